This design comes from an exercise in tuning for small area, a short achievable clock period and few clock cycles per item on the open sky130 flow, not from production work.
In this exercise RTL edits were held to simulation tests only and were not proved equivalent to the original.
Runs are listed by start time; runs that overlapped did not see each other's results, and the first one shown may already differ from the original design.
Not every run is shown, and edits may drop behaviour that the tests do not exercise.
Power figures rest on the tool's default switching activity, not on a simulated workload.

[flow/design.v]
module dot9
(
    input  logic        clk,
    input  logic [71:0] a,      
    input  logic [71:0] b,      
    output logic [19:0] ra,     
    output logic [19:0] rb      
);
    logic pp1;
    logic pp2;
    logic pp3;
    logic pp4;
    logic pp5;
    logic pp6;
    logic pp7;
    logic pp8;
    logic pp9;
    logic pp10;
    logic pp11;
    logic pp12;
    logic pp13;
    logic pp14;
    logic pp15;
    logic pp16;
    logic pp17;
    logic pp18;
    logic pp19;
    logic pp20;
    logic pp21;
    logic pp22;
    logic pp23;
    logic pp24;
    logic pp25;
    logic pp26;
    logic pp27;
    logic pp28;
    logic pp29;
    logic pp30;
    logic pp31;
    logic pp32;
    logic pp33;
    logic pp34;
    logic pp35;
    logic pp36;
    logic pp37;
    logic pp38;
    logic pp39;
    logic pp40;
    logic pp41;
    logic pp42;
    logic pp43;
    logic pp44;
    logic pp45;
    logic pp46;
    logic pp47;
    logic pp48;
    logic pp49;
    logic pp50;
    logic pp51;
    logic pp52;
    logic pp53;
    logic pp54;
    logic pp55;
    logic pp56;
    logic pp57;
    logic pp58;
    logic pp59;
    logic pp60;
    logic pp61;
    logic pp62;
    logic pp63;
    logic pp64;
    logic pp65;
    logic pp66;
    logic pp67;
    logic pp68;
    logic pp69;
    logic pp70;
    logic pp71;
    logic pp72;
    logic pp73;
    logic pp74;
    logic pp75;
    logic pp76;
    logic pp77;
    logic pp78;
    logic pp79;
    logic pp80;
    logic pp81;
    logic pp82;
    logic pp83;
    logic pp84;
    logic pp85;
    logic pp86;
    logic pp87;
    logic pp88;
    logic pp89;
    logic pp90;
    logic pp91;
    logic pp92;
    logic pp93;
    logic pp94;
    logic pp95;
    logic pp96;
    logic pp97;
    logic pp98;
    logic pp99;
    logic pp100;
    logic pp101;
    logic pp102;
    logic pp103;
    logic pp104;
    logic pp105;
    logic pp106;
    logic pp107;
    logic pp108;
    logic pp109;
    logic pp110;
    logic pp111;
    logic pp112;
    logic pp113;
    logic pp114;
    logic pp115;
    logic pp116;
    logic pp117;
    logic pp118;
    logic pp119;
    logic pp120;
    logic pp121;
    logic pp122;
    logic pp123;
    logic pp124;
    logic pp125;
    logic pp126;
    logic pp127;
    logic pp128;
    logic pp129;
    logic pp130;
    logic pp131;
    logic pp132;
    logic pp133;
    logic pp134;
    logic pp135;
    logic pp136;
    logic pp137;
    logic pp138;
    logic pp139;
    logic pp140;
    logic pp141;
    logic pp142;
    logic pp143;
    logic pp144;
    logic pp145;
    logic pp146;
    logic pp147;
    logic pp148;
    logic pp149;
    logic pp150;
    logic pp151;
    logic pp152;
    logic pp153;
    logic pp154;
    logic pp155;
    logic pp156;
    logic pp157;
    logic pp158;
    logic pp159;
    logic pp160;
    logic pp161;
    logic pp162;
    logic pp163;
    logic pp164;
    logic pp165;
    logic pp166;
    logic pp167;
    logic pp168;
    logic pp169;
    logic pp170;
    logic pp171;
    logic pp172;
    logic pp173;
    logic pp174;
    logic pp175;
    logic pp176;
    logic pp177;
    logic pp178;
    logic pp179;
    logic pp180;
    logic pp181;
    logic pp182;
    logic pp183;
    logic pp184;
    logic pp185;
    logic pp186;
    logic pp187;
    logic pp188;
    logic pp189;
    logic pp190;
    logic pp191;
    logic pp192;
    logic pp193;
    logic pp194;
    logic pp195;
    logic pp196;
    logic pp197;
    logic pp198;
    logic pp199;
    logic pp200;
    logic pp201;
    logic pp202;
    logic pp203;
    logic pp204;
    logic pp205;
    logic pp206;
    logic pp207;
    logic pp208;
    logic pp209;
    logic pp210;
    logic pp211;
    logic pp212;
    logic pp213;
    logic pp214;
    logic pp215;
    logic pp216;
    logic pp217;
    logic pp218;
    logic pp219;
    logic pp220;
    logic pp221;
    logic pp222;
    logic pp223;
    logic pp224;
    logic pp225;
    logic pp226;
    logic pp227;
    logic pp228;
    logic pp229;
    logic pp230;
    logic pp231;
    logic pp232;
    logic pp233;
    logic pp234;
    logic pp235;
    logic pp236;
    logic pp237;
    logic pp238;
    logic pp239;
    logic pp240;
    logic pp241;
    logic pp242;
    logic pp243;
    logic pp244;
    logic pp245;
    logic pp246;
    logic pp247;
    logic pp248;
    logic pp249;
    logic pp250;
    logic pp251;
    logic pp252;
    logic pp253;
    logic pp254;
    logic pp255;
    logic pp256;
    logic pp257;
    logic pp258;
    logic pp259;
    logic pp260;
    logic pp261;
    logic pp262;
    logic pp263;
    logic pp264;
    logic pp265;
    logic pp266;
    logic pp267;
    logic pp268;
    logic pp269;
    logic pp270;
    logic pp271;
    logic pp272;
    logic pp273;
    logic pp274;
    logic pp275;
    logic pp276;
    logic pp277;
    logic pp278;
    logic pp279;
    logic pp280;
    logic pp281;
    logic pp282;
    logic pp283;
    logic pp284;
    logic pp285;
    logic pp286;
    logic pp287;
    logic pp288;
    logic pp289;
    logic pp290;
    logic pp291;
    logic pp292;
    logic pp293;
    logic pp294;
    logic pp295;
    logic pp296;
    logic pp297;
    logic pp298;
    logic pp299;
    logic pp300;
    logic pp301;
    logic pp302;
    logic pp303;
    logic pp304;
    logic pp305;
    logic pp306;
    logic pp307;
    logic pp308;
    logic pp309;
    logic pp310;
    logic pp311;
    logic pp312;
    logic pp313;
    logic pp314;
    logic pp315;
    logic pp316;
    logic pp317;
    logic pp318;
    logic pp319;
    logic pp320;
    logic pp321;
    logic pp322;
    logic pp323;
    logic pp324;
    logic pp325;
    logic pp326;
    logic pp327;
    logic pp328;
    logic pp329;
    logic pp330;
    logic pp331;
    logic pp332;
    logic pp333;
    logic pp334;
    logic pp335;
    logic pp336;
    logic pp337;
    logic pp338;
    logic pp339;
    logic pp340;
    logic pp341;
    logic pp342;
    logic pp343;
    logic pp344;
    logic pp345;
    logic pp346;
    logic pp347;
    logic pp348;
    logic pp349;
    logic pp350;
    logic pp351;
    logic pp352;
    logic pp353;
    logic pp354;
    logic pp355;
    logic pp356;
    logic pp357;
    logic pp358;
    logic pp359;
    logic pp360;
    logic pp361;
    logic pp362;
    logic pp363;
    logic pp364;
    logic pp365;
    logic pp366;
    logic pp367;
    logic pp368;
    logic pp369;
    logic pp370;
    logic pp371;
    logic pp372;
    logic pp373;
    logic pp374;
    logic pp375;
    logic pp376;
    logic pp377;
    logic pp378;
    logic pp379;
    logic pp380;
    logic pp381;
    logic pp382;
    logic pp383;
    logic pp384;
    logic pp385;
    logic pp386;
    logic pp387;
    logic pp388;
    logic pp389;
    logic pp390;
    logic pp391;
    logic pp392;
    logic pp393;
    logic pp394;
    logic pp395;
    logic pp396;
    logic pp397;
    logic pp398;
    logic pp399;
    logic pp400;
    logic pp401;
    logic pp402;
    logic pp403;
    logic pp404;
    logic pp405;
    logic pp406;
    logic pp407;
    logic pp408;
    logic pp409;
    logic pp410;
    logic pp411;
    logic pp412;
    logic pp413;
    logic pp414;
    logic pp415;
    logic pp416;
    logic pp417;
    logic pp418;
    logic pp419;
    logic pp420;
    logic pp421;
    logic pp422;
    logic pp423;
    logic pp424;
    logic pp425;
    logic pp426;
    logic pp427;
    logic pp428;
    logic pp429;
    logic pp430;
    logic pp431;
    logic pp432;
    logic pp433;
    logic pp434;
    logic pp435;
    logic pp436;
    logic pp437;
    logic pp438;
    logic pp439;
    logic pp440;
    logic pp441;
    logic pp442;
    logic pp443;
    logic pp444;
    logic pp445;
    logic pp446;
    logic pp447;
    logic pp448;
    logic pp449;
    logic pp450;
    logic pp451;
    logic pp452;
    logic pp453;
    logic pp454;
    logic pp455;
    logic pp456;
    logic pp457;
    logic pp458;
    logic pp459;
    logic pp460;
    logic pp461;
    logic pp462;
    logic pp463;
    logic pp464;
    logic pp465;
    logic pp466;
    logic pp467;
    logic pp468;
    logic pp469;
    logic pp470;
    logic pp471;
    logic pp472;
    logic pp473;
    logic pp474;
    logic pp475;
    logic pp476;
    logic pp477;
    logic pp478;
    logic pp479;
    logic pp480;
    logic pp481;
    logic pp482;
    logic pp483;
    logic pp484;
    logic pp485;
    logic pp486;
    logic pp487;
    logic pp488;
    logic pp489;
    logic pp490;
    logic pp491;
    logic pp492;
    logic pp493;
    logic pp494;
    logic pp495;
    logic pp496;
    logic pp497;
    logic pp498;
    logic pp499;
    logic pp500;
    logic pp501;
    logic pp502;
    logic pp503;
    logic pp504;
    logic pp505;
    logic pp506;
    logic pp507;
    logic pp508;
    logic pp509;
    logic pp510;
    logic pp511;
    logic pp512;
    logic pp513;
    logic pp514;
    logic pp515;
    logic pp516;
    logic pp517;
    logic pp518;
    logic pp519;
    logic pp520;
    logic pp521;
    logic pp522;
    logic pp523;
    logic pp524;
    logic pp525;
    logic pp526;
    logic pp527;
    logic pp528;
    logic pp529;
    logic pp530;
    logic pp531;
    logic pp532;
    logic pp533;
    logic pp534;
    logic pp535;
    logic pp536;
    logic pp537;
    logic pp538;
    logic pp539;
    logic pp540;
    logic pp541;
    logic pp542;
    logic pp543;
    logic pp544;
    logic pp545;
    logic pp546;
    logic pp547;
    logic pp548;
    logic pp549;
    logic pp550;
    logic pp551;
    logic pp552;
    logic pp553;
    logic pp554;
    logic pp555;
    logic pp556;
    logic pp557;
    logic pp558;
    logic pp559;
    logic pp560;
    logic pp561;
    logic pp562;
    logic pp563;
    logic pp564;
    logic pp565;
    logic pp566;
    logic pp567;
    logic pp568;
    logic pp569;
    logic pp570;
    logic pp571;
    logic pp572;
    logic pp573;
    logic pp574;
    logic pp575;
    logic pp576;
    logic s577;
    logic c578;
    logic s579;
    logic c580;
    logic s581;
    logic c582;
    logic s583;
    logic c584;
    logic s585;
    logic c586;
    logic s587;
    logic c588;
    logic s589;
    logic c590;
    logic s591;
    logic c592;
    logic s593;
    logic c594;
    logic s595;
    logic c596;
    logic s597;
    logic c598;
    logic s599;
    logic c600;
    logic s601;
    logic c602;
    logic s603;
    logic c604;
    logic s605;
    logic c606;
    logic s607;
    logic c608;
    logic s609;
    logic c610;
    logic s611;
    logic c612;
    logic s613;
    logic c614;
    logic s615;
    logic c616;
    logic s617;
    logic c618;
    logic s619;
    logic c620;
    logic s621;
    logic c622;
    logic s623;
    logic c624;
    logic s625;
    logic c626;
    logic s627;
    logic c628;
    logic s629;
    logic c630;
    logic s631;
    logic c632;
    logic s633;
    logic c634;
    logic s635;
    logic c636;
    logic s637;
    logic c638;
    logic s639;
    logic c640;
    logic s641;
    logic c642;
    logic s643;
    logic c644;
    logic s645;
    logic c646;
    logic s647;
    logic c648;
    logic s649;
    logic c650;
    logic s651;
    logic c652;
    logic s653;
    logic c654;
    logic s655;
    logic c656;
    logic s657;
    logic c658;
    logic s659;
    logic c660;
    logic s661;
    logic c662;
    logic s663;
    logic c664;
    logic s665;
    logic c666;
    logic s667;
    logic c668;
    logic s669;
    logic c670;
    logic s671;
    logic c672;
    logic s673;
    logic c674;
    logic s675;
    logic c676;
    logic s677;
    logic c678;
    logic s679;
    logic c680;
    logic s681;
    logic c682;
    logic s683;
    logic c684;
    logic s685;
    logic c686;
    logic s687;
    logic c688;
    logic s689;
    logic c690;
    logic s691;
    logic c692;
    logic s693;
    logic c694;
    logic s695;
    logic c696;
    logic s697;
    logic c698;
    logic s699;
    logic c700;
    logic s701;
    logic c702;
    logic s703;
    logic c704;
    logic s705;
    logic c706;
    logic s707;
    logic c708;
    logic s709;
    logic c710;
    logic s711;
    logic c712;
    logic s713;
    logic c714;
    logic s715;
    logic c716;
    logic s717;
    logic c718;
    logic s719;
    logic c720;
    logic s721;
    logic c722;
    logic s723;
    logic c724;
    logic s725;
    logic c726;
    logic s727;
    logic c728;
    logic s729;
    logic c730;
    logic s731;
    logic c732;
    logic s733;
    logic c734;
    logic s735;
    logic c736;
    logic s737;
    logic c738;
    logic s739;
    logic c740;
    logic s741;
    logic c742;
    logic s743;
    logic c744;
    logic s745;
    logic c746;
    logic s747;
    logic c748;
    logic s749;
    logic c750;
    logic s751;
    logic c752;
    logic s753;
    logic c754;
    logic s755;
    logic c756;
    logic s757;
    logic c758;
    logic s759;
    logic c760;
    logic s761;
    logic c762;
    logic s763;
    logic c764;
    logic s765;
    logic c766;
    logic s767;
    logic c768;
    logic s769;
    logic c770;
    logic s771;
    logic c772;
    logic s773;
    logic c774;
    logic s775;
    logic c776;
    logic s777;
    logic c778;
    logic s779;
    logic c780;
    logic s781;
    logic c782;
    logic s783;
    logic c784;
    logic s785;
    logic c786;
    logic s787;
    logic c788;
    logic s789;
    logic c790;
    logic s791;
    logic c792;
    logic s793;
    logic c794;
    logic s795;
    logic c796;
    logic s797;
    logic c798;
    logic s799;
    logic c800;
    logic s801;
    logic c802;
    logic s803;
    logic c804;
    logic s805;
    logic c806;
    logic s807;
    logic c808;
    logic s809;
    logic c810;
    logic s811;
    logic c812;
    logic s813;
    logic c814;
    logic s815;
    logic c816;
    logic s817;
    logic c818;
    logic s819;
    logic c820;
    logic s821;
    logic c822;
    logic s823;
    logic c824;
    logic s825;
    logic c826;
    logic s827;
    logic c828;
    logic s829;
    logic c830;
    logic s831;
    logic c832;
    logic s833;
    logic c834;
    logic s835;
    logic c836;
    logic s837;
    logic c838;
    logic s839;
    logic c840;
    logic s841;
    logic c842;
    logic s843;
    logic c844;
    logic s845;
    logic c846;
    logic s847;
    logic c848;
    logic s849;
    logic c850;
    logic s851;
    logic c852;
    logic s853;
    logic c854;
    logic s855;
    logic c856;
    logic s857;
    logic c858;
    logic s859;
    logic c860;
    logic s861;
    logic c862;
    logic s863;
    logic c864;
    logic s865;
    logic c866;
    logic s867;
    logic c868;
    logic s869;
    logic c870;
    logic s871;
    logic c872;
    logic s873;
    logic c874;
    logic s875;
    logic c876;
    logic s877;
    logic c878;
    logic s879;
    logic c880;
    logic s881;
    logic c882;
    logic s883;
    logic c884;
    logic s885;
    logic c886;
    logic s887;
    logic c888;
    logic s889;
    logic c890;
    logic s891;
    logic c892;
    logic s893;
    logic c894;
    logic s895;
    logic c896;
    logic s897;
    logic c898;
    logic s899;
    logic c900;
    logic s901;
    logic c902;
    logic s903;
    logic c904;
    logic s905;
    logic c906;
    logic s907;
    logic c908;
    logic s909;
    logic c910;
    logic s911;
    logic c912;
    logic s913;
    logic c914;
    logic s915;
    logic c916;
    logic s917;
    logic c918;
    logic s919;
    logic c920;
    logic s921;
    logic c922;
    logic s923;
    logic c924;
    logic s925;
    logic c926;
    logic s927;
    logic c928;
    logic s929;
    logic c930;
    logic s931;
    logic c932;
    logic s933;
    logic c934;
    logic s935;
    logic c936;
    logic s937;
    logic c938;
    logic s939;
    logic c940;
    logic s941;
    logic c942;
    logic s943;
    logic c944;
    logic s945;
    logic c946;
    logic s947;
    logic c948;
    logic s949;
    logic c950;
    logic s951;
    logic c952;
    logic s953;
    logic c954;
    logic s955;
    logic c956;
    logic s957;
    logic c958;
    logic s959;
    logic c960;
    logic s961;
    logic c962;
    logic s963;
    logic c964;
    logic s965;
    logic c966;
    logic s967;
    logic c968;
    logic s969;
    logic c970;
    logic s971;
    logic c972;
    logic s973;
    logic c974;
    logic s975;
    logic c976;
    logic s977;
    logic c978;
    logic s979;
    logic c980;
    logic s981;
    logic c982;
    logic s983;
    logic c984;
    logic s985;
    logic c986;
    logic s987;
    logic c988;
    logic s989;
    logic c990;
    logic s991;
    logic c992;
    logic s993;
    logic c994;
    logic s995;
    logic c996;
    logic s997;
    logic c998;
    logic s999;
    logic c1000;
    logic s1001;
    logic c1002;
    logic s1003;
    logic c1004;
    logic s1005;
    logic c1006;
    logic s1007;
    logic c1008;
    logic s1009;
    logic c1010;
    logic s1011;
    logic c1012;
    logic s1013;
    logic c1014;
    logic s1015;
    logic c1016;
    logic s1017;
    logic c1018;
    logic s1019;
    logic c1020;
    logic s1021;
    logic c1022;
    logic s1023;
    logic c1024;
    logic s1025;
    logic c1026;
    logic s1027;
    logic c1028;
    logic s1029;
    logic c1030;
    logic s1031;
    logic c1032;
    logic s1033;
    logic c1034;
    logic s1035;
    logic c1036;
    logic s1037;
    logic c1038;
    logic s1039;
    logic c1040;
    logic s1041;
    logic c1042;
    logic s1043;
    logic c1044;
    logic s1045;
    logic c1046;
    logic s1047;
    logic c1048;
    logic s1049;
    logic c1050;
    logic s1051;
    logic c1052;
    logic s1053;
    logic c1054;
    logic s1055;
    logic c1056;
    logic s1057;
    logic c1058;
    logic s1059;
    logic c1060;
    logic s1061;
    logic c1062;
    logic s1063;
    logic c1064;
    logic s1065;
    logic c1066;
    logic s1067;
    logic c1068;
    logic s1069;
    logic c1070;
    logic s1071;
    logic c1072;
    logic s1073;
    logic c1074;
    logic s1075;
    logic c1076;
    logic s1077;
    logic c1078;
    logic s1079;
    logic c1080;
    logic s1081;
    logic c1082;
    logic s1083;
    logic c1084;
    logic s1085;
    logic c1086;
    logic s1087;
    logic c1088;
    logic s1089;
    logic c1090;
    logic s1091;
    logic c1092;
    logic s1093;
    logic c1094;
    logic s1095;
    logic c1096;
    logic s1097;
    logic c1098;
    logic s1099;
    logic c1100;
    logic s1101;
    logic c1102;
    logic s1103;
    logic c1104;
    logic s1105;
    logic c1106;
    logic s1107;
    logic c1108;
    logic s1109;
    logic c1110;
    logic s1111;
    logic c1112;
    logic s1113;
    logic c1114;
    logic s1115;
    logic c1116;
    logic s1117;
    logic c1118;
    logic s1119;
    logic c1120;
    logic s1121;
    logic c1122;
    logic s1123;
    logic c1124;
    logic s1125;
    logic c1126;
    logic s1127;
    logic c1128;
    logic s1129;
    logic c1130;
    logic s1131;
    logic c1132;
    logic s1133;
    logic c1134;
    logic s1135;
    logic c1136;
    logic s1137;
    logic c1138;
    logic s1139;
    logic c1140;
    logic s1141;
    logic c1142;
    logic s1143;
    logic c1144;
    logic s1145;
    logic c1146;
    logic s1147;
    logic c1148;
    logic s1149;
    logic c1150;
    logic s1151;
    logic c1152;
    logic s1153;
    logic c1154;
    logic s1155;
    logic c1156;
    logic s1157;
    logic c1158;
    logic s1159;
    logic c1160;
    logic s1161;
    logic c1162;
    logic s1163;
    logic c1164;
    logic s1165;
    logic c1166;
    logic s1167;
    logic c1168;
    logic s1169;
    logic c1170;
    logic s1171;
    logic c1172;
    logic s1173;
    logic c1174;
    logic s1175;
    logic c1176;
    logic s1177;
    logic c1178;
    logic s1179;
    logic c1180;
    logic s1181;
    logic c1182;
    logic s1183;
    logic c1184;
    logic s1185;
    logic c1186;
    logic s1187;
    logic c1188;
    logic s1189;
    logic c1190;
    logic s1191;
    logic c1192;
    logic s1193;
    logic c1194;
    logic s1195;
    logic c1196;
    logic s1197;
    logic c1198;
    logic s1199;
    logic c1200;
    logic s1201;
    logic c1202;
    logic s1203;
    logic c1204;
    logic s1205;
    logic c1206;
    logic s1207;
    logic c1208;
    logic s1209;
    logic c1210;
    logic s1211;
    logic c1212;
    logic s1213;
    logic c1214;
    logic s1215;
    logic c1216;
    logic s1217;
    logic c1218;
    logic s1219;
    logic c1220;
    logic s1221;
    logic c1222;
    logic s1223;
    logic c1224;
    logic s1225;
    logic c1226;
    logic s1227;
    logic c1228;
    logic s1229;
    logic c1230;
    logic s1231;
    logic c1232;
    logic s1233;
    logic c1234;
    logic s1235;
    logic c1236;
    logic s1237;
    logic c1238;
    logic s1239;
    logic c1240;
    logic s1241;
    logic c1242;
    logic s1243;
    logic c1244;
    logic s1245;
    logic c1246;
    logic s1247;
    logic c1248;
    logic s1249;
    logic c1250;
    logic s1251;
    logic c1252;
    logic s1253;
    logic c1254;
    logic s1255;
    logic c1256;
    logic s1257;
    logic c1258;
    logic s1259;
    logic c1260;
    logic s1261;
    logic c1262;
    logic s1263;
    logic c1264;
    logic s1265;
    logic c1266;
    logic s1267;
    logic c1268;
    logic s1269;
    logic c1270;
    logic s1271;
    logic c1272;
    logic s1273;
    logic c1274;
    logic s1275;
    logic c1276;
    logic s1277;
    logic c1278;
    logic s1279;
    logic c1280;
    logic s1281;
    logic c1282;
    logic s1283;
    logic c1284;
    logic s1285;
    logic c1286;
    logic s1287;
    logic c1288;
    logic s1289;
    logic c1290;
    logic s1291;
    logic c1292;
    logic s1293;
    logic c1294;
    logic s1295;
    logic c1296;
    logic s1297;
    logic c1298;
    logic s1299;
    logic c1300;
    logic s1301;
    logic c1302;
    logic s1303;
    logic c1304;
    logic s1305;
    logic c1306;
    logic s1307;
    logic c1308;
    logic s1309;
    logic c1310;
    logic s1311;
    logic c1312;
    logic s1313;
    logic c1314;
    logic s1315;
    logic c1316;
    logic s1317;
    logic c1318;
    logic s1319;
    logic c1320;
    logic s1321;
    logic c1322;
    logic s1323;
    logic c1324;
    logic s1325;
    logic c1326;
    logic s1327;
    logic c1328;
    logic s1329;
    logic c1330;
    logic s1331;
    logic c1332;
    logic s1333;
    logic c1334;
    logic s1335;
    logic c1336;
    logic s1337;
    logic c1338;
    logic s1339;
    logic c1340;
    logic s1341;
    logic c1342;
    logic s1343;
    logic c1344;
    logic s1345;
    logic c1346;
    logic s1347;
    logic c1348;
    logic s1349;
    logic c1350;
    logic s1351;
    logic c1352;
    logic s1353;
    logic c1354;
    logic s1355;
    logic c1356;
    logic s1357;
    logic c1358;
    logic s1359;
    logic c1360;
    logic s1361;
    logic c1362;
    logic s1363;
    logic c1364;
    logic s1365;
    logic c1366;
    logic s1367;
    logic c1368;
    logic s1369;
    logic c1370;
    logic s1371;
    logic c1372;
    logic s1373;
    logic c1374;
    logic s1375;
    logic c1376;
    logic s1377;
    logic c1378;
    logic s1379;
    logic c1380;
    logic s1381;
    logic c1382;
    logic s1383;
    logic c1384;
    logic s1385;
    logic c1386;
    logic s1387;
    logic c1388;
    logic s1389;
    logic c1390;
    logic s1391;
    logic c1392;
    logic s1393;
    logic c1394;
    logic s1395;
    logic c1396;
    logic s1397;
    logic c1398;
    logic s1399;
    logic c1400;
    logic s1401;
    logic c1402;
    logic s1403;
    logic c1404;
    logic s1405;
    logic c1406;
    logic s1407;
    logic c1408;
    logic s1409;
    logic c1410;
    logic s1411;
    logic c1412;
    logic s1413;
    logic c1414;
    logic s1415;
    logic c1416;
    logic s1417;
    logic c1418;
    logic s1419;
    logic c1420;
    logic s1421;
    logic c1422;
    logic s1423;
    logic c1424;
    logic s1425;
    logic c1426;
    logic s1427;
    logic c1428;
    logic s1429;
    logic c1430;
    logic s1431;
    logic c1432;
    logic s1433;
    logic c1434;
    logic s1435;
    logic c1436;
    logic s1437;
    logic c1438;
    logic s1439;
    logic c1440;
    logic s1441;
    logic c1442;
    logic s1443;
    logic c1444;
    logic s1445;
    logic c1446;
    logic s1447;
    logic c1448;
    logic s1449;
    logic c1450;
    logic s1451;
    logic c1452;
    logic s1453;
    logic c1454;
    logic s1455;
    logic c1456;
    logic s1457;
    logic c1458;
    logic s1459;
    logic c1460;
    logic s1461;
    logic c1462;
    logic s1463;
    logic c1464;
    logic s1465;
    logic c1466;
    logic s1467;
    logic c1468;
    logic s1469;
    logic c1470;
    logic s1471;
    logic c1472;
    logic s1473;
    logic c1474;
    logic s1475;
    logic c1476;
    logic s1477;
    logic c1478;
    logic s1479;
    logic c1480;
    logic s1481;
    logic c1482;
    logic s1483;
    logic c1484;
    logic s1485;
    logic c1486;
    logic s1487;
    logic c1488;
    logic s1489;
    logic c1490;
    logic s1491;
    logic c1492;
    logic s1493;
    logic c1494;
    logic s1495;
    logic c1496;
    logic s1497;
    logic c1498;
    logic s1499;
    logic c1500;
    logic s1501;
    logic c1502;
    logic s1503;
    logic c1504;
    logic s1505;
    logic c1506;
    logic s1507;
    logic c1508;
    logic s1509;
    logic c1510;
    logic s1511;
    logic c1512;
    logic s1513;
    logic c1514;
    logic s1515;
    logic c1516;
    logic s1517;
    logic c1518;
    logic s1519;
    logic c1520;
    logic s1521;
    logic c1522;
    logic s1523;
    logic c1524;
    logic s1525;
    logic c1526;
    logic s1527;
    logic c1528;
    logic s1529;
    logic c1530;
    logic s1531;
    logic c1532;
    logic s1533;
    logic c1534;
    logic s1535;
    logic c1536;
    logic s1537;
    logic c1538;
    logic s1539;
    logic c1540;
    logic s1541;
    logic c1542;
    logic s1543;
    logic c1544;
    logic s1545;
    logic c1546;
    logic s1547;
    logic c1548;
    logic s1549;
    logic c1550;
    logic s1551;
    logic c1552;
    logic s1553;
    logic c1554;
    logic s1555;
    logic c1556;
    logic s1557;
    logic c1558;
    logic s1559;
    logic c1560;
    logic s1561;
    logic c1562;
    logic s1563;
    logic c1564;
    logic s1565;
    logic c1566;
    logic s1567;
    logic c1568;
    logic s1569;
    logic c1570;
    logic s1571;
    logic c1572;
    logic s1573;
    logic c1574;
    logic s1575;
    logic c1576;
    logic s1577;
    logic c1578;
    logic s1579;
    logic c1580;
    logic s1581;
    logic c1582;
    logic s1583;
    logic c1584;
    logic s1585;
    logic c1586;
    logic s1587;
    logic c1588;
    logic s1589;
    logic c1590;
    logic s1591;
    logic c1592;
    logic s1593;
    logic c1594;
    logic s1595;
    logic c1596;
    logic s1597;
    logic c1598;
    logic s1599;
    logic c1600;
    logic s1601;
    logic c1602;
    logic s1603;
    logic c1604;
    logic s1605;
    logic c1606;
    logic s1607;
    logic c1608;
    logic s1609;
    logic c1610;
    logic s1611;
    logic c1612;
    logic s1613;
    logic c1614;
    logic s1615;
    logic c1616;
    logic s1617;
    logic c1618;
    logic s1619;
    logic c1620;
    logic s1621;
    logic c1622;
    logic s1623;
    logic c1624;
    logic s1625;
    logic c1626;
    logic s1627;
    logic c1628;
    logic s1629;
    logic c1630;
    logic s1631;
    logic c1632;
    logic s1633;
    logic c1634;
    logic s1635;
    logic c1636;
    logic s1637;
    logic c1638;
    logic s1639;
    logic c1640;
    logic s1641;
    logic c1642;
    logic s1643;
    logic c1644;
    logic s1645;
    logic c1646;
    logic s1647;
    logic c1648;
    logic s1649;
    logic c1650;
    logic s1651;
    logic c1652;
    logic s1653;
    logic c1654;
    logic s1655;
    logic c1656;
    logic s1657;
    logic c1658;
    logic s1659;
    logic c1660;
    logic s1661;
    logic c1662;
    logic s1663;
    logic c1664;
    logic s1665;
    logic c1666;
    logic s1667;
    logic c1668;
    logic s1669;
    logic c1670;
    logic s1671;
    logic c1672;
    logic s1673;
    logic c1674;
    logic s1675;
    logic c1676;
    logic s1677;
    logic c1678;
    logic s1679;
    logic c1680;
    logic s1681;
    logic c1682;
    logic s1683;
    logic c1684;
    logic s1685;
    logic c1686;
    logic q0;
    logic q1;
    logic q2;
    logic q3;
    logic q4;
    logic q5;
    logic q6;
    logic q7;
    logic q8;
    logic q9;
    logic q10;
    logic q11;
    logic q12;
    logic q13;
    logic q14;
    logic q15;
    logic q16;
    logic q17;
    logic q18;
    logic q19;
    logic q20;
    logic q21;
    logic q22;
    logic q23;
    logic q24;
    logic q25;
    logic q26;
    logic q27;
    logic q28;
    logic q29;
    logic q30;
    logic q31;
    logic q32;
    logic q33;
    logic q34;
    logic q35;
    logic q36;
    logic q37;
    logic q38;
    logic q39;
    logic q40;
    logic q41;
    logic q42;
    logic q43;
    logic q44;
    logic q45;
    logic q46;
    logic q47;
    logic q48;
    logic q49;
    logic q50;
    logic q51;
    logic q52;
    logic q53;
    logic q54;
    logic q55;
    logic q56;
    logic q57;
    logic q58;
    logic q59;
    logic q60;
    logic q61;
    logic q62;
    logic q63;
    logic q64;
    logic q65;
    logic q66;
    logic q67;
    logic q68;
    logic q69;
    logic q70;
    logic q71;
    logic q72;
    logic q73;
    logic q74;
    logic q75;
    logic q76;
    logic q77;
    logic q78;
    logic q79;
    logic q80;
    logic q81;
    logic q82;
    logic q83;
    logic q84;
    logic q85;
    logic q86;
    logic q87;
    logic [19:0] xa;
    logic [19:0] xb;
    assign pp1 = a[0] & b[0];
    assign pp2 = a[0] & b[1];
    assign pp3 = a[0] & b[2];
    assign pp4 = a[0] & b[3];
    assign pp5 = a[0] & b[4];
    assign pp6 = a[0] & b[5];
    assign pp7 = a[0] & b[6];
    assign pp8 = ~(a[0] & b[7]);
    assign pp9 = a[1] & b[0];
    assign pp10 = a[1] & b[1];
    assign pp11 = a[1] & b[2];
    assign pp12 = a[1] & b[3];
    assign pp13 = a[1] & b[4];
    assign pp14 = a[1] & b[5];
    assign pp15 = a[1] & b[6];
    assign pp16 = ~(a[1] & b[7]);
    assign pp17 = a[2] & b[0];
    assign pp18 = a[2] & b[1];
    assign pp19 = a[2] & b[2];
    assign pp20 = a[2] & b[3];
    assign pp21 = a[2] & b[4];
    assign pp22 = a[2] & b[5];
    assign pp23 = a[2] & b[6];
    assign pp24 = ~(a[2] & b[7]);
    assign pp25 = a[3] & b[0];
    assign pp26 = a[3] & b[1];
    assign pp27 = a[3] & b[2];
    assign pp28 = a[3] & b[3];
    assign pp29 = a[3] & b[4];
    assign pp30 = a[3] & b[5];
    assign pp31 = a[3] & b[6];
    assign pp32 = ~(a[3] & b[7]);
    assign pp33 = a[4] & b[0];
    assign pp34 = a[4] & b[1];
    assign pp35 = a[4] & b[2];
    assign pp36 = a[4] & b[3];
    assign pp37 = a[4] & b[4];
    assign pp38 = a[4] & b[5];
    assign pp39 = a[4] & b[6];
    assign pp40 = ~(a[4] & b[7]);
    assign pp41 = a[5] & b[0];
    assign pp42 = a[5] & b[1];
    assign pp43 = a[5] & b[2];
    assign pp44 = a[5] & b[3];
    assign pp45 = a[5] & b[4];
    assign pp46 = a[5] & b[5];
    assign pp47 = a[5] & b[6];
    assign pp48 = ~(a[5] & b[7]);
    assign pp49 = a[6] & b[0];
    assign pp50 = a[6] & b[1];
    assign pp51 = a[6] & b[2];
    assign pp52 = a[6] & b[3];
    assign pp53 = a[6] & b[4];
    assign pp54 = a[6] & b[5];
    assign pp55 = a[6] & b[6];
    assign pp56 = ~(a[6] & b[7]);
    assign pp57 = a[7] & b[0];
    assign pp58 = a[7] & b[1];
    assign pp59 = a[7] & b[2];
    assign pp60 = a[7] & b[3];
    assign pp61 = a[7] & b[4];
    assign pp62 = a[7] & b[5];
    assign pp63 = a[7] & b[6];
    assign pp64 = ~(a[7] & b[7]);
    assign pp65 = a[8] & b[8];
    assign pp66 = a[8] & b[9];
    assign pp67 = a[8] & b[10];
    assign pp68 = a[8] & b[11];
    assign pp69 = a[8] & b[12];
    assign pp70 = a[8] & b[13];
    assign pp71 = a[8] & b[14];
    assign pp72 = ~(a[8] & b[15]);
    assign pp73 = a[9] & b[8];
    assign pp74 = a[9] & b[9];
    assign pp75 = a[9] & b[10];
    assign pp76 = a[9] & b[11];
    assign pp77 = a[9] & b[12];
    assign pp78 = a[9] & b[13];
    assign pp79 = a[9] & b[14];
    assign pp80 = ~(a[9] & b[15]);
    assign pp81 = a[10] & b[8];
    assign pp82 = a[10] & b[9];
    assign pp83 = a[10] & b[10];
    assign pp84 = a[10] & b[11];
    assign pp85 = a[10] & b[12];
    assign pp86 = a[10] & b[13];
    assign pp87 = a[10] & b[14];
    assign pp88 = ~(a[10] & b[15]);
    assign pp89 = a[11] & b[8];
    assign pp90 = a[11] & b[9];
    assign pp91 = a[11] & b[10];
    assign pp92 = a[11] & b[11];
    assign pp93 = a[11] & b[12];
    assign pp94 = a[11] & b[13];
    assign pp95 = a[11] & b[14];
    assign pp96 = ~(a[11] & b[15]);
    assign pp97 = a[12] & b[8];
    assign pp98 = a[12] & b[9];
    assign pp99 = a[12] & b[10];
    assign pp100 = a[12] & b[11];
    assign pp101 = a[12] & b[12];
    assign pp102 = a[12] & b[13];
    assign pp103 = a[12] & b[14];
    assign pp104 = ~(a[12] & b[15]);
    assign pp105 = a[13] & b[8];
    assign pp106 = a[13] & b[9];
    assign pp107 = a[13] & b[10];
    assign pp108 = a[13] & b[11];
    assign pp109 = a[13] & b[12];
    assign pp110 = a[13] & b[13];
    assign pp111 = a[13] & b[14];
    assign pp112 = ~(a[13] & b[15]);
    assign pp113 = a[14] & b[8];
    assign pp114 = a[14] & b[9];
    assign pp115 = a[14] & b[10];
    assign pp116 = a[14] & b[11];
    assign pp117 = a[14] & b[12];
    assign pp118 = a[14] & b[13];
    assign pp119 = a[14] & b[14];
    assign pp120 = ~(a[14] & b[15]);
    assign pp121 = a[15] & b[8];
    assign pp122 = a[15] & b[9];
    assign pp123 = a[15] & b[10];
    assign pp124 = a[15] & b[11];
    assign pp125 = a[15] & b[12];
    assign pp126 = a[15] & b[13];
    assign pp127 = a[15] & b[14];
    assign pp128 = ~(a[15] & b[15]);
    assign pp129 = a[16] & b[16];
    assign pp130 = a[16] & b[17];
    assign pp131 = a[16] & b[18];
    assign pp132 = a[16] & b[19];
    assign pp133 = a[16] & b[20];
    assign pp134 = a[16] & b[21];
    assign pp135 = a[16] & b[22];
    assign pp136 = ~(a[16] & b[23]);
    assign pp137 = a[17] & b[16];
    assign pp138 = a[17] & b[17];
    assign pp139 = a[17] & b[18];
    assign pp140 = a[17] & b[19];
    assign pp141 = a[17] & b[20];
    assign pp142 = a[17] & b[21];
    assign pp143 = a[17] & b[22];
    assign pp144 = ~(a[17] & b[23]);
    assign pp145 = a[18] & b[16];
    assign pp146 = a[18] & b[17];
    assign pp147 = a[18] & b[18];
    assign pp148 = a[18] & b[19];
    assign pp149 = a[18] & b[20];
    assign pp150 = a[18] & b[21];
    assign pp151 = a[18] & b[22];
    assign pp152 = ~(a[18] & b[23]);
    assign pp153 = a[19] & b[16];
    assign pp154 = a[19] & b[17];
    assign pp155 = a[19] & b[18];
    assign pp156 = a[19] & b[19];
    assign pp157 = a[19] & b[20];
    assign pp158 = a[19] & b[21];
    assign pp159 = a[19] & b[22];
    assign pp160 = ~(a[19] & b[23]);
    assign pp161 = a[20] & b[16];
    assign pp162 = a[20] & b[17];
    assign pp163 = a[20] & b[18];
    assign pp164 = a[20] & b[19];
    assign pp165 = a[20] & b[20];
    assign pp166 = a[20] & b[21];
    assign pp167 = a[20] & b[22];
    assign pp168 = ~(a[20] & b[23]);
    assign pp169 = a[21] & b[16];
    assign pp170 = a[21] & b[17];
    assign pp171 = a[21] & b[18];
    assign pp172 = a[21] & b[19];
    assign pp173 = a[21] & b[20];
    assign pp174 = a[21] & b[21];
    assign pp175 = a[21] & b[22];
    assign pp176 = ~(a[21] & b[23]);
    assign pp177 = a[22] & b[16];
    assign pp178 = a[22] & b[17];
    assign pp179 = a[22] & b[18];
    assign pp180 = a[22] & b[19];
    assign pp181 = a[22] & b[20];
    assign pp182 = a[22] & b[21];
    assign pp183 = a[22] & b[22];
    assign pp184 = ~(a[22] & b[23]);
    assign pp185 = a[23] & b[16];
    assign pp186 = a[23] & b[17];
    assign pp187 = a[23] & b[18];
    assign pp188 = a[23] & b[19];
    assign pp189 = a[23] & b[20];
    assign pp190 = a[23] & b[21];
    assign pp191 = a[23] & b[22];
    assign pp192 = ~(a[23] & b[23]);
    assign pp193 = a[24] & b[24];
    assign pp194 = a[24] & b[25];
    assign pp195 = a[24] & b[26];
    assign pp196 = a[24] & b[27];
    assign pp197 = a[24] & b[28];
    assign pp198 = a[24] & b[29];
    assign pp199 = a[24] & b[30];
    assign pp200 = ~(a[24] & b[31]);
    assign pp201 = a[25] & b[24];
    assign pp202 = a[25] & b[25];
    assign pp203 = a[25] & b[26];
    assign pp204 = a[25] & b[27];
    assign pp205 = a[25] & b[28];
    assign pp206 = a[25] & b[29];
    assign pp207 = a[25] & b[30];
    assign pp208 = ~(a[25] & b[31]);
    assign pp209 = a[26] & b[24];
    assign pp210 = a[26] & b[25];
    assign pp211 = a[26] & b[26];
    assign pp212 = a[26] & b[27];
    assign pp213 = a[26] & b[28];
    assign pp214 = a[26] & b[29];
    assign pp215 = a[26] & b[30];
    assign pp216 = ~(a[26] & b[31]);
    assign pp217 = a[27] & b[24];
    assign pp218 = a[27] & b[25];
    assign pp219 = a[27] & b[26];
    assign pp220 = a[27] & b[27];
    assign pp221 = a[27] & b[28];
    assign pp222 = a[27] & b[29];
    assign pp223 = a[27] & b[30];
    assign pp224 = ~(a[27] & b[31]);
    assign pp225 = a[28] & b[24];
    assign pp226 = a[28] & b[25];
    assign pp227 = a[28] & b[26];
    assign pp228 = a[28] & b[27];
    assign pp229 = a[28] & b[28];
    assign pp230 = a[28] & b[29];
    assign pp231 = a[28] & b[30];
    assign pp232 = ~(a[28] & b[31]);
    assign pp233 = a[29] & b[24];
    assign pp234 = a[29] & b[25];
    assign pp235 = a[29] & b[26];
    assign pp236 = a[29] & b[27];
    assign pp237 = a[29] & b[28];
    assign pp238 = a[29] & b[29];
    assign pp239 = a[29] & b[30];
    assign pp240 = ~(a[29] & b[31]);
    assign pp241 = a[30] & b[24];
    assign pp242 = a[30] & b[25];
    assign pp243 = a[30] & b[26];
    assign pp244 = a[30] & b[27];
    assign pp245 = a[30] & b[28];
    assign pp246 = a[30] & b[29];
    assign pp247 = a[30] & b[30];
    assign pp248 = ~(a[30] & b[31]);
    assign pp249 = a[31] & b[24];
    assign pp250 = a[31] & b[25];
    assign pp251 = a[31] & b[26];
    assign pp252 = a[31] & b[27];
    assign pp253 = a[31] & b[28];
    assign pp254 = a[31] & b[29];
    assign pp255 = a[31] & b[30];
    assign pp256 = ~(a[31] & b[31]);
    assign pp257 = a[32] & b[32];
    assign pp258 = a[32] & b[33];
    assign pp259 = a[32] & b[34];
    assign pp260 = a[32] & b[35];
    assign pp261 = a[32] & b[36];
    assign pp262 = a[32] & b[37];
    assign pp263 = a[32] & b[38];
    assign pp264 = ~(a[32] & b[39]);
    assign pp265 = a[33] & b[32];
    assign pp266 = a[33] & b[33];
    assign pp267 = a[33] & b[34];
    assign pp268 = a[33] & b[35];
    assign pp269 = a[33] & b[36];
    assign pp270 = a[33] & b[37];
    assign pp271 = a[33] & b[38];
    assign pp272 = ~(a[33] & b[39]);
    assign pp273 = a[34] & b[32];
    assign pp274 = a[34] & b[33];
    assign pp275 = a[34] & b[34];
    assign pp276 = a[34] & b[35];
    assign pp277 = a[34] & b[36];
    assign pp278 = a[34] & b[37];
    assign pp279 = a[34] & b[38];
    assign pp280 = ~(a[34] & b[39]);
    assign pp281 = a[35] & b[32];
    assign pp282 = a[35] & b[33];
    assign pp283 = a[35] & b[34];
    assign pp284 = a[35] & b[35];
    assign pp285 = a[35] & b[36];
    assign pp286 = a[35] & b[37];
    assign pp287 = a[35] & b[38];
    assign pp288 = ~(a[35] & b[39]);
    assign pp289 = a[36] & b[32];
    assign pp290 = a[36] & b[33];
    assign pp291 = a[36] & b[34];
    assign pp292 = a[36] & b[35];
    assign pp293 = a[36] & b[36];
    assign pp294 = a[36] & b[37];
    assign pp295 = a[36] & b[38];
    assign pp296 = ~(a[36] & b[39]);
    assign pp297 = a[37] & b[32];
    assign pp298 = a[37] & b[33];
    assign pp299 = a[37] & b[34];
    assign pp300 = a[37] & b[35];
    assign pp301 = a[37] & b[36];
    assign pp302 = a[37] & b[37];
    assign pp303 = a[37] & b[38];
    assign pp304 = ~(a[37] & b[39]);
    assign pp305 = a[38] & b[32];
    assign pp306 = a[38] & b[33];
    assign pp307 = a[38] & b[34];
    assign pp308 = a[38] & b[35];
    assign pp309 = a[38] & b[36];
    assign pp310 = a[38] & b[37];
    assign pp311 = a[38] & b[38];
    assign pp312 = ~(a[38] & b[39]);
    assign pp313 = a[39] & b[32];
    assign pp314 = a[39] & b[33];
    assign pp315 = a[39] & b[34];
    assign pp316 = a[39] & b[35];
    assign pp317 = a[39] & b[36];
    assign pp318 = a[39] & b[37];
    assign pp319 = a[39] & b[38];
    assign pp320 = ~(a[39] & b[39]);
    assign pp321 = a[40] & b[40];
    assign pp322 = a[40] & b[41];
    assign pp323 = a[40] & b[42];
    assign pp324 = a[40] & b[43];
    assign pp325 = a[40] & b[44];
    assign pp326 = a[40] & b[45];
    assign pp327 = a[40] & b[46];
    assign pp328 = ~(a[40] & b[47]);
    assign pp329 = a[41] & b[40];
    assign pp330 = a[41] & b[41];
    assign pp331 = a[41] & b[42];
    assign pp332 = a[41] & b[43];
    assign pp333 = a[41] & b[44];
    assign pp334 = a[41] & b[45];
    assign pp335 = a[41] & b[46];
    assign pp336 = ~(a[41] & b[47]);
    assign pp337 = a[42] & b[40];
    assign pp338 = a[42] & b[41];
    assign pp339 = a[42] & b[42];
    assign pp340 = a[42] & b[43];
    assign pp341 = a[42] & b[44];
    assign pp342 = a[42] & b[45];
    assign pp343 = a[42] & b[46];
    assign pp344 = ~(a[42] & b[47]);
    assign pp345 = a[43] & b[40];
    assign pp346 = a[43] & b[41];
    assign pp347 = a[43] & b[42];
    assign pp348 = a[43] & b[43];
    assign pp349 = a[43] & b[44];
    assign pp350 = a[43] & b[45];
    assign pp351 = a[43] & b[46];
    assign pp352 = ~(a[43] & b[47]);
    assign pp353 = a[44] & b[40];
    assign pp354 = a[44] & b[41];
    assign pp355 = a[44] & b[42];
    assign pp356 = a[44] & b[43];
    assign pp357 = a[44] & b[44];
    assign pp358 = a[44] & b[45];
    assign pp359 = a[44] & b[46];
    assign pp360 = ~(a[44] & b[47]);
    assign pp361 = a[45] & b[40];
    assign pp362 = a[45] & b[41];
    assign pp363 = a[45] & b[42];
    assign pp364 = a[45] & b[43];
    assign pp365 = a[45] & b[44];
    assign pp366 = a[45] & b[45];
    assign pp367 = a[45] & b[46];
    assign pp368 = ~(a[45] & b[47]);
    assign pp369 = a[46] & b[40];
    assign pp370 = a[46] & b[41];
    assign pp371 = a[46] & b[42];
    assign pp372 = a[46] & b[43];
    assign pp373 = a[46] & b[44];
    assign pp374 = a[46] & b[45];
    assign pp375 = a[46] & b[46];
    assign pp376 = ~(a[46] & b[47]);
    assign pp377 = a[47] & b[40];
    assign pp378 = a[47] & b[41];
    assign pp379 = a[47] & b[42];
    assign pp380 = a[47] & b[43];
    assign pp381 = a[47] & b[44];
    assign pp382 = a[47] & b[45];
    assign pp383 = a[47] & b[46];
    assign pp384 = ~(a[47] & b[47]);
    assign pp385 = a[48] & b[48];
    assign pp386 = a[48] & b[49];
    assign pp387 = a[48] & b[50];
    assign pp388 = a[48] & b[51];
    assign pp389 = a[48] & b[52];
    assign pp390 = a[48] & b[53];
    assign pp391 = a[48] & b[54];
    assign pp392 = ~(a[48] & b[55]);
    assign pp393 = a[49] & b[48];
    assign pp394 = a[49] & b[49];
    assign pp395 = a[49] & b[50];
    assign pp396 = a[49] & b[51];
    assign pp397 = a[49] & b[52];
    assign pp398 = a[49] & b[53];
    assign pp399 = a[49] & b[54];
    assign pp400 = ~(a[49] & b[55]);
    assign pp401 = a[50] & b[48];
    assign pp402 = a[50] & b[49];
    assign pp403 = a[50] & b[50];
    assign pp404 = a[50] & b[51];
    assign pp405 = a[50] & b[52];
    assign pp406 = a[50] & b[53];
    assign pp407 = a[50] & b[54];
    assign pp408 = ~(a[50] & b[55]);
    assign pp409 = a[51] & b[48];
    assign pp410 = a[51] & b[49];
    assign pp411 = a[51] & b[50];
    assign pp412 = a[51] & b[51];
    assign pp413 = a[51] & b[52];
    assign pp414 = a[51] & b[53];
    assign pp415 = a[51] & b[54];
    assign pp416 = ~(a[51] & b[55]);
    assign pp417 = a[52] & b[48];
    assign pp418 = a[52] & b[49];
    assign pp419 = a[52] & b[50];
    assign pp420 = a[52] & b[51];
    assign pp421 = a[52] & b[52];
    assign pp422 = a[52] & b[53];
    assign pp423 = a[52] & b[54];
    assign pp424 = ~(a[52] & b[55]);
    assign pp425 = a[53] & b[48];
    assign pp426 = a[53] & b[49];
    assign pp427 = a[53] & b[50];
    assign pp428 = a[53] & b[51];
    assign pp429 = a[53] & b[52];
    assign pp430 = a[53] & b[53];
    assign pp431 = a[53] & b[54];
    assign pp432 = ~(a[53] & b[55]);
    assign pp433 = a[54] & b[48];
    assign pp434 = a[54] & b[49];
    assign pp435 = a[54] & b[50];
    assign pp436 = a[54] & b[51];
    assign pp437 = a[54] & b[52];
    assign pp438 = a[54] & b[53];
    assign pp439 = a[54] & b[54];
    assign pp440 = ~(a[54] & b[55]);
    assign pp441 = a[55] & b[48];
    assign pp442 = a[55] & b[49];
    assign pp443 = a[55] & b[50];
    assign pp444 = a[55] & b[51];
    assign pp445 = a[55] & b[52];
    assign pp446 = a[55] & b[53];
    assign pp447 = a[55] & b[54];
    assign pp448 = ~(a[55] & b[55]);
    assign pp449 = a[56] & b[56];
    assign pp450 = a[56] & b[57];
    assign pp451 = a[56] & b[58];
    assign pp452 = a[56] & b[59];
    assign pp453 = a[56] & b[60];
    assign pp454 = a[56] & b[61];
    assign pp455 = a[56] & b[62];
    assign pp456 = ~(a[56] & b[63]);
    assign pp457 = a[57] & b[56];
    assign pp458 = a[57] & b[57];
    assign pp459 = a[57] & b[58];
    assign pp460 = a[57] & b[59];
    assign pp461 = a[57] & b[60];
    assign pp462 = a[57] & b[61];
    assign pp463 = a[57] & b[62];
    assign pp464 = ~(a[57] & b[63]);
    assign pp465 = a[58] & b[56];
    assign pp466 = a[58] & b[57];
    assign pp467 = a[58] & b[58];
    assign pp468 = a[58] & b[59];
    assign pp469 = a[58] & b[60];
    assign pp470 = a[58] & b[61];
    assign pp471 = a[58] & b[62];
    assign pp472 = ~(a[58] & b[63]);
    assign pp473 = a[59] & b[56];
    assign pp474 = a[59] & b[57];
    assign pp475 = a[59] & b[58];
    assign pp476 = a[59] & b[59];
    assign pp477 = a[59] & b[60];
    assign pp478 = a[59] & b[61];
    assign pp479 = a[59] & b[62];
    assign pp480 = ~(a[59] & b[63]);
    assign pp481 = a[60] & b[56];
    assign pp482 = a[60] & b[57];
    assign pp483 = a[60] & b[58];
    assign pp484 = a[60] & b[59];
    assign pp485 = a[60] & b[60];
    assign pp486 = a[60] & b[61];
    assign pp487 = a[60] & b[62];
    assign pp488 = ~(a[60] & b[63]);
    assign pp489 = a[61] & b[56];
    assign pp490 = a[61] & b[57];
    assign pp491 = a[61] & b[58];
    assign pp492 = a[61] & b[59];
    assign pp493 = a[61] & b[60];
    assign pp494 = a[61] & b[61];
    assign pp495 = a[61] & b[62];
    assign pp496 = ~(a[61] & b[63]);
    assign pp497 = a[62] & b[56];
    assign pp498 = a[62] & b[57];
    assign pp499 = a[62] & b[58];
    assign pp500 = a[62] & b[59];
    assign pp501 = a[62] & b[60];
    assign pp502 = a[62] & b[61];
    assign pp503 = a[62] & b[62];
    assign pp504 = ~(a[62] & b[63]);
    assign pp505 = a[63] & b[56];
    assign pp506 = a[63] & b[57];
    assign pp507 = a[63] & b[58];
    assign pp508 = a[63] & b[59];
    assign pp509 = a[63] & b[60];
    assign pp510 = a[63] & b[61];
    assign pp511 = a[63] & b[62];
    assign pp512 = ~(a[63] & b[63]);
    assign pp513 = a[64] & b[64];
    assign pp514 = a[64] & b[65];
    assign pp515 = a[64] & b[66];
    assign pp516 = a[64] & b[67];
    assign pp517 = a[64] & b[68];
    assign pp518 = a[64] & b[69];
    assign pp519 = a[64] & b[70];
    assign pp520 = ~(a[64] & b[71]);
    assign pp521 = a[65] & b[64];
    assign pp522 = a[65] & b[65];
    assign pp523 = a[65] & b[66];
    assign pp524 = a[65] & b[67];
    assign pp525 = a[65] & b[68];
    assign pp526 = a[65] & b[69];
    assign pp527 = a[65] & b[70];
    assign pp528 = ~(a[65] & b[71]);
    assign pp529 = a[66] & b[64];
    assign pp530 = a[66] & b[65];
    assign pp531 = a[66] & b[66];
    assign pp532 = a[66] & b[67];
    assign pp533 = a[66] & b[68];
    assign pp534 = a[66] & b[69];
    assign pp535 = a[66] & b[70];
    assign pp536 = ~(a[66] & b[71]);
    assign pp537 = a[67] & b[64];
    assign pp538 = a[67] & b[65];
    assign pp539 = a[67] & b[66];
    assign pp540 = a[67] & b[67];
    assign pp541 = a[67] & b[68];
    assign pp542 = a[67] & b[69];
    assign pp543 = a[67] & b[70];
    assign pp544 = ~(a[67] & b[71]);
    assign pp545 = a[68] & b[64];
    assign pp546 = a[68] & b[65];
    assign pp547 = a[68] & b[66];
    assign pp548 = a[68] & b[67];
    assign pp549 = a[68] & b[68];
    assign pp550 = a[68] & b[69];
    assign pp551 = a[68] & b[70];
    assign pp552 = ~(a[68] & b[71]);
    assign pp553 = a[69] & b[64];
    assign pp554 = a[69] & b[65];
    assign pp555 = a[69] & b[66];
    assign pp556 = a[69] & b[67];
    assign pp557 = a[69] & b[68];
    assign pp558 = a[69] & b[69];
    assign pp559 = a[69] & b[70];
    assign pp560 = ~(a[69] & b[71]);
    assign pp561 = a[70] & b[64];
    assign pp562 = a[70] & b[65];
    assign pp563 = a[70] & b[66];
    assign pp564 = a[70] & b[67];
    assign pp565 = a[70] & b[68];
    assign pp566 = a[70] & b[69];
    assign pp567 = a[70] & b[70];
    assign pp568 = ~(a[70] & b[71]);
    assign pp569 = a[71] & b[64];
    assign pp570 = a[71] & b[65];
    assign pp571 = a[71] & b[66];
    assign pp572 = a[71] & b[67];
    assign pp573 = a[71] & b[68];
    assign pp574 = a[71] & b[69];
    assign pp575 = a[71] & b[70];
    assign pp576 = ~(a[71] & b[71]);
    assign s577 = pp1 ^ pp65 ^ pp129;
    assign c578 = (pp1 & pp65) | (pp1 & pp129) | (pp65 & pp129);
    assign s579 = pp193 ^ pp257 ^ pp321;
    assign c580 = (pp193 & pp257) | (pp193 & pp321) | (pp257 & pp321);
    assign s581 = pp385 ^ pp449 ^ pp513;
    assign c582 = (pp385 & pp449) | (pp385 & pp513) | (pp449 & pp513);
    assign s583 = pp2 ^ pp9 ^ pp66;
    assign c584 = (pp2 & pp9) | (pp2 & pp66) | (pp9 & pp66);
    assign s585 = pp73 ^ pp130 ^ pp137;
    assign c586 = (pp73 & pp130) | (pp73 & pp137) | (pp130 & pp137);
    assign s587 = pp194 ^ pp201 ^ pp258;
    assign c588 = (pp194 & pp201) | (pp194 & pp258) | (pp201 & pp258);
    assign s589 = pp265 ^ pp322 ^ pp329;
    assign c590 = (pp265 & pp322) | (pp265 & pp329) | (pp322 & pp329);
    assign s591 = pp386 ^ pp393 ^ pp450;
    assign c592 = (pp386 & pp393) | (pp386 & pp450) | (pp393 & pp450);
    assign s593 = pp457 ^ pp514 ^ pp521;
    assign c594 = (pp457 & pp514) | (pp457 & pp521) | (pp514 & pp521);
    assign s595 = pp3 ^ pp10 ^ pp17;
    assign c596 = (pp3 & pp10) | (pp3 & pp17) | (pp10 & pp17);
    assign s597 = pp67 ^ pp74 ^ pp81;
    assign c598 = (pp67 & pp74) | (pp67 & pp81) | (pp74 & pp81);
    assign s599 = pp131 ^ pp138 ^ pp145;
    assign c600 = (pp131 & pp138) | (pp131 & pp145) | (pp138 & pp145);
    assign s601 = pp195 ^ pp202 ^ pp209;
    assign c602 = (pp195 & pp202) | (pp195 & pp209) | (pp202 & pp209);
    assign s603 = pp259 ^ pp266 ^ pp273;
    assign c604 = (pp259 & pp266) | (pp259 & pp273) | (pp266 & pp273);
    assign s605 = pp323 ^ pp330 ^ pp337;
    assign c606 = (pp323 & pp330) | (pp323 & pp337) | (pp330 & pp337);
    assign s607 = pp387 ^ pp394 ^ pp401;
    assign c608 = (pp387 & pp394) | (pp387 & pp401) | (pp394 & pp401);
    assign s609 = pp451 ^ pp458 ^ pp465;
    assign c610 = (pp451 & pp458) | (pp451 & pp465) | (pp458 & pp465);
    assign s611 = pp515 ^ pp522 ^ pp529;
    assign c612 = (pp515 & pp522) | (pp515 & pp529) | (pp522 & pp529);
    assign s613 = pp4 ^ pp11 ^ pp18;
    assign c614 = (pp4 & pp11) | (pp4 & pp18) | (pp11 & pp18);
    assign s615 = pp25 ^ pp68 ^ pp75;
    assign c616 = (pp25 & pp68) | (pp25 & pp75) | (pp68 & pp75);
    assign s617 = pp82 ^ pp89 ^ pp132;
    assign c618 = (pp82 & pp89) | (pp82 & pp132) | (pp89 & pp132);
    assign s619 = pp139 ^ pp146 ^ pp153;
    assign c620 = (pp139 & pp146) | (pp139 & pp153) | (pp146 & pp153);
    assign s621 = pp196 ^ pp203 ^ pp210;
    assign c622 = (pp196 & pp203) | (pp196 & pp210) | (pp203 & pp210);
    assign s623 = pp217 ^ pp260 ^ pp267;
    assign c624 = (pp217 & pp260) | (pp217 & pp267) | (pp260 & pp267);
    assign s625 = pp274 ^ pp281 ^ pp324;
    assign c626 = (pp274 & pp281) | (pp274 & pp324) | (pp281 & pp324);
    assign s627 = pp331 ^ pp338 ^ pp345;
    assign c628 = (pp331 & pp338) | (pp331 & pp345) | (pp338 & pp345);
    assign s629 = pp388 ^ pp395 ^ pp402;
    assign c630 = (pp388 & pp395) | (pp388 & pp402) | (pp395 & pp402);
    assign s631 = pp409 ^ pp452 ^ pp459;
    assign c632 = (pp409 & pp452) | (pp409 & pp459) | (pp452 & pp459);
    assign s633 = pp466 ^ pp473 ^ pp516;
    assign c634 = (pp466 & pp473) | (pp466 & pp516) | (pp473 & pp516);
    assign s635 = pp523 ^ pp530 ^ pp537;
    assign c636 = (pp523 & pp530) | (pp523 & pp537) | (pp530 & pp537);
    assign s637 = pp5 ^ pp12 ^ pp19;
    assign c638 = (pp5 & pp12) | (pp5 & pp19) | (pp12 & pp19);
    assign s639 = pp26 ^ pp33 ^ pp69;
    assign c640 = (pp26 & pp33) | (pp26 & pp69) | (pp33 & pp69);
    assign s641 = pp76 ^ pp83 ^ pp90;
    assign c642 = (pp76 & pp83) | (pp76 & pp90) | (pp83 & pp90);
    assign s643 = pp97 ^ pp133 ^ pp140;
    assign c644 = (pp97 & pp133) | (pp97 & pp140) | (pp133 & pp140);
    assign s645 = pp147 ^ pp154 ^ pp161;
    assign c646 = (pp147 & pp154) | (pp147 & pp161) | (pp154 & pp161);
    assign s647 = pp197 ^ pp204 ^ pp211;
    assign c648 = (pp197 & pp204) | (pp197 & pp211) | (pp204 & pp211);
    assign s649 = pp218 ^ pp225 ^ pp261;
    assign c650 = (pp218 & pp225) | (pp218 & pp261) | (pp225 & pp261);
    assign s651 = pp268 ^ pp275 ^ pp282;
    assign c652 = (pp268 & pp275) | (pp268 & pp282) | (pp275 & pp282);
    assign s653 = pp289 ^ pp325 ^ pp332;
    assign c654 = (pp289 & pp325) | (pp289 & pp332) | (pp325 & pp332);
    assign s655 = pp339 ^ pp346 ^ pp353;
    assign c656 = (pp339 & pp346) | (pp339 & pp353) | (pp346 & pp353);
    assign s657 = pp389 ^ pp396 ^ pp403;
    assign c658 = (pp389 & pp396) | (pp389 & pp403) | (pp396 & pp403);
    assign s659 = pp410 ^ pp417 ^ pp453;
    assign c660 = (pp410 & pp417) | (pp410 & pp453) | (pp417 & pp453);
    assign s661 = pp460 ^ pp467 ^ pp474;
    assign c662 = (pp460 & pp467) | (pp460 & pp474) | (pp467 & pp474);
    assign s663 = pp481 ^ pp517 ^ pp524;
    assign c664 = (pp481 & pp517) | (pp481 & pp524) | (pp517 & pp524);
    assign s665 = pp531 ^ pp538 ^ pp545;
    assign c666 = (pp531 & pp538) | (pp531 & pp545) | (pp538 & pp545);
    assign s667 = pp6 ^ pp13 ^ pp20;
    assign c668 = (pp6 & pp13) | (pp6 & pp20) | (pp13 & pp20);
    assign s669 = pp27 ^ pp34 ^ pp41;
    assign c670 = (pp27 & pp34) | (pp27 & pp41) | (pp34 & pp41);
    assign s671 = pp70 ^ pp77 ^ pp84;
    assign c672 = (pp70 & pp77) | (pp70 & pp84) | (pp77 & pp84);
    assign s673 = pp91 ^ pp98 ^ pp105;
    assign c674 = (pp91 & pp98) | (pp91 & pp105) | (pp98 & pp105);
    assign s675 = pp134 ^ pp141 ^ pp148;
    assign c676 = (pp134 & pp141) | (pp134 & pp148) | (pp141 & pp148);
    assign s677 = pp155 ^ pp162 ^ pp169;
    assign c678 = (pp155 & pp162) | (pp155 & pp169) | (pp162 & pp169);
    assign s679 = pp198 ^ pp205 ^ pp212;
    assign c680 = (pp198 & pp205) | (pp198 & pp212) | (pp205 & pp212);
    assign s681 = pp219 ^ pp226 ^ pp233;
    assign c682 = (pp219 & pp226) | (pp219 & pp233) | (pp226 & pp233);
    assign s683 = pp262 ^ pp269 ^ pp276;
    assign c684 = (pp262 & pp269) | (pp262 & pp276) | (pp269 & pp276);
    assign s685 = pp283 ^ pp290 ^ pp297;
    assign c686 = (pp283 & pp290) | (pp283 & pp297) | (pp290 & pp297);
    assign s687 = pp326 ^ pp333 ^ pp340;
    assign c688 = (pp326 & pp333) | (pp326 & pp340) | (pp333 & pp340);
    assign s689 = pp347 ^ pp354 ^ pp361;
    assign c690 = (pp347 & pp354) | (pp347 & pp361) | (pp354 & pp361);
    assign s691 = pp390 ^ pp397 ^ pp404;
    assign c692 = (pp390 & pp397) | (pp390 & pp404) | (pp397 & pp404);
    assign s693 = pp411 ^ pp418 ^ pp425;
    assign c694 = (pp411 & pp418) | (pp411 & pp425) | (pp418 & pp425);
    assign s695 = pp454 ^ pp461 ^ pp468;
    assign c696 = (pp454 & pp461) | (pp454 & pp468) | (pp461 & pp468);
    assign s697 = pp475 ^ pp482 ^ pp489;
    assign c698 = (pp475 & pp482) | (pp475 & pp489) | (pp482 & pp489);
    assign s699 = pp518 ^ pp525 ^ pp532;
    assign c700 = (pp518 & pp525) | (pp518 & pp532) | (pp525 & pp532);
    assign s701 = pp539 ^ pp546 ^ pp553;
    assign c702 = (pp539 & pp546) | (pp539 & pp553) | (pp546 & pp553);
    assign s703 = pp7 ^ pp14 ^ pp21;
    assign c704 = (pp7 & pp14) | (pp7 & pp21) | (pp14 & pp21);
    assign s705 = pp28 ^ pp35 ^ pp42;
    assign c706 = (pp28 & pp35) | (pp28 & pp42) | (pp35 & pp42);
    assign s707 = pp49 ^ pp71 ^ pp78;
    assign c708 = (pp49 & pp71) | (pp49 & pp78) | (pp71 & pp78);
    assign s709 = pp85 ^ pp92 ^ pp99;
    assign c710 = (pp85 & pp92) | (pp85 & pp99) | (pp92 & pp99);
    assign s711 = pp106 ^ pp113 ^ pp135;
    assign c712 = (pp106 & pp113) | (pp106 & pp135) | (pp113 & pp135);
    assign s713 = pp142 ^ pp149 ^ pp156;
    assign c714 = (pp142 & pp149) | (pp142 & pp156) | (pp149 & pp156);
    assign s715 = pp163 ^ pp170 ^ pp177;
    assign c716 = (pp163 & pp170) | (pp163 & pp177) | (pp170 & pp177);
    assign s717 = pp199 ^ pp206 ^ pp213;
    assign c718 = (pp199 & pp206) | (pp199 & pp213) | (pp206 & pp213);
    assign s719 = pp220 ^ pp227 ^ pp234;
    assign c720 = (pp220 & pp227) | (pp220 & pp234) | (pp227 & pp234);
    assign s721 = pp241 ^ pp263 ^ pp270;
    assign c722 = (pp241 & pp263) | (pp241 & pp270) | (pp263 & pp270);
    assign s723 = pp277 ^ pp284 ^ pp291;
    assign c724 = (pp277 & pp284) | (pp277 & pp291) | (pp284 & pp291);
    assign s725 = pp298 ^ pp305 ^ pp327;
    assign c726 = (pp298 & pp305) | (pp298 & pp327) | (pp305 & pp327);
    assign s727 = pp334 ^ pp341 ^ pp348;
    assign c728 = (pp334 & pp341) | (pp334 & pp348) | (pp341 & pp348);
    assign s729 = pp355 ^ pp362 ^ pp369;
    assign c730 = (pp355 & pp362) | (pp355 & pp369) | (pp362 & pp369);
    assign s731 = pp391 ^ pp398 ^ pp405;
    assign c732 = (pp391 & pp398) | (pp391 & pp405) | (pp398 & pp405);
    assign s733 = pp412 ^ pp419 ^ pp426;
    assign c734 = (pp412 & pp419) | (pp412 & pp426) | (pp419 & pp426);
    assign s735 = pp433 ^ pp455 ^ pp462;
    assign c736 = (pp433 & pp455) | (pp433 & pp462) | (pp455 & pp462);
    assign s737 = pp469 ^ pp476 ^ pp483;
    assign c738 = (pp469 & pp476) | (pp469 & pp483) | (pp476 & pp483);
    assign s739 = pp490 ^ pp497 ^ pp519;
    assign c740 = (pp490 & pp497) | (pp490 & pp519) | (pp497 & pp519);
    assign s741 = pp526 ^ pp533 ^ pp540;
    assign c742 = (pp526 & pp533) | (pp526 & pp540) | (pp533 & pp540);
    assign s743 = pp547 ^ pp554 ^ pp561;
    assign c744 = (pp547 & pp554) | (pp547 & pp561) | (pp554 & pp561);
    assign s745 = pp8 ^ pp15 ^ pp22;
    assign c746 = (pp8 & pp15) | (pp8 & pp22) | (pp15 & pp22);
    assign s747 = pp29 ^ pp36 ^ pp43;
    assign c748 = (pp29 & pp36) | (pp29 & pp43) | (pp36 & pp43);
    assign s749 = pp50 ^ pp57 ^ pp72;
    assign c750 = (pp50 & pp57) | (pp50 & pp72) | (pp57 & pp72);
    assign s751 = pp79 ^ pp86 ^ pp93;
    assign c752 = (pp79 & pp86) | (pp79 & pp93) | (pp86 & pp93);
    assign s753 = pp100 ^ pp107 ^ pp114;
    assign c754 = (pp100 & pp107) | (pp100 & pp114) | (pp107 & pp114);
    assign s755 = pp121 ^ pp136 ^ pp143;
    assign c756 = (pp121 & pp136) | (pp121 & pp143) | (pp136 & pp143);
    assign s757 = pp150 ^ pp157 ^ pp164;
    assign c758 = (pp150 & pp157) | (pp150 & pp164) | (pp157 & pp164);
    assign s759 = pp171 ^ pp178 ^ pp185;
    assign c760 = (pp171 & pp178) | (pp171 & pp185) | (pp178 & pp185);
    assign s761 = pp200 ^ pp207 ^ pp214;
    assign c762 = (pp200 & pp207) | (pp200 & pp214) | (pp207 & pp214);
    assign s763 = pp221 ^ pp228 ^ pp235;
    assign c764 = (pp221 & pp228) | (pp221 & pp235) | (pp228 & pp235);
    assign s765 = pp242 ^ pp249 ^ pp264;
    assign c766 = (pp242 & pp249) | (pp242 & pp264) | (pp249 & pp264);
    assign s767 = pp271 ^ pp278 ^ pp285;
    assign c768 = (pp271 & pp278) | (pp271 & pp285) | (pp278 & pp285);
    assign s769 = pp292 ^ pp299 ^ pp306;
    assign c770 = (pp292 & pp299) | (pp292 & pp306) | (pp299 & pp306);
    assign s771 = pp313 ^ pp328 ^ pp335;
    assign c772 = (pp313 & pp328) | (pp313 & pp335) | (pp328 & pp335);
    assign s773 = pp342 ^ pp349 ^ pp356;
    assign c774 = (pp342 & pp349) | (pp342 & pp356) | (pp349 & pp356);
    assign s775 = pp363 ^ pp370 ^ pp377;
    assign c776 = (pp363 & pp370) | (pp363 & pp377) | (pp370 & pp377);
    assign s777 = pp392 ^ pp399 ^ pp406;
    assign c778 = (pp392 & pp399) | (pp392 & pp406) | (pp399 & pp406);
    assign s779 = pp413 ^ pp420 ^ pp427;
    assign c780 = (pp413 & pp420) | (pp413 & pp427) | (pp420 & pp427);
    assign s781 = pp434 ^ pp441 ^ pp456;
    assign c782 = (pp434 & pp441) | (pp434 & pp456) | (pp441 & pp456);
    assign s783 = pp463 ^ pp470 ^ pp477;
    assign c784 = (pp463 & pp470) | (pp463 & pp477) | (pp470 & pp477);
    assign s785 = pp484 ^ pp491 ^ pp498;
    assign c786 = (pp484 & pp491) | (pp484 & pp498) | (pp491 & pp498);
    assign s787 = pp505 ^ pp520 ^ pp527;
    assign c788 = (pp505 & pp520) | (pp505 & pp527) | (pp520 & pp527);
    assign s789 = pp534 ^ pp541 ^ pp548;
    assign c790 = (pp534 & pp541) | (pp534 & pp548) | (pp541 & pp548);
    assign s791 = pp555 ^ pp562 ^ pp569;
    assign c792 = (pp555 & pp562) | (pp555 & pp569) | (pp562 & pp569);
    assign s793 = pp16 ^ pp23 ^ pp30;
    assign c794 = (pp16 & pp23) | (pp16 & pp30) | (pp23 & pp30);
    assign s795 = pp37 ^ pp44 ^ pp51;
    assign c796 = (pp37 & pp44) | (pp37 & pp51) | (pp44 & pp51);
    assign s797 = pp58 ^ pp80 ^ pp87;
    assign c798 = (pp58 & pp80) | (pp58 & pp87) | (pp80 & pp87);
    assign s799 = pp94 ^ pp101 ^ pp108;
    assign c800 = (pp94 & pp101) | (pp94 & pp108) | (pp101 & pp108);
    assign s801 = pp115 ^ pp122 ^ pp144;
    assign c802 = (pp115 & pp122) | (pp115 & pp144) | (pp122 & pp144);
    assign s803 = pp151 ^ pp158 ^ pp165;
    assign c804 = (pp151 & pp158) | (pp151 & pp165) | (pp158 & pp165);
    assign s805 = pp172 ^ pp179 ^ pp186;
    assign c806 = (pp172 & pp179) | (pp172 & pp186) | (pp179 & pp186);
    assign s807 = pp208 ^ pp215 ^ pp222;
    assign c808 = (pp208 & pp215) | (pp208 & pp222) | (pp215 & pp222);
    assign s809 = pp229 ^ pp236 ^ pp243;
    assign c810 = (pp229 & pp236) | (pp229 & pp243) | (pp236 & pp243);
    assign s811 = pp250 ^ pp272 ^ pp279;
    assign c812 = (pp250 & pp272) | (pp250 & pp279) | (pp272 & pp279);
    assign s813 = pp286 ^ pp293 ^ pp300;
    assign c814 = (pp286 & pp293) | (pp286 & pp300) | (pp293 & pp300);
    assign s815 = pp307 ^ pp314 ^ pp336;
    assign c816 = (pp307 & pp314) | (pp307 & pp336) | (pp314 & pp336);
    assign s817 = pp343 ^ pp350 ^ pp357;
    assign c818 = (pp343 & pp350) | (pp343 & pp357) | (pp350 & pp357);
    assign s819 = pp364 ^ pp371 ^ pp378;
    assign c820 = (pp364 & pp371) | (pp364 & pp378) | (pp371 & pp378);
    assign s821 = pp400 ^ pp407 ^ pp414;
    assign c822 = (pp400 & pp407) | (pp400 & pp414) | (pp407 & pp414);
    assign s823 = pp421 ^ pp428 ^ pp435;
    assign c824 = (pp421 & pp428) | (pp421 & pp435) | (pp428 & pp435);
    assign s825 = pp442 ^ pp464 ^ pp471;
    assign c826 = (pp442 & pp464) | (pp442 & pp471) | (pp464 & pp471);
    assign s827 = pp478 ^ pp485 ^ pp492;
    assign c828 = (pp478 & pp485) | (pp478 & pp492) | (pp485 & pp492);
    assign s829 = pp499 ^ pp506 ^ pp528;
    assign c830 = (pp499 & pp506) | (pp499 & pp528) | (pp506 & pp528);
    assign s831 = pp535 ^ pp542 ^ pp549;
    assign c832 = (pp535 & pp542) | (pp535 & pp549) | (pp542 & pp549);
    assign s833 = pp556 ^ pp563 ^ pp570;
    assign c834 = (pp556 & pp563) | (pp556 & pp570) | (pp563 & pp570);
    assign s835 = pp24 ^ pp31 ^ pp38;
    assign c836 = (pp24 & pp31) | (pp24 & pp38) | (pp31 & pp38);
    assign s837 = pp45 ^ pp52 ^ pp59;
    assign c838 = (pp45 & pp52) | (pp45 & pp59) | (pp52 & pp59);
    assign s839 = pp88 ^ pp95 ^ pp102;
    assign c840 = (pp88 & pp95) | (pp88 & pp102) | (pp95 & pp102);
    assign s841 = pp109 ^ pp116 ^ pp123;
    assign c842 = (pp109 & pp116) | (pp109 & pp123) | (pp116 & pp123);
    assign s843 = pp152 ^ pp159 ^ pp166;
    assign c844 = (pp152 & pp159) | (pp152 & pp166) | (pp159 & pp166);
    assign s845 = pp173 ^ pp180 ^ pp187;
    assign c846 = (pp173 & pp180) | (pp173 & pp187) | (pp180 & pp187);
    assign s847 = pp216 ^ pp223 ^ pp230;
    assign c848 = (pp216 & pp223) | (pp216 & pp230) | (pp223 & pp230);
    assign s849 = pp237 ^ pp244 ^ pp251;
    assign c850 = (pp237 & pp244) | (pp237 & pp251) | (pp244 & pp251);
    assign s851 = pp280 ^ pp287 ^ pp294;
    assign c852 = (pp280 & pp287) | (pp280 & pp294) | (pp287 & pp294);
    assign s853 = pp301 ^ pp308 ^ pp315;
    assign c854 = (pp301 & pp308) | (pp301 & pp315) | (pp308 & pp315);
    assign s855 = pp344 ^ pp351 ^ pp358;
    assign c856 = (pp344 & pp351) | (pp344 & pp358) | (pp351 & pp358);
    assign s857 = pp365 ^ pp372 ^ pp379;
    assign c858 = (pp365 & pp372) | (pp365 & pp379) | (pp372 & pp379);
    assign s859 = pp408 ^ pp415 ^ pp422;
    assign c860 = (pp408 & pp415) | (pp408 & pp422) | (pp415 & pp422);
    assign s861 = pp429 ^ pp436 ^ pp443;
    assign c862 = (pp429 & pp436) | (pp429 & pp443) | (pp436 & pp443);
    assign s863 = pp472 ^ pp479 ^ pp486;
    assign c864 = (pp472 & pp479) | (pp472 & pp486) | (pp479 & pp486);
    assign s865 = pp493 ^ pp500 ^ pp507;
    assign c866 = (pp493 & pp500) | (pp493 & pp507) | (pp500 & pp507);
    assign s867 = pp536 ^ pp543 ^ pp550;
    assign c868 = (pp536 & pp543) | (pp536 & pp550) | (pp543 & pp550);
    assign s869 = pp557 ^ pp564 ^ pp571;
    assign c870 = (pp557 & pp564) | (pp557 & pp571) | (pp564 & pp571);
    assign s871 = pp32 ^ pp39 ^ pp46;
    assign c872 = (pp32 & pp39) | (pp32 & pp46) | (pp39 & pp46);
    assign s873 = pp53 ^ pp60 ^ pp96;
    assign c874 = (pp53 & pp60) | (pp53 & pp96) | (pp60 & pp96);
    assign s875 = pp103 ^ pp110 ^ pp117;
    assign c876 = (pp103 & pp110) | (pp103 & pp117) | (pp110 & pp117);
    assign s877 = pp124 ^ pp160 ^ pp167;
    assign c878 = (pp124 & pp160) | (pp124 & pp167) | (pp160 & pp167);
    assign s879 = pp174 ^ pp181 ^ pp188;
    assign c880 = (pp174 & pp181) | (pp174 & pp188) | (pp181 & pp188);
    assign s881 = pp224 ^ pp231 ^ pp238;
    assign c882 = (pp224 & pp231) | (pp224 & pp238) | (pp231 & pp238);
    assign s883 = pp245 ^ pp252 ^ pp288;
    assign c884 = (pp245 & pp252) | (pp245 & pp288) | (pp252 & pp288);
    assign s885 = pp295 ^ pp302 ^ pp309;
    assign c886 = (pp295 & pp302) | (pp295 & pp309) | (pp302 & pp309);
    assign s887 = pp316 ^ pp352 ^ pp359;
    assign c888 = (pp316 & pp352) | (pp316 & pp359) | (pp352 & pp359);
    assign s889 = pp366 ^ pp373 ^ pp380;
    assign c890 = (pp366 & pp373) | (pp366 & pp380) | (pp373 & pp380);
    assign s891 = pp416 ^ pp423 ^ pp430;
    assign c892 = (pp416 & pp423) | (pp416 & pp430) | (pp423 & pp430);
    assign s893 = pp437 ^ pp444 ^ pp480;
    assign c894 = (pp437 & pp444) | (pp437 & pp480) | (pp444 & pp480);
    assign s895 = pp487 ^ pp494 ^ pp501;
    assign c896 = (pp487 & pp494) | (pp487 & pp501) | (pp494 & pp501);
    assign s897 = pp508 ^ pp544 ^ pp551;
    assign c898 = (pp508 & pp544) | (pp508 & pp551) | (pp544 & pp551);
    assign s899 = pp558 ^ pp565 ^ pp572;
    assign c900 = (pp558 & pp565) | (pp558 & pp572) | (pp565 & pp572);
    assign s901 = pp40 ^ pp47 ^ pp54;
    assign c902 = (pp40 & pp47) | (pp40 & pp54) | (pp47 & pp54);
    assign s903 = pp61 ^ pp104 ^ pp111;
    assign c904 = (pp61 & pp104) | (pp61 & pp111) | (pp104 & pp111);
    assign s905 = pp118 ^ pp125 ^ pp168;
    assign c906 = (pp118 & pp125) | (pp118 & pp168) | (pp125 & pp168);
    assign s907 = pp175 ^ pp182 ^ pp189;
    assign c908 = (pp175 & pp182) | (pp175 & pp189) | (pp182 & pp189);
    assign s909 = pp232 ^ pp239 ^ pp246;
    assign c910 = (pp232 & pp239) | (pp232 & pp246) | (pp239 & pp246);
    assign s911 = pp253 ^ pp296 ^ pp303;
    assign c912 = (pp253 & pp296) | (pp253 & pp303) | (pp296 & pp303);
    assign s913 = pp310 ^ pp317 ^ pp360;
    assign c914 = (pp310 & pp317) | (pp310 & pp360) | (pp317 & pp360);
    assign s915 = pp367 ^ pp374 ^ pp381;
    assign c916 = (pp367 & pp374) | (pp367 & pp381) | (pp374 & pp381);
    assign s917 = pp424 ^ pp431 ^ pp438;
    assign c918 = (pp424 & pp431) | (pp424 & pp438) | (pp431 & pp438);
    assign s919 = pp445 ^ pp488 ^ pp495;
    assign c920 = (pp445 & pp488) | (pp445 & pp495) | (pp488 & pp495);
    assign s921 = pp502 ^ pp509 ^ pp552;
    assign c922 = (pp502 & pp509) | (pp502 & pp552) | (pp509 & pp552);
    assign s923 = pp559 ^ pp566 ^ pp573;
    assign c924 = (pp559 & pp566) | (pp559 & pp573) | (pp566 & pp573);
    assign s925 = pp48 ^ pp55 ^ pp62;
    assign c926 = (pp48 & pp55) | (pp48 & pp62) | (pp55 & pp62);
    assign s927 = pp112 ^ pp119 ^ pp126;
    assign c928 = (pp112 & pp119) | (pp112 & pp126) | (pp119 & pp126);
    assign s929 = pp176 ^ pp183 ^ pp190;
    assign c930 = (pp176 & pp183) | (pp176 & pp190) | (pp183 & pp190);
    assign s931 = pp240 ^ pp247 ^ pp254;
    assign c932 = (pp240 & pp247) | (pp240 & pp254) | (pp247 & pp254);
    assign s933 = pp304 ^ pp311 ^ pp318;
    assign c934 = (pp304 & pp311) | (pp304 & pp318) | (pp311 & pp318);
    assign s935 = pp368 ^ pp375 ^ pp382;
    assign c936 = (pp368 & pp375) | (pp368 & pp382) | (pp375 & pp382);
    assign s937 = pp432 ^ pp439 ^ pp446;
    assign c938 = (pp432 & pp439) | (pp432 & pp446) | (pp439 & pp446);
    assign s939 = pp496 ^ pp503 ^ pp510;
    assign c940 = (pp496 & pp503) | (pp496 & pp510) | (pp503 & pp510);
    assign s941 = pp560 ^ pp567 ^ pp574;
    assign c942 = (pp560 & pp567) | (pp560 & pp574) | (pp567 & pp574);
    assign s943 = pp56 ^ pp63 ^ pp120;
    assign c944 = (pp56 & pp63) | (pp56 & pp120) | (pp63 & pp120);
    assign s945 = pp127 ^ pp184 ^ pp191;
    assign c946 = (pp127 & pp184) | (pp127 & pp191) | (pp184 & pp191);
    assign s947 = pp248 ^ pp255 ^ pp312;
    assign c948 = (pp248 & pp255) | (pp248 & pp312) | (pp255 & pp312);
    assign s949 = pp319 ^ pp376 ^ pp383;
    assign c950 = (pp319 & pp376) | (pp319 & pp383) | (pp376 & pp383);
    assign s951 = pp440 ^ pp447 ^ pp504;
    assign c952 = (pp440 & pp447) | (pp440 & pp504) | (pp447 & pp504);
    assign s953 = pp511 ^ pp568 ^ pp575;
    assign c954 = (pp511 & pp568) | (pp511 & pp575) | (pp568 & pp575);
    assign s955 = pp64 ^ pp128 ^ pp192;
    assign c956 = (pp64 & pp128) | (pp64 & pp192) | (pp128 & pp192);
    assign s957 = pp256 ^ pp320 ^ pp384;
    assign c958 = (pp256 & pp320) | (pp256 & pp384) | (pp320 & pp384);
    assign s959 = pp448 ^ pp512 ^ pp576;
    assign c960 = (pp448 & pp512) | (pp448 & pp576) | (pp512 & pp576);
    assign s961 = s577 ^ s579 ^ s581;
    assign c962 = (s577 & s579) | (s577 & s581) | (s579 & s581);
    assign s963 = c578 ^ c580 ^ c582;
    assign c964 = (c578 & c580) | (c578 & c582) | (c580 & c582);
    assign s965 = s583 ^ s585 ^ s587;
    assign c966 = (s583 & s585) | (s583 & s587) | (s585 & s587);
    assign s967 = s589 ^ s591 ^ s593;
    assign c968 = (s589 & s591) | (s589 & s593) | (s591 & s593);
    assign s969 = c584 ^ c586 ^ c588;
    assign c970 = (c584 & c586) | (c584 & c588) | (c586 & c588);
    assign s971 = c590 ^ c592 ^ c594;
    assign c972 = (c590 & c592) | (c590 & c594) | (c592 & c594);
    assign s973 = s595 ^ s597 ^ s599;
    assign c974 = (s595 & s597) | (s595 & s599) | (s597 & s599);
    assign s975 = s601 ^ s603 ^ s605;
    assign c976 = (s601 & s603) | (s601 & s605) | (s603 & s605);
    assign s977 = s607 ^ s609 ^ s611;
    assign c978 = (s607 & s609) | (s607 & s611) | (s609 & s611);
    assign s979 = c596 ^ c598 ^ c600;
    assign c980 = (c596 & c598) | (c596 & c600) | (c598 & c600);
    assign s981 = c602 ^ c604 ^ c606;
    assign c982 = (c602 & c604) | (c602 & c606) | (c604 & c606);
    assign s983 = c608 ^ c610 ^ c612;
    assign c984 = (c608 & c610) | (c608 & c612) | (c610 & c612);
    assign s985 = s613 ^ s615 ^ s617;
    assign c986 = (s613 & s615) | (s613 & s617) | (s615 & s617);
    assign s987 = s619 ^ s621 ^ s623;
    assign c988 = (s619 & s621) | (s619 & s623) | (s621 & s623);
    assign s989 = s625 ^ s627 ^ s629;
    assign c990 = (s625 & s627) | (s625 & s629) | (s627 & s629);
    assign s991 = s631 ^ s633 ^ s635;
    assign c992 = (s631 & s633) | (s631 & s635) | (s633 & s635);
    assign s993 = c614 ^ c616 ^ c618;
    assign c994 = (c614 & c616) | (c614 & c618) | (c616 & c618);
    assign s995 = c620 ^ c622 ^ c624;
    assign c996 = (c620 & c622) | (c620 & c624) | (c622 & c624);
    assign s997 = c626 ^ c628 ^ c630;
    assign c998 = (c626 & c628) | (c626 & c630) | (c628 & c630);
    assign s999 = c632 ^ c634 ^ c636;
    assign c1000 = (c632 & c634) | (c632 & c636) | (c634 & c636);
    assign s1001 = s637 ^ s639 ^ s641;
    assign c1002 = (s637 & s639) | (s637 & s641) | (s639 & s641);
    assign s1003 = s643 ^ s645 ^ s647;
    assign c1004 = (s643 & s645) | (s643 & s647) | (s645 & s647);
    assign s1005 = s649 ^ s651 ^ s653;
    assign c1006 = (s649 & s651) | (s649 & s653) | (s651 & s653);
    assign s1007 = s655 ^ s657 ^ s659;
    assign c1008 = (s655 & s657) | (s655 & s659) | (s657 & s659);
    assign s1009 = s661 ^ s663 ^ s665;
    assign c1010 = (s661 & s663) | (s661 & s665) | (s663 & s665);
    assign s1011 = c638 ^ c640 ^ c642;
    assign c1012 = (c638 & c640) | (c638 & c642) | (c640 & c642);
    assign s1013 = c644 ^ c646 ^ c648;
    assign c1014 = (c644 & c646) | (c644 & c648) | (c646 & c648);
    assign s1015 = c650 ^ c652 ^ c654;
    assign c1016 = (c650 & c652) | (c650 & c654) | (c652 & c654);
    assign s1017 = c656 ^ c658 ^ c660;
    assign c1018 = (c656 & c658) | (c656 & c660) | (c658 & c660);
    assign s1019 = c662 ^ c664 ^ c666;
    assign c1020 = (c662 & c664) | (c662 & c666) | (c664 & c666);
    assign s1021 = s667 ^ s669 ^ s671;
    assign c1022 = (s667 & s669) | (s667 & s671) | (s669 & s671);
    assign s1023 = s673 ^ s675 ^ s677;
    assign c1024 = (s673 & s675) | (s673 & s677) | (s675 & s677);
    assign s1025 = s679 ^ s681 ^ s683;
    assign c1026 = (s679 & s681) | (s679 & s683) | (s681 & s683);
    assign s1027 = s685 ^ s687 ^ s689;
    assign c1028 = (s685 & s687) | (s685 & s689) | (s687 & s689);
    assign s1029 = s691 ^ s693 ^ s695;
    assign c1030 = (s691 & s693) | (s691 & s695) | (s693 & s695);
    assign s1031 = s697 ^ s699 ^ s701;
    assign c1032 = (s697 & s699) | (s697 & s701) | (s699 & s701);
    assign s1033 = c668 ^ c670 ^ c672;
    assign c1034 = (c668 & c670) | (c668 & c672) | (c670 & c672);
    assign s1035 = c674 ^ c676 ^ c678;
    assign c1036 = (c674 & c676) | (c674 & c678) | (c676 & c678);
    assign s1037 = c680 ^ c682 ^ c684;
    assign c1038 = (c680 & c682) | (c680 & c684) | (c682 & c684);
    assign s1039 = c686 ^ c688 ^ c690;
    assign c1040 = (c686 & c688) | (c686 & c690) | (c688 & c690);
    assign s1041 = c692 ^ c694 ^ c696;
    assign c1042 = (c692 & c694) | (c692 & c696) | (c694 & c696);
    assign s1043 = c698 ^ c700 ^ c702;
    assign c1044 = (c698 & c700) | (c698 & c702) | (c700 & c702);
    assign s1045 = s703 ^ s705 ^ s707;
    assign c1046 = (s703 & s705) | (s703 & s707) | (s705 & s707);
    assign s1047 = s709 ^ s711 ^ s713;
    assign c1048 = (s709 & s711) | (s709 & s713) | (s711 & s713);
    assign s1049 = s715 ^ s717 ^ s719;
    assign c1050 = (s715 & s717) | (s715 & s719) | (s717 & s719);
    assign s1051 = s721 ^ s723 ^ s725;
    assign c1052 = (s721 & s723) | (s721 & s725) | (s723 & s725);
    assign s1053 = s727 ^ s729 ^ s731;
    assign c1054 = (s727 & s729) | (s727 & s731) | (s729 & s731);
    assign s1055 = s733 ^ s735 ^ s737;
    assign c1056 = (s733 & s735) | (s733 & s737) | (s735 & s737);
    assign s1057 = s739 ^ s741 ^ s743;
    assign c1058 = (s739 & s741) | (s739 & s743) | (s741 & s743);
    assign s1059 = c704 ^ c706 ^ c708;
    assign c1060 = (c704 & c706) | (c704 & c708) | (c706 & c708);
    assign s1061 = c710 ^ c712 ^ c714;
    assign c1062 = (c710 & c712) | (c710 & c714) | (c712 & c714);
    assign s1063 = c716 ^ c718 ^ c720;
    assign c1064 = (c716 & c718) | (c716 & c720) | (c718 & c720);
    assign s1065 = c722 ^ c724 ^ c726;
    assign c1066 = (c722 & c724) | (c722 & c726) | (c724 & c726);
    assign s1067 = c728 ^ c730 ^ c732;
    assign c1068 = (c728 & c730) | (c728 & c732) | (c730 & c732);
    assign s1069 = c734 ^ c736 ^ c738;
    assign c1070 = (c734 & c736) | (c734 & c738) | (c736 & c738);
    assign s1071 = c740 ^ c742 ^ c744;
    assign c1072 = (c740 & c742) | (c740 & c744) | (c742 & c744);
    assign s1073 = s745 ^ s747 ^ s749;
    assign c1074 = (s745 & s747) | (s745 & s749) | (s747 & s749);
    assign s1075 = s751 ^ s753 ^ s755;
    assign c1076 = (s751 & s753) | (s751 & s755) | (s753 & s755);
    assign s1077 = s757 ^ s759 ^ s761;
    assign c1078 = (s757 & s759) | (s757 & s761) | (s759 & s761);
    assign s1079 = s763 ^ s765 ^ s767;
    assign c1080 = (s763 & s765) | (s763 & s767) | (s765 & s767);
    assign s1081 = s769 ^ s771 ^ s773;
    assign c1082 = (s769 & s771) | (s769 & s773) | (s771 & s773);
    assign s1083 = s775 ^ s777 ^ s779;
    assign c1084 = (s775 & s777) | (s775 & s779) | (s777 & s779);
    assign s1085 = s781 ^ s783 ^ s785;
    assign c1086 = (s781 & s783) | (s781 & s785) | (s783 & s785);
    assign s1087 = s787 ^ s789 ^ s791;
    assign c1088 = (s787 & s789) | (s787 & s791) | (s789 & s791);
    assign s1089 = c746 ^ c748 ^ c750;
    assign c1090 = (c746 & c748) | (c746 & c750) | (c748 & c750);
    assign s1091 = c752 ^ c754 ^ c756;
    assign c1092 = (c752 & c754) | (c752 & c756) | (c754 & c756);
    assign s1093 = c758 ^ c760 ^ c762;
    assign c1094 = (c758 & c760) | (c758 & c762) | (c760 & c762);
    assign s1095 = c764 ^ c766 ^ c768;
    assign c1096 = (c764 & c766) | (c764 & c768) | (c766 & c768);
    assign s1097 = c770 ^ c772 ^ c774;
    assign c1098 = (c770 & c772) | (c770 & c774) | (c772 & c774);
    assign s1099 = c776 ^ c778 ^ c780;
    assign c1100 = (c776 & c778) | (c776 & c780) | (c778 & c780);
    assign s1101 = c782 ^ c784 ^ c786;
    assign c1102 = (c782 & c784) | (c782 & c786) | (c784 & c786);
    assign s1103 = c788 ^ c790 ^ c792;
    assign c1104 = (c788 & c790) | (c788 & c792) | (c790 & c792);
    assign s1105 = s793 ^ s795 ^ s797;
    assign c1106 = (s793 & s795) | (s793 & s797) | (s795 & s797);
    assign s1107 = s799 ^ s801 ^ s803;
    assign c1108 = (s799 & s801) | (s799 & s803) | (s801 & s803);
    assign s1109 = s805 ^ s807 ^ s809;
    assign c1110 = (s805 & s807) | (s805 & s809) | (s807 & s809);
    assign s1111 = s811 ^ s813 ^ s815;
    assign c1112 = (s811 & s813) | (s811 & s815) | (s813 & s815);
    assign s1113 = s817 ^ s819 ^ s821;
    assign c1114 = (s817 & s819) | (s817 & s821) | (s819 & s821);
    assign s1115 = s823 ^ s825 ^ s827;
    assign c1116 = (s823 & s825) | (s823 & s827) | (s825 & s827);
    assign s1117 = s829 ^ s831 ^ s833;
    assign c1118 = (s829 & s831) | (s829 & s833) | (s831 & s833);
    assign s1119 = c794 ^ c796 ^ c798;
    assign c1120 = (c794 & c796) | (c794 & c798) | (c796 & c798);
    assign s1121 = c800 ^ c802 ^ c804;
    assign c1122 = (c800 & c802) | (c800 & c804) | (c802 & c804);
    assign s1123 = c806 ^ c808 ^ c810;
    assign c1124 = (c806 & c808) | (c806 & c810) | (c808 & c810);
    assign s1125 = c812 ^ c814 ^ c816;
    assign c1126 = (c812 & c814) | (c812 & c816) | (c814 & c816);
    assign s1127 = c818 ^ c820 ^ c822;
    assign c1128 = (c818 & c820) | (c818 & c822) | (c820 & c822);
    assign s1129 = c824 ^ c826 ^ c828;
    assign c1130 = (c824 & c826) | (c824 & c828) | (c826 & c828);
    assign s1131 = c830 ^ c832 ^ c834;
    assign c1132 = (c830 & c832) | (c830 & c834) | (c832 & c834);
    assign s1133 = s835 ^ s837 ^ s839;
    assign c1134 = (s835 & s837) | (s835 & s839) | (s837 & s839);
    assign s1135 = s841 ^ s843 ^ s845;
    assign c1136 = (s841 & s843) | (s841 & s845) | (s843 & s845);
    assign s1137 = s847 ^ s849 ^ s851;
    assign c1138 = (s847 & s849) | (s847 & s851) | (s849 & s851);
    assign s1139 = s853 ^ s855 ^ s857;
    assign c1140 = (s853 & s855) | (s853 & s857) | (s855 & s857);
    assign s1141 = s859 ^ s861 ^ s863;
    assign c1142 = (s859 & s861) | (s859 & s863) | (s861 & s863);
    assign s1143 = s865 ^ s867 ^ s869;
    assign c1144 = (s865 & s867) | (s865 & s869) | (s867 & s869);
    assign s1145 = c836 ^ c838 ^ c840;
    assign c1146 = (c836 & c838) | (c836 & c840) | (c838 & c840);
    assign s1147 = c842 ^ c844 ^ c846;
    assign c1148 = (c842 & c844) | (c842 & c846) | (c844 & c846);
    assign s1149 = c848 ^ c850 ^ c852;
    assign c1150 = (c848 & c850) | (c848 & c852) | (c850 & c852);
    assign s1151 = c854 ^ c856 ^ c858;
    assign c1152 = (c854 & c856) | (c854 & c858) | (c856 & c858);
    assign s1153 = c860 ^ c862 ^ c864;
    assign c1154 = (c860 & c862) | (c860 & c864) | (c862 & c864);
    assign s1155 = c866 ^ c868 ^ c870;
    assign c1156 = (c866 & c868) | (c866 & c870) | (c868 & c870);
    assign s1157 = s871 ^ s873 ^ s875;
    assign c1158 = (s871 & s873) | (s871 & s875) | (s873 & s875);
    assign s1159 = s877 ^ s879 ^ s881;
    assign c1160 = (s877 & s879) | (s877 & s881) | (s879 & s881);
    assign s1161 = s883 ^ s885 ^ s887;
    assign c1162 = (s883 & s885) | (s883 & s887) | (s885 & s887);
    assign s1163 = s889 ^ s891 ^ s893;
    assign c1164 = (s889 & s891) | (s889 & s893) | (s891 & s893);
    assign s1165 = s895 ^ s897 ^ s899;
    assign c1166 = (s895 & s897) | (s895 & s899) | (s897 & s899);
    assign s1167 = c872 ^ c874 ^ c876;
    assign c1168 = (c872 & c874) | (c872 & c876) | (c874 & c876);
    assign s1169 = c878 ^ c880 ^ c882;
    assign c1170 = (c878 & c880) | (c878 & c882) | (c880 & c882);
    assign s1171 = c884 ^ c886 ^ c888;
    assign c1172 = (c884 & c886) | (c884 & c888) | (c886 & c888);
    assign s1173 = c890 ^ c892 ^ c894;
    assign c1174 = (c890 & c892) | (c890 & c894) | (c892 & c894);
    assign s1175 = c896 ^ c898 ^ c900;
    assign c1176 = (c896 & c898) | (c896 & c900) | (c898 & c900);
    assign s1177 = s901 ^ s903 ^ s905;
    assign c1178 = (s901 & s903) | (s901 & s905) | (s903 & s905);
    assign s1179 = s907 ^ s909 ^ s911;
    assign c1180 = (s907 & s909) | (s907 & s911) | (s909 & s911);
    assign s1181 = s913 ^ s915 ^ s917;
    assign c1182 = (s913 & s915) | (s913 & s917) | (s915 & s917);
    assign s1183 = s919 ^ s921 ^ s923;
    assign c1184 = (s919 & s921) | (s919 & s923) | (s921 & s923);
    assign s1185 = c902 ^ c904 ^ c906;
    assign c1186 = (c902 & c904) | (c902 & c906) | (c904 & c906);
    assign s1187 = c908 ^ c910 ^ c912;
    assign c1188 = (c908 & c910) | (c908 & c912) | (c910 & c912);
    assign s1189 = c914 ^ c916 ^ c918;
    assign c1190 = (c914 & c916) | (c914 & c918) | (c916 & c918);
    assign s1191 = c920 ^ c922 ^ c924;
    assign c1192 = (c920 & c922) | (c920 & c924) | (c922 & c924);
    assign s1193 = s925 ^ s927 ^ s929;
    assign c1194 = (s925 & s927) | (s925 & s929) | (s927 & s929);
    assign s1195 = s931 ^ s933 ^ s935;
    assign c1196 = (s931 & s933) | (s931 & s935) | (s933 & s935);
    assign s1197 = s937 ^ s939 ^ s941;
    assign c1198 = (s937 & s939) | (s937 & s941) | (s939 & s941);
    assign s1199 = c926 ^ c928 ^ c930;
    assign c1200 = (c926 & c928) | (c926 & c930) | (c928 & c930);
    assign s1201 = c932 ^ c934 ^ c936;
    assign c1202 = (c932 & c934) | (c932 & c936) | (c934 & c936);
    assign s1203 = c938 ^ c940 ^ c942;
    assign c1204 = (c938 & c940) | (c938 & c942) | (c940 & c942);
    assign s1205 = s943 ^ s945 ^ s947;
    assign c1206 = (s943 & s945) | (s943 & s947) | (s945 & s947);
    assign s1207 = s949 ^ s951 ^ s953;
    assign c1208 = (s949 & s951) | (s949 & s953) | (s951 & s953);
    assign s1209 = c944 ^ c946 ^ c948;
    assign c1210 = (c944 & c946) | (c944 & c948) | (c946 & c948);
    assign s1211 = c950 ^ c952 ^ c954;
    assign c1212 = (c950 & c952) | (c950 & c954) | (c952 & c954);
    assign s1213 = s955 ^ s957 ^ s959;
    assign c1214 = (s955 & s957) | (s955 & s959) | (s957 & s959);
    assign s1215 = c956 ^ c958 ^ c960;
    assign c1216 = (c956 & c958) | (c956 & c960) | (c958 & c960);
    assign s1217 = c962 ^ s963 ^ s965;
    assign c1218 = (c962 & s963) | (c962 & s965) | (s963 & s965);
    assign s1219 = c964 ^ c966 ^ c968;
    assign c1220 = (c964 & c966) | (c964 & c968) | (c966 & c968);
    assign s1221 = s969 ^ s971 ^ s973;
    assign c1222 = (s969 & s971) | (s969 & s973) | (s971 & s973);
    assign s1223 = c970 ^ c972 ^ c974;
    assign c1224 = (c970 & c972) | (c970 & c974) | (c972 & c974);
    assign s1225 = c976 ^ c978 ^ s979;
    assign c1226 = (c976 & c978) | (c976 & s979) | (c978 & s979);
    assign s1227 = s981 ^ s983 ^ s985;
    assign c1228 = (s981 & s983) | (s981 & s985) | (s983 & s985);
    assign s1229 = s987 ^ s989 ^ s991;
    assign c1230 = (s987 & s989) | (s987 & s991) | (s989 & s991);
    assign s1231 = c980 ^ c982 ^ c984;
    assign c1232 = (c980 & c982) | (c980 & c984) | (c982 & c984);
    assign s1233 = c986 ^ c988 ^ c990;
    assign c1234 = (c986 & c988) | (c986 & c990) | (c988 & c990);
    assign s1235 = c992 ^ s993 ^ s995;
    assign c1236 = (c992 & s993) | (c992 & s995) | (s993 & s995);
    assign s1237 = s997 ^ s999 ^ s1001;
    assign c1238 = (s997 & s999) | (s997 & s1001) | (s999 & s1001);
    assign s1239 = s1003 ^ s1005 ^ s1007;
    assign c1240 = (s1003 & s1005) | (s1003 & s1007) | (s1005 & s1007);
    assign s1241 = c994 ^ c996 ^ c998;
    assign c1242 = (c994 & c996) | (c994 & c998) | (c996 & c998);
    assign s1243 = c1000 ^ c1002 ^ c1004;
    assign c1244 = (c1000 & c1002) | (c1000 & c1004) | (c1002 & c1004);
    assign s1245 = c1006 ^ c1008 ^ c1010;
    assign c1246 = (c1006 & c1008) | (c1006 & c1010) | (c1008 & c1010);
    assign s1247 = s1011 ^ s1013 ^ s1015;
    assign c1248 = (s1011 & s1013) | (s1011 & s1015) | (s1013 & s1015);
    assign s1249 = s1017 ^ s1019 ^ s1021;
    assign c1250 = (s1017 & s1019) | (s1017 & s1021) | (s1019 & s1021);
    assign s1251 = s1023 ^ s1025 ^ s1027;
    assign c1252 = (s1023 & s1025) | (s1023 & s1027) | (s1025 & s1027);
    assign s1253 = c1012 ^ c1014 ^ c1016;
    assign c1254 = (c1012 & c1014) | (c1012 & c1016) | (c1014 & c1016);
    assign s1255 = c1018 ^ c1020 ^ c1022;
    assign c1256 = (c1018 & c1020) | (c1018 & c1022) | (c1020 & c1022);
    assign s1257 = c1024 ^ c1026 ^ c1028;
    assign c1258 = (c1024 & c1026) | (c1024 & c1028) | (c1026 & c1028);
    assign s1259 = c1030 ^ c1032 ^ s1033;
    assign c1260 = (c1030 & c1032) | (c1030 & s1033) | (c1032 & s1033);
    assign s1261 = s1035 ^ s1037 ^ s1039;
    assign c1262 = (s1035 & s1037) | (s1035 & s1039) | (s1037 & s1039);
    assign s1263 = s1041 ^ s1043 ^ s1045;
    assign c1264 = (s1041 & s1043) | (s1041 & s1045) | (s1043 & s1045);
    assign s1265 = s1047 ^ s1049 ^ s1051;
    assign c1266 = (s1047 & s1049) | (s1047 & s1051) | (s1049 & s1051);
    assign s1267 = s1053 ^ s1055 ^ s1057;
    assign c1268 = (s1053 & s1055) | (s1053 & s1057) | (s1055 & s1057);
    assign s1269 = c1034 ^ c1036 ^ c1038;
    assign c1270 = (c1034 & c1036) | (c1034 & c1038) | (c1036 & c1038);
    assign s1271 = c1040 ^ c1042 ^ c1044;
    assign c1272 = (c1040 & c1042) | (c1040 & c1044) | (c1042 & c1044);
    assign s1273 = c1046 ^ c1048 ^ c1050;
    assign c1274 = (c1046 & c1048) | (c1046 & c1050) | (c1048 & c1050);
    assign s1275 = c1052 ^ c1054 ^ c1056;
    assign c1276 = (c1052 & c1054) | (c1052 & c1056) | (c1054 & c1056);
    assign s1277 = c1058 ^ s1059 ^ s1061;
    assign c1278 = (c1058 & s1059) | (c1058 & s1061) | (s1059 & s1061);
    assign s1279 = s1063 ^ s1065 ^ s1067;
    assign c1280 = (s1063 & s1065) | (s1063 & s1067) | (s1065 & s1067);
    assign s1281 = s1069 ^ s1071 ^ s1073;
    assign c1282 = (s1069 & s1071) | (s1069 & s1073) | (s1071 & s1073);
    assign s1283 = s1075 ^ s1077 ^ s1079;
    assign c1284 = (s1075 & s1077) | (s1075 & s1079) | (s1077 & s1079);
    assign s1285 = s1081 ^ s1083 ^ s1085;
    assign c1286 = (s1081 & s1083) | (s1081 & s1085) | (s1083 & s1085);
    assign s1287 = c1060 ^ c1062 ^ c1064;
    assign c1288 = (c1060 & c1062) | (c1060 & c1064) | (c1062 & c1064);
    assign s1289 = c1066 ^ c1068 ^ c1070;
    assign c1290 = (c1066 & c1068) | (c1066 & c1070) | (c1068 & c1070);
    assign s1291 = c1072 ^ c1074 ^ c1076;
    assign c1292 = (c1072 & c1074) | (c1072 & c1076) | (c1074 & c1076);
    assign s1293 = c1078 ^ c1080 ^ c1082;
    assign c1294 = (c1078 & c1080) | (c1078 & c1082) | (c1080 & c1082);
    assign s1295 = c1084 ^ c1086 ^ c1088;
    assign c1296 = (c1084 & c1086) | (c1084 & c1088) | (c1086 & c1088);
    assign s1297 = s1089 ^ s1091 ^ s1093;
    assign c1298 = (s1089 & s1091) | (s1089 & s1093) | (s1091 & s1093);
    assign s1299 = s1095 ^ s1097 ^ s1099;
    assign c1300 = (s1095 & s1097) | (s1095 & s1099) | (s1097 & s1099);
    assign s1301 = s1101 ^ s1103 ^ s1105;
    assign c1302 = (s1101 & s1103) | (s1101 & s1105) | (s1103 & s1105);
    assign s1303 = s1107 ^ s1109 ^ s1111;
    assign c1304 = (s1107 & s1109) | (s1107 & s1111) | (s1109 & s1111);
    assign s1305 = s1113 ^ s1115 ^ s1117;
    assign c1306 = (s1113 & s1115) | (s1113 & s1117) | (s1115 & s1117);
    assign s1307 = c1090 ^ c1092 ^ c1094;
    assign c1308 = (c1090 & c1092) | (c1090 & c1094) | (c1092 & c1094);
    assign s1309 = c1096 ^ c1098 ^ c1100;
    assign c1310 = (c1096 & c1098) | (c1096 & c1100) | (c1098 & c1100);
    assign s1311 = c1102 ^ c1104 ^ c1106;
    assign c1312 = (c1102 & c1104) | (c1102 & c1106) | (c1104 & c1106);
    assign s1313 = c1108 ^ c1110 ^ c1112;
    assign c1314 = (c1108 & c1110) | (c1108 & c1112) | (c1110 & c1112);
    assign s1315 = c1114 ^ c1116 ^ c1118;
    assign c1316 = (c1114 & c1116) | (c1114 & c1118) | (c1116 & c1118);
    assign s1317 = s1119 ^ s1121 ^ s1123;
    assign c1318 = (s1119 & s1121) | (s1119 & s1123) | (s1121 & s1123);
    assign s1319 = s1125 ^ s1127 ^ s1129;
    assign c1320 = (s1125 & s1127) | (s1125 & s1129) | (s1127 & s1129);
    assign s1321 = s1131 ^ s1133 ^ s1135;
    assign c1322 = (s1131 & s1133) | (s1131 & s1135) | (s1133 & s1135);
    assign s1323 = s1137 ^ s1139 ^ s1141;
    assign c1324 = (s1137 & s1139) | (s1137 & s1141) | (s1139 & s1141);
    assign s1325 = c1120 ^ c1122 ^ c1124;
    assign c1326 = (c1120 & c1122) | (c1120 & c1124) | (c1122 & c1124);
    assign s1327 = c1126 ^ c1128 ^ c1130;
    assign c1328 = (c1126 & c1128) | (c1126 & c1130) | (c1128 & c1130);
    assign s1329 = c1132 ^ c1134 ^ c1136;
    assign c1330 = (c1132 & c1134) | (c1132 & c1136) | (c1134 & c1136);
    assign s1331 = c1138 ^ c1140 ^ c1142;
    assign c1332 = (c1138 & c1140) | (c1138 & c1142) | (c1140 & c1142);
    assign s1333 = c1144 ^ s1145 ^ s1147;
    assign c1334 = (c1144 & s1145) | (c1144 & s1147) | (s1145 & s1147);
    assign s1335 = s1149 ^ s1151 ^ s1153;
    assign c1336 = (s1149 & s1151) | (s1149 & s1153) | (s1151 & s1153);
    assign s1337 = s1155 ^ s1157 ^ s1159;
    assign c1338 = (s1155 & s1157) | (s1155 & s1159) | (s1157 & s1159);
    assign s1339 = s1161 ^ s1163 ^ s1165;
    assign c1340 = (s1161 & s1163) | (s1161 & s1165) | (s1163 & s1165);
    assign s1341 = c1146 ^ c1148 ^ c1150;
    assign c1342 = (c1146 & c1148) | (c1146 & c1150) | (c1148 & c1150);
    assign s1343 = c1152 ^ c1154 ^ c1156;
    assign c1344 = (c1152 & c1154) | (c1152 & c1156) | (c1154 & c1156);
    assign s1345 = c1158 ^ c1160 ^ c1162;
    assign c1346 = (c1158 & c1160) | (c1158 & c1162) | (c1160 & c1162);
    assign s1347 = c1164 ^ c1166 ^ s1167;
    assign c1348 = (c1164 & c1166) | (c1164 & s1167) | (c1166 & s1167);
    assign s1349 = s1169 ^ s1171 ^ s1173;
    assign c1350 = (s1169 & s1171) | (s1169 & s1173) | (s1171 & s1173);
    assign s1351 = s1175 ^ s1177 ^ s1179;
    assign c1352 = (s1175 & s1177) | (s1175 & s1179) | (s1177 & s1179);
    assign s1353 = c1168 ^ c1170 ^ c1172;
    assign c1354 = (c1168 & c1170) | (c1168 & c1172) | (c1170 & c1172);
    assign s1355 = c1174 ^ c1176 ^ c1178;
    assign c1356 = (c1174 & c1176) | (c1174 & c1178) | (c1176 & c1178);
    assign s1357 = c1180 ^ c1182 ^ c1184;
    assign c1358 = (c1180 & c1182) | (c1180 & c1184) | (c1182 & c1184);
    assign s1359 = s1185 ^ s1187 ^ s1189;
    assign c1360 = (s1185 & s1187) | (s1185 & s1189) | (s1187 & s1189);
    assign s1361 = s1191 ^ s1193 ^ s1195;
    assign c1362 = (s1191 & s1193) | (s1191 & s1195) | (s1193 & s1195);
    assign s1363 = c1186 ^ c1188 ^ c1190;
    assign c1364 = (c1186 & c1188) | (c1186 & c1190) | (c1188 & c1190);
    assign s1365 = c1192 ^ c1194 ^ c1196;
    assign c1366 = (c1192 & c1194) | (c1192 & c1196) | (c1194 & c1196);
    assign s1367 = c1198 ^ s1199 ^ s1201;
    assign c1368 = (c1198 & s1199) | (c1198 & s1201) | (s1199 & s1201);
    assign s1369 = s1203 ^ s1205 ^ s1207;
    assign c1370 = (s1203 & s1205) | (s1203 & s1207) | (s1205 & s1207);
    assign s1371 = c1200 ^ c1202 ^ c1204;
    assign c1372 = (c1200 & c1202) | (c1200 & c1204) | (c1202 & c1204);
    assign s1373 = c1206 ^ c1208 ^ s1209;
    assign c1374 = (c1206 & c1208) | (c1206 & s1209) | (c1208 & s1209);
    assign s1375 = c1210 ^ c1212 ^ c1214;
    assign c1376 = (c1210 & c1212) | (c1210 & c1214) | (c1212 & c1214);
    assign s1377 = c1218 ^ s1219 ^ s1221;
    assign c1378 = (c1218 & s1219) | (c1218 & s1221) | (s1219 & s1221);
    assign s1379 = c1220 ^ c1222 ^ s1223;
    assign c1380 = (c1220 & c1222) | (c1220 & s1223) | (c1222 & s1223);
    assign s1381 = s1225 ^ s1227 ^ s1229;
    assign c1382 = (s1225 & s1227) | (s1225 & s1229) | (s1227 & s1229);
    assign s1383 = c1224 ^ c1226 ^ c1228;
    assign c1384 = (c1224 & c1226) | (c1224 & c1228) | (c1226 & c1228);
    assign s1385 = c1230 ^ s1231 ^ s1233;
    assign c1386 = (c1230 & s1231) | (c1230 & s1233) | (s1231 & s1233);
    assign s1387 = s1235 ^ s1237 ^ s1239;
    assign c1388 = (s1235 & s1237) | (s1235 & s1239) | (s1237 & s1239);
    assign s1389 = c1232 ^ c1234 ^ c1236;
    assign c1390 = (c1232 & c1234) | (c1232 & c1236) | (c1234 & c1236);
    assign s1391 = c1238 ^ c1240 ^ s1241;
    assign c1392 = (c1238 & c1240) | (c1238 & s1241) | (c1240 & s1241);
    assign s1393 = s1243 ^ s1245 ^ s1247;
    assign c1394 = (s1243 & s1245) | (s1243 & s1247) | (s1245 & s1247);
    assign s1395 = s1249 ^ s1251 ^ s1029;
    assign c1396 = (s1249 & s1251) | (s1249 & s1029) | (s1251 & s1029);
    assign s1397 = c1242 ^ c1244 ^ c1246;
    assign c1398 = (c1242 & c1244) | (c1242 & c1246) | (c1244 & c1246);
    assign s1399 = c1248 ^ c1250 ^ c1252;
    assign c1400 = (c1248 & c1250) | (c1248 & c1252) | (c1250 & c1252);
    assign s1401 = s1253 ^ s1255 ^ s1257;
    assign c1402 = (s1253 & s1255) | (s1253 & s1257) | (s1255 & s1257);
    assign s1403 = s1259 ^ s1261 ^ s1263;
    assign c1404 = (s1259 & s1261) | (s1259 & s1263) | (s1261 & s1263);
    assign s1405 = c1254 ^ c1256 ^ c1258;
    assign c1406 = (c1254 & c1256) | (c1254 & c1258) | (c1256 & c1258);
    assign s1407 = c1260 ^ c1262 ^ c1264;
    assign c1408 = (c1260 & c1262) | (c1260 & c1264) | (c1262 & c1264);
    assign s1409 = c1266 ^ c1268 ^ s1269;
    assign c1410 = (c1266 & c1268) | (c1266 & s1269) | (c1268 & s1269);
    assign s1411 = s1271 ^ s1273 ^ s1275;
    assign c1412 = (s1271 & s1273) | (s1271 & s1275) | (s1273 & s1275);
    assign s1413 = s1277 ^ s1279 ^ s1281;
    assign c1414 = (s1277 & s1279) | (s1277 & s1281) | (s1279 & s1281);
    assign s1415 = s1283 ^ s1285 ^ s1087;
    assign c1416 = (s1283 & s1285) | (s1283 & s1087) | (s1285 & s1087);
    assign s1417 = c1270 ^ c1272 ^ c1274;
    assign c1418 = (c1270 & c1272) | (c1270 & c1274) | (c1272 & c1274);
    assign s1419 = c1276 ^ c1278 ^ c1280;
    assign c1420 = (c1276 & c1278) | (c1276 & c1280) | (c1278 & c1280);
    assign s1421 = c1282 ^ c1284 ^ c1286;
    assign c1422 = (c1282 & c1284) | (c1282 & c1286) | (c1284 & c1286);
    assign s1423 = s1287 ^ s1289 ^ s1291;
    assign c1424 = (s1287 & s1289) | (s1287 & s1291) | (s1289 & s1291);
    assign s1425 = s1293 ^ s1295 ^ s1297;
    assign c1426 = (s1293 & s1295) | (s1293 & s1297) | (s1295 & s1297);
    assign s1427 = s1299 ^ s1301 ^ s1303;
    assign c1428 = (s1299 & s1301) | (s1299 & s1303) | (s1301 & s1303);
    assign s1429 = c1288 ^ c1290 ^ c1292;
    assign c1430 = (c1288 & c1290) | (c1288 & c1292) | (c1290 & c1292);
    assign s1431 = c1294 ^ c1296 ^ c1298;
    assign c1432 = (c1294 & c1296) | (c1294 & c1298) | (c1296 & c1298);
    assign s1433 = c1300 ^ c1302 ^ c1304;
    assign c1434 = (c1300 & c1302) | (c1300 & c1304) | (c1302 & c1304);
    assign s1435 = c1306 ^ s1307 ^ s1309;
    assign c1436 = (c1306 & s1307) | (c1306 & s1309) | (s1307 & s1309);
    assign s1437 = s1311 ^ s1313 ^ s1315;
    assign c1438 = (s1311 & s1313) | (s1311 & s1315) | (s1313 & s1315);
    assign s1439 = s1317 ^ s1319 ^ s1321;
    assign c1440 = (s1317 & s1319) | (s1317 & s1321) | (s1319 & s1321);
    assign s1441 = c1308 ^ c1310 ^ c1312;
    assign c1442 = (c1308 & c1310) | (c1308 & c1312) | (c1310 & c1312);
    assign s1443 = c1314 ^ c1316 ^ c1318;
    assign c1444 = (c1314 & c1316) | (c1314 & c1318) | (c1316 & c1318);
    assign s1445 = c1320 ^ c1322 ^ c1324;
    assign c1446 = (c1320 & c1322) | (c1320 & c1324) | (c1322 & c1324);
    assign s1447 = s1325 ^ s1327 ^ s1329;
    assign c1448 = (s1325 & s1327) | (s1325 & s1329) | (s1327 & s1329);
    assign s1449 = s1331 ^ s1333 ^ s1335;
    assign c1450 = (s1331 & s1333) | (s1331 & s1335) | (s1333 & s1335);
    assign s1451 = s1337 ^ s1339 ^ 1'b1;
    assign c1452 = (s1337 & s1339) | (s1337 & 1'b1) | (s1339 & 1'b1);
    assign s1453 = c1326 ^ c1328 ^ c1330;
    assign c1454 = (c1326 & c1328) | (c1326 & c1330) | (c1328 & c1330);
    assign s1455 = c1332 ^ c1334 ^ c1336;
    assign c1456 = (c1332 & c1334) | (c1332 & c1336) | (c1334 & c1336);
    assign s1457 = c1338 ^ c1340 ^ s1341;
    assign c1458 = (c1338 & c1340) | (c1338 & s1341) | (c1340 & s1341);
    assign s1459 = s1343 ^ s1345 ^ s1347;
    assign c1460 = (s1343 & s1345) | (s1343 & s1347) | (s1345 & s1347);
    assign s1461 = s1349 ^ s1351 ^ s1181;
    assign c1462 = (s1349 & s1351) | (s1349 & s1181) | (s1351 & s1181);
    assign s1463 = c1342 ^ c1344 ^ c1346;
    assign c1464 = (c1342 & c1344) | (c1342 & c1346) | (c1344 & c1346);
    assign s1465 = c1348 ^ c1350 ^ c1352;
    assign c1466 = (c1348 & c1350) | (c1348 & c1352) | (c1350 & c1352);
    assign s1467 = s1353 ^ s1355 ^ s1357;
    assign c1468 = (s1353 & s1355) | (s1353 & s1357) | (s1355 & s1357);
    assign s1469 = s1359 ^ s1361 ^ s1197;
    assign c1470 = (s1359 & s1361) | (s1359 & s1197) | (s1361 & s1197);
    assign s1471 = c1354 ^ c1356 ^ c1358;
    assign c1472 = (c1354 & c1356) | (c1354 & c1358) | (c1356 & c1358);
    assign s1473 = c1360 ^ c1362 ^ s1363;
    assign c1474 = (c1360 & c1362) | (c1360 & s1363) | (c1362 & s1363);
    assign s1475 = s1365 ^ s1367 ^ s1369;
    assign c1476 = (s1365 & s1367) | (s1365 & s1369) | (s1367 & s1369);
    assign s1477 = c1364 ^ c1366 ^ c1368;
    assign c1478 = (c1364 & c1366) | (c1364 & c1368) | (c1366 & c1368);
    assign s1479 = c1370 ^ s1371 ^ s1373;
    assign c1480 = (c1370 & s1371) | (c1370 & s1373) | (s1371 & s1373);
    assign s1481 = c1372 ^ c1374 ^ s1375;
    assign c1482 = (c1372 & c1374) | (c1372 & s1375) | (c1374 & s1375);
    assign s1483 = c1376 ^ c1216 ^ 1'b1;
    assign c1484 = (c1376 & c1216) | (c1376 & 1'b1) | (c1216 & 1'b1);
    assign s1485 = s1377 ^ s975 ^ s977;
    assign c1486 = (s1377 & s975) | (s1377 & s977) | (s975 & s977);
    assign s1487 = c1378 ^ s1379 ^ s1381;
    assign c1488 = (c1378 & s1379) | (c1378 & s1381) | (s1379 & s1381);
    assign s1489 = c1380 ^ c1382 ^ s1383;
    assign c1490 = (c1380 & c1382) | (c1380 & s1383) | (c1382 & s1383);
    assign s1491 = s1385 ^ s1387 ^ s1009;
    assign c1492 = (s1385 & s1387) | (s1385 & s1009) | (s1387 & s1009);
    assign s1493 = c1384 ^ c1386 ^ c1388;
    assign c1494 = (c1384 & c1386) | (c1384 & c1388) | (c1386 & c1388);
    assign s1495 = s1389 ^ s1391 ^ s1393;
    assign c1496 = (s1389 & s1391) | (s1389 & s1393) | (s1391 & s1393);
    assign s1497 = c1390 ^ c1392 ^ c1394;
    assign c1498 = (c1390 & c1392) | (c1390 & c1394) | (c1392 & c1394);
    assign s1499 = c1396 ^ s1397 ^ s1399;
    assign c1500 = (c1396 & s1397) | (c1396 & s1399) | (s1397 & s1399);
    assign s1501 = s1401 ^ s1403 ^ s1265;
    assign c1502 = (s1401 & s1403) | (s1401 & s1265) | (s1403 & s1265);
    assign s1503 = c1398 ^ c1400 ^ c1402;
    assign c1504 = (c1398 & c1400) | (c1398 & c1402) | (c1400 & c1402);
    assign s1505 = c1404 ^ s1405 ^ s1407;
    assign c1506 = (c1404 & s1405) | (c1404 & s1407) | (s1405 & s1407);
    assign s1507 = s1409 ^ s1411 ^ s1413;
    assign c1508 = (s1409 & s1411) | (s1409 & s1413) | (s1411 & s1413);
    assign s1509 = c1406 ^ c1408 ^ c1410;
    assign c1510 = (c1406 & c1408) | (c1406 & c1410) | (c1408 & c1410);
    assign s1511 = c1412 ^ c1414 ^ c1416;
    assign c1512 = (c1412 & c1414) | (c1412 & c1416) | (c1414 & c1416);
    assign s1513 = s1417 ^ s1419 ^ s1421;
    assign c1514 = (s1417 & s1419) | (s1417 & s1421) | (s1419 & s1421);
    assign s1515 = s1423 ^ s1425 ^ s1427;
    assign c1516 = (s1423 & s1425) | (s1423 & s1427) | (s1425 & s1427);
    assign s1517 = c1418 ^ c1420 ^ c1422;
    assign c1518 = (c1418 & c1420) | (c1418 & c1422) | (c1420 & c1422);
    assign s1519 = c1424 ^ c1426 ^ c1428;
    assign c1520 = (c1424 & c1426) | (c1424 & c1428) | (c1426 & c1428);
    assign s1521 = s1429 ^ s1431 ^ s1433;
    assign c1522 = (s1429 & s1431) | (s1429 & s1433) | (s1431 & s1433);
    assign s1523 = s1435 ^ s1437 ^ s1439;
    assign c1524 = (s1435 & s1437) | (s1435 & s1439) | (s1437 & s1439);
    assign s1525 = c1430 ^ c1432 ^ c1434;
    assign c1526 = (c1430 & c1432) | (c1430 & c1434) | (c1432 & c1434);
    assign s1527 = c1436 ^ c1438 ^ c1440;
    assign c1528 = (c1436 & c1438) | (c1436 & c1440) | (c1438 & c1440);
    assign s1529 = s1441 ^ s1443 ^ s1445;
    assign c1530 = (s1441 & s1443) | (s1441 & s1445) | (s1443 & s1445);
    assign s1531 = s1447 ^ s1449 ^ s1451;
    assign c1532 = (s1447 & s1449) | (s1447 & s1451) | (s1449 & s1451);
    assign s1533 = c1442 ^ c1444 ^ c1446;
    assign c1534 = (c1442 & c1444) | (c1442 & c1446) | (c1444 & c1446);
    assign s1535 = c1448 ^ c1450 ^ c1452;
    assign c1536 = (c1448 & c1450) | (c1448 & c1452) | (c1450 & c1452);
    assign s1537 = s1453 ^ s1455 ^ s1457;
    assign c1538 = (s1453 & s1455) | (s1453 & s1457) | (s1455 & s1457);
    assign s1539 = s1459 ^ s1461 ^ s1183;
    assign c1540 = (s1459 & s1461) | (s1459 & s1183) | (s1461 & s1183);
    assign s1541 = c1454 ^ c1456 ^ c1458;
    assign c1542 = (c1454 & c1456) | (c1454 & c1458) | (c1456 & c1458);
    assign s1543 = c1460 ^ c1462 ^ s1463;
    assign c1544 = (c1460 & c1462) | (c1460 & s1463) | (c1462 & s1463);
    assign s1545 = s1465 ^ s1467 ^ s1469;
    assign c1546 = (s1465 & s1467) | (s1465 & s1469) | (s1467 & s1469);
    assign s1547 = c1464 ^ c1466 ^ c1468;
    assign c1548 = (c1464 & c1466) | (c1464 & c1468) | (c1466 & c1468);
    assign s1549 = c1470 ^ s1471 ^ s1473;
    assign c1550 = (c1470 & s1471) | (c1470 & s1473) | (s1471 & s1473);
    assign s1551 = c1472 ^ c1474 ^ c1476;
    assign c1552 = (c1472 & c1474) | (c1472 & c1476) | (c1474 & c1476);
    assign s1553 = s1477 ^ s1479 ^ s1211;
    assign c1554 = (s1477 & s1479) | (s1477 & s1211) | (s1479 & s1211);
    assign s1555 = c1478 ^ c1480 ^ s1481;
    assign c1556 = (c1478 & c1480) | (c1478 & s1481) | (c1480 & s1481);
    assign s1557 = q36 ^ q37;
    assign c1558 = q36 & q37;
    assign s1559 = q21 ^ q22 ^ q23;
    assign c1560 = (q21 & q22) | (q21 & q23) | (q22 & q23);
    assign s1561 = q28 ^ q29 ^ q30;
    assign c1562 = (q28 & q29) | (q28 & q30) | (q29 & q30);
    assign s1563 = q31 ^ q32;
    assign c1564 = q31 & q32;
    assign s1565 = s1557 ^ q38 ^ q39;
    assign c1566 = (s1557 & q38) | (s1557 & q39) | (q38 & q39);
    assign s1567 = q40 ^ q41 ^ q42;
    assign c1568 = (q40 & q41) | (q40 & q42) | (q41 & q42);
    assign s1569 = q43 ^ q44;
    assign c1570 = q43 & q44;
    assign s1571 = c1558 ^ q46 ^ q47;
    assign c1572 = (c1558 & q46) | (c1558 & q47) | (q46 & q47);
    assign s1573 = q48 ^ q49 ^ q50;
    assign c1574 = (q48 & q49) | (q48 & q50) | (q49 & q50);
    assign s1575 = q51 ^ q52 ^ q53;
    assign c1576 = (q51 & q52) | (q51 & q53) | (q52 & q53);
    assign s1577 = q54 ^ q55 ^ q56;
    assign c1578 = (q54 & q55) | (q54 & q56) | (q55 & q56);
    assign s1579 = q57 ^ q58 ^ q59;
    assign c1580 = (q57 & q58) | (q57 & q59) | (q58 & q59);
    assign s1581 = q60 ^ q61;
    assign c1582 = q60 & q61;
    assign s1583 = q62 ^ q63 ^ q64;
    assign c1584 = (q62 & q63) | (q62 & q64) | (q63 & q64);
    assign s1585 = q65 ^ q66 ^ q67;
    assign c1586 = (q65 & q66) | (q65 & q67) | (q66 & q67);
    assign s1587 = q69 ^ q70 ^ q71;
    assign c1588 = (q69 & q70) | (q69 & q71) | (q70 & q71);
    assign s1589 = q9 ^ q10 ^ q11;
    assign c1590 = (q9 & q10) | (q9 & q11) | (q10 & q11);
    assign s1591 = q15 ^ q16 ^ q17;
    assign c1592 = (q15 & q16) | (q15 & q17) | (q16 & q17);
    assign s1593 = q18 ^ q19;
    assign c1594 = q18 & q19;
    assign s1595 = s1559 ^ q24 ^ q25;
    assign c1596 = (s1559 & q24) | (s1559 & q25) | (q24 & q25);
    assign s1597 = q26 ^ q27 ^ 1'b1;
    assign c1598 = (q26 & q27) | (q26 & 1'b1) | (q27 & 1'b1);
    assign s1599 = c1560 ^ s1561 ^ s1563;
    assign c1600 = (c1560 & s1561) | (c1560 & s1563) | (s1561 & s1563);
    assign s1601 = q33 ^ q34 ^ q35;
    assign c1602 = (q33 & q34) | (q33 & q35) | (q34 & q35);
    assign s1603 = c1562 ^ c1564 ^ s1565;
    assign c1604 = (c1562 & c1564) | (c1562 & s1565) | (c1564 & s1565);
    assign s1605 = s1567 ^ s1569 ^ q45;
    assign c1606 = (s1567 & s1569) | (s1567 & q45) | (s1569 & q45);
    assign s1607 = c1566 ^ c1568 ^ c1570;
    assign c1608 = (c1566 & c1568) | (c1566 & c1570) | (c1568 & c1570);
    assign s1609 = s1571 ^ s1573 ^ s1575;
    assign c1610 = (s1571 & s1573) | (s1571 & s1575) | (s1573 & s1575);
    assign s1611 = c1572 ^ c1574 ^ c1576;
    assign c1612 = (c1572 & c1574) | (c1572 & c1576) | (c1574 & c1576);
    assign s1613 = s1577 ^ s1579 ^ s1581;
    assign c1614 = (s1577 & s1579) | (s1577 & s1581) | (s1579 & s1581);
    assign s1615 = c1578 ^ c1580 ^ c1582;
    assign c1616 = (c1578 & c1580) | (c1578 & c1582) | (c1580 & c1582);
    assign s1617 = s1583 ^ s1585 ^ q68;
    assign c1618 = (s1583 & s1585) | (s1583 & q68) | (s1585 & q68);
    assign s1619 = c1584 ^ c1586 ^ s1587;
    assign c1620 = (c1584 & c1586) | (c1584 & s1587) | (c1586 & s1587);
    assign s1621 = q72 ^ q73 ^ q74;
    assign c1622 = (q72 & q73) | (q72 & q74) | (q73 & q74);
    assign s1623 = c1588 ^ q75 ^ q76;
    assign c1624 = (c1588 & q75) | (c1588 & q76) | (q75 & q76);
    assign s1625 = q77 ^ q78 ^ q79;
    assign c1626 = (q77 & q78) | (q77 & q79) | (q78 & q79);
    assign s1627 = q80 ^ q81 ^ q82;
    assign c1628 = (q80 & q81) | (q80 & q82) | (q81 & q82);
    assign s1629 = q83 ^ 1'b1;
    assign c1630 = q83 & 1'b1;
    assign s1631 = q84 ^ q85;
    assign c1632 = q84 & q85;
    assign s1633 = s1589 ^ q12;
    assign c1634 = s1589 & q12;
    assign s1635 = c1590 ^ s1591 ^ s1593;
    assign c1636 = (c1590 & s1591) | (c1590 & s1593) | (s1591 & s1593);
    assign s1637 = c1592 ^ c1594 ^ s1595;
    assign c1638 = (c1592 & c1594) | (c1592 & s1595) | (c1594 & s1595);
    assign s1639 = c1596 ^ c1598 ^ s1599;
    assign c1640 = (c1596 & c1598) | (c1596 & s1599) | (c1598 & s1599);
    assign s1641 = c1600 ^ c1602 ^ s1603;
    assign c1642 = (c1600 & c1602) | (c1600 & s1603) | (c1602 & s1603);
    assign s1643 = c1604 ^ c1606 ^ s1607;
    assign c1644 = (c1604 & c1606) | (c1604 & s1607) | (c1606 & s1607);
    assign s1645 = c1608 ^ c1610 ^ s1611;
    assign c1646 = (c1608 & c1610) | (c1608 & s1611) | (c1610 & s1611);
    assign s1647 = c1612 ^ c1614 ^ s1615;
    assign c1648 = (c1612 & c1614) | (c1612 & s1615) | (c1614 & s1615);
    assign s1649 = c1616 ^ c1618 ^ s1619;
    assign c1650 = (c1616 & c1618) | (c1616 & s1619) | (c1618 & s1619);
    assign s1651 = c1620 ^ c1622 ^ s1623;
    assign c1652 = (c1620 & c1622) | (c1620 & s1623) | (c1622 & s1623);
    assign s1653 = c1624 ^ c1626 ^ s1627;
    assign c1654 = (c1624 & c1626) | (c1624 & s1627) | (c1626 & s1627);
    assign s1655 = c1628 ^ c1630 ^ s1631;
    assign c1656 = (c1628 & c1630) | (c1628 & s1631) | (c1630 & s1631);
    assign s1657 = c1632 ^ q87;
    assign c1658 = c1632 & q87;
    assign s1659 = q6 ^ q7;
    assign c1660 = q6 & q7;
    assign s1661 = s1633 ^ q13 ^ q14;
    assign c1662 = (s1633 & q13) | (s1633 & q14) | (q13 & q14);
    assign s1663 = c1634 ^ s1635 ^ q20;
    assign c1664 = (c1634 & s1635) | (c1634 & q20) | (s1635 & q20);
    assign s1665 = c1636 ^ s1637 ^ s1597;
    assign c1666 = (c1636 & s1637) | (c1636 & s1597) | (s1637 & s1597);
    assign s1667 = c1638 ^ s1639 ^ s1601;
    assign c1668 = (c1638 & s1639) | (c1638 & s1601) | (s1639 & s1601);
    assign s1669 = c1640 ^ s1641 ^ s1605;
    assign c1670 = (c1640 & s1641) | (c1640 & s1605) | (s1641 & s1605);
    assign s1671 = c1642 ^ s1643 ^ s1609;
    assign c1672 = (c1642 & s1643) | (c1642 & s1609) | (s1643 & s1609);
    assign s1673 = c1644 ^ s1645 ^ s1613;
    assign c1674 = (c1644 & s1645) | (c1644 & s1613) | (s1645 & s1613);
    assign s1675 = c1646 ^ s1647 ^ s1617;
    assign c1676 = (c1646 & s1647) | (c1646 & s1617) | (s1647 & s1617);
    assign s1677 = c1648 ^ s1649 ^ s1621;
    assign c1678 = (c1648 & s1649) | (c1648 & s1621) | (s1649 & s1621);
    assign s1679 = c1650 ^ s1651 ^ s1625;
    assign c1680 = (c1650 & s1651) | (c1650 & s1625) | (s1651 & s1625);
    assign s1681 = c1652 ^ s1653 ^ s1629;
    assign c1682 = (c1652 & s1653) | (c1652 & s1629) | (s1653 & s1629);
    assign s1683 = c1654 ^ s1655 ^ q86;
    assign c1684 = (c1654 & s1655) | (c1654 & q86) | (s1655 & q86);
    assign s1685 = c1656 ^ s1657 ^ 1'b1;
    assign c1686 = (c1656 & s1657) | (c1656 & 1'b1) | (s1657 & 1'b1);
    always_ff @(posedge clk)
    begin
        q0 <= s961;
        q1 <= s1217;
        q2 <= s967;
        q3 <= s1485;
        q4 <= c1486;
        q5 <= s1487;
        q6 <= c1488;
        q7 <= s1489;
        q8 <= s1491;
        q9 <= c1490;
        q10 <= c1492;
        q11 <= s1493;
        q12 <= s1495;
        q13 <= s1395;
        q14 <= s1031;
        q15 <= c1494;
        q16 <= c1496;
        q17 <= s1497;
        q18 <= s1499;
        q19 <= s1501;
        q20 <= s1267;
        q21 <= c1498;
        q22 <= c1500;
        q23 <= c1502;
        q24 <= s1503;
        q25 <= s1505;
        q26 <= s1507;
        q27 <= s1415;
        q28 <= c1504;
        q29 <= c1506;
        q30 <= c1508;
        q31 <= s1509;
        q32 <= s1511;
        q33 <= s1513;
        q34 <= s1515;
        q35 <= s1305;
        q36 <= c1510;
        q37 <= c1512;
        q38 <= c1514;
        q39 <= c1516;
        q40 <= s1517;
        q41 <= s1519;
        q42 <= s1521;
        q43 <= s1523;
        q44 <= s1323;
        q45 <= s1143;
        q46 <= c1518;
        q47 <= c1520;
        q48 <= c1522;
        q49 <= c1524;
        q50 <= s1525;
        q51 <= s1527;
        q52 <= s1529;
        q53 <= s1531;
        q54 <= c1526;
        q55 <= c1528;
        q56 <= c1530;
        q57 <= c1532;
        q58 <= s1533;
        q59 <= s1535;
        q60 <= s1537;
        q61 <= s1539;
        q62 <= c1534;
        q63 <= c1536;
        q64 <= c1538;
        q65 <= c1540;
        q66 <= s1541;
        q67 <= s1543;
        q68 <= s1545;
        q69 <= c1542;
        q70 <= c1544;
        q71 <= c1546;
        q72 <= s1547;
        q73 <= s1549;
        q74 <= s1475;
        q75 <= c1548;
        q76 <= c1550;
        q77 <= s1551;
        q78 <= s1553;
        q79 <= s1213;
        q80 <= c1552;
        q81 <= c1554;
        q82 <= s1555;
        q83 <= s1215;
        q84 <= c1556;
        q85 <= c1482;
        q86 <= s1483;
        q87 <= c1484;
        ra <= xa;
        rb <= xb;
    end
    assign xa = {1'b1, c1686, c1684, c1682, c1680, c1678, c1676, c1674, c1672, c1670, c1668, c1666, c1664, c1662, c1660, s1659, q4, q3, q1, q0};
    assign xb = {1'b0, c1658, s1685, s1683, s1681, s1679, s1677, s1675, s1673, s1671, s1669, s1667, s1665, s1663, s1661, q8, q5, 1'b0, q2, 1'b0};
endmodule
`timescale 1ns/1ns
module cnn_top
(
    input  logic        clk,
    input  logic        reset,
    input  logic        load_req,
    input  logic [15:0] load_cmd,        
    output logic        load_ack,
    input  logic        run_req,
    output logic        run_ack,
    output logic [81:0] result           
);
    logic [2:0] ph;
    always_ff @(posedge clk or negedge reset)
    begin
        if (!reset)
        begin
            ph <= '0;
        end
        else
        begin
            ph <= ph + 3'd1;
        end
    end
    logic       running;         
    logic       busy;
    assign busy = run_req || running || run_ack;
    logic        take;
    logic        wv;             
    logic [15:0] cmd_q;
    assign take = load_req && !load_ack && !busy;
    always_ff @(posedge clk or negedge reset)
    begin
        if (!reset)
        begin
            load_ack <= 1'b0;
            wv       <= 1'b0;
        end
        else
        begin
            wv <= take;
            if (take)
            begin
                load_ack <= 1'b1;
            end
            else if (!load_req)
            begin
                load_ack <= 1'b0;
            end
        end
    end
    always_ff @(posedge clk)
    begin
        cmd_q <= load_cmd;
    end
    logic [1:0] w_tgt;
    logic [5:0] w_addr;
    logic [7:0] w_data;
    logic [2:0] w_islot;         
    logic [1:0] w_cls;           
    logic [3:0] w_k;             
    logic [1:0] w_wslot;         
    assign w_tgt   = cmd_q[15:14];
    assign w_addr  = cmd_q[13:8];
    assign w_data  = cmd_q[7:0];
    assign w_islot = w_addr[2:0] - ph - 3'd1;
    always_comb
    begin
        w_cls = 2'd0;
        w_k   = 4'd0;
        for (int q = 0; q < 4; q++)
        begin
            for (int k = 0; k < 9; k++)
            begin
                if (w_addr == 6'(9*q + k))
                begin
                    w_cls = 2'(q);
                    w_k   = 4'(k);
                end
            end
        end
    end
    assign w_wslot = w_cls - ph[1:0] - 2'd1;
    logic [511:0] img;           
    always_ff @(posedge clk)
    begin
        for (int r = 0; r < 8; r++)
        begin
            for (int s = 0; s < 8; s++)
            begin
                if (wv && w_tgt == 2'd0 && w_addr[5:3] == 3'(r) && w_islot == 3'(s))
                begin
                    img[(8*r+s)*8 +: 8] <= w_data;
                end
                else
                begin
                    img[(8*r+s)*8 +: 8] <= img[(8*r+(s+1)%8)*8 +: 8];
                end
            end
        end
    end
    logic [71:0]  filt;          
    logic [287:0] wts;           
    always_ff @(posedge clk)
    begin
        for (int k = 0; k < 9; k++)
        begin
            if (wv && w_tgt == 2'd1 && w_addr == 6'(k))
            begin
                filt[k*8 +: 8] <= w_data;
            end
        end
        for (int s = 0; s < 4; s++)
        begin
            for (int k = 0; k < 9; k++)
            begin
                if (wv && w_tgt == 2'd2 && w_addr < 6'(36)
                    && w_wslot == 2'(s) && w_k == 4'(k))
                begin
                    wts[(9*s+k)*8 +: 8] <= w_data;
                end
                else
                begin
                    wts[(9*s+k)*8 +: 8] <= wts[(9*((s+1)%4)+k)*8 +: 8];
                end
            end
        end
    end
    logic       sweep;           
    logic [5:0] rsel;            
    logic [5:0] nwin;            
    logic       tail;            
    logic [2:0] tcnt;
    logic       dsel;            
    logic       issue;
    logic       start;
    logic [1:0] gi;
    logic [1:0] gj;
    logic [3:0] grp;
    assign issue = sweep && !(ph[2] && ph[1]);   
    assign start = !running && !run_ack && run_req;
    always_comb
    begin
        gi = 2'd0;
        for (int i = 0; i < 6; i++)
        begin
            if (rsel[i])
            begin
                gi = 2'(i / 2);
            end
        end
        gj  = ph[2:1];
        grp = 4'(gi) * 4'd3 + 4'(gj);
    end
    always_ff @(posedge clk or negedge reset)
    begin
        if (!reset)
        begin
            running <= 1'b0;
            run_ack <= 1'b0;
            sweep   <= 1'b0;
            rsel    <= '0;
            nwin    <= '0;
            tail    <= 1'b0;
            tcnt    <= '0;
            dsel    <= 1'b0;
        end
        else
        begin
            if (start)
            begin
                running <= 1'b1;
                sweep   <= 1'b1;
                rsel    <= 6'b000001;
                nwin    <= '0;
            end
            if (sweep)
            begin
                if (ph == 3'd7)
                begin
                    rsel <= {rsel[4:0], rsel[5]};
                end
                if (issue)
                begin
                    nwin <= nwin + 6'd1;
                    if (nwin == 6'd35)
                    begin
                        sweep <= 1'b0;
                        rsel  <= '0;
                        tail  <= 1'b1;
                        tcnt  <= '0;
                    end
                end
            end
            if (tail)
            begin
                tcnt <= tcnt + 3'd1;
                dsel <= tcnt >= 3'd1 && tcnt <= 3'd4;
                if (tcnt == 3'd7)
                begin
                    tail    <= 1'b0;
                    running <= 1'b0;
                    run_ack <= 1'b1;
                end
            end
            if (run_ack && !run_req)
            begin
                run_ack <= 1'b0;
            end
        end
    end
    logic [71:0] feat;           
    logic [71:0] opa;
    logic [71:0] opb;
    always_comb
    begin
        for (int r = 0; r < 3; r++)
        begin
            for (int c = 0; c < 3; c++)
            begin
                opa[(3*r+c)*8 +: 8] = dsel ? feat[(3*r+c)*8 +: 8] : 8'd0;
                for (int i = 0; i < 6; i++)
                begin
                    opa[(3*r+c)*8 +: 8] = opa[(3*r+c)*8 +: 8]
                        | (rsel[i] ? img[(8*(i+r)+c)*8 +: 8] : 8'd0);
                end
            end
        end
        opb = dsel ? wts[71:0] : filt;
    end
    logic [19:0] ra;
    logic [19:0] rb;
    dot9 u_dot9 (.clk(clk), .a(opa), .b(opb), .ra(ra), .rb(rb));
    logic       cv1, cv2;        
    logic       dv1, dv2;        
    logic [3:0] g1, g2;
    logic [1:0] q1, q2;
    logic       f1, f2;          
    always_ff @(posedge clk or negedge reset)
    begin
        if (!reset)
        begin
            cv1 <= 1'b0;
            cv2 <= 1'b0;
            dv1 <= 1'b0;
            dv2 <= 1'b0;
        end
        else
        begin
            cv1 <= issue;
            cv2 <= cv1;
            dv1 <= dsel;
            dv2 <= dv1;
        end
    end
    always_ff @(posedge clk)
    begin
        g1 <= grp;
        g2 <= g1;
        q1 <= ph[1:0];           
        q2 <= q1;
        f1 <= dsel && !dv1;
        f2 <= f1;
    end
    logic signed [19:0] sum;
    logic [7:0]  relu;
    logic [7:0]  fcur;
    logic        upd;
    assign sum = ra + rb;
    always_comb
    begin
        if (sum[19])
        begin
            relu = 8'd0;
        end
        else if (|sum[18:8])
        begin
            relu = 8'd255;
        end
        else
        begin
            relu = sum[7:0];
        end
        fcur = 8'd0;
        for (int f = 0; f < 9; f++)
        begin
            if (g2 == 4'(f))
            begin
                fcur = feat[f*8 +: 8];
            end
        end
        upd = cv2 && relu > fcur;
    end
    logic signed [19:0] scores [0:3];
    logic signed [19:0] best;
    logic [1:0]         win_class;
    always_ff @(posedge clk)
    begin
        for (int f = 0; f < 9; f++)
        begin
            if (start)
            begin
                feat[f*8 +: 8] <= 8'd0;
            end
            else if (upd && g2 == 4'(f))
            begin
                feat[f*8 +: 8] <= relu;
            end
        end
        if (dv2)
        begin
            for (int q = 0; q < 4; q++)
            begin
                if (q2 == 2'(q))
                begin
                    scores[q] <= sum;
                end
            end
            if (f2 || sum > best || (sum == best && q2 < win_class))
            begin
                best      <= sum;
                win_class <= q2;
            end
        end
    end
    assign result = {win_class, scores[3], scores[2], scores[1], scores[0]};
endmodule
[flow/constraint.sdc]
create_clock -name core_clock -period 10.0 [get_ports {clk}]
set_input_delay 2.0000 -clock core_clock [delete_from_list [all_inputs] [get_ports {clk}]]
set_output_delay 2.0000 -clock core_clock [all_outputs]
set_load 0.01 [all_outputs]
[flow/run.sh]
#!/bin/bash
# synth_recipe.tcl (not shown) runs the flow's synth.tcl, then flattens the netlist and writes it again
# the make line also repeats each setting of config.mk as NAME=value (left out here)
make -C /OpenROAD-flow-scripts/flow DESIGN_CONFIG=/design/flow/config.mk WORK_HOME=/design/flow/orfs CLKGATE_MAP_FILE= SYNTH_SCRIPT=/design/flow/synth_recipe.tcl finish
[flow/config.mk]
export PLATFORM = sky130hd
export DESIGN_NAME = cnn_top
export DESIGN_NICKNAME = cnn_top
export VERILOG_FILES = /design/flow/design.v
export SDC_FILE = /design/flow/constraint.sdc
export NUM_CORES = 4
export LEC_CHECK = 0
export CAP_MARGIN = 20
export CORE_MARGIN = 2
export CORE_UTILIZATION = 40
export SLEW_MARGIN = 20
==> results.py, run 1 <==
metrics = {
    "run_status": {
        "status": "finished clean",
    },
    "job": {
        "drv_cap": 0,
    },
    "detailed_routing": {
        "antenna_left": 0,
        "vias_per_cell": 5.490,
        "dr.first_iter.drc_count": 4684,
        "vias": 40220,
        "wl_per_cell_um": 27.14,
        "post-route-drc-count": 0,
        "totalWireLength_um": 198900,
        "drt_first_pass_iters": 11,
    },
    "timing": {
        "fin_crit_ps": 6237,
        "tightest_slew_ps": 1299,
        "holdWs_ps": 325.5,
        "final-setup-viol-count": 0,
        "relSlewSlack_pct": 13.42,
        "fin_skew_ps": 56.87,
        "setup_tns_ps": 0,
        "rsz0062_at_grt": "false",
        "drv_slew": 0,
        "fmax_mhz": 160.3,
        "finalHoldViolCount": 0,
        "period_share_pct": 62.37,
    },
    "floorplanning": {
        "ios": 104,
        "die_height_um": 392.8,
        "rows": 142,
        "start_util_pct": 40.33,
        "fp.coreArea_mm2": 0.1500,
        "die-area_mm2": 0.1543,
        "fp.dieW_um": 392.8,
    },
    "logic_synthesis": {
        "synthMuxAreaShare_pct": 17.21,
        "postSynth.asyncResetShare_pct": 2.360,
        "synth_adder_area_share_pct": 19.48,
        "yosys.area_share.simple_pct": 8.328,
        "synth_cell_type_count": 74,
        "ys.flop_type": "dfxtp_1",
        "synth_compound_gate_area_share_pct": 5.885,
        "ys_seq_elements": 1229,
        "yosysWarnings": 3,
        "ys_seq_area_share_pct": 43.81,
        "synthCells": 5152,
        "synth-xor-area-share_pct": 0.2586,
        "synth_edf_count": 174,
        "syn-cell-area_mm2": 0.06047,
        "syn_avg_cell_area_um2": 11.74,
        "synth_comb_area_leader": "adder cells",
    },
    "cts": {
        "htree_levels": 4,
        "cts_resized": 0,
        "clk_pin_slew_ps": 60,
        "cts_setup_buffers": 0,
        "cts-hold-fix-buffers": 0,
        "clock-sinks": 1229,
        "cts_tree": "built",
        "clockRootBuffer": "clkbuf_16",
        "cts_buffers": 131,
        "cts_buffer_depth": 3,
        "insertion_delay_ps": 800,
    },
    "grt": {
        "grt_pass1_vias": 40060,
        "groute.usage.overall_pct": 25.77,
        "antenna_found_initial": 4,
        "grt-ovfl-total": 0,
        "grt_pass1_wl_um": 284600,
        "grt_max_degree": 122,
    },
    "setup_path": {
        "critPathLaunchType": "register",
        "cp.arrival_ps": 6960,
        "crit-reg2reg-launch": "u_dot9.ra[5]",
        "cp-end-kind": "register",
        "critical_path_class": "reg -> reg",
        "cp_max_fo": 10,
        "crit_path_start": "u_dot9.ra[5]",
        "reg2reg_depth": 17,
        "critical_path_required_ps": 10720,
    },
    "final_layout": {
        "final_common_cell": "dfxtp_1",
        "layout_common_cells": "dfxtp_1, mux2_2, inv_1",
        "nets": 5841,
        "layout-drive-gt1-share_pct": 22.82,
        "area_growth_pct": 12.47,
    },
    "worst_hold_path": {
        "hold_depth": 0,
        "holdCritPathClass": "reg -> reg",
        "hold_path.startpoint": "q1[1]",
    },
    "pwr": {
        "clockPowerShare_pct": 27.1,
        "p_sw_mw": 6.943,
        "p_int_mw": 10.97,
        "p_comb_share_pct": 37.9,
        "leakage_nw": 28.10,
        "switching_share_pct": 38.76,
        "ir_drop_mv": 0.1975,
        "powerDensity_mw_per_mm2": 263.4,
        "p_seq_share_pct": 35.0,
    },
    "place": {
        "place_congestion": 1.045,
        "hpwlAfterDp_um": 155200,
        "port_buffers": 103,
    },
}
[synthesized netlist by cell type, drive strengths merged (59+ instances only)]
| master | n | area (µm²) |
|---|---|---|
| dfxtp | 1026 | 20540 |
| mux2 | 845 | 9515 |
| inv | 567 | 2128 |
| fa | 544 | 10890 |
| nor2 | 451 | 1693 |
| nand2 | 268 | 1006 |
| clkbuf | 183 | 686.9 |
| edfxtp | 174 | 5225 |
| a22oi | 147 | 1104 |
| mux2i | 78 | 780.8 |
| nand2b | 78 | 488.0 |
| a222oi | 75 | 750.7 |
| and3 | 73 | 456.7 |
| ha | 71 | 888.4 |
| o21ai | 70 | 350.3 |
| nand3 | 59 | 295.3 |
[state kept, by name, summed over array words and instances, names as in the netlist, 2 cells and up]
name / cells
cmd_q: 16
rsel: 6
best: 20
tcnt: 3
scores: 80
g2: 4
q1: 2
wts: 288
feat: 72
g1: 4
q2: 2
ph: 3
nwin: 6
u_dot9.ra: 19
filt: 72
u_dot9.rb: 17
win_class: 2
img: 512
[power groups by stage]
stage / sequential (mW) / clock (mW) / combinational, mW
6_report: 6.26 / 4.86 / 6.79
3_3_place_gp: 6.33 / 0 / 6.59
4_1_cts: 6.23 / 4.96 / 6.74
3_5_place_dp: 6.33 / 0 / 6.73
2_1_floorplan: 6.05 / 0 / 4.23
5_1_grt: 6.28 / 5.15 / 7.49
[kinds of logic (layout without fill, tap and decap cells)]
kind of cell / count (synthesis) / after routing
XOR/XNOR: 17 / 17
other: 0 / 4
adder cells (fa/ha/maj): 615 / 615
AO/OA/AOI/OAI: 477 / 477
multiplexers: 928 / 928
flip-flops: 1229 / 1229
buffers and inverters: 803 / 957
AND/OR/NAND/NOR: 1083 / 1083
[cell type report]
class                           count  area (µm²)
Antenna cell                        4       10.01
Clock buffer                      181        3741
Sequential cell                  1229       26530
Timing Repair Buffer              156        1434
Tap cell                         2016        2522
Inverter                          568        2132
Fill cell                       13890       81940
Multi-Input combinational cell   3120       31030
Clock inverter                     52       611.8
[path summary, 6_finish.rpt]
check	end	slack, ps
setup / recovery	feat[22]	3760
hold / removal	q2[1]	330
setup reg to reg	feat[22]	3760
hold reg to reg	q2[1]	330
max in group asynchronous	dsel	8160
min in group asynchronous	rsel[3]	1270
[critical path, stage by stage, from the launching register on]
cell       delay, ps
dfxtp_1          300
ha_1             340
a21o_1           230
a2111oi_4        430
a21boi_1         200
or3_1            390
a211o_1          310
or4_4            670
nor4_4           770
nor2_1            90
ha_1             340
a21o_1           120
a21o_1           110
a21oi_1           60
a21oi_1          460
nor3b_2          660
nand3_1          420
o2bb2ai_1        260
[per-stage QoR]
step           std cells  power, mW  area, µm²  worst slack [ps]  util (%)
6_report            7326      17.92      68010              3763     45.35
5_1_grt             7322      18.92      68000              3299     45.35
4_1_cts             7322      17.93      67980              3351     45.33
3_5_place_dp        7089      13.06      63620              3365     42.43
3_3_place_gp        7087      12.92      63570              3442     42.40
2_1_floorplan       5152      10.28      60470              4658         -
[per-layer routing]
layer,part of all wire [%],global-route usage [%],vias up
li1,-,-,17430
met1,42,34.37,20360
met2,43,38.66,1983
met3,9.7,6.924,444
met4,5.5,12.54,6
met5,0.023,0,-
Testbench counts, summed over its fixed seeds: cycles 11,768, items 64.
==> inputs of run 2 (changes only) <==
--- a/flow/design.v
+++ b/flow/design.v
@@ -5,4 +5,3 @@
     input  logic [71:0] b,      
-    output logic [19:0] ra,     
-    output logic [19:0] rb      
+    output logic [19:0] sum     
 );
@@ -1692,92 +1691,166 @@
     logic c1684;
-    logic s1685;
-    logic c1686;
-    logic q0;
-    logic q1;
-    logic q2;
-    logic q3;
-    logic q4;
-    logic q5;
-    logic q6;
-    logic q7;
-    logic q8;
-    logic q9;
-    logic q10;
-    logic q11;
-    logic q12;
-    logic q13;
-    logic q14;
-    logic q15;
-    logic q16;
-    logic q17;
-    logic q18;
-    logic q19;
-    logic q20;
-    logic q21;
-    logic q22;
-    logic q23;
-    logic q24;
-    logic q25;
-    logic q26;
-    logic q27;
-    logic q28;
-    logic q29;
-    logic q30;
-    logic q31;
-    logic q32;
-    logic q33;
-    logic q34;
-    logic q35;
-    logic q36;
-    logic q37;
-    logic q38;
-    logic q39;
-    logic q40;
-    logic q41;
-    logic q42;
-    logic q43;
-    logic q44;
-    logic q45;
-    logic q46;
-    logic q47;
-    logic q48;
-    logic q49;
-    logic q50;
-    logic q51;
-    logic q52;
-    logic q53;
-    logic q54;
-    logic q55;
-    logic q56;
-    logic q57;
-    logic q58;
-    logic q59;
-    logic q60;
-    logic q61;
-    logic q62;
-    logic q63;
-    logic q64;
-    logic q65;
-    logic q66;
-    logic q67;
-    logic q68;
-    logic q69;
-    logic q70;
-    logic q71;
-    logic q72;
-    logic q73;
-    logic q74;
-    logic q75;
-    logic q76;
-    logic q77;
-    logic q78;
-    logic q79;
-    logic q80;
-    logic q81;
-    logic q82;
-    logic q83;
-    logic q84;
-    logic q85;
-    logic q86;
-    logic q87;
+    logic q1_0;
+    logic q1_1;
+    logic q1_2;
+    logic q1_3;
+    logic q1_4;
+    logic q1_5;
+    logic q1_6;
+    logic q1_7;
+    logic q1_8;
+    logic q1_9;
+    logic q1_10;
+    logic q1_11;
+    logic q1_12;
+    logic q1_13;
+    logic q1_14;
+    logic q1_15;
+    logic q1_16;
+    logic q1_17;
+    logic q1_18;
+    logic q1_19;
+    logic q1_20;
+    logic q1_21;
+    logic q1_22;
+    logic q1_23;
+    logic q1_24;
+    logic q1_25;
+    logic q1_26;
+    logic q1_27;
+    logic q1_28;
+    logic q1_29;
+    logic q1_30;
+    logic q1_31;
+    logic q1_32;
+    logic q1_33;
+    logic q1_34;
+    logic q1_35;
+    logic q1_36;
+    logic q1_37;
+    logic q1_38;
+    logic q1_39;
+    logic q1_40;
+    logic q1_41;
+    logic q1_42;
+    logic q1_43;
+    logic q1_44;
+    logic q1_45;
+    logic q1_46;
+    logic q1_47;
+    logic q1_48;
+    logic q1_49;
+    logic q1_50;
+    logic q1_51;
+    logic q1_52;
+    logic q1_53;
+    logic q1_54;
+    logic q1_55;
+    logic q1_56;
+    logic q1_57;
+    logic q1_58;
+    logic q1_59;
+    logic q1_60;
+    logic q1_61;
+    logic q1_62;
+    logic q1_63;
+    logic q1_64;
+    logic q1_65;
+    logic q1_66;
+    logic q1_67;
+    logic q1_68;
+    logic q1_69;
+    logic q1_70;
+    logic q1_71;
+    logic q1_72;
+    logic q1_73;
+    logic q1_74;
+    logic q1_75;
+    logic q1_76;
+    logic q1_77;
+    logic q1_78;
+    logic q1_79;
+    logic q1_80;
+    logic q1_81;
+    logic q1_82;
+    logic q1_83;
+    logic q1_84;
+    logic q1_85;
+    logic q1_86;
+    logic q1_87;
+    logic q1_88;
+    logic q1_89;
+    logic q1_90;
+    logic q1_91;
+    logic q1_92;
+    logic q1_93;
+    logic q1_94;
+    logic q1_95;
+    logic q1_96;
+    logic q1_97;
+    logic q1_98;
+    logic q1_99;
+    logic q1_100;
+    logic q1_101;
+    logic q1_102;
+    logic q1_103;
+    logic q1_104;
+    logic q1_105;
+    logic q1_106;
+    logic q1_107;
+    logic q1_108;
+    logic q1_109;
+    logic q1_110;
+    logic q1_111;
+    logic q1_112;
+    logic q1_113;
+    logic q1_114;
+    logic q1_115;
+    logic q1_116;
+    logic q1_117;
+    logic q1_118;
+    logic q1_119;
+    logic q1_120;
+    logic q1_121;
+    logic q1_122;
+    logic q1_123;
+    logic q2_124;
+    logic q2_125;
+    logic q2_126;
+    logic q2_127;
+    logic q2_128;
+    logic q2_129;
+    logic q2_130;
+    logic q2_131;
+    logic q2_132;
+    logic q2_133;
+    logic q2_134;
+    logic q2_135;
+    logic q2_136;
+    logic q2_137;
+    logic q2_138;
+    logic q2_139;
+    logic q2_140;
+    logic q2_141;
+    logic q2_142;
+    logic q2_143;
+    logic q2_144;
+    logic q2_145;
+    logic q2_146;
+    logic q2_147;
+    logic q2_148;
+    logic q2_149;
+    logic q2_150;
+    logic q2_151;
+    logic q2_152;
+    logic q2_153;
+    logic q2_154;
+    logic q2_155;
+    logic q2_156;
+    logic q2_157;
+    logic q2_158;
+    logic q2_159;
+    logic q2_160;
+    logic q2_161;
+    logic q2_162;
+    logic q2_163;
     logic [19:0] xa;
@@ -3268,299 +3341,372 @@
     assign c1484 = (c1376 & c1216) | (c1376 & 1'b1) | (c1216 & 1'b1);
-    assign s1485 = s1377 ^ s975 ^ s977;
-    assign c1486 = (s1377 & s975) | (s1377 & s977) | (s975 & s977);
-    assign s1487 = c1378 ^ s1379 ^ s1381;
-    assign c1488 = (c1378 & s1379) | (c1378 & s1381) | (s1379 & s1381);
-    assign s1489 = c1380 ^ c1382 ^ s1383;
-    assign c1490 = (c1380 & c1382) | (c1380 & s1383) | (c1382 & s1383);
-    assign s1491 = s1385 ^ s1387 ^ s1009;
-    assign c1492 = (s1385 & s1387) | (s1385 & s1009) | (s1387 & s1009);
-    assign s1493 = c1384 ^ c1386 ^ c1388;
-    assign c1494 = (c1384 & c1386) | (c1384 & c1388) | (c1386 & c1388);
-    assign s1495 = s1389 ^ s1391 ^ s1393;
-    assign c1496 = (s1389 & s1391) | (s1389 & s1393) | (s1391 & s1393);
-    assign s1497 = c1390 ^ c1392 ^ c1394;
-    assign c1498 = (c1390 & c1392) | (c1390 & c1394) | (c1392 & c1394);
-    assign s1499 = c1396 ^ s1397 ^ s1399;
-    assign c1500 = (c1396 & s1397) | (c1396 & s1399) | (s1397 & s1399);
-    assign s1501 = s1401 ^ s1403 ^ s1265;
-    assign c1502 = (s1401 & s1403) | (s1401 & s1265) | (s1403 & s1265);
-    assign s1503 = c1398 ^ c1400 ^ c1402;
-    assign c1504 = (c1398 & c1400) | (c1398 & c1402) | (c1400 & c1402);
-    assign s1505 = c1404 ^ s1405 ^ s1407;
-    assign c1506 = (c1404 & s1405) | (c1404 & s1407) | (s1405 & s1407);
-    assign s1507 = s1409 ^ s1411 ^ s1413;
-    assign c1508 = (s1409 & s1411) | (s1409 & s1413) | (s1411 & s1413);
-    assign s1509 = c1406 ^ c1408 ^ c1410;
-    assign c1510 = (c1406 & c1408) | (c1406 & c1410) | (c1408 & c1410);
-    assign s1511 = c1412 ^ c1414 ^ c1416;
-    assign c1512 = (c1412 & c1414) | (c1412 & c1416) | (c1414 & c1416);
-    assign s1513 = s1417 ^ s1419 ^ s1421;
-    assign c1514 = (s1417 & s1419) | (s1417 & s1421) | (s1419 & s1421);
-    assign s1515 = s1423 ^ s1425 ^ s1427;
-    assign c1516 = (s1423 & s1425) | (s1423 & s1427) | (s1425 & s1427);
-    assign s1517 = c1418 ^ c1420 ^ c1422;
-    assign c1518 = (c1418 & c1420) | (c1418 & c1422) | (c1420 & c1422);
-    assign s1519 = c1424 ^ c1426 ^ c1428;
-    assign c1520 = (c1424 & c1426) | (c1424 & c1428) | (c1426 & c1428);
-    assign s1521 = s1429 ^ s1431 ^ s1433;
-    assign c1522 = (s1429 & s1431) | (s1429 & s1433) | (s1431 & s1433);
-    assign s1523 = s1435 ^ s1437 ^ s1439;
-    assign c1524 = (s1435 & s1437) | (s1435 & s1439) | (s1437 & s1439);
-    assign s1525 = c1430 ^ c1432 ^ c1434;
-    assign c1526 = (c1430 & c1432) | (c1430 & c1434) | (c1432 & c1434);
-    assign s1527 = c1436 ^ c1438 ^ c1440;
-    assign c1528 = (c1436 & c1438) | (c1436 & c1440) | (c1438 & c1440);
-    assign s1529 = s1441 ^ s1443 ^ s1445;
-    assign c1530 = (s1441 & s1443) | (s1441 & s1445) | (s1443 & s1445);
-    assign s1531 = s1447 ^ s1449 ^ s1451;
-    assign c1532 = (s1447 & s1449) | (s1447 & s1451) | (s1449 & s1451);
-    assign s1533 = c1442 ^ c1444 ^ c1446;
-    assign c1534 = (c1442 & c1444) | (c1442 & c1446) | (c1444 & c1446);
-    assign s1535 = c1448 ^ c1450 ^ c1452;
-    assign c1536 = (c1448 & c1450) | (c1448 & c1452) | (c1450 & c1452);
-    assign s1537 = s1453 ^ s1455 ^ s1457;
-    assign c1538 = (s1453 & s1455) | (s1453 & s1457) | (s1455 & s1457);
-    assign s1539 = s1459 ^ s1461 ^ s1183;
-    assign c1540 = (s1459 & s1461) | (s1459 & s1183) | (s1461 & s1183);
-    assign s1541 = c1454 ^ c1456 ^ c1458;
-    assign c1542 = (c1454 & c1456) | (c1454 & c1458) | (c1456 & c1458);
-    assign s1543 = c1460 ^ c1462 ^ s1463;
-    assign c1544 = (c1460 & c1462) | (c1460 & s1463) | (c1462 & s1463);
-    assign s1545 = s1465 ^ s1467 ^ s1469;
-    assign c1546 = (s1465 & s1467) | (s1465 & s1469) | (s1467 & s1469);
-    assign s1547 = c1464 ^ c1466 ^ c1468;
-    assign c1548 = (c1464 & c1466) | (c1464 & c1468) | (c1466 & c1468);
-    assign s1549 = c1470 ^ s1471 ^ s1473;
-    assign c1550 = (c1470 & s1471) | (c1470 & s1473) | (s1471 & s1473);
-    assign s1551 = c1472 ^ c1474 ^ c1476;
-    assign c1552 = (c1472 & c1474) | (c1472 & c1476) | (c1474 & c1476);
-    assign s1553 = s1477 ^ s1479 ^ s1211;
-    assign c1554 = (s1477 & s1479) | (s1477 & s1211) | (s1479 & s1211);
-    assign s1555 = c1478 ^ c1480 ^ s1481;
-    assign c1556 = (c1478 & c1480) | (c1478 & s1481) | (c1480 & s1481);
-    assign s1557 = q36 ^ q37;
-    assign c1558 = q36 & q37;
-    assign s1559 = q21 ^ q22 ^ q23;
-    assign c1560 = (q21 & q22) | (q21 & q23) | (q22 & q23);
-    assign s1561 = q28 ^ q29 ^ q30;
-    assign c1562 = (q28 & q29) | (q28 & q30) | (q29 & q30);
-    assign s1563 = q31 ^ q32;
-    assign c1564 = q31 & q32;
-    assign s1565 = s1557 ^ q38 ^ q39;
-    assign c1566 = (s1557 & q38) | (s1557 & q39) | (q38 & q39);
-    assign s1567 = q40 ^ q41 ^ q42;
-    assign c1568 = (q40 & q41) | (q40 & q42) | (q41 & q42);
-    assign s1569 = q43 ^ q44;
-    assign c1570 = q43 & q44;
-    assign s1571 = c1558 ^ q46 ^ q47;
-    assign c1572 = (c1558 & q46) | (c1558 & q47) | (q46 & q47);
-    assign s1573 = q48 ^ q49 ^ q50;
-    assign c1574 = (q48 & q49) | (q48 & q50) | (q49 & q50);
-    assign s1575 = q51 ^ q52 ^ q53;
-    assign c1576 = (q51 & q52) | (q51 & q53) | (q52 & q53);
-    assign s1577 = q54 ^ q55 ^ q56;
-    assign c1578 = (q54 & q55) | (q54 & q56) | (q55 & q56);
-    assign s1579 = q57 ^ q58 ^ q59;
-    assign c1580 = (q57 & q58) | (q57 & q59) | (q58 & q59);
-    assign s1581 = q60 ^ q61;
-    assign c1582 = q60 & q61;
-    assign s1583 = q62 ^ q63 ^ q64;
-    assign c1584 = (q62 & q63) | (q62 & q64) | (q63 & q64);
-    assign s1585 = q65 ^ q66 ^ q67;
-    assign c1586 = (q65 & q66) | (q65 & q67) | (q66 & q67);
-    assign s1587 = q69 ^ q70 ^ q71;
-    assign c1588 = (q69 & q70) | (q69 & q71) | (q70 & q71);
-    assign s1589 = q9 ^ q10 ^ q11;
-    assign c1590 = (q9 & q10) | (q9 & q11) | (q10 & q11);
-    assign s1591 = q15 ^ q16 ^ q17;
-    assign c1592 = (q15 & q16) | (q15 & q17) | (q16 & q17);
-    assign s1593 = q18 ^ q19;
-    assign c1594 = q18 & q19;
-    assign s1595 = s1559 ^ q24 ^ q25;
-    assign c1596 = (s1559 & q24) | (s1559 & q25) | (q24 & q25);
-    assign s1597 = q26 ^ q27 ^ 1'b1;
-    assign c1598 = (q26 & q27) | (q26 & 1'b1) | (q27 & 1'b1);
-    assign s1599 = c1560 ^ s1561 ^ s1563;
-    assign c1600 = (c1560 & s1561) | (c1560 & s1563) | (s1561 & s1563);
-    assign s1601 = q33 ^ q34 ^ q35;
-    assign c1602 = (q33 & q34) | (q33 & q35) | (q34 & q35);
-    assign s1603 = c1562 ^ c1564 ^ s1565;
-    assign c1604 = (c1562 & c1564) | (c1562 & s1565) | (c1564 & s1565);
-    assign s1605 = s1567 ^ s1569 ^ q45;
-    assign c1606 = (s1567 & s1569) | (s1567 & q45) | (s1569 & q45);
-    assign s1607 = c1566 ^ c1568 ^ c1570;
-    assign c1608 = (c1566 & c1568) | (c1566 & c1570) | (c1568 & c1570);
-    assign s1609 = s1571 ^ s1573 ^ s1575;
-    assign c1610 = (s1571 & s1573) | (s1571 & s1575) | (s1573 & s1575);
-    assign s1611 = c1572 ^ c1574 ^ c1576;
-    assign c1612 = (c1572 & c1574) | (c1572 & c1576) | (c1574 & c1576);
-    assign s1613 = s1577 ^ s1579 ^ s1581;
-    assign c1614 = (s1577 & s1579) | (s1577 & s1581) | (s1579 & s1581);
-    assign s1615 = c1578 ^ c1580 ^ c1582;
-    assign c1616 = (c1578 & c1580) | (c1578 & c1582) | (c1580 & c1582);
-    assign s1617 = s1583 ^ s1585 ^ q68;
-    assign c1618 = (s1583 & s1585) | (s1583 & q68) | (s1585 & q68);
-    assign s1619 = c1584 ^ c1586 ^ s1587;
-    assign c1620 = (c1584 & c1586) | (c1584 & s1587) | (c1586 & s1587);
-    assign s1621 = q72 ^ q73 ^ q74;
-    assign c1622 = (q72 & q73) | (q72 & q74) | (q73 & q74);
-    assign s1623 = c1588 ^ q75 ^ q76;
-    assign c1624 = (c1588 & q75) | (c1588 & q76) | (q75 & q76);
-    assign s1625 = q77 ^ q78 ^ q79;
-    assign c1626 = (q77 & q78) | (q77 & q79) | (q78 & q79);
-    assign s1627 = q80 ^ q81 ^ q82;
-    assign c1628 = (q80 & q81) | (q80 & q82) | (q81 & q82);
-    assign s1629 = q83 ^ 1'b1;
-    assign c1630 = q83 & 1'b1;
-    assign s1631 = q84 ^ q85;
-    assign c1632 = q84 & q85;
-    assign s1633 = s1589 ^ q12;
-    assign c1634 = s1589 & q12;
-    assign s1635 = c1590 ^ s1591 ^ s1593;
-    assign c1636 = (c1590 & s1591) | (c1590 & s1593) | (s1591 & s1593);
-    assign s1637 = c1592 ^ c1594 ^ s1595;
-    assign c1638 = (c1592 & c1594) | (c1592 & s1595) | (c1594 & s1595);
-    assign s1639 = c1596 ^ c1598 ^ s1599;
-    assign c1640 = (c1596 & c1598) | (c1596 & s1599) | (c1598 & s1599);
-    assign s1641 = c1600 ^ c1602 ^ s1603;
-    assign c1642 = (c1600 & c1602) | (c1600 & s1603) | (c1602 & s1603);
-    assign s1643 = c1604 ^ c1606 ^ s1607;
-    assign c1644 = (c1604 & c1606) | (c1604 & s1607) | (c1606 & s1607);
-    assign s1645 = c1608 ^ c1610 ^ s1611;
-    assign c1646 = (c1608 & c1610) | (c1608 & s1611) | (c1610 & s1611);
-    assign s1647 = c1612 ^ c1614 ^ s1615;
-    assign c1648 = (c1612 & c1614) | (c1612 & s1615) | (c1614 & s1615);
-    assign s1649 = c1616 ^ c1618 ^ s1619;
-    assign c1650 = (c1616 & c1618) | (c1616 & s1619) | (c1618 & s1619);
-    assign s1651 = c1620 ^ c1622 ^ s1623;
-    assign c1652 = (c1620 & c1622) | (c1620 & s1623) | (c1622 & s1623);
-    assign s1653 = c1624 ^ c1626 ^ s1627;
-    assign c1654 = (c1624 & c1626) | (c1624 & s1627) | (c1626 & s1627);
-    assign s1655 = c1628 ^ c1630 ^ s1631;
-    assign c1656 = (c1628 & c1630) | (c1628 & s1631) | (c1630 & s1631);
-    assign s1657 = c1632 ^ q87;
-    assign c1658 = c1632 & q87;
-    assign s1659 = q6 ^ q7;
-    assign c1660 = q6 & q7;
-    assign s1661 = s1633 ^ q13 ^ q14;
-    assign c1662 = (s1633 & q13) | (s1633 & q14) | (q13 & q14);
-    assign s1663 = c1634 ^ s1635 ^ q20;
-    assign c1664 = (c1634 & s1635) | (c1634 & q20) | (s1635 & q20);
-    assign s1665 = c1636 ^ s1637 ^ s1597;
-    assign c1666 = (c1636 & s1637) | (c1636 & s1597) | (s1637 & s1597);
-    assign s1667 = c1638 ^ s1639 ^ s1601;
-    assign c1668 = (c1638 & s1639) | (c1638 & s1601) | (s1639 & s1601);
-    assign s1669 = c1640 ^ s1641 ^ s1605;
-    assign c1670 = (c1640 & s1641) | (c1640 & s1605) | (s1641 & s1605);
-    assign s1671 = c1642 ^ s1643 ^ s1609;
-    assign c1672 = (c1642 & s1643) | (c1642 & s1609) | (s1643 & s1609);
-    assign s1673 = c1644 ^ s1645 ^ s1613;
-    assign c1674 = (c1644 & s1645) | (c1644 & s1613) | (s1645 & s1613);
-    assign s1675 = c1646 ^ s1647 ^ s1617;
-    assign c1676 = (c1646 & s1647) | (c1646 & s1617) | (s1647 & s1617);
-    assign s1677 = c1648 ^ s1649 ^ s1621;
-    assign c1678 = (c1648 & s1649) | (c1648 & s1621) | (s1649 & s1621);
-    assign s1679 = c1650 ^ s1651 ^ s1625;
-    assign c1680 = (c1650 & s1651) | (c1650 & s1625) | (s1651 & s1625);
-    assign s1681 = c1652 ^ s1653 ^ s1629;
-    assign c1682 = (c1652 & s1653) | (c1652 & s1629) | (s1653 & s1629);
-    assign s1683 = c1654 ^ s1655 ^ q86;
-    assign c1684 = (c1654 & s1655) | (c1654 & q86) | (s1655 & q86);
-    assign s1685 = c1656 ^ s1657 ^ 1'b1;
-    assign c1686 = (c1656 & s1657) | (c1656 & 1'b1) | (s1657 & 1'b1);
+    assign s1485 = q1_3 ^ q1_4 ^ q1_5;
+    assign c1486 = (q1_3 & q1_4) | (q1_3 & q1_5) | (q1_4 & q1_5);
+    assign s1487 = q1_6 ^ q1_7 ^ q1_8;
+    assign c1488 = (q1_6 & q1_7) | (q1_6 & q1_8) | (q1_7 & q1_8);
+    assign s1489 = q1_9 ^ q1_10 ^ q1_11;
+    assign c1490 = (q1_9 & q1_10) | (q1_9 & q1_11) | (q1_10 & q1_11);
+    assign s1491 = q1_12 ^ q1_13 ^ q1_14;
+    assign c1492 = (q1_12 & q1_13) | (q1_12 & q1_14) | (q1_13 & q1_14);
+    assign s1493 = q1_15 ^ q1_16 ^ q1_17;
+    assign c1494 = (q1_15 & q1_16) | (q1_15 & q1_17) | (q1_16 & q1_17);
+    assign s1495 = q1_18 ^ q1_19 ^ q1_20;
+    assign c1496 = (q1_18 & q1_19) | (q1_18 & q1_20) | (q1_19 & q1_20);
+    assign s1497 = q1_23 ^ q1_24 ^ q1_25;
+    assign c1498 = (q1_23 & q1_24) | (q1_23 & q1_25) | (q1_24 & q1_25);
+    assign s1499 = q1_26 ^ q1_27 ^ q1_28;
+    assign c1500 = (q1_26 & q1_27) | (q1_26 & q1_28) | (q1_27 & q1_28);
+    assign s1501 = q1_29 ^ q1_30 ^ q1_31;
+    assign c1502 = (q1_29 & q1_30) | (q1_29 & q1_31) | (q1_30 & q1_31);
+    assign s1503 = q1_33 ^ q1_34 ^ q1_35;
+    assign c1504 = (q1_33 & q1_34) | (q1_33 & q1_35) | (q1_34 & q1_35);
+    assign s1505 = q1_36 ^ q1_37 ^ q1_38;
+    assign c1506 = (q1_36 & q1_37) | (q1_36 & q1_38) | (q1_37 & q1_38);
+    assign s1507 = q1_39 ^ q1_40 ^ q1_41;
+    assign c1508 = (q1_39 & q1_40) | (q1_39 & q1_41) | (q1_40 & q1_41);
+    assign s1509 = q1_43 ^ q1_44 ^ q1_45;
+    assign c1510 = (q1_43 & q1_44) | (q1_43 & q1_45) | (q1_44 & q1_45);
+    assign s1511 = q1_46 ^ q1_47 ^ q1_48;
+    assign c1512 = (q1_46 & q1_47) | (q1_46 & q1_48) | (q1_47 & q1_48);
+    assign s1513 = q1_49 ^ q1_50 ^ q1_51;
+    assign c1514 = (q1_49 & q1_50) | (q1_49 & q1_51) | (q1_50 & q1_51);
+    assign s1515 = q1_52 ^ q1_53 ^ q1_54;
+    assign c1516 = (q1_52 & q1_53) | (q1_52 & q1_54) | (q1_53 & q1_54);
+    assign s1517 = q1_56 ^ q1_57 ^ q1_58;
+    assign c1518 = (q1_56 & q1_57) | (q1_56 & q1_58) | (q1_57 & q1_58);
+    assign s1519 = q1_59 ^ q1_60 ^ q1_61;
+    assign c1520 = (q1_59 & q1_60) | (q1_59 & q1_61) | (q1_60 & q1_61);
+    assign s1521 = q1_62 ^ q1_63 ^ q1_64;
+    assign c1522 = (q1_62 & q1_63) | (q1_62 & q1_64) | (q1_63 & q1_64);
+    assign s1523 = q1_65 ^ q1_66 ^ q1_67;
+    assign c1524 = (q1_65 & q1_66) | (q1_65 & q1_67) | (q1_66 & q1_67);
+    assign s1525 = q1_70 ^ q1_71 ^ q1_72;
+    assign c1526 = (q1_70 & q1_71) | (q1_70 & q1_72) | (q1_71 & q1_72);
+    assign s1527 = q1_73 ^ q1_74 ^ q1_75;
+    assign c1528 = (q1_73 & q1_74) | (q1_73 & q1_75) | (q1_74 & q1_75);
+    assign s1529 = q1_76 ^ q1_77 ^ q1_78;
+    assign c1530 = (q1_76 & q1_77) | (q1_76 & q1_78) | (q1_77 & q1_78);
+    assign s1531 = q1_79 ^ q1_80 ^ q1_81;
+    assign c1532 = (q1_79 & q1_80) | (q1_79 & q1_81) | (q1_80 & q1_81);
+    assign s1533 = q1_82 ^ q1_83 ^ q1_84;
+    assign c1534 = (q1_82 & q1_83) | (q1_82 & q1_84) | (q1_83 & q1_84);
+    assign s1535 = q1_85 ^ q1_86 ^ q1_87;
+    assign c1536 = (q1_85 & q1_86) | (q1_85 & q1_87) | (q1_86 & q1_87);
+    assign s1537 = q1_88 ^ q1_89 ^ q1_90;
+    assign c1538 = (q1_88 & q1_89) | (q1_88 & q1_90) | (q1_89 & q1_90);
+    assign s1539 = q1_91 ^ q1_92 ^ q1_93;
+    assign c1540 = (q1_91 & q1_92) | (q1_91 & q1_93) | (q1_92 & q1_93);
+    assign s1541 = q1_94 ^ q1_95 ^ q1_96;
+    assign c1542 = (q1_94 & q1_95) | (q1_94 & q1_96) | (q1_95 & q1_96);
+    assign s1543 = q1_97 ^ q1_98 ^ q1_99;
+    assign c1544 = (q1_97 & q1_98) | (q1_97 & q1_99) | (q1_98 & q1_99);
+    assign s1545 = q1_100 ^ q1_101 ^ q1_102;
+    assign c1546 = (q1_100 & q1_101) | (q1_100 & q1_102) | (q1_101 & q1_102);
+    assign s1547 = q1_103 ^ q1_104 ^ q1_105;
+    assign c1548 = (q1_103 & q1_104) | (q1_103 & q1_105) | (q1_104 & q1_105);
+    assign s1549 = q1_106 ^ q1_107 ^ q1_108;
+    assign c1550 = (q1_106 & q1_107) | (q1_106 & q1_108) | (q1_107 & q1_108);
+    assign s1551 = q1_110 ^ q1_111 ^ q1_112;
+    assign c1552 = (q1_110 & q1_111) | (q1_110 & q1_112) | (q1_111 & q1_112);
+    assign s1553 = q1_113 ^ q1_114 ^ q1_115;
+    assign c1554 = (q1_113 & q1_114) | (q1_113 & q1_115) | (q1_114 & q1_115);
+    assign s1555 = q1_117 ^ q1_118 ^ q1_119;
+    assign c1556 = (q1_117 & q1_118) | (q1_117 & q1_119) | (q1_118 & q1_119);
+    assign s1557 = c1488 ^ s1489 ^ s1491;
+    assign c1558 = (c1488 & s1489) | (c1488 & s1491) | (s1489 & s1491);
+    assign s1559 = c1490 ^ c1492 ^ s1493;
+    assign c1560 = (c1490 & c1492) | (c1490 & s1493) | (c1492 & s1493);
+    assign s1561 = s1495 ^ q1_21 ^ q1_22;
+    assign c1562 = (s1495 & q1_21) | (s1495 & q1_22) | (q1_21 & q1_22);
+    assign s1563 = c1494 ^ c1496 ^ s1497;
+    assign c1564 = (c1494 & c1496) | (c1494 & s1497) | (c1496 & s1497);
+    assign s1565 = s1499 ^ s1501 ^ q1_32;
+    assign c1566 = (s1499 & s1501) | (s1499 & q1_32) | (s1501 & q1_32);
+    assign s1567 = c1498 ^ c1500 ^ c1502;
+    assign c1568 = (c1498 & c1500) | (c1498 & c1502) | (c1500 & c1502);
+    assign s1569 = s1503 ^ s1505 ^ s1507;
+    assign c1570 = (s1503 & s1505) | (s1503 & s1507) | (s1505 & s1507);
+    assign s1571 = c1504 ^ c1506 ^ c1508;
+    assign c1572 = (c1504 & c1506) | (c1504 & c1508) | (c1506 & c1508);
+    assign s1573 = s1509 ^ s1511 ^ s1513;
+    assign c1574 = (s1509 & s1511) | (s1509 & s1513) | (s1511 & s1513);
+    assign s1575 = c1510 ^ c1512 ^ c1514;
+    assign c1576 = (c1510 & c1512) | (c1510 & c1514) | (c1512 & c1514);
+    assign s1577 = c1516 ^ s1517 ^ s1519;
+    assign c1578 = (c1516 & s1517) | (c1516 & s1519) | (s1517 & s1519);
+    assign s1579 = s1521 ^ s1523 ^ q1_68;
+    assign c1580 = (s1521 & s1523) | (s1521 & q1_68) | (s1523 & q1_68);
+    assign s1581 = c1518 ^ c1520 ^ c1522;
+    assign c1582 = (c1518 & c1520) | (c1518 & c1522) | (c1520 & c1522);
+    assign s1583 = c1524 ^ s1525 ^ s1527;
+    assign c1584 = (c1524 & s1525) | (c1524 & s1527) | (s1525 & s1527);
+    assign s1585 = c1526 ^ c1528 ^ c1530;
+    assign c1586 = (c1526 & c1528) | (c1526 & c1530) | (c1528 & c1530);
+    assign s1587 = c1532 ^ s1533 ^ s1535;
+    assign c1588 = (c1532 & s1533) | (c1532 & s1535) | (s1533 & s1535);
+    assign s1589 = c1534 ^ c1536 ^ c1538;
+    assign c1590 = (c1534 & c1536) | (c1534 & c1538) | (c1536 & c1538);
+    assign s1591 = c1540 ^ s1541 ^ s1543;
+    assign c1592 = (c1540 & s1541) | (c1540 & s1543) | (s1541 & s1543);
+    assign s1593 = c1542 ^ c1544 ^ c1546;
+    assign c1594 = (c1542 & c1544) | (c1542 & c1546) | (c1544 & c1546);
+    assign s1595 = s1547 ^ s1549 ^ q1_109;
+    assign c1596 = (s1547 & s1549) | (s1547 & q1_109) | (s1549 & q1_109);
+    assign s1597 = c1548 ^ c1550 ^ s1551;
+    assign c1598 = (c1548 & c1550) | (c1548 & s1551) | (c1550 & s1551);
+    assign s1599 = c1552 ^ c1554 ^ s1555;
+    assign c1600 = (c1552 & c1554) | (c1552 & s1555) | (c1554 & s1555);
+    assign s1601 = c1556 ^ q1_121 ^ q1_122;
+    assign c1602 = (c1556 & q1_121) | (c1556 & q1_122) | (q1_121 & q1_122);
+    assign s1603 = c1558 ^ s1559 ^ s1561;
+    assign c1604 = (c1558 & s1559) | (c1558 & s1561) | (s1559 & s1561);
+    assign s1605 = c1560 ^ c1562 ^ s1563;
+    assign c1606 = (c1560 & c1562) | (c1560 & s1563) | (c1562 & s1563);
+    assign s1607 = c1564 ^ c1566 ^ s1567;
+    assign c1608 = (c1564 & c1566) | (c1564 & s1567) | (c1566 & s1567);
+    assign s1609 = s1569 ^ q1_42 ^ 1'b1;
+    assign c1610 = (s1569 & q1_42) | (s1569 & 1'b1) | (q1_42 & 1'b1);
+    assign s1611 = c1568 ^ c1570 ^ s1571;
+    assign c1612 = (c1568 & c1570) | (c1568 & s1571) | (c1570 & s1571);
+    assign s1613 = s1573 ^ s1515 ^ q1_55;
+    assign c1614 = (s1573 & s1515) | (s1573 & q1_55) | (s1515 & q1_55);
+    assign s1615 = c1572 ^ c1574 ^ s1575;
+    assign c1616 = (c1572 & c1574) | (c1572 & s1575) | (c1574 & s1575);
+    assign s1617 = s1577 ^ s1579 ^ q1_69;
+    assign c1618 = (s1577 & s1579) | (s1577 & q1_69) | (s1579 & q1_69);
+    assign s1619 = c1576 ^ c1578 ^ c1580;
+    assign c1620 = (c1576 & c1578) | (c1576 & c1580) | (c1578 & c1580);
+    assign s1621 = s1581 ^ s1583 ^ s1529;
+    assign c1622 = (s1581 & s1583) | (s1581 & s1529) | (s1583 & s1529);
+    assign s1623 = c1582 ^ c1584 ^ s1585;
+    assign c1624 = (c1582 & c1584) | (c1582 & s1585) | (c1584 & s1585);
+    assign s1625 = s1587 ^ s1537 ^ s1539;
+    assign c1626 = (s1587 & s1537) | (s1587 & s1539) | (s1537 & s1539);
+    assign s1627 = c1586 ^ c1588 ^ s1589;
+    assign c1628 = (c1586 & c1588) | (c1586 & s1589) | (c1588 & s1589);
+    assign s1629 = c1590 ^ c1592 ^ s1593;
+    assign c1630 = (c1590 & c1592) | (c1590 & s1593) | (c1592 & s1593);
+    assign s1631 = c1594 ^ c1596 ^ s1597;
+    assign c1632 = (c1594 & c1596) | (c1594 & s1597) | (c1596 & s1597);
+    assign s1633 = c1598 ^ s1599 ^ q1_120;
+    assign c1634 = (c1598 & s1599) | (c1598 & q1_120) | (s1599 & q1_120);
+    assign s1635 = c1602 ^ q1_123 ^ 1'b1;
+    assign c1636 = (c1602 & q1_123) | (c1602 & 1'b1) | (q1_123 & 1'b1);
+    assign s1637 = c1604 ^ s1605 ^ s1565;
+    assign c1638 = (c1604 & s1605) | (c1604 & s1565) | (s1605 & s1565);
+    assign s1639 = c1606 ^ s1607 ^ s1609;
+    assign c1640 = (c1606 & s1607) | (c1606 & s1609) | (s1607 & s1609);
+    assign s1641 = c1608 ^ c1610 ^ s1611;
+    assign c1642 = (c1608 & c1610) | (c1608 & s1611) | (c1610 & s1611);
+    assign s1643 = c1612 ^ c1614 ^ s1615;
+    assign c1644 = (c1612 & c1614) | (c1612 & s1615) | (c1614 & s1615);
+    assign s1645 = c1616 ^ c1618 ^ s1619;
+    assign c1646 = (c1616 & c1618) | (c1616 & s1619) | (c1618 & s1619);
+    assign s1647 = c1620 ^ c1622 ^ s1623;
+    assign c1648 = (c1620 & c1622) | (c1620 & s1623) | (c1622 & s1623);
+    assign s1649 = c1624 ^ c1626 ^ s1627;
+    assign c1650 = (c1624 & c1626) | (c1624 & s1627) | (c1626 & s1627);
+    assign s1651 = c1628 ^ s1629 ^ s1595;
+    assign c1652 = (c1628 & s1629) | (c1628 & s1595) | (s1629 & s1595);
+    assign s1653 = c1630 ^ s1631 ^ s1553;
+    assign c1654 = (c1630 & s1631) | (c1630 & s1553) | (s1631 & s1553);
+    assign s1655 = c1632 ^ s1633 ^ 1'b1;
+    assign c1656 = (c1632 & s1633) | (c1632 & 1'b1) | (s1633 & 1'b1);
+    assign s1657 = c1634 ^ c1600 ^ s1601;
+    assign c1658 = (c1634 & c1600) | (c1634 & s1601) | (c1600 & s1601);
+    assign s1659 = q2_141 ^ q2_142;
+    assign c1660 = q2_141 & q2_142;
+    assign s1661 = q2_145 ^ q2_146;
+    assign c1662 = q2_145 & q2_146;
+    assign s1663 = q2_148 ^ q2_149 ^ q2_150;
+    assign c1664 = (q2_148 & q2_149) | (q2_148 & q2_150) | (q2_149 & q2_150);
+    assign s1665 = q2_135 ^ q2_136;
+    assign c1666 = q2_135 & q2_136;
+    assign s1667 = q2_138 ^ q2_139 ^ q2_140;
+    assign c1668 = (q2_138 & q2_139) | (q2_138 & q2_140) | (q2_139 & q2_140);
+    assign s1669 = s1659 ^ q2_143 ^ q2_144;
+    assign c1670 = (s1659 & q2_143) | (s1659 & q2_144) | (q2_143 & q2_144);
+    assign s1671 = c1660 ^ s1661 ^ q2_147;
+    assign c1672 = (c1660 & s1661) | (c1660 & q2_147) | (s1661 & q2_147);
+    assign s1673 = c1662 ^ s1663 ^ q2_151;
+    assign c1674 = (c1662 & s1663) | (c1662 & q2_151) | (s1663 & q2_151);
+    assign s1675 = c1664 ^ q2_152 ^ q2_153;
+    assign c1676 = (c1664 & q2_152) | (c1664 & q2_153) | (q2_152 & q2_153);
+    assign s1677 = q2_154 ^ q2_155 ^ q2_156;
+    assign c1678 = (q2_154 & q2_155) | (q2_154 & q2_156) | (q2_155 & q2_156);
+    assign s1679 = q2_157 ^ q2_158;
+    assign c1680 = q2_157 & q2_158;
+    assign s1681 = q2_159 ^ q2_160;
+    assign c1682 = q2_159 & q2_160;
+    assign s1683 = q2_161 ^ q2_162;
+    assign c1684 = q2_161 & q2_162;
+    assign xa = {1'b1, c1684, c1682, c1680, c1678, c1676, c1674, c1672, c1670, c1668, c1666, s1665, q2_133, q2_132, q2_131, q2_130, q2_128, q2_127, q2_125, q2_124};
+    assign xb = {1'b0, q2_163, s1683, s1681, s1679, s1677, s1675, s1673, s1671, s1669, s1667, q2_137, q2_134, 1'b0, 1'b0, 1'b0, q2_129, 1'b0, q2_126, 1'b0};
     always_ff @(posedge clk)
     begin
-        q0 <= s961;
-        q1 <= s1217;
-        q2 <= s967;
-        q3 <= s1485;
-        q4 <= c1486;
-        q5 <= s1487;
-        q6 <= c1488;
-        q7 <= s1489;
-        q8 <= s1491;
-        q9 <= c1490;
-        q10 <= c1492;
-        q11 <= s1493;
-        q12 <= s1495;
-        q13 <= s1395;
-        q14 <= s1031;
-        q15 <= c1494;
-        q16 <= c1496;
-        q17 <= s1497;
-        q18 <= s1499;
-        q19 <= s1501;
-        q20 <= s1267;
-        q21 <= c1498;
-        q22 <= c1500;
-        q23 <= c1502;
-        q24 <= s1503;
-        q25 <= s1505;
-        q26 <= s1507;
-        q27 <= s1415;
-        q28 <= c1504;
-        q29 <= c1506;
-        q30 <= c1508;
-        q31 <= s1509;
-        q32 <= s1511;
-        q33 <= s1513;
-        q34 <= s1515;
-        q35 <= s1305;
-        q36 <= c1510;
-        q37 <= c1512;
-        q38 <= c1514;
-        q39 <= c1516;
-        q40 <= s1517;
-        q41 <= s1519;
-        q42 <= s1521;
-        q43 <= s1523;
-        q44 <= s1323;
-        q45 <= s1143;
-        q46 <= c1518;
-        q47 <= c1520;
-        q48 <= c1522;
-        q49 <= c1524;
-        q50 <= s1525;
-        q51 <= s1527;
-        q52 <= s1529;
-        q53 <= s1531;
-        q54 <= c1526;
-        q55 <= c1528;
-        q56 <= c1530;
-        q57 <= c1532;
-        q58 <= s1533;
-        q59 <= s1535;
-        q60 <= s1537;
-        q61 <= s1539;
-        q62 <= c1534;
-        q63 <= c1536;
-        q64 <= c1538;
-        q65 <= c1540;
-        q66 <= s1541;
-        q67 <= s1543;
-        q68 <= s1545;
-        q69 <= c1542;
-        q70 <= c1544;
-        q71 <= c1546;
-        q72 <= s1547;
-        q73 <= s1549;
-        q74 <= s1475;
-        q75 <= c1548;
-        q76 <= c1550;
-        q77 <= s1551;
-        q78 <= s1553;
-        q79 <= s1213;
-        q80 <= c1552;
-        q81 <= c1554;
-        q82 <= s1555;
-        q83 <= s1215;
-        q84 <= c1556;
-        q85 <= c1482;
-        q86 <= s1483;
-        q87 <= c1484;
-        ra <= xa;
-        rb <= xb;
+        q1_0 <= s961;
+        q1_1 <= s1217;
+        q1_2 <= s967;
+        q1_3 <= s1377;
+        q1_4 <= s975;
+        q1_5 <= s977;
+        q1_6 <= c1378;
+        q1_7 <= s1379;
+        q1_8 <= s1381;
+        q1_9 <= c1380;
+        q1_10 <= c1382;
+        q1_11 <= s1383;
+        q1_12 <= s1385;
+        q1_13 <= s1387;
+        q1_14 <= s1009;
+        q1_15 <= c1384;
+        q1_16 <= c1386;
+        q1_17 <= c1388;
+        q1_18 <= s1389;
+        q1_19 <= s1391;
+        q1_20 <= s1393;
+        q1_21 <= s1395;
+        q1_22 <= s1031;
+        q1_23 <= c1390;
+        q1_24 <= c1392;
+        q1_25 <= c1394;
+        q1_26 <= c1396;
+        q1_27 <= s1397;
+        q1_28 <= s1399;
+        q1_29 <= s1401;
+        q1_30 <= s1403;
+        q1_31 <= s1265;
+        q1_32 <= s1267;
+        q1_33 <= c1398;
+        q1_34 <= c1400;
+        q1_35 <= c1402;
+        q1_36 <= c1404;
+        q1_37 <= s1405;
+        q1_38 <= s1407;
+        q1_39 <= s1409;
+        q1_40 <= s1411;
+        q1_41 <= s1413;
+        q1_42 <= s1415;
+        q1_43 <= c1406;
+        q1_44 <= c1408;
+        q1_45 <= c1410;
+        q1_46 <= c1412;
+        q1_47 <= c1414;
+        q1_48 <= c1416;
+        q1_49 <= s1417;
+        q1_50 <= s1419;
+        q1_51 <= s1421;
+        q1_52 <= s1423;
+        q1_53 <= s1425;
+        q1_54 <= s1427;
+        q1_55 <= s1305;
+        q1_56 <= c1418;
+        q1_57 <= c1420;
+        q1_58 <= c1422;
+        q1_59 <= c1424;
+        q1_60 <= c1426;
+        q1_61 <= c1428;
+        q1_62 <= s1429;
+        q1_63 <= s1431;
+        q1_64 <= s1433;
+        q1_65 <= s1435;
+        q1_66 <= s1437;
+        q1_67 <= s1439;
+        q1_68 <= s1323;
+        q1_69 <= s1143;
+        q1_70 <= c1430;
+        q1_71 <= c1432;
+        q1_72 <= c1434;
+        q1_73 <= c1436;
+        q1_74 <= c1438;
+        q1_75 <= c1440;
+        q1_76 <= s1441;
+        q1_77 <= s1443;
+        q1_78 <= s1445;
+        q1_79 <= s1447;
+        q1_80 <= s1449;
+        q1_81 <= s1451;
+        q1_82 <= c1442;
+        q1_83 <= c1444;
+        q1_84 <= c1446;
+        q1_85 <= c1448;
+        q1_86 <= c1450;
+        q1_87 <= c1452;
+        q1_88 <= s1453;
+        q1_89 <= s1455;
+        q1_90 <= s1457;
+        q1_91 <= s1459;
+        q1_92 <= s1461;
+        q1_93 <= s1183;
+        q1_94 <= c1454;
+        q1_95 <= c1456;
+        q1_96 <= c1458;
+        q1_97 <= c1460;
+        q1_98 <= c1462;
+        q1_99 <= s1463;
+        q1_100 <= s1465;
+        q1_101 <= s1467;
+        q1_102 <= s1469;
+        q1_103 <= c1464;
+        q1_104 <= c1466;
+        q1_105 <= c1468;
+        q1_106 <= c1470;
+        q1_107 <= s1471;
+        q1_108 <= s1473;
+        q1_109 <= s1475;
+        q1_110 <= c1472;
+        q1_111 <= c1474;
+        q1_112 <= c1476;
+        q1_113 <= s1477;
+        q1_114 <= s1479;
+        q1_115 <= s1211;
+        q1_116 <= s1213;
+        q1_117 <= c1478;
+        q1_118 <= c1480;
+        q1_119 <= s1481;
+        q1_120 <= s1215;
+        q1_121 <= c1482;
+        q1_122 <= s1483;
+        q1_123 <= c1484;
+        q2_124 <= q1_0;
+        q2_125 <= q1_1;
+        q2_126 <= q1_2;
+        q2_127 <= s1485;
+        q2_128 <= c1486;
+        q2_129 <= s1487;
+        q2_130 <= s1557;
+        q2_131 <= s1603;
+        q2_132 <= s1637;
+        q2_133 <= c1638;
+        q2_134 <= s1639;
+        q2_135 <= c1640;
+        q2_136 <= s1641;
+        q2_137 <= s1613;
+        q2_138 <= c1642;
+        q2_139 <= s1643;
+        q2_140 <= s1617;
+        q2_141 <= c1644;
+        q2_142 <= s1645;
+        q2_143 <= s1621;
+        q2_144 <= s1531;
+        q2_145 <= c1646;
+        q2_146 <= s1647;
+        q2_147 <= s1625;
+        q2_148 <= c1648;
+        q2_149 <= s1649;
+        q2_150 <= s1591;
+        q2_151 <= s1545;
+        q2_152 <= c1650;
+        q2_153 <= s1651;
+        q2_154 <= c1652;
+        q2_155 <= s1653;
+        q2_156 <= q1_116;
+        q2_157 <= c1654;
+        q2_158 <= s1655;
+        q2_159 <= c1656;
+        q2_160 <= s1657;
+        q2_161 <= c1658;
+        q2_162 <= s1635;
+        q2_163 <= c1636;
+        sum <= xa + xb;
     end
-    assign xa = {1'b1, c1686, c1684, c1682, c1680, c1678, c1676, c1674, c1672, c1670, c1668, c1666, c1664, c1662, c1660, s1659, q4, q3, q1, q0};
-    assign xb = {1'b0, c1658, s1685, s1683, s1681, s1679, s1677, s1675, s1673, s1671, s1669, s1667, s1665, s1663, s1661, q8, q5, 1'b0, q2, 1'b0};
 endmodule
@@ -3694,10 +3840,12 @@
     end
+    localparam int DLAT = 3;
     logic       sweep;           
-    logic [5:0] rsel;            
+    logic [5:0] rsel [0:2];      
     logic [5:0] nwin;            
     logic       tail;            
-    logic [2:0] tcnt;
-    logic       dsel;            
+    logic [3:0] tcnt;
+    logic [2:0] dsel;            
     logic       issue;
     logic       start;
+    logic       start_q;
     logic [1:0] gi;
@@ -3712,3 +3860,3 @@
         begin
-            if (rsel[i])
+            if (rsel[0][i])
             begin
@@ -3727,3 +3875,6 @@
             sweep   <= 1'b0;
-            rsel    <= '0;
+            for (int r = 0; r < 3; r++)
+            begin
+                rsel[r] <= '0;
+            end
             nwin    <= '0;
@@ -3731,3 +3882,4 @@
             tcnt    <= '0;
-            dsel    <= 1'b0;
+            dsel    <= '0;
+            start_q <= 1'b0;
         end
@@ -3735,2 +3887,3 @@
         begin
+            start_q <= start;
             if (start)
@@ -3739,3 +3892,6 @@
                 sweep   <= 1'b1;
-                rsel    <= 6'b000001;
+                for (int r = 0; r < 3; r++)
+                begin
+                    rsel[r] <= 6'b000001;
+                end
                 nwin    <= '0;
@@ -3746,3 +3902,6 @@
                 begin
-                    rsel <= {rsel[4:0], rsel[5]};
+                    for (int r = 0; r < 3; r++)
+                    begin
+                        rsel[r] <= {rsel[r][4:0], rsel[r][5]};
+                    end
                 end
@@ -3754,3 +3913,6 @@
                         sweep <= 1'b0;
-                        rsel  <= '0;
+                        for (int r = 0; r < 3; r++)
+                        begin
+                            rsel[r] <= '0;
+                        end
                         tail  <= 1'b1;
@@ -3762,5 +3924,5 @@
             begin
-                tcnt <= tcnt + 3'd1;
-                dsel <= tcnt >= 3'd1 && tcnt <= 3'd4;
-                if (tcnt == 3'd7)
+                tcnt <= tcnt + 4'd1;
+                dsel <= {3{tcnt >= 4'(DLAT - 1) && tcnt <= 4'(DLAT + 2)}};
+                if (tcnt == 4'(2*DLAT + 3))
                 begin
@@ -3786,3 +3948,3 @@
             begin
-                opa[(3*r+c)*8 +: 8] = dsel ? feat[(3*r+c)*8 +: 8] : 8'd0;
+                opa[(3*r+c)*8 +: 8] = dsel[r] ? feat[(3*r+c)*8 +: 8] : 8'd0;
                 for (int i = 0; i < 6; i++)
@@ -3790,16 +3952,15 @@
                     opa[(3*r+c)*8 +: 8] = opa[(3*r+c)*8 +: 8]
-                        | (rsel[i] ? img[(8*(i+r)+c)*8 +: 8] : 8'd0);
+                        | (rsel[r][i] ? img[(8*(i+r)+c)*8 +: 8] : 8'd0);
                 end
+                opb[(3*r+c)*8 +: 8] = dsel[r] ? wts[(3*r+c)*8 +: 8] : filt[(3*r+c)*8 +: 8];
             end
         end
-        opb = dsel ? wts[71:0] : filt;
     end
-    logic [19:0] ra;
-    logic [19:0] rb;
-    dot9 u_dot9 (.clk(clk), .a(opa), .b(opb), .ra(ra), .rb(rb));
-    logic       cv1, cv2;        
-    logic       dv1, dv2;        
-    logic [3:0] g1, g2;
-    logic [1:0] q1, q2;
-    logic       f1, f2;          
+    logic signed [19:0] sum;
+    dot9 u_dot9 (.clk(clk), .a(opa), .b(opb), .sum(sum));
+    logic       cv [1:DLAT];     
+    logic       dv [1:DLAT];     
+    logic [3:0] g [1:DLAT];
+    logic [1:0] q [1:DLAT];
+    logic       f [1:DLAT];      
     always_ff @(posedge clk or negedge reset)
@@ -3808,6 +3969,7 @@
         begin
-            cv1 <= 1'b0;
-            cv2 <= 1'b0;
-            dv1 <= 1'b0;
-            dv2 <= 1'b0;
+            for (int i = 1; i <= DLAT; i++)
+            begin
+                cv[i] <= 1'b0;
+                dv[i] <= 1'b0;
+            end
         end
@@ -3815,6 +3977,9 @@
         begin
-            cv1 <= issue;
-            cv2 <= cv1;
-            dv1 <= dsel;
-            dv2 <= dv1;
+            cv[1] <= issue;
+            dv[1] <= dsel[0];
+            for (int i = 2; i <= DLAT; i++)
+            begin
+                cv[i] <= cv[i-1];
+                dv[i] <= dv[i-1];
+            end
         end
@@ -3823,10 +3988,12 @@
     begin
-        g1 <= grp;
-        g2 <= g1;
-        q1 <= ph[1:0];           
-        q2 <= q1;
-        f1 <= dsel && !dv1;
-        f2 <= f1;
+        g[1] <= grp;
+        q[1] <= ph[1:0];         
+        f[1] <= dsel[0] && !dv[1];
+        for (int i = 2; i <= DLAT; i++)
+        begin
+            g[i] <= g[i-1];
+            q[i] <= q[i-1];
+            f[i] <= f[i-1];
+        end
     end
-    logic signed [19:0] sum;
     logic [7:0]  relu;
@@ -3834,3 +4001,2 @@
     logic        upd;
-    assign sum = ra + rb;
     always_comb
@@ -3850,10 +4016,10 @@
         fcur = 8'd0;
-        for (int f = 0; f < 9; f++)
+        for (int i = 0; i < 9; i++)
         begin
-            if (g2 == 4'(f))
+            if (g[DLAT] == 4'(i))
             begin
-                fcur = feat[f*8 +: 8];
+                fcur = feat[i*8 +: 8];
             end
         end
-        upd = cv2 && relu > fcur;
+        upd = cv[DLAT] && relu > fcur;
     end
@@ -3864,26 +4030,26 @@
     begin
-        for (int f = 0; f < 9; f++)
+        for (int i = 0; i < 9; i++)
         begin
-            if (start)
+            if (start_q)
             begin
-                feat[f*8 +: 8] <= 8'd0;
+                feat[i*8 +: 8] <= 8'd0;
             end
-            else if (upd && g2 == 4'(f))
+            else if (upd && g[DLAT] == 4'(i))
             begin
-                feat[f*8 +: 8] <= relu;
+                feat[i*8 +: 8] <= relu;
             end
         end
-        if (dv2)
+        if (dv[DLAT])
         begin
-            for (int q = 0; q < 4; q++)
+            for (int c = 0; c < 4; c++)
             begin
-                if (q2 == 2'(q))
+                if (q[DLAT] == 2'(c))
                 begin
-                    scores[q] <= sum;
+                    scores[c] <= sum;
                 end
             end
-            if (f2 || sum > best || (sum == best && q2 < win_class))
+            if (f[DLAT] || sum > best || (sum == best && q[DLAT] < win_class))
             begin
                 best      <= sum;
-                win_class <= q2;
+                win_class <= q[DLAT];
             end
==> results.py, run 2 <==
metrics = {
    "cts": {
        "cts-hold-fix-buffers": 0,
        "insertion_delay_ps": 810,
        "clockRootBuffer": "clkbuf_16",
        "clk_pin_slew_ps": 60,
        "clock-sinks": 1312,
        "cts_buffer_depth": 3,
        "cts_buffers": 141,
        "htree_levels": 4,
        "cts_tree": "built",
        "cts_resized": 0,
        "cts_setup_buffers": 0,
    },
    "timing": {
        "setup_tns_ps": 0,
        "worst_slack_ps": 4753,
        "drv_slew": 0,
        "fin_skew_ps": 47.34,
        "fmax_mhz": 190.6,
        "holdWs_ps": 322.1,
        "rsz0062_at_grt": "false",
        "finalHoldViolCount": 0,
        "relSlewSlack_pct": 20.11,
        "tightest_slew_ps": 1165,
        "final-setup-viol-count": 0,
        "period_share_pct": 52.47,
        "fin_crit_ps": 5247,
    },
    "detailed_routing": {
        "vias_per_cell": 5.391,
        "antenna_left": 0,
        "wl_per_cell_um": 28.09,
        "drt_first_pass_iters": 9,
        "post-route-drc-count": 0,
        "vias": 40340,
        "dr.first_iter.drc_count": 3827,
        "totalWireLength_um": 210200,
    },
    "grt": {
        "antenna_found_initial": 7,
        "grt_pass1_vias": 40370,
        "grt_max_degree": 126,
        "groute.usage.overall_pct": 26.40,
        "grt-ovfl-total": 0,
        "grt_pass1_wl_um": 299800,
    },
    "logic_synthesis": {
        "yosysWarnings": 9,
        "syn-cell-area_mm2": 0.06276,
        "ys.flop_type": "dfxtp_1",
        "synth_cell_type_count": 77,
        "synthTopCellsByArea": "dfxtp_1, fa_1, mux2_2, edfxtp_1, inv_1",
        "synthCells": 5278,
        "postSynth.asyncResetShare_pct": 3.430,
        "ys_seq_elements": 1312,
        "synthMostInstantiatedCell": "dfxtp_1",
        "synth_edf_count": 174,
        "synth_top_area_cell": "dfxtp_1",
        "ys_seq_area_share_pct": 44.98,
        "yosys.area.top_type_share_pct": 34.86,
        "synth_top_cells_by_count": "dfxtp_1, mux2_2, inv_1, fa_1, nor2_1",
        "syn_avg_cell_area_um2": 11.89,
    },
    "setup_path": {
        "reg2reg_depth": 9,
        "critical_path_class": "reg -> reg",
        "cp_max_fo": 125,
        "slowest_stage": "mux2i_1",
        "crit-reg2reg-launch": "dsel[0]",
        "critical_path_required_ps": 10650,
        "cp.arrival_ps": 5900,
        "cpMostUsedCell": "fa_1",
        "rrSetupSlack_ps": 4750,
        "r2r-end": "u_dot9.q1_42",
        "crit_chain": "buf_12 > mux2i_1 > nor2_1 > fa_1 > inv_1 > fa_1 > inv_1 > fa_1 > fa_1",
        "critPathLaunchType": "register",
        "cp_slowest_stage_delay_ps": 1010,
        "cp-end-kind": "register",
    },
    "worst_hold_path": {
        "holdCritPathClass": "reg -> reg",
        "hold_depth": 0,
        "holdPathEnd": "u_dot9.sum[0]",
        "hold_path.startpoint": "u_dot9.q2_124",
    },
    "floorplanning": {
        "rows": 145,
        "fp.dieW_um": 400.1,
        "fp.coreArea_mm2": 0.1560,
        "die-area_mm2": 0.1601,
        "die_height_um": 400.1,
        "start_util_pct": 40.23,
        "ios": 104,
    },
    "final_layout": {
        "layout_common_cells": "dfxtp_1, mux2_2, inv_1",
        "largest-register": "img",
        "top_regs": "img x512, wts x288, scores x80",
        "fin_util_pct": 45.40,
        "seqCellArea_mm2": 0.02827,
        "final_common_cell": "dfxtp_1",
        "area_growth_pct": 12.86,
        "multi_input_area_mm2": 0.03137,
        "largest_reg_flops": 512,
        "nets": 5942,
        "fill_cells": 14370,
        "num_antenna_cells": 0,
        "layout-drive-gt1-share_pct": 23.89,
    },
    "place": {
        "hpwlAfterDp_um": 160900,
        "place_congestion": 0.9733,
        "dp_slack_ps": 4818,
        "port_buffers": 103,
    },
    "run_status": {
        "status": "finished clean",
    },
    "pwr": {
        "leakage_nw": 29.97,
        "powerDensity_mw_per_mm2": 250.9,
        "ir_drop_mv": 0.1738,
    },
    "job": {
        "drv_cap": 0,
    },
}
-- run 2: cell count changes after synthesis, moves of 29 or more --
cell	change
nand2_1	-99
mux2i_1	+70
dfxtp_1	+67
nand2b_1	+67
or2_2	+43
mux2_2	-40
o2bb2ai_1	-40
clkbuf_1	+29
-- run 2: worst max path at each step --
stage	endpoint	slack (ps)	from	depth (start not counted)
2_1_floorplan	u_dot9.q1_42	5660	dsel[0]	13
3_3_place_gp	u_dot9.q1_109	4490	dsel[0]	9
6_report	u_dot9.q1_42	4750	dsel[0]	9
3_5_place_dp	u_dot9.q1_42	4820	dsel[0]	9
4_1_cts	u_dot9.q1_42	4790	dsel[0]	9
5_1_grt	u_dot9.q1_42	4650	dsel[0]	9
-- run 2: critical path, delay by kind of cell (launching register included) --
family                   cells  cell delay (ps)
multiplexers                 1             1010
flip-flops                   1              790
AND/OR/NAND/NOR              1              190
buffers and inverters        3              740
adder cells (fa/ha/maj)      4             2130
-- run 2: cell families after synthesis --
kind of cell	synth area share [%]
buffers and inverters	5.255
adder cells (fa/ha/maj)	18.73
flip-flops	44.98
XOR/XNOR	0.3827
multiplexers	17.37
AND/OR/NAND/NOR	8.702
AO/OA/AOI/OAI	4.577
-- run 2: area by class of cell --
cell class | count | area share, %
clock inverters | 56 | 1.083
repair buffers | 161 | 2.123
well taps | 2058 | 3.635
flip-flops and latches | 1312 | 39.90
inverters | 595 | 3.153
clock buffers | 202 | 5.822
multi-input cells | 3099 | 44.28
-- run 2: layer usage --
| layer | wire (µm) | GRT usage [%] |
|---|---|---|
| met1 | 93610 | 36.97 |
| met2 | 91890 | 39.88 |
| met3 | 16000 | 5.461 |
| met4 | 8706 | 10.46 |
| met5 | 13 | 0 |
-- run 2: report_power, final --
part           internal (mW)  switching [mW]
Sequential              6.03           0.584
Clock                   3.18            2.26
Combinational           2.06            3.66
-- run 2: stage by stage --
step                area, µm²  cells  power, mW
finish                  70830   7483      17.77
global route            70830   7483      18.66
CTS                     70800   7482      17.82
detailed placement      65910   7224      12.37
global placement        65730   7215      12.22
floorplan               62760   5278      9.929
Testbench counts for the RTL of run 2, summed over its fixed seeds: cycles 12,024, items 64.
==> inputs of run 3 (changes only) <==
==> flow/flow/run.sh (new file) <==
#!/bin/bash
# The standard layout, with timing repair aiming at 6.5 ns of setup slack
# against the design's 10 ns clock (a 3.5 ns critical path) instead of 0.
set -euo pipefail
bash standard.sh SETUP_SLACK_MARGIN=6.5 finish > standard_flow.log 2>&1
==> flow/standard.sh (new file) <==
#!/bin/bash
# synth_recipe.tcl (not shown) runs the flow's synth.tcl, then flattens the netlist and writes it again
# the make line also repeats each setting of config.mk as NAME=value (left out here)
make -C /OpenROAD-flow-scripts/flow DESIGN_CONFIG=/design/flow/config.mk WORK_HOME=/design/flow/orfs CLKGATE_MAP_FILE= SYNTH_SCRIPT=/design/flow/synth_recipe.tcl "${@:-finish}"
removed: flow/run.sh
==> results.py, run 3 <==
metrics = {
    "final_layout": {
        "largest-register": "img",
        "largest_reg_flops": 512,
        "fill_cells": 13900,
        "top_regs": "img x512, wts x288, scores x80",
        "layoutNonFillerInstCount": 7654,
        "fin_util_pct": 48.38,
        "final_common_cell": "dfxtp_1",
        "multi_input_area_mm2": 0.03390,
        "layout-drive-gt1-share_pct": 36.59,
        "stdcell_area_mm2": 0.07548,
        "layout_common_cells": "dfxtp_1, mux2_2, inv_1",
        "area_growth_pct": 20.26,
        "seqCellArea_mm2": 0.02828,
        "nets": 6110,
    },
    "logic_synthesis": {
        "ys.flop_type": "dfxtp_1",
        "synthMostInstantiatedCell": "dfxtp_1",
        "syn_avg_cell_area_um2": 11.89,
        "syn-cell-area_mm2": 0.06276,
        "synthTopCellsByArea": "dfxtp_1, fa_1, mux2_2, edfxtp_1, inv_1",
        "ys_seq_elements": 1312,
        "synth_cell_type_count": 77,
        "synth_top_cells_by_count": "dfxtp_1, mux2_2, inv_1, fa_1, nor2_1",
        "synthCells": 5278,
        "yosysWarnings": 9,
        "postSynth.asyncResetShare_pct": 3.430,
        "ys_seq_area_share_pct": 44.98,
        "synth_top_area_cell": "dfxtp_1",
        "synth_edf_count": 174,
        "yosys.area.top_type_share_pct": 34.86,
    },
    "timing": {
        "fin_skew_ps": 32.20,
        "final-setup-viol-count": 0,
        "drv_slew": 0,
        "worst_slack_ps": 5844,
        "fmax_mhz": 240.6,
        "period_share_pct": 41.56,
        "holdWs_ps": 321.5,
        "setup_tns_ps": 0,
        "tightest_slew_ps": 1097,
        "relSlewSlack_pct": 26.79,
        "fin_crit_ps": 4156,
        "rsz0062_at_grt": "true",
        "finalHoldViolCount": 0,
    },
    "floorplanning": {
        "fp.coreArea_mm2": 0.1560,
        "rows": 145,
        "die-area_mm2": 0.1601,
        "start_util_pct": 40.23,
        "ios": 104,
        "die_height_um": 400.1,
        "fp.dieW_um": 400.1,
    },
    "place": {
        "place_congestion": 0.9955,
        "dp.cells": 7216,
        "port_buffers": 103,
        "hpwlAfterDp_um": 157700,
        "dp_slack_ps": 4555,
        "dpl_cell_area_mm2": 0.06624,
    },
    "setup_path": {
        "reg2reg_depth": 9,
        "crit_path_start": "dsel[0]",
        "critPathLaunchType": "register",
        "critPathCapture": "u_dot9.q1_42",
        "cp_max_fo": 8,
        "r2r-end": "u_dot9.q1_42",
        "cp-end-kind": "register",
        "critical_path_class": "reg -> reg",
        "crit-reg2reg-launch": "dsel[0]",
        "cp.arrival_ps": 4800,
        "critical_path_required_ps": 10640,
        "rrSetupSlack_ps": 5840,
    },
    "cts": {
        "clk_pin_slew_ps": 60,
        "clockRootBuffer": "clkbuf_16",
        "htree_levels": 4,
        "cts_buffer_depth": 3,
        "clock-sinks": 1312,
        "insertion_delay_ps": 800,
        "cts_tree": "built",
        "cts_buffers": 141,
    },
    "pwr": {
        "p_int_mw": 11.99,
        "fin_total_pwr_mw": 18.80,
        "p_comb_share_pct": 36.7,
        "clockPowerShare_pct": 28.2,
        "p_sw_mw": 6.804,
        "leakage_nw": 31.34,
        "ir_drop_mv": 0.1908,
        "p_seq_share_pct": 35.1,
        "switching_share_pct": 36.20,
        "powerDensity_mw_per_mm2": 249.0,
    },
    "job": {
        "drv_cap": 0,
    },
    "detailed_routing": {
        "dr.first_iter.drc_count": 4338,
        "totalWireLength_um": 212800,
        "drt_first_pass_iters": 9,
        "antenna_left": 0,
        "vias": 41760,
        "post-route-drc-count": 0,
        "wl_per_cell_um": 27.81,
        "vias_per_cell": 5.456,
    },
    "run_status": {
        "status": "finished clean",
    },
    "grt": {
        "grt_pass1_vias": 42000,
        "antenna_found_initial": 5,
        "groute.usage.overall_pct": 26.57,
        "grt-ovfl-total": 0,
        "grt_pass1_wl_um": 303800,
        "grt_max_degree": 81,
    },
    "worst_hold_path": {
        "holdCritPathClass": "reg -> reg",
    },
}
[run 3: cell counts after synthesis]
Identical to the previous run, type by type.
[run 3: area by class of cell]
cell class / count / share of cell area [%]
clock inverters: 55 / 0.7459
well taps: 2058 / 3.411
repair buffers: 329 / 4.910
flip-flops and latches: 1312 / 37.47
diodes: 1 / 0.003315
inverters: 595 / 2.967
clock buffers: 205 / 5.578
multi-input cells: 3099 / 44.92
[run 3: cells by family (layout without fill, tap and decap cells)]
kind of cell / count (synthesis) / after routing / synth area share, %
DFF: 1312 / 1312 / 44.98
and+or+nand+nor: 1106 / 1106 / 8.702
muxes: 978 / 978 / 17.37
buffers and inverters: 867 / 1184 / 5.255
adders and majority gates: 612 / 612 / 18.73
AOI/OAI and AO/OA: 379 / 379 / 4.577
xor gates and xnor gates: 24 / 24 / 0.3827
other: 0 / 1 / 0
[run 3: power groups by stage]
stage                     logic (mW)  registers, mW  clock network (mW)
after global routing            7.48           6.64                5.63
final                           6.90           6.60                5.29
after detailed placement        5.55           6.73                   0
after CTS                       6.45           6.58                5.41
after floorplan                 3.73           6.39                   0
after global placement          5.41           6.72                   0
[run 3: worst max-delay path, cell delays in order, from the launching register on]
cell and delay [ps]:
dfrtp_4 520, buf_12 180, a222oi_1 570, and3_4 460, or2_2 170, fa_1 440, fa_2 560, inv_2 60
fa_2 620, fa_1 430
[run 3: how the worst min path moves through the flow]
stage	start	slack [ps]	end	cells past startpoint
floorplan	f[1]	310	f[2]	0
global placement	f[2]	310	f[3]	0
detailed placement	u_dot9.q2_124	310	u_dot9.sum[0]	0
CTS	g[1][3]	320	g[2][3]	0
global route	g[2][0]	330	g[3][0]	0
finish	g[1][3]	320	g[2][3]	0
[run 3: timing repair]
| item | 4_1_cts | 5_1_grt |
|---|---|---|
| setup buffers | 102 | 60 |
| endpoints found under the setup margin | 1094 | 574 |
| gates cloned | 12 | 3 |
| hold buffers | 0 | 0 |
| pin swaps | 128 | 128 |
| gates resized for setup | 600 | 270 |
[run 3: routing by layer]
| layer | global-route usage [%] | share of wire, % | wire [µm] |
|---|---|---|---|
| met5 | 0 | 0 | 0 |
| met4 | 11.92 | 4.6 | 9728 |
| met3 | 6.034 | 8.7 | 18500 |
| met2 | 39.91 | 44 | 92720 |
| met1 | 36.54 | 43 | 91890 |
==> inputs of run 4 (changes only) <==
--- a/flow/design.v
+++ b/flow/design.v
@@ -3741,2 +3741,6 @@
     logic        wv;             
+    logic        wv2;            
+    logic        we_img;         
+    logic        we_wts;         
+    logic        we_flt;         
     logic [15:0] cmd_q;
@@ -3749,2 +3753,3 @@
             wv       <= 1'b0;
+            wv2      <= 1'b0;
         end
@@ -3752,3 +3757,4 @@
         begin
-            wv <= take;
+            wv  <= take;
+            wv2 <= wv;
             if (take)
@@ -3765,3 +3771,6 @@
     begin
-        cmd_q <= load_cmd;
+        if (take)
+        begin
+            cmd_q <= load_cmd;
+        end
     end
@@ -3795,2 +3804,6 @@
     assign w_wslot = w_cls - ph[1:0] - 2'd1;
+    assign we_img = (wv || wv2) && w_islot[0] && w_tgt == 2'd0;
+    assign we_wts = (wv || wv2) && w_wslot[0] && w_tgt == 2'd2
+                    && w_addr < 6'(36);
+    assign we_flt = wv && w_tgt == 2'd1;
     logic [511:0] img;           
@@ -3802,3 +3815,3 @@
             begin
-                if (wv && w_tgt == 2'd0 && w_addr[5:3] == 3'(r) && w_islot == 3'(s))
+                if (s % 2 == 1 && we_img && w_addr[5:3] == 3'(r) && w_islot == 3'(s))
                 begin
@@ -3819,3 +3832,3 @@
         begin
-            if (wv && w_tgt == 2'd1 && w_addr == 6'(k))
+            if (we_flt && w_addr == 6'(k))
             begin
@@ -3828,4 +3841,3 @@
             begin
-                if (wv && w_tgt == 2'd2 && w_addr < 6'(36)
-                    && w_wslot == 2'(s) && w_k == 4'(k))
+                if (s % 2 == 1 && we_wts && w_wslot == 2'(s) && w_k == 4'(k))
                 begin
==> results.py, run 4 <==
metrics = {
    "timing": {
        "fin_crit_ps": 4090,
        "final-setup-viol-count": 0,
        "drv_slew": 0,
        "fin_skew_ps": 46.54,
        "period_share_pct": 40.90,
        "finalHoldViolCount": 0,
        "rsz0062_at_grt": "true",
        "worst_slack_ps": 5910,
        "relSlewSlack_pct": 26.56,
        "fmax_mhz": 244.5,
        "tightest_slew_ps": 1094,
        "setup_tns_ps": 0,
    },
    "setup_path": {
        "cp.arrival_ps": 4750,
        "cp_slowest_stage_delay_ps": 530,
        "cp-end-kind": "register",
        "cp_max_fo": 10,
        "critical_path_class": "reg -> reg",
        "crit_chain": "buf_6 > buf_12 > a222oi_1 > and3_4 > buf_6 > or2_2 > fa_1 > fa_1 > inv_2 > fa_1 > fa_2",
        "rrSetupSlack_ps": 5910,
        "critPathLaunchType": "register",
        "slowest_stage": "dfrtp_4",
        "critical_path_required_ps": 10660,
        "cpMostUsedCell": "fa_1",
    },
    "logic_synthesis": {
        "synth_comb_area_leader": "adder cells",
        "ys_seq_elements": 1313,
        "synth_cell_type_count": 75,
        "synthTopCellsByArea": "dfxtp_1, fa_1, edfxtp_1, mux2_2, inv_1",
        "yosys.area_share.simple_pct": 8.501,
        "synthMostInstantiatedCell": "dfxtp_1",
        "synth_compound_gate_area_share_pct": 5.195,
        "synthMuxAreaShare_pct": 11.10,
        "ys.flop_type": "dfxtp_1",
        "syn_avg_cell_area_um2": 12.11,
        "postSynth.asyncResetShare_pct": 3.503,
        "synth-xor-area-share_pct": 0.3486,
        "yosysWarnings": 9,
        "ys_seq_area_share_pct": 49.18,
        "syn-cell-area_mm2": 0.05778,
        "synth_edf_count": 190,
        "synthCells": 4771,
        "synth_top_area_cell": "dfxtp_1",
        "yosys.area.top_type_share_pct": 37.31,
        "synth_adder_area_share_pct": 20.35,
        "synth_top_cells_by_count": "dfxtp_1, inv_1, fa_1, nor2_1, mux2_2",
    },
    "final_layout": {
        "fill_cells": 12590,
        "layout_common_cells": "dfxtp_1, inv_1, mux2_2",
        "top_regs": "img x512, wts x288, scores x80",
        "seqCellArea_mm2": 0.02843,
        "largest_reg_flops": 512,
        "layout-drive-gt1-share_pct": 32.19,
        "multi_input_area_mm2": 0.02889,
        "nets": 5701,
        "area_growth_pct": 22.46,
        "largest-register": "img",
        "final_common_cell": "dfxtp_1",
    },
    "grt": {
        "gr-max-usage-layer": "met2",
        "grt_pass1_wl_um": 280600,
        "antenna_found_initial": 13,
        "grt-ovfl-total": 0,
        "use_met1_pct": 35.51,
        "grt_max_degree": 81,
        "use_met2_pct": 39.65,
        "groute.usage.overall_pct": 26.78,
        "grt_pass1_vias": 38900,
        "global_route.usage.met3_pct": 7.851,
    },
    "run_status": {
        "status": "finished clean",
    },
    "place": {
        "hpwlAfterDp_um": 140300,
        "dp_slack_ps": 4776,
        "place_congestion": 1.013,
        "port_buffers": 103,
    },
    "cts": {
        "clock-sinks": 1313,
        "htree_levels": 4,
        "cts_buffers": 140,
        "cts_buffer_depth": 3,
        "clk_pin_slew_ps": 70,
        "clockRootBuffer": "clkbuf_16",
        "cts_tree": "built",
        "insertion_delay_ps": 800,
    },
    "floorplanning": {
        "ios": 104,
        "fp.coreArea_mm2": 0.1435,
        "start_util_pct": 40.27,
        "rows": 139,
        "fp.dieW_um": 384.1,
        "die_height_um": 384.1,
        "die-area_mm2": 0.1475,
    },
    "pwr": {
        "leakage_nw": 28.99,
        "powerDensity_mw_per_mm2": 259.4,
        "ir_drop_mv": 0.1675,
    },
    "worst_hold_path": {
        "holdCritPathClass": "reg -> reg",
    },
    "detailed_routing": {
        "dr.first_iter.drc_count": 4621,
        "post-route-drc-count": 0,
        "totalWireLength_um": 197600,
        "vias_per_cell": 5.423,
        "vias": 38470,
        "wl_per_cell_um": 27.86,
        "drt_first_pass_iters": 9,
        "antenna_left": 0,
    },
    "job": {
        "drv_cap": 0,
    },
}
-- run 4: changes by cell type in the layout (fill, tap and decap cells not counted), moves of 15 or more --
cell | previous run | this run
buf_4 | 137 | 152
buf_6 | 20 | 53
edfxtp_1 | 174 | 190
inv_2 | 88 | 108
mux2_2 | 796 | 411
nand2_1 | 151 | 135
nor2_1 | 354 | 324
nor2_2 | 50 | 68
o21ai_0 | 28 | 44
or2_2 | 87 | 72
-- run 4: final timing paths --
kind                       startpoint       endpoint  cells past startpoint
max                           dsel[0]  u_dot9.q1_109                     11
min                           g[2][1]        g[3][1]                      0
max reg2reg                   dsel[0]  u_dot9.q1_109                     11
min reg2reg                   g[2][1]        g[3][1]                      0
max in group asynchronous       reset        dsel[0]                      2
min in group asynchronous       reset       load_ack                      2
-- run 4: layer usage --
layer  up-vias  routed length [µm]
met5         -                  13
met4         2               12790
met3       594               21030
met2      2215               84320
met1     19370               79480
li1      16290                   -
-- run 4: repair_timing --
action	in CTS	in global routing
setup buffers	140	62
resized for setup	661	290
pin swaps	125	173
hold buffers	0	0
endpoints found under the hold margin	0	0
endpoints found under the setup margin	547	290
cloned	14	2
-- run 4: cells by family after synthesis --
family                     after synthesis
xor gates and xnor gates                23
AOI/OAI and AO/OA                      404
and+or+nand+nor                       1022
adders and majority gates              612
buffers and inverters                  819
muxes                                  578
DFF                                   1313
-- run 4: cell type report --
class                           instances  area share [%]
Multi-Input combinational cell       2639           40.83
Sequential cell                      1313           40.17
Timing Repair Buffer                  373           5.825
Clock buffer                          195           5.588
Tap cell                             1903           3.365
Inverter                              602           3.193
Clock inverter                         63           1.010
Antenna cell                            5         0.01768
-- run 4: worst max-delay path: cells and delay by family (launching register included) --
family	cells	cell delay [ps]
adders and majority gates	4	1930
DFF	1	530
and+or+nand+nor	2	510
AOI/OAI and AO/OA	1	500
buffers and inverters	4	480
-- run 4: metrics by stage --
stage / power (mW) / area [µm²] / utilization [%] / cells / hold slack (ps)
after floorplan: 9.731 / 58290 / - / 4771 / 309.6
after global placement: 11.72 / 61090 / 42.58 / 6608 / 309.6
after detailed placement: 11.84 / 61200 / 42.65 / 6612 / 312.1
after CTS: 17.99 / 69360 / 48.34 / 7024 / 297.0
after global routing: 19.22 / 70750 / 49.31 / 7090 / 309.4
final: 18.35 / 70760 / 49.32 / 7093 / 305.4
-- run 4: where the power goes --
group	total (mW)	internal [mW]	switching (mW)
sequential	6.50	6.01	0.489
combinational	6.65	2.72	3.93
clock	5.20	2.97	2.23
total	18.4	11.7	6.65
Testbench counts for the RTL of run 4, summed over its fixed seeds: cycles 12,024, items 64.
## Run 5: large edit since run 4, in outline
flow/design.v: 4071 -> 3988 lines; modules unchanged: 0
  dot9: edited, 3712 -> 3638 lines, shown in part
  cnn_top: edited, 358 -> 349 lines
==> module dot9, changes in run 5, first 93 of 824 lines <==
@@ -5,3 +5,4 @@
     input  logic [71:0] b,      
-    output logic [19:0] sum     
+    output logic [19:0] ra,     
+    output logic [19:0] rb      
 );
@@ -1691,2 +1692,4 @@
     logic c1684;
+    logic s1685;
+    logic c1686;
     logic q1_0;
@@ -1779,78 +1782,38 @@
     logic q1_87;
-    logic q1_88;
-    logic q1_89;
-    logic q1_90;
-    logic q1_91;
-    logic q1_92;
-    logic q1_93;
-    logic q1_94;
-    logic q1_95;
-    logic q1_96;
-    logic q1_97;
-    logic q1_98;
-    logic q1_99;
-    logic q1_100;
-    logic q1_101;
-    logic q1_102;
-    logic q1_103;
-    logic q1_104;
-    logic q1_105;
-    logic q1_106;
-    logic q1_107;
-    logic q1_108;
-    logic q1_109;
-    logic q1_110;
-    logic q1_111;
-    logic q1_112;
-    logic q1_113;
-    logic q1_114;
-    logic q1_115;
-    logic q1_116;
-    logic q1_117;
-    logic q1_118;
-    logic q1_119;
-    logic q1_120;
-    logic q1_121;
-    logic q1_122;
-    logic q1_123;
-    logic q2_124;
-    logic q2_125;
-    logic q2_126;
-    logic q2_127;
-    logic q2_128;
-    logic q2_129;
-    logic q2_130;
-    logic q2_131;
-    logic q2_132;
-    logic q2_133;
-    logic q2_134;
-    logic q2_135;
-    logic q2_136;
-    logic q2_137;
-    logic q2_138;
-    logic q2_139;
-    logic q2_140;
-    logic q2_141;
-    logic q2_142;
-    logic q2_143;
-    logic q2_144;
-    logic q2_145;
-    logic q2_146;
-    logic q2_147;
-    logic q2_148;
-    logic q2_149;
-    logic q2_150;
-    logic q2_151;
-    logic q2_152;
-    logic q2_153;
-    logic q2_154;
-    logic q2_155;
-    logic q2_156;
-    logic q2_157;
-    logic q2_158;
-    logic q2_159;
-    logic q2_160;
-    logic q2_161;
-    logic q2_162;
-    logic q2_163;
+    logic q2_88;
+    logic q2_89;
+    logic q2_90;
+    logic q2_91;
==> module cnn_top as of run 5 <==
module cnn_top
(
    input  logic        clk,
    input  logic        reset,
    input  logic        load_req,
    input  logic [15:0] load_cmd,        
    output logic        load_ack,
    input  logic        run_req,
    output logic        run_ack,
    output logic [81:0] result           
);
    logic [2:0] ph;
    always_ff @(posedge clk or negedge reset)
    begin
        if (!reset)
        begin
            ph <= '0;
        end
        else
        begin
            ph <= ph + 3'd1;
        end
    end
    logic       running;         
    logic       busy;
    assign busy = run_req || running || run_ack;
    logic        take;
    logic        wv;             
    logic        wv2;            
    logic        we_img;         
    logic        we_wts;         
    logic        we_flt;         
    assign take = load_req && !load_ack && !busy;
    always_ff @(posedge clk or negedge reset)
    begin
        if (!reset)
        begin
            load_ack <= 1'b0;
            wv       <= 1'b0;
            wv2      <= 1'b0;
        end
        else
        begin
            wv  <= take;
            wv2 <= wv;
            if (take)
            begin
                load_ack <= 1'b1;
            end
            else if (!load_req)
            begin
                load_ack <= 1'b0;
            end
        end
    end
    logic       w_isi;           
    logic       w_isf;           
    logic       w_isw;           
    logic [2:0] w_row;
    logic [2:0] w_col;
    logic [3:0] w_k;             
    logic [1:0] w_cls;           
    logic [7:0] w_data;
    logic [2:0] w_islot;         
    logic [1:0] w_wslot;         
    always_ff @(posedge clk)
    begin
        if (take)
        begin
            w_isi  <= load_cmd[15:14] == 2'd0;
            w_isf  <= load_cmd[15:14] == 2'd1 && load_cmd[13:8] < 6'(3*3);
            w_isw  <= load_cmd[15:14] == 2'd2 && load_cmd[13:8] < 6'(36);
            w_row  <= load_cmd[13:11];
            w_col  <= load_cmd[10:8];
            w_data <= load_cmd[7:0];
            w_k    <= load_cmd[11:8];
            w_cls  <= 2'd0;
            for (int q = 0; q < 4; q++)
            begin
                for (int k = 0; k < 9; k++)
                begin
                    if (load_cmd[13:8] == 6'(9*q + k))
                    begin
                        w_cls <= 2'(q);
                        w_k   <= 4'(k);
                    end
                end
            end
        end
    end
    assign w_islot = w_col - ph - 3'd1;
    assign w_wslot = w_cls - ph[1:0] - 2'd1;
    assign we_img = (wv || wv2) && w_islot[0] && w_isi;
    assign we_wts = (wv || wv2) && w_wslot[0] && w_isw;
    assign we_flt = wv && w_isf;
    logic [511:0] img;           
    always_ff @(posedge clk)
    begin
        for (int r = 0; r < 8; r++)
        begin
            for (int s = 0; s < 8; s++)
            begin
                if (s % 2 == 1 && we_img && w_row == 3'(r) && w_islot == 3'(s))
                begin
                    img[(8*r+s)*8 +: 8] <= w_data;
                end
                else
                begin
                    img[(8*r+s)*8 +: 8] <= img[(8*r+(s+1)%8)*8 +: 8];
                end
            end
        end
    end
    logic [71:0]  filt;          
    logic [287:0] wts;           
    always_ff @(posedge clk)
    begin
        for (int k = 0; k < 9; k++)
        begin
            if (we_flt && w_k == 4'(k))
            begin
                filt[k*8 +: 8] <= w_data;
            end
        end
        for (int s = 0; s < 4; s++)
        begin
            for (int k = 0; k < 9; k++)
            begin
                if (s % 2 == 1 && we_wts && w_wslot == 2'(s) && w_k == 4'(k))
                begin
                    wts[(9*s+k)*8 +: 8] <= w_data;
                end
                else
                begin
                    wts[(9*s+k)*8 +: 8] <= wts[(9*((s+1)%4)+k)*8 +: 8];
                end
            end
        end
    end
    localparam int DLAT = 4;
    logic       sweep;           
    logic [5:0] rsel;            
    logic [5:0] nwin;            
    logic       tail;            
    logic [3:0] tcnt;
    logic       dsel;            
    logic       issue;
    logic       start;
    logic       start_q;
    logic [2:0] phn;             
    logic [1:0] gi;
    logic [3:0] grp;
    assign phn   = ph + 3'd1;
    assign issue = sweep && !(phn[2] && phn[1]);     
    assign start = !running && !run_ack && run_req;
    always_comb
    begin
        gi = 2'd0;
        for (int i = 0; i < 6; i++)
        begin
            if (rsel[i])
            begin
                gi = 2'(i / 2);
            end
        end
        grp = 4'(gi) * 4'd3 + 4'(phn[2:1]);
    end
    always_ff @(posedge clk or negedge reset)
    begin
        if (!reset)
        begin
            running <= 1'b0;
            run_ack <= 1'b0;
            sweep   <= 1'b0;
            rsel    <= '0;
            nwin    <= '0;
            tail    <= 1'b0;
            tcnt    <= '0;
            dsel    <= 1'b0;
            start_q <= 1'b0;
        end
        else
        begin
            start_q <= start;
            if (start)
            begin
                running <= 1'b1;
                sweep   <= 1'b1;
                rsel    <= 6'b000001;
                nwin    <= '0;
            end
            if (sweep)
            begin
                if (phn == 3'd7)
                begin
                    rsel <= {rsel[4:0], rsel[5]};
                end
                if (issue)
                begin
                    nwin <= nwin + 6'd1;
                    if (nwin == 6'd35)
                    begin
                        sweep <= 1'b0;
                        rsel  <= '0;
                        tail  <= 1'b1;
                        tcnt  <= '0;
                    end
                end
            end
            if (tail)
            begin
                tcnt <= tcnt + 4'd1;
                dsel <= tcnt >= 4'(DLAT - 1) && tcnt <= 4'(DLAT + 2);
                if (tcnt == 4'(2*DLAT + 3))
                begin
                    tail    <= 1'b0;
                    running <= 1'b0;
                    run_ack <= 1'b1;
                end
            end
            if (run_ack && !run_req)
            begin
                run_ack <= 1'b0;
            end
        end
    end
    logic [71:0] feat;           
    logic [71:0] opa;            
    logic [71:0] opb;            
    always_ff @(posedge clk)
    begin
        for (int r = 0; r < 3; r++)
        begin
            for (int c = 0; c < 3; c++)
            begin
                logic [7:0] x;
                x = dsel ? feat[(3*r+c)*8 +: 8] : 8'd0;
                for (int i = 0; i < 6; i++)
                begin
                    x = x | (rsel[i] ? img[(8*(i+r)+c+1)*8 +: 8] : 8'd0);
                end
                opa[(3*r+c)*8 +: 8] <= x;
                opb[(3*r+c)*8 +: 8] <= dsel ? wts[(9+3*r+c)*8 +: 8] : filt[(3*r+c)*8 +: 8];
            end
        end
    end
    logic [19:0] ra;
    logic [19:0] rb;
    dot9 u_dot9 (.clk(clk), .a(opa), .b(opb), .ra(ra), .rb(rb));
    logic       cv [1:DLAT];     
    logic       dv [1:DLAT];     
    logic [3:0] g [1:DLAT];
    logic [1:0] q [1:DLAT];
    logic       f [1:DLAT];      
    always_ff @(posedge clk or negedge reset)
    begin
        if (!reset)
        begin
            for (int i = 1; i <= DLAT; i++)
            begin
                cv[i] <= 1'b0;
                dv[i] <= 1'b0;
            end
        end
        else
        begin
            cv[1] <= issue;
            dv[1] <= dsel;
            for (int i = 2; i <= DLAT; i++)
            begin
                cv[i] <= cv[i-1];
                dv[i] <= dv[i-1];
            end
        end
    end
    always_ff @(posedge clk)
    begin
        g[1] <= grp;
        q[1] <= phn[1:0];        
        f[1] <= dsel && !dv[1];
        for (int i = 2; i <= DLAT; i++)
        begin
            g[i] <= g[i-1];
            q[i] <= q[i-1];
            f[i] <= f[i-1];
        end
    end
    logic signed [19:0] sum;
    logic signed [19:0] sum_q;
    logic [7:0]  relu_q;
    assign sum = ra + rb;
    always_ff @(posedge clk)
    begin
        sum_q <= sum;
        if (sum[19])
        begin
            relu_q <= 8'd0;
        end
        else if (|sum[18:8])
        begin
            relu_q <= 8'd255;
        end
        else
        begin
            relu_q <= sum[7:0];
        end
    end
    logic [8:0]  upd;
    always_comb
    begin
        for (int i = 0; i < 9; i++)
        begin
            upd[i] = cv[DLAT] && g[DLAT] == 4'(i) && relu_q > feat[i*8 +: 8];
        end
    end
    logic signed [19:0] scores [0:3];
    logic signed [19:0] best;
    logic [1:0]         win_class;
    always_ff @(posedge clk)
    begin
        for (int i = 0; i < 9; i++)
        begin
            if (start_q)
            begin
                feat[i*8 +: 8] <= 8'd0;
            end
            else if (upd[i])
            begin
                feat[i*8 +: 8] <= relu_q;
            end
        end
        if (dv[DLAT])
        begin
            for (int c = 0; c < 4; c++)
            begin
                if (q[DLAT] == 2'(c))
                begin
                    scores[c] <= sum_q;
                end
            end
            if (f[DLAT] || sum_q > best || (sum_q == best && q[DLAT] < win_class))
            begin
                best      <= sum_q;
                win_class <= q[DLAT];
            end
        end
    end
    assign result = {win_class, scores[3], scores[2], scores[1], scores[0]};
endmodule
==> results.py, run 5 <==
metrics = {
    "floorplanning": {
        "fp.coreArea_mm2": 0.1517,
        "fp.dieW_um": 394.4,
        "rows": 143,
        "ios": 104,
        "die_height_um": 394.4,
        "die-area_mm2": 0.1555,
        "start_util_pct": 40.18,
    },
    "cts": {
        "cts_buffer_depth": 3,
        "cts_tree": "built",
        "htree_levels": 4,
        "insertion_delay_ps": 810,
        "clock-sinks": 1429,
        "clockRootBuffer": "clkbuf_16",
        "cts_buffers": 144,
        "clk_pin_slew_ps": 70,
    },
    "detailed_routing": {
        "vias": 36930,
        "dr.first_iter.drc_count": 3747,
        "vias_per_cell": 5.124,
        "post-route-drc-count": 0,
        "antenna_left": 0,
        "wl_per_cell_um": 23.28,
        "totalWireLength_um": 167800,
        "drt_first_pass_iters": 9,
    },
    "logic_synthesis": {
        "synthTopCellsByArea": "dfxtp_1, fa_1, edfxtp_1, mux2_2, and2_1",
        "synthCells": 4894,
        "postSynth.asyncResetShare_pct": 2.519,
        "ys_seq_area_share_pct": 50.46,
        "syn-cell-area_mm2": 0.06096,
        "ys_seq_elements": 1429,
        "synth_top_area_cell": "dfxtp_1",
        "synth_edf_count": 197,
        "synth_cell_type_count": 74,
        "syn_avg_cell_area_um2": 12.46,
        "ys.flop_type": "dfxtp_1",
        "synth_top_cells_by_count": "dfxtp_1, inv_1, fa_1, mux2_2, and2_1",
        "synthMostInstantiatedCell": "dfxtp_1",
        "yosys.area.top_type_share_pct": 39.28,
        "yosysWarnings": 8,
    },
    "timing": {
        "final-setup-viol-count": 0,
        "rsz0062_at_grt": "true",
        "holdWs_ps": 310.7,
        "fmax_mhz": 289.2,
        "setup_tns_ps": 0,
        "finalHoldViolCount": 0,
        "relSlewSlack_pct": 28.92,
        "fin_skew_ps": 60.91,
        "fin_crit_ps": 3458,
        "drv_slew": 0,
        "worst_slack_ps": 6542,
        "tightest_slew_ps": 1066,
        "period_share_pct": 34.58,
    },
    "setup_path": {
        "reg2reg_depth": 8,
        "rrSetupSlack_ps": 6540,
        "cp.arrival_ps": 4130,
        "cpMostUsedCell": "fa_1",
        "crit_chain": "buf_4 > and2_1 > fa_1 > fa_1 > fa_1 > fa_1 > inv_1 > fa_1",
        "critical_path_required_ps": 10670,
        "critical_path_class": "reg -> reg",
        "slowest_stage": "fa_1",
        "cp_slowest_stage_delay_ps": 630,
        "critPathLaunchType": "register",
        "cp_max_fo": 5,
        "r2r-end": "u_dot9.q1_43",
        "cp-end-kind": "register",
        "crit-reg2reg-launch": "opa[9]",
    },
    "place": {
        "hpwlAfterDp_um": 125200,
        "dp_slack_ps": 5607,
        "port_buffers": 103,
        "place_congestion": 0.9512,
        "dp.cells": 6928,
    },
    "final_layout": {
        "fill_cells": 13810,
        "top_regs": "img x512, wts x288, scores x80",
        "layout-drive-gt1-share_pct": 18.36,
        "largest_reg_flops": 512,
        "final_common_cell": "dfxtp_1",
        "largest-register": "img",
        "nets": 5748,
        "layout_common_cells": "dfxtp_1, inv_1, fa_1",
        "layoutNonFillerInstCount": 7207,
        "area_growth_pct": 14.18,
    },
    "grt": {
        "grt-ovfl-total": 0,
        "groute.usage.overall_pct": 21.61,
        "antenna_found_initial": 10,
        "grt_pass1_vias": 37440,
        "grt_max_degree": 81,
        "grt_pass1_wl_um": 249200,
    },
    "worst_hold_path": {
        "hold_path.startpoint": "img[172]",
        "holdPathEnd": "img[164]",
        "holdCritPathClass": "reg -> reg",
        "hold_depth": 0,
    },
    "pwr": {
        "ir_drop_mv": 0.1720,
        "leakage_nw": 29.03,
        "powerDensity_mw_per_mm2": 260.5,
        "fin_total_pwr_mw": 18.13,
    },
    "run_status": {
        "status": "finished clean",
    },
    "job": {
        "drv_cap": 0,
    },
}
-- run 5: cell types whose count changed after synthesis, sizes merged, moves of 70 or more --
cell,change
nand2,+101
or2,-84
and3,-70
and2,+394
nor2,-282
mux2i,-71
dfxtp,+119
nand2b,-115
-- run 5: repair_timing --
item / in CTS / in global routing
pin swaps: 1 / 6
setup buffers: 1 / 6
endpoints found under the setup margin: 136 / 88
hold buffers: 0 / 0
gates resized for setup: 222 / 111
-- run 5: power by group --
part / switching, mW / internal [mW] / leakage, nW
clock: 2.33 / 3.18 / 2.39
combinational: 3.03 / 2.05 / 14.6
sequential: 0.912 / 6.62 / 12.0
total: 6.27 / 11.9 / 29.0
-- run 5: how the worst max path moves through the flow --
| stage | startpoint | slack [ps] | to |
|---|---|---|---|
| final | opa[9] | 6540 | u_dot9.q1_43 |
| after global placement | load_cmd[11] | 5440 | w_k[1] |
| after floorplan | opb[7] | 6720 | u_dot9.q1_61 |
| after detailed placement | load_cmd[11] | 5610 | w_k[1] |
| after CTS | run_ack | 6430 | run_ack |
| after global routing | opa[9] | 6450 | u_dot9.q1_43 |
-- run 5: layout make-up --
cell class / count / area [µm²] / share of cell area (%)
inverters: 654 / 2455 / 3.527
clock buffers: 196 / 4059 / 5.832
repair buffers: 150 / 1379 / 1.981
clock inverters: 72 / 873.3 / 1.255
flip-flops and latches: 1429 / 31010 / 44.55
well taps: 2030 / 2540 / 3.649
diodes: 4 / 10.01 / 0.01438
multi-input cells: 2672 / 27280 / 39.19
-- run 5: cell families (layout without fill, tap and decap cells) --
family	after synthesis	in the layout	share of synthesized area, %
XOR/XNOR	23	23	0.3305
flip-flops	1429	1429	50.46
other	0	4	0
multiplexers	550	550	10.03
buffers and inverters	793	1072	4.908
AO/OA/AOI/OAI	398	398	4.947
adder cells (fa/ha/maj)	677	677	20.60
AND/OR/NAND/NOR	1024	1024	8.732
-- run 5: worst max-delay path: cells and delay by family (launching register included) --
family	cells	cell delay (ps)
DFF	1	370
and+or+nand+nor	1	170
buffers and inverters	2	220
adders and majority gates	5	2570
-- run 5: layer usage --
layer	vias to the layer above	part of all wire, %	global-route usage, %	routed length, µm
met5	-	0.016	0	27
met2	1564	44	32.61	73170
met4	4	3.4	7.593	5670
li1	16360	-	-	-
met3	299	8.8	5.293	14730
met1	18710	44	30.22	74200
-- run 5: through the flow --
stage	utilization, %	instance area (µm²)
final	45.87	69600
after global routing	45.87	69590
after CTS	45.70	69340
after detailed placement	42.39	64320
after global placement	42.38	64310
after floorplan	-	60960
Testbench counts for the RTL of run 5, summed over its fixed seeds: cycles 12,128, items 64.
==> inputs of run 6 (changes only) <==
--- a/flow/config.mk
+++ b/flow/config.mk
@@ -10,2 +10,4 @@
 export CORE_UTILIZATION = 40
+export CTS_CLUSTER_DIAMETER = 60
+export CTS_CLUSTER_SIZE = 24
 export SLEW_MARGIN = 20
==> results.py, run 6 <==
metrics = {
    "timing": {
        "rsz0062_at_grt": "true",
        "finalHoldViolCount": 0,
        "fin_crit_ps": 3457,
        "drv_slew": 0,
        "worst_slack_ps": 6543,
        "fin_skew_ps": 90.97,
        "relSlewSlack_pct": 29.53,
        "period_share_pct": 34.57,
        "setup_tns_ps": 0,
        "tightest_slew_ps": 1054,
        "fmax_mhz": 289.3,
        "final-setup-viol-count": 0,
    },
    "cts": {
        "cts_buffers": 96,
        "clk_pin_slew_ps": 80,
        "cts_buffer_depth": 3,
        "htree_levels": 3,
        "cts-hold-fix-buffers": 0,
        "clock-sinks": 1429,
        "insertion_delay_ps": 760,
        "cts_tree": "built",
        "clockRootBuffer": "clkbuf_16",
    },
    "logic_synthesis": {
        "synthTopCellsByArea": "dfxtp_1, fa_1, edfxtp_1, mux2_2, and2_1",
        "synth_adder_area_share_pct": 20.60,
        "synthMostInstantiatedCell": "dfxtp_1",
        "ys.flop_type": "dfxtp_1",
        "synth_compound_gate_area_share_pct": 4.947,
        "synth_comb_area_leader": "adder cells",
        "synthMuxAreaShare_pct": 10.03,
        "syn_avg_cell_area_um2": 12.46,
        "synth_cell_type_count": 74,
        "synth_top_cells_by_count": "dfxtp_1, inv_1, fa_1, mux2_2, and2_1",
        "synthCells": 4894,
        "postSynth.asyncResetShare_pct": 2.519,
        "synth_top_area_cell": "dfxtp_1",
        "syn-cell-area_mm2": 0.06096,
        "yosysWarnings": 8,
        "ys_seq_elements": 1429,
        "ys_seq_area_share_pct": 50.46,
        "synth_edf_count": 197,
        "yosys.area_share.simple_pct": 8.732,
        "yosys.area.top_type_share_pct": 39.28,
        "synth-xor-area-share_pct": 0.3305,
    },
    "detailed_routing": {
        "drt_first_pass_iters": 9,
        "wl_per_cell_um": 23.34,
        "vias_per_cell": 5.130,
        "post-route-drc-count": 0,
        "totalWireLength_um": 166000,
        "antenna_left": 0,
        "dr.first_iter.drc_count": 3610,
        "vias": 36490,
    },
    "setup_path": {
        "crit_family": "adder cells",
        "cp_slowest_stage_delay_ps": 630,
        "critical_path_buf_inv_count": 2,
        "critical_path_class": "reg -> reg",
        "crit_chain": "buf_4 > and2_1 > fa_1 > fa_1 > fa_1 > fa_1 > inv_1 > fa_1",
        "critPathLaunchType": "register",
        "rrSetupSlack_ps": 6540,
        "cp.arrival_ps": 4090,
        "cp_max_fo": 6,
        "slowest_stage": "fa_1",
        "cpMostUsedCell": "fa_1",
        "critical_path_required_ps": 10630,
        "cp-end-kind": "register",
    },
    "grt": {
        "grt_pass1_vias": 36820,
        "grt_pass1_wl_um": 246700,
        "grt_max_degree": 81,
        "grt-ovfl-total": 0,
        "antenna_found_initial": 12,
        "groute.usage.overall_pct": 21.31,
    },
    "place": {
        "dp_slack_ps": 5607,
        "hpwlAfterDp_um": 125200,
        "port_buffers": 103,
        "place_congestion": 0.9512,
    },
    "floorplanning": {
        "fp.coreArea_mm2": 0.1517,
        "die_height_um": 394.4,
        "die-area_mm2": 0.1555,
        "fp.dieW_um": 394.4,
        "start_util_pct": 40.18,
        "ios": 104,
        "rows": 143,
    },
    "worst_hold_path": {
        "holdCritPathClass": "reg -> reg",
    },
    "final_layout": {
        "layout-drive-gt1-share_pct": 17.29,
        "nets": 5696,
        "largest-register": "img",
        "largest_reg_flops": 512,
        "multi_input_area_mm2": 0.02730,
        "layout_common_cells": "dfxtp_1, inv_1, fa_1",
        "fill_cells": 13970,
        "area_growth_pct": 11.75,
        "seqCellArea_mm2": 0.03105,
        "final_common_cell": "dfxtp_1",
        "top_regs": "img x512, wts x288, scores x80",
    },
    "job": {
        "drv_cap": 0,
    },
    "pwr": {
        "fin_total_pwr_mw": 16.92,
        "powerDensity_mw_per_mm2": 248.4,
        "ir_drop_mv": 0.1668,
        "leakage_nw": 28.34,
    },
    "run_status": {
        "status": "finished clean",
    },
}
[run 6: kinds of logic (layout without fill, tap and decap cells)]
group,after synthesis,after routing
flip-flops,1429,1429
AND/OR/NAND/NOR,1024,1024
buffers and inverters,793,977
adder cells (fa/ha/maj),677,677
multiplexers,550,550
AO/OA/AOI/OAI,398,398
XOR/XNOR,23,23
other,0,6
[run 6: per-layer routing]
metal	track usage (%)	wire (µm)
met1	30.07	73920
met2	32.28	71970
met3	4.686	14430
met4	7.436	5689
met5	0	38
[run 6: repair_timing]
action,CTS,global route
setup buffers,2,1
pin swaps,1,12
endpoints found under the setup margin,135,77
gates resized for setup,190,112
[run 6: final timing paths]
| check | startpoint | to | cells after the start |
|---|---|---|---|
| setup / recovery | opa[9] | u_dot9.q1_43 | 8 |
| hold / removal | img[232] | img[224] | 0 |
| setup reg to reg | opa[9] | u_dot9.q1_43 | 8 |
| hold reg to reg | img[232] | img[224] | 0 |
| max in group asynchronous | reset | dsel | 2 |
| min in group asynchronous | reset | ph[2] | 2 |
[run 6: layout make-up]
cell class                 count  share of cell area (%)
antenna                        6                 0.02204
clock buffer                 109                   3.690
clock inverter                68                   1.427
inverter                     654                   3.604
multi-input combinational   2672                   40.07
sequential                  1429                   45.58
tap                         2030                   3.729
timing repair buffer         146                   1.879
[run 6: through the flow]
stage | cells | utilization [%] | hold slack [ps] | instance area [µm²]
floorplan | 4894 | - | 309.6 | 60960
global placement | 6927 | 42.38 | 309.6 | 64310
detailed placement | 6928 | 42.39 | 312.1 | 64320
CTS | 7107 | 44.74 | 313.3 | 67880
global route | 7108 | 44.89 | 324.6 | 68110
finish | 7114 | 44.90 | 322.6 | 68120
[run 6: power by group]
group          internal (mW)  switching (mW)  leakage (nW)  total, mW
sequential              6.61           0.916          12.0       7.53
combinational           2.05            3.02          14.7       5.07
clock                   2.06            2.25          1.67       4.32
total                   10.7            6.19          28.3       16.9
==> inputs of run 7 (changes only) <==
--- a/flow/design.v
+++ b/flow/design.v
@@ -1692,4 +1692,2 @@
     logic c1684;
-    logic s1685;
-    logic c1686;
     logic q1_0;
@@ -1782,38 +1780,78 @@
     logic q1_87;
-    logic q2_88;
-    logic q2_89;
-    logic q2_90;
-    logic q2_91;
-    logic q2_92;
-    logic q2_93;
-    logic q2_94;
-    logic q2_95;
-    logic q2_96;
-    logic q2_97;
-    logic q2_98;
-    logic q2_99;
-    logic q2_100;
-    logic q2_101;
-    logic q2_102;
-    logic q2_103;
-    logic q2_104;
-    logic q2_105;
-    logic q2_106;
-    logic q2_107;
-    logic q2_108;
-    logic q2_109;
-    logic q2_110;
-    logic q2_111;
-    logic q2_112;
-    logic q2_113;
-    logic q2_114;
-    logic q2_115;
-    logic q2_116;
-    logic q2_117;
-    logic q2_118;
-    logic q2_119;
-    logic q2_120;
-    logic q2_121;
-    logic q2_122;
-    logic q2_123;
+    logic q1_88;
+    logic q1_89;
+    logic q1_90;
+    logic q1_91;
+    logic q1_92;
+    logic q1_93;
+    logic q1_94;
+    logic q1_95;
+    logic q1_96;
+    logic q1_97;
+    logic q1_98;
+    logic q1_99;
+    logic q1_100;
+    logic q1_101;
+    logic q1_102;
+    logic q1_103;
+    logic q1_104;
+    logic q1_105;
+    logic q1_106;
+    logic q1_107;
+    logic q1_108;
+    logic q1_109;
+    logic q1_110;
+    logic q1_111;
+    logic q1_112;
+    logic q1_113;
+    logic q1_114;
+    logic q1_115;
+    logic q1_116;
+    logic q1_117;
+    logic q1_118;
+    logic q1_119;
+    logic q1_120;
+    logic q1_121;
+    logic q1_122;
+    logic q1_123;
+    logic q2_124;
+    logic q2_125;
+    logic q2_126;
+    logic q2_127;
+    logic q2_128;
+    logic q2_129;
+    logic q2_130;
+    logic q2_131;
+    logic q2_132;
+    logic q2_133;
+    logic q2_134;
+    logic q2_135;
+    logic q2_136;
+    logic q2_137;
+    logic q2_138;
+    logic q2_139;
+    logic q2_140;
+    logic q2_141;
+    logic q2_142;
+    logic q2_143;
+    logic q2_144;
+    logic q2_145;
+    logic q2_146;
+    logic q2_147;
+    logic q2_148;
+    logic q2_149;
+    logic q2_150;
+    logic q2_151;
+    logic q2_152;
+    logic q2_153;
+    logic q2_154;
+    logic q2_155;
+    logic q2_156;
+    logic q2_157;
+    logic q2_158;
+    logic q2_159;
+    logic q2_160;
+    logic q2_161;
+    logic q2_162;
+    logic q2_163;
     logic [19:0] xa;
@@ -3304,206 +3342,204 @@
     assign c1484 = (c1376 & c1216) | (c1376 & 1'b1) | (c1216 & 1'b1);
-    assign s1485 = s1377 ^ s975 ^ s977;
-    assign c1486 = (s1377 & s975) | (s1377 & s977) | (s975 & s977);
-    assign s1487 = c1378 ^ s1379 ^ s1381;
-    assign c1488 = (c1378 & s1379) | (c1378 & s1381) | (s1379 & s1381);
-    assign s1489 = c1380 ^ c1382 ^ s1383;
-    assign c1490 = (c1380 & c1382) | (c1380 & s1383) | (c1382 & s1383);
-    assign s1491 = s1385 ^ s1387 ^ s1009;
-    assign c1492 = (s1385 & s1387) | (s1385 & s1009) | (s1387 & s1009);
-    assign s1493 = c1384 ^ c1386 ^ c1388;
-    assign c1494 = (c1384 & c1386) | (c1384 & c1388) | (c1386 & c1388);
-    assign s1495 = s1389 ^ s1391 ^ s1393;
-    assign c1496 = (s1389 & s1391) | (s1389 & s1393) | (s1391 & s1393);
-    assign s1497 = c1390 ^ c1392 ^ c1394;
-    assign c1498 = (c1390 & c1392) | (c1390 & c1394) | (c1392 & c1394);
-    assign s1499 = c1396 ^ s1397 ^ s1399;
-    assign c1500 = (c1396 & s1397) | (c1396 & s1399) | (s1397 & s1399);
-    assign s1501 = s1401 ^ s1403 ^ s1265;
-    assign c1502 = (s1401 & s1403) | (s1401 & s1265) | (s1403 & s1265);
-    assign s1503 = c1398 ^ c1400 ^ c1402;
-    assign c1504 = (c1398 & c1400) | (c1398 & c1402) | (c1400 & c1402);
-    assign s1505 = c1404 ^ s1405 ^ s1407;
-    assign c1506 = (c1404 & s1405) | (c1404 & s1407) | (s1405 & s1407);
-    assign s1507 = s1409 ^ s1411 ^ s1413;
-    assign c1508 = (s1409 & s1411) | (s1409 & s1413) | (s1411 & s1413);
-    assign s1509 = c1406 ^ c1408 ^ c1410;
-    assign c1510 = (c1406 & c1408) | (c1406 & c1410) | (c1408 & c1410);
-    assign s1511 = c1412 ^ c1414 ^ c1416;
-    assign c1512 = (c1412 & c1414) | (c1412 & c1416) | (c1414 & c1416);
-    assign s1513 = s1417 ^ s1419 ^ s1421;
-    assign c1514 = (s1417 & s1419) | (s1417 & s1421) | (s1419 & s1421);
-    assign s1515 = s1423 ^ s1425 ^ s1427;
-    assign c1516 = (s1423 & s1425) | (s1423 & s1427) | (s1425 & s1427);
-    assign s1517 = c1418 ^ c1420 ^ c1422;
-    assign c1518 = (c1418 & c1420) | (c1418 & c1422) | (c1420 & c1422);
-    assign s1519 = c1424 ^ c1426 ^ c1428;
-    assign c1520 = (c1424 & c1426) | (c1424 & c1428) | (c1426 & c1428);
-    assign s1521 = s1429 ^ s1431 ^ s1433;
-    assign c1522 = (s1429 & s1431) | (s1429 & s1433) | (s1431 & s1433);
-    assign s1523 = s1435 ^ s1437 ^ s1439;
-    assign c1524 = (s1435 & s1437) | (s1435 & s1439) | (s1437 & s1439);
-    assign s1525 = c1430 ^ c1432 ^ c1434;
-    assign c1526 = (c1430 & c1432) | (c1430 & c1434) | (c1432 & c1434);
-    assign s1527 = c1436 ^ c1438 ^ c1440;
-    assign c1528 = (c1436 & c1438) | (c1436 & c1440) | (c1438 & c1440);
-    assign s1529 = s1441 ^ s1443 ^ s1445;
-    assign c1530 = (s1441 & s1443) | (s1441 & s1445) | (s1443 & s1445);
-    assign s1531 = s1447 ^ s1449 ^ s1451;
-    assign c1532 = (s1447 & s1449) | (s1447 & s1451) | (s1449 & s1451);
-    assign s1533 = c1442 ^ c1444 ^ c1446;
-    assign c1534 = (c1442 & c1444) | (c1442 & c1446) | (c1444 & c1446);
-    assign s1535 = c1448 ^ c1450 ^ c1452;
-    assign c1536 = (c1448 & c1450) | (c1448 & c1452) | (c1450 & c1452);
-    assign s1537 = s1453 ^ s1455 ^ s1457;
-    assign c1538 = (s1453 & s1455) | (s1453 & s1457) | (s1455 & s1457);
-    assign s1539 = s1459 ^ s1461 ^ s1183;
-    assign c1540 = (s1459 & s1461) | (s1459 & s1183) | (s1461 & s1183);
-    assign s1541 = c1454 ^ c1456 ^ c1458;
-    assign c1542 = (c1454 & c1456) | (c1454 & c1458) | (c1456 & c1458);
-    assign s1543 = c1460 ^ c1462 ^ s1463;
-    assign c1544 = (c1460 & c1462) | (c1460 & s1463) | (c1462 & s1463);
-    assign s1545 = s1465 ^ s1467 ^ s1469;
-    assign c1546 = (s1465 & s1467) | (s1465 & s1469) | (s1467 & s1469);
-    assign s1547 = c1464 ^ c1466 ^ c1468;
-    assign c1548 = (c1464 & c1466) | (c1464 & c1468) | (c1466 & c1468);
-    assign s1549 = c1470 ^ s1471 ^ s1473;
-    assign c1550 = (c1470 & s1471) | (c1470 & s1473) | (s1471 & s1473);
-    assign s1551 = c1472 ^ c1474 ^ c1476;
-    assign c1552 = (c1472 & c1474) | (c1472 & c1476) | (c1474 & c1476);
-    assign s1553 = s1477 ^ s1479 ^ s1211;
-    assign c1554 = (s1477 & s1479) | (s1477 & s1211) | (s1479 & s1211);
-    assign s1555 = c1478 ^ c1480 ^ s1481;
-    assign c1556 = (c1478 & c1480) | (c1478 & s1481) | (c1480 & s1481);
-    assign s1557 = q1_36 ^ q1_37;
-    assign c1558 = q1_36 & q1_37;
-    assign s1559 = q1_21 ^ q1_22 ^ q1_23;
-    assign c1560 = (q1_21 & q1_22) | (q1_21 & q1_23) | (q1_22 & q1_23);
-    assign s1561 = q1_28 ^ q1_29 ^ q1_30;
-    assign c1562 = (q1_28 & q1_29) | (q1_28 & q1_30) | (q1_29 & q1_30);
-    assign s1563 = q1_31 ^ q1_32;
-    assign c1564 = q1_31 & q1_32;
-    assign s1565 = s1557 ^ q1_38 ^ q1_39;
-    assign c1566 = (s1557 & q1_38) | (s1557 & q1_39) | (q1_38 & q1_39);
-    assign s1567 = q1_40 ^ q1_41 ^ q1_42;
-    assign c1568 = (q1_40 & q1_41) | (q1_40 & q1_42) | (q1_41 & q1_42);
-    assign s1569 = q1_43 ^ q1_44;
-    assign c1570 = q1_43 & q1_44;
-    assign s1571 = c1558 ^ q1_46 ^ q1_47;
-    assign c1572 = (c1558 & q1_46) | (c1558 & q1_47) | (q1_46 & q1_47);
-    assign s1573 = q1_48 ^ q1_49 ^ q1_50;
-    assign c1574 = (q1_48 & q1_49) | (q1_48 & q1_50) | (q1_49 & q1_50);
-    assign s1575 = q1_51 ^ q1_52 ^ q1_53;
-    assign c1576 = (q1_51 & q1_52) | (q1_51 & q1_53) | (q1_52 & q1_53);
-    assign s1577 = q1_54 ^ q1_55 ^ q1_56;
-    assign c1578 = (q1_54 & q1_55) | (q1_54 & q1_56) | (q1_55 & q1_56);
-    assign s1579 = q1_57 ^ q1_58 ^ q1_59;
-    assign c1580 = (q1_57 & q1_58) | (q1_57 & q1_59) | (q1_58 & q1_59);
-    assign s1581 = q1_60 ^ q1_61;
-    assign c1582 = q1_60 & q1_61;
-    assign s1583 = q1_62 ^ q1_63 ^ q1_64;
-    assign c1584 = (q1_62 & q1_63) | (q1_62 & q1_64) | (q1_63 & q1_64);
-    assign s1585 = q1_65 ^ q1_66 ^ q1_67;
-    assign c1586 = (q1_65 & q1_66) | (q1_65 & q1_67) | (q1_66 & q1_67);
-    assign s1587 = q1_69 ^ q1_70 ^ q1_71;
-    assign c1588 = (q1_69 & q1_70) | (q1_69 & q1_71) | (q1_70 & q1_71);
-    assign s1589 = q1_9 ^ q1_10 ^ q1_11;
-    assign c1590 = (q1_9 & q1_10) | (q1_9 & q1_11) | (q1_10 & q1_11);
-    assign s1591 = q1_15 ^ q1_16 ^ q1_17;
-    assign c1592 = (q1_15 & q1_16) | (q1_15 & q1_17) | (q1_16 & q1_17);
-    assign s1593 = q1_18 ^ q1_19;
-    assign c1594 = q1_18 & q1_19;
-    assign s1595 = s1559 ^ q1_24 ^ q1_25;
-    assign c1596 = (s1559 & q1_24) | (s1559 & q1_25) | (q1_24 & q1_25);
-    assign s1597 = q1_26 ^ q1_27 ^ 1'b1;
-    assign c1598 = (q1_26 & q1_27) | (q1_26 & 1'b1) | (q1_27 & 1'b1);
-    assign s1599 = c1560 ^ s1561 ^ s1563;
-    assign c1600 = (c1560 & s1561) | (c1560 & s1563) | (s1561 & s1563);
-    assign s1601 = q1_33 ^ q1_34 ^ q1_35;
-    assign c1602 = (q1_33 & q1_34) | (q1_33 & q1_35) | (q1_34 & q1_35);
-    assign s1603 = c1562 ^ c1564 ^ s1565;
-    assign c1604 = (c1562 & c1564) | (c1562 & s1565) | (c1564 & s1565);
-    assign s1605 = s1567 ^ s1569 ^ q1_45;
-    assign c1606 = (s1567 & s1569) | (s1567 & q1_45) | (s1569 & q1_45);
-    assign s1607 = c1566 ^ c1568 ^ c1570;
-    assign c1608 = (c1566 & c1568) | (c1566 & c1570) | (c1568 & c1570);
-    assign s1609 = s1571 ^ s1573 ^ s1575;
-    assign c1610 = (s1571 & s1573) | (s1571 & s1575) | (s1573 & s1575);
-    assign s1611 = c1572 ^ c1574 ^ c1576;
-    assign c1612 = (c1572 & c1574) | (c1572 & c1576) | (c1574 & c1576);
-    assign s1613 = s1577 ^ s1579 ^ s1581;
-    assign c1614 = (s1577 & s1579) | (s1577 & s1581) | (s1579 & s1581);
-    assign s1615 = c1578 ^ c1580 ^ c1582;
-    assign c1616 = (c1578 & c1580) | (c1578 & c1582) | (c1580 & c1582);
-    assign s1617 = s1583 ^ s1585 ^ q1_68;
-    assign c1618 = (s1583 & s1585) | (s1583 & q1_68) | (s1585 & q1_68);
-    assign s1619 = c1584 ^ c1586 ^ s1587;
-    assign c1620 = (c1584 & c1586) | (c1584 & s1587) | (c1586 & s1587);
-    assign s1621 = q1_72 ^ q1_73 ^ q1_74;
-    assign c1622 = (q1_72 & q1_73) | (q1_72 & q1_74) | (q1_73 & q1_74);
-    assign s1623 = c1588 ^ q1_75 ^ q1_76;
-    assign c1624 = (c1588 & q1_75) | (c1588 & q1_76) | (q1_75 & q1_76);
-    assign s1625 = q1_77 ^ q1_78 ^ q1_79;
-    assign c1626 = (q1_77 & q1_78) | (q1_77 & q1_79) | (q1_78 & q1_79);
-    assign s1627 = q1_80 ^ q1_81 ^ q1_82;
-    assign c1628 = (q1_80 & q1_81) | (q1_80 & q1_82) | (q1_81 & q1_82);
-    assign s1629 = q1_83 ^ 1'b1;
-    assign c1630 = q1_83 & 1'b1;
-    assign s1631 = q1_84 ^ q1_85;
-    assign c1632 = q1_84 & q1_85;
-    assign s1633 = s1589 ^ q1_12;
-    assign c1634 = s1589 & q1_12;
-    assign s1635 = c1590 ^ s1591 ^ s1593;
-    assign c1636 = (c1590 & s1591) | (c1590 & s1593) | (s1591 & s1593);
-    assign s1637 = c1592 ^ c1594 ^ s1595;
-    assign c1638 = (c1592 & c1594) | (c1592 & s1595) | (c1594 & s1595);
-    assign s1639 = c1596 ^ c1598 ^ s1599;
-    assign c1640 = (c1596 & c1598) | (c1596 & s1599) | (c1598 & s1599);
-    assign s1641 = c1600 ^ c1602 ^ s1603;
-    assign c1642 = (c1600 & c1602) | (c1600 & s1603) | (c1602 & s1603);
-    assign s1643 = c1604 ^ c1606 ^ s1607;
-    assign c1644 = (c1604 & c1606) | (c1604 & s1607) | (c1606 & s1607);
-    assign s1645 = c1608 ^ c1610 ^ s1611;
-    assign c1646 = (c1608 & c1610) | (c1608 & s1611) | (c1610 & s1611);
-    assign s1647 = c1612 ^ c1614 ^ s1615;
-    assign c1648 = (c1612 & c1614) | (c1612 & s1615) | (c1614 & s1615);
-    assign s1649 = c1616 ^ c1618 ^ s1619;
-    assign c1650 = (c1616 & c1618) | (c1616 & s1619) | (c1618 & s1619);
-    assign s1651 = c1620 ^ c1622 ^ s1623;
-    assign c1652 = (c1620 & c1622) | (c1620 & s1623) | (c1622 & s1623);
-    assign s1653 = c1624 ^ c1626 ^ s1627;
-    assign c1654 = (c1624 & c1626) | (c1624 & s1627) | (c1626 & s1627);
-    assign s1655 = c1628 ^ c1630 ^ s1631;
-    assign c1656 = (c1628 & c1630) | (c1628 & s1631) | (c1630 & s1631);
-    assign s1657 = c1632 ^ q1_87;
-    assign c1658 = c1632 & q1_87;
-    assign s1659 = q1_6 ^ q1_7;
-    assign c1660 = q1_6 & q1_7;
-    assign s1661 = s1633 ^ q1_13 ^ q1_14;
-    assign c1662 = (s1633 & q1_13) | (s1633 & q1_14) | (q1_13 & q1_14);
-    assign s1663 = c1634 ^ s1635 ^ q1_20;
-    assign c1664 = (c1634 & s1635) | (c1634 & q1_20) | (s1635 & q1_20);
-    assign s1665 = c1636 ^ s1637 ^ s1597;
-    assign c1666 = (c1636 & s1637) | (c1636 & s1597) | (s1637 & s1597);
-    assign s1667 = c1638 ^ s1639 ^ s1601;
-    assign c1668 = (c1638 & s1639) | (c1638 & s1601) | (s1639 & s1601);
-    assign s1669 = c1640 ^ s1641 ^ s1605;
-    assign c1670 = (c1640 & s1641) | (c1640 & s1605) | (s1641 & s1605);
-    assign s1671 = c1642 ^ s1643 ^ s1609;
-    assign c1672 = (c1642 & s1643) | (c1642 & s1609) | (s1643 & s1609);
-    assign s1673 = c1644 ^ s1645 ^ s1613;
-    assign c1674 = (c1644 & s1645) | (c1644 & s1613) | (s1645 & s1613);
-    assign s1675 = c1646 ^ s1647 ^ s1617;
-    assign c1676 = (c1646 & s1647) | (c1646 & s1617) | (s1647 & s1617);
-    assign s1677 = c1648 ^ s1649 ^ s1621;
-    assign c1678 = (c1648 & s1649) | (c1648 & s1621) | (s1649 & s1621);
-    assign s1679 = c1650 ^ s1651 ^ s1625;
-    assign c1680 = (c1650 & s1651) | (c1650 & s1625) | (s1651 & s1625);
-    assign s1681 = c1652 ^ s1653 ^ s1629;
-    assign c1682 = (c1652 & s1653) | (c1652 & s1629) | (s1653 & s1629);
-    assign s1683 = c1654 ^ s1655 ^ q1_86;
-    assign c1684 = (c1654 & s1655) | (c1654 & q1_86) | (s1655 & q1_86);
-    assign s1685 = c1656 ^ s1657 ^ 1'b1;
-    assign c1686 = (c1656 & s1657) | (c1656 & 1'b1) | (s1657 & 1'b1);
-    assign xa = {1'b1, q2_122, q2_120, q2_118, q2_116, q2_114, q2_112, q2_110, q2_108, q2_106, q2_104, q2_102, q2_100, q2_98, q2_96, q2_94, q2_92, q2_91, q2_89, q2_88};
-    assign xb = {1'b0, q2_123, q2_121, q2_119, q2_117, q2_115, q2_113, q2_111, q2_109, q2_107, q2_105, q2_103, q2_101, q2_99, q2_97, q2_95, q2_93, 1'b0, q2_90, 1'b0};
+    assign s1485 = q1_3 ^ q1_4 ^ q1_5;
+    assign c1486 = (q1_3 & q1_4) | (q1_3 & q1_5) | (q1_4 & q1_5);
+    assign s1487 = q1_6 ^ q1_7 ^ q1_8;
+    assign c1488 = (q1_6 & q1_7) | (q1_6 & q1_8) | (q1_7 & q1_8);
+    assign s1489 = q1_9 ^ q1_10 ^ q1_11;
+    assign c1490 = (q1_9 & q1_10) | (q1_9 & q1_11) | (q1_10 & q1_11);
+    assign s1491 = q1_12 ^ q1_13 ^ q1_14;
+    assign c1492 = (q1_12 & q1_13) | (q1_12 & q1_14) | (q1_13 & q1_14);
+    assign s1493 = q1_15 ^ q1_16 ^ q1_17;
+    assign c1494 = (q1_15 & q1_16) | (q1_15 & q1_17) | (q1_16 & q1_17);
+    assign s1495 = q1_18 ^ q1_19 ^ q1_20;
+    assign c1496 = (q1_18 & q1_19) | (q1_18 & q1_20) | (q1_19 & q1_20);
+    assign s1497 = q1_23 ^ q1_24 ^ q1_25;
+    assign c1498 = (q1_23 & q1_24) | (q1_23 & q1_25) | (q1_24 & q1_25);
+    assign s1499 = q1_26 ^ q1_27 ^ q1_28;
+    assign c1500 = (q1_26 & q1_27) | (q1_26 & q1_28) | (q1_27 & q1_28);
+    assign s1501 = q1_29 ^ q1_30 ^ q1_31;
+    assign c1502 = (q1_29 & q1_30) | (q1_29 & q1_31) | (q1_30 & q1_31);
+    assign s1503 = q1_33 ^ q1_34 ^ q1_35;
+    assign c1504 = (q1_33 & q1_34) | (q1_33 & q1_35) | (q1_34 & q1_35);
+    assign s1505 = q1_36 ^ q1_37 ^ q1_38;
+    assign c1506 = (q1_36 & q1_37) | (q1_36 & q1_38) | (q1_37 & q1_38);
+    assign s1507 = q1_39 ^ q1_40 ^ q1_41;
+    assign c1508 = (q1_39 & q1_40) | (q1_39 & q1_41) | (q1_40 & q1_41);
+    assign s1509 = q1_43 ^ q1_44 ^ q1_45;
+    assign c1510 = (q1_43 & q1_44) | (q1_43 & q1_45) | (q1_44 & q1_45);
+    assign s1511 = q1_46 ^ q1_47 ^ q1_48;
+    assign c1512 = (q1_46 & q1_47) | (q1_46 & q1_48) | (q1_47 & q1_48);
+    assign s1513 = q1_49 ^ q1_50 ^ q1_51;
+    assign c1514 = (q1_49 & q1_50) | (q1_49 & q1_51) | (q1_50 & q1_51);
+    assign s1515 = q1_52 ^ q1_53 ^ q1_54;
+    assign c1516 = (q1_52 & q1_53) | (q1_52 & q1_54) | (q1_53 & q1_54);
+    assign s1517 = q1_56 ^ q1_57 ^ q1_58;
+    assign c1518 = (q1_56 & q1_57) | (q1_56 & q1_58) | (q1_57 & q1_58);
+    assign s1519 = q1_59 ^ q1_60 ^ q1_61;
+    assign c1520 = (q1_59 & q1_60) | (q1_59 & q1_61) | (q1_60 & q1_61);
+    assign s1521 = q1_62 ^ q1_63 ^ q1_64;
+    assign c1522 = (q1_62 & q1_63) | (q1_62 & q1_64) | (q1_63 & q1_64);
+    assign s1523 = q1_65 ^ q1_66 ^ q1_67;
+    assign c1524 = (q1_65 & q1_66) | (q1_65 & q1_67) | (q1_66 & q1_67);
+    assign s1525 = q1_70 ^ q1_71 ^ q1_72;
+    assign c1526 = (q1_70 & q1_71) | (q1_70 & q1_72) | (q1_71 & q1_72);
+    assign s1527 = q1_73 ^ q1_74 ^ q1_75;
+    assign c1528 = (q1_73 & q1_74) | (q1_73 & q1_75) | (q1_74 & q1_75);
+    assign s1529 = q1_76 ^ q1_77 ^ q1_78;
+    assign c1530 = (q1_76 & q1_77) | (q1_76 & q1_78) | (q1_77 & q1_78);
+    assign s1531 = q1_79 ^ q1_80 ^ q1_81;
+    assign c1532 = (q1_79 & q1_80) | (q1_79 & q1_81) | (q1_80 & q1_81);
+    assign s1533 = q1_82 ^ q1_83 ^ q1_84;
+    assign c1534 = (q1_82 & q1_83) | (q1_82 & q1_84) | (q1_83 & q1_84);
+    assign s1535 = q1_85 ^ q1_86 ^ q1_87;
+    assign c1536 = (q1_85 & q1_86) | (q1_85 & q1_87) | (q1_86 & q1_87);
+    assign s1537 = q1_88 ^ q1_89 ^ q1_90;
+    assign c1538 = (q1_88 & q1_89) | (q1_88 & q1_90) | (q1_89 & q1_90);
+    assign s1539 = q1_91 ^ q1_92 ^ q1_93;
+    assign c1540 = (q1_91 & q1_92) | (q1_91 & q1_93) | (q1_92 & q1_93);
+    assign s1541 = q1_94 ^ q1_95 ^ q1_96;
+    assign c1542 = (q1_94 & q1_95) | (q1_94 & q1_96) | (q1_95 & q1_96);
+    assign s1543 = q1_97 ^ q1_98 ^ q1_99;
+    assign c1544 = (q1_97 & q1_98) | (q1_97 & q1_99) | (q1_98 & q1_99);
+    assign s1545 = q1_100 ^ q1_101 ^ q1_102;
+    assign c1546 = (q1_100 & q1_101) | (q1_100 & q1_102) | (q1_101 & q1_102);
+    assign s1547 = q1_103 ^ q1_104 ^ q1_105;
+    assign c1548 = (q1_103 & q1_104) | (q1_103 & q1_105) | (q1_104 & q1_105);
+    assign s1549 = q1_106 ^ q1_107 ^ q1_108;
+    assign c1550 = (q1_106 & q1_107) | (q1_106 & q1_108) | (q1_107 & q1_108);
+    assign s1551 = q1_110 ^ q1_111 ^ q1_112;
+    assign c1552 = (q1_110 & q1_111) | (q1_110 & q1_112) | (q1_111 & q1_112);
+    assign s1553 = q1_113 ^ q1_114 ^ q1_115;
+    assign c1554 = (q1_113 & q1_114) | (q1_113 & q1_115) | (q1_114 & q1_115);
+    assign s1555 = q1_117 ^ q1_118 ^ q1_119;
+    assign c1556 = (q1_117 & q1_118) | (q1_117 & q1_119) | (q1_118 & q1_119);
+    assign s1557 = c1488 ^ s1489 ^ s1491;
+    assign c1558 = (c1488 & s1489) | (c1488 & s1491) | (s1489 & s1491);
+    assign s1559 = c1490 ^ c1492 ^ s1493;
+    assign c1560 = (c1490 & c1492) | (c1490 & s1493) | (c1492 & s1493);
+    assign s1561 = s1495 ^ q1_21 ^ q1_22;
+    assign c1562 = (s1495 & q1_21) | (s1495 & q1_22) | (q1_21 & q1_22);
+    assign s1563 = c1494 ^ c1496 ^ s1497;
+    assign c1564 = (c1494 & c1496) | (c1494 & s1497) | (c1496 & s1497);
+    assign s1565 = s1499 ^ s1501 ^ q1_32;
+    assign c1566 = (s1499 & s1501) | (s1499 & q1_32) | (s1501 & q1_32);
+    assign s1567 = c1498 ^ c1500 ^ c1502;
+    assign c1568 = (c1498 & c1500) | (c1498 & c1502) | (c1500 & c1502);
+    assign s1569 = s1503 ^ s1505 ^ s1507;
+    assign c1570 = (s1503 & s1505) | (s1503 & s1507) | (s1505 & s1507);
+    assign s1571 = c1504 ^ c1506 ^ c1508;
+    assign c1572 = (c1504 & c1506) | (c1504 & c1508) | (c1506 & c1508);
+    assign s1573 = s1509 ^ s1511 ^ s1513;
+    assign c1574 = (s1509 & s1511) | (s1509 & s1513) | (s1511 & s1513);
+    assign s1575 = c1510 ^ c1512 ^ c1514;
+    assign c1576 = (c1510 & c1512) | (c1510 & c1514) | (c1512 & c1514);
+    assign s1577 = c1516 ^ s1517 ^ s1519;
+    assign c1578 = (c1516 & s1517) | (c1516 & s1519) | (s1517 & s1519);
+    assign s1579 = s1521 ^ s1523 ^ q1_68;
+    assign c1580 = (s1521 & s1523) | (s1521 & q1_68) | (s1523 & q1_68);
+    assign s1581 = c1518 ^ c1520 ^ c1522;
+    assign c1582 = (c1518 & c1520) | (c1518 & c1522) | (c1520 & c1522);
+    assign s1583 = c1524 ^ s1525 ^ s1527;
+    assign c1584 = (c1524 & s1525) | (c1524 & s1527) | (s1525 & s1527);
+    assign s1585 = c1526 ^ c1528 ^ c1530;
+    assign c1586 = (c1526 & c1528) | (c1526 & c1530) | (c1528 & c1530);
+    assign s1587 = c1532 ^ s1533 ^ s1535;
+    assign c1588 = (c1532 & s1533) | (c1532 & s1535) | (s1533 & s1535);
+    assign s1589 = c1534 ^ c1536 ^ c1538;
+    assign c1590 = (c1534 & c1536) | (c1534 & c1538) | (c1536 & c1538);
+    assign s1591 = c1540 ^ s1541 ^ s1543;
+    assign c1592 = (c1540 & s1541) | (c1540 & s1543) | (s1541 & s1543);
+    assign s1593 = c1542 ^ c1544 ^ c1546;
+    assign c1594 = (c1542 & c1544) | (c1542 & c1546) | (c1544 & c1546);
+    assign s1595 = s1547 ^ s1549 ^ q1_109;
+    assign c1596 = (s1547 & s1549) | (s1547 & q1_109) | (s1549 & q1_109);
+    assign s1597 = c1548 ^ c1550 ^ s1551;
+    assign c1598 = (c1548 & c1550) | (c1548 & s1551) | (c1550 & s1551);
+    assign s1599 = c1552 ^ c1554 ^ s1555;
+    assign c1600 = (c1552 & c1554) | (c1552 & s1555) | (c1554 & s1555);
+    assign s1601 = c1556 ^ q1_121 ^ q1_122;
+    assign c1602 = (c1556 & q1_121) | (c1556 & q1_122) | (q1_121 & q1_122);
+    assign s1603 = c1558 ^ s1559 ^ s1561;
+    assign c1604 = (c1558 & s1559) | (c1558 & s1561) | (s1559 & s1561);
+    assign s1605 = c1560 ^ c1562 ^ s1563;
+    assign c1606 = (c1560 & c1562) | (c1560 & s1563) | (c1562 & s1563);
+    assign s1607 = c1564 ^ c1566 ^ s1567;
+    assign c1608 = (c1564 & c1566) | (c1564 & s1567) | (c1566 & s1567);
+    assign s1609 = s1569 ^ q1_42 ^ 1'b1;
+    assign c1610 = (s1569 & q1_42) | (s1569 & 1'b1) | (q1_42 & 1'b1);
+    assign s1611 = c1568 ^ c1570 ^ s1571;
+    assign c1612 = (c1568 & c1570) | (c1568 & s1571) | (c1570 & s1571);
+    assign s1613 = s1573 ^ s1515 ^ q1_55;
+    assign c1614 = (s1573 & s1515) | (s1573 & q1_55) | (s1515 & q1_55);
+    assign s1615 = c1572 ^ c1574 ^ s1575;
+    assign c1616 = (c1572 & c1574) | (c1572 & s1575) | (c1574 & s1575);
+    assign s1617 = s1577 ^ s1579 ^ q1_69;
+    assign c1618 = (s1577 & s1579) | (s1577 & q1_69) | (s1579 & q1_69);
+    assign s1619 = c1576 ^ c1578 ^ c1580;
+    assign c1620 = (c1576 & c1578) | (c1576 & c1580) | (c1578 & c1580);
+    assign s1621 = s1581 ^ s1583 ^ s1529;
+    assign c1622 = (s1581 & s1583) | (s1581 & s1529) | (s1583 & s1529);
+    assign s1623 = c1582 ^ c1584 ^ s1585;
+    assign c1624 = (c1582 & c1584) | (c1582 & s1585) | (c1584 & s1585);
+    assign s1625 = s1587 ^ s1537 ^ s1539;
+    assign c1626 = (s1587 & s1537) | (s1587 & s1539) | (s1537 & s1539);
+    assign s1627 = c1586 ^ c1588 ^ s1589;
+    assign c1628 = (c1586 & c1588) | (c1586 & s1589) | (c1588 & s1589);
+    assign s1629 = c1590 ^ c1592 ^ s1593;
+    assign c1630 = (c1590 & c1592) | (c1590 & s1593) | (c1592 & s1593);
+    assign s1631 = c1594 ^ c1596 ^ s1597;
+    assign c1632 = (c1594 & c1596) | (c1594 & s1597) | (c1596 & s1597);
+    assign s1633 = c1598 ^ s1599 ^ q1_120;
+    assign c1634 = (c1598 & s1599) | (c1598 & q1_120) | (s1599 & q1_120);
+    assign s1635 = c1602 ^ q1_123 ^ 1'b1;
+    assign c1636 = (c1602 & q1_123) | (c1602 & 1'b1) | (q1_123 & 1'b1);
+    assign s1637 = c1604 ^ s1605 ^ s1565;
+    assign c1638 = (c1604 & s1605) | (c1604 & s1565) | (s1605 & s1565);
+    assign s1639 = c1606 ^ s1607 ^ s1609;
+    assign c1640 = (c1606 & s1607) | (c1606 & s1609) | (s1607 & s1609);
+    assign s1641 = c1608 ^ c1610 ^ s1611;
+    assign c1642 = (c1608 & c1610) | (c1608 & s1611) | (c1610 & s1611);
+    assign s1643 = c1612 ^ c1614 ^ s1615;
+    assign c1644 = (c1612 & c1614) | (c1612 & s1615) | (c1614 & s1615);
+    assign s1645 = c1616 ^ c1618 ^ s1619;
+    assign c1646 = (c1616 & c1618) | (c1616 & s1619) | (c1618 & s1619);
+    assign s1647 = c1620 ^ c1622 ^ s1623;
+    assign c1648 = (c1620 & c1622) | (c1620 & s1623) | (c1622 & s1623);
+    assign s1649 = c1624 ^ c1626 ^ s1627;
+    assign c1650 = (c1624 & c1626) | (c1624 & s1627) | (c1626 & s1627);
+    assign s1651 = c1628 ^ s1629 ^ s1595;
+    assign c1652 = (c1628 & s1629) | (c1628 & s1595) | (s1629 & s1595);
+    assign s1653 = c1630 ^ s1631 ^ s1553;
+    assign c1654 = (c1630 & s1631) | (c1630 & s1553) | (s1631 & s1553);
+    assign s1655 = c1632 ^ s1633 ^ 1'b1;
+    assign c1656 = (c1632 & s1633) | (c1632 & 1'b1) | (s1633 & 1'b1);
+    assign s1657 = c1634 ^ c1600 ^ s1601;
+    assign c1658 = (c1634 & c1600) | (c1634 & s1601) | (c1600 & s1601);
+    assign s1659 = q2_141 ^ q2_142;
+    assign c1660 = q2_141 & q2_142;
+    assign s1661 = q2_145 ^ q2_146;
+    assign c1662 = q2_145 & q2_146;
+    assign s1663 = q2_148 ^ q2_149 ^ q2_150;
+    assign c1664 = (q2_148 & q2_149) | (q2_148 & q2_150) | (q2_149 & q2_150);
+    assign s1665 = q2_135 ^ q2_136;
+    assign c1666 = q2_135 & q2_136;
+    assign s1667 = q2_138 ^ q2_139 ^ q2_140;
+    assign c1668 = (q2_138 & q2_139) | (q2_138 & q2_140) | (q2_139 & q2_140);
+    assign s1669 = s1659 ^ q2_143 ^ q2_144;
+    assign c1670 = (s1659 & q2_143) | (s1659 & q2_144) | (q2_143 & q2_144);
+    assign s1671 = c1660 ^ s1661 ^ q2_147;
+    assign c1672 = (c1660 & s1661) | (c1660 & q2_147) | (s1661 & q2_147);
+    assign s1673 = c1662 ^ s1663 ^ q2_151;
+    assign c1674 = (c1662 & s1663) | (c1662 & q2_151) | (s1663 & q2_151);
+    assign s1675 = c1664 ^ q2_152 ^ q2_153;
+    assign c1676 = (c1664 & q2_152) | (c1664 & q2_153) | (q2_152 & q2_153);
+    assign s1677 = q2_154 ^ q2_155 ^ q2_156;
+    assign c1678 = (q2_154 & q2_155) | (q2_154 & q2_156) | (q2_155 & q2_156);
+    assign s1679 = q2_157 ^ q2_158;
+    assign c1680 = q2_157 & q2_158;
+    assign s1681 = q2_159 ^ q2_160;
+    assign c1682 = q2_159 & q2_160;
+    assign s1683 = q2_161 ^ q2_162;
+    assign c1684 = q2_161 & q2_162;
+    assign xa = {1'b1, c1684, c1682, c1680, c1678, c1676, c1674, c1672, c1670, c1668, c1666, s1665, q2_133, q2_132, q2_131, q2_130, q2_128, q2_127, q2_125, q2_124};
+    assign xb = {1'b0, q2_163, s1683, s1681, s1679, s1677, s1675, s1673, s1671, s1669, s1667, q2_137, q2_134, 1'b0, 1'b0, 1'b0, q2_129, 1'b0, q2_126, 1'b0};
     always_ff @(posedge clk)
@@ -3513,123 +3549,163 @@
         q1_2 <= s967;
-        q1_3 <= s1485;
-        q1_4 <= c1486;
-        q1_5 <= s1487;
-        q1_6 <= c1488;
-        q1_7 <= s1489;
-        q1_8 <= s1491;
-        q1_9 <= c1490;
-        q1_10 <= c1492;
-        q1_11 <= s1493;
-        q1_12 <= s1495;
-        q1_13 <= s1395;
-        q1_14 <= s1031;
-        q1_15 <= c1494;
-        q1_16 <= c1496;
-        q1_17 <= s1497;
-        q1_18 <= s1499;
-        q1_19 <= s1501;
-        q1_20 <= s1267;
-        q1_21 <= c1498;
-        q1_22 <= c1500;
-        q1_23 <= c1502;
-        q1_24 <= s1503;
-        q1_25 <= s1505;
-        q1_26 <= s1507;
-        q1_27 <= s1415;
-        q1_28 <= c1504;
-        q1_29 <= c1506;
-        q1_30 <= c1508;
-        q1_31 <= s1509;
-        q1_32 <= s1511;
-        q1_33 <= s1513;
-        q1_34 <= s1515;
-        q1_35 <= s1305;
-        q1_36 <= c1510;
-        q1_37 <= c1512;
-        q1_38 <= c1514;
-        q1_39 <= c1516;
-        q1_40 <= s1517;
-        q1_41 <= s1519;
-        q1_42 <= s1521;
-        q1_43 <= s1523;
-        q1_44 <= s1323;
-        q1_45 <= s1143;
-        q1_46 <= c1518;
-        q1_47 <= c1520;
-        q1_48 <= c1522;
-        q1_49 <= c1524;
-        q1_50 <= s1525;
-        q1_51 <= s1527;
-        q1_52 <= s1529;
-        q1_53 <= s1531;
-        q1_54 <= c1526;
-        q1_55 <= c1528;
-        q1_56 <= c1530;
-        q1_57 <= c1532;
-        q1_58 <= s1533;
-        q1_59 <= s1535;
-        q1_60 <= s1537;
-        q1_61 <= s1539;
-        q1_62 <= c1534;
-        q1_63 <= c1536;
-        q1_64 <= c1538;
-        q1_65 <= c1540;
-        q1_66 <= s1541;
-        q1_67 <= s1543;
-        q1_68 <= s1545;
-        q1_69 <= c1542;
-        q1_70 <= c1544;
-        q1_71 <= c1546;
-        q1_72 <= s1547;
-        q1_73 <= s1549;
-        q1_74 <= s1475;
-        q1_75 <= c1548;
-        q1_76 <= c1550;
-        q1_77 <= s1551;
-        q1_78 <= s1553;
-        q1_79 <= s1213;
-        q1_80 <= c1552;
-        q1_81 <= c1554;
-        q1_82 <= s1555;
-        q1_83 <= s1215;
-        q1_84 <= c1556;
-        q1_85 <= c1482;
-        q1_86 <= s1483;
-        q1_87 <= c1484;
-        q2_88 <= q1_0;
-        q2_89 <= q1_1;
-        q2_90 <= q1_2;
-        q2_91 <= q1_3;
-        q2_92 <= q1_4;
-        q2_93 <= q1_5;
-        q2_94 <= s1659;
-        q2_95 <= q1_8;
-        q2_96 <= c1660;
-        q2_97 <= s1661;
-        q2_98 <= c1662;
-        q2_99 <= s1663;
-        q2_100 <= c1664;
-        q2_101 <= s1665;
-        q2_102 <= c1666;
-        q2_103 <= s1667;
-        q2_104 <= c1668;
-        q2_105 <= s1669;
-        q2_106 <= c1670;
-        q2_107 <= s1671;
-        q2_108 <= c1672;
-        q2_109 <= s1673;
-        q2_110 <= c1674;
-        q2_111 <= s1675;
-        q2_112 <= c1676;
-        q2_113 <= s1677;
-        q2_114 <= c1678;
-        q2_115 <= s1679;
-        q2_116 <= c1680;
-        q2_117 <= s1681;
-        q2_118 <= c1682;
-        q2_119 <= s1683;
-        q2_120 <= c1684;
-        q2_121 <= s1685;
-        q2_122 <= c1686;
-        q2_123 <= c1658;
+        q1_3 <= s1377;
+        q1_4 <= s975;
+        q1_5 <= s977;
+        q1_6 <= c1378;
+        q1_7 <= s1379;
+        q1_8 <= s1381;
+        q1_9 <= c1380;
+        q1_10 <= c1382;
+        q1_11 <= s1383;
+        q1_12 <= s1385;
+        q1_13 <= s1387;
+        q1_14 <= s1009;
+        q1_15 <= c1384;
+        q1_16 <= c1386;
+        q1_17 <= c1388;
+        q1_18 <= s1389;
+        q1_19 <= s1391;
+        q1_20 <= s1393;
+        q1_21 <= s1395;
+        q1_22 <= s1031;
+        q1_23 <= c1390;
+        q1_24 <= c1392;
+        q1_25 <= c1394;
+        q1_26 <= c1396;
+        q1_27 <= s1397;
+        q1_28 <= s1399;
+        q1_29 <= s1401;
+        q1_30 <= s1403;
+        q1_31 <= s1265;
+        q1_32 <= s1267;
+        q1_33 <= c1398;
+        q1_34 <= c1400;
+        q1_35 <= c1402;
+        q1_36 <= c1404;
+        q1_37 <= s1405;
+        q1_38 <= s1407;
+        q1_39 <= s1409;
+        q1_40 <= s1411;
+        q1_41 <= s1413;
+        q1_42 <= s1415;
+        q1_43 <= c1406;
+        q1_44 <= c1408;
+        q1_45 <= c1410;
+        q1_46 <= c1412;
+        q1_47 <= c1414;
+        q1_48 <= c1416;
+        q1_49 <= s1417;
+        q1_50 <= s1419;
+        q1_51 <= s1421;
+        q1_52 <= s1423;
+        q1_53 <= s1425;
+        q1_54 <= s1427;
+        q1_55 <= s1305;
+        q1_56 <= c1418;
+        q1_57 <= c1420;
+        q1_58 <= c1422;
+        q1_59 <= c1424;
+        q1_60 <= c1426;
+        q1_61 <= c1428;
+        q1_62 <= s1429;
+        q1_63 <= s1431;
+        q1_64 <= s1433;
+        q1_65 <= s1435;
+        q1_66 <= s1437;
+        q1_67 <= s1439;
+        q1_68 <= s1323;
+        q1_69 <= s1143;
+        q1_70 <= c1430;
+        q1_71 <= c1432;
+        q1_72 <= c1434;
+        q1_73 <= c1436;
+        q1_74 <= c1438;
+        q1_75 <= c1440;
+        q1_76 <= s1441;
+        q1_77 <= s1443;
+        q1_78 <= s1445;
+        q1_79 <= s1447;
+        q1_80 <= s1449;
+        q1_81 <= s1451;
+        q1_82 <= c1442;
+        q1_83 <= c1444;
+        q1_84 <= c1446;
+        q1_85 <= c1448;
+        q1_86 <= c1450;
+        q1_87 <= c1452;
+        q1_88 <= s1453;
+        q1_89 <= s1455;
+        q1_90 <= s1457;
+        q1_91 <= s1459;
+        q1_92 <= s1461;
+        q1_93 <= s1183;
+        q1_94 <= c1454;
+        q1_95 <= c1456;
+        q1_96 <= c1458;
+        q1_97 <= c1460;
+        q1_98 <= c1462;
+        q1_99 <= s1463;
+        q1_100 <= s1465;
+        q1_101 <= s1467;
+        q1_102 <= s1469;
+        q1_103 <= c1464;
+        q1_104 <= c1466;
+        q1_105 <= c1468;
+        q1_106 <= c1470;
+        q1_107 <= s1471;
+        q1_108 <= s1473;
+        q1_109 <= s1475;
+        q1_110 <= c1472;
+        q1_111 <= c1474;
+        q1_112 <= c1476;
+        q1_113 <= s1477;
+        q1_114 <= s1479;
+        q1_115 <= s1211;
+        q1_116 <= s1213;
+        q1_117 <= c1478;
+        q1_118 <= c1480;
+        q1_119 <= s1481;
+        q1_120 <= s1215;
+        q1_121 <= c1482;
+        q1_122 <= s1483;
+        q1_123 <= c1484;
+        q2_124 <= q1_0;
+        q2_125 <= q1_1;
+        q2_126 <= q1_2;
+        q2_127 <= s1485;
+        q2_128 <= c1486;
+        q2_129 <= s1487;
+        q2_130 <= s1557;
+        q2_131 <= s1603;
+        q2_132 <= s1637;
+        q2_133 <= c1638;
+        q2_134 <= s1639;
+        q2_135 <= c1640;
+        q2_136 <= s1641;
+        q2_137 <= s1613;
+        q2_138 <= c1642;
+        q2_139 <= s1643;
+        q2_140 <= s1617;
+        q2_141 <= c1644;
+        q2_142 <= s1645;
+        q2_143 <= s1621;
+        q2_144 <= s1531;
+        q2_145 <= c1646;
+        q2_146 <= s1647;
+        q2_147 <= s1625;
+        q2_148 <= c1648;
+        q2_149 <= s1649;
+        q2_150 <= s1591;
+        q2_151 <= s1545;
+        q2_152 <= c1650;
+        q2_153 <= s1651;
+        q2_154 <= c1652;
+        q2_155 <= s1653;
+        q2_156 <= q1_116;
+        q2_157 <= c1654;
+        q2_158 <= s1655;
+        q2_159 <= c1656;
+        q2_160 <= s1657;
+        q2_161 <= c1658;
+        q2_162 <= s1635;
+        q2_163 <= c1636;
     end
==> flow/flow/run.sh (replaced) <==
#!/bin/bash
# The standard layout, with timing repair aiming at 6.8 ns of setup slack
# against the design's 10 ns clock (a 3.2 ns critical path) instead of 0.
set -euo pipefail
bash standard.sh SETUP_SLACK_MARGIN=6.8 finish > standard_flow.log 2>&1
--- a/flow/config.mk
+++ b/flow/config.mk
@@ -9,3 +9,3 @@
 export CORE_MARGIN = 2
-export CORE_UTILIZATION = 40
+export CORE_UTILIZATION = 50
 export CTS_CLUSTER_DIAMETER = 60
==> results.py, run 7 <==
metrics = {
    "grt": {
        "groute.usage.overall_pct": 26.79,
        "grt_pass1_vias": 37130,
        "grt_pass1_wl_um": 245800,
        "antenna_found_initial": 19,
        "grt-ovfl-total": 0,
        "grt_max_degree": 75,
    },
    "logic_synthesis": {
        "synth_top_area_cell": "dfxtp_1",
        "synthTopCellsByArea": "dfxtp_1, fa_1, edfxtp_1, mux2_2, and2_1",
        "synth_edf_count": 197,
        "syn-cell-area_mm2": 0.06150,
        "synth_cell_type_count": 62,
        "synth_top_cells_by_count": "dfxtp_1, inv_1, fa_1, mux2_2, and2_1",
        "ys.flop_type": "dfxtp_1",
        "synthMostInstantiatedCell": "dfxtp_1",
        "ys_seq_elements": 1469,
        "ys_seq_area_share_pct": 51.32,
        "yosys.area.top_type_share_pct": 40.24,
        "synthCells": 4911,
        "yosysWarnings": 8,
        "postSynth.asyncResetShare_pct": 2.451,
        "syn_avg_cell_area_um2": 12.52,
    },
    "detailed_routing": {
        "post-route-drc-count": 0,
        "antenna_left": 0,
        "vias_per_cell": 5.437,
        "dr.first_iter.drc_count": 3685,
        "drt_first_pass_iters": 12,
        "totalWireLength_um": 167500,
        "vias": 36620,
        "wl_per_cell_um": 24.86,
    },
    "timing": {
        "fin_skew_ps": 83.63,
        "fmax_mhz": 304.1,
        "fin_crit_ps": 3288,
        "holdWs_ps": 320.6,
        "drv_slew": 0,
        "rsz0062_at_grt": "true",
        "period_share_pct": 32.88,
        "relSlewSlack_pct": 26.79,
        "worst_slack_ps": 6712,
        "tightest_slew_ps": 1094,
        "finalHoldViolCount": 0,
        "final-setup-viol-count": 0,
        "setup_tns_ps": 0,
    },
    "final_layout": {
        "area_growth_pct": 10.50,
        "multi_input_area_mm2": 0.02724,
        "layout-drive-gt1-share_pct": 17.72,
        "largest-register": "img",
        "final_common_cell": "dfxtp_1",
        "layout_common_cells": "dfxtp_1, inv_1, fa_1",
        "nets": 5714,
        "top_regs": "img x512, wts x288, scores x80",
        "layoutNonFillerInstCount": 6735,
        "largest_reg_flops": 512,
        "seqCellArea_mm2": 0.03165,
        "fill_cells": 10280,
    },
    "floorplanning": {
        "die_height_um": 354.7,
        "start_util_pct": 50.46,
        "ios": 104,
        "rows": 128,
        "fp.coreArea_mm2": 0.1219,
        "die-area_mm2": 0.1258,
        "fp.dieW_um": 354.7,
    },
    "cts": {
        "clk_pin_slew_ps": 90,
        "clockRootBuffer": "clkbuf_16",
        "insertion_delay_ps": 750,
        "cts-hold-fix-buffers": 0,
        "clock-sinks": 1469,
        "cts_buffers": 100,
        "htree_levels": 3,
        "cts_buffer_depth": 3,
        "cts_tree": "built",
    },
    "setup_path": {
        "critical_path_required_ps": 10610,
        "critical_path_class": "reg -> reg",
        "critPathLaunchType": "register",
        "cpMostUsedCell": "fa_1",
        "cp_max_fo": 8,
        "cp.arrival_ps": 3890,
        "cp-end-kind": "register",
        "slowest_stage": "fa_1",
        "cp_slowest_stage_delay_ps": 520,
        "crit_chain": "fa_1 > inv_1 > fa_1 > inv_2 > ha_4 > and2_4 > nand4_1 > a41oi_2 > xor2_1 > or3_4 > nor4_4 > buf_12 > a21oi_2",
    },
    "pwr": {
        "leakage_nw": 28.79,
        "powerDensity_mw_per_mm2": 258.6,
        "ir_drop_mv": 0.1917,
    },
    "run_status": {
        "status": "finished clean",
    },
    "worst_hold_path": {
        "holdCritPathClass": "reg -> reg",
    },
    "job": {
        "drv_cap": 0,
    },
    "place": {
        "place_congestion": 0.9500,
        "dp.cells": 6533,
        "dp_slack_ps": 5507,
        "port_buffers": 103,
        "hpwlAfterDp_um": 126200,
    },
}
## run 7: kinds of logic (layout without fill, tap and decap cells)
| logic type | Yosys count | in the layout | synth area share [%] |
|---|---|---|---|
| flops | 1469 | 1469 | 51.32 |
| simple gates | 1018 | 1018 | 8.580 |
| buf+inv | 790 | 985 | 4.822 |
| fa+ha+maj | 674 | 674 | 20.38 |
| mux | 541 | 541 | 9.768 |
| compound gates | 394 | 394 | 4.773 |
| xor+xnor | 25 | 25 | 0.3561 |
| other cells | 0 | 4 | 0 |
## run 7: final timing paths
kind / cells past startpoint / endpoint / start / slack [ps]
worst max-delay path: 13 / relu_q[6] / u_dot9.q2_148 / 6710
worst min-delay path: 0 / q[3][1] / q[2][1] / 320
worst max register to register: 13 / relu_q[6] / u_dot9.q2_148 / 6710
worst min register to register: 0 / q[3][1] / q[2][1] / 320
max in group asynchronous: 1 / dsel / reset / 8290
min in group asynchronous: 1 / wv2 / reset / 1230
## run 7: timing repair
item	4_1_cts	5_1_grt
pin swaps	7	10
endpoints found under the setup margin	198	203
resized for setup	375	68
setup buffers	8	2
## run 7: through the flow
stage / area [µm²] / util [%] / power, mW
CTS: 67770 / 55.60 / 17.49
floorplan: 61560 / - / 10.75
global route: 67940 / 55.75 / 18.60
finish: 67950 / 55.76 / 17.57
global placement: 64340 / 52.79 / 12.81
detailed placement: 64350 / 52.80 / 12.92
## run 7: cell type report
| class | count | area share [%] |
|---|---|---|
| multi-input combinational | 2652 | 40.08 |
| clock inverter | 76 | 1.468 |
| antenna | 4 | 0.01473 |
| tap | 1625 | 2.992 |
| inverter | 655 | 3.618 |
| timing repair buffer | 142 | 1.366 |
| sequential | 1469 | 46.57 |
| clock buffer | 112 | 3.887 |
## run 7: layer usage
| metal | up-vias | track usage (%) | part of all wire [%] |
|---|---|---|---|
| met5 | - | 0 | 0.030 |
| met1 | 18510 | 37.38 | 44 |
| met3 | 347 | 7.404 | 9.3 |
| met2 | 1482 | 39.71 | 42 |
| li1 | 16270 | - | - |
| met4 | 8 | 10.42 | 4.3 |
## run 7: worst max-delay path: cells and delay by family, from the launching register on
family / cells / cell delay (ps)
adder cells (fa/ha/maj): 3 / 1290
flip-flops: 1 / 320
buffers and inverters: 3 / 270
XOR/XNOR: 1 / 110
AO/OA/AOI/OAI: 2 / 250
AND/OR/NAND/NOR: 4 / 940
## run 7: power breakdown
group	leakage, nW	switching [mW]	internal (mW)
Sequential	12.3	1.05	6.78
Clock	1.77	2.34	2.17
Combinational	14.7	3.03	2.20
Testbench counts for the RTL of run 7, summed over its fixed seeds: cycles 12,128, items 64.
==> inputs of run 8 (changes only) <==
--- a/flow/design.v
+++ b/flow/design.v
@@ -3782,3 +3782,3 @@
     begin
-        if (take)
+        if (!load_ack)
         begin
==> flow/flow/run.sh (replaced) <==
#!/bin/bash
# The standard layout, with timing repair aiming at 6.8 ns of setup slack
# against the design's 10 ns clock (a 3.2 ns critical path) instead of 0,
# plain buffers (buf_4) on the ports, and resizing not held to the same
# cell footprint.
set -euo pipefail
bash standard.sh SETUP_SLACK_MARGIN=6.8 MATCH_CELL_FOOTPRINT=0 \
    "BUFFER_PORTS_ARGS=-buffer_cell sky130_fd_sc_hd__buf_4" finish > standard_flow.log 2>&1
==> results.py, run 8 <==
metrics = {
    "logic_synthesis": {
        "ys.flop_type": "dfxtp_1",
        "syn-cell-area_mm2": 0.06201,
        "yosys.area.top_type_share_pct": 39.90,
        "synthTopCellsByArea": "dfxtp_1, fa_1, edfxtp_1, mux2_2, and2_1",
        "yosysWarnings": 8,
        "synthCells": 4943,
        "synth_top_area_cell": "dfxtp_1",
        "synth_top_cells_by_count": "dfxtp_1, inv_1, fa_1, mux2_2, and2_1",
        "synth_edf_count": 197,
        "ys_seq_area_share_pct": 50.90,
        "synthMostInstantiatedCell": "dfxtp_1",
        "ys_seq_elements": 1469,
        "postSynth.asyncResetShare_pct": 2.451,
        "synth_cell_type_count": 70,
        "syn_avg_cell_area_um2": 12.54,
    },
    "detailed_routing": {
        "wl_per_cell_um": 24.67,
        "dr.first_iter.drc_count": 3814,
        "post-route-drc-count": 0,
        "totalWireLength_um": 167300,
        "vias_per_cell": 5.417,
        "vias": 36740,
        "antenna_left": 0,
        "drt_first_pass_iters": 14,
    },
    "final_layout": {
        "final_common_cell": "dfxtp_1",
        "top_regs": "img x512, wts x288, scores x80",
        "nets": 5744,
        "layout_common_cells": "dfxtp_1, inv_1, fa_1",
        "area_growth_pct": 11.17,
        "largest_reg_flops": 512,
        "layout-drive-gt1-share_pct": 17.27,
        "stdcell_area_mm2": 0.06893,
        "fin_util_pct": 55.90,
        "largest-register": "img",
    },
    "place": {
        "port_buffers": 103,
        "place_congestion": 0.9322,
        "dpl_cell_area_mm2": 0.06455,
        "hpwlAfterDp_um": 128100,
    },
    "pwr": {
        "switching_share_pct": 37.26,
        "powerDensity_mw_per_mm2": 258.9,
        "p_seq_share_pct": 43.2,
        "p_sw_mw": 6.648,
        "clockPowerShare_pct": 26.0,
        "fin_total_pwr_mw": 17.84,
        "p_int_mw": 11.20,
        "ir_drop_mv": 0.3921,
        "leakage_nw": 29.43,
        "p_comb_share_pct": 30.8,
    },
    "setup_path": {
        "critical_path_buf_inv_count": 1,
        "cp.arrival_ps": 1320,
        "critical_path_required_ps": 8000,
        "slowest_stage": "edfxtp_1",
        "cp_slowest_stage_delay_ps": 440,
        "crit_family": "flip-flops",
        "reg2reg_depth": 12,
        "critical_path_class": "reg -> out",
        "crit_cells": 1,
        "crit-reg2reg-launch": "u_dot9.q2_141",
        "rrSetupSlack_ps": 6810,
        "cp-end-kind": "output pin",
        "crit_path_start": "win_class[1]",
        "critPathLaunchType": "register",
        "cp_max_fo": 2,
        "critPathCapture": "result[81]",
        "crit_chain": "buf_6",
        "r2r-end": "relu_q[5]",
    },
    "grt": {
        "grt_pass1_wl_um": 243900,
        "grt_pass1_vias": 36610,
        "groute.usage.overall_pct": 26.50,
        "antenna_found_initial": 19,
        "grt-ovfl-total": 0,
        "grt_max_degree": 81,
    },
    "cts": {
        "htree_levels": 3,
        "cts_buffers": 104,
        "cts-hold-fix-buffers": 0,
        "clockRootBuffer": "clkbuf_16",
        "cts_tree": "built",
        "clk_pin_slew_ps": 90,
        "insertion_delay_ps": 750,
        "clock-sinks": 1469,
        "cts_buffer_depth": 3,
    },
    "timing": {
        "finalHoldViolCount": 0,
        "fin_skew_ps": 47.05,
        "rsz0062_at_grt": "true",
        "fin_crit_ps": 3322,
        "relSlewSlack_pct": 30.06,
        "holdWs_ps": 311.9,
        "final-setup-viol-count": 0,
        "period_share_pct": 33.22,
        "drv_slew": 0,
        "tightest_slew_ps": 1048,
        "fmax_mhz": 301.0,
        "setup_tns_ps": 0,
    },
    "worst_hold_path": {
        "holdCritPathClass": "reg -> reg",
        "hold_path.startpoint": "wts[237]",
    },
    "floorplanning": {
        "start_util_pct": 50.29,
        "die_height_um": 356.2,
        "fp.dieW_um": 356.2,
        "rows": 129,
        "die-area_mm2": 0.1269,
        "fp.coreArea_mm2": 0.1233,
        "ios": 104,
    },
    "run_status": {
        "status": "finished clean",
    },
    "job": {
        "drv_cap": 0,
    },
}
-- run 8: final cells by class --
type / count / area, µm²
Multi-Input combinational cell: 2677 / 27690
Clock inverter: 77 / 1032
Timing Repair Buffer: 136 / 1314
Antenna cell: 2 / 5.005
Clock buffer: 121 / 2779
Sequential cell: 1469 / 31590
Fill cell: 10380 / 54380
Tap cell: 1637 / 2048
Inverter: 662 / 2485
-- run 8: cells by family (layout without fill, tap and decap cells) --
family          count (synthesis)  count (layout)  synth area share (%)
other cells                     0               2                     0
buf+inv                       797             996                 4.826
fa+ha+maj                     674             674                 20.21
flops                        1469            1469                 50.90
xor+xnor                       22              22                0.3107
simple gates                 1042            1042                 9.042
compound gates                389             389                 4.881
mux                           550             550                 9.835
-- run 8: layer usage --
metal  track usage (%)  share of wire [%]  vias to the layer above
met5                 0             0.0084                        -
met4             8.717                3.2                        2
met3             7.678                9.5                      264
met2             39.06                 43                     1523
met1             37.61                 45                    18570
li1                  -                  -                    16380
-- run 8: power by group through the flow --
| stage | registers [mW] | logic (mW) | clock network [mW] |
|---|---|---|---|
| after detailed placement | 7.82 | 5.09 | 0 |
| final | 7.72 | 5.49 | 4.64 |
| after floorplan | 7.27 | 3.50 | 0 |
| after global placement | 7.81 | 5.00 | 0 |
| after global routing | 7.78 | 6.12 | 4.97 |
| after CTS | 7.69 | 5.21 | 4.74 |
-- run 8: metrics by stage --
stage | std cells | setup slack, ps
finish | 6781 | 6678
detailed placement | 6573 | 6314
CTS | 6778 | 6616
floorplan | 4943 | 6793
global route | 6779 | 6628
global placement | 6572 | 6323
-- run 8: worst min path at each step --
| stage | endpoint | cells past startpoint | slack, ps |
|---|---|---|---|
| floorplan | f[2] | 0 | 310 |
| global placement | img[226] | 0 | 310 |
| detailed placement | img[179] | 0 | 310 |
| CTS | img[356] | 0 | 320 |
| global route | wts[165] | 0 | 320 |
| finish | wts[165] | 0 | 310 |
-- run 8: repair_timing --
action,in CTS,in global routing
resized for setup,28,102
endpoints found under the setup margin,115,110
pin swaps,8,16
setup buffers,7,1
Testbench counts for the RTL of run 8, summed over its fixed seeds: cycles 12,128, items 64.
==> run 9: too many edits to list; what changed since run 8 <==
flow/design.v: 4064 -> 3539 lines; modules unchanged: 0
  dot9: edited, 3714 -> 3158 lines, shown in part
  fa: new, 11 lines
  hai: new, 10 lines
  ha: new, 10 lines
  cnn_top: edited, 349 -> 349 lines
==> module dot9 as of run 9, first 110 of 3158 lines <==
module dot9
(
    input  logic        clk,
    input  logic [71:0] a,      
    input  logic [71:0] b,      
    output logic [19:0] sum     
);
    logic pp1;
    logic pp2;
    logic pp3;
    logic pp4;
    logic pp5;
    logic pp6;
    logic pp7;
    logic pp8;
    logic pp9;
    logic pp10;
    logic pp11;
    logic pp12;
    logic pp13;
    logic pp14;
    logic pp15;
    logic pp16;
    logic pp17;
    logic pp18;
    logic pp19;
    logic pp20;
    logic pp21;
    logic pp22;
    logic pp23;
    logic pp24;
    logic pp25;
    logic pp26;
    logic pp27;
    logic pp28;
    logic pp29;
    logic pp30;
    logic pp31;
    logic pp32;
    logic pp33;
    logic pp34;
    logic pp35;
    logic pp36;
    logic pp37;
    logic pp38;
    logic pp39;
    logic pp40;
    logic pp41;
    logic pp42;
    logic pp43;
    logic pp44;
    logic pp45;
    logic pp46;
    logic pp47;
    logic pp48;
    logic pp49;
    logic pp50;
    logic pp51;
    logic pp52;
    logic pp53;
    logic pp54;
    logic pp55;
    logic pp56;
    logic pp57;
    logic pp58;
    logic pp59;
    logic pp60;
    logic pp61;
    logic pp62;
    logic pp63;
    logic pp64;
    logic pp65;
    logic pp66;
    logic pp67;
    logic pp68;
    logic pp69;
    logic pp70;
    logic pp71;
    logic pp72;
    logic pp73;
    logic pp74;
    logic pp75;
    logic pp76;
    logic pp77;
    logic pp78;
    logic pp79;
    logic pp80;
    logic pp81;
    logic pp82;
    logic pp83;
    logic pp84;
    logic pp85;
    logic pp86;
    logic pp87;
    logic pp88;
    logic pp89;
    logic pp90;
    logic pp91;
    logic pp92;
    logic pp93;
    logic pp94;
    logic pp95;
    logic pp96;
    logic pp97;
    logic pp98;
    logic pp99;
    logic pp100;
    logic pp101;
    logic pp102;
    logic pp103;
==> module fa as of run 9 <==
module fa
(
    input  logic x,
    input  logic y,
    input  logic z,
    output logic s,
    output logic c
);
    assign s = x ^ y ^ z;
    assign c = (x & y) | (x & z) | (y & z);
endmodule
==> module hai as of run 9 <==
module hai
(
    input  logic x,
    input  logic y,
    output logic s,
    output logic c
);
    assign s = ~(x ^ y);
    assign c = x | y;
endmodule
==> module ha as of run 9 <==
module ha
(
    input  logic x,
    input  logic y,
    output logic s,
    output logic c
);
    assign s = x ^ y;
    assign c = x & y;
endmodule
==> module cnn_top, changes in run 9 <==
@@ -212,4 +212,4 @@
                 tcnt <= tcnt + 4'd1;
-                dsel <= tcnt >= 4'(DLAT - 1) && tcnt <= 4'(DLAT + 2);
-                if (tcnt == 4'(2*DLAT + 3))
+                dsel <= tcnt >= 4'(DLAT - 2) && tcnt <= 4'(DLAT + 1);
+                if (tcnt == 4'(2*DLAT + 2))
                 begin
@@ -227,2 +227,3 @@
     logic [71:0] feat;           
+    logic [71:0] feat_d;         
     logic [71:0] opa;            
@@ -236,3 +237,3 @@
                 logic [7:0] x;
-                x = dsel ? feat[(3*r+c)*8 +: 8] : 8'd0;
+                x = dsel ? feat_d[(3*r+c)*8 +: 8] : 8'd0;
                 for (int i = 0; i < 6; i++)
@@ -246,5 +247,4 @@
     end
-    logic [19:0] ra;
-    logic [19:0] rb;
-    dot9 u_dot9 (.clk(clk), .a(opa), .b(opb), .ra(ra), .rb(rb));
+    logic signed [19:0] sum;
+    dot9 u_dot9 (.clk(clk), .a(opa), .b(opb), .sum(sum));
     logic       cv [1:DLAT];     
@@ -287,6 +287,4 @@
     end
-    logic signed [19:0] sum;
     logic signed [19:0] sum_q;
     logic [7:0]  relu_q;
-    assign sum = ra + rb;
     always_ff @(posedge clk)
@@ -313,14 +311,5 @@
             upd[i] = cv[DLAT] && g[DLAT] == 4'(i) && relu_q > feat[i*8 +: 8];
-        end
-    end
-    logic signed [19:0] scores [0:3];
-    logic signed [19:0] best;
-    logic [1:0]         win_class;
-    always_ff @(posedge clk)
-    begin
-        for (int i = 0; i < 9; i++)
-        begin
             if (start_q)
             begin
-                feat[i*8 +: 8] <= 8'd0;
+                feat_d[i*8 +: 8] = 8'd0;
             end
@@ -328,5 +317,16 @@
             begin
-                feat[i*8 +: 8] <= relu_q;
+                feat_d[i*8 +: 8] = relu_q;
+            end
+            else
+            begin
+                feat_d[i*8 +: 8] = feat[i*8 +: 8];
             end
         end
+    end
+    logic signed [19:0] scores [0:3];
+    logic signed [19:0] best;
+    logic [1:0]         win_class;
+    always_ff @(posedge clk)
+    begin
+        feat <= feat_d;
         if (dv[DLAT])
==> flow/flow/run.sh (replaced) <==
#!/bin/bash
# The standard layout, with timing repair aiming at 6.8 ns of setup slack
# against the design's 10 ns clock (a 3.2 ns critical path) instead of 0.
set -euo pipefail
bash standard.sh SETUP_SLACK_MARGIN=6.8 finish > standard_flow.log 2>&1
--- a/flow/config.mk
+++ b/flow/config.mk
@@ -13 +13,3 @@
 export SLEW_MARGIN = 20
+export SYNTH_HIERARCHICAL = 1
+export SYNTH_MINIMUM_KEEP_SIZE = 0
==> results.py, run 9 <==
metrics = {
    "timing": {
        "tightest_slew_ps": 1172,
        "setup_tns_ps": 0,
        "drv_slew": 0,
        "fin_crit_ps": 3342,
        "relSlewSlack_pct": 21.85,
        "period_share_pct": 33.42,
        "rsz0062_at_grt": "true",
        "finalHoldViolCount": 0,
        "fmax_mhz": 299.2,
        "fin_skew_ps": 49.07,
        "final-setup-viol-count": 0,
        "worst_slack_ps": 6658,
    },
    "final_layout": {
        "fill_cells": 10230,
        "largest-register": "img",
        "top_regs": "img x512, wts x288, scores x80",
        "largest_reg_flops": 512,
        "final_common_cell": "dfxtp_1",
        "multi_input_area_mm2": 0.02848,
        "layout_common_cells": "dfxtp_1, nand2_1, fa_1",
        "area_growth_pct": 10.35,
        "layoutNonFillerInstCount": 6589,
        "nets": 5573,
        "layout-drive-gt1-share_pct": 18.28,
        "seqCellArea_mm2": 0.03159,
    },
    "setup_path": {
        "slowest_stage": "fa_1",
        "rrSetupSlack_ps": 6660,
        "reg2reg_depth": 14,
        "crit-reg2reg-launch": "u_dot9.q2_149",
        "cp_slowest_stage_delay_ps": 540,
        "cp_max_fo": 8,
        "r2r-end": "relu_q[3]",
        "cp-end-kind": "register",
        "cp.arrival_ps": 3950,
        "critPathLaunchType": "register",
        "critPathCapture": "relu_q[3]",
        "crit_family": "adder cells",
        "critical_path_buf_inv_count": 1,
        "crit_path_start": "u_dot9.q2_149",
        "critical_path_required_ps": 10600,
        "crit_chain": "fa_1 > fa_1 > ha_4 > a21o_1 > a31oi_4 > a21bo_2 > a31oi_4 > o21ai_2 > xor2_1 > nor4_2 > nand2_1 > nor4_4 > buf_6 > a21oi_1",
        "critical_path_class": "reg -> reg",
        "crit_cells": 14,
    },
    "detailed_routing": {
        "vias": 37640,
        "post-route-drc-count": 0,
        "drt_first_pass_iters": 6,
        "vias_per_cell": 5.713,
        "wl_per_cell_um": 26.10,
        "antenna_left": 0,
        "dr.first_iter.drc_count": 3367,
        "totalWireLength_um": 172000,
    },
    "logic_synthesis": {
        "synth_top_area_cell": "dfxtp_1",
        "synthCells": 4856,
        "ys.flop_type": "dfxtp_1",
        "synth_edf_count": 197,
        "synthTopCellsByArea": "dfxtp_1, fa_1, edfxtp_1, mux2_2, nand2_1",
        "yosysWarnings": 14,
        "synth_top_cells_by_count": "dfxtp_1, nand2_1, fa_1, mux2_2, nand3_1",
        "ys_seq_area_share_pct": 51.42,
        "synth_cell_type_count": 83,
        "syn_avg_cell_area_um2": 12.64,
        "synthMostInstantiatedCell": "dfxtp_1",
        "postSynth.asyncResetShare_pct": 2.451,
        "syn-cell-area_mm2": 0.06138,
        "yosys.area.top_type_share_pct": 40.31,
        "ys_seq_elements": 1469,
    },
    "place": {
        "dp_slack_ps": 6075,
        "port_buffers": 103,
        "dp.cells": 6377,
        "hpwlAfterDp_um": 128200,
        "place_congestion": 0.9736,
    },
    "pwr": {
        "p_comb_share_pct": 35.8,
        "p_seq_share_pct": 40.4,
        "powerDensity_mw_per_mm2": 291.1,
        "p_sw_mw": 7.731,
        "switching_share_pct": 39.21,
        "ir_drop_mv": 0.2724,
        "leakage_nw": 24.36,
        "p_int_mw": 11.99,
        "clockPowerShare_pct": 23.7,
    },
    "floorplanning": {
        "ios": 104,
        "die-area_mm2": 0.1256,
        "die_height_um": 354.4,
        "start_util_pct": 50.36,
        "fp.coreArea_mm2": 0.1219,
        "fp.dieW_um": 354.4,
        "rows": 128,
    },
    "grt": {
        "grt-ovfl-total": 0,
        "global_route.usage.met3_pct": 5.167,
        "grt_max_degree": 76,
        "use_met2_pct": 43.35,
        "grt_pass1_wl_um": 254500,
        "groute.usage.overall_pct": 27.42,
        "grt_pass1_vias": 38190,
        "gr-max-usage-layer": "met2",
        "use_met1_pct": 37.91,
        "antenna_found_initial": 13,
    },
    "cts": {
        "cts-hold-fix-buffers": 0,
        "cts_buffer_depth": 3,
        "insertion_delay_ps": 730,
        "clockRootBuffer": "clkbuf_16",
        "cts_buffers": 102,
        "clk_pin_slew_ps": 90,
        "clock-sinks": 1469,
        "htree_levels": 3,
        "cts_tree": "built",
    },
    "run_status": {
        "status": "finished clean",
    },
    "worst_hold_path": {
        "holdCritPathClass": "reg -> reg",
    },
    "job": {
        "drv_cap": 0,
    },
}
==> run 9: power groups by stage <==
stage               Sequential (mW)  Clock (mW)  Combinational [mW]
floorplan                      7.49           0                4.57
global placement               8.09           0                6.65
detailed placement             8.11           0                6.76
CTS                            7.97        4.77                6.88
global route                   8.05        4.98                7.73
finish                         7.97        4.68                7.07
==> run 9: worst min path at each step <==
stage                  start       end  slack, ps  cells past startpoint
floorplan               f[1]      f[2]        310                      0
global placement    wts[249]  wts[177]        310                      0
detailed placement  img[111]  img[103]        310                      0
CTS                 wts[241]  wts[169]        310                      0
global route        wts[241]  wts[169]        310                      0
finish              wts[241]  wts[169]        300                      0
==> run 9: kinds of logic after synthesis <==
kind of cell             count (synthesis)  share of synthesized area (%)
other                                    1                       0.006110
multiplexers                           491                          8.974
AND/OR/NAND/NOR                       1215                          9.691
XOR/XNOR                                23                         0.3649
buffers and inverters                  394                          2.450
AO/OA/AOI/OAI                          587                          6.574
flip-flops                            1469                          51.42
adder cells (fa/ha/maj)                676                          20.52
==> run 9: area by class of cell <==
type	count	share of cell area, %
Antenna cell	1	0.003695
Clock buffer	117	4.053
Clock inverter	73	1.603
Inverter	143	0.7925
Multi-Input combinational cell	2997	42.05
Sequential cell	1469	46.64
Tap cell	1625	3.002
Timing Repair Buffer	164	1.864
==> run 9: repair_timing <==
item                                    4_1_cts  5_1_grt
resized for setup                           354       24
pin swaps                                    12       12
setup buffers                                 6       14
endpoints found under the setup margin       97      248
==> run 9: metal layers <==
metal  wire [µm]  up-vias
li1            -    16670
met1       74080    19150
met2       78680     1527
met3       12800      293
met4        6319       10
met5          70        -
==> run 9: modules after synthesis (local to each module, per instance) <==
module	cell area [µm²]	flip-flops and latches
cnn_top	43670	1305
dot9	6568	164
hai	27.53	0
fa	20.02	0
==> run 9: metrics by stage <==
step	area (µm²)	hold WS, ps	util (%)	total power [mW]
finish	67730	296.8	55.57	19.72
global route	67730	312.1	55.57	20.76
CTS	67410	310.2	55.31	19.62
detailed placement	63880	312.1	52.42	14.87
global placement	63860	309.5	52.40	14.74
floorplan	61450	309.6	-	12.06
Testbench counts for the RTL of run 9, summed over its fixed seeds: cycles 12,056, items 64.
==> inputs of run 10 (changes only) <==
--- a/flow/design.v
+++ b/flow/design.v
@@ -3201,2 +3201,20 @@
 );
+    function automatic logic gt8(input logic [7:0] a, input logic [7:0] b);
+        logic r;
+        r = 1'b0;
+        for (int i = 0; i < 8; i++)
+        begin
+            r = (a[i] & ~b[i]) | (~(a[i] ^ b[i]) & r);
+        end
+        gt8 = r;
+    endfunction
+    function automatic logic gt22(input logic [21:0] a, input logic [21:0] b);
+        logic r;
+        r = 1'b0;
+        for (int i = 0; i < 22; i++)
+        begin
+            r = (a[i] & ~b[i]) | (~(a[i] ^ b[i]) & r);
+        end
+        gt22 = r;
+    endfunction
     logic [2:0] ph;
@@ -3500,3 +3518,3 @@
         begin
-            upd[i] = cv[DLAT] && g[DLAT] == 4'(i) && relu_q > feat[i*8 +: 8];
+            upd[i] = cv[DLAT] && g[DLAT] == 4'(i) && gt8(relu_q, feat[i*8 +: 8]);
             if (start_q)
@@ -3530,3 +3548,3 @@
             end
-            if (f[DLAT] || sum_q > best || (sum_q == best && q[DLAT] < win_class))
+            if (f[DLAT] || gt22({~sum_q[19], sum_q[18:0], ~q[DLAT]}, {~best[19], best[18:0], ~win_class}))
             begin
==> results.py, run 10 <==
metrics = {
    "place": {
        "dp.cells": 5955,
        "hpwlAfterDp_um": 118500,
        "port_buffers": 103,
        "dp_slack_ps": 5954,
        "place_congestion": 0.9313,
    },
    "worst_hold_path": {
        "holdPathEnd": "wts[155]",
        "holdCritPathClass": "reg -> reg",
        "hold_path.startpoint": "wts[227]",
        "hold_depth": 0,
    },
    "setup_path": {
        "cp_slowest_stage_delay_ps": 550,
        "crit_chain": "fa_1 > fa_1 > ha_4 > a21o_1 > a31oi_4 > a21bo_2 > a31oi_4 > o21ai_2 > xor2_1 > nor4_1 > nand2_1 > nor4_4 > buf_6 > a21oi_1",
        "r2r-end": "relu_q[6]",
        "critical_path_required_ps": 10590,
        "cp_max_fo": 8,
        "reg2reg_depth": 14,
        "rrSetupSlack_ps": 6620,
        "cp-end-kind": "register",
        "crit_family": "adder cells",
        "critPathLaunchType": "register",
        "critical_path_class": "reg -> reg",
        "crit-reg2reg-launch": "u_dot9.q2_148",
        "cp.arrival_ps": 3980,
        "slowest_stage": "fa_1",
        "critical_path_buf_inv_count": 1,
    },
    "cts": {
        "cts-hold-fix-buffers": 0,
        "insertion_delay_ps": 750,
        "htree_levels": 3,
        "clockRootBuffer": "clkbuf_16",
        "cts_tree": "built",
        "cts_buffers": 104,
        "cts_buffer_depth": 3,
        "clock-sinks": 1469,
        "clk_pin_slew_ps": 80,
    },
    "job": {
        "drv_cap": 0,
    },
    "logic_synthesis": {
        "postSynth.asyncResetShare_pct": 2.451,
        "ys_seq_area_share_pct": 53.36,
        "synth_comb_area_leader": "adder cells",
        "synthCells": 4491,
        "synth_adder_area_share_pct": 21.10,
        "yosysWarnings": 14,
        "yosys.area.top_type_share_pct": 41.83,
        "synth_edf_count": 197,
        "yosys.area_share.simple_pct": 7.290,
        "synth-xor-area-share_pct": 0.3533,
        "synth_cell_type_count": 71,
        "syn-cell-area_mm2": 0.05915,
        "synthMostInstantiatedCell": "dfxtp_1",
        "synthTopCellsByArea": "dfxtp_1, fa_1, edfxtp_1, mux2_2, nand2_1",
        "ys_seq_elements": 1469,
        "synth_top_area_cell": "dfxtp_1",
        "synth_compound_gate_area_share_pct": 5.418,
        "syn_avg_cell_area_um2": 13.17,
        "synthMuxAreaShare_pct": 10.26,
        "synth_top_cells_by_count": "dfxtp_1, nand2_1, fa_1, mux2_2, edfxtp_1",
        "ys.flop_type": "dfxtp_1",
    },
    "timing": {
        "drv_slew": 0,
        "relSlewSlack_pct": 26.08,
        "setup_tns_ps": 0,
        "period_share_pct": 33.84,
        "rsz0062_at_grt": "true",
        "tightest_slew_ps": 1109,
        "final-setup-viol-count": 0,
        "worst_slack_ps": 6616,
        "finalHoldViolCount": 0,
        "fmax_mhz": 295.5,
        "fin_skew_ps": 57.91,
        "fin_crit_ps": 3384,
    },
    "pwr": {
        "leakage_nw": 24.17,
        "p_sw_mw": 7.609,
        "ir_drop_mv": 0.2579,
        "switching_share_pct": 38.68,
        "p_comb_share_pct": 34.2,
        "clockPowerShare_pct": 24.0,
        "p_int_mw": 12.06,
        "powerDensity_mw_per_mm2": 299.8,
        "p_seq_share_pct": 41.8,
    },
    "grt": {
        "antenna_found_initial": 6,
        "grt_pass1_wl_um": 234800,
        "groute.usage.overall_pct": 26.52,
        "grt_max_degree": 76,
        "grt-ovfl-total": 0,
        "grt_pass1_vias": 35230,
    },
    "detailed_routing": {
        "dr.first_iter.drc_count": 2805,
        "vias": 34140,
        "totalWireLength_um": 159000,
        "drt_first_pass_iters": 7,
        "post-route-drc-count": 0,
        "vias_per_cell": 5.529,
        "wl_per_cell_um": 25.75,
        "antenna_left": 0,
    },
    "final_layout": {
        "layout_common_cells": "dfxtp_1, nand2_1, fa_1",
        "top_regs": "img x512, wts x288, scores x80",
        "final_common_cell": "dfxtp_1",
        "layoutNonFillerInstCount": 6175,
        "area_growth_pct": 10.92,
        "nets": 5231,
        "largest_reg_flops": 512,
        "largest-register": "img",
        "layout-drive-gt1-share_pct": 19.43,
    },
    "floorplanning": {
        "fp.dieW_um": 347.9,
        "fp.coreArea_mm2": 0.1178,
        "die_height_um": 347.9,
        "rows": 126,
        "start_util_pct": 50.22,
        "die-area_mm2": 0.1211,
        "ios": 104,
    },
    "run_status": {
        "status": "finished clean",
    },
}
==> run 10: cell types whose count changed in the layout (fill, tap and decap cells not counted), sizes merged, moves of 20 or more <==
cell	change
o21ai	+20
a21o	-21
nand3	-196
o211ai	-56
nor2	+59
a21oi	-65
mux2i	+56
==> run 10: worst max-delay path by stage <==
stage | end | slack (ps) | start | depth (start not counted)
after floorplan | relu_q[0] | 6600 | u_dot9.q2_149 | 14
after global placement | w_k[0] | 5930 | load_cmd[12] | 6
after detailed placement | w_k[0] | 5950 | load_cmd[12] | 6
after CTS | result[49] | 6620 | scores[2][9] | 1
after global routing | relu_q[6] | 6500 | u_dot9.q2_148 | 14
final | relu_q[6] | 6620 | u_dot9.q2_148 | 14
==> run 10: modules after synthesis (local to each module, per instance) <==
module / cells inside / copies in the design / area, µm² / flops+latches
cnn_top: 3017 / 1 / 41440 / 1305
dot9: 896 / 1 / 6568 / 164
hai: 5 / 6 / 27.53 / 0
fa: 1 / 548 / 20.02 / 0
==> run 10: stage by stage <==
step	cell area, µm²	utilization (%)	power (mW)	hold WS (ps)
global route	65600	55.70	20.82	319.6
CTS	65330	55.48	19.71	319.0
floorplan	59210	-	12.05	309.6
detailed placement	61590	52.30	14.90	312.1
finish	65610	55.71	19.67	304.1
global placement	61590	52.30	14.77	309.5
==> run 10: layout make-up <==
cell class	instances	area [µm²]
clock buffers	119	2816
repair buffers	144	1023
well taps	1536	1922
diodes	3	7.507
clock inverters	79	1121
multi-input cells	2679	26580
flip-flops and latches	1469	31590
inverters	146	548.0
fillers	9817	52160
==> run 10: worst reg2reg max path, delay by kind of cell (launching register included) <==
family	cells	cell delay, ps
AOI/OAI and AO/OA	6	770
xor gates and xnor gates	1	150
adders and majority gates	3	1300
buffers and inverters	1	180
DFF	1	330
and+or+nand+nor	3	520
==> run 10: power groups by stage <==
stage | Clock, mW | Combinational, mW | Sequential (mW)
2_1_floorplan | 0 | 4.45 | 7.60
4_1_cts | 4.82 | 6.68 | 8.21
5_1_grt | 5.05 | 7.46 | 8.31
3_3_place_gp | 0 | 6.44 | 8.33
6_report | 4.71 | 6.74 | 8.22
3_5_place_dp | 0 | 6.55 | 8.35
==> run 10: what timing repair did <==
action | 4_1_cts | 5_1_grt
endpoints found under the setup margin | 248 | 332
resized for setup | 363 | 41
setup buffers | 12 | 7
pin swaps | 12 | 7
==> run 10: cell families (layout without fill, tap and decap cells) <==
family / count (synthesis) / in the layout
DFF: 1469 / 1469
other: 1 / 8
and+or+nand+nor: 979 / 979
adders and majority gates: 667 / 667
AOI/OAI and AO/OA: 458 / 458
muxes: 547 / 547
buffers and inverters: 347 / 488
xor gates and xnor gates: 23 / 23
==> run 10: metal layers <==
metal	up-vias	track usage (%)	routed length (µm)
met5	-	0	13
met4	2	8.305	5115
met3	248	6.139	12630
met2	1301	41.46	72190
met1	17320	36.75	69080
li1	15270	-	-
Testbench counts for the RTL of run 10, summed over its fixed seeds: cycles 12,056, items 64.
==> inputs of run 11 (changes only) <==
--- a/flow/design.v
+++ b/flow/design.v
@@ -1779,78 +1779,36 @@
     logic q1_87;
-    logic q1_88;
-    logic q1_89;
-    logic q1_90;
-    logic q1_91;
-    logic q1_92;
-    logic q1_93;
-    logic q1_94;
-    logic q1_95;
-    logic q1_96;
-    logic q1_97;
-    logic q1_98;
-    logic q1_99;
-    logic q1_100;
-    logic q1_101;
-    logic q1_102;
-    logic q1_103;
-    logic q1_104;
-    logic q1_105;
-    logic q1_106;
-    logic q1_107;
-    logic q1_108;
-    logic q1_109;
-    logic q1_110;
-    logic q1_111;
-    logic q1_112;
-    logic q1_113;
-    logic q1_114;
-    logic q1_115;
-    logic q1_116;
-    logic q1_117;
-    logic q1_118;
-    logic q1_119;
-    logic q1_120;
-    logic q1_121;
-    logic q1_122;
-    logic q1_123;
-    logic q2_124;
-    logic q2_125;
-    logic q2_126;
-    logic q2_127;
-    logic q2_128;
-    logic q2_129;
-    logic q2_130;
-    logic q2_131;
-    logic q2_132;
-    logic q2_133;
-    logic q2_134;
-    logic q2_135;
-    logic q2_136;
-    logic q2_137;
-    logic q2_138;
-    logic q2_139;
-    logic q2_140;
-    logic q2_141;
-    logic q2_142;
-    logic q2_143;
-    logic q2_144;
-    logic q2_145;
-    logic q2_146;
-    logic q2_147;
-    logic q2_148;
-    logic q2_149;
-    logic q2_150;
-    logic q2_151;
-    logic q2_152;
-    logic q2_153;
-    logic q2_154;
-    logic q2_155;
-    logic q2_156;
-    logic q2_157;
-    logic q2_158;
-    logic q2_159;
-    logic q2_160;
-    logic q2_161;
-    logic q2_162;
-    logic q2_163;
+    logic q2_88;
+    logic q2_89;
+    logic q2_90;
+    logic q2_91;
+    logic q2_92;
+    logic q2_93;
+    logic q2_94;
+    logic q2_95;
+    logic q2_96;
+    logic q2_97;
+    logic q2_98;
+    logic q2_99;
+    logic q2_100;
+    logic q2_101;
+    logic q2_102;
+    logic q2_103;
+    logic q2_104;
+    logic q2_105;
+    logic q2_106;
+    logic q2_107;
+    logic q2_108;
+    logic q2_109;
+    logic q2_110;
+    logic q2_111;
+    logic q2_112;
+    logic q2_113;
+    logic q2_114;
+    logic q2_115;
+    logic q2_116;
+    logic q2_117;
+    logic q2_118;
+    logic q2_119;
+    logic q2_120;
+    logic q2_121;
     logic [19:0] xa;
@@ -2887,61 +2845,61 @@
     fa u_s1483 (.x(c1376), .y(c1216), .z(1'b0), .s(s1483), .c(c1484));
-    fa u_s1485 (.x(q1_3), .y(q1_4), .z(q1_5), .s(s1485), .c(c1486));
-    fa u_s1487 (.x(q1_6), .y(q1_7), .z(q1_8), .s(s1487), .c(c1488));
-    fa u_s1489 (.x(q1_9), .y(q1_10), .z(q1_11), .s(s1489), .c(c1490));
-    fa u_s1491 (.x(q1_12), .y(q1_13), .z(q1_14), .s(s1491), .c(c1492));
-    fa u_s1493 (.x(q1_15), .y(q1_16), .z(q1_17), .s(s1493), .c(c1494));
-    fa u_s1495 (.x(q1_18), .y(q1_19), .z(q1_20), .s(s1495), .c(c1496));
-    fa u_s1497 (.x(q1_23), .y(q1_24), .z(q1_25), .s(s1497), .c(c1498));
-    fa u_s1499 (.x(q1_26), .y(q1_27), .z(q1_28), .s(s1499), .c(c1500));
-    fa u_s1501 (.x(q1_29), .y(q1_30), .z(q1_31), .s(s1501), .c(c1502));
-    fa u_s1503 (.x(q1_33), .y(q1_34), .z(q1_35), .s(s1503), .c(c1504));
-    fa u_s1505 (.x(q1_36), .y(q1_37), .z(q1_38), .s(s1505), .c(c1506));
-    fa u_s1507 (.x(q1_39), .y(q1_40), .z(q1_41), .s(s1507), .c(c1508));
-    fa u_s1509 (.x(q1_43), .y(q1_44), .z(q1_45), .s(s1509), .c(c1510));
-    fa u_s1511 (.x(q1_46), .y(q1_47), .z(q1_48), .s(s1511), .c(c1512));
-    fa u_s1513 (.x(q1_49), .y(q1_50), .z(q1_51), .s(s1513), .c(c1514));
-    fa u_s1515 (.x(q1_52), .y(q1_53), .z(q1_54), .s(s1515), .c(c1516));
-    fa u_s1517 (.x(q1_56), .y(q1_57), .z(q1_58), .s(s1517), .c(c1518));
-    fa u_s1519 (.x(q1_59), .y(q1_60), .z(q1_61), .s(s1519), .c(c1520));
-    fa u_s1521 (.x(q1_62), .y(q1_63), .z(q1_64), .s(s1521), .c(c1522));
-    fa u_s1523 (.x(q1_65), .y(q1_66), .z(q1_67), .s(s1523), .c(c1524));
-    fa u_s1525 (.x(q1_70), .y(q1_71), .z(q1_72), .s(s1525), .c(c1526));
-    fa u_s1527 (.x(q1_73), .y(q1_74), .z(q1_75), .s(s1527), .c(c1528));
-    fa u_s1529 (.x(q1_76), .y(q1_77), .z(q1_78), .s(s1529), .c(c1530));
-    fa u_s1531 (.x(q1_79), .y(q1_80), .z(q1_81), .s(s1531), .c(c1532));
-    fa u_s1533 (.x(q1_82), .y(q1_83), .z(q1_84), .s(s1533), .c(c1534));
-    fa u_s1535 (.x(q1_85), .y(q1_86), .z(q1_87), .s(s1535), .c(c1536));
-    fa u_s1537 (.x(q1_88), .y(q1_89), .z(q1_90), .s(s1537), .c(c1538));
-    fa u_s1539 (.x(q1_91), .y(q1_92), .z(q1_93), .s(s1539), .c(c1540));
-    fa u_s1541 (.x(q1_94), .y(q1_95), .z(q1_96), .s(s1541), .c(c1542));
-    fa u_s1543 (.x(q1_97), .y(q1_98), .z(q1_99), .s(s1543), .c(c1544));
-    fa u_s1545 (.x(q1_100), .y(q1_101), .z(q1_102), .s(s1545), .c(c1546));
-    fa u_s1547 (.x(q1_103), .y(q1_104), .z(q1_105), .s(s1547), .c(c1548));
-    fa u_s1549 (.x(q1_106), .y(q1_107), .z(q1_108), .s(s1549), .c(c1550));
-    fa u_s1551 (.x(q1_110), .y(q1_111), .z(q1_112), .s(s1551), .c(c1552));
-    fa u_s1553 (.x(q1_113), .y(q1_114), .z(q1_115), .s(s1553), .c(c1554));
-    fa u_s1555 (.x(q1_117), .y(q1_118), .z(q1_119), .s(s1555), .c(c1556));
-    fa u_s1557 (.x(c1488), .y(s1489), .z(s1491), .s(s1557), .c(c1558));
-    fa u_s1559 (.x(c1490), .y(c1492), .z(s1493), .s(s1559), .c(c1560));
-    fa u_s1561 (.x(s1495), .y(q1_21), .z(q1_22), .s(s1561), .c(c1562));
-    fa u_s1563 (.x(c1494), .y(c1496), .z(s1497), .s(s1563), .c(c1564));
-    fa u_s1565 (.x(s1499), .y(s1501), .z(q1_32), .s(s1565), .c(c1566));
-    fa u_s1567 (.x(c1498), .y(c1500), .z(c1502), .s(s1567), .c(c1568));
-    fa u_s1569 (.x(s1503), .y(s1505), .z(s1507), .s(s1569), .c(c1570));
-    fa u_s1571 (.x(c1504), .y(c1506), .z(c1508), .s(s1571), .c(c1572));
-    fa u_s1573 (.x(s1509), .y(s1511), .z(s1513), .s(s1573), .c(c1574));
-    fa u_s1575 (.x(c1510), .y(c1512), .z(c1514), .s(s1575), .c(c1576));
-    fa u_s1577 (.x(c1516), .y(s1517), .z(s1519), .s(s1577), .c(c1578));
-    fa u_s1579 (.x(s1521), .y(s1523), .z(q1_68), .s(s1579), .c(c1580));
-    fa u_s1581 (.x(c1518), .y(c1520), .z(c1522), .s(s1581), .c(c1582));
-    fa u_s1583 (.x(c1524), .y(s1525), .z(s1527), .s(s1583), .c(c1584));
-    fa u_s1585 (.x(c1526), .y(c1528), .z(c1530), .s(s1585), .c(c1586));
-    fa u_s1587 (.x(c1532), .y(s1533), .z(s1535), .s(s1587), .c(c1588));
-    fa u_s1589 (.x(c1534), .y(c1536), .z(c1538), .s(s1589), .c(c1590));
-    fa u_s1591 (.x(c1540), .y(s1541), .z(s1543), .s(s1591), .c(c1592));
-    fa u_s1593 (.x(c1542), .y(c1544), .z(c1546), .s(s1593), .c(c1594));
-    fa u_s1595 (.x(s1547), .y(s1549), .z(q1_109), .s(s1595), .c(c1596));
-    fa u_s1597 (.x(c1548), .y(c1550), .z(s1551), .s(s1597), .c(c1598));
-    fa u_s1599 (.x(c1552), .y(c1554), .z(s1555), .s(s1599), .c(c1600));
-    fa u_s1601 (.x(c1556), .y(q1_121), .z(q1_122), .s(s1601), .c(c1602));
+    fa u_s1485 (.x(s1377), .y(s975), .z(s977), .s(s1485), .c(c1486));
+    fa u_s1487 (.x(c1378), .y(s1379), .z(s1381), .s(s1487), .c(c1488));
+    fa u_s1489 (.x(c1380), .y(c1382), .z(s1383), .s(s1489), .c(c1490));
+    fa u_s1491 (.x(s1385), .y(s1387), .z(s1009), .s(s1491), .c(c1492));
+    fa u_s1493 (.x(c1384), .y(c1386), .z(c1388), .s(s1493), .c(c1494));
+    fa u_s1495 (.x(s1389), .y(s1391), .z(s1393), .s(s1495), .c(c1496));
+    fa u_s1497 (.x(c1390), .y(c1392), .z(c1394), .s(s1497), .c(c1498));
+    fa u_s1499 (.x(c1396), .y(s1397), .z(s1399), .s(s1499), .c(c1500));
+    fa u_s1501 (.x(s1401), .y(s1403), .z(s1265), .s(s1501), .c(c1502));
+    fa u_s1503 (.x(c1398), .y(c1400), .z(c1402), .s(s1503), .c(c1504));
+    fa u_s1505 (.x(c1404), .y(s1405), .z(s1407), .s(s1505), .c(c1506));
+    fa u_s1507 (.x(s1409), .y(s1411), .z(s1413), .s(s1507), .c(c1508));
+    fa u_s1509 (.x(c1406), .y(c1408), .z(c1410), .s(s1509), .c(c1510));
+    fa u_s1511 (.x(c1412), .y(c1414), .z(c1416), .s(s1511), .c(c1512));
+    fa u_s1513 (.x(s1417), .y(s1419), .z(s1421), .s(s1513), .c(c1514));
+    fa u_s1515 (.x(s1423), .y(s1425), .z(s1427), .s(s1515), .c(c1516));
+    fa u_s1517 (.x(c1418), .y(c1420), .z(c1422), .s(s1517), .c(c1518));
+    fa u_s1519 (.x(c1424), .y(c1426), .z(c1428), .s(s1519), .c(c1520));
+    fa u_s1521 (.x(s1429), .y(s1431), .z(s1433), .s(s1521), .c(c1522));
+    fa u_s1523 (.x(s1435), .y(s1437), .z(s1439), .s(s1523), .c(c1524));
+    fa u_s1525 (.x(c1430), .y(c1432), .z(c1434), .s(s1525), .c(c1526));
+    fa u_s1527 (.x(c1436), .y(c1438), .z(c1440), .s(s1527), .c(c1528));
+    fa u_s1529 (.x(s1441), .y(s1443), .z(s1445), .s(s1529), .c(c1530));
+    fa u_s1531 (.x(s1447), .y(s1449), .z(s1451), .s(s1531), .c(c1532));
+    fa u_s1533 (.x(c1442), .y(c1444), .z(c1446), .s(s1533), .c(c1534));
+    fa u_s1535 (.x(c1448), .y(c1450), .z(c1452), .s(s1535), .c(c1536));
+    fa u_s1537 (.x(s1453), .y(s1455), .z(s1457), .s(s1537), .c(c1538));
+    fa u_s1539 (.x(s1459), .y(s1461), .z(s1183), .s(s1539), .c(c1540));
+    fa u_s1541 (.x(c1454), .y(c1456), .z(c1458), .s(s1541), .c(c1542));
+    fa u_s1543 (.x(c1460), .y(c1462), .z(s1463), .s(s1543), .c(c1544));
+    fa u_s1545 (.x(s1465), .y(s1467), .z(s1469), .s(s1545), .c(c1546));
+    fa u_s1547 (.x(c1464), .y(c1466), .z(c1468), .s(s1547), .c(c1548));
+    fa u_s1549 (.x(c1470), .y(s1471), .z(s1473), .s(s1549), .c(c1550));
+    fa u_s1551 (.x(c1472), .y(c1474), .z(c1476), .s(s1551), .c(c1552));
+    fa u_s1553 (.x(s1477), .y(s1479), .z(s1211), .s(s1553), .c(c1554));
+    fa u_s1555 (.x(c1478), .y(c1480), .z(s1481), .s(s1555), .c(c1556));
+    fa u_s1557 (.x(q1_6), .y(q1_7), .z(q1_8), .s(s1557), .c(c1558));
+    fa u_s1559 (.x(q1_9), .y(q1_10), .z(q1_11), .s(s1559), .c(c1560));
+    fa u_s1561 (.x(q1_12), .y(q1_13), .z(q1_14), .s(s1561), .c(c1562));
+    fa u_s1563 (.x(q1_15), .y(q1_16), .z(q1_17), .s(s1563), .c(c1564));
+    fa u_s1565 (.x(q1_18), .y(q1_19), .z(q1_20), .s(s1565), .c(c1566));
+    fa u_s1567 (.x(q1_21), .y(q1_22), .z(q1_23), .s(s1567), .c(c1568));
+    fa u_s1569 (.x(q1_24), .y(q1_25), .z(q1_26), .s(s1569), .c(c1570));
+    fa u_s1571 (.x(q1_28), .y(q1_29), .z(q1_30), .s(s1571), .c(c1572));
+    fa u_s1573 (.x(q1_31), .y(q1_32), .z(q1_33), .s(s1573), .c(c1574));
+    fa u_s1575 (.x(q1_36), .y(q1_37), .z(q1_38), .s(s1575), .c(c1576));
+    fa u_s1577 (.x(q1_39), .y(q1_40), .z(q1_41), .s(s1577), .c(c1578));
+    fa u_s1579 (.x(q1_42), .y(q1_43), .z(q1_44), .s(s1579), .c(c1580));
+    fa u_s1581 (.x(q1_46), .y(q1_47), .z(q1_48), .s(s1581), .c(c1582));
+    fa u_s1583 (.x(q1_49), .y(q1_50), .z(q1_51), .s(s1583), .c(c1584));
+    fa u_s1585 (.x(q1_54), .y(q1_55), .z(q1_56), .s(s1585), .c(c1586));
+    fa u_s1587 (.x(q1_57), .y(q1_58), .z(q1_59), .s(s1587), .c(c1588));
+    fa u_s1589 (.x(q1_62), .y(q1_63), .z(q1_64), .s(s1589), .c(c1590));
+    fa u_s1591 (.x(q1_65), .y(q1_66), .z(q1_67), .s(s1591), .c(c1592));
+    fa u_s1593 (.x(q1_69), .y(q1_70), .z(q1_71), .s(s1593), .c(c1594));
+    fa u_s1595 (.x(q1_72), .y(q1_73), .z(q1_74), .s(s1595), .c(c1596));
+    fa u_s1597 (.x(q1_75), .y(q1_76), .z(q1_77), .s(s1597), .c(c1598));
+    fa u_s1599 (.x(q1_80), .y(q1_81), .z(q1_82), .s(s1599), .c(c1600));
+    fa u_s1601 (.x(q1_84), .y(q1_85), .z(q1_86), .s(s1601), .c(c1602));
     fa u_s1603 (.x(c1558), .y(s1559), .z(s1561), .s(s1603), .c(c1604));
@@ -2949,11 +2907,11 @@
     fa u_s1607 (.x(c1564), .y(c1566), .z(s1567), .s(s1607), .c(c1608));
-    fa u_s1609 (.x(s1569), .y(q1_42), .z(1'b0), .s(s1609), .c(c1610));
+    fa u_s1609 (.x(s1569), .y(q1_27), .z(1'b0), .s(s1609), .c(c1610));
     fa u_s1611 (.x(c1568), .y(c1570), .z(s1571), .s(s1611), .c(c1612));
-    fa u_s1613 (.x(s1573), .y(s1515), .z(q1_55), .s(s1613), .c(c1614));
+    fa u_s1613 (.x(s1573), .y(q1_34), .z(q1_35), .s(s1613), .c(c1614));
     fa u_s1615 (.x(c1572), .y(c1574), .z(s1575), .s(s1615), .c(c1616));
-    fa u_s1617 (.x(s1577), .y(s1579), .z(q1_69), .s(s1617), .c(c1618));
+    fa u_s1617 (.x(s1577), .y(s1579), .z(q1_45), .s(s1617), .c(c1618));
     fa u_s1619 (.x(c1576), .y(c1578), .z(c1580), .s(s1619), .c(c1620));
-    fa u_s1621 (.x(s1581), .y(s1583), .z(s1529), .s(s1621), .c(c1622));
+    fa u_s1621 (.x(s1581), .y(s1583), .z(q1_52), .s(s1621), .c(c1622));
     fa u_s1623 (.x(c1582), .y(c1584), .z(s1585), .s(s1623), .c(c1624));
-    fa u_s1625 (.x(s1587), .y(s1537), .z(s1539), .s(s1625), .c(c1626));
+    fa u_s1625 (.x(s1587), .y(q1_60), .z(q1_61), .s(s1625), .c(c1626));
     fa u_s1627 (.x(c1586), .y(c1588), .z(s1589), .s(s1627), .c(c1628));
@@ -2961,4 +2919,4 @@
     fa u_s1631 (.x(c1594), .y(c1596), .z(s1597), .s(s1631), .c(c1632));
-    fa u_s1633 (.x(c1598), .y(s1599), .z(q1_120), .s(s1633), .c(c1634));
-    fa u_s1635 (.x(c1602), .y(q1_123), .z(1'b0), .s(s1635), .c(c1636));
+    fa u_s1633 (.x(c1598), .y(s1599), .z(q1_83), .s(s1633), .c(c1634));
+    fa u_s1635 (.x(c1602), .y(q1_87), .z(1'b0), .s(s1635), .c(c1636));
     fa u_s1637 (.x(c1604), .y(s1605), .z(s1565), .s(s1637), .c(c1638));
@@ -2971,20 +2929,20 @@
     fa u_s1651 (.x(c1628), .y(s1629), .z(s1595), .s(s1651), .c(c1652));
-    fa u_s1653 (.x(c1630), .y(s1631), .z(s1553), .s(s1653), .c(c1654));
+    fa u_s1653 (.x(c1630), .y(s1631), .z(q1_78), .s(s1653), .c(c1654));
     fa u_s1655 (.x(c1632), .y(s1633), .z(1'b0), .s(s1655), .c(c1656));
     fa u_s1657 (.x(c1634), .y(c1600), .z(s1601), .s(s1657), .c(c1658));
-    hai u_s1659 (.x(q2_141), .y(q2_142), .s(s1659), .c(c1660));
-    hai u_s1661 (.x(q2_145), .y(q2_146), .s(s1661), .c(c1662));
-    fa u_s1663 (.x(q2_148), .y(q2_149), .z(q2_150), .s(s1663), .c(c1664));
-    hai u_s1665 (.x(q2_135), .y(q2_136), .s(s1665), .c(c1666));
-    fa u_s1667 (.x(q2_138), .y(q2_139), .z(q2_140), .s(s1667), .c(c1668));
-    fa u_s1669 (.x(s1659), .y(q2_143), .z(q2_144), .s(s1669), .c(c1670));
-    fa u_s1671 (.x(c1660), .y(s1661), .z(q2_147), .s(s1671), .c(c1672));
-    fa u_s1673 (.x(c1662), .y(s1663), .z(q2_151), .s(s1673), .c(c1674));
-    fa u_s1675 (.x(c1664), .y(q2_152), .z(q2_153), .s(s1675), .c(c1676));
-    fa u_s1677 (.x(q2_154), .y(q2_155), .z(q2_156), .s(s1677), .c(c1678));
-    hai u_s1679 (.x(q2_157), .y(q2_158), .s(s1679), .c(c1680));
-    hai u_s1681 (.x(q2_159), .y(q2_160), .s(s1681), .c(c1682));
-    hai u_s1683 (.x(q2_161), .y(q2_162), .s(s1683), .c(c1684));
-    assign xa = {1'b0, c1684, c1682, c1680, c1678, c1676, c1674, c1672, c1670, c1668, c1666, s1665, q2_133, q2_132, q2_131, q2_130, q2_128, q2_127, q2_125, q2_124};
-    assign xb = {1'b1, q2_163, s1683, s1681, s1679, s1677, s1675, s1673, s1671, s1669, s1667, q2_137, q2_134, 1'b1, 1'b1, 1'b1, q2_129, 1'b1, q2_126, 1'b1};
+    fa u_s1659 (.x(c1640), .y(s1641), .z(s1613), .s(s1659), .c(c1660));
+    fa u_s1661 (.x(c1642), .y(s1643), .z(s1617), .s(s1661), .c(c1662));
+    fa u_s1663 (.x(c1644), .y(s1645), .z(s1621), .s(s1663), .c(c1664));
+    fa u_s1665 (.x(c1646), .y(s1647), .z(s1625), .s(s1665), .c(c1666));
+    fa u_s1667 (.x(c1648), .y(s1649), .z(s1591), .s(s1667), .c(c1668));
+    fa u_s1669 (.x(c1652), .y(s1653), .z(q1_79), .s(s1669), .c(c1670));
+    hai u_s1671 (.x(q2_102), .y(q2_103), .s(s1671), .c(c1672));
+    hai u_s1673 (.x(q2_105), .y(q2_106), .s(s1673), .c(c1674));
+    fa u_s1675 (.x(q2_107), .y(q2_108), .z(q2_109), .s(s1675), .c(c1676));
+    fa u_s1677 (.x(q2_110), .y(q2_111), .z(q2_112), .s(s1677), .c(c1678));
+    hai u_s1679 (.x(q2_114), .y(q2_115), .s(s1679), .c(c1680));
+    hai u_s1681 (.x(q2_117), .y(q2_118), .s(s1681), .c(c1682));
+    hai u_s1683 (.x(q2_119), .y(q2_120), .s(s1683), .c(c1684));
+    assign xa = {1'b0, c1684, c1682, c1680, s1679, c1678, c1676, c1674, c1672, s1671, q2_100, q2_99, q2_97, q2_96, q2_95, q2_94, q2_92, q2_91, q2_89, q2_88};
+    assign xb = {1'b1, q2_121, s1683, s1681, q2_116, q2_113, s1677, s1675, s1673, q2_104, q2_101, 1'b1, q2_98, 1'b1, 1'b1, 1'b1, q2_93, 1'b1, q2_90, 1'b1};
     always_ff @(posedge clk)
@@ -2994,163 +2952,121 @@
         q1_2 <= s967;
-        q1_3 <= s1377;
-        q1_4 <= s975;
-        q1_5 <= s977;
-        q1_6 <= c1378;
-        q1_7 <= s1379;
-        q1_8 <= s1381;
-        q1_9 <= c1380;
-        q1_10 <= c1382;
-        q1_11 <= s1383;
-        q1_12 <= s1385;
-        q1_13 <= s1387;
-        q1_14 <= s1009;
-        q1_15 <= c1384;
-        q1_16 <= c1386;
-        q1_17 <= c1388;
-        q1_18 <= s1389;
-        q1_19 <= s1391;
-        q1_20 <= s1393;
-        q1_21 <= s1395;
-        q1_22 <= s1031;
-        q1_23 <= c1390;
-        q1_24 <= c1392;
-        q1_25 <= c1394;
-        q1_26 <= c1396;
-        q1_27 <= s1397;
-        q1_28 <= s1399;
-        q1_29 <= s1401;
-        q1_30 <= s1403;
-        q1_31 <= s1265;
-        q1_32 <= s1267;
-        q1_33 <= c1398;
-        q1_34 <= c1400;
-        q1_35 <= c1402;
-        q1_36 <= c1404;
-        q1_37 <= s1405;
-        q1_38 <= s1407;
-        q1_39 <= s1409;
-        q1_40 <= s1411;
-        q1_41 <= s1413;
-        q1_42 <= s1415;
-        q1_43 <= c1406;
-        q1_44 <= c1408;
-        q1_45 <= c1410;
-        q1_46 <= c1412;
-        q1_47 <= c1414;
-        q1_48 <= c1416;
-        q1_49 <= s1417;
-        q1_50 <= s1419;
-        q1_51 <= s1421;
-        q1_52 <= s1423;
-        q1_53 <= s1425;
-        q1_54 <= s1427;
-        q1_55 <= s1305;
-        q1_56 <= c1418;
-        q1_57 <= c1420;
-        q1_58 <= c1422;
-        q1_59 <= c1424;
-        q1_60 <= c1426;
-        q1_61 <= c1428;
-        q1_62 <= s1429;
-        q1_63 <= s1431;
-        q1_64 <= s1433;
-        q1_65 <= s1435;
-        q1_66 <= s1437;
-        q1_67 <= s1439;
-        q1_68 <= s1323;
-        q1_69 <= s1143;
-        q1_70 <= c1430;
-        q1_71 <= c1432;
-        q1_72 <= c1434;
-        q1_73 <= c1436;
-        q1_74 <= c1438;
-        q1_75 <= c1440;
-        q1_76 <= s1441;
-        q1_77 <= s1443;
-        q1_78 <= s1445;
-        q1_79 <= s1447;
-        q1_80 <= s1449;
-        q1_81 <= s1451;
-        q1_82 <= c1442;
-        q1_83 <= c1444;
-        q1_84 <= c1446;
-        q1_85 <= c1448;
-        q1_86 <= c1450;
-        q1_87 <= c1452;
-        q1_88 <= s1453;
-        q1_89 <= s1455;
-        q1_90 <= s1457;
-        q1_91 <= s1459;
-        q1_92 <= s1461;
-        q1_93 <= s1183;
-        q1_94 <= c1454;
-        q1_95 <= c1456;
-        q1_96 <= c1458;
-        q1_97 <= c1460;
-        q1_98 <= c1462;
-        q1_99 <= s1463;
-        q1_100 <= s1465;
-        q1_101 <= s1467;
-        q1_102 <= s1469;
-        q1_103 <= c1464;
-        q1_104 <= c1466;
-        q1_105 <= c1468;
-        q1_106 <= c1470;
-        q1_107 <= s1471;
-        q1_108 <= s1473;
-        q1_109 <= s1475;
-        q1_110 <= c1472;
-        q1_111 <= c1474;
-        q1_112 <= c1476;
-        q1_113 <= s1477;
-        q1_114 <= s1479;
-        q1_115 <= s1211;
-        q1_116 <= s1213;
-        q1_117 <= c1478;
-        q1_118 <= c1480;
-        q1_119 <= s1481;
-        q1_120 <= s1215;
-        q1_121 <= c1482;
-        q1_122 <= s1483;
-        q1_123 <= c1484;
-        q2_124 <= q1_0;
-        q2_125 <= q1_1;
-        q2_126 <= q1_2;
-        q2_127 <= s1485;
-        q2_128 <= c1486;
-        q2_129 <= s1487;
-        q2_130 <= s1557;
-        q2_131 <= s1603;
-        q2_132 <= s1637;
-        q2_133 <= c1638;
-        q2_134 <= s1639;
-        q2_135 <= c1640;
-        q2_136 <= s1641;
-        q2_137 <= s1613;
-        q2_138 <= c1642;
-        q2_139 <= s1643;
-        q2_140 <= s1617;
-        q2_141 <= c1644;
-        q2_142 <= s1645;
-        q2_143 <= s1621;
-        q2_144 <= s1531;
-        q2_145 <= c1646;
-        q2_146 <= s1647;
-        q2_147 <= s1625;
-        q2_148 <= c1648;
-        q2_149 <= s1649;
-        q2_150 <= s1591;
-        q2_151 <= s1545;
-        q2_152 <= c1650;
-        q2_153 <= s1651;
-        q2_154 <= c1652;
-        q2_155 <= s1653;
-        q2_156 <= q1_116;
-        q2_157 <= c1654;
-        q2_158 <= s1655;
-        q2_159 <= c1656;
-        q2_160 <= s1657;
-        q2_161 <= c1658;
-        q2_162 <= s1635;
-        q2_163 <= c1636;
+        q1_3 <= s1485;
+        q1_4 <= c1486;
+        q1_5 <= s1487;
+        q1_6 <= c1488;
+        q1_7 <= s1489;
+        q1_8 <= s1491;
+        q1_9 <= c1490;
+        q1_10 <= c1492;
+        q1_11 <= s1493;
+        q1_12 <= s1495;
+        q1_13 <= s1395;
+        q1_14 <= s1031;
+        q1_15 <= c1494;
+        q1_16 <= c1496;
+        q1_17 <= s1497;
+        q1_18 <= s1499;
+        q1_19 <= s1501;
+        q1_20 <= s1267;
+        q1_21 <= c1498;
+        q1_22 <= c1500;
+        q1_23 <= c1502;
+        q1_24 <= s1503;
+        q1_25 <= s1505;
+        q1_26 <= s1507;
+        q1_27 <= s1415;
+        q1_28 <= c1504;
+        q1_29 <= c1506;
+        q1_30 <= c1508;
+        q1_31 <= s1509;
+        q1_32 <= s1511;
+        q1_33 <= s1513;
+        q1_34 <= s1515;
+        q1_35 <= s1305;
+        q1_36 <= c1510;
+        q1_37 <= c1512;
+        q1_38 <= c1514;
+        q1_39 <= c1516;
+        q1_40 <= s1517;
+        q1_41 <= s1519;
+        q1_42 <= s1521;
+        q1_43 <= s1523;
+        q1_44 <= s1323;
+        q1_45 <= s1143;
+        q1_46 <= c1518;
+        q1_47 <= c1520;
+        q1_48 <= c1522;
+        q1_49 <= c1524;
+        q1_50 <= s1525;
+        q1_51 <= s1527;
+        q1_52 <= s1529;
+        q1_53 <= s1531;
+        q1_54 <= c1526;
+        q1_55 <= c1528;
+        q1_56 <= c1530;
+        q1_57 <= c1532;
+        q1_58 <= s1533;
+        q1_59 <= s1535;
+        q1_60 <= s1537;
+        q1_61 <= s1539;
+        q1_62 <= c1534;
+        q1_63 <= c1536;
+        q1_64 <= c1538;
+        q1_65 <= c1540;
+        q1_66 <= s1541;
+        q1_67 <= s1543;
+        q1_68 <= s1545;
+        q1_69 <= c1542;
+        q1_70 <= c1544;
+        q1_71 <= c1546;
+        q1_72 <= s1547;
+        q1_73 <= s1549;
+        q1_74 <= s1475;
+        q1_75 <= c1548;
+        q1_76 <= c1550;
+        q1_77 <= s1551;
+        q1_78 <= s1553;
+        q1_79 <= s1213;
+        q1_80 <= c1552;
+        q1_81 <= c1554;
+        q1_82 <= s1555;
+        q1_83 <= s1215;
+        q1_84 <= c1556;
+        q1_85 <= c1482;
+        q1_86 <= s1483;
+        q1_87 <= c1484;
+        q2_88 <= q1_0;
+        q2_89 <= q1_1;
+        q2_90 <= q1_2;
+        q2_91 <= q1_3;
+        q2_92 <= q1_4;
+        q2_93 <= q1_5;
+        q2_94 <= s1557;
+        q2_95 <= s1603;
+        q2_96 <= s1637;
+        q2_97 <= c1638;
+        q2_98 <= s1639;
+        q2_99 <= s1659;
+        q2_100 <= c1660;
+        q2_101 <= s1661;
+        q2_102 <= c1662;
+        q2_103 <= s1663;
+        q2_104 <= q1_53;
+        q2_105 <= c1664;
+        q2_106 <= s1665;
+        q2_107 <= c1666;
+        q2_108 <= s1667;
+        q2_109 <= q1_68;
+        q2_110 <= c1668;
+        q2_111 <= c1650;
+        q2_112 <= s1651;
+        q2_113 <= s1669;
+        q2_114 <= c1670;
+        q2_115 <= c1654;
+        q2_116 <= s1655;
+        q2_117 <= c1656;
+        q2_118 <= s1657;
+        q2_119 <= c1658;
+        q2_120 <= s1635;
+        q2_121 <= c1636;
     end
@@ -3420,4 +3336,4 @@
                 tcnt <= tcnt + 4'd1;
-                dsel <= tcnt >= 4'(DLAT - 2) && tcnt <= 4'(DLAT + 1);
-                if (tcnt == 4'(2*DLAT + 2))
+                dsel <= tcnt >= 4'(DLAT - 1) && tcnt <= 4'(DLAT + 2);
+                if (tcnt == 4'(2*DLAT + 3))
                 begin
@@ -3445,3 +3361,3 @@
                 logic [7:0] x;
-                x = dsel ? feat_d[(3*r+c)*8 +: 8] : 8'd0;
+                x = dsel ? feat[(3*r+c)*8 +: 8] : 8'd0;
                 for (int i = 0; i < 6; i++)
==> results.py, run 11 <==
metrics = {
    "logic_synthesis": {
        "yosysWarnings": 14,
        "ys_seq_area_share_pct": 52.42,
        "synthCells": 4401,
        "synth_edf_count": 197,
        "synth_cell_type_count": 89,
        "ys.flop_type": "dfxtp_1",
        "synthTopCellsByArea": "dfxtp_1, fa_1, edfxtp_1, mux2_2, nand2_1",
        "syn_avg_cell_area_um2": 13.32,
        "synthMostInstantiatedCell": "dfxtp_1",
        "postSynth.asyncResetShare_pct": 2.523,
        "synth_top_cells_by_count": "dfxtp_1, nand2_1, fa_1, mux2_2, edfxtp_1",
        "yosys.area.top_type_share_pct": 40.79,
        "ys_seq_elements": 1427,
        "synth_top_area_cell": "dfxtp_1",
        "syn-cell-area_mm2": 0.05860,
    },
    "detailed_routing": {
        "drt_first_pass_iters": 9,
        "antenna_left": 0,
        "post-route-drc-count": 0,
        "dr.first_iter.drc_count": 3772,
        "wl_per_cell_um": 26.57,
        "totalWireLength_um": 161900,
        "vias_per_cell": 5.608,
        "vias": 34180,
    },
    "timing": {
        "tightest_slew_ps": 1071,
        "final-setup-viol-count": 0,
        "finalHoldViolCount": 0,
        "rsz0062_at_grt": "true",
        "worst_slack_ps": 6655,
        "drv_slew": 0,
        "relSlewSlack_pct": 28.61,
        "fin_skew_ps": 56.24,
        "setup_tns_ps": 0,
        "period_share_pct": 33.45,
        "fmax_mhz": 299.0,
        "fin_crit_ps": 3345,
    },
    "final_layout": {
        "layout_common_cells": "dfxtp_1, nand2_1, mux2_2",
        "top_regs": "img x512, wts x288, scores x80",
        "largest-register": "img",
        "fin_util_pct": 56.69,
        "final_common_cell": "dfxtp_1",
        "area_growth_pct": 12.41,
        "largest_reg_flops": 512,
        "layout-drive-gt1-share_pct": 27.17,
        "nets": 5165,
    },
    "pwr": {
        "p_int_mw": 11.18,
        "p_seq_share_pct": 43.1,
        "p_comb_share_pct": 30.8,
        "switching_share_pct": 36.26,
        "clockPowerShare_pct": 26.0,
        "p_sw_mw": 6.359,
        "ir_drop_mv": 0.1717,
        "leakage_nw": 23.82,
        "powerDensity_mw_per_mm2": 266.2,
    },
    "job": {
        "drv_cap": 0,
    },
    "floorplanning": {
        "start_util_pct": 50.43,
        "fp.coreArea_mm2": 0.1162,
        "fp.dieW_um": 346.4,
        "die_height_um": 346.4,
        "die-area_mm2": 0.1200,
        "rows": 125,
        "ios": 104,
    },
    "place": {
        "place_congestion": 0.9696,
        "dp_slack_ps": 6068,
        "port_buffers": 103,
        "hpwlAfterDp_um": 123000,
    },
    "run_status": {
        "status": "finished clean",
    },
    "grt": {
        "use_met2_pct": 42.28,
        "groute.usage.overall_pct": 27.24,
        "grt_max_degree": 81,
        "grt-ovfl-total": 0,
        "use_met1_pct": 38.64,
        "grt_pass1_wl_um": 239800,
        "global_route.usage.met3_pct": 5.140,
        "antenna_found_initial": 14,
        "grt_pass1_vias": 35170,
        "gr-max-usage-layer": "met2",
    },
    "worst_hold_path": {
        "holdPathEnd": "wts[147]",
        "holdCritPathClass": "reg -> reg",
        "hold_path.startpoint": "wts[219]",
        "hold_depth": 0,
    },
    "setup_path": {
        "r2r-end": "u_dot9.q1_61",
        "cp_max_fo": 6,
        "rrSetupSlack_ps": 6660,
        "cp.arrival_ps": 3910,
        "cp-end-kind": "register",
        "critical_path_required_ps": 10560,
        "critPathLaunchType": "register",
        "critical_path_class": "reg -> reg",
        "crit-reg2reg-launch": "opa[12]",
        "reg2reg_depth": 6,
    },
    "cts": {
        "clk_pin_slew_ps": 90,
        "htree_levels": 3,
        "clockRootBuffer": "clkbuf_16",
        "cts_buffer_depth": 3,
        "cts_tree": "built",
        "clock-sinks": 1427,
        "insertion_delay_ps": 740,
        "cts-hold-fix-buffers": 0,
        "cts_buffers": 105,
    },
}
-- run 11: power by group through the flow --
stage	logic [mW]	clock network (mW)	registers (mW)
3_3_place_gp	5.04	0	7.64
6_report	5.41	4.56	7.56
2_1_floorplan	3.57	0	7.05
3_5_place_dp	5.14	0	7.65
5_1_grt	6.07	4.88	7.63
4_1_cts	5.21	4.65	7.56
-- run 11: per-stage QoR --
step	cells	hold slack (ps)	cell area [µm²]	power, mW
finish	6094	320.4	65870	17.53
detailed placement	5852	312.1	61000	12.79
floorplan	4405	309.6	58650	10.62
global route	6092	325.3	65870	18.58
CTS	6057	314.5	64960	17.42
global placement	5851	309.6	60990	12.67
-- run 11: critical path, stage by stage (launching register included) --
cell and delay [ps]:
dfxtp_4 380, and2_4 160, fa_1 500, fa_2 630, fa_1 450, fa_2 600, fa_2 440
-- run 11: how the worst max path moves through the flow --
stage | startpoint | end | cells after the start
final | opa[12] | u_dot9.q1_61 | 6
after global routing | opb[29] | u_dot9.q1_53 | 6
after global placement | load_cmd[11] | w_k[1] | 5
after CTS | ph[0] | img[268] | 8
after floorplan | load_cmd[12] | w_k[1] | 5
after detailed placement | load_cmd[11] | w_k[1] | 5
-- run 11: final cells by class --
cell class,count,area (µm²)
Tap cell,1524,1907
Inverter,153,574.3
Clock buffer,123,2820
Sequential cell,1427,31220
Clock inverter,71,912.1
Fill cell,9564,50330
Antenna cell,2,5.005
Timing Repair Buffer,173,1262
Multi-Input combinational cell,2621,27170
-- run 11: what timing repair did --
| action | in CTS | in global routing |
|---|---|---|
| gates cloned | 0 | 0 |
| pin swaps | 37 | 168 |
| setup buffers | 11 | 34 |
| resized for setup | 623 | 219 |
| endpoints found under the setup margin | 180 | 200 |
-- run 11: per-module statistics from Yosys, one instance, submodules excluded --
| module | copies in the design | cell area [µm²] | flip-flops and latches | cells |
|---|---|---|---|---|
| hai | 5 | 27.53 | 0 | 5 |
| dot9 | 1 | 5824 | 122 | 877 |
| fa | 549 | 20.02 | 0 | 1 |
| cnn_top | 1 | 41650 | 1305 | 2950 |
-- run 11: cell families (layout without fill, tap and decap cells) --
group / after synthesis / in the layout / share of synthesized area (%)
buffers and inverters: 357 / 520 / 2.297
multiplexers: 549 / 549 / 10.39
AO/OA/AOI/OAI: 393 / 393 / 5.086
adder cells (fa/ha/maj): 664 / 664 / 21.25
flip-flops: 1427 / 1427 / 52.42
other: 1 / 7 / 0.006399
XOR/XNOR: 20 / 20 / 0.3736
AND/OR/NAND/NOR: 990 / 990 / 8.175
-- run 11: metal layers --
layer	wire length, µm	vias to the layer above
met4	5712	6
met5	41	-
met2	73070	1332
met1	71120	17400
met3	12000	262
li1	-	15180
Testbench counts for the RTL of run 11, summed over its fixed seeds: cycles 12,128, items 64.
==> inputs of run 12 (changes only) <==
--- a/flow/config.mk
+++ b/flow/config.mk
@@ -9,5 +9,5 @@
 export CORE_MARGIN = 2
-export CORE_UTILIZATION = 50
-export CTS_CLUSTER_DIAMETER = 60
-export CTS_CLUSTER_SIZE = 24
+export CORE_UTILIZATION = 60
+export CTS_CLUSTER_DIAMETER = 70
+export CTS_CLUSTER_SIZE = 28
 export SLEW_MARGIN = 20
==> results.py, run 12 <==
metrics = {
    "logic_synthesis": {
        "yosysWarnings": 14,
        "synth_compound_gate_area_share_pct": 5.086,
        "synthCells": 4401,
        "ys_seq_elements": 1427,
        "ys_seq_area_share_pct": 52.42,
        "yosys.area.top_type_share_pct": 40.79,
        "synth_top_cells_by_count": "dfxtp_1, nand2_1, fa_1, mux2_2, edfxtp_1",
        "syn_avg_cell_area_um2": 13.32,
        "synth_top_area_cell": "dfxtp_1",
        "postSynth.asyncResetShare_pct": 2.523,
        "synthMostInstantiatedCell": "dfxtp_1",
        "synth-xor-area-share_pct": 0.3736,
        "synth_comb_area_leader": "adder cells",
        "synthTopCellsByArea": "dfxtp_1, fa_1, edfxtp_1, mux2_2, nand2_1",
        "synth_cell_type_count": 89,
        "synth_edf_count": 197,
        "synth_adder_area_share_pct": 21.25,
        "yosys.area_share.simple_pct": 8.175,
        "ys.flop_type": "dfxtp_1",
        "syn-cell-area_mm2": 0.05860,
        "synthMuxAreaShare_pct": 10.39,
    },
    "detailed_routing": {
        "antenna_left": 0,
        "totalWireLength_um": 158400,
        "dr.first_iter.drc_count": 3876,
        "vias": 34160,
        "vias_per_cell": 5.905,
        "drt_first_pass_iters": 8,
        "wl_per_cell_um": 27.38,
        "post-route-drc-count": 0,
    },
    "final_layout": {
        "largest-register": "img",
        "area_growth_pct": 9.979,
        "layoutNonFillerInstCount": 5785,
        "layout_common_cells": "dfxtp_1, nand2_1, mux2_2",
        "layout-drive-gt1-share_pct": 25.41,
        "fill_cells": 7125,
        "fin_util_pct": 66.64,
        "nets": 5131,
        "top_regs": "img x512, wts x288, scores x80",
        "final_common_cell": "dfxtp_1",
        "largest_reg_flops": 512,
        "stdcell_area_mm2": 0.06445,
    },
    "timing": {
        "relSlewSlack_pct": 32.49,
        "fmax_mhz": 298.6,
        "setup_tns_ps": 0,
        "fin_crit_ps": 3349,
        "finalHoldViolCount": 0,
        "worst_slack_ps": 6651,
        "period_share_pct": 33.49,
        "tightest_slew_ps": 1013,
        "drv_slew": 0,
        "rsz0062_at_grt": "true",
        "holdWs_ps": 319.2,
        "fin_skew_ps": 49.29,
        "final-setup-viol-count": 0,
    },
    "cts": {
        "cts_buffers": 75,
        "htree_levels": 3,
        "cts_tree": "built",
        "cts-hold-fix-buffers": 0,
        "clock-sinks": 1427,
        "clk_pin_slew_ps": 100,
        "cts_buffer_depth": 3,
        "insertion_delay_ps": 700,
        "clockRootBuffer": "clkbuf_16",
    },
    "worst_hold_path": {
        "hold_path.startpoint": "img[191]",
        "hold_depth": 0,
        "holdPathEnd": "img[183]",
        "holdCritPathClass": "reg -> reg",
    },
    "place": {
        "port_buffers": 103,
        "dpl_cell_area_mm2": 0.06068,
        "dp.cells": 5604,
        "hpwlAfterDp_um": 118500,
        "dp_slack_ps": 6104,
        "place_congestion": 0.9964,
    },
    "setup_path": {
        "rrSetupSlack_ps": 6650,
        "crit-reg2reg-launch": "opb[7]",
        "cp.arrival_ps": 3900,
        "cp-end-kind": "register",
        "reg2reg_depth": 6,
        "critPathLaunchType": "register",
        "r2r-end": "u_dot9.q1_26",
        "critical_path_required_ps": 10550,
        "critical_path_class": "reg -> reg",
        "cp_max_fo": 7,
    },
    "run_status": {
        "status": "finished clean",
    },
    "floorplanning": {
        "ios": 104,
        "start_util_pct": 60.60,
        "die_height_um": 316.5,
        "die-area_mm2": 0.1002,
        "fp.dieW_um": 316.5,
        "fp.coreArea_mm2": 0.09671,
        "rows": 114,
    },
    "pwr": {
        "switching_share_pct": 36.80,
        "p_sw_mw": 6.105,
        "clockPowerShare_pct": 22.1,
        "powerDensity_mw_per_mm2": 257.4,
        "ir_drop_mv": 0.2118,
        "leakage_nw": 23.24,
        "fin_total_pwr_mw": 16.59,
        "p_int_mw": 10.48,
        "p_comb_share_pct": 32.4,
        "p_seq_share_pct": 45.5,
    },
    "job": {
        "drv_cap": 0,
    },
    "grt": {
        "grt_pass1_wl_um": 232400,
        "groute.usage.overall_pct": 32.02,
        "grt-ovfl-total": 0,
        "grt_max_degree": 81,
        "antenna_found_initial": 10,
        "grt_pass1_vias": 34750,
    },
}
==> run 12: worst max-delay path by stage <==
stage	depth (start not counted)	endpoint	start
2_1_floorplan	5	w_k[1]	load_cmd[12]
3_3_place_gp	5	w_k[1]	load_cmd[12]
5_1_grt	6	u_dot9.q1_43	opb[22]
6_report	6	u_dot9.q1_26	opb[7]
4_1_cts	1	result[80]	win_class[0]
3_5_place_dp	5	w_k[1]	load_cmd[11]
==> run 12: Yosys stat by module, one instance, submodules excluded <==
module	flip-flops and latches	cell area (µm²)	copies in the design	cells
cnn_top	1305	41650	1	2950
dot9	122	5824	1	877
fa	0	20.02	549	1
hai	0	27.53	5	5
==> run 12: repair_timing <==
action / CTS / global route
pin swaps: 107 / 107
resized for setup: 690 / 134
setup buffers: 26 / 15
setup endpoints to repair: 173 / 218
hold endpoints to repair: 0 / 0
==> run 12: worst max-delay path, cell delays in order (launching register included) <==
cell and delay (ps):
dfxtp_4 400, and2_4 160, fa_1 510, fa_2 680
fa_2 470, fa_2 550, fa_1 410
==> run 12: layer usage <==
layer / wire [µm] / share of wire (%) / vias up / track usage (%)
met5: 48 / 0.030 / - / 0
met4: 7348 / 4.6 / 8 / 12.93
met3: 14270 / 9.0 / 318 / 8.215
met2: 69380 / 44 / 1462 / 47.86
met1: 67360 / 43 / 17330 / 44.90
li1: - / - / 15040 / -
==> run 12: area by class of cell <==
class / instances / area, µm² / area share, %
Antenna cell: 7 / 17.52 / 0.02718
Clock buffer: 94 / 2011 / 3.120
Clock inverter: 38 / 619.3 / 0.9610
Inverter: 153 / 574.3 / 0.8911
Multi-Input combinational cell: 2621 / 27120 / 42.09
Sequential cell: 1427 / 31240 / 48.47
Tap cell: 1276 / 1597 / 2.477
Timing Repair Buffer: 169 / 1265 / 1.963
==> run 12: kinds of logic (layout without fill, tap and decap cells) <==
group / after synthesis / after routing
AOI/OAI and AO/OA: 393 / 393
xor gates and xnor gates: 20 / 20
adders and majority gates: 664 / 664
buffers and inverters: 357 / 454
DFF: 1427 / 1427
muxes: 549 / 549
other: 1 / 12
and+or+nand+nor: 990 / 990
==> run 12: power groups by stage <==
| stage | Combinational [mW] | Sequential, mW | Clock [mW] |
|---|---|---|---|
| floorplan | 3.57 | 7.05 | 0 |
| global placement | 4.94 | 7.61 | 0 |
| detailed placement | 5.06 | 7.62 | 0 |
| CTS | 5.18 | 7.53 | 3.72 |
| global route | 6.02 | 7.60 | 3.93 |
| finish | 5.38 | 7.55 | 3.66 |
==> inputs of run 13 (changes only) <==
==> flow/flow/run.sh (replaced) <==
#!/bin/bash
# The standard layout, with timing repair aiming at 6.7 ns of setup slack
# against the design's 10 ns clock (a 3.3 ns critical path) instead of 0.
set -euo pipefail
bash standard.sh SETUP_SLACK_MARGIN=6.7 finish > standard_flow.log 2>&1
--- a/flow/config.mk
+++ b/flow/config.mk
@@ -9,3 +9,3 @@
 export CORE_MARGIN = 2
-export CORE_UTILIZATION = 60
+export CORE_UTILIZATION = 70
 export CTS_CLUSTER_DIAMETER = 70
==> results.py, run 13 <==
metrics = {
    "cts": {
        "cts_buffer_depth": 3,
        "clockRootBuffer": "clkbuf_16",
        "clk_pin_slew_ps": 120,
        "htree_levels": 3,
        "cts_buffers": 67,
        "insertion_delay_ps": 670,
        "cts_tree": "built",
        "clock-sinks": 1427,
    },
    "setup_path": {
        "cpMostUsedCell": "fa_1",
        "cp_max_fo": 8,
        "critical_path_class": "reg -> reg",
        "slowest_stage": "fa_2",
        "crit_chain": "nand2_1 > fa_1 > fa_1 > fa_2 > fa_1 > fa_1",
        "cp-end-kind": "register",
        "critPathLaunchType": "register",
        "rrSetupSlack_ps": 6700,
        "cp.arrival_ps": 3830,
        "cp_slowest_stage_delay_ps": 670,
        "critical_path_required_ps": 10540,
    },
    "detailed_routing": {
        "post-route-drc-count": 0,
        "totalWireLength_um": 154100,
        "vias_per_cell": 6.286,
        "drt_first_pass_iters": 11,
        "wl_per_cell_um": 27.83,
        "antenna_left": 0,
        "dr.first_iter.drc_count": 3789,
        "vias": 34810,
    },
    "final_layout": {
        "area_growth_pct": 7.577,
        "nets": 5098,
        "top_regs": "img x512, wts x288, scores x80",
        "final_common_cell": "dfxtp_1",
        "largest_reg_flops": 512,
        "layout-drive-gt1-share_pct": 21.19,
        "largest-register": "img",
        "layout_common_cells": "dfxtp_1, nand2_1, fa_1",
    },
    "logic_synthesis": {
        "yosysWarnings": 14,
        "synth-xor-area-share_pct": 0.3736,
        "yosys.area.top_type_share_pct": 40.79,
        "syn_avg_cell_area_um2": 13.32,
        "synth_cell_type_count": 89,
        "ys.flop_type": "dfxtp_1",
        "syn-cell-area_mm2": 0.05860,
        "synthMostInstantiatedCell": "dfxtp_1",
        "synth_edf_count": 197,
        "synthTopCellsByArea": "dfxtp_1, fa_1, edfxtp_1, mux2_2, nand2_1",
        "ys_seq_area_share_pct": 52.42,
        "synth_adder_area_share_pct": 21.25,
        "synth_top_cells_by_count": "dfxtp_1, nand2_1, fa_1, mux2_2, edfxtp_1",
        "synth_compound_gate_area_share_pct": 5.086,
        "synth_comb_area_leader": "adder cells",
        "yosys.area_share.simple_pct": 8.175,
        "synthMuxAreaShare_pct": 10.39,
        "synthCells": 4401,
        "postSynth.asyncResetShare_pct": 2.523,
        "synth_top_area_cell": "dfxtp_1",
        "ys_seq_elements": 1427,
    },
    "pwr": {
        "p_int_mw": 10.11,
        "ir_drop_mv": 0.2287,
        "leakage_nw": 22.76,
        "switching_share_pct": 36.68,
        "p_comb_share_pct": 32.7,
        "powerDensity_mw_per_mm2": 253.1,
        "p_seq_share_pct": 47.2,
        "p_sw_mw": 5.853,
        "clockPowerShare_pct": 20.1,
    },
    "timing": {
        "finalHoldViolCount": 0,
        "tightest_slew_ps": 1068,
        "drv_slew": 0,
        "setup_tns_ps": 0,
        "relSlewSlack_pct": 28.81,
        "fmax_mhz": 303.3,
        "period_share_pct": 32.97,
        "rsz0062_at_grt": "true",
        "final-setup-viol-count": 0,
        "fin_crit_ps": 3297,
        "fin_skew_ps": 31.21,
        "worst_slack_ps": 6703,
    },
    "floorplanning": {
        "fp.dieW_um": 293.3,
        "die_height_um": 293.3,
        "die-area_mm2": 0.08605,
        "start_util_pct": 70.36,
        "fp.coreArea_mm2": 0.08329,
        "ios": 104,
        "rows": 106,
    },
    "grt": {
        "grt_pass1_vias": 35900,
        "antenna_found_initial": 11,
        "grt_pass1_wl_um": 228900,
        "groute.usage.overall_pct": 36.39,
        "grt-ovfl-total": 0,
        "grt_max_degree": 76,
    },
    "place": {
        "dp_slack_ps": 6057,
        "port_buffers": 103,
        "hpwlAfterDp_um": 115500,
        "place_congestion": 1.022,
    },
    "worst_hold_path": {
        "holdCritPathClass": "reg -> reg",
    },
    "run_status": {
        "status": "finished clean",
    },
    "job": {
        "drv_cap": 0,
    },
}
==> run 13: cell counts after synthesis <==
Identical to the previous run, type by type.
==> run 13: path summary, 6_finish.rpt <==
check,depth (start not counted),end,from
setup / recovery,6,u_dot9.q1_26,opb[20]
hold / removal,0,img[166],img[174]
setup reg to reg,6,u_dot9.q1_26,opb[20]
hold reg to reg,0,img[166],img[174]
min in group asynchronous,1,dv[1],reset
max in group asynchronous,1,dsel,reset
==> run 13: what timing repair did <==
action,in CTS,in global routing
setup buffers,2,16
cloned,0,0
resized for setup,446,173
pin swaps,5,72
hold buffers,0,0
endpoints found under the setup margin,156,126
==> run 13: area by class of cell <==
type	count	area (µm²)
fillers	5319	20250
multi-input cells	2621	26750
diodes	3	7.507
inverters	153	574.3
flip-flops and latches	1427	31230
well taps	1080	1351
clock inverters	22	305.3
clock buffers	87	1794
repair buffers	144	1031
==> run 13: power groups by stage <==
stage                     combinational (mW)  clock, mW  sequential [mW]
after floorplan                         3.57          0             7.05
after global placement                  4.81          0             7.58
after detailed placement                5.03          0             7.59
after CTS                               5.06       3.25             7.50
after global routing                    5.78       3.44             7.58
final                                   5.22       3.21             7.54
==> run 13: logic make-up after synthesis <==
| family | Yosys count |
|---|---|
| AO/OA/AOI/OAI | 393 |
| buffers and inverters | 357 |
| other | 1 |
| AND/OR/NAND/NOR | 990 |
| XOR/XNOR | 20 |
| flip-flops | 1427 |
| multiplexers | 549 |
| adder cells (fa/ha/maj) | 664 |
==> run 13: per-layer routing <==
| layer | part of all wire [%] | up-vias | GRT usage (%) |
|---|---|---|---|
| met5 | 0.032 | - | 0 |
| met1 | 39 | 17550 | 48.73 |
| met3 | 11 | 431 | 10.42 |
| li1 | - | 14950 | - |
| met2 | 44 | 1872 | 54.77 |
| met4 | 5.8 | 8 | 18.27 |
==> run 13: worst max-delay path: cells and delay by family, from the launching register on <==
family | cells | cell delay (ps)
flops | 1 | 460
simple gates | 1 | 110
fa+ha+maj | 5 | 2610
==> run 13: through the flow <==
step / total power [mW] / cells / util, % / hold WS [ps] / cell area [µm²]
6_report: 15.96 / 5537 / 75.69 / 310.8 / 63040
5_1_grt: 16.80 / 5534 / 75.68 / 330.9 / 63030
4_1_cts: 15.81 / 5518 / 75.36 / 322.6 / 62760
3_5_place_dp: 12.62 / 5407 / 72.56 / 312.1 / 60430
3_3_place_gp: 12.39 / 5406 / 72.53 / 309.7 / 60410
2_1_floorplan: 10.62 / 4405 / - / 309.6 / 58620
==> run 13: modules after synthesis, one instance, submodules excluded <==
module	cells	times used	cell area, µm²	flops+latches
hai	5	5	27.53	0
cnn_top	2950	1	41650	1305
fa	1	549	20.02	0
dot9	877	1	5824	122
==> inputs of run 14 (changes only) <==
--- a/flow/design.v
+++ b/flow/design.v
@@ -1779,36 +1779,72 @@
     logic q1_87;
-    logic q2_88;
-    logic q2_89;
-    logic q2_90;
-    logic q2_91;
-    logic q2_92;
-    logic q2_93;
-    logic q2_94;
-    logic q2_95;
-    logic q2_96;
-    logic q2_97;
-    logic q2_98;
-    logic q2_99;
-    logic q2_100;
-    logic q2_101;
-    logic q2_102;
-    logic q2_103;
-    logic q2_104;
-    logic q2_105;
-    logic q2_106;
-    logic q2_107;
-    logic q2_108;
-    logic q2_109;
-    logic q2_110;
-    logic q2_111;
-    logic q2_112;
-    logic q2_113;
-    logic q2_114;
-    logic q2_115;
-    logic q2_116;
-    logic q2_117;
-    logic q2_118;
-    logic q2_119;
-    logic q2_120;
-    logic q2_121;
+    logic q1_88;
+    logic q1_89;
+    logic q1_90;
+    logic q1_91;
+    logic q1_92;
+    logic q1_93;
+    logic q1_94;
+    logic q1_95;
+    logic q1_96;
+    logic q1_97;
+    logic q1_98;
+    logic q1_99;
+    logic q1_100;
+    logic q1_101;
+    logic q1_102;
+    logic q1_103;
+    logic q1_104;
+    logic q1_105;
+    logic q1_106;
+    logic q1_107;
+    logic q1_108;
+    logic q1_109;
+    logic q1_110;
+    logic q1_111;
+    logic q1_112;
+    logic q1_113;
+    logic q1_114;
+    logic q1_115;
+    logic q1_116;
+    logic q1_117;
+    logic q1_118;
+    logic q1_119;
+    logic q1_120;
+    logic q1_121;
+    logic q1_122;
+    logic q1_123;
+    logic q2_124;
+    logic q2_125;
+    logic q2_126;
+    logic q2_127;
+    logic q2_128;
+    logic q2_129;
+    logic q2_130;
+    logic q2_131;
+    logic q2_132;
+    logic q2_133;
+    logic q2_134;
+    logic q2_135;
+    logic q2_136;
+    logic q2_137;
+    logic q2_138;
+    logic q2_139;
+    logic q2_140;
+    logic q2_141;
+    logic q2_142;
+    logic q2_143;
+    logic q2_144;
+    logic q2_145;
+    logic q2_146;
+    logic q2_147;
+    logic q2_148;
+    logic q2_149;
+    logic q2_150;
+    logic q2_151;
+    logic q2_152;
+    logic q2_153;
+    logic q2_154;
+    logic q2_155;
+    logic q2_156;
+    logic q2_157;
     logic [19:0] xa;
@@ -2845,61 +2881,61 @@
     fa u_s1483 (.x(c1376), .y(c1216), .z(1'b0), .s(s1483), .c(c1484));
-    fa u_s1485 (.x(s1377), .y(s975), .z(s977), .s(s1485), .c(c1486));
-    fa u_s1487 (.x(c1378), .y(s1379), .z(s1381), .s(s1487), .c(c1488));
-    fa u_s1489 (.x(c1380), .y(c1382), .z(s1383), .s(s1489), .c(c1490));
-    fa u_s1491 (.x(s1385), .y(s1387), .z(s1009), .s(s1491), .c(c1492));
-    fa u_s1493 (.x(c1384), .y(c1386), .z(c1388), .s(s1493), .c(c1494));
-    fa u_s1495 (.x(s1389), .y(s1391), .z(s1393), .s(s1495), .c(c1496));
-    fa u_s1497 (.x(c1390), .y(c1392), .z(c1394), .s(s1497), .c(c1498));
-    fa u_s1499 (.x(c1396), .y(s1397), .z(s1399), .s(s1499), .c(c1500));
-    fa u_s1501 (.x(s1401), .y(s1403), .z(s1265), .s(s1501), .c(c1502));
-    fa u_s1503 (.x(c1398), .y(c1400), .z(c1402), .s(s1503), .c(c1504));
-    fa u_s1505 (.x(c1404), .y(s1405), .z(s1407), .s(s1505), .c(c1506));
-    fa u_s1507 (.x(s1409), .y(s1411), .z(s1413), .s(s1507), .c(c1508));
-    fa u_s1509 (.x(c1406), .y(c1408), .z(c1410), .s(s1509), .c(c1510));
-    fa u_s1511 (.x(c1412), .y(c1414), .z(c1416), .s(s1511), .c(c1512));
-    fa u_s1513 (.x(s1417), .y(s1419), .z(s1421), .s(s1513), .c(c1514));
-    fa u_s1515 (.x(s1423), .y(s1425), .z(s1427), .s(s1515), .c(c1516));
-    fa u_s1517 (.x(c1418), .y(c1420), .z(c1422), .s(s1517), .c(c1518));
-    fa u_s1519 (.x(c1424), .y(c1426), .z(c1428), .s(s1519), .c(c1520));
-    fa u_s1521 (.x(s1429), .y(s1431), .z(s1433), .s(s1521), .c(c1522));
-    fa u_s1523 (.x(s1435), .y(s1437), .z(s1439), .s(s1523), .c(c1524));
-    fa u_s1525 (.x(c1430), .y(c1432), .z(c1434), .s(s1525), .c(c1526));
-    fa u_s1527 (.x(c1436), .y(c1438), .z(c1440), .s(s1527), .c(c1528));
-    fa u_s1529 (.x(s1441), .y(s1443), .z(s1445), .s(s1529), .c(c1530));
-    fa u_s1531 (.x(s1447), .y(s1449), .z(s1451), .s(s1531), .c(c1532));
-    fa u_s1533 (.x(c1442), .y(c1444), .z(c1446), .s(s1533), .c(c1534));
-    fa u_s1535 (.x(c1448), .y(c1450), .z(c1452), .s(s1535), .c(c1536));
-    fa u_s1537 (.x(s1453), .y(s1455), .z(s1457), .s(s1537), .c(c1538));
-    fa u_s1539 (.x(s1459), .y(s1461), .z(s1183), .s(s1539), .c(c1540));
-    fa u_s1541 (.x(c1454), .y(c1456), .z(c1458), .s(s1541), .c(c1542));
-    fa u_s1543 (.x(c1460), .y(c1462), .z(s1463), .s(s1543), .c(c1544));
-    fa u_s1545 (.x(s1465), .y(s1467), .z(s1469), .s(s1545), .c(c1546));
-    fa u_s1547 (.x(c1464), .y(c1466), .z(c1468), .s(s1547), .c(c1548));
-    fa u_s1549 (.x(c1470), .y(s1471), .z(s1473), .s(s1549), .c(c1550));
-    fa u_s1551 (.x(c1472), .y(c1474), .z(c1476), .s(s1551), .c(c1552));
-    fa u_s1553 (.x(s1477), .y(s1479), .z(s1211), .s(s1553), .c(c1554));
-    fa u_s1555 (.x(c1478), .y(c1480), .z(s1481), .s(s1555), .c(c1556));
-    fa u_s1557 (.x(q1_6), .y(q1_7), .z(q1_8), .s(s1557), .c(c1558));
-    fa u_s1559 (.x(q1_9), .y(q1_10), .z(q1_11), .s(s1559), .c(c1560));
-    fa u_s1561 (.x(q1_12), .y(q1_13), .z(q1_14), .s(s1561), .c(c1562));
-    fa u_s1563 (.x(q1_15), .y(q1_16), .z(q1_17), .s(s1563), .c(c1564));
-    fa u_s1565 (.x(q1_18), .y(q1_19), .z(q1_20), .s(s1565), .c(c1566));
-    fa u_s1567 (.x(q1_21), .y(q1_22), .z(q1_23), .s(s1567), .c(c1568));
-    fa u_s1569 (.x(q1_24), .y(q1_25), .z(q1_26), .s(s1569), .c(c1570));
-    fa u_s1571 (.x(q1_28), .y(q1_29), .z(q1_30), .s(s1571), .c(c1572));
-    fa u_s1573 (.x(q1_31), .y(q1_32), .z(q1_33), .s(s1573), .c(c1574));
-    fa u_s1575 (.x(q1_36), .y(q1_37), .z(q1_38), .s(s1575), .c(c1576));
-    fa u_s1577 (.x(q1_39), .y(q1_40), .z(q1_41), .s(s1577), .c(c1578));
-    fa u_s1579 (.x(q1_42), .y(q1_43), .z(q1_44), .s(s1579), .c(c1580));
-    fa u_s1581 (.x(q1_46), .y(q1_47), .z(q1_48), .s(s1581), .c(c1582));
-    fa u_s1583 (.x(q1_49), .y(q1_50), .z(q1_51), .s(s1583), .c(c1584));
-    fa u_s1585 (.x(q1_54), .y(q1_55), .z(q1_56), .s(s1585), .c(c1586));
-    fa u_s1587 (.x(q1_57), .y(q1_58), .z(q1_59), .s(s1587), .c(c1588));
-    fa u_s1589 (.x(q1_62), .y(q1_63), .z(q1_64), .s(s1589), .c(c1590));
-    fa u_s1591 (.x(q1_65), .y(q1_66), .z(q1_67), .s(s1591), .c(c1592));
-    fa u_s1593 (.x(q1_69), .y(q1_70), .z(q1_71), .s(s1593), .c(c1594));
-    fa u_s1595 (.x(q1_72), .y(q1_73), .z(q1_74), .s(s1595), .c(c1596));
-    fa u_s1597 (.x(q1_75), .y(q1_76), .z(q1_77), .s(s1597), .c(c1598));
-    fa u_s1599 (.x(q1_80), .y(q1_81), .z(q1_82), .s(s1599), .c(c1600));
-    fa u_s1601 (.x(q1_84), .y(q1_85), .z(q1_86), .s(s1601), .c(c1602));
+    fa u_s1485 (.x(q1_3), .y(q1_4), .z(q1_5), .s(s1485), .c(c1486));
+    fa u_s1487 (.x(q1_6), .y(q1_7), .z(q1_8), .s(s1487), .c(c1488));
+    fa u_s1489 (.x(q1_9), .y(q1_10), .z(q1_11), .s(s1489), .c(c1490));
+    fa u_s1491 (.x(q1_12), .y(q1_13), .z(q1_14), .s(s1491), .c(c1492));
+    fa u_s1493 (.x(q1_15), .y(q1_16), .z(q1_17), .s(s1493), .c(c1494));
+    fa u_s1495 (.x(q1_18), .y(q1_19), .z(q1_20), .s(s1495), .c(c1496));
+    fa u_s1497 (.x(q1_23), .y(q1_24), .z(q1_25), .s(s1497), .c(c1498));
+    fa u_s1499 (.x(q1_26), .y(q1_27), .z(q1_28), .s(s1499), .c(c1500));
+    fa u_s1501 (.x(q1_29), .y(q1_30), .z(q1_31), .s(s1501), .c(c1502));
+    fa u_s1503 (.x(q1_33), .y(q1_34), .z(q1_35), .s(s1503), .c(c1504));
+    fa u_s1505 (.x(q1_36), .y(q1_37), .z(q1_38), .s(s1505), .c(c1506));
+    fa u_s1507 (.x(q1_39), .y(q1_40), .z(q1_41), .s(s1507), .c(c1508));
+    fa u_s1509 (.x(q1_43), .y(q1_44), .z(q1_45), .s(s1509), .c(c1510));
+    fa u_s1511 (.x(q1_46), .y(q1_47), .z(q1_48), .s(s1511), .c(c1512));
+    fa u_s1513 (.x(q1_49), .y(q1_50), .z(q1_51), .s(s1513), .c(c1514));
+    fa u_s1515 (.x(q1_52), .y(q1_53), .z(q1_54), .s(s1515), .c(c1516));
+    fa u_s1517 (.x(q1_56), .y(q1_57), .z(q1_58), .s(s1517), .c(c1518));
+    fa u_s1519 (.x(q1_59), .y(q1_60), .z(q1_61), .s(s1519), .c(c1520));
+    fa u_s1521 (.x(q1_62), .y(q1_63), .z(q1_64), .s(s1521), .c(c1522));
+    fa u_s1523 (.x(q1_65), .y(q1_66), .z(q1_67), .s(s1523), .c(c1524));
+    fa u_s1525 (.x(q1_70), .y(q1_71), .z(q1_72), .s(s1525), .c(c1526));
+    fa u_s1527 (.x(q1_73), .y(q1_74), .z(q1_75), .s(s1527), .c(c1528));
+    fa u_s1529 (.x(q1_76), .y(q1_77), .z(q1_78), .s(s1529), .c(c1530));
+    fa u_s1531 (.x(q1_79), .y(q1_80), .z(q1_81), .s(s1531), .c(c1532));
+    fa u_s1533 (.x(q1_82), .y(q1_83), .z(q1_84), .s(s1533), .c(c1534));
+    fa u_s1535 (.x(q1_85), .y(q1_86), .z(q1_87), .s(s1535), .c(c1536));
+    fa u_s1537 (.x(q1_88), .y(q1_89), .z(q1_90), .s(s1537), .c(c1538));
+    fa u_s1539 (.x(q1_91), .y(q1_92), .z(q1_93), .s(s1539), .c(c1540));
+    fa u_s1541 (.x(q1_94), .y(q1_95), .z(q1_96), .s(s1541), .c(c1542));
+    fa u_s1543 (.x(q1_97), .y(q1_98), .z(q1_99), .s(s1543), .c(c1544));
+    fa u_s1545 (.x(q1_100), .y(q1_101), .z(q1_102), .s(s1545), .c(c1546));
+    fa u_s1547 (.x(q1_103), .y(q1_104), .z(q1_105), .s(s1547), .c(c1548));
+    fa u_s1549 (.x(q1_106), .y(q1_107), .z(q1_108), .s(s1549), .c(c1550));
+    fa u_s1551 (.x(q1_110), .y(q1_111), .z(q1_112), .s(s1551), .c(c1552));
+    fa u_s1553 (.x(q1_113), .y(q1_114), .z(q1_115), .s(s1553), .c(c1554));
+    fa u_s1555 (.x(q1_117), .y(q1_118), .z(q1_119), .s(s1555), .c(c1556));
+    fa u_s1557 (.x(c1488), .y(s1489), .z(s1491), .s(s1557), .c(c1558));
+    fa u_s1559 (.x(c1490), .y(c1492), .z(s1493), .s(s1559), .c(c1560));
+    fa u_s1561 (.x(s1495), .y(q1_21), .z(q1_22), .s(s1561), .c(c1562));
+    fa u_s1563 (.x(c1494), .y(c1496), .z(s1497), .s(s1563), .c(c1564));
+    fa u_s1565 (.x(s1499), .y(s1501), .z(q1_32), .s(s1565), .c(c1566));
+    fa u_s1567 (.x(c1498), .y(c1500), .z(c1502), .s(s1567), .c(c1568));
+    fa u_s1569 (.x(s1503), .y(s1505), .z(s1507), .s(s1569), .c(c1570));
+    fa u_s1571 (.x(c1504), .y(c1506), .z(c1508), .s(s1571), .c(c1572));
+    fa u_s1573 (.x(s1509), .y(s1511), .z(s1513), .s(s1573), .c(c1574));
+    fa u_s1575 (.x(c1510), .y(c1512), .z(c1514), .s(s1575), .c(c1576));
+    fa u_s1577 (.x(c1516), .y(s1517), .z(s1519), .s(s1577), .c(c1578));
+    fa u_s1579 (.x(s1521), .y(s1523), .z(q1_68), .s(s1579), .c(c1580));
+    fa u_s1581 (.x(c1518), .y(c1520), .z(c1522), .s(s1581), .c(c1582));
+    fa u_s1583 (.x(c1524), .y(s1525), .z(s1527), .s(s1583), .c(c1584));
+    fa u_s1585 (.x(c1526), .y(c1528), .z(c1530), .s(s1585), .c(c1586));
+    fa u_s1587 (.x(c1532), .y(s1533), .z(s1535), .s(s1587), .c(c1588));
+    fa u_s1589 (.x(c1534), .y(c1536), .z(c1538), .s(s1589), .c(c1590));
+    fa u_s1591 (.x(c1540), .y(s1541), .z(s1543), .s(s1591), .c(c1592));
+    fa u_s1593 (.x(c1542), .y(c1544), .z(c1546), .s(s1593), .c(c1594));
+    fa u_s1595 (.x(s1547), .y(s1549), .z(q1_109), .s(s1595), .c(c1596));
+    fa u_s1597 (.x(c1548), .y(c1550), .z(s1551), .s(s1597), .c(c1598));
+    fa u_s1599 (.x(c1552), .y(c1554), .z(s1555), .s(s1599), .c(c1600));
+    fa u_s1601 (.x(c1556), .y(q1_121), .z(q1_122), .s(s1601), .c(c1602));
     fa u_s1603 (.x(c1558), .y(s1559), .z(s1561), .s(s1603), .c(c1604));
@@ -2907,11 +2943,11 @@
     fa u_s1607 (.x(c1564), .y(c1566), .z(s1567), .s(s1607), .c(c1608));
-    fa u_s1609 (.x(s1569), .y(q1_27), .z(1'b0), .s(s1609), .c(c1610));
+    fa u_s1609 (.x(s1569), .y(q1_42), .z(1'b0), .s(s1609), .c(c1610));
     fa u_s1611 (.x(c1568), .y(c1570), .z(s1571), .s(s1611), .c(c1612));
-    fa u_s1613 (.x(s1573), .y(q1_34), .z(q1_35), .s(s1613), .c(c1614));
+    fa u_s1613 (.x(s1573), .y(s1515), .z(q1_55), .s(s1613), .c(c1614));
     fa u_s1615 (.x(c1572), .y(c1574), .z(s1575), .s(s1615), .c(c1616));
-    fa u_s1617 (.x(s1577), .y(s1579), .z(q1_45), .s(s1617), .c(c1618));
+    fa u_s1617 (.x(s1577), .y(s1579), .z(q1_69), .s(s1617), .c(c1618));
     fa u_s1619 (.x(c1576), .y(c1578), .z(c1580), .s(s1619), .c(c1620));
-    fa u_s1621 (.x(s1581), .y(s1583), .z(q1_52), .s(s1621), .c(c1622));
+    fa u_s1621 (.x(s1581), .y(s1583), .z(s1529), .s(s1621), .c(c1622));
     fa u_s1623 (.x(c1582), .y(c1584), .z(s1585), .s(s1623), .c(c1624));
-    fa u_s1625 (.x(s1587), .y(q1_60), .z(q1_61), .s(s1625), .c(c1626));
+    fa u_s1625 (.x(s1587), .y(s1537), .z(s1539), .s(s1625), .c(c1626));
     fa u_s1627 (.x(c1586), .y(c1588), .z(s1589), .s(s1627), .c(c1628));
@@ -2919,4 +2955,4 @@
     fa u_s1631 (.x(c1594), .y(c1596), .z(s1597), .s(s1631), .c(c1632));
-    fa u_s1633 (.x(c1598), .y(s1599), .z(q1_83), .s(s1633), .c(c1634));
-    fa u_s1635 (.x(c1602), .y(q1_87), .z(1'b0), .s(s1635), .c(c1636));
+    fa u_s1633 (.x(c1598), .y(s1599), .z(q1_120), .s(s1633), .c(c1634));
+    fa u_s1635 (.x(c1602), .y(q1_123), .z(1'b0), .s(s1635), .c(c1636));
     fa u_s1637 (.x(c1604), .y(s1605), .z(s1565), .s(s1637), .c(c1638));
@@ -2929,3 +2965,3 @@
     fa u_s1651 (.x(c1628), .y(s1629), .z(s1595), .s(s1651), .c(c1652));
-    fa u_s1653 (.x(c1630), .y(s1631), .z(q1_78), .s(s1653), .c(c1654));
+    fa u_s1653 (.x(c1630), .y(s1631), .z(s1553), .s(s1653), .c(c1654));
     fa u_s1655 (.x(c1632), .y(s1633), .z(1'b0), .s(s1655), .c(c1656));
@@ -2937,12 +2973,12 @@
     fa u_s1667 (.x(c1648), .y(s1649), .z(s1591), .s(s1667), .c(c1668));
-    fa u_s1669 (.x(c1652), .y(s1653), .z(q1_79), .s(s1669), .c(c1670));
-    hai u_s1671 (.x(q2_102), .y(q2_103), .s(s1671), .c(c1672));
-    hai u_s1673 (.x(q2_105), .y(q2_106), .s(s1673), .c(c1674));
-    fa u_s1675 (.x(q2_107), .y(q2_108), .z(q2_109), .s(s1675), .c(c1676));
-    fa u_s1677 (.x(q2_110), .y(q2_111), .z(q2_112), .s(s1677), .c(c1678));
-    hai u_s1679 (.x(q2_114), .y(q2_115), .s(s1679), .c(c1680));
-    hai u_s1681 (.x(q2_117), .y(q2_118), .s(s1681), .c(c1682));
-    hai u_s1683 (.x(q2_119), .y(q2_120), .s(s1683), .c(c1684));
-    assign xa = {1'b0, c1684, c1682, c1680, s1679, c1678, c1676, c1674, c1672, s1671, q2_100, q2_99, q2_97, q2_96, q2_95, q2_94, q2_92, q2_91, q2_89, q2_88};
-    assign xb = {1'b1, q2_121, s1683, s1681, q2_116, q2_113, s1677, s1675, s1673, q2_104, q2_101, 1'b1, q2_98, 1'b1, 1'b1, 1'b1, q2_93, 1'b1, q2_90, 1'b1};
+    fa u_s1669 (.x(c1652), .y(s1653), .z(q1_116), .s(s1669), .c(c1670));
+    hai u_s1671 (.x(q2_138), .y(q2_139), .s(s1671), .c(c1672));
+    hai u_s1673 (.x(q2_141), .y(q2_142), .s(s1673), .c(c1674));
+    fa u_s1675 (.x(q2_143), .y(q2_144), .z(q2_145), .s(s1675), .c(c1676));
+    fa u_s1677 (.x(q2_146), .y(q2_147), .z(q2_148), .s(s1677), .c(c1678));
+    hai u_s1679 (.x(q2_150), .y(q2_151), .s(s1679), .c(c1680));
+    hai u_s1681 (.x(q2_153), .y(q2_154), .s(s1681), .c(c1682));
+    hai u_s1683 (.x(q2_155), .y(q2_156), .s(s1683), .c(c1684));
+    assign xa = {1'b0, c1684, c1682, c1680, s1679, c1678, c1676, c1674, c1672, s1671, q2_136, q2_135, q2_133, q2_132, q2_131, q2_130, q2_128, q2_127, q2_125, q2_124};
+    assign xb = {1'b1, q2_157, s1683, s1681, q2_152, q2_149, s1677, s1675, s1673, q2_140, q2_137, 1'b1, q2_134, 1'b1, 1'b1, 1'b1, q2_129, 1'b1, q2_126, 1'b1};
     always_ff @(posedge clk)
@@ -2952,121 +2988,157 @@
         q1_2 <= s967;
-        q1_3 <= s1485;
-        q1_4 <= c1486;
-        q1_5 <= s1487;
-        q1_6 <= c1488;
-        q1_7 <= s1489;
-        q1_8 <= s1491;
-        q1_9 <= c1490;
-        q1_10 <= c1492;
-        q1_11 <= s1493;
-        q1_12 <= s1495;
-        q1_13 <= s1395;
-        q1_14 <= s1031;
-        q1_15 <= c1494;
-        q1_16 <= c1496;
-        q1_17 <= s1497;
-        q1_18 <= s1499;
-        q1_19 <= s1501;
-        q1_20 <= s1267;
-        q1_21 <= c1498;
-        q1_22 <= c1500;
-        q1_23 <= c1502;
-        q1_24 <= s1503;
-        q1_25 <= s1505;
-        q1_26 <= s1507;
-        q1_27 <= s1415;
-        q1_28 <= c1504;
-        q1_29 <= c1506;
-        q1_30 <= c1508;
-        q1_31 <= s1509;
-        q1_32 <= s1511;
-        q1_33 <= s1513;
-        q1_34 <= s1515;
-        q1_35 <= s1305;
-        q1_36 <= c1510;
-        q1_37 <= c1512;
-        q1_38 <= c1514;
-        q1_39 <= c1516;
-        q1_40 <= s1517;
-        q1_41 <= s1519;
-        q1_42 <= s1521;
-        q1_43 <= s1523;
-        q1_44 <= s1323;
-        q1_45 <= s1143;
-        q1_46 <= c1518;
-        q1_47 <= c1520;
-        q1_48 <= c1522;
-        q1_49 <= c1524;
-        q1_50 <= s1525;
-        q1_51 <= s1527;
-        q1_52 <= s1529;
-        q1_53 <= s1531;
-        q1_54 <= c1526;
-        q1_55 <= c1528;
-        q1_56 <= c1530;
-        q1_57 <= c1532;
-        q1_58 <= s1533;
-        q1_59 <= s1535;
-        q1_60 <= s1537;
-        q1_61 <= s1539;
-        q1_62 <= c1534;
-        q1_63 <= c1536;
-        q1_64 <= c1538;
-        q1_65 <= c1540;
-        q1_66 <= s1541;
-        q1_67 <= s1543;
-        q1_68 <= s1545;
-        q1_69 <= c1542;
-        q1_70 <= c1544;
-        q1_71 <= c1546;
-        q1_72 <= s1547;
-        q1_73 <= s1549;
-        q1_74 <= s1475;
-        q1_75 <= c1548;
-        q1_76 <= c1550;
-        q1_77 <= s1551;
-        q1_78 <= s1553;
-        q1_79 <= s1213;
-        q1_80 <= c1552;
-        q1_81 <= c1554;
-        q1_82 <= s1555;
-        q1_83 <= s1215;
-        q1_84 <= c1556;
-        q1_85 <= c1482;
-        q1_86 <= s1483;
-        q1_87 <= c1484;
-        q2_88 <= q1_0;
-        q2_89 <= q1_1;
-        q2_90 <= q1_2;
-        q2_91 <= q1_3;
-        q2_92 <= q1_4;
-        q2_93 <= q1_5;
-        q2_94 <= s1557;
-        q2_95 <= s1603;
-        q2_96 <= s1637;
-        q2_97 <= c1638;
-        q2_98 <= s1639;
-        q2_99 <= s1659;
-        q2_100 <= c1660;
-        q2_101 <= s1661;
-        q2_102 <= c1662;
-        q2_103 <= s1663;
-        q2_104 <= q1_53;
-        q2_105 <= c1664;
-        q2_106 <= s1665;
-        q2_107 <= c1666;
-        q2_108 <= s1667;
-        q2_109 <= q1_68;
-        q2_110 <= c1668;
-        q2_111 <= c1650;
-        q2_112 <= s1651;
-        q2_113 <= s1669;
-        q2_114 <= c1670;
-        q2_115 <= c1654;
-        q2_116 <= s1655;
-        q2_117 <= c1656;
-        q2_118 <= s1657;
-        q2_119 <= c1658;
-        q2_120 <= s1635;
-        q2_121 <= c1636;
+        q1_3 <= s1377;
+        q1_4 <= s975;
+        q1_5 <= s977;
+        q1_6 <= c1378;
+        q1_7 <= s1379;
+        q1_8 <= s1381;
+        q1_9 <= c1380;
+        q1_10 <= c1382;
+        q1_11 <= s1383;
+        q1_12 <= s1385;
+        q1_13 <= s1387;
+        q1_14 <= s1009;
+        q1_15 <= c1384;
+        q1_16 <= c1386;
+        q1_17 <= c1388;
+        q1_18 <= s1389;
+        q1_19 <= s1391;
+        q1_20 <= s1393;
+        q1_21 <= s1395;
+        q1_22 <= s1031;
+        q1_23 <= c1390;
+        q1_24 <= c1392;
+        q1_25 <= c1394;
+        q1_26 <= c1396;
+        q1_27 <= s1397;
+        q1_28 <= s1399;
+        q1_29 <= s1401;
+        q1_30 <= s1403;
+        q1_31 <= s1265;
+        q1_32 <= s1267;
+        q1_33 <= c1398;
+        q1_34 <= c1400;
+        q1_35 <= c1402;
+        q1_36 <= c1404;
+        q1_37 <= s1405;
+        q1_38 <= s1407;
+        q1_39 <= s1409;
+        q1_40 <= s1411;
+        q1_41 <= s1413;
+        q1_42 <= s1415;
+        q1_43 <= c1406;
+        q1_44 <= c1408;
+        q1_45 <= c1410;
+        q1_46 <= c1412;
+        q1_47 <= c1414;
+        q1_48 <= c1416;
+        q1_49 <= s1417;
+        q1_50 <= s1419;
+        q1_51 <= s1421;
+        q1_52 <= s1423;
+        q1_53 <= s1425;
+        q1_54 <= s1427;
+        q1_55 <= s1305;
+        q1_56 <= c1418;
+        q1_57 <= c1420;
+        q1_58 <= c1422;
+        q1_59 <= c1424;
+        q1_60 <= c1426;
+        q1_61 <= c1428;
+        q1_62 <= s1429;
+        q1_63 <= s1431;
+        q1_64 <= s1433;
+        q1_65 <= s1435;
+        q1_66 <= s1437;
+        q1_67 <= s1439;
+        q1_68 <= s1323;
+        q1_69 <= s1143;
+        q1_70 <= c1430;
+        q1_71 <= c1432;
+        q1_72 <= c1434;
+        q1_73 <= c1436;
+        q1_74 <= c1438;
+        q1_75 <= c1440;
+        q1_76 <= s1441;
+        q1_77 <= s1443;
+        q1_78 <= s1445;
+        q1_79 <= s1447;
+        q1_80 <= s1449;
+        q1_81 <= s1451;
+        q1_82 <= c1442;
+        q1_83 <= c1444;
+        q1_84 <= c1446;
+        q1_85 <= c1448;
+        q1_86 <= c1450;
+        q1_87 <= c1452;
+        q1_88 <= s1453;
+        q1_89 <= s1455;
+        q1_90 <= s1457;
+        q1_91 <= s1459;
+        q1_92 <= s1461;
+        q1_93 <= s1183;
+        q1_94 <= c1454;
+        q1_95 <= c1456;
+        q1_96 <= c1458;
+        q1_97 <= c1460;
+        q1_98 <= c1462;
+        q1_99 <= s1463;
+        q1_100 <= s1465;
+        q1_101 <= s1467;
+        q1_102 <= s1469;
+        q1_103 <= c1464;
+        q1_104 <= c1466;
+        q1_105 <= c1468;
+        q1_106 <= c1470;
+        q1_107 <= s1471;
+        q1_108 <= s1473;
+        q1_109 <= s1475;
+        q1_110 <= c1472;
+        q1_111 <= c1474;
+        q1_112 <= c1476;
+        q1_113 <= s1477;
+        q1_114 <= s1479;
+        q1_115 <= s1211;
+        q1_116 <= s1213;
+        q1_117 <= c1478;
+        q1_118 <= c1480;
+        q1_119 <= s1481;
+        q1_120 <= s1215;
+        q1_121 <= c1482;
+        q1_122 <= s1483;
+        q1_123 <= c1484;
+        q2_124 <= q1_0;
+        q2_125 <= q1_1;
+        q2_126 <= q1_2;
+        q2_127 <= s1485;
+        q2_128 <= c1486;
+        q2_129 <= s1487;
+        q2_130 <= s1557;
+        q2_131 <= s1603;
+        q2_132 <= s1637;
+        q2_133 <= c1638;
+        q2_134 <= s1639;
+        q2_135 <= s1659;
+        q2_136 <= c1660;
+        q2_137 <= s1661;
+        q2_138 <= c1662;
+        q2_139 <= s1663;
+        q2_140 <= s1531;
+        q2_141 <= c1664;
+        q2_142 <= s1665;
+        q2_143 <= c1666;
+        q2_144 <= s1667;
+        q2_145 <= s1545;
+        q2_146 <= c1668;
+        q2_147 <= c1650;
+        q2_148 <= s1651;
+        q2_149 <= s1669;
+        q2_150 <= c1670;
+        q2_151 <= c1654;
+        q2_152 <= s1655;
+        q2_153 <= c1656;
+        q2_154 <= s1657;
+        q2_155 <= c1658;
+        q2_156 <= s1635;
+        q2_157 <= c1636;
     end
==> flow/flow/run.sh (replaced) <==
#!/bin/bash
# The standard layout, with timing repair aiming at 6.75 ns of setup slack
# against the design's 10 ns clock (a 3.25 ns critical path) instead of 0.
set -euo pipefail
bash standard.sh SETUP_SLACK_MARGIN=6.75 finish > standard_flow.log 2>&1
--- a/flow/config.mk
+++ b/flow/config.mk
@@ -10,4 +10,4 @@
 export CORE_UTILIZATION = 70
-export CTS_CLUSTER_DIAMETER = 70
-export CTS_CLUSTER_SIZE = 28
+export CTS_CLUSTER_DIAMETER = 65
+export CTS_CLUSTER_SIZE = 26
 export SLEW_MARGIN = 20
==> results.py, run 14 <==
metrics = {
    "timing": {
        "finalHoldViolCount": 0,
        "fin_skew_ps": 55.11,
        "drv_slew": 0,
        "relSlewSlack_pct": 29.21,
        "final-setup-viol-count": 0,
        "tightest_slew_ps": 1062,
        "fmax_mhz": 307.1,
        "rsz0062_at_grt": "true",
        "fin_crit_ps": 3257,
        "period_share_pct": 32.57,
        "worst_slack_ps": 6743,
        "setup_tns_ps": 0,
    },
    "grt": {
        "grt_max_degree": 81,
        "antenna_found_initial": 9,
        "use_met2_pct": 56.67,
        "grt-ovfl-total": 0,
        "grt_pass1_vias": 36470,
        "gr-max-usage-layer": "met2",
        "groute.usage.overall_pct": 36.93,
        "grt_pass1_wl_um": 233600,
        "use_met1_pct": 49.96,
        "global_route.usage.met3_pct": 8.999,
    },
    "logic_synthesis": {
        "postSynth.asyncResetShare_pct": 2.461,
        "synthTopCellsByArea": "dfxtp_1, fa_1, edfxtp_1, mux2_2, nand2_1",
        "synthCells": 4437,
        "syn-cell-area_mm2": 0.05932,
        "synth_top_cells_by_count": "dfxtp_1, nand2_1, fa_1, mux2_2, edfxtp_1",
        "synthMostInstantiatedCell": "dfxtp_1",
        "ys_seq_area_share_pct": 53.00,
        "yosysWarnings": 14,
        "yosys.area.top_type_share_pct": 41.51,
        "synth_top_area_cell": "dfxtp_1",
        "synth_cell_type_count": 89,
        "synth_edf_count": 197,
        "ys.flop_type": "dfxtp_1",
        "ys_seq_elements": 1463,
        "syn_avg_cell_area_um2": 13.37,
    },
    "cts": {
        "cts_tree": "built",
        "clk_pin_slew_ps": 100,
        "cts_buffer_depth": 3,
        "clockRootBuffer": "clkbuf_16",
        "cts_buffers": 75,
        "clock-sinks": 1463,
        "htree_levels": 3,
        "cts-hold-fix-buffers": 0,
        "insertion_delay_ps": 700,
    },
    "setup_path": {
        "crit_family": "flip-flops",
        "critical_path_buf_inv_count": 1,
        "crit-reg2reg-launch": "opb[69]",
        "cp.arrival_ps": 1260,
        "critical_path_class": "reg -> out",
        "slowest_stage": "dfrtp_1",
        "critPathLaunchType": "register",
        "cp_slowest_stage_delay_ps": 420,
        "reg2reg_depth": 5,
        "crit_cells": 1,
        "crit_path_start": "load_ack",
        "cp_max_fo": 2,
        "cp-end-kind": "output pin",
        "critical_path_required_ps": 8000,
        "crit_chain": "buf_2",
    },
    "place": {
        "port_buffers": 103,
        "dp.cells": 5497,
        "hpwlAfterDp_um": 116400,
        "dp_slack_ps": 6080,
        "place_congestion": 1.045,
    },
    "final_layout": {
        "layout-drive-gt1-share_pct": 17.05,
        "nets": 5128,
        "final_common_cell": "dfxtp_1",
        "layoutNonFillerInstCount": 5634,
        "largest_reg_flops": 512,
        "fill_cells": 5408,
        "fin_util_pct": 75.65,
        "largest-register": "img",
        "area_growth_pct": 6.889,
        "top_regs": "img x512, wts x288, scores x80",
        "layout_common_cells": "dfxtp_1, nand2_1, fa_1",
    },
    "detailed_routing": {
        "totalWireLength_um": 158500,
        "vias": 35460,
        "wl_per_cell_um": 28.13,
        "post-route-drc-count": 0,
        "vias_per_cell": 6.294,
        "antenna_left": 0,
        "dr.first_iter.drc_count": 4383,
        "drt_first_pass_iters": 14,
    },
    "floorplanning": {
        "ios": 104,
        "fp.coreArea_mm2": 0.08382,
        "fp.dieW_um": 295.1,
        "start_util_pct": 70.77,
        "die_height_um": 295.1,
        "rows": 106,
        "die-area_mm2": 0.08709,
    },
    "pwr": {
        "ir_drop_mv": 0.3341,
        "fin_total_pwr_mw": 16.37,
        "powerDensity_mw_per_mm2": 258.2,
        "leakage_nw": 23.05,
    },
    "worst_hold_path": {
        "hold_path.startpoint": "img[108]",
        "holdCritPathClass": "reg -> reg",
        "hold_depth": 0,
    },
    "job": {
        "drv_cap": 0,
    },
    "run_status": {
        "status": "finished clean",
    },
}
run 14: cell types whose count changed after synthesis, sizes merged:
cell,delta
dfxtp,+36
run 14: through the flow:
step           hold slack [ps]  instance area [µm²]
6_report                 316.8                63410
5_1_grt                  316.3                63410
4_1_cts                  309.5                63330
3_5_place_dp             312.1                61210
3_3_place_gp             309.5                61210
2_1_floorplan            309.6                59340
run 14: kinds of logic (layout without fill, tap and decap cells):
group           Yosys count  after routing  share of synthesized area, %
fa+ha+maj               664            664                         20.99
simple gates            990            990                         8.076
buf+inv                 357            415                         2.269
compound gates          393            393                         5.024
mux                     549            549                         10.27
xor+xnor                 20             20                        0.3691
flops                  1463           1463                         53.00
other cells               1              6                      0.006321
run 14: per-layer routing:
layer	vias up	part of all wire [%]
li1	15050	-
met3	460	10
met1	17830	39
met2	2112	45
met5	-	0.021
met4	4	5.7
run 14: final cells by class:
cell class	count	area, µm²	share of cell area, %
Sequential cell	1463	31450	49.60
Multi-Input combinational cell	2621	26620	41.98
Clock buffer	99	2007	3.165
Tap cell	1134	1419	2.238
Timing Repair Buffer	130	830.8	1.310
Inverter	153	574.3	0.9057
Clock inverter	33	504.2	0.7952
Antenna cell	1	2.502	0.003946
run 14: where the power goes:
group	switching (mW)	internal (mW)	total, mW
Combinational	3.08	2.05	5.12
Clock	2.00	1.56	3.56
Sequential	0.954	6.73	7.68
run 14: worst paths after layout:
path | slack, ps | endpoint
min reg2reg | 320 | img[100]
max in group asynchronous | 8200 | dsel
min in group asynchronous | 1360 | cv[4]
min | 320 | img[100]
max reg2reg | 6790 | u_dot9.q1_66
max | 6740 | load_ack
run 14: timing repair:
action / 4_1_cts / 5_1_grt
setup endpoints to repair: 92 / 38
pin swaps: 0 / 0
setup buffers: 3 / 1
gates cloned: 0 / 0
gates resized for setup: 337 / 11
run 14: modules after synthesis (local to each module, per instance):
module | flip-flops and latches | cells inside | copies in the design
cnn_top | 1305 | 2950 | 1
dot9 | 158 | 913 | 1
hai | 0 | 5 | 5
fa | 0 | 1 | 549
Testbench counts for the RTL of run 14, summed over its fixed seeds: cycles 12,128, items 64.
==> inputs of run 15 (changes only) <==
==> flow/design.v: back to that of run 11 <==
==> flow/flow/run.sh (replaced) <==
#!/bin/bash
# The standard layout, with timing repair aiming at 6.7 ns of setup slack
# against the design's 10 ns clock (a 3.3 ns critical path) instead of 0.
set -euo pipefail
bash standard.sh SETUP_SLACK_MARGIN=6.7 finish > standard_flow.log 2>&1
--- a/flow/config.mk
+++ b/flow/config.mk
@@ -9,3 +9,3 @@
 export CORE_MARGIN = 2
-export CORE_UTILIZATION = 70
+export CORE_UTILIZATION = 75
 export CTS_CLUSTER_DIAMETER = 65
==> results.py, run 15 <==
metrics = {
    "pwr": {
        "p_comb_share_pct": 33.1,
        "p_int_mw": 10.36,
        "p_seq_share_pct": 45.7,
        "ir_drop_mv": 0.2251,
        "clockPowerShare_pct": 21.2,
        "p_sw_mw": 6.160,
        "switching_share_pct": 37.30,
        "leakage_nw": 22.91,
        "powerDensity_mw_per_mm2": 260.8,
    },
    "cts": {
        "cts_tree": "built",
        "clock-sinks": 1427,
        "cts_buffer_depth": 3,
        "cts_buffers": 75,
        "htree_levels": 3,
        "cts-hold-fix-buffers": 0,
        "clk_pin_slew_ps": 100,
        "insertion_delay_ps": 680,
        "clockRootBuffer": "clkbuf_16",
    },
    "timing": {
        "rsz0062_at_grt": "true",
        "tightest_slew_ps": 1075,
        "drv_slew": 0,
        "finalHoldViolCount": 0,
        "fin_crit_ps": 3313,
        "final-setup-viol-count": 0,
        "fmax_mhz": 301.9,
        "fin_skew_ps": 28.87,
        "holdWs_ps": 320.9,
        "period_share_pct": 33.13,
        "setup_tns_ps": 0,
        "relSlewSlack_pct": 28.31,
    },
    "grt": {
        "grt_max_degree": 81,
        "antenna_found_initial": 9,
        "grt_pass1_wl_um": 236500,
        "groute.usage.overall_pct": 39.88,
        "grt-ovfl-total": 0,
        "grt_pass1_vias": 37550,
    },
    "place": {
        "hpwlAfterDp_um": 114900,
        "place_congestion": 1.008,
        "dp.cells": 5366,
        "port_buffers": 103,
    },
    "logic_synthesis": {
        "syn_avg_cell_area_um2": 13.32,
        "yosysWarnings": 14,
        "ys_seq_area_share_pct": 52.42,
        "postSynth.asyncResetShare_pct": 2.523,
        "synthCells": 4401,
        "ys.flop_type": "dfxtp_1",
        "ys_seq_elements": 1427,
        "synth_top_cells_by_count": "dfxtp_1, nand2_1, fa_1, mux2_2, edfxtp_1",
        "yosys.area.top_type_share_pct": 40.79,
        "synthMostInstantiatedCell": "dfxtp_1",
        "synth_top_area_cell": "dfxtp_1",
        "synthTopCellsByArea": "dfxtp_1, fa_1, edfxtp_1, mux2_2, nand2_1",
        "synth_edf_count": 197,
        "synth_cell_type_count": 89,
        "syn-cell-area_mm2": 0.05860,
    },
    "worst_hold_path": {
        "holdCritPathClass": "reg -> reg",
        "hold_depth": 0,
        "holdPathEnd": "wts[188]",
        "hold_path.startpoint": "wts[260]",
    },
    "final_layout": {
        "nets": 5102,
        "final_common_cell": "dfxtp_1",
        "area_growth_pct": 8.073,
        "layout-drive-gt1-share_pct": 21.72,
        "largest-register": "img",
        "top_regs": "img x512, wts x288, scores x80",
        "layout_common_cells": "dfxtp_1, nand2_1, fa_1",
        "layoutNonFillerInstCount": 5512,
        "largest_reg_flops": 512,
        "fill_cells": 4241,
    },
    "floorplanning": {
        "fp.dieW_um": 283.5,
        "die-area_mm2": 0.08039,
        "die_height_um": 283.5,
        "ios": 104,
        "fp.coreArea_mm2": 0.07747,
        "start_util_pct": 75.65,
        "rows": 102,
    },
    "detailed_routing": {
        "dr.first_iter.drc_count": 5117,
        "vias_per_cell": 6.485,
        "antenna_left": 0,
        "post-route-drc-count": 0,
        "drt_first_pass_iters": 11,
        "totalWireLength_um": 159100,
        "wl_per_cell_um": 28.87,
        "vias": 35750,
    },
    "job": {
        "drv_cap": 0,
    },
    "setup_path": {
        "rrSetupSlack_ps": 6690,
        "critPathLaunchType": "register",
        "r2r-end": "u_dot9.q1_61",
        "critical_path_class": "reg -> reg",
        "cp.arrival_ps": 3840,
        "critical_path_required_ps": 10530,
        "reg2reg_depth": 6,
        "crit-reg2reg-launch": "opa[11]",
        "cp-end-kind": "register",
        "cp_max_fo": 8,
    },
    "run_status": {
        "status": "finished clean",
    },
}
run 15: timing repair:
| action | CTS | global route |
|---|---|---|
| setup endpoints to repair | 172 | 112 |
| pin swaps | 6 | 89 |
| setup buffers | 2 | 13 |
| resized for setup | 460 | 177 |
run 15: cell families after synthesis:
| group | share of synthesized area (%) |
|---|---|
| compound gates | 5.086 |
| xor+xnor | 0.3736 |
| fa+ha+maj | 21.25 |
| buf+inv | 2.297 |
| flops | 52.42 |
| mux | 10.39 |
| other cells | 0.006399 |
| simple gates | 8.175 |
run 15: area by class of cell:
type	instances	area (µm²)	area share (%)
sequential	1427	31220	49.30
multi-input combinational	2621	26780	42.28
clock buffer	95	1962	3.098
tap	1040	1301	2.055
timing repair buffer	140	1008	1.592
inverter	153	574.3	0.9068
clock inverter	34	481.7	0.7606
antenna	2	5.005	0.007902
run 15: Yosys stat by module, one instance, submodules excluded:
module | copies in the design | flip-flops and latches | cells | area [µm²]
dot9 | 1 | 122 | 877 | 5824
hai | 5 | 0 | 5 | 27.53
fa | 549 | 0 | 1 | 20.02
cnn_top | 1 | 1305 | 2950 | 41650
run 15: power groups by stage:
stage | Sequential [mW] | Clock, mW | Combinational [mW]
finish | 7.54 | 3.51 | 5.46
global placement | 7.55 | 0 | 4.79
global route | 7.58 | 3.72 | 5.95
CTS | 7.49 | 3.52 | 5.18
floorplan | 7.05 | 0 | 3.57
detailed placement | 7.58 | 0 | 5.09
run 15: how the worst max path moves through the flow:
stage	startpoint	to	slack [ps]
2_1_floorplan	load_cmd[12]	w_k[1]	6720
3_3_place_gp	load_cmd[11]	w_k[1]	6030
3_5_place_dp	load_cmd[11]	w_k[1]	6080
4_1_cts	ph[0]	img[264]	6650
5_1_grt	opb[28]	u_dot9.q1_53	6640
6_report	opa[11]	u_dot9.q1_61	6690
run 15: per-stage QoR:
| step | area [µm²] | total power [mW] | util (%) | setup WS, ps |
|---|---|---|---|---|
| finish | 63330 | 16.52 | 81.75 | 6687 |
| global route | 63330 | 17.24 | 81.75 | 6642 |
| floorplan | 58620 | 10.62 | - | 6724 |
| global placement | 60350 | 12.35 | 77.91 | 6032 |
| CTS | 63060 | 16.19 | 81.41 | 6648 |
| detailed placement | 60370 | 12.67 | 77.93 | 6083 |
run 15: metal layers:
metal	track usage, %	share of wire, %
met1	51.90	37
met2	61.90	46
met3	11.66	12
met4	19.66	5.9
met5	0	0.045
run 15: critical path, stage by stage (launching register included):
cell and delay [ps]:
dfxtp_4 390, and2_1 180, fa_1 440, fa_2 660
fa_1 470, fa_1 520, fa_1 510
Testbench counts for the RTL of run 15, summed over its fixed seeds: cycles 12,128, items 64.
==> inputs of run 16 (changes only) <==
==> flow/design.v: back to that of run 14 <==
==> flow/flow/run.sh (replaced) <==
#!/bin/bash
# The standard layout, with timing repair aiming at 6.85 ns of setup slack
# against the design's 10 ns clock (a 3.15 ns critical path) instead of 0.
set -euo pipefail
bash standard.sh SETUP_SLACK_MARGIN=6.85 finish > standard_flow.log 2>&1
--- a/flow/config.mk
+++ b/flow/config.mk
@@ -9,3 +9,3 @@
 export CORE_MARGIN = 2
-export CORE_UTILIZATION = 75
+export CORE_UTILIZATION = 70
 export CTS_CLUSTER_DIAMETER = 65
==> results.py, run 16 <==
metrics = {
    "final_layout": {
        "top_regs": "img x512, wts x288, scores x80",
        "largest-register": "img",
        "layout-drive-gt1-share_pct": 18.06,
        "layoutNonFillerInstCount": 5644,
        "fin_util_pct": 76.02,
        "final_common_cell": "dfxtp_1",
        "largest_reg_flops": 512,
        "nets": 5131,
        "area_growth_pct": 7.407,
        "layout_common_cells": "dfxtp_1, nand2_1, fa_1",
    },
    "logic_synthesis": {
        "synthMuxAreaShare_pct": 10.27,
        "synthMostInstantiatedCell": "dfxtp_1",
        "yosys.area_share.simple_pct": 8.076,
        "synth_top_area_cell": "dfxtp_1",
        "yosys.area.top_type_share_pct": 41.51,
        "ys_seq_area_share_pct": 53.00,
        "ys_seq_elements": 1463,
        "syn-cell-area_mm2": 0.05932,
        "synth_cell_type_count": 89,
        "postSynth.asyncResetShare_pct": 2.461,
        "synth_adder_area_share_pct": 20.99,
        "synth_compound_gate_area_share_pct": 5.024,
        "yosysWarnings": 14,
        "synthCells": 4437,
        "synth_edf_count": 197,
        "synth-xor-area-share_pct": 0.3691,
        "synthTopCellsByArea": "dfxtp_1, fa_1, edfxtp_1, mux2_2, nand2_1",
        "synth_top_cells_by_count": "dfxtp_1, nand2_1, fa_1, mux2_2, edfxtp_1",
        "synth_comb_area_leader": "adder cells",
        "syn_avg_cell_area_um2": 13.37,
        "ys.flop_type": "dfxtp_1",
    },
    "setup_path": {
        "r2r-end": "u_dot9.q1_54",
        "slowest_stage": "dfrtp_1",
        "cp_max_fo": 2,
        "rrSetupSlack_ps": 6860,
        "crit_chain": "buf_2",
        "cp_slowest_stage_delay_ps": 410,
        "critical_path_buf_inv_count": 1,
        "crit_cells": 1,
        "critPathLaunchType": "register",
        "crit_family": "flip-flops",
        "critical_path_required_ps": 8000,
        "critical_path_class": "reg -> out",
        "cp-end-kind": "output pin",
        "crit_path_start": "load_ack",
        "reg2reg_depth": 5,
        "cp.arrival_ps": 1240,
        "crit-reg2reg-launch": "opb[46]",
        "critPathCapture": "load_ack",
    },
    "cts": {
        "clock-sinks": 1463,
        "cts-hold-fix-buffers": 0,
        "cts_buffer_depth": 3,
        "insertion_delay_ps": 690,
        "clk_pin_slew_ps": 100,
        "clockRootBuffer": "clkbuf_16",
        "cts_tree": "built",
        "htree_levels": 3,
        "cts_buffers": 80,
    },
    "grt": {
        "grt-ovfl-total": 0,
        "grt_pass1_vias": 36180,
        "groute.usage.overall_pct": 36.97,
        "antenna_found_initial": 4,
        "grt_max_degree": 81,
        "grt_pass1_wl_um": 234400,
    },
    "pwr": {
        "p_comb_share_pct": 31.3,
        "powerDensity_mw_per_mm2": 261.7,
        "switching_share_pct": 37.02,
        "ir_drop_mv": 0.2668,
        "p_sw_mw": 6.173,
        "p_int_mw": 10.50,
        "p_seq_share_pct": 46.4,
        "leakage_nw": 23.13,
        "clockPowerShare_pct": 22.3,
    },
    "timing": {
        "finalHoldViolCount": 0,
        "fin_crit_ps": 3237,
        "tightest_slew_ps": 1111,
        "holdWs_ps": 324.1,
        "period_share_pct": 32.37,
        "final-setup-viol-count": 0,
        "drv_slew": 0,
        "fmax_mhz": 308.9,
        "relSlewSlack_pct": 25.96,
        "rsz0062_at_grt": "true",
        "fin_skew_ps": 45.20,
        "setup_tns_ps": 0,
    },
    "run_status": {
        "status": "finished clean",
    },
    "detailed_routing": {
        "antenna_left": 0,
        "wl_per_cell_um": 28.12,
        "post-route-drc-count": 0,
        "vias_per_cell": 6.291,
        "vias": 35510,
        "drt_first_pass_iters": 10,
        "dr.first_iter.drc_count": 4233,
        "totalWireLength_um": 158700,
    },
    "floorplanning": {
        "fp.dieW_um": 295.1,
        "start_util_pct": 70.77,
        "rows": 106,
        "die-area_mm2": 0.08709,
        "die_height_um": 295.1,
        "ios": 104,
        "fp.coreArea_mm2": 0.08382,
    },
    "worst_hold_path": {
        "holdCritPathClass": "reg -> reg",
    },
    "job": {
        "drv_cap": 0,
    },
    "place": {
        "port_buffers": 103,
        "place_congestion": 1.024,
        "hpwlAfterDp_um": 117700,
        "dp.cells": 5492,
    },
}
[run 16: cell types whose count changed in the layout (fill, tap and decap cells not counted), sizes merged, moves of 8 or more]
cell	delta
dfxtp	+36
buf	+20
clkbuf	-14
clkdlybuf4s15	-13
clkinv	+8
[run 16: per-stage QoR]
step | worst slack, ps | cell area, µm² | power [mW]
2_1_floorplan | 6784 | 59350 | 10.68
3_3_place_gp | 6055 | 61180 | 12.54
3_5_place_dp | 6092 | 61180 | 12.79
4_1_cts | 6708 | 63540 | 16.47
5_1_grt | 6706 | 63710 | 17.46
6_report | 6763 | 63720 | 16.68
[run 16: area by class of cell]
type                       instances  area, µm²
tap                             1134       1419
timing repair buffer             128      833.3
inverter                         153      574.3
antenna                            4      10.01
clock buffer                     100       2161
fill                            5297      20100
multi-input combinational       2621      26690
clock inverter                    41      549.3
sequential                      1463      31480
[run 16: timing repair]
action / CTS / global route
gates resized for setup: 344 / 47
setup endpoints to repair: 112 / 150
pin swaps: 1 / 5
setup buffers: 4 / 3
cloned: 0 / 0
[run 16: worst min path at each step]
stage | startpoint | slack, ps | endpoint | cells after the start
after floorplan | f[1] | 310 | f[2] | 0
after global placement | wts[248] | 310 | wts[176] | 0
after detailed placement | f[1] | 310 | f[2] | 0
after CTS | wts[226] | 330 | wts[154] | 0
after global routing | wts[257] | 330 | wts[185] | 0
final | img[493] | 320 | img[485] | 0
[run 16: power by group through the flow]
stage                     Clock [mW]  Sequential (mW)  Combinational, mW
after floorplan                    0             7.22               3.45
after detailed placement           0             7.83               4.96
after CTS                       3.74             7.70               5.03
final                           3.72             7.74               5.22
after global routing            3.94             7.78               5.74
after global placement             0             7.80               4.74
[run 16: Yosys stat by module (local to each module, per instance)]
module	cells	flip-flops and latches	area [µm²]
hai	5	0	27.53
fa	1	0	20.02
cnn_top	2950	1305	41650
dot9	913	158	6545
[run 16: kinds of logic after synthesis]
| family | count (synthesis) |
|---|---|
| fa+ha+maj | 664 |
| mux | 549 |
| compound gates | 393 |
| buf+inv | 357 |
| other cells | 1 |
| simple gates | 990 |
| xor+xnor | 20 |
| flops | 1463 |
[run 16: per-layer routing]
metal | routed length (µm) | share of wire (%) | up-vias | track usage [%]
met5 | 28 | 0.018 | - | 0
met4 | 9241 | 5.8 | 4 | 18.70
met3 | 16180 | 10 | 474 | 9.502
met2 | 71430 | 45 | 2029 | 56.27
met1 | 61810 | 39 | 17940 | 49.67
li1 | - | - | 15060 | -
Testbench counts for the RTL of run 16, summed over its fixed seeds: cycles 12,128, items 64.
==> inputs of run 17 (changes only) <==
==> flow/flow/run.sh (replaced) <==
#!/bin/bash
# The standard layout, with timing repair aiming at 6.75 ns of setup slack
# against the design's 10 ns clock (a 3.25 ns critical path) instead of 0.
set -euo pipefail
bash standard.sh SETUP_SLACK_MARGIN=6.75 finish > standard_flow.log 2>&1
--- a/flow/config.mk
+++ b/flow/config.mk
@@ -10,4 +10,4 @@
 export CORE_UTILIZATION = 70
-export CTS_CLUSTER_DIAMETER = 65
-export CTS_CLUSTER_SIZE = 26
+export CTS_CLUSTER_DIAMETER = 70
+export CTS_CLUSTER_SIZE = 28
 export SLEW_MARGIN = 20
==> results.py, run 17 <==
metrics = {
    "worst_hold_path": {
        "hold_depth": 0,
        "holdCritPathClass": "reg -> reg",
        "holdPathEnd": "wts[147]",
        "hold_path.startpoint": "wts[219]",
    },
    "pwr": {
        "powerDensity_mw_per_mm2": 255.1,
        "leakage_nw": 22.88,
        "ir_drop_mv": 0.2830,
    },
    "logic_synthesis": {
        "postSynth.asyncResetShare_pct": 2.461,
        "synth_edf_count": 197,
        "ys_seq_area_share_pct": 53.00,
        "ys_seq_elements": 1463,
        "ys.flop_type": "dfxtp_1",
        "synth_top_area_cell": "dfxtp_1",
        "synthMostInstantiatedCell": "dfxtp_1",
        "synthTopCellsByArea": "dfxtp_1, fa_1, edfxtp_1, mux2_2, nand2_1",
        "syn_avg_cell_area_um2": 13.37,
        "synth_cell_type_count": 89,
        "synth_top_cells_by_count": "dfxtp_1, nand2_1, fa_1, mux2_2, edfxtp_1",
        "syn-cell-area_mm2": 0.05932,
        "yosys.area.top_type_share_pct": 41.51,
        "yosysWarnings": 14,
        "synthCells": 4437,
    },
    "detailed_routing": {
        "dr.first_iter.drc_count": 4751,
        "totalWireLength_um": 157400,
        "vias_per_cell": 6.286,
        "post-route-drc-count": 0,
        "drt_first_pass_iters": 13,
        "antenna_left": 0,
        "wl_per_cell_um": 28.03,
        "vias": 35280,
    },
    "timing": {
        "relSlewSlack_pct": 30.60,
        "finalHoldViolCount": 0,
        "worst_slack_ps": 6752,
        "holdWs_ps": 324.9,
        "drv_slew": 0,
        "tightest_slew_ps": 1041,
        "final-setup-viol-count": 0,
        "fin_crit_ps": 3248,
        "rsz0062_at_grt": "true",
        "setup_tns_ps": 0,
        "fin_skew_ps": 49.12,
        "fmax_mhz": 307.8,
        "period_share_pct": 32.48,
    },
    "setup_path": {
        "cp_slowest_stage_delay_ps": 420,
        "crit-reg2reg-launch": "ph[0]",
        "critical_path_class": "reg -> out",
        "critical_path_required_ps": 8000,
        "crit_family": "flip-flops",
        "crit_path_start": "load_ack",
        "crit_chain": "buf_2",
        "cp.arrival_ps": 1250,
        "critical_path_buf_inv_count": 1,
        "r2r-end": "img[330]",
        "cp-end-kind": "output pin",
        "cp_max_fo": 2,
        "slowest_stage": "dfrtp_1",
        "reg2reg_depth": 8,
        "rrSetupSlack_ps": 6780,
        "critPathLaunchType": "register",
    },
    "cts": {
        "clk_pin_slew_ps": 100,
        "htree_levels": 3,
        "cts_buffer_depth": 3,
        "cts_buffers": 67,
        "clockRootBuffer": "clkbuf_16",
        "clock-sinks": 1463,
        "cts_tree": "built",
        "insertion_delay_ps": 680,
    },
    "floorplanning": {
        "start_util_pct": 70.77,
        "die-area_mm2": 0.08709,
        "rows": 106,
        "fp.coreArea_mm2": 0.08382,
        "die_height_um": 295.1,
        "fp.dieW_um": 295.1,
        "ios": 104,
    },
    "final_layout": {
        "fin_util_pct": 75.22,
        "layout-drive-gt1-share_pct": 16.70,
        "fill_cells": 5447,
        "largest_reg_flops": 512,
        "area_growth_pct": 6.281,
        "largest-register": "img",
        "multi_input_area_mm2": 0.02661,
        "nets": 5120,
        "final_common_cell": "dfxtp_1",
        "top_regs": "img x512, wts x288, scores x80",
        "seqCellArea_mm2": 0.03145,
        "layout_common_cells": "dfxtp_1, nand2_1, fa_1",
        "stdcell_area_mm2": 0.06305,
    },
    "place": {
        "hpwlAfterDp_um": 116400,
        "dp_slack_ps": 6080,
        "place_congestion": 1.045,
        "dpl_cell_area_mm2": 0.06121,
        "port_buffers": 103,
    },
    "grt": {
        "global_route.usage.met3_pct": 9.179,
        "gr-max-usage-layer": "met2",
        "grt_pass1_wl_um": 231700,
        "use_met2_pct": 55.88,
        "antenna_found_initial": 8,
        "grt_pass1_vias": 36110,
        "use_met1_pct": 49.72,
        "grt_max_degree": 81,
        "groute.usage.overall_pct": 36.59,
        "grt-ovfl-total": 0,
    },
    "run_status": {
        "status": "finished clean",
    },
    "job": {
        "drv_cap": 0,
    },
}
run 17: cell counts after synthesis:
Identical to the previous run, type by type.
run 17: cell families (layout without fill, tap and decap cells):
family / count (synthesis) / count (layout) / synth area share (%)
buffers and inverters: 357 / 394 / 2.269
AND/OR/NAND/NOR: 990 / 990 / 8.076
other: 1 / 6 / 0.006321
XOR/XNOR: 20 / 20 / 0.3691
multiplexers: 549 / 549 / 10.27
AO/OA/AOI/OAI: 393 / 393 / 5.024
adder cells (fa/ha/maj): 664 / 664 / 20.99
flip-flops: 1463 / 1463 / 53.00
run 17: timing repair:
item / 4_1_cts / 5_1_grt
hold buffers: 0 / 0
setup buffers: 3 / 1
setup endpoints to repair: 92 / 34
resized for setup: 337 / 11
run 17: final cells by class:
class | instances | share of cell area, %
clock inverters | 21 | 0.5696
multi-input cells | 2621 | 42.21
well taps | 1134 | 2.250
diodes | 1 | 0.003969
repair buffers | 130 | 1.308
inverters | 153 | 0.9109
flip-flops and latches | 1463 | 49.88
clock buffers | 90 | 2.862
run 17: modules after synthesis, one instance, submodules excluded:
module,flops+latches,copies in the design,cells inside,area (µm²)
dot9,158,1,913,6545
fa,0,549,1,20.02
cnn_top,1305,1,2950,41650
hai,0,5,5,27.53
run 17: per-stage QoR:
step | cells | power [mW]
2_1_floorplan | 4441 | 10.67
3_3_place_gp | 5497 | 12.48
3_5_place_dp | 5497 | 12.70
4_1_cts | 5611 | 15.97
5_1_grt | 5612 | 16.81
6_report | 5613 | 16.08
run 17: report_power, final:
part	switching, mW	internal, mW	leakage (nW)
Combinational	3.06	2.03	9.58
Clock	1.91	1.40	1.04
Sequential	0.947	6.73	12.3
Total	5.92	10.2	22.9
run 17: per-layer routing:
metal,part of all wire [%],routed length (µm),vias up
met1,40,62250,17770
li1,-,-,15010
met5,0.017,26,-
met2,45,70170,2068
met4,5.6,8736,4
met3,10,16170,438
run 17: worst max path at each step:
stage	to	slack [ps]	cells past startpoint
final	load_ack	6750	1
after global routing	load_ack	6690	1
after CTS	load_ack	6690	1
after detailed placement	w_k[1]	6080	5
after global placement	w_k[1]	6050	5
after floorplan	best[0]	6750	5
==> inputs of run 18 (changes only) <==
--- a/flow/design.v
+++ b/flow/design.v
@@ -3349,3 +3349,4 @@
     assign phn   = ph + 3'd1;
-    assign issue = sweep && !(phn[2] && phn[1]);     
+    logic [1:0] wc;
+    assign issue = sweep && !(phn[2] && phn[1]) && wc[1];     
     assign start = !running && !run_ack && run_req;
@@ -3371,2 +3372,3 @@
             rsel    <= '0;
+            wc      <= '0;
             nwin    <= '0;
@@ -3385,2 +3387,3 @@
                 rsel    <= 6'b000001;
+                wc      <= 2'd0;
                 nwin    <= '0;
@@ -3389,3 +3392,3 @@
             begin
-                if (phn == 3'd7)
+                if (phn == 3'd5)
                 begin
@@ -3393,2 +3396,6 @@
                 end
+                if (!wc[1])
+                begin
+                    wc <= wc + 2'd1;
+                end
                 if (issue)
@@ -3434,5 +3441,12 @@
                 x = dsel ? feat[(3*r+c)*8 +: 8] : 8'd0;
-                for (int i = 0; i < 6; i++)
+                if (c < 2)
+                begin
+                    x = x | (dsel ? 8'd0 : opa[(3*r+c+1)*8 +: 8]);
+                end
+                else
                 begin
-                    x = x | (rsel[i] ? img[(8*(i+r)+c+1)*8 +: 8] : 8'd0);
+                    for (int i = 0; i < 6; i++)
+                    begin
+                        x = x | (rsel[i] ? img[(8*(i+r)+3)*8 +: 8] : 8'd0);
+                    end
                 end
@@ -3447,5 +3461,6 @@
     logic       dv [1:DLAT];     
-    logic [3:0] g [1:DLAT];
-    logic [1:0] q [1:DLAT];
-    logic       f [1:DLAT];      
+    logic [3:0] g [1:DLAT];      
+    logic       dvl;             
+    logic [1:0] qd;              
+    logic       fd;              
     always_ff @(posedge clk or negedge reset)
@@ -3473,5 +3488,3 @@
     begin
-        g[1] <= grp;
-        q[1] <= phn[1:0];        
-        f[1] <= dsel && !dv[1];
+        g[1] <= dsel ? {2'b00, phn[1:0]} : grp;      
         for (int i = 2; i <= DLAT; i++)
@@ -3479,6 +3492,7 @@
             g[i] <= g[i-1];
-            q[i] <= q[i-1];
-            f[i] <= f[i-1];
         end
+        dvl <= dv[DLAT];
     end
+    assign qd = g[DLAT][1:0];
+    assign fd = !dvl;
     logic signed [19:0] sum_q;
@@ -3531,3 +3545,3 @@
             begin
-                if (q[DLAT] == 2'(c))
+                if (qd == 2'(c))
                 begin
@@ -3536,6 +3550,6 @@
             end
-            if (f[DLAT] || gt22({~sum_q[19], sum_q[18:0], ~q[DLAT]}, {~best[19], best[18:0], ~win_class}))
+            if (fd || gt22({~sum_q[19], sum_q[18:0], ~qd}, {~best[19], best[18:0], ~win_class}))
             begin
                 best      <= sum_q;
-                win_class <= q[DLAT];
+                win_class <= qd;
             end
--- a/flow/config.mk
+++ b/flow/config.mk
@@ -10,4 +10,4 @@
 export CORE_UTILIZATION = 70
-export CTS_CLUSTER_DIAMETER = 70
-export CTS_CLUSTER_SIZE = 28
+export CTS_CLUSTER_DIAMETER = 65
+export CTS_CLUSTER_SIZE = 26
 export SLEW_MARGIN = 20
==> results.py, run 18 <==
metrics = {
    "cts": {
        "clk_pin_slew_ps": 100,
        "cts_tree": "built",
        "clockRootBuffer": "clkbuf_16",
        "cts_buffer_depth": 3,
        "cts-hold-fix-buffers": 0,
        "insertion_delay_ps": 680,
        "cts_buffers": 75,
        "clock-sinks": 1454,
        "htree_levels": 3,
    },
    "pwr": {
        "powerDensity_mw_per_mm2": 193.3,
        "leakage_nw": 22.56,
        "ir_drop_mv": 0.1849,
    },
    "floorplanning": {
        "rows": 105,
        "die-area_mm2": 0.08536,
        "fp.coreArea_mm2": 0.08211,
        "start_util_pct": 70.79,
        "ios": 104,
        "fp.dieW_um": 292.2,
        "die_height_um": 292.2,
    },
    "setup_path": {
        "slowest_stage": "edfxtp_1",
        "cp-end-kind": "output pin",
        "critPathLaunchType": "register",
        "critical_path_required_ps": 8000,
        "critical_path_buf_inv_count": 1,
        "critical_path_class": "reg -> out",
        "cp_slowest_stage_delay_ps": 420,
        "crit_path_start": "scores[1][1]",
        "crit-reg2reg-launch": "opb[68]",
        "crit_family": "flip-flops",
        "crit_chain": "buf_2",
        "cp.arrival_ps": 1250,
        "cp_max_fo": 1,
    },
    "detailed_routing": {
        "post-route-drc-count": 0,
        "dr.first_iter.drc_count": 3396,
        "totalWireLength_um": 144200,
        "vias_per_cell": 6.056,
        "wl_per_cell_um": 26.63,
        "vias": 32790,
        "antenna_left": 0,
        "drt_first_pass_iters": 8,
    },
    "logic_synthesis": {
        "synth_edf_count": 197,
        "yosysWarnings": 12,
        "syn_avg_cell_area_um2": 13.67,
        "yosys.area.top_type_share_pct": 41.98,
        "ys.flop_type": "dfxtp_1",
        "postSynth.asyncResetShare_pct": 2.613,
        "ys_seq_elements": 1454,
        "synth_top_cells_by_count": "dfxtp_1, fa_1, nand2_1, mux2_2, edfxtp_1",
        "synth_cell_type_count": 88,
        "synthTopCellsByArea": "dfxtp_1, fa_1, edfxtp_1, mux2_2, nand2_1",
        "ys_seq_area_share_pct": 53.79,
        "syn-cell-area_mm2": 0.05813,
        "synth_top_area_cell": "dfxtp_1",
        "synthCells": 4253,
        "synthMostInstantiatedCell": "dfxtp_1",
    },
    "timing": {
        "setup_tns_ps": 0,
        "period_share_pct": 32.53,
        "drv_slew": 0,
        "tightest_slew_ps": 1230,
        "finalHoldViolCount": 0,
        "rsz0062_at_grt": "true",
        "fin_crit_ps": 3253,
        "final-setup-viol-count": 0,
        "fin_skew_ps": 40.13,
        "relSlewSlack_pct": 17.69,
        "fmax_mhz": 307.4,
    },
    "grt": {
        "grt_pass1_vias": 34080,
        "groute.usage.overall_pct": 34.40,
        "grt_pass1_wl_um": 215600,
        "grt-ovfl-total": 0,
        "antenna_found_initial": 4,
        "grt_max_degree": 81,
    },
    "place": {
        "place_congestion": 0.9994,
        "dp.cells": 5276,
        "hpwlAfterDp_um": 106100,
        "port_buffers": 103,
    },
    "job": {
        "drv_cap": 0,
    },
    "worst_hold_path": {
        "holdCritPathClass": "reg -> reg",
        "hold_path.startpoint": "img[296]",
    },
    "final_layout": {
        "largest_reg_flops": 512,
        "layout-drive-gt1-share_pct": 18.93,
        "area_growth_pct": 7.032,
        "top_regs": "img x512, wts x288, scores x80",
        "layoutNonFillerInstCount": 5414,
        "largest-register": "img",
        "layout_common_cells": "dfxtp_1, fa_1, nand2_1",
        "final_common_cell": "dfxtp_1",
        "nets": 4972,
    },
    "run_status": {
        "status": "finished clean",
    },
}
==> run 18: logic make-up after synthesis <==
| kind of cell | count (synthesis) | share of synthesized area [%] |
|---|---|---|
| adder cells (fa/ha/maj) | 664 | 21.42 |
| flip-flops | 1454 | 53.79 |
| other | 1 | 0.006451 |
| buffers and inverters | 327 | 2.122 |
| AND/OR/NAND/NOR | 933 | 7.628 |
| AO/OA/AOI/OAI | 253 | 3.171 |
| multiplexers | 601 | 11.48 |
| XOR/XNOR | 20 | 0.3767 |
==> run 18: power by group <==
| part | internal (mW) | switching [mW] |
|---|---|---|
| registers | 6.29 | 0.396 |
| clock network | 1.55 | 1.97 |
| logic | 0.754 | 1.07 |
| total | 8.59 | 3.44 |
==> run 18: path summary, 6_finish.rpt <==
| path | end | slack [ps] | cells past startpoint |
|---|---|---|---|
| worst max-delay path | result[21] | 6750 | 1 |
| worst min-delay path | img[288] | 310 | 0 |
| worst max register to register | u_dot9.q1_102 | 6760 | 5 |
| worst min register to register | img[288] | 310 | 0 |
| max in group asynchronous | dsel | 7770 | 1 |
| min in group asynchronous | load_ack | 1490 | 1 |
==> run 18: metal layers <==
layer  vias to the layer above  wire [µm]  global-route usage, %
met5                         -          0                      0
met4                         0       5190                  11.32
met3                       307      14490                  9.103
met2                      1542      63980                  52.00
met1                     16720      60510                  48.93
li1                      14220          -                      -
==> run 18: cell type report <==
| class | instances | area (µm²) |
|---|---|---|
| sequential | 1454 | 31280 |
| timing repair buffer | 128 | 815.8 |
| multi-input combinational | 2476 | 25720 |
| clock buffer | 97 | 2011 |
| clock inverter | 35 | 481.7 |
| inverter | 153 | 574.3 |
| fill | 5180 | 19890 |
| antenna | 1 | 2.502 |
| tap | 1070 | 1339 |
==> run 18: what timing repair did <==
item | 4_1_cts | 5_1_grt
resized for setup | 338 | 14
setup buffers | 2 | 3
endpoints found under the setup margin | 92 | 47
pin swaps | 0 | 2
==> run 18: through the flow <==
step	worst slack (ps)	total power, mW	util [%]	hold slack [ps]	cell area [µm²]
finish	6747	12.02	75.77	310.4	62220
global route	6698	12.56	75.77	329.3	62210
CTS	6713	12.02	75.68	317.4	62140
detailed placement	6085	8.561	73.12	312.1	60040
global placement	6029	8.490	73.10	309.6	60020
floorplan	6776	7.932	-	309.6	58150
==> run 18: Yosys stat by module (local to each module, per instance) <==
module	copies in the design	cells	flops+latches	cell area [µm²]
cnn_top	1	2766	1296	40460
hai	5	5	0	27.53
fa	549	1	0	20.02
dot9	1	913	158	6545
Testbench counts for the RTL of run 18, summed over its fixed seeds: cycles 12,264, items 64.
==> inputs of run 19 (changes only) <==
--- a/flow/design.v
+++ b/flow/design.v
@@ -3349,4 +3349,3 @@
     assign phn   = ph + 3'd1;
-    logic [1:0] wc;
-    assign issue = sweep && !(phn[2] && phn[1]) && wc[1];     
+    assign issue = sweep && !(phn[2] && phn[1]);     
     assign start = !running && !run_ack && run_req;
@@ -3372,3 +3371,2 @@
             rsel    <= '0;
-            wc      <= '0;
             nwin    <= '0;
@@ -3387,3 +3385,2 @@
                 rsel    <= 6'b000001;
-                wc      <= 2'd0;
                 nwin    <= '0;
@@ -3392,3 +3389,3 @@
             begin
-                if (phn == 3'd5)
+                if (phn == 3'd7)
                 begin
@@ -3396,6 +3393,2 @@
                 end
-                if (!wc[1])
-                begin
-                    wc <= wc + 2'd1;
-                end
                 if (issue)
@@ -3441,12 +3434,5 @@
                 x = dsel ? feat[(3*r+c)*8 +: 8] : 8'd0;
-                if (c < 2)
-                begin
-                    x = x | (dsel ? 8'd0 : opa[(3*r+c+1)*8 +: 8]);
-                end
-                else
+                for (int i = 0; i < 6; i++)
                 begin
-                    for (int i = 0; i < 6; i++)
-                    begin
-                        x = x | (rsel[i] ? img[(8*(i+r)+3)*8 +: 8] : 8'd0);
-                    end
+                    x = x | (rsel[i] ? img[(8*(i+r)+c+1)*8 +: 8] : 8'd0);
                 end
--- a/flow/config.mk
+++ b/flow/config.mk
@@ -10,4 +10,4 @@
 export CORE_UTILIZATION = 70
-export CTS_CLUSTER_DIAMETER = 65
-export CTS_CLUSTER_SIZE = 26
+export CTS_CLUSTER_DIAMETER = 70
+export CTS_CLUSTER_SIZE = 28
 export SLEW_MARGIN = 20
==> results.py, run 19 <==
metrics = {
    "cts": {
        "cts_buffer_depth": 3,
        "htree_levels": 3,
        "cts_tree": "built",
        "cts_buffers": 68,
        "clock-sinks": 1452,
        "clk_pin_slew_ps": 100,
        "clockRootBuffer": "clkbuf_16",
        "insertion_delay_ps": 670,
        "cts-hold-fix-buffers": 0,
    },
    "final_layout": {
        "nets": 5109,
        "top_regs": "img x512, wts x288, scores x80",
        "largest-register": "img",
        "seqCellArea_mm2": 0.03123,
        "fill_cells": 5396,
        "layout-drive-gt1-share_pct": 16.75,
        "area_growth_pct": 6.380,
        "multi_input_area_mm2": 0.02662,
        "largest_reg_flops": 512,
        "final_common_cell": "dfxtp_1",
        "layout_common_cells": "dfxtp_1, nand2_1, fa_1",
        "layoutNonFillerInstCount": 5609,
    },
    "timing": {
        "final-setup-viol-count": 0,
        "rsz0062_at_grt": "true",
        "drv_slew": 0,
        "period_share_pct": 32.44,
        "tightest_slew_ps": 1041,
        "fin_crit_ps": 3244,
        "finalHoldViolCount": 0,
        "setup_tns_ps": 0,
        "relSlewSlack_pct": 30.63,
        "fin_skew_ps": 52.20,
        "fmax_mhz": 308.2,
    },
    "setup_path": {
        "critPathLaunchType": "register",
        "crit-reg2reg-launch": "opa[56]",
        "crit_chain": "buf_2",
        "reg2reg_depth": 5,
        "critical_path_class": "reg -> out",
        "cp-end-kind": "output pin",
        "rrSetupSlack_ps": 6770,
        "cp_max_fo": 1,
        "critical_path_buf_inv_count": 1,
        "critPathCapture": "result[25]",
        "crit_family": "flip-flops",
        "cp_slowest_stage_delay_ps": 430,
        "critical_path_required_ps": 8000,
        "r2r-end": "u_dot9.q1_13",
        "cp.arrival_ps": 1240,
        "slowest_stage": "edfxtp_1",
        "crit_cells": 1,
        "crit_path_start": "scores[1][5]",
    },
    "grt": {
        "groute.usage.overall_pct": 36.58,
        "grt-ovfl-total": 0,
        "use_met1_pct": 52.11,
        "grt_pass1_vias": 35480,
        "gr-max-usage-layer": "met2",
        "antenna_found_initial": 13,
        "grt_max_degree": 81,
        "grt_pass1_wl_um": 231300,
        "use_met2_pct": 53.99,
        "global_route.usage.met3_pct": 9.290,
    },
    "pwr": {
        "powerDensity_mw_per_mm2": 259.0,
        "p_sw_mw": 6.042,
        "p_int_mw": 10.24,
        "p_seq_share_pct": 47.4,
        "p_comb_share_pct": 32.3,
        "leakage_nw": 22.76,
        "switching_share_pct": 37.10,
        "clockPowerShare_pct": 20.3,
        "ir_drop_mv": 0.2537,
    },
    "place": {
        "dp.cells": 5485,
        "place_congestion": 1.008,
        "port_buffers": 103,
        "hpwlAfterDp_um": 117200,
    },
    "floorplanning": {
        "fp.dieW_um": 294.6,
        "die-area_mm2": 0.08679,
        "fp.coreArea_mm2": 0.08369,
        "rows": 106,
        "start_util_pct": 70.63,
        "ios": 104,
        "die_height_um": 294.6,
    },
    "detailed_routing": {
        "wl_per_cell_um": 27.82,
        "post-route-drc-count": 0,
        "dr.first_iter.drc_count": 4749,
        "vias_per_cell": 6.258,
        "drt_first_pass_iters": 11,
        "totalWireLength_um": 156100,
        "vias": 35100,
        "antenna_left": 0,
    },
    "logic_synthesis": {
        "yosysWarnings": 12,
        "postSynth.asyncResetShare_pct": 2.479,
        "synth_edf_count": 197,
        "synthCells": 4428,
        "yosys.area.top_type_share_pct": 41.28,
        "synthMostInstantiatedCell": "dfxtp_1",
        "syn_avg_cell_area_um2": 13.35,
        "synth_top_cells_by_count": "dfxtp_1, nand2_1, fa_1, mux2_2, edfxtp_1",
        "synth_cell_type_count": 90,
        "ys_seq_area_share_pct": 52.82,
        "synth_top_area_cell": "dfxtp_1",
        "ys.flop_type": "dfxtp_1",
        "synthTopCellsByArea": "dfxtp_1, fa_1, edfxtp_1, mux2_2, nand2_1",
        "ys_seq_elements": 1452,
        "syn-cell-area_mm2": 0.05911,
    },
    "worst_hold_path": {
        "hold_depth": 0,
        "hold_path.startpoint": "wts[219]",
        "holdCritPathClass": "reg -> reg",
    },
    "job": {
        "drv_cap": 0,
    },
    "run_status": {
        "status": "finished clean",
    },
}
## run 19: logic make-up after synthesis
group | share of synthesized area [%]
muxes | 10.34
AOI/OAI and AO/OA | 5.044
xor gates and xnor gates | 0.3704
buffers and inverters | 2.284
other | 0.006344
DFF | 52.82
adders and majority gates | 21.07
and+or+nand+nor | 8.075
## run 19: per-module statistics from Yosys (local to each module, per instance)
module | copies in the design | flip-flops and latches
cnn_top | 1 | 1294
fa | 549 | 0
dot9 | 1 | 158
hai | 5 | 0
## run 19: power by group through the flow
stage | combinational [mW] | sequential [mW] | clock [mW]
after floorplan | 3.47 | 7.24 | 0
after global placement | 4.92 | 7.79 | 0
after detailed placement | 5.14 | 7.81 | 0
after CTS | 5.15 | 7.68 | 3.35
after global routing | 5.78 | 7.77 | 3.55
final | 5.25 | 7.72 | 3.31
## run 19: through the flow
stage / setup WS [ps] / instance area, µm² / power, mW / hold slack [ps] / util [%]
finish: 6756 / 62880 / 16.29 / 318.5 / 75.14
global route: 6706 / 62870 / 17.10 / 329.0 / 75.13
CTS: 6688 / 62810 / 16.18 / 319.3 / 75.05
detailed placement: 6095 / 60990 / 12.95 / 312.1 / 72.87
global placement: 6065 / 60980 / 12.71 / 309.6 / 72.86
floorplan: 6784 / 59130 / 10.71 / 309.6 / -
## run 19: metal layers
metal | vias to the layer above | routed length, µm
met5 | - | 17
met4 | 4 | 7359
met3 | 379 | 16970
met2 | 1910 | 68410
met1 | 17790 | 63310
li1 | 15020 | -
## run 19: worst register-to-register path, delay by kind of cell (launching register included)
kind	cells	cell delay [ps]
adders and majority gates	4	2110
DFF	1	800
and+or+nand+nor	1	170
## run 19: layout make-up
type,instances,share of cell area (%)
Antenna cell,4,0.01592
Inverter,153,0.9133
Timing Repair Buffer,128,1.281
Multi-Input combinational cell,2622,42.33
Tap cell,1134,2.256
Sequential cell,1452,49.67
Clock buffer,95,2.951
Clock inverter,21,0.5810
## run 19: repair_timing
item / in CTS / in global routing
endpoints found under the hold margin: 0 / 0
setup endpoints to repair: 84 / 32
resized for setup: 334 / 8
setup buffers: 2 / 2
pin swaps: 0 / 0
## run 19: how the worst min path moves through the flow
stage                     to
floorplan            g[2][0]
global placement    img[112]
detailed placement   g[3][3]
CTS                 wts[206]
global route        wts[174]
finish              wts[147]
Testbench counts for the RTL of run 19, summed over its fixed seeds: cycles 12,128, items 64.
==> inputs of run 20 (changes only) <==
--- a/flow/design.v
+++ b/flow/design.v
@@ -3349,3 +3349,4 @@
     assign phn   = ph + 3'd1;
-    assign issue = sweep && !(phn[2] && phn[1]);     
+    logic [1:0] wc;
+    assign issue = sweep && !(phn[2] && phn[1]) && wc[1];     
     assign start = !running && !run_ack && run_req;
@@ -3371,2 +3372,3 @@
             rsel    <= '0;
+            wc      <= '0;
             nwin    <= '0;
@@ -3385,2 +3387,3 @@
                 rsel    <= 6'b000001;
+                wc      <= 2'd0;
                 nwin    <= '0;
@@ -3389,3 +3392,3 @@
             begin
-                if (phn == 3'd7)
+                if (phn == 3'd5)
                 begin
@@ -3393,2 +3396,6 @@
                 end
+                if (!wc[1])
+                begin
+                    wc <= wc + 2'd1;
+                end
                 if (issue)
@@ -3434,5 +3441,12 @@
                 x = dsel ? feat[(3*r+c)*8 +: 8] : 8'd0;
-                for (int i = 0; i < 6; i++)
+                if (c < 2)
+                begin
+                    x = x | (dsel ? 8'd0 : opa[(3*r+c+1)*8 +: 8]);
+                end
+                else
                 begin
-                    x = x | (rsel[i] ? img[(8*(i+r)+c+1)*8 +: 8] : 8'd0);
+                    for (int i = 0; i < 6; i++)
+                    begin
+                        x = x | (rsel[i] ? img[(8*(i+r)+3)*8 +: 8] : 8'd0);
+                    end
                 end
==> flow/flow/run.sh (replaced) <==
#!/bin/bash
# The standard layout, with timing repair aiming at 6.8 ns of setup slack
# against the design's 10 ns clock (a 3.2 ns critical path) instead of 0.
set -euo pipefail
bash standard.sh SETUP_SLACK_MARGIN=6.8 finish > standard_flow.log 2>&1
==> results.py, run 20 <==
metrics = {
    "logic_synthesis": {
        "synth_comb_area_leader": "adder cells",
        "ys_seq_elements": 1454,
        "synth_compound_gate_area_share_pct": 3.171,
        "synthMuxAreaShare_pct": 11.48,
        "synth_adder_area_share_pct": 21.42,
        "synth_top_area_cell": "dfxtp_1",
        "syn_avg_cell_area_um2": 13.67,
        "ys_seq_area_share_pct": 53.79,
        "synth-xor-area-share_pct": 0.3767,
        "synthTopCellsByArea": "dfxtp_1, fa_1, edfxtp_1, mux2_2, nand2_1",
        "synth_cell_type_count": 88,
        "synth_top_cells_by_count": "dfxtp_1, fa_1, nand2_1, mux2_2, edfxtp_1",
        "synthCells": 4253,
        "synth_edf_count": 197,
        "yosys.area.top_type_share_pct": 41.98,
        "synthMostInstantiatedCell": "dfxtp_1",
        "syn-cell-area_mm2": 0.05813,
        "ys.flop_type": "dfxtp_1",
        "postSynth.asyncResetShare_pct": 2.613,
        "yosys.area_share.simple_pct": 7.628,
        "yosysWarnings": 12,
    },
    "timing": {
        "fin_crit_ps": 3262,
        "setup_tns_ps": 0,
        "fmax_mhz": 306.6,
        "drv_slew": 0,
        "final-setup-viol-count": 0,
        "finalHoldViolCount": 0,
        "relSlewSlack_pct": 28.80,
        "holdWs_ps": 314.6,
        "period_share_pct": 32.62,
        "fin_skew_ps": 48.35,
        "rsz0062_at_grt": "true",
        "tightest_slew_ps": 1064,
    },
    "worst_hold_path": {
        "hold_path.startpoint": "g[2][3]",
        "holdCritPathClass": "reg -> reg",
        "hold_depth": 0,
        "holdPathEnd": "g[3][3]",
    },
    "place": {
        "hpwlAfterDp_um": 105000,
        "port_buffers": 103,
        "place_congestion": 1.014,
    },
    "grt": {
        "antenna_found_initial": 5,
        "grt_max_degree": 81,
        "grt_pass1_wl_um": 212400,
        "grt-ovfl-total": 0,
        "groute.usage.overall_pct": 33.89,
        "grt_pass1_vias": 33340,
    },
    "pwr": {
        "p_int_mw": 8.403,
        "leakage_nw": 22.35,
        "p_seq_share_pct": 57.1,
        "ir_drop_mv": 0.1955,
        "clockPowerShare_pct": 27.3,
        "powerDensity_mw_per_mm2": 189.5,
        "switching_share_pct": 28.30,
        "p_sw_mw": 3.317,
        "p_comb_share_pct": 15.6,
    },
    "detailed_routing": {
        "dr.first_iter.drc_count": 3290,
        "antenna_left": 0,
        "post-route-drc-count": 0,
        "wl_per_cell_um": 26.29,
        "vias": 32600,
        "vias_per_cell": 6.048,
        "totalWireLength_um": 141700,
        "drt_first_pass_iters": 10,
    },
    "final_layout": {
        "num_antenna_cells": 0,
        "top_regs": "img x512, wts x288, scores x80",
        "nets": 4960,
        "largest-register": "img",
        "largest_reg_flops": 512,
        "layout_common_cells": "dfxtp_1, fa_1, nand2_1",
        "fin_util_pct": 75.33,
        "final_common_cell": "dfxtp_1",
        "layout-drive-gt1-share_pct": 18.62,
        "area_growth_pct": 6.410,
    },
    "cts": {
        "htree_levels": 3,
        "cts_buffers": 66,
        "clockRootBuffer": "clkbuf_16",
        "cts_tree": "built",
        "clock-sinks": 1454,
        "clk_pin_slew_ps": 100,
        "cts_buffer_depth": 3,
        "insertion_delay_ps": 670,
        "cts-hold-fix-buffers": 0,
    },
    "setup_path": {
        "r2r-end": "u_dot9.q1_20",
        "critical_path_required_ps": 8000,
        "crit_chain": "buf_2",
        "slowest_stage": "edfxtp_1",
        "cp_max_fo": 1,
        "cp_slowest_stage_delay_ps": 440,
        "reg2reg_depth": 5,
        "crit_family": "flip-flops",
        "rrSetupSlack_ps": 6810,
        "cp.arrival_ps": 1260,
        "crit-reg2reg-launch": "opa[65]",
        "cp-end-kind": "output pin",
        "critPathLaunchType": "register",
        "critical_path_buf_inv_count": 1,
        "critical_path_class": "reg -> out",
    },
    "floorplanning": {
        "start_util_pct": 70.79,
        "fp.dieW_um": 292.2,
        "rows": 105,
        "fp.coreArea_mm2": 0.08211,
        "die-area_mm2": 0.08536,
        "die_height_um": 292.2,
        "ios": 104,
    },
    "run_status": {
        "status": "finished clean",
    },
    "job": {
        "drv_cap": 0,
    },
}
-- run 20: metal layers --
| metal | part of all wire [%] | global-route usage [%] | routed length (µm) | vias to the layer above |
|---|---|---|---|---|
| li1 | - | - | - | 14170 |
| met1 | 42 | 49.46 | 60130 | 16530 |
| met2 | 44 | 50.89 | 62570 | 1637 |
| met3 | 10 | 8.768 | 14620 | 264 |
| met4 | 3.1 | 9.303 | 4365 | 0 |
| met5 | 0 | 0 | 0 | - |
-- run 20: logic make-up after synthesis --
group           count (synthesis)
flops                        1454
simple gates                  933
fa+ha+maj                     664
mux                           601
buf+inv                       327
compound gates                253
xor+xnor                       20
other cells                     1
-- run 20: worst max path at each step --
stage,start,end,slack (ps),cells after the start
6_report,scores[1][1],result[21],6740,1
5_1_grt,scores[1][1],result[21],6700,1
2_1_floorplan,load_cmd[12],w_k[2],6830,5
3_5_place_dp,load_cmd[11],w_k[1],6100,5
3_3_place_gp,load_cmd[11],w_k[1],6050,5
4_1_cts,scores[1][1],result[21],6710,1
-- run 20: per-stage QoR --
stage | cells | cell area [µm²] | worst slack, ps | total power [mW]
CTS | 5388 | 61770 | 6705 | 11.72
global placement | 5274 | 60010 | 6053 | 8.488
floorplan | 4257 | 58150 | 6829 | 7.932
global route | 5389 | 61860 | 6697 | 12.23
detailed placement | 5274 | 60030 | 6097 | 8.564
finish | 5389 | 61860 | 6738 | 11.72
-- run 20: area by class of cell --
class	instances	area [µm²]
timing repair buffer	125	799.5
sequential	1454	31290
clock inverter	16	297.8
fill	5234	20250
tap	1070	1339
multi-input combinational	2476	25740
clock buffer	95	1813
inverter	153	574.3
-- run 20: per-module statistics from Yosys (local to each module, per instance) --
module	cells inside	cell area, µm²	flops+latches	times used
cnn_top	2766	40460	1296	1
dot9	913	6545	158	1
hai	5	27.53	0	5
fa	1	20.02	0	549
-- run 20: power groups by stage --
stage                     combinational (mW)  clock, mW  sequential, mW
after detailed placement                1.75          0            6.81
final                                   1.83       3.20            6.69
after floorplan                         1.33          0            6.60
after global placement                  1.69          0            6.80
after CTS                               1.79       3.25            6.68
after global routing                    2.06       3.45            6.73
-- run 20: timing repair --
| item | in CTS | in global routing |
|---|---|---|
| endpoints found under the setup margin | 101 | 144 |
| pin swaps | 0 | 1 |
| setup buffers | 3 | 1 |
| resized for setup | 341 | 25 |
Testbench counts for the RTL of run 20, summed over its fixed seeds: cycles 12,264, items 64.

[separate check: timing with driven ports]
How much do the figures lean on ideal ports? The routed layouts below were timed once more, with nothing changed but the port constraints. Step 1 sets driving cells, clkbuf_16 on the clock port and buf_2 on the other inputs (assumed; they add their load-dependent delay and slew). Step 2 moves the port delays by t, midway between the first and last clock arrival at a register: inputs arrive t later, outputs are due t later. That takes back most of the time a late clock gives input paths. Slacks: ideal / step 1 / step 2; pairs: ideal / step 1.
| run | shift t [ns] | setup slack, ns | worst register clock-pin slew, ns |
|---|---|---|---|
| run 1 | 0.857 | 3.763 / 3.763 / 3.763 | 0.07 / 0.07 |
| run 2 | 0.865 | 4.753 / 4.753 / 4.753 | 0.07 / 0.07 |
| run 3 | 0.861 | 5.844 / 5.844 / 5.844 | 0.07 / 0.07 |
| run 4 | 0.851 | 5.910 / 5.910 / 5.910 | 0.07 / 0.07 |
| run 5 | 0.861 | 6.542 / 6.492 / 5.985 | 0.07 / 0.07 |
| run 6 | 0.797 | 6.543 / 6.491 / 6.017 | 0.10 / 0.10 |
| run 7 | 0.777 | 6.712 / 6.655 / 6.161 | 0.09 / 0.09 |
| run 8 | 0.807 | 6.678 / 6.602 / 6.647 | 0.09 / 0.09 |
| run 9 | 0.785 | 6.658 / 6.598 / 6.237 | 0.09 / 0.09 |
| run 10 | 0.798 | 6.616 / 6.616 / 6.129 | 0.09 / 0.09 |
| run 11 | 0.788 | 6.655 / 6.632 / 6.283 | 0.10 / 0.10 |
| run 12 | 0.757 | 6.651 / 6.651 / 6.219 | 0.11 / 0.11 |
| run 13 | 0.730 | 6.703 / 6.649 / 6.179 | 0.12 / 0.12 |
| run 14 | 0.742 | 6.743 / 6.674 / 6.329 | 0.10 / 0.10 |
| run 15 | 0.730 | 6.687 / 6.648 / 6.239 | 0.10 / 0.10 |
| run 16 | 0.743 | 6.763 / 6.686 / 6.303 | 0.10 / 0.10 |
| run 17 | 0.728 | 6.752 / 6.681 / 6.313 | 0.11 / 0.11 |
| run 18 | 0.728 | 6.747 / 6.677 / 6.276 | 0.10 / 0.10 |
| run 19 | 0.714 | 6.756 / 6.686 / 6.155 | 0.11 / 0.11 |
| run 20 | 0.712 | 6.738 / 6.674 / 6.211 | 0.11 / 0.11 |
After both steps setup and hold are still met in every run listed. For run 19, which loses most, drivers alone change the setup slack by -0.070 ns; drivers and shift together by -0.601 ns.
